Source: an optimization exercise on an open RTL-to-GDS flow (aim: small area). Production flows keep margins and buffers that such runs may drop. Where RTL was checked, it was by simulation tests only, not by an equivalence proof against the original. Runs are listed by start time; runs that overlapped did not see each other's results, and the first one shown may already differ from the original design. Not every run is shown, and edits may drop behaviour that the tests do not exercise. For runs 8 and 9, only the layout was checked, not whether the RTL still works. No activity file was given, so power comes from the tool's default toggle rates.

==> flow/design.v <==
package rms_pkg;
    localparam int CNT_W  = 17;
    localparam int SUM_W  = 32;
    localparam int SQ_W   = 47;
endpackage
module running_mean_stddev #(
    parameter int MAX_COUNT   = 65536,
    parameter int FRAC_BITS   = 16
) (
    input  logic        aclk,
    input  logic        aresetn,
    input  logic        s_axis_tvalid,
    output logic        s_axis_tready,
    input  logic [15:0] s_axis_tdata,    
    input  logic        s_axis_tlast,
    output logic        m_axis_tvalid,
    input  logic        m_axis_tready,
    output logic [87:0] m_axis_tdata,    
    input  logic        psel,
    input  logic        penable,
    input  logic        pwrite,
    input  logic [1:0]  paddr,
    input  logic [31:0] pwdata,
    output logic [31:0] prdata,
    output logic        pready
);
    logic [16:0]        cnt;
    logic [31:0]        sum;
    logic [46:0]        sq;
    logic               ovf;
    logic               mode;
    logic               busy, valid;
    logic               accept, go, take;
    logic signed [15:0] xg;
    logic [31:0]        x2;
    logic [16:0]        cnt_n;
    logic [31:0]        sum_n;
    logic [46:0]        sq_n;
    logic               ovf_n;
    assign pready = 1'b1;
    assign prdata = {31'd0, mode};
    assign s_axis_tready = ~(s_axis_tlast & (busy | valid));
    assign accept = s_axis_tvalid & s_axis_tready;
    assign go     = accept & s_axis_tlast;
    assign take   = accept & ~cnt[16];
    assign xg     = take ? s_axis_tdata : 16'd0;
    assign x2     = xg * xg;
    assign cnt_n  = cnt + {16'd0, take};
    assign sum_n  = sum + {{16{xg[15]}}, xg};
    assign sq_n   = sq + {15'd0, x2};
    assign ovf_n  = ovf | (accept & cnt[16]);
    always_ff @(posedge aclk) begin
        if (!aresetn || go) begin
            cnt <= '0;
            sum <= '0;
            sq  <= '0;
            ovf <= 1'b0;
        end else begin
            cnt <= cnt_n;
            sum <= sum_n;
            sq  <= sq_n;
            ovf <= ovf_n;
        end
    end
    always_ff @(posedge aclk) begin
        if (!aresetn) mode <= 1'b0;
        else if (psel && penable && pwrite && paddr == 2'd0) mode <= pwdata[0];
    end
    logic [7:0]  t;
    logic [16:0] N;
    logic        OVF, NEG;
    logic [15:0] RM;         
    logic [31:0] MB;         
    logic [62:0] X;          
    logic [33:0] R;
    logic [32:0] DR;
    logic        brw, seen;
    logic ph0, pY, pQ, pM, pD, pDiv, pSq, sqB, fin, tlastdiv;
    assign ph0  = busy & (t[7:6] == 2'b00);
    assign pY   = ph0 & ~t[5];
    assign pD   = ph0 & t[5] & (t[4:0] >= 5'd15);
    assign pQ   = ph0 & ~pD;
    assign pM   = ph0 & t[5];
    assign pDiv = busy & (t[7:6] == 2'b01);
    assign pSq  = busy & (t[7:6] == 2'b10);
    assign sqB  = ~t[0];
    assign tlastdiv = (t[5:0] == 6'd63);
    assign fin  = busy & (t == 8'd190);
    logic [31:0] mp_in;
    logic        m_eff;
    logic [16:0] nm_in;
    assign mp_in = sum_n ^ {32{sum_n[31]}};
    assign m_eff = mode & (cnt != 17'd0);
    assign nm_in = m_eff ? (cnt[16] ? 17'h0FFFF : cnt) : cnt_n;
    logic [31:0] mp;
    logic        s_t, m_t;
    logic [31:0] ya;
    assign mp  = {RM, MB[31:16]};
    assign s_t = mp[t[4:0]] ^ NEG;
    assign m_t = NEG ? (s_t ^ seen) : s_t;
    assign ya  = R[31:0] + (m_t ? mp : 32'd0) + {31'd0, m_t & NEG};
    logic [15:0] xa_a;
    logic        xa_m;
    logic [16:0] xa;
    assign xa_a = pQ ? X[62:47] : DR[32:17];
    assign xa_m = pQ ? X[0] : DR[0];
    assign xa   = {1'b0, xa_a} + (xa_m ? N : 17'd0);
    logic xbit, ybit, abit, brw_n;
    assign xbit  = pQ ? xa[0] : X[47];
    assign ybit  = pY ? ya[0] : R[0];
    assign abit  = xbit ^ ybit ^ brw;
    assign brw_n = (~xbit & (ybit | brw)) | (ybit & brw);
    logic [16:0] r2m;
    logic [17:0] dm;
    logic        gem;
    assign r2m = {RM, MB[31]};
    assign dm  = {1'b0, r2m} - {1'b0, N};
    assign gem = ~dm[17];
    logic [33:0] r2, bop, diff;
    logic        bor, ge;
    assign r2  = {R[32:0], X[31]};
    assign bop = pSq ? {DR[31:0], 2'b01} : {1'b0, DR};
    assign {bor, diff} = {1'b0, r2} - {1'b0, bop};
    assign ge  = ~bor;
    always_ff @(posedge aclk) begin
        if (!aresetn) begin
            busy  <= 1'b0;
            valid <= 1'b0;
        end else begin
            if (go) busy <= 1'b1;
            else if (fin) busy <= 1'b0;
            if (fin) valid <= 1'b1;
            else if (m_axis_tready) valid <= 1'b0;
        end
    end
    always_ff @(posedge aclk) begin
        if (go) t <= '0;
        else if (busy) t <= t + 8'd1;
    end
    always_ff @(posedge aclk) begin
        if (go) begin
            N   <= cnt_n;
            OVF <= ovf_n;
            NEG <= sum_n[31];
        end
    end
    always_ff @(posedge aclk) begin
        if (go) begin
            RM <= mp_in[31:16];
            MB <= {mp_in[15:0], (sum_n[31] & ~cnt[16]) ? ~cnt[15:0] : 16'd0};
        end else if (pM) begin
            RM <= gem ? dm[15:0] : r2m[15:0];
            MB <= {MB[30:0], gem ^ NEG};
        end
    end
    always_ff @(posedge aclk) begin
        if (go) begin
            seen <= 1'b0;
            brw  <= 1'b0;
        end else if (ph0) begin
            if (pY) seen <= seen | s_t;
            brw <= brw_n;
        end
    end
    always_ff @(posedge aclk) begin
        if (go) X <= {16'd0, sq_n};
        else if (pQ) X <= {xa[16:1], pY & abit, X[46:1]};
        else if (pD) X[62:47] <= {1'b0, X[62:48]};
        else if (pDiv || pSq) X <= {X[61:32], ge, X[30:0], X[62]};
    end
    always_ff @(posedge aclk) begin
        if (go) R <= '0;
        else if (pY) R <= {3'd0, ya[31:1]};
        else if (ph0) R[31:0] <= {abit, R[31:1]};
        else if (pDiv) R <= tlastdiv ? 34'd0 : (ge ? diff : r2);
        else if (pSq) R <= (sqB && ge) ? diff : r2;
    end
    always_ff @(posedge aclk) begin
        if (go) DR <= {16'd0, nm_in};
        else if (pD) DR <= {xa, DR[16:1]};
        else if (pDiv && tlastdiv) DR <= '0;
        else if (pSq && sqB) DR[31:0] <= {DR[30:0], ge};
    end
    assign m_axis_tvalid = valid;
    assign m_axis_tdata  = {5'd0,
                            OVF ? 2'd2 : (N[16:1] == 16'd0 ? 2'd1 : 2'd0),
                            N, DR[31:0], MB};
endmodule
==> flow/run.sh <==
#!/bin/bash
# synth_recipe.tcl (not shown) runs the flow's synth.tcl, then flattens the netlist and writes it again
# the make line also repeats each setting of config.mk as NAME=value (left out here)
make -C /OpenROAD-flow-scripts/flow DESIGN_CONFIG=/design/flow/config.mk WORK_HOME=/design/flow/orfs CLKGATE_MAP_FILE= SYNTH_SCRIPT=/design/flow/synth_recipe.tcl finish
==> flow/config.mk <==
export PLATFORM = sky130hd
export DESIGN_NAME = running_mean_stddev
export DESIGN_NICKNAME = running_mean_stddev
export VERILOG_FILES = /design/flow/design.v
export SDC_FILE = /design/flow/constraint.sdc
export NUM_CORES = 4
export LEC_CHECK = 0
export CAP_MARGIN = 20
export CORE_MARGIN = 2
export CORE_UTILIZATION = 40
export SLEW_MARGIN = 20
==> flow/constraint.sdc <==
create_clock -name core_clock -period 11.0 [get_ports {aclk}]
set_input_delay 2.2000 -clock core_clock [delete_from_list [all_inputs] [get_ports {aclk}]]
set_output_delay 2.2000 -clock core_clock [all_outputs]
set_load 0.01 [all_outputs]
==> impl_metrics.json, run 1 <==
{
  "grt_max_degree": 91,
  "seqCellArea_um2": 7440,
  "core.rowCount": 103,
  "fp.dieH_um": 285,
  "fp.dieArea_um2": 81200,
  "dp_hpwl_um": 69700,
  "fin_crit_sh": 0.963,
  "ys_seq_elements": 306,
  "power_frac_seq": 0.140,
  "dieWidth_um": 285,
  "place.gp.congestion": 0.956,
  "synth_top_area_frac": 0.155,
  "endpoint_kind": "register",
  "drt_drc_violations_left": 0,
  "setup-violations-final": 0,
  "cts_tree": "done",
  "slew_viol_final": 0,
  "cp_max_fo": 9,
  "clkTransAtPathRegs_ps": 60,
  "synth_cell_types": 75,
  "seq_area_frac_synth": 0.236,
  "p_int_mw": 6.39,
  "dr.first_iter.drc_count": 2359,
  "final.fill_count": 7786,
  "pwr_density_cell_nw_per_um2": 326,
  "layout-drive-gt1-share": 0.0924,
  "required_ps": 11280,
  "critPathSlowestCell": "fa_1",
  "multi_input_area_um2": 21800,
  "pin_count": 181,
  "arrival_ps": 10880,
  "synthCells": 3691,
  "routed_wl_um": 90300,
  "synth_top_cell_by_area": "fa_1",
  "fmax_mhz": 94.4,
  "grt_pass1_vias": 25300,
  "clock_skew_ps": 17.4,
  "vdd_drop_max_uv": 424,
  "grt_setup_unrepaired": "yes",
  "maxSlewHeadroom": 0.296,
  "synth.avg_cell_area_um2": 8.55,
  "cts.sinks": 306,
  "path_class": "primary input to register",
  "p_leak_nw": 16.7,
  "worstMarginPinSlew_ps": 1050,
  "ant_nets": 0,
  "start_kind": "primary input",
  "synthTopCellsByArea": "fa_1, edfxtp_1, dfxtp_1",
  "post-route-util": 0.459,
  "htree_levels": 2,
  "grt_pass1_wl_um": 143000,
  "crit_top_cell": "fa_1",
  "wl_per_cell_um": 18.3,
  "viasPerCell": 5.37,
  "overflow": 0,
  "min-delay-path-class": "register to register",
  "layout_commonest_cell": "inv_1",
  "max_stage_delay_ps": 560,
  "pwr-share-clk": 0.107,
  "wl_met3_um": 6000,
  "nets": 4410,
  "finalCriticalPeriod_ps": 10600,
  "syn_to_final_growth_pct": 14.2,
  "final_cell_mix": "inv_1, nand2_1, a21oi_1, nor2_1, ha_1",
  "vias": 26500,
  "swShare": 0.456,
  "synthFlopType": "dfxtp_1",
  "p_sw_mw": 5.36,
  "synth_edf_count": 131,
  "grt_usage": 0.219,
  "cts-root-buf": "clkbuf_16",
  "status": "no timing/DRC/antenna violations",
  "fin_tns_setup_ps": 0,
  "antenna_found_initial": 1,
  "dr_wl_met2_um": 40100,
  "max-cap-violations": 0,
  "numPortBuffers": 112,
  "diodes": 0,
  "core-area_um2": 78600,
  "fin_area_um2": 36100,
  "hold_viol_final": 0,
  "dr.max_layer_used": "met4",
  "placed_area_um2": 34700,
  "yosys_warnings": 1,
  "clockBufferDepth": 3,
  "m1WireLength_um": 42600,
  "async_flop_share": 0,
  "combPwrFrac": 0.753,
  "syn_area_um2": 31600,
  "start_util": 0.402,
  "clkLatencyLatePin_ps": 560,
  "cts_made_buffers": 38,
  "total_power_mw": 11.7,
  "drt-pass1-iter-count": 6
}
==> cell type report <==
type                       instances  share of cell area
clock buffer                      50              0.0285
timing repair buffer             335              0.0782
multi-input combinational       2767               0.603
sequential                       306               0.206
clock inverter                    19             0.00500
tap                             1050              0.0364
inverter                         408              0.0425
==> per-stage QoR <==
stage	hold WS [ps]	setup WS [ps]	instances
CTS	501	24.4	4934
floorplan	463	208	3726
global route	532	-32.1	4935
global placement	485	-472	4865
detailed placement	493	-516	4865
finish	504	402	4935
==> sequential cells by signal (all words and copies together) (netlist names), 8 cells and up <==
register and count:
X 63, DR 33, R 33, cnt 17, sq 47, sum 32
t 8, RM 16, N 17, MB 32
==> metal layers <==
layer / track usage / up-vias
li1: - / 12900
met2: 0.339 / 732
met1: 0.325 / 12800
met4: 0.0412 / 0
met3: 0.0320 / 91
met5: 0 / -
==> what timing repair did <==
action | in CTS | in global routing
setup endpoints to repair | 0 | 43
resized for setup | 0 | 28
hold buffers | 0 | 0
endpoints found under the hold margin | 0 | 0
setup buffers | 0 | 1
==> Yosys cell counts (all sizes together), types with 7 or more instances <==
library cell,instances
o21ai,183
or3,9
xnor2,158
nand2,393
mux4,10
edfxtp,131
a21oi,264
a31oi,43
fa,244
o31ai,16
dfxtp,175
nor4,18
a21boi,13
or2,17
nand2b,28
clkbuf,159
nor2b,32
o221ai,8
and2,55
nand3,61
mux2i,63
o21bai,29
o21a,25
a211oi,32
nand4,24
a31o,8
inv,407
a221oi,49
nor2,257
ha,252
xor2,88
a21o,70
o211ai,10
buf,86
nor3,42
o22ai,12
o41ai,7
o31a,13
and3,125
==> worst max-delay path: cells and delay by family <==
kind	cells	cell delay, ps
buffers and inverters	9	1300
AND/OR/NAND/NOR	5	680
AO/OA/AOI/OAI	14	2650
adder cells (fa/ha/maj)	8	3610
XOR/XNOR	2	400
==> logic make-up (layout without fill, tap and decap cells) <==
group / after synthesis / count (layout) / synth area share
simple gates: 1075 / 1075 / 0.158
compound gates: 835 / 835 / 0.168
buf+inv: 653 / 812 / 0.0863
fa+ha+maj: 496 / 496 / 0.255
flops: 306 / 306 / 0.236
xor+xnor: 246 / 246 / 0.0685
mux: 78 / 78 / 0.0289
other cells: 2 / 37 / 0.000238
==> final timing paths <==
check | startpoint | endpoint | slack (ps) | depth (start not counted)
max reg2reg | busy | X[43] | 1900 | 38
min reg2reg | brw | brw | 500 | 2
min | brw | brw | 500 | 2
max | s_axis_tlast | X[43] | 400 | 38
==> power groups by stage <==
stage          combinational (mW)  sequential, mW  clock (mW)
2_1_floorplan                5.43            1.59           0
3_3_place_gp                 8.55            1.66           0
3_5_place_dp                 8.59            1.67           0
4_1_cts                      8.65            1.65        1.27
5_1_grt                      9.85            1.67        1.32
6_report                     8.85            1.65        1.25
==> run 2: changes to the inputs <==
--- a/flow/design.v
+++ b/flow/design.v
@@ -32,7 +32,7 @@
     logic               busy, valid;
     logic               accept, go, take;
     logic signed [15:0] xg;
-    logic [31:0]        x2;
+    logic               c16, c32, c16_n, c32_n;
     logic [16:0]        cnt_n;
     logic [31:0]        sum_n;
     logic [46:0]        sq_n;
@@ -44,21 +44,27 @@
     assign go     = accept & s_axis_tlast;
     assign take   = accept & ~cnt[16];
     assign xg     = take ? s_axis_tdata : 16'd0;
-    assign x2     = xg * xg;
     assign cnt_n  = cnt + {16'd0, take};
     assign sum_n  = sum + {{16{xg[15]}}, xg};
-    assign sq_n   = sq + {15'd0, x2};
+    rms_sqacc u_sqacc (
+        .a(xg), .sq(sq), .c16(c16), .c32(c32),
+        .sq_n(sq_n), .c16_n(c16_n), .c32_n(c32_n)
+    );
     assign ovf_n  = ovf | (accept & cnt[16]);
     always_ff @(posedge aclk) begin
         if (!aresetn || go) begin
             cnt <= '0;
             sum <= '0;
             sq  <= '0;
+            c16 <= 1'b0;
+            c32 <= 1'b0;
             ovf <= 1'b0;
         end else begin
             cnt <= cnt_n;
             sum <= sum_n;
             sq  <= sq_n;
+            c16 <= c16_n;
+            c32 <= c32_n;
             ovf <= ovf_n;
         end
     end
@@ -75,6 +81,7 @@
     logic [33:0] R;
     logic [32:0] DR;
     logic        brw, seen;
+    logic        C16, C32, qc;
     logic ph0, pY, pQ, pM, pD, pDiv, pSq, sqB, fin, tlastdiv;
     assign ph0  = busy & (t[7:6] == 2'b00);
     assign pY   = ph0 & ~t[5];
@@ -103,7 +110,10 @@
     logic        xa_m;
     logic [16:0] xa;
     assign xa_a = pQ ? X[62:47] : DR[32:17];
-    assign xa_m = pQ ? X[0] : DR[0];
+    logic inj, qb;
+    assign inj  = (t == 8'd16 && C16) || (t == 8'd32 && C32);
+    assign qb   = X[0] ^ inj ^ qc;
+    assign xa_m = pQ ? qb : DR[0];
     assign xa   = {1'b0, xa_a} + (xa_m ? N : 17'd0);
     logic xbit, ybit, abit, brw_n;
     assign xbit  = pQ ? xa[0] : X[47];
@@ -142,6 +152,8 @@
             N   <= cnt_n;
             OVF <= ovf_n;
             NEG <= sum_n[31];
+            C16 <= c16_n;
+            C32 <= c32_n;
         end
     end
     always_ff @(posedge aclk) begin
@@ -157,7 +169,9 @@
         if (go) begin
             seen <= 1'b0;
             brw  <= 1'b0;
+            qc   <= 1'b0;
         end else if (ph0) begin
+            qc <= (X[0] & inj) | (qc & (X[0] ^ inj));
             if (pY) seen <= seen | s_t;
             brw <= brw_n;
         end
@@ -186,3 +200,578 @@
                             OVF ? 2'd2 : (N[16:1] == 16'd0 ? 2'd1 : 2'd0),
                             N, DR[31:0], MB};
 endmodule
+module rms_sqacc (
+    input  logic [15:0] a,
+    input  logic [46:0] sq,
+    input  logic        c16,
+    input  logic        c32,
+    output logic [46:0] sq_n,
+    output logic        c16_n,
+    output logic        c32_n
+);
+    wire p1 = a[0] & a[1];
+    wire p2 = a[0] & a[2];
+    wire p3 = a[0] & a[3];
+    wire p4 = a[0] & a[4];
+    wire p5 = a[0] & a[5];
+    wire p6 = a[0] & a[6];
+    wire p7 = a[0] & a[7];
+    wire p8 = a[0] & a[8];
+    wire p9 = a[0] & a[9];
+    wire p10 = a[0] & a[10];
+    wire p11 = a[0] & a[11];
+    wire p12 = a[0] & a[12];
+    wire p13 = a[0] & a[13];
+    wire p14 = a[0] & a[14];
+    wire p15 = a[1] & a[2];
+    wire p16 = a[1] & a[3];
+    wire p17 = a[1] & a[4];
+    wire p18 = a[1] & a[5];
+    wire p19 = a[1] & a[6];
+    wire p20 = a[1] & a[7];
+    wire p21 = a[1] & a[8];
+    wire p22 = a[1] & a[9];
+    wire p23 = a[1] & a[10];
+    wire p24 = a[1] & a[11];
+    wire p25 = a[1] & a[12];
+    wire p26 = a[1] & a[13];
+    wire p27 = a[1] & a[14];
+    wire p28 = a[2] & a[3];
+    wire p29 = a[2] & a[4];
+    wire p30 = a[2] & a[5];
+    wire p31 = a[2] & a[6];
+    wire p32 = a[2] & a[7];
+    wire p33 = a[2] & a[8];
+    wire p34 = a[2] & a[9];
+    wire p35 = a[2] & a[10];
+    wire p36 = a[2] & a[11];
+    wire p37 = a[2] & a[12];
+    wire p38 = a[2] & a[13];
+    wire p39 = a[2] & a[14];
+    wire p40 = a[3] & a[4];
+    wire p41 = a[3] & a[5];
+    wire p42 = a[3] & a[6];
+    wire p43 = a[3] & a[7];
+    wire p44 = a[3] & a[8];
+    wire p45 = a[3] & a[9];
+    wire p46 = a[3] & a[10];
+    wire p47 = a[3] & a[11];
+    wire p48 = a[3] & a[12];
+    wire p49 = a[3] & a[13];
+    wire p50 = a[3] & a[14];
+    wire p51 = a[4] & a[5];
+    wire p52 = a[4] & a[6];
+    wire p53 = a[4] & a[7];
+    wire p54 = a[4] & a[8];
+    wire p55 = a[4] & a[9];
+    wire p56 = a[4] & a[10];
+    wire p57 = a[4] & a[11];
+    wire p58 = a[4] & a[12];
+    wire p59 = a[4] & a[13];
+    wire p60 = a[4] & a[14];
+    wire p61 = a[5] & a[6];
+    wire p62 = a[5] & a[7];
+    wire p63 = a[5] & a[8];
+    wire p64 = a[5] & a[9];
+    wire p65 = a[5] & a[10];
+    wire p66 = a[5] & a[11];
+    wire p67 = a[5] & a[12];
+    wire p68 = a[5] & a[13];
+    wire p69 = a[5] & a[14];
+    wire p70 = a[6] & a[7];
+    wire p71 = a[6] & a[8];
+    wire p72 = a[6] & a[9];
+    wire p73 = a[6] & a[10];
+    wire p74 = a[6] & a[11];
+    wire p75 = a[6] & a[12];
+    wire p76 = a[6] & a[13];
+    wire p77 = a[6] & a[14];
+    wire p78 = a[7] & a[8];
+    wire p79 = a[7] & a[9];
+    wire p80 = a[7] & a[10];
+    wire p81 = a[7] & a[11];
+    wire p82 = a[7] & a[12];
+    wire p83 = a[7] & a[13];
+    wire p84 = a[7] & a[14];
+    wire p85 = a[8] & a[9];
+    wire p86 = a[8] & a[10];
+    wire p87 = a[8] & a[11];
+    wire p88 = a[8] & a[12];
+    wire p89 = a[8] & a[13];
+    wire p90 = a[8] & a[14];
+    wire p91 = a[9] & a[10];
+    wire p92 = a[9] & a[11];
+    wire p93 = a[9] & a[12];
+    wire p94 = a[9] & a[13];
+    wire p95 = a[9] & a[14];
+    wire p96 = a[10] & a[11];
+    wire p97 = a[10] & a[12];
+    wire p98 = a[10] & a[13];
+    wire p99 = a[10] & a[14];
+    wire p100 = a[11] & a[12];
+    wire p101 = a[11] & a[13];
+    wire p102 = a[11] & a[14];
+    wire p103 = a[12] & a[13];
+    wire p104 = a[12] & a[14];
+    wire p105 = a[13] & a[14];
+    wire n106 = ~(a[15] & a[0]);
+    wire n107 = ~(a[15] & a[1]);
+    wire n108 = ~(a[15] & a[2]);
+    wire n109 = ~(a[15] & a[3]);
+    wire n110 = ~(a[15] & a[4]);
+    wire n111 = ~(a[15] & a[5]);
+    wire n112 = ~(a[15] & a[6]);
+    wire n113 = ~(a[15] & a[7]);
+    wire n114 = ~(a[15] & a[8]);
+    wire n115 = ~(a[15] & a[9]);
+    wire n116 = ~(a[15] & a[10]);
+    wire n117 = ~(a[15] & a[11]);
+    wire n118 = ~(a[15] & a[12]);
+    wire n119 = ~(a[15] & a[13]);
+    wire n120 = ~(a[15] & a[14]);
+    wire s121 = sq[16] ^ c16 ^ a[8];
+    wire c122 = (sq[16] & c16) | (a[8] & (sq[16] ^ c16));
+    wire s123 = p27 ^ p38;
+    wire c124 = p27 & p38;
+    wire s125 = sq[17] ^ p39;
+    wire c126 = sq[17] & p39;
+    wire s127 = sq[18] ^ a[9];
+    wire c128 = sq[18] & a[9];
+    wire s129 = sq[10] ^ a[5];
+    wire c130 = sq[10] & a[5];
+    wire s131 = sq[11] ^ p10;
+    wire c132 = sq[11] & p10;
+    wire s133 = sq[12] ^ a[6] ^ p11;
+    wire c134 = (sq[12] & a[6]) | (p11 & (sq[12] ^ a[6]));
+    wire s135 = p23 ^ p34;
+    wire c136 = p23 & p34;
+    wire s137 = sq[13] ^ p12 ^ p24;
+    wire c138 = (sq[13] & p12) | (p24 & (sq[13] ^ p12));
+    wire s139 = p35 ^ p45;
+    wire c140 = p35 & p45;
+    wire s141 = sq[14] ^ a[7] ^ p13;
+    wire c142 = (sq[14] & a[7]) | (p13 & (sq[14] ^ a[7]));
+    wire s143 = p25 ^ p36 ^ p46;
+    wire c144 = (p25 & p36) | (p46 & (p25 ^ p36));
+    wire s145 = p55 ^ p63;
+    wire c146 = p55 & p63;
+    wire s147 = sq[15] ^ p14 ^ p26;
+    wire c148 = (sq[15] & p14) | (p26 & (sq[15] ^ p14));
+    wire s149 = p37 ^ p47 ^ p56;
+    wire c150 = (p37 & p47) | (p56 & (p37 ^ p47));
+    wire s151 = p64 ^ p71;
+    wire c152 = p64 & p71;
+    wire s153 = s121 ^ s123 ^ p48;
+    wire c154 = (s121 & s123) | (p48 & (s121 ^ s123));
+    wire s155 = p57 ^ p65 ^ p72;
+    wire c156 = (p57 & p65) | (p72 & (p57 ^ p65));
+    wire s157 = p78 ^ n106 ^ 1'b1;
+    wire c158 = (p78 & n106) | (1'b1 & (p78 ^ n106));
+    wire s159 = s125 ^ p49 ^ p58;
+    wire c160 = (s125 & p49) | (p58 & (s125 ^ p49));
+    wire s161 = p66 ^ p73 ^ p79;
+    wire c162 = (p66 & p73) | (p79 & (p66 ^ p73));
+    wire s163 = n107 ^ c122 ^ c124;
+    wire c164 = (n107 & c122) | (c124 & (n107 ^ c122));
+    wire s165 = s127 ^ p50 ^ p59;
+    wire c166 = (s127 & p50) | (p59 & (s127 ^ p50));
+    wire s167 = p67 ^ p74 ^ p80;
+    wire c168 = (p67 & p74) | (p80 & (p67 ^ p74));
+    wire s169 = p85 ^ n108 ^ c126;
+    wire c170 = (p85 & n108) | (c126 & (p85 ^ n108));
+    wire s171 = sq[19] ^ p60 ^ p68;
+    wire c172 = (sq[19] & p60) | (p68 & (sq[19] ^ p60));
+    wire s173 = p75 ^ p81 ^ p86;
+    wire c174 = (p75 & p81) | (p86 & (p75 ^ p81));
+    wire s175 = n109 ^ c128;
+    wire c176 = n109 & c128;
+    wire s177 = sq[20] ^ a[10] ^ p69;
+    wire c178 = (sq[20] & a[10]) | (p69 & (sq[20] ^ a[10]));
+    wire s179 = p76 ^ p82 ^ p87;
+    wire c180 = (p76 & p82) | (p87 & (p76 ^ p82));
+    wire s181 = p91 ^ n110;
+    wire c182 = p91 & n110;
+    wire s183 = sq[21] ^ p77 ^ p83;
+    wire c184 = (sq[21] & p77) | (p83 & (sq[21] ^ p77));
+    wire s185 = p88 ^ p92;
+    wire c186 = p88 & p92;
+    wire s187 = sq[22] ^ a[11] ^ p84;
+    wire c188 = (sq[22] & a[11]) | (p84 & (sq[22] ^ a[11]));
+    wire s189 = p89 ^ p93;
+    wire c190 = p89 & p93;
+    wire s191 = sq[23] ^ p90;
+    wire c192 = sq[23] & p90;
+    wire s193 = sq[24] ^ a[12];
+    wire c194 = sq[24] & a[12];
+    wire s195 = sq[6] ^ a[3];
+    wire c196 = sq[6] & a[3];
+    wire s197 = sq[7] ^ p6;
+    wire c198 = sq[7] & p6;
+    wire s199 = sq[8] ^ a[4] ^ p7;
+    wire c200 = (sq[8] & a[4]) | (p7 & (sq[8] ^ a[4]));
+    wire s201 = p19 ^ p30;
+    wire c202 = p19 & p30;
+    wire s203 = sq[9] ^ p8 ^ p20;
+    wire c204 = (sq[9] & p8) | (p20 & (sq[9] ^ p8));
+    wire s205 = p31 ^ p41;
+    wire c206 = p31 & p41;
+    wire s207 = s129 ^ p9 ^ p21;
+    wire c208 = (s129 & p9) | (p21 & (s129 ^ p9));
+    wire s209 = p32 ^ p42 ^ p51;
+    wire c210 = (p32 & p42) | (p51 & (p32 ^ p42));
+    wire s211 = s131 ^ p22 ^ p33;
+    wire c212 = (s131 & p22) | (p33 & (s131 ^ p22));
+    wire s213 = p43 ^ p52 ^ c130;
+    wire c214 = (p43 & p52) | (c130 & (p43 ^ p52));
+    wire s215 = s133 ^ s135 ^ p44;
+    wire c216 = (s133 & s135) | (p44 & (s133 ^ s135));
+    wire s217 = p53 ^ p61 ^ c132;
+    wire c218 = (p53 & p61) | (c132 & (p53 ^ p61));
+    wire s219 = s137 ^ s139 ^ p54;
+    wire c220 = (s137 & s139) | (p54 & (s137 ^ s139));
+    wire s221 = p62 ^ c134 ^ c136;
+    wire c222 = (p62 & c134) | (c136 & (p62 ^ c134));
+    wire s223 = s141 ^ s143 ^ s145;
+    wire c224 = (s141 & s143) | (s145 & (s141 ^ s143));
+    wire s225 = p70 ^ c138 ^ c140;
+    wire c226 = (p70 & c138) | (c140 & (p70 ^ c138));
+    wire s227 = s147 ^ s149 ^ s151;
+    wire c228 = (s147 & s149) | (s151 & (s147 ^ s149));
+    wire s229 = c142 ^ c144 ^ c146;
+    wire c230 = (c142 & c144) | (c146 & (c142 ^ c144));
+    wire s231 = s153 ^ s155 ^ s157;
+    wire c232 = (s153 & s155) | (s157 & (s153 ^ s155));
+    wire s233 = c148 ^ c150 ^ c152;
+    wire c234 = (c148 & c150) | (c152 & (c148 ^ c150));
+    wire s235 = s159 ^ s161 ^ s163;
+    wire c236 = (s159 & s161) | (s163 & (s159 ^ s161));
+    wire s237 = c154 ^ c156 ^ c158;
+    wire c238 = (c154 & c156) | (c158 & (c154 ^ c156));
+    wire s239 = s165 ^ s167 ^ s169;
+    wire c240 = (s165 & s167) | (s169 & (s165 ^ s167));
+    wire s241 = c160 ^ c162 ^ c164;
+    wire c242 = (c160 & c162) | (c164 & (c160 ^ c162));
+    wire s243 = s171 ^ s173 ^ s175;
+    wire c244 = (s171 & s173) | (s175 & (s171 ^ s173));
+    wire s245 = c166 ^ c168 ^ c170;
+    wire c246 = (c166 & c168) | (c170 & (c166 ^ c168));
+    wire s247 = s177 ^ s179 ^ s181;
+    wire c248 = (s177 & s179) | (s181 & (s177 ^ s179));
+    wire s249 = c172 ^ c174 ^ c176;
+    wire c250 = (c172 & c174) | (c176 & (c172 ^ c174));
+    wire s251 = s183 ^ s185 ^ n111;
+    wire c252 = (s183 & s185) | (n111 & (s183 ^ s185));
+    wire s253 = c178 ^ c180 ^ c182;
+    wire c254 = (c178 & c180) | (c182 & (c178 ^ c180));
+    wire s255 = s187 ^ s189 ^ p96;
+    wire c256 = (s187 & s189) | (p96 & (s187 ^ s189));
+    wire s257 = n112 ^ c184 ^ c186;
+    wire c258 = (n112 & c184) | (c186 & (n112 ^ c184));
+    wire s259 = s191 ^ p94 ^ p97;
+    wire c260 = (s191 & p94) | (p97 & (s191 ^ p94));
+    wire s261 = n113 ^ c188 ^ c190;
+    wire c262 = (n113 & c188) | (c190 & (n113 ^ c188));
+    wire s263 = s193 ^ p95 ^ p98;
+    wire c264 = (s193 & p95) | (p98 & (s193 ^ p95));
+    wire s265 = p100 ^ n114 ^ c192;
+    wire c266 = (p100 & n114) | (c192 & (p100 ^ n114));
+    wire s267 = sq[25] ^ p99 ^ p101;
+    wire c268 = (sq[25] & p99) | (p101 & (sq[25] ^ p99));
+    wire s269 = n115 ^ c194;
+    wire c270 = n115 & c194;
+    wire s271 = sq[26] ^ a[13] ^ p102;
+    wire c272 = (sq[26] & a[13]) | (p102 & (sq[26] ^ a[13]));
+    wire s273 = p103 ^ n116;
+    wire c274 = p103 & n116;
+    wire s275 = sq[27] ^ p104;
+    wire c276 = sq[27] & p104;
+    wire s277 = sq[28] ^ a[14];
+    wire c278 = sq[28] & a[14];
+    wire s279 = sq[4] ^ a[2];
+    wire c280 = sq[4] & a[2];
+    wire s281 = sq[5] ^ p4;
+    wire c282 = sq[5] & p4;
+    wire s283 = s195 ^ p5 ^ p17;
+    wire c284 = (s195 & p5) | (p17 & (s195 ^ p5));
+    wire s285 = s197 ^ p18 ^ p29;
+    wire c286 = (s197 & p18) | (p29 & (s197 ^ p18));
+    wire s287 = s199 ^ s201 ^ p40;
+    wire c288 = (s199 & s201) | (p40 & (s199 ^ s201));
+    wire s289 = s203 ^ s205 ^ c200;
+    wire c290 = (s203 & s205) | (c200 & (s203 ^ s205));
+    wire s291 = s207 ^ s209 ^ c204;
+    wire c292 = (s207 & s209) | (c204 & (s207 ^ s209));
+    wire s293 = s211 ^ s213 ^ c208;
+    wire c294 = (s211 & s213) | (c208 & (s211 ^ s213));
+    wire s295 = s215 ^ s217 ^ c212;
+    wire c296 = (s215 & s217) | (c212 & (s215 ^ s217));
+    wire s297 = s219 ^ s221 ^ c216;
+    wire c298 = (s219 & s221) | (c216 & (s219 ^ s221));
+    wire s299 = s223 ^ s225 ^ c220;
+    wire c300 = (s223 & s225) | (c220 & (s223 ^ s225));
+    wire s301 = s227 ^ s229 ^ c224;
+    wire c302 = (s227 & s229) | (c224 & (s227 ^ s229));
+    wire s303 = s231 ^ s233 ^ c228;
+    wire c304 = (s231 & s233) | (c228 & (s231 ^ s233));
+    wire s305 = s235 ^ s237 ^ c232;
+    wire c306 = (s235 & s237) | (c232 & (s235 ^ s237));
+    wire s307 = s239 ^ s241 ^ c236;
+    wire c308 = (s239 & s241) | (c236 & (s239 ^ s241));
+    wire s309 = s243 ^ s245 ^ c240;
+    wire c310 = (s243 & s245) | (c240 & (s243 ^ s245));
+    wire s311 = s247 ^ s249 ^ c244;
+    wire c312 = (s247 & s249) | (c244 & (s247 ^ s249));
+    wire s313 = s251 ^ s253 ^ c248;
+    wire c314 = (s251 & s253) | (c248 & (s251 ^ s253));
+    wire s315 = s255 ^ s257 ^ c252;
+    wire c316 = (s255 & s257) | (c252 & (s255 ^ s257));
+    wire s317 = s259 ^ s261 ^ c256;
+    wire c318 = (s259 & s261) | (c256 & (s259 ^ s261));
+    wire s319 = s263 ^ s265 ^ c260;
+    wire c320 = (s263 & s265) | (c260 & (s263 ^ s265));
+    wire s321 = s267 ^ s269 ^ c264;
+    wire c322 = (s267 & s269) | (c264 & (s267 ^ s269));
+    wire s323 = s271 ^ s273 ^ c268;
+    wire c324 = (s271 & s273) | (c268 & (s271 ^ s273));
+    wire s325 = s275 ^ n117 ^ c272;
+    wire c326 = (s275 & n117) | (c272 & (s275 ^ n117));
+    wire s327 = s277 ^ p105 ^ n118;
+    wire c328 = (s277 & p105) | (n118 & (s277 ^ p105));
+    wire s329 = sq[29] ^ n119;
+    wire c330 = sq[29] & n119;
+    wire s331 = sq[30] ^ a[15];
+    wire c332 = sq[30] & a[15];
+    wire s333 = sq[2] ^ a[1];
+    wire c334 = sq[2] & a[1];
+    wire s335 = sq[3] ^ p2;
+    wire c336 = sq[3] & p2;
+    wire s337 = s279 ^ p3 ^ p15;
+    wire c338 = (s279 & p3) | (p15 & (s279 ^ p3));
+    wire s339 = s281 ^ p16 ^ c280;
+    wire c340 = (s281 & p16) | (c280 & (s281 ^ p16));
+    wire s341 = s283 ^ p28 ^ c282;
+    wire c342 = (s283 & p28) | (c282 & (s283 ^ p28));
+    wire s343 = s285 ^ c196 ^ c284;
+    wire c344 = (s285 & c196) | (c284 & (s285 ^ c196));
+    wire s345 = s287 ^ c198 ^ c286;
+    wire c346 = (s287 & c198) | (c286 & (s287 ^ c198));
+    wire s347 = s289 ^ c202 ^ c288;
+    wire c348 = (s289 & c202) | (c288 & (s289 ^ c202));
+    wire s349 = s291 ^ c206 ^ c290;
+    wire c350 = (s291 & c206) | (c290 & (s291 ^ c206));
+    wire s351 = s293 ^ c210 ^ c292;
+    wire c352 = (s293 & c210) | (c292 & (s293 ^ c210));
+    wire s353 = s295 ^ c214 ^ c294;
+    wire c354 = (s295 & c214) | (c294 & (s295 ^ c214));
+    wire s355 = s297 ^ c218 ^ c296;
+    wire c356 = (s297 & c218) | (c296 & (s297 ^ c218));
+    wire s357 = s299 ^ c222 ^ c298;
+    wire c358 = (s299 & c222) | (c298 & (s299 ^ c222));
+    wire s359 = s301 ^ c226 ^ c300;
+    wire c360 = (s301 & c226) | (c300 & (s301 ^ c226));
+    wire s361 = s303 ^ c230 ^ c302;
+    wire c362 = (s303 & c230) | (c302 & (s303 ^ c230));
+    wire s363 = s305 ^ c234 ^ c304;
+    wire c364 = (s305 & c234) | (c304 & (s305 ^ c234));
+    wire s365 = s307 ^ c238 ^ c306;
+    wire c366 = (s307 & c238) | (c306 & (s307 ^ c238));
+    wire s367 = s309 ^ c242 ^ c308;
+    wire c368 = (s309 & c242) | (c308 & (s309 ^ c242));
+    wire s369 = s311 ^ c246 ^ c310;
+    wire c370 = (s311 & c246) | (c310 & (s311 ^ c246));
+    wire s371 = s313 ^ c250 ^ c312;
+    wire c372 = (s313 & c250) | (c312 & (s313 ^ c250));
+    wire s373 = s315 ^ c254 ^ c314;
+    wire c374 = (s315 & c254) | (c314 & (s315 ^ c254));
+    wire s375 = s317 ^ c258 ^ c316;
+    wire c376 = (s317 & c258) | (c316 & (s317 ^ c258));
+    wire s377 = s319 ^ c262 ^ c318;
+    wire c378 = (s319 & c262) | (c318 & (s319 ^ c262));
+    wire s379 = s321 ^ c266 ^ c320;
+    wire c380 = (s321 & c266) | (c320 & (s321 ^ c266));
+    wire s381 = s323 ^ c270 ^ c322;
+    wire c382 = (s323 & c270) | (c322 & (s323 ^ c270));
+    wire s383 = s325 ^ c274 ^ c324;
+    wire c384 = (s325 & c274) | (c324 & (s325 ^ c274));
+    wire s385 = s327 ^ c276 ^ c326;
+    wire c386 = (s327 & c276) | (c326 & (s327 ^ c276));
+    wire s387 = s329 ^ c278 ^ c328;
+    wire c388 = (s329 & c278) | (c328 & (s329 ^ c278));
+    wire s389 = s331 ^ n120 ^ c330;
+    wire c390 = (s331 & n120) | (c330 & (s331 ^ n120));
+    wire s391 = sq[31] ^ 1'b1 ^ c332;
+    wire c392 = (sq[31] & 1'b1) | (c332 & (sq[31] ^ 1'b1));
+    wire s393 = sq[32] ^ c32 ^ 1'b1;
+    wire c394 = (sq[32] & c32) | (1'b1 & (sq[32] ^ c32));
+    wire s395 = sq[33] ^ 1'b1;
+    wire c396 = sq[33] & 1'b1;
+    wire s397 = sq[34] ^ 1'b1;
+    wire c398 = sq[34] & 1'b1;
+    wire s399 = sq[35] ^ 1'b1;
+    wire c400 = sq[35] & 1'b1;
+    wire s401 = sq[36] ^ 1'b1;
+    wire c402 = sq[36] & 1'b1;
+    wire s403 = sq[37] ^ 1'b1;
+    wire c404 = sq[37] & 1'b1;
+    wire s405 = sq[38] ^ 1'b1;
+    wire c406 = sq[38] & 1'b1;
+    wire s407 = sq[39] ^ 1'b1;
+    wire c408 = sq[39] & 1'b1;
+    wire s409 = sq[40] ^ 1'b1;
+    wire c410 = sq[40] & 1'b1;
+    wire s411 = sq[41] ^ 1'b1;
+    wire c412 = sq[41] & 1'b1;
+    wire s413 = sq[42] ^ 1'b1;
+    wire c414 = sq[42] & 1'b1;
+    wire s415 = sq[43] ^ 1'b1;
+    wire c416 = sq[43] & 1'b1;
+    wire s417 = sq[44] ^ 1'b1;
+    wire c418 = sq[44] & 1'b1;
+    wire s419 = sq[45] ^ 1'b1;
+    wire c420 = sq[45] & 1'b1;
+    wire s421 = sq[46] ^ 1'b1;
+    wire c422 = sq[46] & 1'b1;
+    wire s423 = sq[0] ^ a[0];
+    wire c424 = sq[0] & a[0];
+    wire s425 = sq[1] ^ c424;
+    wire c426 = sq[1] & c424;
+    wire s427 = s333 ^ p1 ^ c426;
+    wire c428 = (s333 & p1) | (c426 & (s333 ^ p1));
+    wire s429 = s335 ^ c334 ^ c428;
+    wire c430 = (s335 & c334) | (c428 & (s335 ^ c334));
+    wire s431 = s337 ^ c336 ^ c430;
+    wire c432 = (s337 & c336) | (c430 & (s337 ^ c336));
+    wire s433 = s339 ^ c338 ^ c432;
+    wire c434 = (s339 & c338) | (c432 & (s339 ^ c338));
+    wire s435 = s341 ^ c340 ^ c434;
+    wire c436 = (s341 & c340) | (c434 & (s341 ^ c340));
+    wire s437 = s343 ^ c342 ^ c436;
+    wire c438 = (s343 & c342) | (c436 & (s343 ^ c342));
+    wire s439 = s345 ^ c344 ^ c438;
+    wire c440 = (s345 & c344) | (c438 & (s345 ^ c344));
+    wire s441 = s347 ^ c346 ^ c440;
+    wire c442 = (s347 & c346) | (c440 & (s347 ^ c346));
+    wire s443 = s349 ^ c348 ^ c442;
+    wire c444 = (s349 & c348) | (c442 & (s349 ^ c348));
+    wire s445 = s351 ^ c350 ^ c444;
+    wire c446 = (s351 & c350) | (c444 & (s351 ^ c350));
+    wire s447 = s353 ^ c352 ^ c446;
+    wire c448 = (s353 & c352) | (c446 & (s353 ^ c352));
+    wire s449 = s355 ^ c354 ^ c448;
+    wire c450 = (s355 & c354) | (c448 & (s355 ^ c354));
+    wire s451 = s357 ^ c356 ^ c450;
+    wire c452 = (s357 & c356) | (c450 & (s357 ^ c356));
+    wire s453 = s359 ^ c358 ^ c452;
+    wire c454 = (s359 & c358) | (c452 & (s359 ^ c358));
+    wire s455 = s361 ^ c360;
+    wire c456 = s361 & c360;
+    wire s457 = s363 ^ c362 ^ c456;
+    wire c458 = (s363 & c362) | (c456 & (s363 ^ c362));
+    wire s459 = s365 ^ c364 ^ c458;
+    wire c460 = (s365 & c364) | (c458 & (s365 ^ c364));
+    wire s461 = s367 ^ c366 ^ c460;
+    wire c462 = (s367 & c366) | (c460 & (s367 ^ c366));
+    wire s463 = s369 ^ c368 ^ c462;
+    wire c464 = (s369 & c368) | (c462 & (s369 ^ c368));
+    wire s465 = s371 ^ c370 ^ c464;
+    wire c466 = (s371 & c370) | (c464 & (s371 ^ c370));
+    wire s467 = s373 ^ c372 ^ c466;
+    wire c468 = (s373 & c372) | (c466 & (s373 ^ c372));
+    wire s469 = s375 ^ c374 ^ c468;
+    wire c470 = (s375 & c374) | (c468 & (s375 ^ c374));
+    wire s471 = s377 ^ c376 ^ c470;
+    wire c472 = (s377 & c376) | (c470 & (s377 ^ c376));
+    wire s473 = s379 ^ c378 ^ c472;
+    wire c474 = (s379 & c378) | (c472 & (s379 ^ c378));
+    wire s475 = s381 ^ c380 ^ c474;
+    wire c476 = (s381 & c380) | (c474 & (s381 ^ c380));
+    wire s477 = s383 ^ c382 ^ c476;
+    wire c478 = (s383 & c382) | (c476 & (s383 ^ c382));
+    wire s479 = s385 ^ c384 ^ c478;
+    wire c480 = (s385 & c384) | (c478 & (s385 ^ c384));
+    wire s481 = s387 ^ c386 ^ c480;
+    wire c482 = (s387 & c386) | (c480 & (s387 ^ c386));
+    wire s483 = s389 ^ c388 ^ c482;
+    wire c484 = (s389 & c388) | (c482 & (s389 ^ c388));
+    wire s485 = s391 ^ c390 ^ c484;
+    wire c486 = (s391 & c390) | (c484 & (s391 ^ c390));
+    wire s487 = s393 ^ c392;
+    wire c488 = s393 & c392;
+    wire s489 = s395 ^ c394 ^ c488;
+    wire c490 = (s395 & c394) | (c488 & (s395 ^ c394));
+    wire s491 = s397 ^ c396 ^ c490;
+    wire c492 = (s397 & c396) | (c490 & (s397 ^ c396));
+    wire s493 = s399 ^ c398 ^ c492;
+    wire c494 = (s399 & c398) | (c492 & (s399 ^ c398));
+    wire s495 = s401 ^ c400 ^ c494;
+    wire c496 = (s401 & c400) | (c494 & (s401 ^ c400));
+    wire s497 = s403 ^ c402 ^ c496;
+    wire c498 = (s403 & c402) | (c496 & (s403 ^ c402));
+    wire s499 = s405 ^ c404 ^ c498;
+    wire c500 = (s405 & c404) | (c498 & (s405 ^ c404));
+    wire s501 = s407 ^ c406 ^ c500;
+    wire c502 = (s407 & c406) | (c500 & (s407 ^ c406));
+    wire s503 = s409 ^ c408 ^ c502;
+    wire c504 = (s409 & c408) | (c502 & (s409 ^ c408));
+    wire s505 = s411 ^ c410 ^ c504;
+    wire c506 = (s411 & c410) | (c504 & (s411 ^ c410));
+    wire s507 = s413 ^ c412 ^ c506;
+    wire c508 = (s413 & c412) | (c506 & (s413 ^ c412));
+    wire s509 = s415 ^ c414 ^ c508;
+    wire c510 = (s415 & c414) | (c508 & (s415 ^ c414));
+    wire s511 = s417 ^ c416 ^ c510;
+    wire c512 = (s417 & c416) | (c510 & (s417 ^ c416));
+    wire s513 = s419 ^ c418 ^ c512;
+    wire c514 = (s419 & c418) | (c512 & (s419 ^ c418));
+    wire s515 = s421 ^ c420 ^ c514;
+    wire c516 = (s421 & c420) | (c514 & (s421 ^ c420));
+    assign sq_n[0] = s423;
+    assign sq_n[1] = s425;
+    assign sq_n[2] = s427;
+    assign sq_n[3] = s429;
+    assign sq_n[4] = s431;
+    assign sq_n[5] = s433;
+    assign sq_n[6] = s435;
+    assign sq_n[7] = s437;
+    assign sq_n[8] = s439;
+    assign sq_n[9] = s441;
+    assign sq_n[10] = s443;
+    assign sq_n[11] = s445;
+    assign sq_n[12] = s447;
+    assign sq_n[13] = s449;
+    assign sq_n[14] = s451;
+    assign sq_n[15] = s453;
+    assign sq_n[16] = s455;
+    assign sq_n[17] = s457;
+    assign sq_n[18] = s459;
+    assign sq_n[19] = s461;
+    assign sq_n[20] = s463;
+    assign sq_n[21] = s465;
+    assign sq_n[22] = s467;
+    assign sq_n[23] = s469;
+    assign sq_n[24] = s471;
+    assign sq_n[25] = s473;
+    assign sq_n[26] = s475;
+    assign sq_n[27] = s477;
+    assign sq_n[28] = s479;
+    assign sq_n[29] = s481;
+    assign sq_n[30] = s483;
+    assign sq_n[31] = s485;
+    assign sq_n[32] = s487;
+    assign sq_n[33] = s489;
+    assign sq_n[34] = s491;
+    assign sq_n[35] = s493;
+    assign sq_n[36] = s495;
+    assign sq_n[37] = s497;
+    assign sq_n[38] = s499;
+    assign sq_n[39] = s501;
+    assign sq_n[40] = s503;
+    assign sq_n[41] = s505;
+    assign sq_n[42] = s507;
+    assign sq_n[43] = s509;
+    assign sq_n[44] = s511;
+    assign sq_n[45] = s513;
+    assign sq_n[46] = s515;
+    assign c16_n = c454;
+    assign c32_n = c486;
+endmodule
==> impl_metrics.json, run 2 <==
{
  "grt_max_degree": 206,
  "nets": 3477,
  "core-area_um2": 65600,
  "synth_top_cell_by_area": "edfxtp_1",
  "pwr_density_cell_nw_per_um2": 223,
  "critPathSlowestCell": "fa_1",
  "maxSlewHeadroom": 0.288,
  "htree_levels": 2,
  "total_power_mw": 6.60,
  "grt_usage": 0.247,
  "async_flop_share": 0,
  "endpoint_kind": "register",
  "dieWidth_um": 261,
  "rrSetupSlack_ps": 1900,
  "hp-start": "qc",
  "min_path_cells": 2,
  "finalCriticalPeriod_ps": 10700,
  "reg2reg_depth": 35,
  "arrival_ps": 11130,
  "ys_seq_elements": 311,
  "layout-drive-gt1-share": 0.0708,
  "synth_edf_count": 133,
  "routed_wl_um": 84700,
  "grt_pass1_vias": 22600,
  "antenna_found_initial": 0,
  "dr.first_iter.drc_count": 1802,
  "min-delay-path-class": "register to register",
  "slew_viol_final": 0,
  "final_cell_mix": "nand2_1, inv_1, nor2_1, a21oi_1, dfxtp_1",
  "clkTransAtPathRegs_ps": 60,
  "cts-root-buf": "clkbuf_16",
  "worstMarginPinSlew_ps": 1050,
  "cts_tree": "done",
  "start_kind": "primary input",
  "viasPerCell": 5.68,
  "fp.dieH_um": 261,
  "hold_viol_final": 0,
  "cts.sinks": 311,
  "synth_cell_types": 82,
  "synth_top_area_frac": 0.151,
  "fin_tns_setup_ps": 0,
  "fmax_mhz": 93.5,
  "seq_area_frac_synth": 0.286,
  "cp_max_fo": 2,
  "clock_skew_ps": 18.0,
  "yosys_warnings": 1,
  "required_ps": 11430,
  "path_class": "primary input to register",
  "fp.dieArea_um2": 68200,
  "postCtsHoldBufs": 0,
  "drt_drc_violations_left": 0,
  "start_util": 0.403,
  "timing.rr.start": "valid",
  "overflow": 0,
  "post_cts_buffers": 0,
  "grt_pass1_wl_um": 131000,
  "cts_made_buffers": 38,
  "setup_ws_ps": 304,
  "crit_top_cell": "fa_1",
  "vias": 22600,
  "largest_reg_flops": 63,
  "dp_hpwl_um": 63400,
  "numPortBuffers": 112,
  "largest_register": "X",
  "syn_area_um2": 26500,
  "setup-violations-final": 0,
  "final.fill_count": 6495,
  "diodes": 0,
  "syn_to_final_growth_pct": 11.8,
  "fin_area_um2": 29600,
  "clockBufferDepth": 3,
  "place.gp.congestion": 0.904,
  "ant_nets": 0,
  "fin_crit_sh": 0.972,
  "synth.avg_cell_area_um2": 8.61,
  "max-cap-violations": 0,
  "placed_area_um2": 28300,
  "p_leak_nw": 13.2,
  "hold_ws_ps": 487,
  "pin_count": 181,
  "core.rowCount": 94,
  "status": "no timing/DRC/antenna violations",
  "wl_per_cell_um": 21.3,
  "max_stage_delay_ps": 540,
  "synthCells": 3075,
  "preCtsSetupSlack_ps": -718,
  "synth_commonest_cells": "nand2_1, inv_1, nor2_1, a21oi_1, dfxtp_1",
  "layout_commonest_cell": "nand2_1",
  "clkLatencyLatePin_ps": 570,
  "drt-pass1-iter-count": 6,
  "grt_setup_unrepaired": "no",
  "r2r_end": "X[31]",
  "vdd_drop_max_uv": 151,
  "min_to": "qc",
  "reg_top3": "X (63), sq (47)",
  "yosysMostFrequentCell": "nand2_1",
  "synthTopCellsByArea": "edfxtp_1, dfxtp_1, fa_1",
  "synthFlopType": "dfxtp_1"
}
run 2: final cells by class:
type                       count  area (um2)  share of cell area
tap                          864        1080              0.0365
timing repair buffer         186        1700              0.0575
clock inverter                22         238             0.00803
inverter                     251         950              0.0321
sequential                   311        7560               0.255
clock buffer                  47        1040              0.0350
multi-input combinational   2306       17000               0.575
run 2: stage by stage:
stage | utilization | cells
finish | 0.451 | 3987
global route | 0.451 | 3987
CTS | 0.450 | 3986
detailed placement | 0.431 | 3917
global placement | 0.431 | 3917
floorplan | - | 3110
run 2: worst max path at each step:
stage / to / slack [ps] / start
after floorplan: X[31] / 2 / s_axis_tlast
after global routing: X[31] / 20 / s_axis_tvalid
after detailed placement: X[31] / -720 / s_axis_tlast
after CTS: X[31] / 130 / s_axis_tvalid
after global placement: X[31] / -680 / s_axis_tlast
final: X[31] / 300 / s_axis_tvalid
run 2: routing by layer:
| layer | track usage | routed length (um) |
|---|---|---|
| met1 | 0.329 | 36600 |
| met2 | 0.412 | 40000 |
| met3 | 0.0308 | 5020 |
| met4 | 0.0908 | 3070 |
| met5 | 0 | 0 |
run 2: what timing repair did:
action,in CTS,in global routing
setup endpoints to repair,3,4
resized for setup,3,6
pin swaps,0,2
run 2: critical path, delay by kind of cell:
kind | cells | cell delay, ps
fa+ha+maj | 21 | 7510
compound gates | 1 | 130
buf+inv | 10 | 960
simple gates | 3 | 320
run 2: cells by family after synthesis:
family | synth area share
AND/OR/NAND/NOR | 0.173
AO/OA/AOI/OAI | 0.167
buffers and inverters | 0.0815
adder cells (fa/ha/maj) | 0.198
flip-flops | 0.286
XOR/XNOR | 0.0551
multiplexers | 0.0393
other | 0.000284
run 2: where the power goes:
group / total (mW) / switching (mW) / internal, mW
Combinational: 3.59 / 2.02 / 1.57
Sequential: 1.70 / 0.238 / 1.46
Clock: 1.32 / 0.546 / 0.771
Total: 6.60 / 2.80 / 3.80
==> run 3: changes to the inputs <==
--- a/flow/design.v
+++ b/flow/design.v
@@ -44,8 +44,8 @@
     assign go     = accept & s_axis_tlast;
     assign take   = accept & ~cnt[16];
     assign xg     = take ? s_axis_tdata : 16'd0;
-    assign cnt_n  = cnt + {16'd0, take};
-    assign sum_n  = sum + {{16{xg[15]}}, xg};
+    rms_add #(.W(17)) u_cnt (.a(cnt), .b(17'd0), .ci(take), .s(cnt_n), .co());
+    rms_add #(.W(32)) u_sum (.a(sum), .b({{16{xg[15]}}, xg}), .ci(1'b0), .s(sum_n), .co());
     rms_sqacc u_sqacc (
         .a(xg), .sq(sq), .c16(c16), .c32(c32),
         .sq_n(sq_n), .c16_n(c16_n), .c32_n(c32_n)
@@ -105,7 +105,9 @@
     assign mp  = {RM, MB[31:16]};
     assign s_t = mp[t[4:0]] ^ NEG;
     assign m_t = NEG ? (s_t ^ seen) : s_t;
-    assign ya  = R[31:0] + (m_t ? mp : 32'd0) + {31'd0, m_t & NEG};
+    logic        ya_co;
+    rms_add #(.W(32)) u_ya (.a(R[31:0]), .b(m_t ? mp : 32'd0), .ci(m_t & NEG),
+                            .s(ya), .co(ya_co));
     logic [15:0] xa_a;
     logic        xa_m;
     logic [16:0] xa;
@@ -114,7 +116,8 @@
     assign inj  = (t == 8'd16 && C16) || (t == 8'd32 && C32);
     assign qb   = X[0] ^ inj ^ qc;
     assign xa_m = pQ ? qb : DR[0];
-    assign xa   = {1'b0, xa_a} + (xa_m ? N : 17'd0);
+    rms_add #(.W(17)) u_xa (.a({1'b0, xa_a}), .b(xa_m ? N : 17'd0), .ci(1'b0),
+                            .s(xa), .co());
     logic xbit, ybit, abit, brw_n;
     assign xbit  = pQ ? xa[0] : X[47];
     assign ybit  = pY ? ya[0] : R[0];
@@ -124,14 +127,18 @@
     logic [17:0] dm;
     logic        gem;
     assign r2m = {RM, MB[31]};
-    assign dm  = {1'b0, r2m} - {1'b0, N};
-    assign gem = ~dm[17];
+    logic        dm_co;
+    rms_add #(.W(17)) u_dm (.a(r2m), .b(~N), .ci(1'b1), .s(dm[16:0]), .co(dm_co));
+    assign dm[17] = 1'b0;
+    assign gem = dm_co;
     logic [33:0] r2, bop, diff;
     logic        bor, ge;
     assign r2  = {R[32:0], X[31]};
     assign bop = pSq ? {DR[31:0], 2'b01} : {1'b0, DR};
-    assign {bor, diff} = {1'b0, r2} - {1'b0, bop};
-    assign ge  = ~bor;
+    logic        d_co;
+    rms_add #(.W(34)) u_diff (.a(r2), .b(~bop), .ci(1'b1), .s(diff), .co(d_co));
+    assign bor = ~d_co;
+    assign ge  = d_co;
     always_ff @(posedge aclk) begin
         if (!aresetn) begin
             busy  <= 1'b0;
@@ -143,9 +150,11 @@
             else if (m_axis_tready) valid <= 1'b0;
         end
     end
+    logic [7:0] t_n;
+    rms_add #(.W(8)) u_t (.a(t), .b(8'd0), .ci(1'b1), .s(t_n), .co());
     always_ff @(posedge aclk) begin
         if (go) t <= '0;
-        else if (busy) t <= t + 8'd1;
+        else if (busy) t <= t_n;
     end
     always_ff @(posedge aclk) begin
         if (go) begin
@@ -200,6 +209,23 @@
                             OVF ? 2'd2 : (N[16:1] == 16'd0 ? 2'd1 : 2'd0),
                             N, DR[31:0], MB};
 endmodule
+module rms_add #(
+    parameter int W = 8
+) (
+    input  logic [W-1:0] a,
+    input  logic [W-1:0] b,
+    input  logic         ci,
+    output logic [W-1:0] s,
+    output logic         co
+);
+    logic [W:0] c;
+    assign c[0] = ci;
+    for (genvar i = 0; i < W; i++) begin : g_bit
+        assign s[i]   = a[i] ^ b[i] ^ c[i];
+        assign c[i+1] = (a[i] & b[i]) | (c[i] & (a[i] ^ b[i]));
+    end
+    assign co = c[W];
+endmodule
 module rms_sqacc (
     input  logic [15:0] a,
     input  logic [46:0] sq,
==> impl_metrics.json, run 3 <==
{
  "pwr_density_cell_nw_per_um2": 205,
  "synth_commonest_cells": "nand2_1, inv_1, fa_1, dfxtp_1, nor2_1",
  "syn_area_um2": 23100,
  "min-delay-path-class": "register to register",
  "core.rowCount": 88,
  "required_ps": 11380,
  "arrival_ps": 14240,
  "setup_ws_ps": -2860,
  "finalNonFillerCells": 3376,
  "cts-root-buf": "clkbuf_16",
  "numPortBuffers": 112,
  "diodes": 0,
  "reg2reg_depth": 47,
  "layout-drive-gt1-share": 0.190,
  "min_path_cells": 2,
  "wl_per_cell_um": 20.7,
  "placed_area_um2": 26000,
  "drt_drc_violations_left": 0,
  "grt_setup_unrepaired": "yes",
  "grt_usage": 0.234,
  "maxSlewHeadroom": 0.272,
  "synth.avg_cell_area_um2": 9.47,
  "crit_top_cell": "fa_2",
  "grt_pass1_vias": 18200,
  "status": "complete, but fails checks",
  "hold_viol_final": 0,
  "vias": 18000,
  "slew_viol_final": 0,
  "vdd_drop_max_uv": 200,
  "fin_crit_sh": 1.26,
  "drt-pass1-iter-count": 5,
  "pwr-share-clk": 0.208,
  "synthTopCellsByArea": "fa_1, edfxtp_1, dfxtp_1",
  "path_class": "register to register",
  "dieWidth_um": 244,
  "p_leak_nw": 12.1,
  "post-route-util": 0.487,
  "clkLatencyLatePin_ps": 560,
  "start_util": 0.402,
  "max_stage_delay_ps": 450,
  "reg_top3": "X (63), sq (47)",
  "grt_max_degree": 83,
  "fp.dieArea_um2": 59600,
  "ys_seq_elements": 311,
  "failed_checks": "setup timing",
  "synth_edf_count": 133,
  "final_cell_mix": "nand2_1, inv_1, dfxtp_1, fa_1, buf_4",
  "place.gp.congestion": 0.931,
  "cts_tree": "done",
  "ant_nets": 0,
  "cts_made_buffers": 37,
  "clockBufferDepth": 3,
  "largest_register": "X",
  "viasPerCell": 5.33,
  "synth_cell_types": 64,
  "min_to": "qc",
  "seqCellArea_um2": 7570,
  "clock_skew_ps": 20.2,
  "clkTransAtPathRegs_ps": 60,
  "syn_to_final_growth_pct": 21.1,
  "seq_area_frac_synth": 0.328,
  "synth_top_cell_by_area": "fa_1",
  "htree_levels": 2,
  "antenna_found_initial": 1,
  "async_flop_share": 0,
  "fp.dieH_um": 244,
  "yosys_warnings": 1,
  "placed_cells": 3290,
  "swShare": 0.386,
  "fmax_mhz": 72.1,
  "combPwrFrac": 0.505,
  "start_kind": "register",
  "endpoint_kind": "register",
  "dp_hpwl_um": 51300,
  "nets": 2982,
  "yosysMostFrequentCell": "nand2_1",
  "synthCells": 2436,
  "postCtsHoldBufs": 0,
  "max-cap-violations": 0,
  "setup-violations-final": 87,
  "grt_pass1_wl_um": 108000,
  "cp_max_fo": 2,
  "synthFlopType": "dfxtp_1",
  "finalCriticalPeriod_ps": 13860,
  "final.fill_count": 5358,
  "largest_reg_flops": 63,
  "critPathSlowestCell": "or4_4",
  "rrSetupSlack_ps": -2860,
  "multi_input_area_um2": 14400,
  "cts.sinks": 311,
  "worstMarginPinSlew_ps": 1090,
  "pin_count": 181,
  "p_int_mw": 3.52,
  "overflow": 0,
  "core-area_um2": 57400,
  "timing.rr.start": "MB[21]",
  "p_sw_mw": 2.21,
  "synth_top_area_frac": 0.236,
  "dr.first_iter.drc_count": 1488,
  "fin_area_um2": 28000,
  "routed_wl_um": 69800,
  "layout_commonest_cell": "nand2_1",
  "r2r_end": "R[29]",
  "hp-start": "qc",
  "power_frac_seq": 0.287
}
run 3: cell families after synthesis:
| family | share of synthesized area |
|---|---|
| adders and majority gates | 0.272 |
| other | 0.000325 |
| buffers and inverters | 0.0971 |
| xor gates and xnor gates | 0.0168 |
| AOI/OAI and AO/OA | 0.107 |
| muxes | 0.0264 |
| DFF | 0.328 |
| and+or+nand+nor | 0.153 |
run 3: worst max-delay path by stage:
stage / from / end / slack, ps
floorplan: MB[21] / R[29] / -2410
global placement: t[1] / R[29] / -2780
detailed placement: t[1] / R[29] / -2920
CTS: MB[21] / R[29] / -2840
global route: MB[21] / R[29] / -3210
finish: MB[21] / R[29] / -2860
run 3: layout make-up:
cell class,instances,area share
multi-input cells,1650,0.517
clock inverters,15,0.00461
flip-flops and latches,311,0.271
clock buffers,50,0.0360
well taps,765,0.0342
inverters,283,0.0381
repair buffers,302,0.0994
run 3: per-layer routing:
metal / up-vias / track usage / part of all wire / routed length [um]
met1: 8930 / 0.317 / 0.42 / 29300
met2: 728 / 0.371 / 0.46 / 32300
met5: - / 0 / 0 / 0
li1: 8203 / - / - / -
met3: 126 / 0.0457 / 0.078 / 5450
met4: 0 / 0.0904 / 0.038 / 2660
run 3: power by group through the flow:
stage          Clock, mW  Combinational (mW)  Sequential (mW)
6_report            1.19                2.89             1.64
5_1_grt             1.26                3.26             1.67
4_1_cts             1.22                2.87             1.64
3_5_place_dp           0                2.72             1.66
3_3_place_gp           0                2.63             1.66
2_1_floorplan          0                2.01             1.62
run 3: worst max-delay path, delay by kind of cell, from the launching register on:
family	cells	cell delay, ps
AOI/OAI and AO/OA	4	820
xor gates and xnor gates	1	110
adders and majority gates	32	10800
buffers and inverters	4	210
DFF	1	380
muxes	2	560
and+or+nand+nor	4	780
run 3: repair_timing:
item,4_1_cts,5_1_grt
pin swaps,47,20
gates cloned,8,1
resized for setup,127,44
setup buffers,8,8
endpoints found under the setup margin,94,91
run 3: through the flow:
| step | hold slack [ps] | total power, mW | setup WS (ps) | TNS (ps) |
|---|---|---|---|---|
| floorplan | 450 | 3.63 | -2410 | -142730 |
| global placement | 459 | 4.29 | -2780 | -187300 |
| detailed placement | 479 | 4.39 | -2920 | -194220 |
| CTS | 487 | 5.73 | -2840 | -141630 |
| global route | 503 | 6.19 | -3210 | -171440 |
| finish | 490 | 5.73 | -2860 | -144740 |
==> run 4: changes to the inputs <==
==> flow/design.v (replaced) <==
package rms_pkg;
    localparam int CNT_W  = 17;
    localparam int SUM_W  = 32;
    localparam int SQ_W   = 47;
endpackage
module running_mean_stddev #(
    parameter int MAX_COUNT   = 65536,
    parameter int FRAC_BITS   = 16
) (
    input  logic        aclk,
    input  logic        aresetn,
    input  logic        s_axis_tvalid,
    output logic        s_axis_tready,
    input  logic [15:0] s_axis_tdata,    
    input  logic        s_axis_tlast,
    output logic        m_axis_tvalid,
    input  logic        m_axis_tready,
    output logic [87:0] m_axis_tdata,    
    input  logic        psel,
    input  logic        penable,
    input  logic        pwrite,
    input  logic [1:0]  paddr,
    input  logic [31:0] pwdata,
    output logic [31:0] prdata,
    output logic        pready
);
    logic [16:0]        cnt;
    logic [31:0]        sum;
    logic [46:0]        sq;
    logic               ovf;
    logic               mode;
    logic               busy, valid;
    logic               accept, go, take;
    logic signed [15:0] xg;
    logic [2:0]         pc, pc_n;          
    logic [16:0]        cnt_n;
    logic [31:0]        sum_n;
    logic [46:0]        sq_n;
    logic               ovf_n;
    assign pready = 1'b1;
    assign prdata = {31'd0, mode};
    assign s_axis_tready = ~(s_axis_tlast & (busy | valid));
    assign accept = s_axis_tvalid & s_axis_tready;
    assign go     = accept & s_axis_tlast;
    assign take   = accept & ~cnt[16];
    assign xg     = take ? s_axis_tdata : 16'd0;
    rms_add #(.W(17)) u_cnt (.a(cnt), .b(17'd0), .ci(take), .s(cnt_n), .co());
    rms_adds #(.W(32), .L(18)) u_sum (.a(sum), .b({{16{xg[15]}}, xg}), .ci(1'b0), .s(sum_n), .co());
    rms_sqacc u_sqacc (
        .a(xg), .sq(sq), .pc(pc), .sq_n(sq_n), .pc_n(pc_n)
    );
    assign ovf_n  = ovf | (accept & cnt[16]);
    always_ff @(posedge aclk) begin
        if (!aresetn || go) begin
            cnt <= '0;
            sum <= '0;
            sq  <= '1;
            pc  <= '1;
            ovf <= 1'b0;
        end else begin
            cnt <= cnt_n;
            sum <= sum_n;
            sq  <= sq_n;
            pc  <= pc_n;
            ovf <= ovf_n;
        end
    end
    always_ff @(posedge aclk) begin
        if (!aresetn) mode <= 1'b0;
        else if (psel && penable && pwrite && paddr == 2'd0) mode <= pwdata[0];
    end
    logic [7:0]  t;
    logic [16:0] N;
    logic        OVF, NEG;
    logic [15:0] RM;         
    logic [31:0] MB;         
    logic [62:0] X;          
    logic [33:0] R;
    logic [32:0] DR;
    logic        brw, seen;
    logic [2:0]  PC;
    logic        qc;
    logic ph0, pY, pQ, pM, pD, pDiv, pSq, sqB, fin, tlastdiv;
    assign ph0  = busy & (t[7:6] == 2'b00);
    assign pY   = ph0 & ~t[5];
    assign pD   = ph0 & t[5] & (t[4:0] >= 5'd15);
    assign pQ   = ph0 & ~pD;
    assign pM   = ph0 & t[5];
    assign pDiv = busy & (t[7:6] == 2'b01);
    assign pSq  = busy & (t[7:6] == 2'b10);
    assign sqB  = ~t[0];
    assign tlastdiv = (t[5:0] == 6'd63);
    assign fin  = busy & (t == 8'd190);
    logic [31:0] mp_in;
    logic        m_eff;
    logic [16:0] nm_in;
    assign mp_in = sum_n ^ {32{sum_n[31]}};
    assign m_eff = mode & (cnt != 17'd0);
    assign nm_in = m_eff ? (cnt[16] ? 17'h0FFFF : cnt) : cnt_n;
    logic [31:0] mp;
    logic        s_t, m_t;
    logic [31:0] ya;
    assign mp  = {RM, MB[31:16]};
    assign s_t = mp[t[4:0]] ^ NEG;
    assign m_t = NEG ? (s_t ^ seen) : s_t;
    logic        ya_co;
    logic        bm;
    assign bm = m_t & pY;
    rms_adds #(.W(32), .L(20)) u_ya (.a(R[31:0]), .b(bm ? mp : 32'd0), .ci(bm & NEG),
                            .s(ya), .co(ya_co));
    logic [15:0] xa_a;
    logic        xa_m;
    logic [16:0] xa;
    assign xa_a = pQ ? X[62:47] : DR[32:17];
    logic inj, qb;
    assign inj  = (t == 8'd11 && PC[0]) || (t == 8'd22 && PC[1]) || (t == 8'd32 && PC[2]);
    assign qb   = ~X[0] ^ inj ^ qc;
    assign xa_m = pQ ? qb : DR[0];
    rms_add #(.W(17)) u_xa (.a({1'b0, xa_a}), .b(xa_m ? N : 17'd0), .ci(1'b0),
                            .s(xa), .co());
    logic xbit, ybit, abit, brw_n;
    assign xbit  = pQ ? xa[0] : X[47];
    assign ybit  = ya[0];
    assign abit  = xbit ^ ybit ^ brw;
    assign brw_n = (~xbit & (ybit | brw)) | (ybit & brw);
    logic [16:0] r2m;
    logic [17:0] dm;
    logic        gem;
    assign r2m = {RM, MB[31]};
    logic        dm_co;
    rms_add #(.W(17)) u_dm (.a(r2m), .b(~N), .ci(1'b1), .s(dm[16:0]), .co(dm_co));
    assign dm[17] = 1'b0;
    assign gem = dm_co;
    logic [33:0] r2, bop, diff;
    logic        bor, ge;
    assign r2  = {R[32:0], X[31]};
    assign bop = pSq ? {DR[31:0], 2'b01} : {1'b0, DR};
    logic        d_co;
    rms_adds #(.W(34), .L(21)) u_diff (.a(r2), .b(~bop), .ci(1'b1), .s(diff), .co(d_co));
    assign bor = ~d_co;
    assign ge  = d_co;
    always_ff @(posedge aclk) begin
        if (!aresetn) begin
            busy  <= 1'b0;
            valid <= 1'b0;
        end else begin
            if (go) busy <= 1'b1;
            else if (fin) busy <= 1'b0;
            if (fin) valid <= 1'b1;
            else if (m_axis_tready) valid <= 1'b0;
        end
    end
    logic [7:0] t_n;
    rms_add #(.W(8)) u_t (.a(t), .b(8'd0), .ci(1'b1), .s(t_n), .co());
    always_ff @(posedge aclk) begin
        if (go) t <= '0;
        else t <= t_n;
    end
    always_ff @(posedge aclk) begin
        if (go) begin
            N   <= cnt_n;
            OVF <= ovf_n;
            NEG <= sum_n[31];
            PC  <= ~pc_n;
        end
    end
    always_ff @(posedge aclk) begin
        if (go) begin
            RM <= mp_in[31:16];
            MB <= {mp_in[15:0], (sum_n[31] & ~cnt[16]) ? ~cnt[15:0] : 16'd0};
        end else if (pM) begin
            RM <= gem ? dm[15:0] : r2m[15:0];
            MB <= {MB[30:0], gem ^ NEG};
        end
    end
    always_ff @(posedge aclk) begin
        if (go) begin
            seen <= 1'b0;
            brw  <= 1'b0;
            qc   <= 1'b0;
        end else if (ph0) begin
            qc <= (~X[0] & inj) | (qc & (~X[0] ^ inj));
            if (pY) seen <= seen | s_t;
            brw <= brw_n;
        end
    end
    always_ff @(posedge aclk) begin
        if (go) X <= {16'd0, sq_n};
        else if (pQ) X <= {xa[16:1], pY & abit, X[46:1]};
        else if (pD) X[62:47] <= {1'b0, X[62:48]};
        else X <= {X[61:32], ge, X[30:0], X[62]};
    end
    always_ff @(posedge aclk) begin
        if (go) R <= '0;
        else if (ph0) R <= {2'd0, abit & ~pY, ya[31:1]};
        else if (pDiv && tlastdiv) R <= '0;
        else R <= ((ge && !(pSq && !sqB)) ? diff : r2);
    end
    always_ff @(posedge aclk) begin
        if (go) DR <= {16'd0, nm_in};
        else if (pD) DR <= {xa, DR[16:1]};
        else if (pDiv && tlastdiv) DR <= '0;
        else if (pSq && sqB) DR[31:0] <= {DR[30:0], ge};
    end
    assign m_axis_tvalid = valid;
    assign m_axis_tdata  = {5'd0,
                            OVF ? 2'd2 : (N[16:1] == 16'd0 ? 2'd1 : 2'd0),
                            N, DR[31:0], MB};
endmodule
module rms_add #(
    parameter int W = 8
) (
    input  logic [W-1:0] a,
    input  logic [W-1:0] b,
    input  logic         ci,
    output logic [W-1:0] s,
    output logic         co
);
    logic [W:0] c;
    assign c[0] = ci;
    for (genvar i = 0; i < W; i++) begin : g_bit
        assign s[i]   = a[i] ^ b[i] ^ c[i];
        assign c[i+1] = (a[i] & b[i]) | (c[i] & (a[i] ^ b[i]));
    end
    assign co = c[W];
endmodule
module rms_adds #(
    parameter int W = 32,
    parameter int L = 16
) (
    input  logic [W-1:0] a,
    input  logic [W-1:0] b,
    input  logic         ci,
    output logic [W-1:0] s,
    output logic         co
);
    logic         c_lo, co0;
    logic [W-L-1:0] u0;
    rms_add #(.W(L)) u_lo (.a(a[L-1:0]), .b(b[L-1:0]), .ci(ci), .s(s[L-1:0]), .co(c_lo));
    rms_add #(.W(W-L)) u_hi (.a(a[W-1:L]), .b(b[W-1:L]), .ci(1'b0), .s(u0), .co(co0));
    assign s[W-1:L] = u0 + {{(W-L-1){1'b0}}, c_lo};
    assign co = co0 | (c_lo & (&u0));
endmodule
module rms_sqacc (
    input  logic [15:0]   a,
    input  logic [46:0]   sq,
    input  logic [2:0]    pc,
    output logic [46:0]   sq_n,
    output logic [2:0]    pc_n
);
    wire d1 = ~a[0];
    wire d2 = ~a[1];
    wire d3 = ~a[2];
    wire d4 = ~a[3];
    wire d5 = ~a[4];
    wire d6 = ~a[5];
    wire d7 = ~a[6];
    wire d8 = ~a[7];
    wire d9 = ~a[8];
    wire d10 = ~a[9];
    wire d11 = ~a[10];
    wire d12 = ~a[11];
    wire d13 = ~a[12];
    wire d14 = ~a[13];
    wire d15 = ~a[14];
    wire d16 = ~a[15];
    wire p17 = ~(a[0] & a[1]);
    wire p18 = ~(a[0] & a[2]);
    wire p19 = ~(a[0] & a[3]);
    wire p20 = ~(a[0] & a[4]);
    wire p21 = ~(a[0] & a[5]);
    wire p22 = ~(a[0] & a[6]);
    wire p23 = ~(a[0] & a[7]);
    wire p24 = ~(a[0] & a[8]);
    wire p25 = ~(a[0] & a[9]);
    wire p26 = ~(a[0] & a[10]);
    wire p27 = ~(a[0] & a[11]);
    wire p28 = ~(a[0] & a[12]);
    wire p29 = ~(a[0] & a[13]);
    wire p30 = ~(a[0] & a[14]);
    wire p31 = ~(a[1] & a[2]);
    wire p32 = ~(a[1] & a[3]);
    wire p33 = ~(a[1] & a[4]);
    wire p34 = ~(a[1] & a[5]);
    wire p35 = ~(a[1] & a[6]);
    wire p36 = ~(a[1] & a[7]);
    wire p37 = ~(a[1] & a[8]);
    wire p38 = ~(a[1] & a[9]);
    wire p39 = ~(a[1] & a[10]);
    wire p40 = ~(a[1] & a[11]);
    wire p41 = ~(a[1] & a[12]);
    wire p42 = ~(a[1] & a[13]);
    wire p43 = ~(a[1] & a[14]);
    wire p44 = ~(a[2] & a[3]);
    wire p45 = ~(a[2] & a[4]);
    wire p46 = ~(a[2] & a[5]);
    wire p47 = ~(a[2] & a[6]);
    wire p48 = ~(a[2] & a[7]);
    wire p49 = ~(a[2] & a[8]);
    wire p50 = ~(a[2] & a[9]);
    wire p51 = ~(a[2] & a[10]);
    wire p52 = ~(a[2] & a[11]);
    wire p53 = ~(a[2] & a[12]);
    wire p54 = ~(a[2] & a[13]);
    wire p55 = ~(a[2] & a[14]);
    wire p56 = ~(a[3] & a[4]);
    wire p57 = ~(a[3] & a[5]);
    wire p58 = ~(a[3] & a[6]);
    wire p59 = ~(a[3] & a[7]);
    wire p60 = ~(a[3] & a[8]);
    wire p61 = ~(a[3] & a[9]);
    wire p62 = ~(a[3] & a[10]);
    wire p63 = ~(a[3] & a[11]);
    wire p64 = ~(a[3] & a[12]);
    wire p65 = ~(a[3] & a[13]);
    wire p66 = ~(a[3] & a[14]);
    wire p67 = ~(a[4] & a[5]);
    wire p68 = ~(a[4] & a[6]);
    wire p69 = ~(a[4] & a[7]);
    wire p70 = ~(a[4] & a[8]);
    wire p71 = ~(a[4] & a[9]);
    wire p72 = ~(a[4] & a[10]);
    wire p73 = ~(a[4] & a[11]);
    wire p74 = ~(a[4] & a[12]);
    wire p75 = ~(a[4] & a[13]);
    wire p76 = ~(a[4] & a[14]);
    wire p77 = ~(a[5] & a[6]);
    wire p78 = ~(a[5] & a[7]);
    wire p79 = ~(a[5] & a[8]);
    wire p80 = ~(a[5] & a[9]);
    wire p81 = ~(a[5] & a[10]);
    wire p82 = ~(a[5] & a[11]);
    wire p83 = ~(a[5] & a[12]);
    wire p84 = ~(a[5] & a[13]);
    wire p85 = ~(a[5] & a[14]);
    wire p86 = ~(a[6] & a[7]);
    wire p87 = ~(a[6] & a[8]);
    wire p88 = ~(a[6] & a[9]);
    wire p89 = ~(a[6] & a[10]);
    wire p90 = ~(a[6] & a[11]);
    wire p91 = ~(a[6] & a[12]);
    wire p92 = ~(a[6] & a[13]);
    wire p93 = ~(a[6] & a[14]);
    wire p94 = ~(a[7] & a[8]);
    wire p95 = ~(a[7] & a[9]);
    wire p96 = ~(a[7] & a[10]);
    wire p97 = ~(a[7] & a[11]);
    wire p98 = ~(a[7] & a[12]);
    wire p99 = ~(a[7] & a[13]);
    wire p100 = ~(a[7] & a[14]);
    wire p101 = ~(a[8] & a[9]);
    wire p102 = ~(a[8] & a[10]);
    wire p103 = ~(a[8] & a[11]);
    wire p104 = ~(a[8] & a[12]);
    wire p105 = ~(a[8] & a[13]);
    wire p106 = ~(a[8] & a[14]);
    wire p107 = ~(a[9] & a[10]);
    wire p108 = ~(a[9] & a[11]);
    wire p109 = ~(a[9] & a[12]);
    wire p110 = ~(a[9] & a[13]);
    wire p111 = ~(a[9] & a[14]);
    wire p112 = ~(a[10] & a[11]);
    wire p113 = ~(a[10] & a[12]);
    wire p114 = ~(a[10] & a[13]);
    wire p115 = ~(a[10] & a[14]);
    wire p116 = ~(a[11] & a[12]);
    wire p117 = ~(a[11] & a[13]);
    wire p118 = ~(a[11] & a[14]);
    wire p119 = ~(a[12] & a[13]);
    wire p120 = ~(a[12] & a[14]);
    wire p121 = ~(a[13] & a[14]);
    wire n122 = a[15] & a[0];
    wire n123 = a[15] & a[1];
    wire n124 = a[15] & a[2];
    wire n125 = a[15] & a[3];
    wire n126 = a[15] & a[4];
    wire n127 = a[15] & a[5];
    wire n128 = a[15] & a[6];
    wire n129 = a[15] & a[7];
    wire n130 = a[15] & a[8];
    wire n131 = a[15] & a[9];
    wire n132 = a[15] & a[10];
    wire n133 = a[15] & a[11];
    wire n134 = a[15] & a[12];
    wire n135 = a[15] & a[13];
    wire n136 = a[15] & a[14];
    wire s137 = sq[16] ^ d9 ^ p43;
    wire c138 = (sq[16] & d9) | (p43 & (sq[16] ^ d9));
    wire s139 = ~(sq[10] ^ d6);
    wire c140 = sq[10] | d6;
    wire s141 = sq[11] ^ pc[0] ^ p26;
    wire c142 = (sq[11] & pc[0]) | (p26 & (sq[11] ^ pc[0]));
    wire s143 = sq[12] ^ d7 ^ p27;
    wire c144 = (sq[12] & d7) | (p27 & (sq[12] ^ d7));
    wire s145 = ~(p39 ^ p50);
    wire c146 = p39 | p50;
    wire s147 = sq[13] ^ p28 ^ p40;
    wire c148 = (sq[13] & p28) | (p40 & (sq[13] ^ p28));
    wire s149 = ~(p51 ^ p61);
    wire c150 = p51 | p61;
    wire s151 = sq[14] ^ d8 ^ p29;
    wire c152 = (sq[14] & d8) | (p29 & (sq[14] ^ d8));
    wire s153 = p41 ^ p52 ^ p62;
    wire c154 = (p41 & p52) | (p62 & (p41 ^ p52));
    wire s155 = ~(p71 ^ p79);
    wire c156 = p71 | p79;
    wire s157 = sq[15] ^ p30 ^ p42;
    wire c158 = (sq[15] & p30) | (p42 & (sq[15] ^ p30));
    wire s159 = p53 ^ p63 ^ p72;
    wire c160 = (p53 & p63) | (p72 & (p53 ^ p63));
    wire s161 = ~(p80 ^ p87);
    wire c162 = p80 | p87;
    wire s163 = s137 ^ p54 ^ p64;
    wire c164 = (s137 & p54) | (p64 & (s137 ^ p54));
    wire s165 = p73 ^ p81 ^ p88;
    wire c166 = (p73 & p81) | (p88 & (p73 ^ p81));
    wire s167 = p94 ^ n122 ^ 1'b0;
    wire c168 = (p94 & n122) | (1'b0 & (p94 ^ n122));
    wire s169 = sq[17] ^ p55 ^ p65;
    wire c170 = (sq[17] & p55) | (p65 & (sq[17] ^ p55));
    wire s171 = p74 ^ p82 ^ p89;
    wire c172 = (p74 & p82) | (p89 & (p74 ^ p82));
    wire s173 = p95 ^ n123 ^ c138;
    wire c174 = (p95 & n123) | (c138 & (p95 ^ n123));
    wire s175 = sq[18] ^ d10 ^ p66;
    wire c176 = (sq[18] & d10) | (p66 & (sq[18] ^ d10));
    wire s177 = p75 ^ p83 ^ p90;
    wire c178 = (p75 & p83) | (p90 & (p75 ^ p83));
    wire s179 = p96 ^ p101 ^ n124;
    wire c180 = (p96 & p101) | (n124 & (p96 ^ p101));
    wire s181 = sq[19] ^ p76 ^ p84;
    wire c182 = (sq[19] & p76) | (p84 & (sq[19] ^ p76));
    wire s183 = p91 ^ p97 ^ p102;
    wire c184 = (p91 & p97) | (p102 & (p91 ^ p97));
    wire s185 = sq[20] ^ d11 ^ p85;
    wire c186 = (sq[20] & d11) | (p85 & (sq[20] ^ d11));
    wire s187 = p92 ^ p98 ^ p103;
    wire c188 = (p92 & p98) | (p103 & (p92 ^ p98));
    wire s189 = sq[21] ^ p93 ^ p99;
    wire c190 = (sq[21] & p93) | (p99 & (sq[21] ^ p93));
    wire s191 = sq[22] ^ pc[1] ^ d12;
    wire c192 = (sq[22] & pc[1]) | (d12 & (sq[22] ^ pc[1]));
    wire s193 = ~(p100 ^ p105);
    wire c194 = p100 | p105;
    wire s195 = ~(sq[23] ^ p106);
    wire c196 = sq[23] | p106;
    wire s197 = ~(sq[24] ^ d13);
    wire c198 = sq[24] | d13;
    wire s199 = ~(sq[6] ^ d4);
    wire c200 = sq[6] | d4;
    wire s201 = ~(sq[7] ^ p22);
    wire c202 = sq[7] | p22;
    wire s203 = sq[8] ^ d5 ^ p23;
    wire c204 = (sq[8] & d5) | (p23 & (sq[8] ^ d5));
    wire s205 = ~(p35 ^ p46);
    wire c206 = p35 | p46;
    wire s207 = sq[9] ^ p24 ^ p36;
    wire c208 = (sq[9] & p24) | (p36 & (sq[9] ^ p24));
    wire s209 = ~(p47 ^ p57);
    wire c210 = p47 | p57;
    wire s211 = s139 ^ p25 ^ p37;
    wire c212 = (s139 & p25) | (p37 & (s139 ^ p25));
    wire s213 = p48 ^ p58 ^ p67;
    wire c214 = (p48 & p58) | (p67 & (p48 ^ p58));
    wire s215 = s141 ^ p38 ^ p49;
    wire c216 = (s141 & p38) | (p49 & (s141 ^ p38));
    wire s217 = p59 ^ p68 ^ c140;
    wire c218 = (p59 & p68) | (c140 & (p59 ^ p68));
    wire s219 = s143 ^ s145 ^ p60;
    wire c220 = (s143 & s145) | (p60 & (s143 ^ s145));
    wire s221 = p69 ^ p77 ^ c142;
    wire c222 = (p69 & p77) | (c142 & (p69 ^ p77));
    wire s223 = s147 ^ s149 ^ p70;
    wire c224 = (s147 & s149) | (p70 & (s147 ^ s149));
    wire s225 = p78 ^ c144 ^ c146;
    wire c226 = (p78 & c144) | (c146 & (p78 ^ c144));
    wire s227 = s151 ^ s153 ^ s155;
    wire c228 = (s151 & s153) | (s155 & (s151 ^ s153));
    wire s229 = p86 ^ c148 ^ c150;
    wire c230 = (p86 & c148) | (c150 & (p86 ^ c148));
    wire s231 = s157 ^ s159 ^ s161;
    wire c232 = (s157 & s159) | (s161 & (s157 ^ s159));
    wire s233 = c152 ^ c154 ^ c156;
    wire c234 = (c152 & c154) | (c156 & (c152 ^ c154));
    wire s235 = s163 ^ s165 ^ s167;
    wire c236 = (s163 & s165) | (s167 & (s163 ^ s165));
    wire s237 = c158 ^ c160 ^ c162;
    wire c238 = (c158 & c160) | (c162 & (c158 ^ c160));
    wire s239 = s169 ^ s171 ^ s173;
    wire c240 = (s169 & s171) | (s173 & (s169 ^ s171));
    wire s241 = c164 ^ c166 ^ c168;
    wire c242 = (c164 & c166) | (c168 & (c164 ^ c166));
    wire s243 = s175 ^ s177 ^ s179;
    wire c244 = (s175 & s177) | (s179 & (s175 ^ s177));
    wire s245 = c170 ^ c172 ^ c174;
    wire c246 = (c170 & c172) | (c174 & (c170 ^ c172));
    wire s247 = s181 ^ s183 ^ n125;
    wire c248 = (s181 & s183) | (n125 & (s181 ^ s183));
    wire s249 = c176 ^ c178 ^ c180;
    wire c250 = (c176 & c178) | (c180 & (c176 ^ c178));
    wire s251 = s185 ^ s187 ^ p107;
    wire c252 = (s185 & s187) | (p107 & (s185 ^ s187));
    wire s253 = n126 ^ c182 ^ c184;
    wire c254 = (n126 & c182) | (c184 & (n126 ^ c182));
    wire s255 = s189 ^ p104 ^ p108;
    wire c256 = (s189 & p104) | (p108 & (s189 ^ p104));
    wire s257 = n127 ^ c186 ^ c188;
    wire c258 = (n127 & c186) | (c188 & (n127 ^ c186));
    wire s259 = s191 ^ s193 ^ p109;
    wire c260 = (s191 & s193) | (p109 & (s191 ^ s193));
    wire s261 = p112 ^ n128 ^ c190;
    wire c262 = (p112 & n128) | (c190 & (p112 ^ n128));
    wire s263 = s195 ^ p110 ^ p113;
    wire c264 = (s195 & p110) | (p113 & (s195 ^ p110));
    wire s265 = n129 ^ c192 ^ c194;
    wire c266 = (n129 & c192) | (c194 & (n129 ^ c192));
    wire s267 = s197 ^ p111 ^ p114;
    wire c268 = (s197 & p111) | (p114 & (s197 ^ p111));
    wire s269 = p116 ^ n130 ^ c196;
    wire c270 = (p116 & n130) | (c196 & (p116 ^ n130));
    wire s271 = sq[25] ^ p115 ^ p117;
    wire c272 = (sq[25] & p115) | (p117 & (sq[25] ^ p115));
    wire s273 = ~(n131 ^ c198);
    wire c274 = n131 | c198;
    wire s275 = sq[26] ^ d14 ^ p118;
    wire c276 = (sq[26] & d14) | (p118 & (sq[26] ^ d14));
    wire s277 = ~(p119 ^ n132);
    wire c278 = p119 | n132;
    wire s279 = ~(sq[27] ^ p120);
    wire c280 = sq[27] | p120;
    wire s281 = ~(sq[28] ^ d15);
    wire c282 = sq[28] | d15;
    wire s283 = ~(sq[4] ^ d3);
    wire c284 = sq[4] | d3;
    wire s285 = ~(sq[5] ^ p20);
    wire c286 = sq[5] | p20;
    wire s287 = s199 ^ p21 ^ p33;
    wire c288 = (s199 & p21) | (p33 & (s199 ^ p21));
    wire s289 = s201 ^ p34 ^ p45;
    wire c290 = (s201 & p34) | (p45 & (s201 ^ p34));
    wire s291 = s203 ^ s205 ^ p56;
    wire c292 = (s203 & s205) | (p56 & (s203 ^ s205));
    wire s293 = s207 ^ s209 ^ c204;
    wire c294 = (s207 & s209) | (c204 & (s207 ^ s209));
    wire s295 = s211 ^ s213 ^ c208;
    wire c296 = (s211 & s213) | (c208 & (s211 ^ s213));
    wire s297 = s215 ^ s217 ^ c212;
    wire c298 = (s215 & s217) | (c212 & (s215 ^ s217));
    wire s299 = s219 ^ s221 ^ c216;
    wire c300 = (s219 & s221) | (c216 & (s219 ^ s221));
    wire s301 = s223 ^ s225 ^ c220;
    wire c302 = (s223 & s225) | (c220 & (s223 ^ s225));
    wire s303 = s227 ^ s229 ^ c224;
    wire c304 = (s227 & s229) | (c224 & (s227 ^ s229));
    wire s305 = s231 ^ s233 ^ c228;
    wire c306 = (s231 & s233) | (c228 & (s231 ^ s233));
    wire s307 = s235 ^ s237 ^ c232;
    wire c308 = (s235 & s237) | (c232 & (s235 ^ s237));
    wire s309 = s239 ^ s241 ^ c236;
    wire c310 = (s239 & s241) | (c236 & (s239 ^ s241));
    wire s311 = s243 ^ s245 ^ c240;
    wire c312 = (s243 & s245) | (c240 & (s243 ^ s245));
    wire s313 = s247 ^ s249 ^ c244;
    wire c314 = (s247 & s249) | (c244 & (s247 ^ s249));
    wire s315 = s251 ^ s253 ^ c248;
    wire c316 = (s251 & s253) | (c248 & (s251 ^ s253));
    wire s317 = s255 ^ s257 ^ c252;
    wire c318 = (s255 & s257) | (c252 & (s255 ^ s257));
    wire s319 = s259 ^ s261 ^ c256;
    wire c320 = (s259 & s261) | (c256 & (s259 ^ s261));
    wire s321 = s263 ^ s265 ^ c260;
    wire c322 = (s263 & s265) | (c260 & (s263 ^ s265));
    wire s323 = s267 ^ s269 ^ c264;
    wire c324 = (s267 & s269) | (c264 & (s267 ^ s269));
    wire s325 = s271 ^ s273 ^ c268;
    wire c326 = (s271 & s273) | (c268 & (s271 ^ s273));
    wire s327 = s275 ^ s277 ^ c272;
    wire c328 = (s275 & s277) | (c272 & (s275 ^ s277));
    wire s329 = s279 ^ n133 ^ c276;
    wire c330 = (s279 & n133) | (c276 & (s279 ^ n133));
    wire s331 = s281 ^ p121 ^ n134;
    wire c332 = (s281 & p121) | (n134 & (s281 ^ p121));
    wire s333 = ~(sq[29] ^ n135);
    wire c334 = sq[29] | n135;
    wire s335 = ~(sq[30] ^ d16);
    wire c336 = sq[30] | d16;
    wire s337 = ~(sq[2] ^ d2);
    wire c338 = sq[2] | d2;
    wire s339 = ~(sq[3] ^ p18);
    wire c340 = sq[3] | p18;
    wire s341 = s283 ^ p19 ^ p31;
    wire c342 = (s283 & p19) | (p31 & (s283 ^ p19));
    wire s343 = s285 ^ p32 ^ c284;
    wire c344 = (s285 & p32) | (c284 & (s285 ^ p32));
    wire s345 = s287 ^ p44 ^ c286;
    wire c346 = (s287 & p44) | (c286 & (s287 ^ p44));
    wire s347 = s289 ^ c200 ^ c288;
    wire c348 = (s289 & c200) | (c288 & (s289 ^ c200));
    wire s349 = s291 ^ c202 ^ c290;
    wire c350 = (s291 & c202) | (c290 & (s291 ^ c202));
    wire s351 = s293 ^ c206 ^ c292;
    wire c352 = (s293 & c206) | (c292 & (s293 ^ c206));
    wire s353 = s295 ^ c210 ^ c294;
    wire c354 = (s295 & c210) | (c294 & (s295 ^ c210));
    wire s355 = s297 ^ c214 ^ c296;
    wire c356 = (s297 & c214) | (c296 & (s297 ^ c214));
    wire s357 = s299 ^ c218 ^ c298;
    wire c358 = (s299 & c218) | (c298 & (s299 ^ c218));
    wire s359 = s301 ^ c222 ^ c300;
    wire c360 = (s301 & c222) | (c300 & (s301 ^ c222));
    wire s361 = s303 ^ c226 ^ c302;
    wire c362 = (s303 & c226) | (c302 & (s303 ^ c226));
    wire s363 = s305 ^ c230 ^ c304;
    wire c364 = (s305 & c230) | (c304 & (s305 ^ c230));
    wire s365 = s307 ^ c234 ^ c306;
    wire c366 = (s307 & c234) | (c306 & (s307 ^ c234));
    wire s367 = s309 ^ c238 ^ c308;
    wire c368 = (s309 & c238) | (c308 & (s309 ^ c238));
    wire s369 = s311 ^ c242 ^ c310;
    wire c370 = (s311 & c242) | (c310 & (s311 ^ c242));
    wire s371 = s313 ^ c246 ^ c312;
    wire c372 = (s313 & c246) | (c312 & (s313 ^ c246));
    wire s373 = s315 ^ c250 ^ c314;
    wire c374 = (s315 & c250) | (c314 & (s315 ^ c250));
    wire s375 = s317 ^ c254 ^ c316;
    wire c376 = (s317 & c254) | (c316 & (s317 ^ c254));
    wire s377 = s319 ^ c258 ^ c318;
    wire c378 = (s319 & c258) | (c318 & (s319 ^ c258));
    wire s379 = s321 ^ c262 ^ c320;
    wire c380 = (s321 & c262) | (c320 & (s321 ^ c262));
    wire s381 = s323 ^ c266 ^ c322;
    wire c382 = (s323 & c266) | (c322 & (s323 ^ c266));
    wire s383 = s325 ^ c270 ^ c324;
    wire c384 = (s325 & c270) | (c324 & (s325 ^ c270));
    wire s385 = s327 ^ c274 ^ c326;
    wire c386 = (s327 & c274) | (c326 & (s327 ^ c274));
    wire s387 = s329 ^ c278 ^ c328;
    wire c388 = (s329 & c278) | (c328 & (s329 ^ c278));
    wire s389 = s331 ^ c280 ^ c330;
    wire c390 = (s331 & c280) | (c330 & (s331 ^ c280));
    wire s391 = s333 ^ c282 ^ c332;
    wire c392 = (s333 & c282) | (c332 & (s333 ^ c282));
    wire s393 = s335 ^ n136 ^ c334;
    wire c394 = (s335 & n136) | (c334 & (s335 ^ n136));
    wire s395 = sq[31] ^ 1'b0 ^ c336;
    wire c396 = (sq[31] & 1'b0) | (c336 & (sq[31] ^ 1'b0));
    wire s397 = sq[32] ^ pc[2] ^ 1'b0;
    wire c398 = (sq[32] & pc[2]) | (1'b0 & (sq[32] ^ pc[2]));
    wire s399 = ~(sq[33] ^ 1'b0);
    wire c400 = sq[33] | 1'b0;
    wire s401 = ~(sq[34] ^ 1'b0);
    wire c402 = sq[34] | 1'b0;
    wire s403 = ~(sq[35] ^ 1'b0);
    wire c404 = sq[35] | 1'b0;
    wire s405 = ~(sq[36] ^ 1'b0);
    wire c406 = sq[36] | 1'b0;
    wire s407 = ~(sq[37] ^ 1'b0);
    wire c408 = sq[37] | 1'b0;
    wire s409 = ~(sq[38] ^ 1'b0);
    wire c410 = sq[38] | 1'b0;
    wire s411 = ~(sq[39] ^ 1'b0);
    wire c412 = sq[39] | 1'b0;
    wire s413 = ~(sq[40] ^ 1'b0);
    wire c414 = sq[40] | 1'b0;
    wire s415 = ~(sq[41] ^ 1'b0);
    wire c416 = sq[41] | 1'b0;
    wire s417 = ~(sq[42] ^ 1'b0);
    wire c418 = sq[42] | 1'b0;
    wire s419 = ~(sq[43] ^ 1'b0);
    wire c420 = sq[43] | 1'b0;
    wire s421 = ~(sq[44] ^ 1'b0);
    wire c422 = sq[44] | 1'b0;
    wire s423 = ~(sq[45] ^ 1'b0);
    wire c424 = sq[45] | 1'b0;
    wire s425 = ~(sq[46] ^ 1'b0);
    wire c426 = sq[46] | 1'b0;
    wire s427 = ~(sq[0] ^ d1);
    wire c428 = sq[0] | d1;
    wire s429 = ~(sq[1] ^ c428);
    wire c430 = sq[1] | c428;
    wire s431 = s337 ^ p17 ^ c430;
    wire c432 = (s337 & p17) | (c430 & (s337 ^ p17));
    wire s433 = s339 ^ c338 ^ c432;
    wire c434 = (s339 & c338) | (c432 & (s339 ^ c338));
    wire s435 = s341 ^ c340 ^ c434;
    wire c436 = (s341 & c340) | (c434 & (s341 ^ c340));
    wire s437 = s343 ^ c342 ^ c436;
    wire c438 = (s343 & c342) | (c436 & (s343 ^ c342));
    wire s439 = s345 ^ c344 ^ c438;
    wire c440 = (s345 & c344) | (c438 & (s345 ^ c344));
    wire s441 = s347 ^ c346 ^ c440;
    wire c442 = (s347 & c346) | (c440 & (s347 ^ c346));
    wire s443 = s349 ^ c348 ^ c442;
    wire c444 = (s349 & c348) | (c442 & (s349 ^ c348));
    wire s445 = s351 ^ c350 ^ c444;
    wire c446 = (s351 & c350) | (c444 & (s351 ^ c350));
    wire s447 = s353 ^ c352 ^ c446;
    wire c448 = (s353 & c352) | (c446 & (s353 ^ c352));
    wire s449 = ~(s355 ^ c354);
    wire c450 = s355 | c354;
    wire s451 = s357 ^ c356 ^ c450;
    wire c452 = (s357 & c356) | (c450 & (s357 ^ c356));
    wire s453 = s359 ^ c358 ^ c452;
    wire c454 = (s359 & c358) | (c452 & (s359 ^ c358));
    wire s455 = s361 ^ c360 ^ c454;
    wire c456 = (s361 & c360) | (c454 & (s361 ^ c360));
    wire s457 = s363 ^ c362 ^ c456;
    wire c458 = (s363 & c362) | (c456 & (s363 ^ c362));
    wire s459 = s365 ^ c364 ^ c458;
    wire c460 = (s365 & c364) | (c458 & (s365 ^ c364));
    wire s461 = s367 ^ c366 ^ c460;
    wire c462 = (s367 & c366) | (c460 & (s367 ^ c366));
    wire s463 = s369 ^ c368 ^ c462;
    wire c464 = (s369 & c368) | (c462 & (s369 ^ c368));
    wire s465 = s371 ^ c370 ^ c464;
    wire c466 = (s371 & c370) | (c464 & (s371 ^ c370));
    wire s467 = s373 ^ c372 ^ c466;
    wire c468 = (s373 & c372) | (c466 & (s373 ^ c372));
    wire s469 = s375 ^ c374 ^ c468;
    wire c470 = (s375 & c374) | (c468 & (s375 ^ c374));
    wire s471 = ~(s377 ^ c376);
    wire c472 = s377 | c376;
    wire s473 = s379 ^ c378 ^ c472;
    wire c474 = (s379 & c378) | (c472 & (s379 ^ c378));
    wire s475 = s381 ^ c380 ^ c474;
    wire c476 = (s381 & c380) | (c474 & (s381 ^ c380));
    wire s477 = s383 ^ c382 ^ c476;
    wire c478 = (s383 & c382) | (c476 & (s383 ^ c382));
    wire s479 = s385 ^ c384 ^ c478;
    wire c480 = (s385 & c384) | (c478 & (s385 ^ c384));
    wire s481 = s387 ^ c386 ^ c480;
    wire c482 = (s387 & c386) | (c480 & (s387 ^ c386));
    wire s483 = s389 ^ c388 ^ c482;
    wire c484 = (s389 & c388) | (c482 & (s389 ^ c388));
    wire s485 = s391 ^ c390 ^ c484;
    wire c486 = (s391 & c390) | (c484 & (s391 ^ c390));
    wire s487 = s393 ^ c392 ^ c486;
    wire c488 = (s393 & c392) | (c486 & (s393 ^ c392));
    wire s489 = s395 ^ c394 ^ c488;
    wire c490 = (s395 & c394) | (c488 & (s395 ^ c394));
    wire s491 = ~(s397 ^ c396);
    wire c492 = s397 | c396;
    wire s493 = s399 ^ c398 ^ c492;
    wire c494 = (s399 & c398) | (c492 & (s399 ^ c398));
    wire s495 = s401 ^ c400 ^ c494;
    wire c496 = (s401 & c400) | (c494 & (s401 ^ c400));
    wire s497 = s403 ^ c402 ^ c496;
    wire c498 = (s403 & c402) | (c496 & (s403 ^ c402));
    wire s499 = s405 ^ c404 ^ c498;
    wire c500 = (s405 & c404) | (c498 & (s405 ^ c404));
    wire s501 = s407 ^ c406 ^ c500;
    wire c502 = (s407 & c406) | (c500 & (s407 ^ c406));
    wire s503 = s409 ^ c408 ^ c502;
    wire c504 = (s409 & c408) | (c502 & (s409 ^ c408));
    wire s505 = s411 ^ c410 ^ c504;
    wire c506 = (s411 & c410) | (c504 & (s411 ^ c410));
    wire s507 = s413 ^ c412 ^ c506;
    wire c508 = (s413 & c412) | (c506 & (s413 ^ c412));
    wire s509 = s415 ^ c414 ^ c508;
    wire c510 = (s415 & c414) | (c508 & (s415 ^ c414));
    wire s511 = s417 ^ c416 ^ c510;
    wire c512 = (s417 & c416) | (c510 & (s417 ^ c416));
    wire s513 = s419 ^ c418 ^ c512;
    wire c514 = (s419 & c418) | (c512 & (s419 ^ c418));
    wire s515 = s421 ^ c420 ^ c514;
    wire c516 = (s421 & c420) | (c514 & (s421 ^ c420));
    wire s517 = s423 ^ c422 ^ c516;
    wire c518 = (s423 & c422) | (c516 & (s423 ^ c422));
    wire s519 = s425 ^ c424 ^ c518;
    wire c520 = (s425 & c424) | (c518 & (s425 ^ c424));
    assign sq_n[0] = s427;
    assign sq_n[1] = s429;
    assign sq_n[2] = s431;
    assign sq_n[3] = s433;
    assign sq_n[4] = s435;
    assign sq_n[5] = s437;
    assign sq_n[6] = s439;
    assign sq_n[7] = s441;
    assign sq_n[8] = s443;
    assign sq_n[9] = s445;
    assign sq_n[10] = s447;
    assign sq_n[11] = s449;
    assign sq_n[12] = s451;
    assign sq_n[13] = s453;
    assign sq_n[14] = s455;
    assign sq_n[15] = s457;
    assign sq_n[16] = s459;
    assign sq_n[17] = s461;
    assign sq_n[18] = s463;
    assign sq_n[19] = s465;
    assign sq_n[20] = s467;
    assign sq_n[21] = s469;
    assign sq_n[22] = s471;
    assign sq_n[23] = s473;
    assign sq_n[24] = s475;
    assign sq_n[25] = s477;
    assign sq_n[26] = s479;
    assign sq_n[27] = s481;
    assign sq_n[28] = s483;
    assign sq_n[29] = s485;
    assign sq_n[30] = s487;
    assign sq_n[31] = s489;
    assign sq_n[32] = s491;
    assign sq_n[33] = s493;
    assign sq_n[34] = s495;
    assign sq_n[35] = s497;
    assign sq_n[36] = s499;
    assign sq_n[37] = s501;
    assign sq_n[38] = s503;
    assign sq_n[39] = s505;
    assign sq_n[40] = s507;
    assign sq_n[41] = s509;
    assign sq_n[42] = s511;
    assign sq_n[43] = s513;
    assign sq_n[44] = s515;
    assign sq_n[45] = s517;
    assign sq_n[46] = s519;
    assign pc_n[0] = c448;
    assign pc_n[1] = c470;
    assign pc_n[2] = c490;
endmodule
--- a/flow/config.mk
+++ b/flow/config.mk
@@ -8,4 +8,7 @@
 export CAP_MARGIN = 20
 export CORE_MARGIN = 2
 export CORE_UTILIZATION = 40
+export CTS_BUF_LIST = sky130_fd_sc_hd__clkbuf_8
+export CTS_CLUSTER_DIAMETER = 60
+export CTS_CLUSTER_SIZE = 20
 export SLEW_MARGIN = 20
==> impl_metrics.json, run 4 <==
{
  "nets": 2758,
  "synthTopCellsByArea": "fa_1, edfxtp_1, dfxtp_1",
  "antenna_found_initial": 2,
  "core.rowCount": 87,
  "core-area_um2": 56300,
  "path_buf_inv": 5,
  "viasPerCell": 5.23,
  "fp.dieArea_um2": 58800,
  "wl_per_cell_um": 20.1,
  "clockBufferDepth": 3,
  "reg2reg_depth": 42,
  "seq_area_frac_synth": 0.335,
  "synth_commonest_cells": "nand2_1, fa_1, inv_1, dfxtp_1, nor2_1",
  "syn_to_final_growth_pct": 12.9,
  "numPortBuffers": 112,
  "p_leak_nw": 10.8,
  "syn_area_um2": 22700,
  "p_sw_mw": 2.10,
  "grt_use_met2": 0.339,
  "pwr_density_cell_nw_per_um2": 200,
  "cts_tree": "done",
  "seqCellArea_um2": 7610,
  "cts_made_buffers": 30,
  "layout-drive-gt1-share": 0.112,
  "slew_viol_final": 0,
  "crit_family": "adder cells",
  "endpoint_kind": "register",
  "max_stage_delay_ps": 510,
  "largest_register": "X",
  "reg_top3": "X (63), sq (47), DR (33)",
  "fin_tns_setup_ps": 0,
  "cp.depth": 42,
  "clkLatencyLatePin_ps": 680,
  "largest_reg_flops": 63,
  "synth_top_area_frac": 0.238,
  "synthFlopType": "dfxtp_1",
  "dr.first_iter.drc_count": 1328,
  "fin_crit_sh": 0.963,
  "start_util": 0.404,
  "setup-violations-final": 0,
  "async_flop_share": 0,
  "use_met3": 0.0414,
  "pin_count": 181,
  "fmax_mhz": 94.4,
  "grt_use_met1": 0.305,
  "finalCriticalPeriod_ps": 10600,
  "max-cap-violations": 0,
  "drt_drc_violations_left": 0,
  "fp.dieH_um": 242,
  "hold_viol_final": 0,
  "crit_top_cell": "fa_2",
  "vdd_drop_max_uv": 193,
  "yosys_warnings": 1,
  "combPwrFrac": 0.505,
  "cts.sinks": 313,
  "finalNonFillerCells": 3142,
  "ys_seq_elements": 313,
  "postCtsHoldBufs": 0,
  "critPathSlowestCell": "mux4_2",
  "grt_usage": 0.216,
  "final.fill_count": 5350,
  "yosysMostFrequentCell": "nand2_1",
  "clkTransAtPathRegs_ps": 120,
  "worstMarginPinSlew_ps": 964,
  "layout_commonest_cell": "nand2_1",
  "htree_levels": 1,
  "synth_top_cell_by_area": "fa_1",
  "ant_nets": 0,
  "fin_area_um2": 25700,
  "place.gp.congestion": 0.885,
  "multi_input_area_um2": 13400,
  "final_cell_mix": "nand2_1, fa_1, inv_1, dfxtp_1, nor2_1",
  "drt-pass1-iter-count": 5,
  "path_class": "register to register",
  "vias": 16400,
  "cts-root-buf": "clkbuf_8",
  "grt_setup_unrepaired": "no",
  "synth_cell_types": 66,
  "maxSlewHeadroom": 0.357,
  "routed_wl_um": 63200,
  "dp_hpwl_um": 47500,
  "power_frac_seq": 0.334,
  "p_int_mw": 3.04,
  "preCtsSetupSlack_ps": -153,
  "synth_edf_count": 134,
  "grt_pass1_wl_um": 99200,
  "start_kind": "register",
  "grt_max_degree": 95,
  "busiest_layer": "met2",
  "swShare": 0.408,
  "overflow": 0,
  "pwr-share-clk": 0.161,
  "grt_pass1_vias": 16700,
  "cp_max_fo": 4,
  "min-delay-path-class": "register to register",
  "synth.avg_cell_area_um2": 10.0,
  "hold_ws_ps": 496,
  "placed_cells": 3082,
  "setup_ws_ps": 403,
  "arrival_ps": 11130,
  "min_path_cells": 2,
  "synthCells": 2268,
  "clock_skew_ps": 23.2,
  "dieWidth_um": 242,
  "placed_area_um2": 24900,
  "status": "no timing/DRC/antenna violations",
  "required_ps": 11530
}
==> run 4: routing by layer <==
layer | up-vias | wire [um]
li1 | 7561 | -
met1 | 8261 | 27800
met2 | 503 | 28700
met3 | 95 | 4890
met4 | 0 | 1810
met5 | - | 0
==> run 4: worst paths after layout <==
path	start	endpoint	slack [ps]
max	t[1]	u_ya.a[27]	400
min reg2reg	X[53]	X[52]	500
max reg2reg	t[1]	u_ya.a[27]	400
min	X[53]	X[52]	500
==> run 4: power groups by stage <==
stage	combinational, mW	clock (mW)	sequential, mW
2_1_floorplan	1.90	0	1.68
3_3_place_gp	2.51	0	1.73
3_5_place_dp	2.58	0	1.74
4_1_cts	2.60	0.853	1.72
5_1_grt	2.98	0.889	1.75
6_report	2.60	0.829	1.72
==> run 4: cell families after synthesis <==
group                      Yosys count  share of synthesized area
AOI/OAI and AO/OA                  283                     0.0842
xor gates and xnor gates            69                     0.0269
adders and majority gates          339                      0.276
buffers and inverters              453                     0.0875
DFF                                313                      0.335
muxes                               81                     0.0403
other                                2                   0.000330
and+or+nand+nor                    728                      0.151
==> run 4: area by class of cell <==
| class | instances | share of cell area |
|---|---|---|
| multi-input combinational | 1537 | 0.524 |
| sequential | 313 | 0.297 |
| timing repair buffer | 227 | 0.0788 |
| inverter | 252 | 0.0370 |
| tap | 756 | 0.0368 |
| clock buffer | 31 | 0.0166 |
| clock inverter | 25 | 0.0103 |
| antenna | 1 | 0.0000975 |
==> run 4: per-stage QoR <==
step	total power [mW]	util
detailed placement	4.32	0.442
finish	5.14	0.456
global route	5.62	0.456
global placement	4.24	0.441
CTS	5.18	0.454
floorplan	3.59	-
==> run 4: repair_timing <==
| item | 4_1_cts | 5_1_grt |
|---|---|---|
| gates resized for setup | 7 | 23 |
| setup endpoints to repair | 6 | 33 |
| pin swaps | 2 | 6 |
| setup buffers | 0 | 3 |
==> run 4: worst reg2reg max path, delay by kind of cell, from the launching register on <==
kind / cells / cell delay (ps)
flops: 1 / 380
buf+inv: 5 / 380
xor+xnor: 2 / 250
mux: 1 / 510
simple gates: 8 / 930
compound gates: 3 / 380
fa+ha+maj: 23 / 7610
==> run 5: changes to the inputs <==
==> flow/flow/run.sh (new file) <==
#!/bin/bash
# Standard layout with two changes: the port buffers are the smallest buffer
# (every port still gets its own buffer), and clock tree synthesis adds no
# dummy loads. Each tool's full output is in the ORFS logs under orfs/logs;
# the make output is in flow_make.log.
set -euo pipefail
export BUFFER_PORTS_ARGS="-buffer_cell sky130_fd_sc_hd__buf_1"
export CTS_ARGS="-sink_clustering_enable -repair_clock_nets -dont_use_dummy_load -buf_list sky130_fd_sc_hd__clkbuf_8 -sink_clustering_size 20 -sink_clustering_max_diameter 60"
bash standard.sh finish > flow_make.log 2>&1
==> flow/standard.sh (new file) <==
#!/bin/bash
# synth_recipe.tcl (not shown) runs the flow's synth.tcl, then flattens the netlist and writes it again
# the make line also repeats each setting of config.mk as NAME=value (left out here)
make -C /OpenROAD-flow-scripts/flow DESIGN_CONFIG=/design/flow/config.mk WORK_HOME=/design/flow/orfs CLKGATE_MAP_FILE= SYNTH_SCRIPT=/design/flow/synth_recipe.tcl "${@:-finish}"
removed: flow/run.sh
==> impl_metrics.json, run 5 <==
{
  "status": "no timing/DRC/antenna violations",
  "postCtsHoldBufs": 0,
  "dp_hpwl_um": 47100,
  "maxSlewHeadroom": 0.346,
  "wl_met3_um": 4050,
  "place.gp.congestion": 0.902,
  "finalNonFillerCells": 3119,
  "max-cap-violations": 0,
  "yosys_warnings": 1,
  "synth_comb_area_leader": "adder cells",
  "antenna_found_initial": 2,
  "grt_pass1_wl_um": 98100,
  "synth_xor_xnor_area_share": 0.0269,
  "synthFlopType": "dfxtp_1",
  "core-area_um2": 56300,
  "final_cell_mix": "nand2_1, fa_1, inv_1, dfxtp_1, nor2_1",
  "endpoint_kind": "register",
  "core.rowCount": 87,
  "synth_top_cell_by_area": "fa_1",
  "grt_max_degree": 94,
  "dr.first_iter.drc_count": 1306,
  "drt-pass1-iter-count": 7,
  "reg_top3": "X (63), sq (47), DR (33)",
  "seq_area_frac_synth": 0.335,
  "htree_levels": 1,
  "grt_usage": 0.213,
  "grt_setup_unrepaired": "no",
  "m1WireLength_um": 27800,
  "clock_skew_ps": 94.8,
  "placed_cells": 3086,
  "dieWidth_um": 242,
  "total_power_mw": 4.91,
  "clkTransAtPathRegs_ps": 110,
  "yosysMostFrequentCell": "nand2_1",
  "synth_commonest_cells": "nand2_1, fa_1, inv_1, dfxtp_1, nor2_1",
  "largest_register": "X",
  "final.fill_count": 5486,
  "vdd_drop_max_uv": 161,
  "fin_crit_sh": 0.963,
  "hold_viol_final": 0,
  "fp.dieH_um": 242,
  "crit_top_cell": "fa_1",
  "synth_edf_count": 134,
  "wl_per_cell_um": 20.0,
  "ys_seq_elements": 313,
  "largest_reg_flops": 63,
  "drt_drc_violations_left": 0,
  "numPortBuffers": 112,
  "arrival_ps": 11050,
  "fp.dieArea_um2": 58800,
  "yosys.area_share.simple": 0.151,
  "nets": 2761,
  "pwr_density_cell_nw_per_um2": 199,
  "max_stage_delay_ps": 450,
  "synthCells": 2268,
  "ant_nets": 0,
  "fin_tns_setup_ps": 0,
  "clockBufferDepth": 3,
  "grt_pass1_vias": 16900,
  "path_class": "register to register",
  "synth.avg_cell_area_um2": 10.0,
  "cts-root-buf": "clkbuf_8",
  "fmax_mhz": 94.4,
  "finalCriticalPeriod_ps": 10600,
  "min-delay-path-class": "register to register",
  "muxShareOfSynthArea": 0.0403,
  "p_leak_nw": 10.3,
  "required_ps": 11450,
  "start_kind": "register",
  "dr.max_layer_used": "met4",
  "cp_max_fo": 6,
  "routed_wl_um": 62500,
  "critPathSlowestCell": "fa_1",
  "clkLatencyLatePin_ps": 670,
  "layout_commonest_cell": "nand2_1",
  "synth-adder-area-share": 0.276,
  "synth_compound_area_frac": 0.0842,
  "start_util": 0.404,
  "overflow": 0,
  "async_flop_share": 0,
  "vias": 16500,
  "synthTopCellsByArea": "fa_1, edfxtp_1, dfxtp_1",
  "syn_to_final_growth_pct": 8.56,
  "synth_top_area_frac": 0.238,
  "pin_count": 181,
  "viasPerCell": 5.29,
  "dr_wl_met2_um": 28800,
  "cts.sinks": 313,
  "setup-violations-final": 0,
  "hold_ws_ps": 478,
  "layout-drive-gt1-share": 0.105,
  "slew_viol_final": 0,
  "syn_area_um2": 22700,
  "cts_tree": "done",
  "synth_cell_types": 66,
  "worstMarginPinSlew_ps": 981,
  "cts_made_buffers": 28
}
-- run 5: cell counts after synthesis --
No cell type changed its count.
-- run 5: final timing paths --
kind	slack, ps	from	end	depth (start not counted)
setup / recovery	400	t[7]	u_ya.a[3]	34
hold / removal	480	X[50]	X[51]	2
setup reg to reg	400	t[7]	u_ya.a[3]	34
hold reg to reg	480	X[50]	X[51]	2
-- run 5: worst max-delay path, delay by kind of cell, from the launching register on --
kind	cells	cell delay [ps]
adders and majority gates	21	7960
AOI/OAI and AO/OA	2	370
buffers and inverters	4	460
muxes	1	340
DFF	1	380
and+or+nand+nor	6	930
-- run 5: per-layer routing --
layer  global-route usage  vias to the layer above
met5                    0                        -
met4               0.0599                        0
met3               0.0376                      115
met2                0.337                      510
met1                0.300                     8339
li1                     -                     7531
-- run 5: repair_timing --
action	in CTS	in global routing
gates resized for setup	10	16
setup buffers	1	3
pin swaps	0	6
endpoints found under the setup margin	8	31
-- run 5: final cells by class --
type,instances,area (um2),area share
Clock buffer,28,385,0.0156
Sequential cell,313,7610,0.308
Multi-Input combinational cell,1537,13400,0.544
Inverter,252,951,0.0385
Antenna cell,1,2.50,0.000101
Timing Repair Buffer,232,1350,0.0547
Tap cell,756,946,0.0383
-- run 5: logic make-up after synthesis --
kind of cell | after synthesis
xor gates and xnor gates | 69
muxes | 81
adders and majority gates | 339
and+or+nand+nor | 728
other | 2
buffers and inverters | 453
AOI/OAI and AO/OA | 283
DFF | 313
-- run 5: power breakdown --
part           leakage [nW]  switching (mW)  internal [mW]
logic                  7.35            1.38           1.18
registers              2.77           0.188           1.53
clock network         0.201           0.401          0.226
total                  10.3            1.97           2.94
-- run 5: through the flow --
step                       util  area [um2]  setup WS, ps
after floorplan               -       22900          11.0
after global placement    0.430       24200          -195
after CTS                 0.437       24600          39.8
final                     0.439       24700           403
after detailed placement  0.430       24200          -239
after global routing      0.439       24700          18.5
==> run 6: changes to the inputs <==
--- a/flow/design.v
+++ b/flow/design.v
@@ -69,7 +69,7 @@
         if (!aresetn) mode <= 1'b0;
         else if (psel && penable && pwrite && paddr == 2'd0) mode <= pwdata[0];
     end
-    logic [7:0]  t;
+    logic [7:0]  t, t_n;
     logic [16:0] N;
     logic        OVF, NEG;
     logic [15:0] RM;         
@@ -77,15 +77,16 @@
     logic [62:0] X;          
     logic [33:0] R;
     logic [32:0] DR;
-    logic        brw, seen;
+    logic        brw, seen, mreg;
     logic [2:0]  PC;
     logic        qc;
+    rms_add #(.W(8)) u_t (.a(t), .b(8'd0), .ci(1'b1), .s(t_n), .co());
     logic ph0, pY, pQ, pM, pD, pDiv, pSq, sqB, fin, tlastdiv;
     assign ph0  = busy & (t[7:6] == 2'b00);
     assign pY   = ph0 & ~t[5];
     assign pD   = ph0 & t[5] & (t[4:0] >= 5'd15);
     assign pQ   = ph0 & ~pD;
-    assign pM   = ph0 & t[5];
+    assign pM   = busy & (t[7:5] == 3'b010);
     assign pDiv = busy & (t[7:6] == 2'b01);
     assign pSq  = busy & (t[7:6] == 2'b10);
     assign sqB  = ~t[0];
@@ -98,47 +99,42 @@
     assign m_eff = mode & (cnt != 17'd0);
     assign nm_in = m_eff ? (cnt[16] ? 17'h0FFFF : cnt) : cnt_n;
     logic [31:0] mp;
-    logic        s_t, m_t;
-    logic [31:0] ya;
-    assign mp  = {RM, MB[31:16]};
-    assign s_t = mp[t[4:0]] ^ NEG;
-    assign m_t = NEG ? (s_t ^ seen) : s_t;
-    logic        ya_co;
+    logic        s_nx, seen_nx, m_nx;
+    assign mp      = {RM, MB[31:16]};
+    assign s_nx    = mp[t_n[4:0]] ^ NEG;
+    assign seen_nx = seen | mreg;
+    assign m_nx    = s_nx ^ (NEG & seen_nx);
+    logic inj, qb;
+    assign inj  = (t == 8'd11 && PC[0]) || (t == 8'd22 && PC[1]) || (t == 8'd32 && PC[2]);
+    assign qb   = ~X[0] ^ inj ^ qc;
     logic        bm;
-    assign bm = m_t & pY;
-    rms_adds #(.W(32), .L(20)) u_ya (.a(R[31:0]), .b(bm ? mp : 32'd0), .ci(bm & NEG),
-                            .s(ya), .co(ya_co));
+    logic [33:0] r2, bop, aa, bb, sa;
+    logic        ca, ge;
+    logic [31:0] ya;
+    assign bm  = mreg & pY;
+    assign r2  = {R[32:0], X[31]};
+    assign bop = pSq ? {DR[31:0], 2'b01} : {1'b0, DR};
+    assign aa  = ph0 ? {2'b00, R[31:0]} : r2;
+    assign bb  = ph0 ? {2'b00, (bm ? mp : 32'd0)} : ~bop;
+    rms_adds #(.W(34), .L(19)) u_sa (.a(aa), .b(bb), .ci(ph0 ? (bm & NEG) : 1'b1),
+                                     .s(sa), .co(ca));
+    assign ya = sa[31:0];
+    assign ge = ca;
     logic [15:0] xa_a;
     logic        xa_m;
-    logic [16:0] xa;
+    logic [16:0] r2m, ab_a, ab_b, xa;
+    logic        gem;
     assign xa_a = pQ ? X[62:47] : DR[32:17];
-    logic inj, qb;
-    assign inj  = (t == 8'd11 && PC[0]) || (t == 8'd22 && PC[1]) || (t == 8'd32 && PC[2]);
-    assign qb   = ~X[0] ^ inj ^ qc;
     assign xa_m = pQ ? qb : DR[0];
-    rms_add #(.W(17)) u_xa (.a({1'b0, xa_a}), .b(xa_m ? N : 17'd0), .ci(1'b0),
-                            .s(xa), .co());
+    assign r2m  = {RM, MB[31]};
+    assign ab_a = ph0 ? {1'b0, xa_a} : r2m;
+    assign ab_b = ph0 ? (xa_m ? N : 17'd0) : ~N;
+    rms_add #(.W(17)) u_xa (.a(ab_a), .b(ab_b), .ci(~ph0), .s(xa), .co(gem));
     logic xbit, ybit, abit, brw_n;
     assign xbit  = pQ ? xa[0] : X[47];
     assign ybit  = ya[0];
     assign abit  = xbit ^ ybit ^ brw;
     assign brw_n = (~xbit & (ybit | brw)) | (ybit & brw);
-    logic [16:0] r2m;
-    logic [17:0] dm;
-    logic        gem;
-    assign r2m = {RM, MB[31]};
-    logic        dm_co;
-    rms_add #(.W(17)) u_dm (.a(r2m), .b(~N), .ci(1'b1), .s(dm[16:0]), .co(dm_co));
-    assign dm[17] = 1'b0;
-    assign gem = dm_co;
-    logic [33:0] r2, bop, diff;
-    logic        bor, ge;
-    assign r2  = {R[32:0], X[31]};
-    assign bop = pSq ? {DR[31:0], 2'b01} : {1'b0, DR};
-    logic        d_co;
-    rms_adds #(.W(34), .L(21)) u_diff (.a(r2), .b(~bop), .ci(1'b1), .s(diff), .co(d_co));
-    assign bor = ~d_co;
-    assign ge  = d_co;
     always_ff @(posedge aclk) begin
         if (!aresetn) begin
             busy  <= 1'b0;
@@ -150,8 +146,6 @@
             else if (m_axis_tready) valid <= 1'b0;
         end
     end
-    logic [7:0] t_n;
-    rms_add #(.W(8)) u_t (.a(t), .b(8'd0), .ci(1'b1), .s(t_n), .co());
     always_ff @(posedge aclk) begin
         if (go) t <= '0;
         else t <= t_n;
@@ -169,18 +163,22 @@
             RM <= mp_in[31:16];
             MB <= {mp_in[15:0], (sum_n[31] & ~cnt[16]) ? ~cnt[15:0] : 16'd0};
         end else if (pM) begin
-            RM <= gem ? dm[15:0] : r2m[15:0];
+            RM <= gem ? xa[15:0] : r2m[15:0];
             MB <= {MB[30:0], gem ^ NEG};
         end
     end
     always_ff @(posedge aclk) begin
         if (go) begin
             seen <= 1'b0;
+            mreg <= sum_n[0];
             brw  <= 1'b0;
             qc   <= 1'b0;
         end else if (ph0) begin
             qc <= (~X[0] & inj) | (qc & (~X[0] ^ inj));
-            if (pY) seen <= seen | s_t;
+            if (pY) begin
+                seen <= seen_nx;
+                mreg <= m_nx;
+            end
             brw <= brw_n;
         end
     end
@@ -194,7 +192,7 @@
         if (go) R <= '0;
         else if (ph0) R <= {2'd0, abit & ~pY, ya[31:1]};
         else if (pDiv && tlastdiv) R <= '0;
-        else R <= ((ge && !(pSq && !sqB)) ? diff : r2);
+        else R <= ((ge && !(pSq && !sqB)) ? sa : r2);
     end
     always_ff @(posedge aclk) begin
         if (go) DR <= {16'd0, nm_in};
==> flow/run.sh (new file) <==
#!/bin/bash
# synth_recipe.tcl (not shown) runs the flow's synth.tcl, then flattens the netlist and writes it again
# the make line also repeats each setting of config.mk as NAME=value (left out here)
make -C /OpenROAD-flow-scripts/flow DESIGN_CONFIG=/design/flow/config.mk WORK_HOME=/design/flow/orfs CLKGATE_MAP_FILE= SYNTH_SCRIPT=/design/flow/synth_recipe.tcl finish
removed: flow/flow/run.sh
removed: flow/standard.sh
==> impl_metrics.json, run 6 <==
{
  "status": "no timing/DRC/antenna violations",
  "final_cell_mix": "nand2_1, inv_1, fa_1, dfxtp_1, nor2_1",
  "cts.sinks": 314,
  "cp_max_fo": 18,
  "grt_pass1_wl_um": 95800,
  "maxSlewHeadroom": 0.268,
  "async_flop_share": 0,
  "synth_commonest_cells": "nand2_1, inv_1, fa_1, dfxtp_1, nor2_1",
  "dr.first_iter.drc_count": 1493,
  "clkTransAtPathRegs_ps": 120,
  "required_ps": 11560,
  "placed_cells": 2985,
  "synthFlopType": "dfxtp_1",
  "clkLatencyLatePin_ps": 650,
  "arrival_ps": 11190,
  "grt_max_degree": 89,
  "start_util": 0.403,
  "vdd_drop_max_uv": 117,
  "drt-pass1-iter-count": 5,
  "post-route-util": 0.447,
  "p_leak_nw": 10.2,
  "synth_edf_count": 135,
  "slew_viol_final": 0,
  "postCtsHoldBufs": 0,
  "grt_usage": 0.215,
  "wl_per_cell_um": 19.6,
  "nets": 2664,
  "layout_commonest_cell": "nand2_1",
  "placed_area_um2": 23700,
  "cts_made_buffers": 34,
  "pin_count": 181,
  "max-cap-violations": 0,
  "clock_skew_ps": 57.8,
  "layout-drive-gt1-share": 0.0717,
  "final.fill_count": 5232,
  "yosys_warnings": 1,
  "finalNonFillerCells": 3047,
  "fp.dieArea_um2": 57200,
  "ys_seq_elements": 314,
  "cts_tree": "done",
  "routed_wl_um": 59800,
  "reg_top3": "X (63), sq (47)",
  "htree_levels": 2,
  "seqCellArea_um2": 7640,
  "ant_nets": 0,
  "syn_to_final_growth_pct": 10.8,
  "dieWidth_um": 239,
  "fp.dieH_um": 239,
  "numPortBuffers": 112,
  "cts-root-buf": "clkbuf_8",
  "hold_viol_final": 0,
  "crit_top_cell": "fa_1",
  "antenna_found_initial": 0,
  "worstMarginPinSlew_ps": 1090,
  "clockBufferDepth": 3,
  "max_stage_delay_ps": 500,
  "path_class": "register to register",
  "largest_register": "X",
  "multi_input_area_um2": 12700,
  "path_buf_inv": 2,
  "vias": 16500,
  "min-delay-path-class": "register to register",
  "finalCriticalPeriod_ps": 10630,
  "pwr_density_cell_nw_per_um2": 216,
  "cts_resized": 0,
  "synth_cell_types": 67,
  "diodes": 0,
  "viasPerCell": 5.41,
  "fin_area_um2": 24500,
  "endpoint_kind": "register",
  "start_kind": "register",
  "setup-violations-final": 0,
  "post_cts_buffers": 0,
  "core.rowCount": 86,
  "seq_area_frac_synth": 0.345,
  "syn_area_um2": 22100,
  "yosysMostFrequentCell": "nand2_1",
  "synth_top_area_frac": 0.206,
  "synthTopCellsByArea": "fa_1, edfxtp_1, dfxtp_1",
  "place.gp.congestion": 0.911,
  "synth.avg_cell_area_um2": 9.66,
  "synthCells": 2289,
  "synth_top_cell_by_area": "fa_1",
  "critPathSlowestCell": "dfxtp_1",
  "fin_crit_sh": 0.966,
  "core-area_um2": 54900,
  "fmax_mhz": 94.1,
  "grt_setup_unrepaired": "no",
  "largest_reg_flops": 63,
  "drt_drc_violations_left": 0,
  "overflow": 0,
  "crit_family": "adder cells",
  "grt_pass1_vias": 16900,
  "dp_hpwl_um": 43700
}
run 6: cell count changes after synthesis, moves of 27 or more:
cell,delta
nor2b_1,-33
a221oi_1,+40
mux2_2,-33
mux2i_1,+29
fa_1,-42
nand2_1,+41
o211ai_1,-27
run 6: per-stage QoR:
step	total power [mW]	hold WS (ps)	setup TNS (ps)	setup WS, ps
floorplan	3.71	432	0	492
global placement	4.31	454	0	42.2
detailed placement	4.39	479	-540	-62.1
CTS	5.34	497	0	401
global route	5.79	519	0	9.39
finish	5.30	499	0	375
run 6: worst min-delay path, cell delays in order (launching register included):
cell and delay (ps):
dfxtp_1 340, nand2_1 60, o21ai_0 60
run 6: layer usage:
layer,GRT usage,share of wire,vias to the layer above
met5,0,0,-
met4,0.0693,0.030,0
met3,0.0507,0.082,120
met2,0.352,0.47,607
met1,0.281,0.42,8158
li1,-,-,7604
run 6: final timing paths:
| path | slack [ps] | from | cells past startpoint | to |
|---|---|---|---|---|
| worst max-delay path | 370 | busy | 32 | R[31] |
| worst min-delay path | 500 | X[50] | 2 | X[49] |
| worst max register to register | 370 | busy | 32 | R[31] |
| worst min register to register | 500 | X[50] | 2 | X[49] |
run 6: report_power, final:
| group | internal (mW) | leakage (nW) | switching (mW) | total, mW |
|---|---|---|---|---|
| Combinational | 1.20 | 7.01 | 1.41 | 2.61 |
| Clock | 0.405 | 0.403 | 0.539 | 0.944 |
| Sequential | 1.55 | 2.80 | 0.195 | 1.74 |
| Total | 3.15 | 10.2 | 2.15 | 5.30 |
run 6: kinds of logic after synthesis:
family,Yosys count,share of synthesized area
AO/OA/AOI/OAI,343,0.112
adder cells (fa/ha/maj),289,0.241
other,2,0.000340
buffers and inverters,456,0.0909
multiplexers,73,0.0337
XOR/XNOR,61,0.0245
AND/OR/NAND/NOR,751,0.152
flip-flops,314,0.345
run 6: final cells by class:
type,count,share of cell area
flip-flops and latches,314,0.312
clock buffers,34,0.0191
repair buffers,175,0.0656
clock inverters,28,0.0141
multi-input cells,1554,0.517
inverters,238,0.0366
well taps,704,0.0359
==> run 7: changes to the inputs <==
--- a/flow/design.v
+++ b/flow/design.v
@@ -74,7 +74,7 @@
     logic        OVF, NEG;
     logic [15:0] RM;         
     logic [31:0] MB;         
-    logic [62:0] X;          
+    logic [63:0] X;          
     logic [33:0] R;
     logic [32:0] DR;
     logic        brw, seen, mreg;
@@ -89,9 +89,9 @@
     assign pM   = busy & (t[7:5] == 3'b010);
     assign pDiv = busy & (t[7:6] == 2'b01);
     assign pSq  = busy & (t[7:6] == 2'b10);
-    assign sqB  = ~t[0];
+    assign sqB  = t[0];
     assign tlastdiv = (t[5:0] == 6'd63);
-    assign fin  = busy & (t == 8'd190);
+    assign fin  = busy & (t == 8'd191);
     logic [31:0] mp_in;
     logic        m_eff;
     logic [16:0] nm_in;
@@ -112,7 +112,7 @@
     logic        ca, ge;
     logic [31:0] ya;
     assign bm  = mreg & pY;
-    assign r2  = {R[32:0], X[31]};
+    assign r2  = {R[32:0], X[14]};
     assign bop = pSq ? {DR[31:0], 2'b01} : {1'b0, DR};
     assign aa  = ph0 ? {2'b00, R[31:0]} : r2;
     assign bb  = ph0 ? {2'b00, (bm ? mp : 32'd0)} : ~bop;
@@ -183,10 +183,10 @@
         end
     end
     always_ff @(posedge aclk) begin
-        if (go) X <= {16'd0, sq_n};
-        else if (pQ) X <= {xa[16:1], pY & abit, X[46:1]};
-        else if (pD) X[62:47] <= {1'b0, X[62:48]};
-        else X <= {X[61:32], ge, X[30:0], X[62]};
+        if (go) X <= {17'd0, sq_n};
+        else if (pQ) X <= {1'b0, xa[16:1], pY & abit, X[46:1]};
+        else if (pD) X <= {X[0], X[63:48], pY & abit, X[46:1]};
+        else X <= {X[62:15], ge, X[13:0], X[63]};
     end
     always_ff @(posedge aclk) begin
         if (go) R <= '0;
==> flow/flow/run.sh (new file) <==
#!/bin/bash
# The standard layout (standard.sh, unchanged synthesis) with two changes:
# each port's buffer is the smallest buffer cell (every port still gets its
# own buffer), and clock tree synthesis inserts no dummy loads. make's output
# goes to flow_make.log here; each tool's full log is under orfs/logs/.
set -euo pipefail
export BUFFER_PORTS_ARGS="-buffer_cell sky130_fd_sc_hd__buf_1"
export CTS_ARGS="-sink_clustering_enable -repair_clock_nets -dont_use_dummy_load -buf_list sky130_fd_sc_hd__clkbuf_8 -sink_clustering_size 16 -sink_clustering_max_diameter 50"
bash standard.sh finish > flow_make.log 2>&1
==> flow/standard.sh (new file) <==
#!/bin/bash
# synth_recipe.tcl (not shown) runs the flow's synth.tcl, then flattens the netlist and writes it again
# the make line also repeats each setting of config.mk as NAME=value (left out here)
make -C /OpenROAD-flow-scripts/flow DESIGN_CONFIG=/design/flow/config.mk WORK_HOME=/design/flow/orfs CLKGATE_MAP_FILE= SYNTH_SCRIPT=/design/flow/synth_recipe.tcl "${@:-finish}"
--- a/flow/config.mk
+++ b/flow/config.mk
@@ -8,7 +8,4 @@
 export CAP_MARGIN = 20
 export CORE_MARGIN = 2
 export CORE_UTILIZATION = 40
-export CTS_BUF_LIST = sky130_fd_sc_hd__clkbuf_8
-export CTS_CLUSTER_DIAMETER = 60
-export CTS_CLUSTER_SIZE = 20
 export SLEW_MARGIN = 20
removed: flow/run.sh
==> impl_metrics.json, run 7 <==
{
  "setup-violations-final": 0,
  "final_cell_mix": "nand2_1, dfxtp_1, fa_1, inv_1, nor2_1",
  "clockBufferDepth": 3,
  "busiest_layer": "met2",
  "fp.dieArea_um2": 56300,
  "async_flop_share": 0,
  "routed_wl_um": 58700,
  "vias": 16200,
  "finalCriticalPeriod_ps": 10410,
  "place.gp.congestion": 0.896,
  "start_util": 0.404,
  "swShare": 0.405,
  "layout-drive-gt1-share": 0.0570,
  "max-cap-violations": 0,
  "start_kind": "register",
  "synth_top_cell_by_area": "fa_1",
  "status": "no timing/DRC/antenna violations",
  "crit_family": "adder cells",
  "grt_pass1_wl_um": 93300,
  "grt_use_met2": 0.349,
  "setup_ws_ps": 587,
  "maxSlewHeadroom": 0.346,
  "grt_use_met1": 0.284,
  "ant_nets": 0,
  "grt_pass1_vias": 16600,
  "clock_skew_ps": 61.0,
  "postCtsHoldBufs": 0,
  "path_buf_inv": 2,
  "power_frac_seq": 0.333,
  "drt-pass1-iter-count": 5,
  "yosysMostFrequentCell": "nand2_1",
  "overflow": 0,
  "synthTopCellsByArea": "fa_1, dfxtp_1, edfxtp_1",
  "min-delay-path-class": "register to register",
  "use_met3": 0.0359,
  "core.rowCount": 85,
  "cts_resized": 0,
  "core-area_um2": 53800,
  "nets": 2719,
  "slew_viol_final": 0,
  "dp_hpwl_um": 43200,
  "synth_edf_count": 88,
  "layout_commonest_cell": "nand2_1",
  "hp-start": "X[10]",
  "largest_reg_flops": 64,
  "wl_per_cell_um": 19.1,
  "fin_crit_sh": 0.947,
  "hold_viol_final": 0,
  "seq_area_frac_synth": 0.330,
  "critPathSlowestCell": "fa_1",
  "dr.first_iter.drc_count": 1304,
  "dieWidth_um": 237,
  "reg_top3": "X (64), sq (47)",
  "synth_top_area_frac": 0.210,
  "fp.dieH_um": 237,
  "clkTransAtPathRegs_ps": 110,
  "synthFlopType": "dfxtp_1",
  "crit_top_cell": "fa_1",
  "synth.avg_cell_area_um2": 9.28,
  "fin_tns_setup_ps": 0,
  "min_path_cells": 2,
  "pwr-share-clk": 0.150,
  "r2r_end": "R[9]",
  "syn_to_final_growth_pct": 6.24,
  "worstMarginPinSlew_ps": 978,
  "p_leak_nw": 9.74,
  "synth_commonest_cells": "nand2_1, fa_1, dfxtp_1, inv_1, nor2_1",
  "viasPerCell": 5.30,
  "max_stage_delay_ps": 460,
  "cts.sinks": 315,
  "cts_tree": "done",
  "reg2reg_depth": 32,
  "arrival_ps": 10860,
  "pin_count": 181,
  "required_ps": 11450,
  "grt_max_degree": 107,
  "cp_max_fo": 21,
  "pwr_density_cell_nw_per_um2": 221,
  "ys_seq_elements": 315,
  "grt_usage": 0.212,
  "clkLatencyLatePin_ps": 640,
  "cts-root-buf": "clkbuf_8",
  "yosys_warnings": 1,
  "rrSetupSlack_ps": 590,
  "htree_levels": 2,
  "fmax_mhz": 96.0,
  "synthCells": 2343,
  "combPwrFrac": 0.518,
  "cts_made_buffers": 41,
  "grt_setup_unrepaired": "no",
  "numPortBuffers": 112,
  "syn_area_um2": 21700,
  "timing.rr.start": "busy",
  "p_int_mw": 3.03,
  "post_cts_buffers": 0,
  "path_class": "register to register",
  "largest_register": "X",
  "min_to": "X[9]",
  "preCtsSetupSlack_ps": 338,
  "synth_cell_types": 63,
  "drt_drc_violations_left": 0,
  "antenna_found_initial": 1,
  "vdd_drop_max_uv": 104,
  "p_sw_mw": 2.06,
  "endpoint_kind": "register"
}
-- run 7: changes by cell type in the layout (fill, tap and decap cells not counted), sizes merged, moves of 17 or more --
cell / change
dfxtp: +48
a21oi: +62
and2: -17
and3: +19
nand2: +47
nor3: -29
o21ai: +23
inv: -28
buf: +105
clkdlybuf4s50: -112
edfxtp: -47
-- run 7: kinds of logic (layout without fill, tap and decap cells) --
kind of cell | Yosys count | after routing | share of synthesized area
buffers and inverters | 446 | 438 | 0.0927
flip-flops | 315 | 315 | 0.330
other | 2 | 38 | 0.000345
AND/OR/NAND/NOR | 786 | 786 | 0.161
XOR/XNOR | 62 | 62 | 0.0267
AO/OA/AOI/OAI | 377 | 377 | 0.113
adder cells (fa/ha/maj) | 289 | 289 | 0.245
multiplexers | 66 | 66 | 0.0305
-- run 7: power by group through the flow --
stage               clock network [mW]  registers, mW  logic [mW]
floorplan                            0           1.65        2.07
global placement                     0           1.71        2.56
detailed placement                   0           1.72        2.63
CTS                              0.790           1.69        2.65
global route                     0.821           1.73        3.02
finish                           0.762           1.70        2.64
-- run 7: per-stage QoR --
step | instance area (um2) | total power, mW | std cells | hold slack (ps) | utilization
6_report | 23100 | 5.10 | 3067 | 431 | 0.429
5_1_grt | 23100 | 5.57 | 3067 | 470 | 0.429
4_1_cts | 23100 | 5.13 | 3066 | 430 | 0.429
3_5_place_dp | 22500 | 4.35 | 3025 | 464 | 0.419
3_3_place_gp | 22500 | 4.27 | 3023 | 446 | 0.418
2_1_floorplan | 21900 | 3.72 | 2378 | 432 | -
-- run 7: area by class of cell --
cell class	count	area (um2)
Fill cell	5297	30700
Sequential cell	315	7190
Tap cell	696	871
Timing Repair Buffer	168	873
Inverter	229	865
Multi-Input combinational cell	1617	12700
Antenna cell	1	2.50
Clock buffer	41	564
-- run 7: worst max path at each step --
stage / start / endpoint / slack (ps) / cells past startpoint
after floorplan: s_axis_tlast / X[46] / 820 / 27
after global placement: s_axis_tlast / MB[2] / 470 / 35
after detailed placement: s_axis_tlast / MB[0] / 340 / 35
after CTS: busy / R[9] / 600 / 32
after global routing: busy / R[9] / 110 / 32
final: busy / R[9] / 590 / 32
-- run 7: worst min-delay path: cells and delay by family (launching register included) --
kind,cells,cell delay [ps]
simple gates,1,60
flops,1,310
compound gates,1,70
-- run 7: layer usage --
layer	part of all wire	up-vias
li1	-	7640
met5	0	-
met3	0.056	80
met2	0.47	462
met4	0.029	0
met1	0.44	8066
==> run 8: changes to the inputs <==
==> flow/design.v (replaced) <==
package rms_pkg;
    localparam int CNT_W  = 17;
    localparam int SUM_W  = 32;
    localparam int SQ_W   = 47;
endpackage
module running_mean_stddev #(
    parameter int MAX_COUNT   = 65536,
    parameter int FRAC_BITS   = 16
) (
    input  logic        aclk,
    input  logic        aresetn,
    input  logic        s_axis_tvalid,
    output logic        s_axis_tready,
    input  logic [15:0] s_axis_tdata,    
    input  logic        s_axis_tlast,
    output logic        m_axis_tvalid,
    input  logic        m_axis_tready,
    output logic [87:0] m_axis_tdata,    
    input  logic        psel,
    input  logic        penable,
    input  logic        pwrite,
    input  logic [1:0]  paddr,
    input  logic [31:0] pwdata,
    output logic [31:0] prdata,
    output logic        pready
);
    logic [16:0]        cnt;
    logic [31:0]        sum;
    logic [46:0]        sq;
    logic               ovf;
    logic               mode;
    logic               busy, valid;
    logic               accept, go, take;
    logic signed [15:0] xg;
    logic [2:0]         pc, pc_n;          
    logic [16:0]        cnt_n;
    logic [31:0]        sum_n;
    logic [46:0]        sq_n;
    logic               ovf_n;
    assign pready = 1'b1;
    assign prdata = {31'd0, mode};
    assign s_axis_tready = ~(s_axis_tlast & (busy | valid));
    assign accept = s_axis_tvalid & s_axis_tready;
    assign go     = accept & s_axis_tlast;
    assign take   = accept & ~cnt[16];
    assign xg     = take ? s_axis_tdata : 16'd0;
    rms_add #(.W(17)) u_cnt (.a(cnt), .b(17'd0), .ci(take), .s(cnt_n), .co());
    rms_adds #(.W(32), .L(18)) u_sum (.a(sum), .b({{16{xg[15]}}, xg}), .ci(1'b0), .s(sum_n), .co());
    rms_sqacc u_sqacc (
        .a(xg), .sq(sq), .pc(pc), .sq_n(sq_n), .pc_n(pc_n)
    );
    assign ovf_n  = ovf | (accept & cnt[16]);
    always_ff @(posedge aclk) begin
        if (!aresetn || go) begin
            cnt <= '0;
            sum <= '0;
            sq  <= '0;
            pc  <= '0;
            ovf <= 1'b0;
        end else begin
            cnt <= cnt_n;
            sum <= sum_n;
            sq  <= sq_n;
            pc  <= pc_n;
            ovf <= ovf_n;
        end
    end
    always_ff @(posedge aclk) begin
        if (!aresetn) mode <= 1'b0;
        else if (psel && penable && pwrite && paddr == 2'd0) mode <= pwdata[0];
    end
    logic [7:0]  t, t_n;
    logic [16:0] N;
    logic        OVF, NEG;
    logic [15:0] RM;         
    logic [31:0] MB;         
    logic [63:0] X;          
    logic [33:0] R;
    logic [32:0] DR;
    logic        brw, seen, mreg;
    logic [2:0]  PC;
    logic        qc;
    rms_add #(.W(8)) u_t (.a(t), .b(8'd0), .ci(1'b1), .s(t_n), .co());
    logic ph0, pY, pQ, pM, pD, pDiv, pSq, sqB, fin, tlastdiv;
    assign ph0  = busy & (t[7:6] == 2'b00);
    assign pY   = ph0 & ~t[5];
    assign pD   = ph0 & t[5] & (t[4:0] >= 5'd15);
    assign pQ   = ph0 & ~pD;
    assign pM   = busy & (t[7:5] == 3'b010);
    assign pDiv = busy & (t[7:6] == 2'b01);
    assign pSq  = busy & (t[7:6] == 2'b10);
    assign sqB  = t[0];
    assign tlastdiv = (t[5:0] == 6'd63);
    assign fin  = busy & (t == 8'd191);
    logic [31:0] mp_in;
    logic        m_eff;
    logic [16:0] nm_in;
    assign mp_in = sum_n ^ {32{sum_n[31]}};
    assign m_eff = mode & (cnt != 17'd0);
    assign nm_in = m_eff ? (cnt[16] ? 17'h0FFFF : cnt) : cnt_n;
    logic [31:0] mp;
    logic        s_nx, seen_nx, m_nx;
    assign mp      = {RM, MB[31:16]};
    assign s_nx    = mp[t_n[4:0]] ^ NEG;
    assign seen_nx = seen | mreg;
    assign m_nx    = s_nx ^ (NEG & seen_nx);
    logic inj, qb;
    assign inj  = (t == 8'd11 && PC[0]) || (t == 8'd22 && PC[1]) || (t == 8'd32 && PC[2]);
    assign qb   = X[0] ^ inj ^ qc;
    logic        bm;
    logic [33:0] r2, bop, aa, bb, sa;
    logic        ca, ge;
    logic [31:0] ya;
    assign bm  = mreg & pY;
    assign r2  = {R[32:0], X[14]};
    assign bop = pSq ? {DR[31:0], 2'b01} : {1'b0, DR};
    assign aa  = ph0 ? {2'b00, R[31:0]} : r2;
    assign bb  = ph0 ? {2'b00, (bm ? mp : 32'd0)} : ~bop;
    rms_adds #(.W(34), .L(19)) u_sa (.a(aa), .b(bb), .ci(ph0 ? (bm & NEG) : 1'b1),
                                     .s(sa), .co(ca));
    assign ya = sa[31:0];
    assign ge = ca;
    logic [15:0] xa_a;
    logic        xa_m;
    logic [16:0] r2m, ab_a, ab_b, xa;
    logic        gem;
    assign xa_a = pQ ? X[62:47] : DR[32:17];
    assign xa_m = pQ ? qb : DR[0];
    assign r2m  = {RM, MB[31]};
    assign ab_a = ph0 ? {1'b0, xa_a} : r2m;
    assign ab_b = ph0 ? (xa_m ? N : 17'd0) : ~N;
    rms_add #(.W(17)) u_xa (.a(ab_a), .b(ab_b), .ci(~ph0), .s(xa), .co(gem));
    logic xbit, ybit, abit, brw_n;
    assign xbit  = pQ ? xa[0] : X[47];
    assign ybit  = ya[0];
    assign abit  = xbit ^ ybit ^ brw;
    assign brw_n = (~xbit & (ybit | brw)) | (ybit & brw);
    always_ff @(posedge aclk) begin
        if (!aresetn) begin
            busy  <= 1'b0;
            valid <= 1'b0;
        end else begin
            if (go) busy <= 1'b1;
            else if (fin) busy <= 1'b0;
            if (fin) valid <= 1'b1;
            else if (m_axis_tready) valid <= 1'b0;
        end
    end
    always_ff @(posedge aclk) begin
        if (go) t <= '0;
        else t <= t_n;
    end
    always_ff @(posedge aclk) begin
        if (go) begin
            N   <= cnt_n;
            OVF <= ovf_n;
            NEG <= sum_n[31];
            PC  <= pc_n;
        end
    end
    always_ff @(posedge aclk) begin
        if (go) begin
            RM <= mp_in[31:16];
            MB <= {mp_in[15:0], (sum_n[31] & ~cnt[16]) ? ~cnt[15:0] : 16'd0};
        end else if (pM) begin
            RM <= gem ? xa[15:0] : r2m[15:0];
            MB <= {MB[30:0], gem ^ NEG};
        end
    end
    always_ff @(posedge aclk) begin
        if (go) begin
            seen <= 1'b0;
            mreg <= sum_n[0];
            brw  <= 1'b0;
            qc   <= 1'b0;
        end else if (ph0) begin
            qc <= (X[0] & inj) | (qc & (X[0] ^ inj));
            if (pY) begin
                seen <= seen_nx;
                mreg <= m_nx;
            end
            brw <= brw_n;
        end
    end
    always_ff @(posedge aclk) begin
        if (go) X <= {17'd0, sq_n};
        else if (pQ) X <= {1'b0, xa[16:1], pY & abit, X[46:1]};
        else if (pD) X <= {X[0], X[63:48], pY & abit, X[46:1]};
        else X <= {X[62:15], ge, X[13:0], X[63]};
    end
    always_ff @(posedge aclk) begin
        if (go) R <= '0;
        else if (ph0) R <= {2'd0, abit & ~pY, ya[31:1]};
        else if (pDiv && tlastdiv) R <= '0;
        else R <= ((ge && !(pSq && !sqB)) ? sa : r2);
    end
    always_ff @(posedge aclk) begin
        if (go) DR <= {16'd0, nm_in};
        else if (pD) DR <= {xa, DR[16:1]};
        else if (pDiv && tlastdiv) DR <= '0;
        else if (pSq && sqB) DR[31:0] <= {DR[30:0], ge};
    end
    assign m_axis_tvalid = valid;
    assign m_axis_tdata  = {5'd0,
                            OVF ? 2'd2 : (N[16:1] == 16'd0 ? 2'd1 : 2'd0),
                            N, DR[31:0], MB};
endmodule
module rms_add #(
    parameter int W = 8
) (
    input  logic [W-1:0] a,
    input  logic [W-1:0] b,
    input  logic         ci,
    output logic [W-1:0] s,
    output logic         co
);
    logic [W:0] c;
    assign c[0] = ci;
    for (genvar i = 0; i < W; i++) begin : g_bit
        assign s[i]   = a[i] ^ b[i] ^ c[i];
        assign c[i+1] = (a[i] & b[i]) | (c[i] & (a[i] ^ b[i]));
    end
    assign co = c[W];
endmodule
module rms_adds #(
    parameter int W = 32,
    parameter int L = 16
) (
    input  logic [W-1:0] a,
    input  logic [W-1:0] b,
    input  logic         ci,
    output logic [W-1:0] s,
    output logic         co
);
    logic         c_lo, co0;
    logic [W-L-1:0] u0;
    rms_add #(.W(L)) u_lo (.a(a[L-1:0]), .b(b[L-1:0]), .ci(ci), .s(s[L-1:0]), .co(c_lo));
    rms_add #(.W(W-L)) u_hi (.a(a[W-1:L]), .b(b[W-1:L]), .ci(1'b0), .s(u0), .co(co0));
    assign s[W-1:L] = u0 + {{(W-L-1){1'b0}}, c_lo};
    assign co = co0 | (c_lo & (&u0));
endmodule
module rms_sqacc (
    input  logic [15:0]   a,
    input  logic [46:0]   sq,
    input  logic [2:0]    pc,
    output logic [46:0]   sq_n,
    output logic [2:0]    pc_n
);
    wire l1 = (a[0]);
    wire l2 = (a[1]);
    wire l3 = (a[2]);
    wire l4 = (a[3]);
    wire l5 = (a[4]);
    wire l6 = (a[5]);
    wire l7 = (a[6]);
    wire l8 = (a[7]);
    wire l9 = (a[8]);
    wire l10 = (a[9]);
    wire l11 = (a[10]);
    wire l12 = (a[11]);
    wire l13 = (a[12]);
    wire l14 = (a[13]);
    wire l15 = (a[14]);
    wire l16 = (a[15]);
    wire l17 = (a[0] & a[1]);
    wire l18 = (a[0] & a[2]);
    wire l19 = (a[0] & a[3]);
    wire l20 = (a[0] & a[4]);
    wire l21 = (a[0] & a[5]);
    wire l22 = (a[0] & a[6]);
    wire l23 = (a[0] & a[7]);
    wire l24 = (a[0] & a[8]);
    wire l25 = (a[0] & a[9]);
    wire l26 = (a[0] & a[10]);
    wire l27 = (a[0] & a[11]);
    wire l28 = (a[0] & a[12]);
    wire l29 = (a[0] & a[13]);
    wire l30 = (a[0] & a[14]);
    wire l31 = (a[1] & a[2]);
    wire l32 = (a[1] & a[3]);
    wire l33 = (a[1] & a[4]);
    wire l34 = (a[1] & a[5]);
    wire l35 = (a[1] & a[6]);
    wire l36 = (a[1] & a[7]);
    wire l37 = (a[1] & a[8]);
    wire l38 = (a[1] & a[9]);
    wire l39 = (a[1] & a[10]);
    wire l40 = (a[1] & a[11]);
    wire l41 = (a[1] & a[12]);
    wire l42 = (a[1] & a[13]);
    wire l43 = (a[1] & a[14]);
    wire l44 = (a[2] & a[3]);
    wire l45 = (a[2] & a[4]);
    wire l46 = (a[2] & a[5]);
    wire l47 = (a[2] & a[6]);
    wire l48 = (a[2] & a[7]);
    wire l49 = (a[2] & a[8]);
    wire l50 = (a[2] & a[9]);
    wire l51 = (a[2] & a[10]);
    wire l52 = (a[2] & a[11]);
    wire l53 = (a[2] & a[12]);
    wire l54 = (a[2] & a[13]);
    wire l55 = (a[2] & a[14]);
    wire l56 = (a[3] & a[4]);
    wire l57 = (a[3] & a[5]);
    wire l58 = (a[3] & a[6]);
    wire l59 = (a[3] & a[7]);
    wire l60 = (a[3] & a[8]);
    wire l61 = (a[3] & a[9]);
    wire l62 = (a[3] & a[10]);
    wire l63 = (a[3] & a[11]);
    wire l64 = (a[3] & a[12]);
    wire l65 = (a[3] & a[13]);
    wire l66 = (a[3] & a[14]);
    wire l67 = (a[4] & a[5]);
    wire l68 = (a[4] & a[6]);
    wire l69 = (a[4] & a[7]);
    wire l70 = (a[4] & a[8]);
    wire l71 = (a[4] & a[9]);
    wire l72 = (a[4] & a[10]);
    wire l73 = (a[4] & a[11]);
    wire l74 = (a[4] & a[12]);
    wire l75 = (a[4] & a[13]);
    wire l76 = (a[4] & a[14]);
    wire l77 = (a[5] & a[6]);
    wire l78 = (a[5] & a[7]);
    wire l79 = (a[5] & a[8]);
    wire l80 = (a[5] & a[9]);
    wire l81 = (a[5] & a[10]);
    wire l82 = (a[5] & a[11]);
    wire l83 = (a[5] & a[12]);
    wire l84 = (a[5] & a[13]);
    wire l85 = (a[5] & a[14]);
    wire l86 = (a[6] & a[7]);
    wire l87 = (a[6] & a[8]);
    wire l88 = (a[6] & a[9]);
    wire l89 = (a[6] & a[10]);
    wire l90 = (a[6] & a[11]);
    wire l91 = (a[6] & a[12]);
    wire l92 = (a[6] & a[13]);
    wire l93 = (a[6] & a[14]);
    wire l94 = (a[7] & a[8]);
    wire l95 = (a[7] & a[9]);
    wire l96 = (a[7] & a[10]);
    wire l97 = (a[7] & a[11]);
    wire l98 = (a[7] & a[12]);
    wire l99 = (a[7] & a[13]);
    wire l100 = (a[7] & a[14]);
    wire l101 = (a[8] & a[9]);
    wire l102 = (a[8] & a[10]);
    wire l103 = (a[8] & a[11]);
    wire l104 = (a[8] & a[12]);
    wire l105 = (a[8] & a[13]);
    wire l106 = (a[8] & a[14]);
    wire l107 = (a[9] & a[10]);
    wire l108 = (a[9] & a[11]);
    wire l109 = (a[9] & a[12]);
    wire l110 = (a[9] & a[13]);
    wire l111 = (a[9] & a[14]);
    wire l112 = (a[10] & a[11]);
    wire l113 = (a[10] & a[12]);
    wire l114 = (a[10] & a[13]);
    wire l115 = (a[10] & a[14]);
    wire l116 = (a[11] & a[12]);
    wire l117 = (a[11] & a[13]);
    wire l118 = (a[11] & a[14]);
    wire l119 = (a[12] & a[13]);
    wire l120 = (a[12] & a[14]);
    wire l121 = (a[13] & a[14]);
    wire l122 = (~(a[15] & a[0]));
    wire l123 = (~(a[15] & a[1]));
    wire l124 = (~(a[15] & a[2]));
    wire l125 = (~(a[15] & a[3]));
    wire l126 = (~(a[15] & a[4]));
    wire l127 = (~(a[15] & a[5]));
    wire l128 = (~(a[15] & a[6]));
    wire l129 = (~(a[15] & a[7]));
    wire l130 = (~(a[15] & a[8]));
    wire l131 = (~(a[15] & a[9]));
    wire l132 = (~(a[15] & a[10]));
    wire l133 = (~(a[15] & a[11]));
    wire l134 = (~(a[15] & a[12]));
    wire l135 = (~(a[15] & a[13]));
    wire l136 = (~(a[15] & a[14]));
    wire s137 = sq[16] ^ l9 ^ l43;
    wire c138 = (sq[16] & l9) | (l43 & (sq[16] ^ l9));
    wire s139 = sq[10] ^ l6;
    wire c140 = sq[10] & l6;
    wire s141 = sq[11] ^ l26;
    wire c142 = sq[11] & l26;
    wire s143 = sq[12] ^ l7 ^ l27;
    wire c144 = (sq[12] & l7) | (l27 & (sq[12] ^ l7));
    wire s145 = l39 ^ l50;
    wire c146 = l39 & l50;
    wire s147 = sq[13] ^ l28 ^ l40;
    wire c148 = (sq[13] & l28) | (l40 & (sq[13] ^ l28));
    wire s149 = l51 ^ l61;
    wire c150 = l51 & l61;
    wire s151 = sq[14] ^ l8 ^ l29;
    wire c152 = (sq[14] & l8) | (l29 & (sq[14] ^ l8));
    wire s153 = l41 ^ l52 ^ l62;
    wire c154 = (l41 & l52) | (l62 & (l41 ^ l52));
    wire s155 = l71 ^ l79;
    wire c156 = l71 & l79;
    wire s157 = sq[15] ^ l30 ^ l42;
    wire c158 = (sq[15] & l30) | (l42 & (sq[15] ^ l30));
    wire s159 = l53 ^ l63 ^ l72;
    wire c160 = (l53 & l63) | (l72 & (l53 ^ l63));
    wire s161 = l80 ^ l87;
    wire c162 = l80 & l87;
    wire s163 = s137 ^ l54 ^ l64;
    wire c164 = (s137 & l54) | (l64 & (s137 ^ l54));
    wire s165 = l73 ^ l81 ^ l88;
    wire c166 = (l73 & l81) | (l88 & (l73 ^ l81));
    wire s167 = l94 ^ l122 ^ 1'b1;
    wire c168 = (l94 & l122) | (1'b1 & (l94 ^ l122));
    wire s169 = sq[17] ^ l55 ^ l65;
    wire c170 = (sq[17] & l55) | (l65 & (sq[17] ^ l55));
    wire s171 = l74 ^ l82 ^ l89;
    wire c172 = (l74 & l82) | (l89 & (l74 ^ l82));
    wire s173 = l95 ^ l123 ^ c138;
    wire c174 = (l95 & l123) | (c138 & (l95 ^ l123));
    wire s175 = sq[18] ^ l10 ^ l66;
    wire c176 = (sq[18] & l10) | (l66 & (sq[18] ^ l10));
    wire s177 = l75 ^ l83 ^ l90;
    wire c178 = (l75 & l83) | (l90 & (l75 ^ l83));
    wire s179 = l96 ^ l101 ^ l124;
    wire c180 = (l96 & l101) | (l124 & (l96 ^ l101));
    wire s181 = sq[19] ^ l76 ^ l84;
    wire c182 = (sq[19] & l76) | (l84 & (sq[19] ^ l76));
    wire s183 = l91 ^ l97 ^ l102;
    wire c184 = (l91 & l97) | (l102 & (l91 ^ l97));
    wire s185 = sq[20] ^ l11 ^ l85;
    wire c186 = (sq[20] & l11) | (l85 & (sq[20] ^ l11));
    wire s187 = l92 ^ l98 ^ l103;
    wire c188 = (l92 & l98) | (l103 & (l92 ^ l98));
    wire s189 = sq[21] ^ l93 ^ l99;
    wire c190 = (sq[21] & l93) | (l99 & (sq[21] ^ l93));
    wire s191 = sq[22] ^ l12 ^ l100;
    wire c192 = (sq[22] & l12) | (l100 & (sq[22] ^ l12));
    wire s193 = sq[6] ^ l4;
    wire c194 = sq[6] & l4;
    wire s195 = sq[7] ^ l22;
    wire c196 = sq[7] & l22;
    wire s197 = sq[8] ^ l5 ^ l23;
    wire c198 = (sq[8] & l5) | (l23 & (sq[8] ^ l5));
    wire s199 = l35 ^ l46;
    wire c200 = l35 & l46;
    wire s201 = sq[9] ^ l24 ^ l36;
    wire c202 = (sq[9] & l24) | (l36 & (sq[9] ^ l24));
    wire s203 = l47 ^ l57;
    wire c204 = l47 & l57;
    wire s205 = s139 ^ l25 ^ l37;
    wire c206 = (s139 & l25) | (l37 & (s139 ^ l25));
    wire s207 = l48 ^ l58 ^ l67;
    wire c208 = (l48 & l58) | (l67 & (l48 ^ l58));
    wire s209 = s141 ^ l38 ^ l49;
    wire c210 = (s141 & l38) | (l49 & (s141 ^ l38));
    wire s211 = l59 ^ l68 ^ c140;
    wire c212 = (l59 & l68) | (c140 & (l59 ^ l68));
    wire s213 = s143 ^ s145 ^ l60;
    wire c214 = (s143 & s145) | (l60 & (s143 ^ s145));
    wire s215 = l69 ^ l77 ^ c142;
    wire c216 = (l69 & l77) | (c142 & (l69 ^ l77));
    wire s217 = s147 ^ s149 ^ l70;
    wire c218 = (s147 & s149) | (l70 & (s147 ^ s149));
    wire s219 = l78 ^ c144 ^ c146;
    wire c220 = (l78 & c144) | (c146 & (l78 ^ c144));
    wire s221 = s151 ^ s153 ^ s155;
    wire c222 = (s151 & s153) | (s155 & (s151 ^ s153));
    wire s223 = l86 ^ c148 ^ c150;
    wire c224 = (l86 & c148) | (c150 & (l86 ^ c148));
    wire s225 = s157 ^ s159 ^ s161;
    wire c226 = (s157 & s159) | (s161 & (s157 ^ s159));
    wire s227 = c152 ^ c154 ^ c156;
    wire c228 = (c152 & c154) | (c156 & (c152 ^ c154));
    wire s229 = s163 ^ s165 ^ s167;
    wire c230 = (s163 & s165) | (s167 & (s163 ^ s165));
    wire s231 = c158 ^ c160 ^ c162;
    wire c232 = (c158 & c160) | (c162 & (c158 ^ c160));
    wire s233 = s169 ^ s171 ^ s173;
    wire c234 = (s169 & s171) | (s173 & (s169 ^ s171));
    wire s235 = c164 ^ c166 ^ c168;
    wire c236 = (c164 & c166) | (c168 & (c164 ^ c166));
    wire s237 = s175 ^ s177 ^ s179;
    wire c238 = (s175 & s177) | (s179 & (s175 ^ s177));
    wire s239 = c170 ^ c172 ^ c174;
    wire c240 = (c170 & c172) | (c174 & (c170 ^ c172));
    wire s241 = s181 ^ s183 ^ l125;
    wire c242 = (s181 & s183) | (l125 & (s181 ^ s183));
    wire s243 = c176 ^ c178 ^ c180;
    wire c244 = (c176 & c178) | (c180 & (c176 ^ c178));
    wire s245 = s185 ^ s187 ^ l107;
    wire c246 = (s185 & s187) | (l107 & (s185 ^ s187));
    wire s247 = l126 ^ c182 ^ c184;
    wire c248 = (l126 & c182) | (c184 & (l126 ^ c182));
    wire s249 = s189 ^ l104 ^ l108;
    wire c250 = (s189 & l104) | (l108 & (s189 ^ l104));
    wire s251 = l127 ^ c186 ^ c188;
    wire c252 = (l127 & c186) | (c188 & (l127 ^ c186));
    wire s253 = s191 ^ l105 ^ l109;
    wire c254 = (s191 & l105) | (l109 & (s191 ^ l105));
    wire s255 = l112 ^ l128 ^ c190;
    wire c256 = (l112 & l128) | (c190 & (l112 ^ l128));
    wire s257 = sq[23] ^ l106 ^ l110;
    wire c258 = (sq[23] & l106) | (l110 & (sq[23] ^ l106));
    wire s259 = l113 ^ l129 ^ c192;
    wire c260 = (l113 & l129) | (c192 & (l113 ^ l129));
    wire s261 = sq[24] ^ l13 ^ l111;
    wire c262 = (sq[24] & l13) | (l111 & (sq[24] ^ l13));
    wire s263 = l114 ^ l116 ^ l130;
    wire c264 = (l114 & l116) | (l130 & (l114 ^ l116));
    wire s265 = sq[25] ^ l115 ^ l117;
    wire c266 = (sq[25] & l115) | (l117 & (sq[25] ^ l115));
    wire s267 = sq[26] ^ l14 ^ l118;
    wire c268 = (sq[26] & l14) | (l118 & (sq[26] ^ l14));
    wire s269 = sq[4] ^ l3;
    wire c270 = sq[4] & l3;
    wire s271 = sq[5] ^ l20;
    wire c272 = sq[5] & l20;
    wire s273 = s193 ^ l21 ^ l33;
    wire c274 = (s193 & l21) | (l33 & (s193 ^ l21));
    wire s275 = s195 ^ l34 ^ l45;
    wire c276 = (s195 & l34) | (l45 & (s195 ^ l34));
    wire s277 = s197 ^ s199 ^ l56;
    wire c278 = (s197 & s199) | (l56 & (s197 ^ s199));
    wire s279 = s201 ^ s203 ^ c198;
    wire c280 = (s201 & s203) | (c198 & (s201 ^ s203));
    wire s281 = s205 ^ s207 ^ c202;
    wire c282 = (s205 & s207) | (c202 & (s205 ^ s207));
    wire s283 = s209 ^ s211 ^ c206;
    wire c284 = (s209 & s211) | (c206 & (s209 ^ s211));
    wire s285 = s213 ^ s215 ^ c210;
    wire c286 = (s213 & s215) | (c210 & (s213 ^ s215));
    wire s287 = s217 ^ s219 ^ c214;
    wire c288 = (s217 & s219) | (c214 & (s217 ^ s219));
    wire s289 = s221 ^ s223 ^ c218;
    wire c290 = (s221 & s223) | (c218 & (s221 ^ s223));
    wire s291 = s225 ^ s227 ^ c222;
    wire c292 = (s225 & s227) | (c222 & (s225 ^ s227));
    wire s293 = s229 ^ s231 ^ c226;
    wire c294 = (s229 & s231) | (c226 & (s229 ^ s231));
    wire s295 = s233 ^ s235 ^ c230;
    wire c296 = (s233 & s235) | (c230 & (s233 ^ s235));
    wire s297 = s237 ^ s239 ^ c234;
    wire c298 = (s237 & s239) | (c234 & (s237 ^ s239));
    wire s299 = s241 ^ s243 ^ c238;
    wire c300 = (s241 & s243) | (c238 & (s241 ^ s243));
    wire s301 = s245 ^ s247 ^ c242;
    wire c302 = (s245 & s247) | (c242 & (s245 ^ s247));
    wire s303 = s249 ^ s251 ^ c246;
    wire c304 = (s249 & s251) | (c246 & (s249 ^ s251));
    wire s305 = s253 ^ s255 ^ c250;
    wire c306 = (s253 & s255) | (c250 & (s253 ^ s255));
    wire s307 = s257 ^ s259 ^ c254;
    wire c308 = (s257 & s259) | (c254 & (s257 ^ s259));
    wire s309 = s261 ^ s263 ^ c258;
    wire c310 = (s261 & s263) | (c258 & (s261 ^ s263));
    wire s311 = s265 ^ l131 ^ c262;
    wire c312 = (s265 & l131) | (c262 & (s265 ^ l131));
    wire s313 = s267 ^ l119 ^ l132;
    wire c314 = (s267 & l119) | (l132 & (s267 ^ l119));
    wire s315 = sq[27] ^ l120 ^ l133;
    wire c316 = (sq[27] & l120) | (l133 & (sq[27] ^ l120));
    wire s317 = sq[28] ^ l15 ^ l121;
    wire c318 = (sq[28] & l15) | (l121 & (sq[28] ^ l15));
    wire s319 = sq[2] ^ l2;
    wire c320 = sq[2] & l2;
    wire s321 = sq[3] ^ l18;
    wire c322 = sq[3] & l18;
    wire s323 = s269 ^ l19 ^ l31;
    wire c324 = (s269 & l19) | (l31 & (s269 ^ l19));
    wire s325 = s271 ^ l32 ^ c270;
    wire c326 = (s271 & l32) | (c270 & (s271 ^ l32));
    wire s327 = s273 ^ l44 ^ c272;
    wire c328 = (s273 & l44) | (c272 & (s273 ^ l44));
    wire s329 = s275 ^ c194 ^ c274;
    wire c330 = (s275 & c194) | (c274 & (s275 ^ c194));
    wire s331 = s277 ^ c196 ^ c276;
    wire c332 = (s277 & c196) | (c276 & (s277 ^ c196));
    wire s333 = s279 ^ c200 ^ c278;
    wire c334 = (s279 & c200) | (c278 & (s279 ^ c200));
    wire s335 = s281 ^ c204 ^ c280;
    wire c336 = (s281 & c204) | (c280 & (s281 ^ c204));
    wire s337 = s283 ^ c208 ^ c282;
    wire c338 = (s283 & c208) | (c282 & (s283 ^ c208));
    wire s339 = s285 ^ c212 ^ c284;
    wire c340 = (s285 & c212) | (c284 & (s285 ^ c212));
    wire s341 = s287 ^ c216 ^ c286;
    wire c342 = (s287 & c216) | (c286 & (s287 ^ c216));
    wire s343 = s289 ^ c220 ^ c288;
    wire c344 = (s289 & c220) | (c288 & (s289 ^ c220));
    wire s345 = s291 ^ c224 ^ c290;
    wire c346 = (s291 & c224) | (c290 & (s291 ^ c224));
    wire s347 = s293 ^ c228 ^ c292;
    wire c348 = (s293 & c228) | (c292 & (s293 ^ c228));
    wire s349 = s295 ^ c232 ^ c294;
    wire c350 = (s295 & c232) | (c294 & (s295 ^ c232));
    wire s351 = s297 ^ c236 ^ c296;
    wire c352 = (s297 & c236) | (c296 & (s297 ^ c236));
    wire s353 = s299 ^ c240 ^ c298;
    wire c354 = (s299 & c240) | (c298 & (s299 ^ c240));
    wire s355 = s301 ^ c244 ^ c300;
    wire c356 = (s301 & c244) | (c300 & (s301 ^ c244));
    wire s357 = s303 ^ c248 ^ c302;
    wire c358 = (s303 & c248) | (c302 & (s303 ^ c248));
    wire s359 = s305 ^ c252 ^ c304;
    wire c360 = (s305 & c252) | (c304 & (s305 ^ c252));
    wire s361 = s307 ^ c256 ^ c306;
    wire c362 = (s307 & c256) | (c306 & (s307 ^ c256));
    wire s363 = s309 ^ c260 ^ c308;
    wire c364 = (s309 & c260) | (c308 & (s309 ^ c260));
    wire s365 = s311 ^ c264 ^ c310;
    wire c366 = (s311 & c264) | (c310 & (s311 ^ c264));
    wire s367 = s313 ^ c266 ^ c312;
    wire c368 = (s313 & c266) | (c312 & (s313 ^ c266));
    wire s369 = s315 ^ c268 ^ c314;
    wire c370 = (s315 & c268) | (c314 & (s315 ^ c268));
    wire s371 = s317 ^ l134 ^ c316;
    wire c372 = (s317 & l134) | (c316 & (s317 ^ l134));
    wire s373 = sq[29] ^ l135 ^ c318;
    wire c374 = (sq[29] & l135) | (c318 & (sq[29] ^ l135));
    wire s375 = sq[30] ^ l16 ^ l136;
    wire c376 = (sq[30] & l16) | (l136 & (sq[30] ^ l16));
    wire s377 = sq[31] ^ 1'b1;
    wire c378 = sq[31] & 1'b1;
    wire s379 = sq[32] ^ 1'b1;
    wire c380 = sq[32] & 1'b1;
    wire s381 = sq[33] ^ 1'b1;
    wire c382 = sq[33] & 1'b1;
    wire s383 = sq[34] ^ 1'b1;
    wire c384 = sq[34] & 1'b1;
    wire s385 = sq[35] ^ 1'b1;
    wire c386 = sq[35] & 1'b1;
    wire s387 = sq[36] ^ 1'b1;
    wire c388 = sq[36] & 1'b1;
    wire s389 = sq[37] ^ 1'b1;
    wire c390 = sq[37] & 1'b1;
    wire s391 = sq[38] ^ 1'b1;
    wire c392 = sq[38] & 1'b1;
    wire s393 = sq[39] ^ 1'b1;
    wire c394 = sq[39] & 1'b1;
    wire s395 = sq[40] ^ 1'b1;
    wire c396 = sq[40] & 1'b1;
    wire s397 = sq[41] ^ 1'b1;
    wire c398 = sq[41] & 1'b1;
    wire s399 = sq[42] ^ 1'b1;
    wire c400 = sq[42] & 1'b1;
    wire s401 = sq[43] ^ 1'b1;
    wire c402 = sq[43] & 1'b1;
    wire s403 = sq[44] ^ 1'b1;
    wire c404 = sq[44] & 1'b1;
    wire s405 = sq[45] ^ 1'b1;
    wire c406 = sq[45] & 1'b1;
    wire s407 = sq[46] ^ 1'b1;
    wire c408 = sq[46] & 1'b1;
    wire s409 = sq[0] ^ l1;
    wire c410 = sq[0] & l1;
    wire s411 = sq[1] ^ c410;
    wire c412 = sq[1] & c410;
    wire s413 = s319 ^ l17 ^ c412;
    wire c414 = (s319 & l17) | (c412 & (s319 ^ l17));
    wire s415 = s321 ^ c320 ^ c414;
    wire c416 = (s321 & c320) | (c414 & (s321 ^ c320));
    wire s417 = s323 ^ c322 ^ c416;
    wire c418 = (s323 & c322) | (c416 & (s323 ^ c322));
    wire s419 = s325 ^ c324 ^ c418;
    wire c420 = (s325 & c324) | (c418 & (s325 ^ c324));
    wire s421 = s327 ^ c326 ^ c420;
    wire c422 = (s327 & c326) | (c420 & (s327 ^ c326));
    wire s423 = s329 ^ c328 ^ c422;
    wire c424 = (s329 & c328) | (c422 & (s329 ^ c328));
    wire s425 = s331 ^ c330 ^ c424;
    wire c426 = (s331 & c330) | (c424 & (s331 ^ c330));
    wire s427 = s333 ^ c332 ^ c426;
    wire c428 = (s333 & c332) | (c426 & (s333 ^ c332));
    wire s429 = s335 ^ c334 ^ c428;
    wire c430 = (s335 & c334) | (c428 & (s335 ^ c334));
    wire s431 = s337 ^ c336 ^ pc[0];
    wire c432 = (s337 & c336) | (pc[0] & (s337 ^ c336));
    wire s433 = s339 ^ c338 ^ c432;
    wire c434 = (s339 & c338) | (c432 & (s339 ^ c338));
    wire s435 = s341 ^ c340 ^ c434;
    wire c436 = (s341 & c340) | (c434 & (s341 ^ c340));
    wire s437 = s343 ^ c342 ^ c436;
    wire c438 = (s343 & c342) | (c436 & (s343 ^ c342));
    wire s439 = s345 ^ c344 ^ c438;
    wire c440 = (s345 & c344) | (c438 & (s345 ^ c344));
    wire s441 = s347 ^ c346 ^ c440;
    wire c442 = (s347 & c346) | (c440 & (s347 ^ c346));
    wire s443 = s349 ^ c348 ^ c442;
    wire c444 = (s349 & c348) | (c442 & (s349 ^ c348));
    wire s445 = s351 ^ c350 ^ c444;
    wire c446 = (s351 & c350) | (c444 & (s351 ^ c350));
    wire s447 = s353 ^ c352 ^ c446;
    wire c448 = (s353 & c352) | (c446 & (s353 ^ c352));
    wire s449 = s355 ^ c354 ^ c448;
    wire c450 = (s355 & c354) | (c448 & (s355 ^ c354));
    wire s451 = s357 ^ c356 ^ c450;
    wire c452 = (s357 & c356) | (c450 & (s357 ^ c356));
    wire s453 = s359 ^ c358 ^ pc[1];
    wire c454 = (s359 & c358) | (pc[1] & (s359 ^ c358));
    wire s455 = s361 ^ c360 ^ c454;
    wire c456 = (s361 & c360) | (c454 & (s361 ^ c360));
    wire s457 = s363 ^ c362 ^ c456;
    wire c458 = (s363 & c362) | (c456 & (s363 ^ c362));
    wire s459 = s365 ^ c364 ^ c458;
    wire c460 = (s365 & c364) | (c458 & (s365 ^ c364));
    wire s461 = s367 ^ c366 ^ c460;
    wire c462 = (s367 & c366) | (c460 & (s367 ^ c366));
    wire s463 = s369 ^ c368 ^ c462;
    wire c464 = (s369 & c368) | (c462 & (s369 ^ c368));
    wire s465 = s371 ^ c370 ^ c464;
    wire c466 = (s371 & c370) | (c464 & (s371 ^ c370));
    wire s467 = s373 ^ c372 ^ c466;
    wire c468 = (s373 & c372) | (c466 & (s373 ^ c372));
    wire s469 = s375 ^ c374 ^ c468;
    wire c470 = (s375 & c374) | (c468 & (s375 ^ c374));
    wire s471 = s377 ^ c376 ^ c470;
    wire c472 = (s377 & c376) | (c470 & (s377 ^ c376));
    wire s473 = s379 ^ c378 ^ pc[2];
    wire c474 = (s379 & c378) | (pc[2] & (s379 ^ c378));
    wire s475 = s381 ^ c380 ^ c474;
    wire c476 = (s381 & c380) | (c474 & (s381 ^ c380));
    wire s477 = s383 ^ c382 ^ c476;
    wire c478 = (s383 & c382) | (c476 & (s383 ^ c382));
    wire s479 = s385 ^ c384 ^ c478;
    wire c480 = (s385 & c384) | (c478 & (s385 ^ c384));
    wire s481 = s387 ^ c386 ^ c480;
    wire c482 = (s387 & c386) | (c480 & (s387 ^ c386));
    wire s483 = s389 ^ c388 ^ c482;
    wire c484 = (s389 & c388) | (c482 & (s389 ^ c388));
    wire s485 = s391 ^ c390 ^ c484;
    wire c486 = (s391 & c390) | (c484 & (s391 ^ c390));
    wire s487 = s393 ^ c392 ^ c486;
    wire c488 = (s393 & c392) | (c486 & (s393 ^ c392));
    wire s489 = s395 ^ c394 ^ c488;
    wire c490 = (s395 & c394) | (c488 & (s395 ^ c394));
    wire s491 = s397 ^ c396 ^ c490;
    wire c492 = (s397 & c396) | (c490 & (s397 ^ c396));
    wire s493 = s399 ^ c398 ^ c492;
    wire c494 = (s399 & c398) | (c492 & (s399 ^ c398));
    wire s495 = s401 ^ c400 ^ c494;
    wire c496 = (s401 & c400) | (c494 & (s401 ^ c400));
    wire s497 = s403 ^ c402 ^ c496;
    wire c498 = (s403 & c402) | (c496 & (s403 ^ c402));
    wire s499 = s405 ^ c404 ^ c498;
    wire c500 = (s405 & c404) | (c498 & (s405 ^ c404));
    wire s501 = s407 ^ c406 ^ c500;
    wire c502 = (s407 & c406) | (c500 & (s407 ^ c406));
    assign sq_n[0] = s409;
    assign sq_n[1] = s411;
    assign sq_n[2] = s413;
    assign sq_n[3] = s415;
    assign sq_n[4] = s417;
    assign sq_n[5] = s419;
    assign sq_n[6] = s421;
    assign sq_n[7] = s423;
    assign sq_n[8] = s425;
    assign sq_n[9] = s427;
    assign sq_n[10] = s429;
    assign sq_n[11] = s431;
    assign sq_n[12] = s433;
    assign sq_n[13] = s435;
    assign sq_n[14] = s437;
    assign sq_n[15] = s439;
    assign sq_n[16] = s441;
    assign sq_n[17] = s443;
    assign sq_n[18] = s445;
    assign sq_n[19] = s447;
    assign sq_n[20] = s449;
    assign sq_n[21] = s451;
    assign sq_n[22] = s453;
    assign sq_n[23] = s455;
    assign sq_n[24] = s457;
    assign sq_n[25] = s459;
    assign sq_n[26] = s461;
    assign sq_n[27] = s463;
    assign sq_n[28] = s465;
    assign sq_n[29] = s467;
    assign sq_n[30] = s469;
    assign sq_n[31] = s471;
    assign sq_n[32] = s473;
    assign sq_n[33] = s475;
    assign sq_n[34] = s477;
    assign sq_n[35] = s479;
    assign sq_n[36] = s481;
    assign sq_n[37] = s483;
    assign sq_n[38] = s485;
    assign sq_n[39] = s487;
    assign sq_n[40] = s489;
    assign sq_n[41] = s491;
    assign sq_n[42] = s493;
    assign sq_n[43] = s495;
    assign sq_n[44] = s497;
    assign sq_n[45] = s499;
    assign sq_n[46] = s501;
    assign pc_n[0] = c430;
    assign pc_n[1] = c452;
    assign pc_n[2] = c472;
endmodule
==> flow/flow/run.sh (replaced) <==
#!/bin/bash
# The standard layout (standard.sh) with three changes:
#  - after the standard synthesis, flow/invopt.py removes inverters around the
#    full adders (a full adder is self-dual; registers and other cells stay);
#  - each port's buffer is the smallest buffer cell (every port still gets its
#    own buffer);
#  - clock tree synthesis inserts no dummy loads.
# Logs here: synth_make.log, invopt.log, flow_make.log; each tool's full log
# is under orfs/logs/.
set -euo pipefail
RES="$PWD/orfs/results/$FLOW_PLATFORM/running_mean_stddev/base"
bash standard.sh "$RES/1_2_yosys.v" > synth_make.log 2>&1
cp "$RES/1_2_yosys.v" "$RES/1_2_yosys.std.v"
python3 flow/invopt.py "$RES/1_2_yosys.std.v" "$RES/1_2_yosys.opt.v" > invopt.log 2>&1
cp "$RES/1_2_yosys.opt.v" "$RES/1_2_yosys.v"
export BUFFER_PORTS_ARGS="-buffer_cell sky130_fd_sc_hd__buf_1"
export CTS_ARGS="-sink_clustering_enable -repair_clock_nets -dont_use_dummy_load -buf_list sky130_fd_sc_hd__clkbuf_8 -sink_clustering_size 16 -sink_clustering_max_diameter 50"
bash standard.sh finish > flow_make.log 2>&1
==> flow/flow/invopt.py (new file) <==
#!/usr/bin/env python3
"""Remove inverters around full adders in a Yosys-written gate netlist.

A full adder is self-dual: FA(~a, ~b, ~c) = (~sum, ~cout). The script strips
every inverter, chooses for each full adder whether it runs on true or on
complemented values so that as few nets as possible need a complement, then
puts back one inverter per net whose complement some pin needs. Registers and
every other cell stay as they are, so the netlist does the same as before.

usage: invopt.py IN.v OUT.v
"""
import random
import re
import sys
from collections import defaultdict

INV_RE = re.compile(r"sky130_fd_sc_hd__(inv|clkinv)_\d+$")
FA_RE = re.compile(r"sky130_fd_sc_hd__fa_\d+$")
OUT_PINS = {"X", "Y", "Q", "Q_N", "SUM", "COUT", "HI", "LO"}
FA_IN = ("A", "B", "CIN")
FA_OUT = ("SUM", "COUT")

src = open(sys.argv[1]).read()
m = re.search(r"\bmodule\s+(\S+)\s*\((.*?)\);", src, re.S)
body_start = m.end()
body_end = src.rindex("endmodule")
header = src[:body_start]
body = src[body_start:body_end]

cell_re = re.compile(r"^(\s*)(sky130_fd_sc_hd__\w+)\s+(\S+)\s*\((.*?)\);[ \t]*$", re.S | re.M)
pin_re = re.compile(r"\.(\w+)\(\s*(.*?)\s*\)\s*(?:,|$)", re.S)


def norm(n):
    return n.replace(" ", "")


cells = {}
order = []
other = []
pos = 0
for cm in cell_re.finditer(body):
    other.append(body[pos:cm.start()])
    pos = cm.end()
    typ, name, pins = cm.group(2), cm.group(3), cm.group(4)
    cells[name] = [typ, {p: norm(n) for p, n in pin_re.findall(pins)}]
    order.append(name)
    other.append(None)
other.append(body[pos:])

# nets read by assign statements or that are ports: keep their values exactly
fixed = set()
for piece in other:
    if piece is None:
        continue
    for am in re.finditer(r"assign\s+(.*?)\s*=\s*(.*?);", piece, re.S):
        for side in am.groups():
            for tok in re.findall(r"(\\\S+|[A-Za-z_][\w$]*(?:\s*\[\d+(?::\d+)?\])?)", side):
                fixed.add(norm(tok))
for p in re.findall(r"\b(?:input|output|inout)\b[^;]*?(\\\S+|\w+)\s*;", body):
    fixed.add(p)


def is_fixed(n):
    return n in fixed or re.sub(r"\[\d+\]$", "", n) in fixed


drv = {}
for name, (typ, pm) in cells.items():
    for p, n in pm.items():
        if p in OUT_PINS:
            drv[n] = (name, p)


def root(n):
    """(root net, parity) through any chain of inverters."""
    par = 0
    seen = set()
    while True:
        d = drv.get(n)
        if d is None or not INV_RE.match(cells[d[0]][0]) or d[0] in seen:
            return n, par
        seen.add(d[0])
        n = cells[d[0]][1]["A"]
        par ^= 1


inv_cells = [c for c, (t, _) in cells.items() if INV_RE.match(t)]
# every load pin of a non-inverter cell, and every fixed net, as (root, parity)
pins = []          # (cell or None, pin, root, parity)
for name, (typ, pm) in cells.items():
    if INV_RE.match(typ):
        continue
    for p, n in pm.items():
        if p in OUT_PINS or n.startswith("1'"):
            continue
        r, par = root(n)
        pins.append((name, p, r, par))
fixed_drv = []     # fixed nets driven by inverters: keep a driver for them
for c in inv_cells:
    y = cells[c][1]["Y"]
    if is_fixed(y):
        r, par = root(y)
        pins.append((None, y, r, par))

fas = [c for c, (t, _) in cells.items() if FA_RE.match(t)]
fa_idx = {c: i for i, c in enumerate(fas)}
src_fa = {}        # root net -> fa index driving it
for c in fas:
    for p in FA_OUT:
        src_fa[cells[c][1][p]] = fa_idx[c]

pol = [0] * len(fas)
need = defaultdict(int)      # root -> number of pins that need its complement
by_fa = defaultdict(list)    # fa index -> pin indices it affects


def req(i):
    c, p, r, par = pins[i]
    v = par
    if c is not None and c in fa_idx and p in FA_IN:
        v ^= pol[fa_idx[c]]
    if r in src_fa:
        v ^= pol[src_fa[r]]
    return v


for i, (c, p, r, par) in enumerate(pins):
    if c is not None and c in fa_idx and p in FA_IN:
        by_fa[fa_idx[c]].append(i)
    if r in src_fa:
        by_fa[src_fa[r]].append(i)
    need[r] += req(i)


def cost():
    return sum(1 for r, k in need.items() if k > 0)


def delta(f):
    """Change in cost if full adder f flips."""
    d = defaultdict(int)
    for i in by_fa[f]:
        c, p, r, par = pins[i]
        # a pin touched twice (FA output feeding the same FA) flips twice
        d[r] += 1 - 2 * req(i)
    dc = 0
    for r, k in d.items():
        # pins counted twice in by_fa contribute twice, which nets out below
        old = need[r]
        new = old + k
        dc += (new > 0) - (old > 0)
    return dc, d


def apply(f, d):
    for i in by_fa[f]:
        pass
    for r, k in d.items():
        need[r] += k
    pol[f] ^= 1


# pins that appear twice in by_fa[f] (an FA output looping into the same FA)
# would be counted twice by delta; those do not occur in adder trees, but guard
for f, lst in by_fa.items():
    if len(lst) != len(set(lst)):
        by_fa[f] = list(dict.fromkeys(lst))
        for i in set(lst):
            c, p, r, par = pins[i]
            if (c is not None and c in fa_idx and fa_idx[c] == f and p in FA_IN
                    and r in src_fa and src_fa[r] == f):
                by_fa[f].remove(i)     # its requirement does not change

start = cost()
best = start
best_pol = list(pol)
import math
rng = random.Random(1)
cur = start
T0, T1, SW = 2.0, 0.05, 400
for sweep in range(SW):
    temp = T0 * (T1 / T0) ** (sweep / (SW - 1))
    idx = list(range(len(fas)))
    rng.shuffle(idx)
    for f in idx:
        dc, d = delta(f)
        if dc <= 0 or rng.random() < math.exp(-dc / temp):
            apply(f, d)
            cur += dc
            if cur < best:
                best = cur
                best_pol = list(pol)
pol[:] = best_pol
need.clear()
for i in range(len(pins)):
    need[pins[i][2]] += req(i)
sys.stderr.write(f"invopt: {len(inv_cells)} inverters before, {cost()} after, {sum(pol)} of {len(fas)} adders flipped\n")

# ---- rebuild --------------------------------------------------------------------
for c in inv_cells:
    del cells[c]
uid = [0]


def fresh(tag):
    uid[0] += 1
    return f"_invopt_{tag}{uid[0]}_"


# flipped adders drive new nets carrying the complement of the old root nets
flipped_out = {}   # root -> new net driven by a flipped adder (carries ~root)
for f, c in enumerate(fas):
    if pol[f]:
        for p in FA_OUT:
            r = cells[c][1][p]
            nn = fresh("n")
            cells[c][1][p] = nn
            flipped_out[r] = nn
new_cells = []
t_made = set()
c_made = {}


def add_cell(typ, a, y):
    name = fresh("i")
    cells[name] = [typ, {"A": a, "X" if "buf" in typ else "Y": y}]
    new_cells.append(name)


def T(r):
    """A net carrying the root's own value."""
    if r in flipped_out and r not in t_made:
        add_cell("sky130_fd_sc_hd__inv_1", flipped_out[r], r)
        t_made.add(r)
    return r


def C(r):
    """A net carrying the root's complement."""
    if r in flipped_out:
        return flipped_out[r]
    if r not in c_made:
        nn = fresh("n")
        add_cell("sky130_fd_sc_hd__inv_1", r, nn)
        c_made[r] = nn
    return c_made[r]


for i, (c, p, r, par) in enumerate(pins):
    if c is None:
        # fixed net p must carry root ^ par
        if r in flipped_out:
            add_cell("sky130_fd_sc_hd__buf_1" if par else "sky130_fd_sc_hd__inv_1", flipped_out[r], p)
        else:
            add_cell("sky130_fd_sc_hd__inv_1" if par else "sky130_fd_sc_hd__buf_1", r, p)
        continue
    want = par
    if c in fa_idx and p in FA_IN:
        want ^= pol[fa_idx[c]]
    cells[c][1][p] = C(r) if want else T(r)
order.extend(new_cells)

new_wires = sorted({n for _, pm in cells.values() for n in pm.values() if n.startswith("_invopt")})
res = [header, "\n"] + [f"  wire {w};\n" for w in new_wires]
oi = 0
emitted = set()


def emit(name):
    typ, pm = cells[name]
    pstr = ",\n".join(f"    .{p}({n}{' ' if n.startswith(chr(92)) else ''})" for p, n in pm.items())
    return f"  {typ} {name} (\n{pstr}\n  );"


for piece in other:
    if piece is not None:
        res.append(piece)
    else:
        name = order[oi]
        oi += 1
        if name in cells:
            res.append(emit(name))
            emitted.add(name)
for name in order:
    if name in cells and name not in emitted:
        res.append(emit(name) + "\n")
res.append(src[body_end:])
open(sys.argv[2], "w").write("".join(res))
==> impl_metrics.json, run 8 <==
{
  "core-area_um2": 52600,
  "pwr-share-clk": 0.157,
  "fmax_mhz": 93.8,
  "max-cap-violations": 0,
  "dieWidth_um": 235,
  "wl_per_cell_um": 19.8,
  "hold_viol_final": 0,
  "arrival_ps": 10950,
  "nets": 2631,
  "largest_reg_flops": 64,
  "place.gp.congestion": 0.912,
  "syn_to_final_growth_pct": 6.78,
  "critPathSlowestCell": "fa_1",
  "final.fill_count": 5059,
  "endpoint_kind": "register",
  "cts-root-buf": "clkbuf_8",
  "dp_hpwl_um": 42800,
  "synth.avg_cell_area_um2": 9.39,
  "slew_viol_final": 0,
  "p_int_mw": 3.01,
  "clock_skew_ps": 95.4,
  "dr.first_iter.drc_count": 1192,
  "layout_commonest_cell": "nand2_1",
  "postCtsHoldBufs": 0,
  "fp.dieH_um": 235,
  "start_util": 0.405,
  "cts_made_buffers": 45,
  "antenna_found_initial": 1,
  "reg2reg_depth": 33,
  "crit_start": "s_axis_tlast",
  "grt_setup_unrepaired": "no",
  "hold_ws_ps": 462,
  "grt_usage": 0.213,
  "largest_register": "X",
  "reg_top3": "X (64), sq (47)",
  "routed_wl_um": 59100,
  "syn_area_um2": 21300,
  "final_cell_mix": "nand2_1, fa_1, dfxtp_1, nor2_1, inv_1",
  "drt_drc_violations_left": 0,
  "min-delay-path-class": "register to register",
  "cts.sinks": 315,
  "path_class": "primary input to register",
  "timing.rr.start": "busy",
  "numPortBuffers": 112,
  "fin_tns_setup_ps": 0,
  "multi_input_area_um2": 12500,
  "maxSlewHeadroom": 0.286,
  "core.rowCount": 84,
  "finalCriticalPeriod_ps": 10660,
  "drt-pass1-iter-count": 6,
  "viasPerCell": 5.44,
  "cp-endpoint": "MB[29]",
  "synthCells": 2266,
  "clockBufferDepth": 3,
  "clkTransAtPathRegs_ps": 70,
  "swShare": 0.402,
  "fin_crit_sh": 0.969,
  "power_frac_seq": 0.340,
  "cts_tree": "done",
  "p_sw_mw": 2.02,
  "r2r_end": "R[29]",
  "crit_top_cell": "fa_1",
  "cp_max_fo": 11,
  "max_stage_delay_ps": 400,
  "vdd_drop_max_uv": 133,
  "worstMarginPinSlew_ps": 1070,
  "vias": 16200,
  "clkLatencyLatePin_ps": 650,
  "pin_count": 181,
  "grt_pass1_wl_um": 93200,
  "htree_levels": 2,
  "fin_area_um2": 22700,
  "status": "no timing/DRC/antenna violations",
  "overflow": 0,
  "p_leak_nw": 10.2,
  "pwr_density_cell_nw_per_um2": 221,
  "start_kind": "primary input",
  "fp.dieArea_um2": 55100,
  "grt_pass1_vias": 16200,
  "required_ps": 11300,
  "placed_area_um2": 22100,
  "seqCellArea_um2": 7190,
  "combPwrFrac": 0.503,
  "grt_max_degree": 117,
  "ant_nets": 0,
  "post-route-util": 0.433,
  "layout-drive-gt1-share": 0.0650,
  "total_power_mw": 5.03,
  "yosys_warnings": 1,
  "setup-violations-final": 0,
  "rrSetupSlack_ps": 370
}
run 8: how the worst min path moves through the flow:
stage	from	endpoint	slack, ps	depth (start not counted)
floorplan	seen	seen	440	2
global placement	X[7]	X[6]	460	2
detailed placement	X[6]	X[5]	460	2
CTS	X[31]	X[30]	460	2
global route	X[31]	X[30]	480	2
finish	X[21]	X[20]	460	2
run 8: routing by layer:
| layer | vias to the layer above | share of wire | global-route usage | wire, um |
|---|---|---|---|---|
| li1 | 7483 | - | - | - |
| met1 | 8051 | 0.44 | 0.295 | 25800 |
| met2 | 591 | 0.46 | 0.338 | 27300 |
| met3 | 106 | 0.069 | 0.0336 | 4110 |
| met4 | 0 | 0.033 | 0.0809 | 1960 |
| met5 | - | 0 | 0 | 0 |
run 8: cell type report:
| class | count | area share |
|---|---|---|
| Inverter | 170 | 0.0283 |
| Sequential cell | 315 | 0.316 |
| Antenna cell | 1 | 0.000110 |
| Timing Repair Buffer | 173 | 0.0405 |
| Clock buffer | 45 | 0.0273 |
| Multi-Input combinational cell | 1590 | 0.550 |
| Tap cell | 688 | 0.0379 |
run 8: repair_timing:
action                                  in CTS  in global routing
endpoints found under the setup margin       0                 24
resized for setup                            0                  6
setup buffers                                0                  1
run 8: critical path: cells and delay by family:
kind	cells	cell delay, ps
fa+ha+maj	19	7040
simple gates	6	810
xor+xnor	2	380
buf+inv	2	330
compound gates	2	150
run 8: power by group through the flow:
| stage | Combinational [mW] | Clock (mW) | Sequential, mW |
|---|---|---|---|
| floorplan | 1.95 | 0 | 1.66 |
| global placement | 2.46 | 0 | 1.72 |
| detailed placement | 2.52 | 0 | 1.73 |
| CTS | 2.54 | 0.816 | 1.71 |
| global route | 2.90 | 0.860 | 1.74 |
| finish | 2.53 | 0.791 | 1.71 |
run 8: metrics by stage:
step / worst slack [ps] / std cells
after CTS: 269 / 2980
after floorplan: 5.74 / 2301
after detailed placement: -330 / 2935
after global placement: -279 / 2934
final: 344 / 2982
after global routing: 18.9 / 2981
==> run 9: changes to the inputs <==
--- a/flow/flow/run.sh
+++ b/flow/flow/run.sh
@@ -14,5 +14,5 @@
 python3 flow/invopt.py "$RES/1_2_yosys.std.v" "$RES/1_2_yosys.opt.v" > invopt.log 2>&1
 cp "$RES/1_2_yosys.opt.v" "$RES/1_2_yosys.v"
 export BUFFER_PORTS_ARGS="-buffer_cell sky130_fd_sc_hd__buf_1"
-export CTS_ARGS="-sink_clustering_enable -repair_clock_nets -dont_use_dummy_load -buf_list sky130_fd_sc_hd__clkbuf_8 -sink_clustering_size 16 -sink_clustering_max_diameter 50"
+export CTS_ARGS="-sink_clustering_enable -repair_clock_nets -dont_use_dummy_load -buf_list sky130_fd_sc_hd__clkbuf_16 -sink_clustering_size 30 -sink_clustering_max_diameter 80"
 bash standard.sh finish > flow_make.log 2>&1
==> impl_metrics.json, run 9 <==
{
  "total_power_mw": 5.04,
  "fp.dieH_um": 235,
  "layout_commonest_cell": "nand2_1",
  "clock_skew_ps": 69.8,
  "critPathSlowestCell": "fa_1",
  "p_int_mw": 3.04,
  "arrival_ps": 10990,
  "placed_cells": 2935,
  "clockBufferDepth": 3,
  "place.gp.congestion": 0.912,
  "drt_drc_violations_left": 0,
  "start_kind": "primary input",
  "power_frac_seq": 0.339,
  "max-cap-violations": 0,
  "p_leak_nw": 10.2,
  "fin_tns_setup_ps": 0,
  "overflow": 0,
  "multi_input_area_um2": 12500,
  "pwr_density_cell_nw_per_um2": 222,
  "yosys_warnings": 1,
  "combPwrFrac": 0.503,
  "wl_per_cell_um": 19.8,
  "viasPerCell": 5.45,
  "clkTransAtPathRegs_ps": 90,
  "hp-start": "X[3]",
  "reg_top3": "X (64), sq (47)",
  "htree_levels": 1,
  "path_class": "primary input to register",
  "worstMarginPinSlew_ps": 1060,
  "fmax_mhz": 93.4,
  "syn_area_um2": 21300,
  "swShare": 0.398,
  "pin_count": 181,
  "setup-violations-final": 0,
  "grt_pass1_vias": 16100,
  "timing.rr.start": "busy",
  "core-area_um2": 52600,
  "vias": 16100,
  "hold_viol_final": 0,
  "cts_made_buffers": 24,
  "vdd_drop_max_uv": 133,
  "finalCriticalPeriod_ps": 10710,
  "dieWidth_um": 235,
  "post-route-util": 0.433,
  "cp_max_fo": 8,
  "numPortBuffers": 112,
  "postCtsHoldBufs": 0,
  "largest_reg_flops": 64,
  "drt-pass1-iter-count": 5,
  "cts-root-buf": "clkbuf_16",
  "status": "no timing/DRC/antenna violations",
  "crit_top_cell": "fa_1",
  "cts.sinks": 315,
  "routed_wl_um": 58800,
  "endpoint_kind": "register",
  "slew_viol_final": 0,
  "seqCellArea_um2": 7190,
  "crit_start": "s_axis_tlast",
  "pwr-share-clk": 0.159,
  "antenna_found_initial": 1,
  "grt_pass1_wl_um": 92700,
  "final.fill_count": 5021,
  "grt_setup_unrepaired": "no",
  "grt_max_degree": 117,
  "largest_register": "X",
  "finalNonFillerCells": 2965,
  "p_sw_mw": 2.01,
  "start_util": 0.405,
  "layout-drive-gt1-share": 0.0584,
  "ant_nets": 0,
  "max_stage_delay_ps": 400,
  "min-delay-path-class": "register to register",
  "fp.dieArea_um2": 55100,
  "fin_crit_sh": 0.974,
  "final_cell_mix": "nand2_1, fa_1, dfxtp_1, nor2_1, inv_1",
  "hold_ws_ps": 458,
  "dr.first_iter.drc_count": 1232,
  "maxSlewHeadroom": 0.290,
  "required_ps": 11280,
  "core.rowCount": 84,
  "nets": 2615,
  "grt_usage": 0.211,
  "syn_to_final_growth_pct": 6.95,
  "synthCells": 2266,
  "diodes": 0,
  "dp_hpwl_um": 42800,
  "cts_tree": "done",
  "synth.avg_cell_area_um2": 9.39,
  "clkLatencyLatePin_ps": 570
}
[run 9: worst paths after layout]
path                                to  slack [ps]  cells after the start
worst min-delay path              X[2]         460                      2
worst min register to register    X[2]         460                      2
worst max register to register   R[29]         370                     33
worst max-delay path            MB[21]         290                     32
[run 9: final cells by class]
| class | instances | share of cell area |
|---|---|---|
| Clock buffer | 24 | 0.0264 |
| Inverter | 170 | 0.0283 |
| Multi-Input combinational cell | 1591 | 0.549 |
| Sequential cell | 315 | 0.316 |
| Tap cell | 688 | 0.0378 |
| Timing Repair Buffer | 177 | 0.0425 |
[run 9: per-stage QoR]
step	setup slack (ps)	area, um2
after global placement	-279	22100
after CTS	221	22700
after detailed placement	-330	22100
after global routing	3.21	22800
after floorplan	5.74	21400
final	288	22800
[run 9: critical path, delay by kind of cell]
| kind | cells | cell delay (ps) |
|---|---|---|
| AO/OA/AOI/OAI | 2 | 140 |
| XOR/XNOR | 2 | 320 |
| adder cells (fa/ha/maj) | 19 | 7060 |
| buffers and inverters | 3 | 410 |
| AND/OR/NAND/NOR | 6 | 820 |
[run 9: what timing repair did]
item,in CTS,in global routing
setup endpoints to repair,0,41
resized for setup,0,6
setup buffers,0,4
[run 9: layer usage]
layer	vias to the layer above	wire, um	global-route usage
li1	7445	-	-
met1	8041	25500	0.298
met2	568	27400	0.341
met3	91	4200	0.0250
met4	0	1730	0.0621
met5	-	0	0
[run 9: power groups by stage]
stage               Combinational (mW)  Clock, mW  Sequential (mW)
floorplan                         1.95          0             1.66
global placement                  2.46          0             1.72
detailed placement                2.52          0             1.73
CTS                               2.54      0.822             1.70
global route                      2.91      0.861             1.74
finish                            2.54      0.799             1.71
==> run 10: changes to the inputs <==
--- a/flow/design.v
+++ b/flow/design.v
@@ -76,7 +76,7 @@
     logic [31:0] MB;         
     logic [63:0] X;          
     logic [33:0] R;
-    logic [32:0] DR;
+    logic [33:0] DR;         
     logic        brw, seen, mreg;
     logic [2:0]  PC;
     logic        qc;
@@ -107,19 +107,18 @@
     logic inj, qb;
     assign inj  = (t == 8'd11 && PC[0]) || (t == 8'd22 && PC[1]) || (t == 8'd32 && PC[2]);
     assign qb   = X[0] ^ inj ^ qc;
-    logic        bm;
-    logic [33:0] r2, bop, aa, bb, sa;
+    logic        bm, cmp;
+    logic [33:0] bb, sa, rn;
     logic        ca, ge;
     logic [31:0] ya;
     assign bm  = mreg & pY;
-    assign r2  = {R[32:0], X[14]};
-    assign bop = pSq ? {DR[31:0], 2'b01} : {1'b0, DR};
-    assign aa  = ph0 ? {2'b00, R[31:0]} : r2;
-    assign bb  = ph0 ? {2'b00, (bm ? mp : 32'd0)} : ~bop;
-    rms_adds #(.W(34), .L(19)) u_sa (.a(aa), .b(bb), .ci(ph0 ? (bm & NEG) : 1'b1),
+    assign bb  = ph0 ? {2'b00, (bm ? mp : 32'd0)} : ~DR;
+    rms_adds #(.W(34), .L(19)) u_sa (.a(R), .b(bb), .ci(ph0 ? (bm & NEG) : 1'b1),
                                      .s(sa), .co(ca));
-    assign ya = sa[31:0];
-    assign ge = ca;
+    assign ya  = sa[31:0];
+    assign ge  = ca;
+    assign cmp = ge && !(pSq && !sqB);
+    assign rn  = cmp ? sa : R;
     logic [15:0] xa_a;
     logic        xa_m;
     logic [16:0] r2m, ab_a, ab_b, xa;
@@ -190,20 +189,20 @@
     end
     always_ff @(posedge aclk) begin
         if (go) R <= '0;
-        else if (ph0) R <= {2'd0, abit & ~pY, ya[31:1]};
+        else if (ph0) R <= {1'b0, abit & ~pY, sa[32:2], (t[5:0] == 6'd63) ? X[15] : sa[1]};
         else if (pDiv && tlastdiv) R <= '0;
-        else R <= ((ge && !(pSq && !sqB)) ? sa : r2);
+        else R <= {rn[32:0], X[13]};
     end
     always_ff @(posedge aclk) begin
-        if (go) DR <= {16'd0, nm_in};
-        else if (pD) DR <= {xa, DR[16:1]};
-        else if (pDiv && tlastdiv) DR <= '0;
-        else if (pSq && sqB) DR[31:0] <= {DR[30:0], ge};
+        if (go) DR <= {17'd0, nm_in};
+        else if (pD) DR <= {1'b0, xa, DR[16:1]};
+        else if (pDiv && tlastdiv) DR <= 34'd1;
+        else if (pSq && sqB) DR[33:2] <= {DR[32:2], ge};
     end
     assign m_axis_tvalid = valid;
     assign m_axis_tdata  = {5'd0,
                             OVF ? 2'd2 : (N[16:1] == 16'd0 ? 2'd1 : 2'd0),
-                            N, DR[31:0], MB};
+                            N, DR[33:2], MB};
 endmodule
 module rms_add #(
     parameter int W = 8
--- a/flow/flow/run.sh
+++ b/flow/flow/run.sh
@@ -14,5 +14,5 @@
 python3 flow/invopt.py "$RES/1_2_yosys.std.v" "$RES/1_2_yosys.opt.v" > invopt.log 2>&1
 cp "$RES/1_2_yosys.opt.v" "$RES/1_2_yosys.v"
 export BUFFER_PORTS_ARGS="-buffer_cell sky130_fd_sc_hd__buf_1"
-export CTS_ARGS="-sink_clustering_enable -repair_clock_nets -dont_use_dummy_load -buf_list sky130_fd_sc_hd__clkbuf_16 -sink_clustering_size 30 -sink_clustering_max_diameter 80"
+export CTS_ARGS="-sink_clustering_enable -repair_clock_nets -dont_use_dummy_load -buf_list sky130_fd_sc_hd__clkbuf_8 -sink_clustering_size 16 -sink_clustering_max_diameter 50"
 bash standard.sh finish > flow_make.log 2>&1
==> impl_metrics.json, run 10 <==
{
  "drt-pass1-iter-count": 8,
  "setup_ws_ps": 265,
  "htree_levels": 2,
  "syn_area_um2": 20700,
  "vdd_drop_max_uv": 111,
  "grt_pass1_vias": 15600,
  "finalNonFillerCells": 2817,
  "grt_setup_unrepaired": "no",
  "cp_max_fo": 15,
  "fmax_mhz": 93.2,
  "grt_max_degree": 84,
  "cts_made_buffers": 39,
  "setup-violations-final": 0,
  "wl_per_cell_um": 20.6,
  "post-route-util": 0.433,
  "pin_count": 181,
  "power_frac_seq": 0.351,
  "endpoint_kind": "register",
  "place.gp.congestion": 0.859,
  "final_cell_mix": "nand2_1, dfxtp_1, fa_1, nor2_1, and3_1",
  "final.fill_count": 5031,
  "clkTransAtPathRegs_ps": 100,
  "clock_skew_ps": 59.7,
  "synth.avg_cell_area_um2": 9.90,
  "p_int_mw": 2.95,
  "worstMarginPinSlew_ps": 1020,
  "syn_to_final_growth_pct": 7.08,
  "hold_viol_final": 0,
  "fin_area_um2": 22200,
  "cts-root-buf": "clkbuf_8",
  "crit_top_cell": "fa_1",
  "layout-drive-gt1-share": 0.0769,
  "p_sw_mw": 1.97,
  "fp.dieH_um": 232,
  "reg_top3": "X (64), sq (47)",
  "fp.dieArea_um2": 53700,
  "overflow": 0,
  "synthCells": 2095,
  "dp_hpwl_um": 42100,
  "start_kind": "primary input",
  "fin_tns_setup_ps": 0,
  "cts.sinks": 317,
  "viasPerCell": 5.43,
  "required_ps": 11370,
  "status": "no timing/DRC/antenna violations",
  "rrSetupSlack_ps": 600,
  "nets": 2472,
  "max-cap-violations": 0,
  "postCtsHoldBufs": 0,
  "grt_pass1_wl_um": 90600,
  "core-area_um2": 51300,
  "vias": 15300,
  "p_leak_nw": 9.92,
  "critPathSlowestCell": "fa_1",
  "total_power_mw": 4.92,
  "start_util": 0.404,
  "largest_reg_flops": 64,
  "yosys_warnings": 1,
  "ant_nets": 0,
  "dr.first_iter.drc_count": 1196,
  "finalCriticalPeriod_ps": 10730,
  "max_stage_delay_ps": 410,
  "clockBufferDepth": 3,
  "hold_ws_ps": 425,
  "slew_viol_final": 0,
  "preCtsSetupSlack_ps": -389,
  "layout_commonest_cell": "nand2_1",
  "fin_crit_sh": 0.976,
  "placed_cells": 2774,
  "pwr-share-clk": 0.150,
  "drt_drc_violations_left": 0,
  "placed_area_um2": 21600,
  "routed_wl_um": 57900,
  "combPwrFrac": 0.499,
  "pwr_density_cell_nw_per_um2": 222,
  "core.rowCount": 83,
  "largest_register": "X",
  "arrival_ps": 11110,
  "swShare": 0.400,
  "min-delay-path-class": "register to register",
  "dieWidth_um": 232,
  "cts_tree": "done",
  "path_class": "primary input to register",
  "clkLatencyLatePin_ps": 610,
  "seqCellArea_um2": 7230,
  "antenna_found_initial": 1,
  "multi_input_area_um2": 12100,
  "grt_usage": 0.219,
  "maxSlewHeadroom": 0.322,
  "numPortBuffers": 112
}
==> run 10: worst max-delay path, delay by kind of cell <==
kind | cells | cell delay (ps)
AOI/OAI and AO/OA | 2 | 280
xor gates and xnor gates | 1 | 260
adders and majority gates | 19 | 7020
buffers and inverters | 3 | 470
and+or+nand+nor | 7 | 840
==> run 10: final timing paths <==
check | startpoint | endpoint | cells past startpoint
min reg2reg | X[14] | X[13] | 2
max | s_axis_tlast | MB[5] | 32
min | X[14] | X[13] | 2
max reg2reg | t[7] | DR[2] | 31
==> run 10: repair_timing <==
item / 4_1_cts / 5_1_grt
setup buffers: 0 / 0
gates resized for setup: 0 / 6
endpoints found under the setup margin: 0 / 37
==> run 10: routing by layer <==
metal	part of all wire	wire length (um)	vias to the layer above	track usage
li1	-	-	6971	-
met1	0.45	25800	7723	0.307
met2	0.45	26000	519	0.337
met3	0.082	4730	86	0.0541
met4	0.024	1380	0	0.0613
met5	0	0	-	0
==> run 10: cell type report <==
| class | count | share of cell area |
|---|---|---|
| diodes | 3 | 0.000338 |
| clock buffers | 39 | 0.0242 |
| repair buffers | 176 | 0.0423 |
| inverters | 135 | 0.0230 |
| flip-flops and latches | 317 | 0.326 |
| multi-input cells | 1467 | 0.546 |
| well taps | 680 | 0.0383 |
==> run 10: power by group through the flow <==
stage / Sequential (mW) / Combinational [mW] / Clock, mW
finish: 1.73 / 2.46 / 0.739
CTS: 1.73 / 2.47 / 0.762
detailed placement: 1.75 / 2.44 / 0
global route: 1.76 / 2.81 / 0.805
floorplan: 1.68 / 1.88 / 0
global placement: 1.74 / 2.37 / 0
==> run 11: changes to the inputs <==
--- a/flow/flow/run.sh
+++ b/flow/flow/run.sh
@@ -14,5 +14,5 @@
 python3 flow/invopt.py "$RES/1_2_yosys.std.v" "$RES/1_2_yosys.opt.v" > invopt.log 2>&1
 cp "$RES/1_2_yosys.opt.v" "$RES/1_2_yosys.v"
 export BUFFER_PORTS_ARGS="-buffer_cell sky130_fd_sc_hd__buf_1"
-export CTS_ARGS="-sink_clustering_enable -repair_clock_nets -dont_use_dummy_load -buf_list sky130_fd_sc_hd__clkbuf_8 -sink_clustering_size 16 -sink_clustering_max_diameter 50"
+export CTS_ARGS="-sink_clustering_enable -repair_clock_nets -dont_use_dummy_load -buf_list sky130_fd_sc_hd__clkbuf_8 -sink_clustering_size 18 -sink_clustering_max_diameter 60"
 bash standard.sh finish > flow_make.log 2>&1
==> impl_metrics.json, run 11 <==
{
  "combPwrFrac": 0.504,
  "vias": 15200,
  "dieWidth_um": 232,
  "grt_pass1_wl_um": 90900,
  "setup_ws_ps": 247,
  "routed_wl_um": 58100,
  "p_sw_mw": 1.97,
  "crit_top_cell": "fa_1",
  "cts_tree": "done",
  "core-area_um2": 51300,
  "start_kind": "primary input",
  "cts.sinks": 317,
  "final_cell_mix": "nand2_1, dfxtp_1, fa_1, nor2_1, and3_1",
  "p_leak_nw": 9.89,
  "core.rowCount": 83,
  "reg2reg_depth": 31,
  "fin_crit_sh": 0.978,
  "clockBufferDepth": 3,
  "start_util": 0.404,
  "pwr-share-clk": 0.143,
  "grt_max_degree": 84,
  "fin_area_um2": 22100,
  "min_path_cells": 2,
  "grt_setup_unrepaired": "no",
  "required_ps": 11320,
  "status": "no timing/DRC/antenna violations",
  "wl_per_cell_um": 20.7,
  "clkTransAtPathRegs_ps": 100,
  "endpoint_kind": "register",
  "postCtsHoldBufs": 0,
  "drt_drc_violations_left": 0,
  "finalCriticalPeriod_ps": 10750,
  "yosys_warnings": 1,
  "largest_reg_flops": 64,
  "p_int_mw": 2.91,
  "path_class": "primary input to register",
  "crit_start": "s_axis_tlast",
  "slew_viol_final": 0,
  "grt_usage": 0.220,
  "cp_max_fo": 19,
  "grt_pass1_vias": 15500,
  "maxSlewHeadroom": 0.325,
  "setup-violations-final": 0,
  "overflow": 0,
  "clock_skew_ps": 86.6,
  "max-cap-violations": 0,
  "cts_made_buffers": 34,
  "drt-pass1-iter-count": 7,
  "layout_commonest_cell": "nand2_1",
  "layout-drive-gt1-share": 0.0747,
  "viasPerCell": 5.42,
  "syn_area_um2": 20700,
  "max_stage_delay_ps": 410,
  "vdd_drop_max_uv": 106,
  "preCtsSetupSlack_ps": -389,
  "synthCells": 2095,
  "pwr_density_cell_nw_per_um2": 221,
  "synth.avg_cell_area_um2": 9.90,
  "total_power_mw": 4.88,
  "reg_top3": "X (64), sq (47)",
  "min-delay-path-class": "register to register",
  "numPortBuffers": 112,
  "arrival_ps": 11070,
  "fp.dieArea_um2": 53700,
  "cts-root-buf": "clkbuf_8",
  "placed_area_um2": 21600,
  "hp-start": "X[14]",
  "power_frac_seq": 0.353,
  "timing.rr.start": "t[7]",
  "clkLatencyLatePin_ps": 620,
  "antenna_found_initial": 2,
  "syn_to_final_growth_pct": 6.73,
  "hold_viol_final": 0,
  "fp.dieH_um": 232,
  "place.gp.congestion": 0.859,
  "dp_hpwl_um": 42100,
  "pin_count": 181,
  "htree_levels": 2,
  "worstMarginPinSlew_ps": 1010,
  "critPathSlowestCell": "fa_1",
  "hold_ws_ps": 416,
  "swShare": 0.403,
  "nets": 2467,
  "largest_register": "X",
  "ant_nets": 0,
  "fmax_mhz": 93.0,
  "dr.first_iter.drc_count": 1254
}
## run 11: area by class of cell
cell class	instances	area, um2
inverters	135	512
flip-flops and latches	317	7230
well taps	680	851
clock buffers	34	468
fillers	5031	29200
diodes	1	2.50
multi-input cells	1467	12100
repair buffers	176	940
## run 11: power groups by stage
stage | Combinational (mW) | Sequential, mW | Clock (mW)
global route | 2.81 | 1.76 | 0.760
global placement | 2.37 | 1.74 | 0
finish | 2.46 | 1.73 | 0.699
floorplan | 1.88 | 1.68 | 0
CTS | 2.47 | 1.72 | 0.724
detailed placement | 2.44 | 1.75 | 0
## run 11: critical path: cells and delay by family
family                     cells  cell delay, ps
AOI/OAI and AO/OA              1              70
xor gates and xnor gates       2             350
adders and majority gates     19            7020
buffers and inverters          2             350
muxes                          1             260
and+or+nand+nor                6             770
## run 11: what timing repair did
action,4_1_cts,5_1_grt
gates resized for setup,0,6
setup buffers,0,0
setup endpoints to repair,0,41
## run 11: per-stage QoR
step / util / std cells / TNS, ps
final: 0.431 / 2810 / 0
after global routing: 0.431 / 2810 / 0
after CTS: 0.430 / 2808 / 0
after detailed placement: 0.421 / 2774 / -15830
after global placement: 0.421 / 2774 / -11480
after floorplan: - / 2130 / 0
## run 11: per-layer routing
layer | vias up | track usage | part of all wire
met5 | - | 0 | 0
met4 | 0 | 0.0685 | 0.026
met3 | 78 | 0.0466 | 0.076
met2 | 495 | 0.337 | 0.45
met1 | 7722 | 0.311 | 0.45
li1 | 6945 | - | -
## run 11: final timing paths
kind,to,slack [ps]
worst max-delay path,MB[19],250
worst min-delay path,X[13],420
worst min register to register,X[13],420
worst max register to register,DR[2],540
==> run 12: changes to the inputs <==
--- a/flow/flow/run.sh
+++ b/flow/flow/run.sh
@@ -14,5 +14,5 @@
 python3 flow/invopt.py "$RES/1_2_yosys.std.v" "$RES/1_2_yosys.opt.v" > invopt.log 2>&1
 cp "$RES/1_2_yosys.opt.v" "$RES/1_2_yosys.v"
 export BUFFER_PORTS_ARGS="-buffer_cell sky130_fd_sc_hd__buf_1"
-export CTS_ARGS="-sink_clustering_enable -repair_clock_nets -dont_use_dummy_load -buf_list sky130_fd_sc_hd__clkbuf_8 -sink_clustering_size 18 -sink_clustering_max_diameter 60"
+export CTS_ARGS="-sink_clustering_enable -repair_clock_nets -dont_use_dummy_load -buf_list sky130_fd_sc_hd__clkbuf_8 -sink_clustering_size 20 -sink_clustering_max_diameter 60"
 bash standard.sh finish > flow_make.log 2>&1
--- a/flow/config.mk
+++ b/flow/config.mk
@@ -7,5 +7,5 @@
 export LEC_CHECK = 0
 export CAP_MARGIN = 20
 export CORE_MARGIN = 2
-export CORE_UTILIZATION = 40
+export CORE_UTILIZATION = 60
 export SLEW_MARGIN = 20
==> impl_metrics.json, run 12 <==
{
  "post-route-util": 0.639,
  "pwr_density_cell_nw_per_um2": 223,
  "fin_crit_sh": 0.967,
  "vias": 15200,
  "postCtsHoldBufs": 0,
  "synth.avg_cell_area_um2": 9.90,
  "fmax_mhz": 94.0,
  "crit_family": "adder cells",
  "drt_drc_violations_left": 0,
  "fp.dieArea_um2": 36100,
  "clkLatencyLatePin_ps": 580,
  "max_stage_delay_ps": 400,
  "total_power_mw": 4.87,
  "diodes": 0,
  "htree_levels": 2,
  "largest_register": "X",
  "core-area_um2": 34300,
  "p_leak_nw": 9.92,
  "grt_pass1_vias": 15400,
  "critPathSlowestCell": "fa_1",
  "setup_ws_ps": 358,
  "synthCells": 2095,
  "placed_area_um2": 21400,
  "required_ps": 11320,
  "grt_max_degree": 94,
  "cts_tree": "done",
  "numPortBuffers": 112,
  "syn_to_final_growth_pct": 5.64,
  "layout-drive-gt1-share": 0.0778,
  "viasPerCell": 5.88,
  "finalNonFillerCells": 2589,
  "fin_tns_setup_ps": 0,
  "crit_top_cell": "fa_1",
  "maxSlewHeadroom": 0.344,
  "vdd_drop_max_uv": 165,
  "layout_commonest_cell": "nand2_1",
  "core.rowCount": 68,
  "start_kind": "primary input",
  "ant_nets": 0,
  "dr.first_iter.drc_count": 1310,
  "dieWidth_um": 190,
  "preCtsSetupSlack_ps": -436,
  "worstMarginPinSlew_ps": 984,
  "hold_ws_ps": 450,
  "pin_count": 181,
  "reg_top3": "X (64), sq (47)",
  "arrival_ps": 10960,
  "setup-violations-final": 0,
  "antenna_found_initial": 0,
  "nets": 2472,
  "clkTransAtPathRegs_ps": 100,
  "grt_pass1_wl_um": 87200,
  "start_util": 0.605,
  "fin_area_um2": 21900,
  "hold_viol_final": 0,
  "drt-pass1-iter-count": 5,
  "yosys_warnings": 1,
  "cts_made_buffers": 34,
  "place.gp.congestion": 0.892,
  "largest_reg_flops": 64,
  "dp_hpwl_um": 39100,
  "placed_cells": 2552,
  "slew_viol_final": 0,
  "min-delay-path-class": "register to register",
  "clockBufferDepth": 3,
  "status": "no timing/DRC/antenna violations",
  "grt_setup_unrepaired": "no",
  "final_cell_mix": "nand2_1, dfxtp_1, fa_1, nor2_1, and3_1",
  "endpoint_kind": "register",
  "routed_wl_um": 54600,
  "finalCriticalPeriod_ps": 10640,
  "cts-root-buf": "clkbuf_8",
  "fp.dieH_um": 190,
  "wl_per_cell_um": 21.1,
  "path_class": "primary input to register",
  "grt_usage": 0.314,
  "overflow": 0,
  "cp_max_fo": 13,
  "clock_skew_ps": 56.8,
  "max-cap-violations": 0,
  "path_buf_inv": 3,
  "cts.sinks": 317,
  "syn_area_um2": 20700
}
==> run 12: cell types whose count changed in the layout (fill, tap and decap cells not counted), sizes merged <==
cell | previous run | this run
clkbuf | 35 | 37
o21a | 3 | 2
diode | 1 | 0
buf | 175 | 179
==> run 12: repair_timing <==
item,4_1_cts,5_1_grt
setup endpoints to repair,0,37
gates resized for setup,0,4
setup buffers,0,2
==> run 12: final timing paths <==
kind                start  endpoint  slack [ps]  cells past startpoint
min                 X[20]     X[19]         450                      2
max          s_axis_tlast     RM[3]         360                     32
min reg2reg         X[20]     X[19]         450                      2
max reg2reg          t[7]      R[6]         430                     32
==> run 12: worst reg2reg max path: cells and delay by family, from the launching register on <==
family | cells | cell delay [ps]
fa+ha+maj | 19 | 7830
simple gates | 6 | 830
compound gates | 4 | 830
flops | 1 | 430
buf+inv | 2 | 290
mux | 1 | 190
==> run 12: cell type report <==
type                       count  area (um2)
clock buffer                  34         468
multi-input combinational   1466       12100
timing repair buffer         182        1020
fill                        2917       12400
tap                          455         569
inverter                     135         512
sequential                   317        7230
==> run 12: metal layers <==
layer / vias to the layer above / wire, um / GRT usage
met5: - / 0 / 0
met4: 0 / 1430 / 0.0844
met3: 93 / 4730 / 0.0743
met2: 599 / 24400 / 0.474
met1: 7587 / 24000 / 0.456
li1: 6949 / - / -
==> run 12: report_power, final <==
| group | internal [mW] | leakage [nW] | switching, mW | total, mW |
|---|---|---|---|---|
| Combinational | 1.14 | 6.97 | 1.33 | 2.47 |
| Clock | 0.277 | 0.244 | 0.409 | 0.686 |
| Sequential | 1.51 | 2.71 | 0.208 | 1.72 |
| Total | 2.92 | 9.92 | 1.95 | 4.87 |
==> run 13: changes to the inputs <==
--- a/flow/design.v
+++ b/flow/design.v
@@ -45,7 +45,18 @@
     assign take   = accept & ~cnt[16];
     assign xg     = take ? s_axis_tdata : 16'd0;
     rms_add #(.W(17)) u_cnt (.a(cnt), .b(17'd0), .ci(take), .s(cnt_n), .co());
-    rms_adds #(.W(32), .L(18)) u_sum (.a(sum), .b({{16{xg[15]}}, xg}), .ci(1'b0), .s(sum_n), .co());
+    logic        sum_c16, sum_up, sum_dn;
+    logic [15:0] sum_p1, sum_p0;
+    rms_add #(.W(16)) u_sum (.a(sum[15:0]), .b(xg), .ci(1'b0), .s(sum_n[15:0]), .co(sum_c16));
+    assign sum_up = sum_c16 & ~xg[15];
+    assign sum_dn = ~sum_c16 & xg[15];
+    assign sum_p1[0] = 1'b1;
+    assign sum_p0[0] = 1'b1;
+    for (genvar k = 1; k < 16; k++) begin : g_sum_hi
+        assign sum_p1[k] = sum_p1[k-1] & sum[15+k];
+        assign sum_p0[k] = sum_p0[k-1] & ~sum[15+k];
+    end
+    assign sum_n[31:16] = sum[31:16] ^ (({16{sum_up}} & sum_p1) | ({16{sum_dn}} & sum_p0));
     rms_sqacc u_sqacc (
         .a(xg), .sq(sq), .pc(pc), .sq_n(sq_n), .pc_n(pc_n)
     );
--- a/flow/flow/run.sh
+++ b/flow/flow/run.sh
@@ -14,5 +14,5 @@
 python3 flow/invopt.py "$RES/1_2_yosys.std.v" "$RES/1_2_yosys.opt.v" > invopt.log 2>&1
 cp "$RES/1_2_yosys.opt.v" "$RES/1_2_yosys.v"
 export BUFFER_PORTS_ARGS="-buffer_cell sky130_fd_sc_hd__buf_1"
-export CTS_ARGS="-sink_clustering_enable -repair_clock_nets -dont_use_dummy_load -buf_list sky130_fd_sc_hd__clkbuf_8 -sink_clustering_size 20 -sink_clustering_max_diameter 60"
+export CTS_ARGS="-sink_clustering_enable -repair_clock_nets -dont_use_dummy_load -buf_list sky130_fd_sc_hd__clkbuf_8 -sink_clustering_size 18 -sink_clustering_max_diameter 60"
 bash standard.sh finish > flow_make.log 2>&1
--- a/flow/config.mk
+++ b/flow/config.mk
@@ -7,5 +7,5 @@
 export LEC_CHECK = 0
 export CAP_MARGIN = 20
 export CORE_MARGIN = 2
-export CORE_UTILIZATION = 60
+export CORE_UTILIZATION = 40
 export SLEW_MARGIN = 20
==> impl_metrics.json, run 13 <==
{
  "clkLatencyLatePin_ps": 630,
  "yosys_warnings": 1,
  "critPathSlowestCell": "fa_1",
  "ant_nets": 0,
  "final_cell_mix": "nand2_1, dfxtp_1, fa_1, nor2_1, and3_1",
  "max-cap-violations": 0,
  "wl_per_cell_um": 20.1,
  "reg2reg_depth": 34,
  "drt_drc_violations_left": 0,
  "crit_family": "adder cells",
  "min-delay-path-class": "register to register",
  "grt_usage": 0.220,
  "layout-drive-gt1-share": 0.0654,
  "antenna_found_initial": 1,
  "overflow": 0,
  "start_util": 0.403,
  "pwr_density_cell_nw_per_um2": 221,
  "numPortBuffers": 112,
  "dieWidth_um": 231,
  "post-route-util": 0.431,
  "fin_tns_setup_ps": 0,
  "core.rowCount": 83,
  "layout_commonest_cell": "nand2_1",
  "largest_register": "X",
  "syn_to_final_growth_pct": 7.03,
  "reg_top3": "X (64), sq (47)",
  "fp.dieH_um": 231,
  "total_power_mw": 4.87,
  "cts_made_buffers": 34,
  "endpoint_kind": "register",
  "fp.dieArea_um2": 53200,
  "drt-pass1-iter-count": 5,
  "clkTransAtPathRegs_ps": 70,
  "place.gp.congestion": 0.862,
  "maxSlewHeadroom": 0.228,
  "min_path_cells": 2,
  "syn_area_um2": 20500,
  "required_ps": 11260,
  "cts.sinks": 317,
  "pin_count": 181,
  "htree_levels": 2,
  "cp_max_fo": 6,
  "fmax_mhz": 94.0,
  "crit_top_cell": "fa_1",
  "path_buf_inv": 4,
  "core-area_um2": 51000,
  "worstMarginPinSlew_ps": 1160,
  "p_leak_nw": 9.69,
  "cts-root-buf": "clkbuf_8",
  "clock_skew_ps": 88.2,
  "arrival_ps": 10900,
  "vdd_drop_max_uv": 182,
  "cp.depth": 31,
  "cts_tree": "done",
  "fin_crit_sh": 0.967,
  "largest_reg_flops": 64,
  "status": "no timing/DRC/antenna violations",
  "preCtsSetupSlack_ps": -459,
  "grt_pass1_wl_um": 91300,
  "grt_max_degree": 161,
  "synthCells": 2122,
  "clockBufferDepth": 3,
  "slew_viol_final": 0,
  "final.fill_count": 4921,
  "routed_wl_um": 57100,
  "dr.first_iter.drc_count": 1243,
  "start_kind": "primary input",
  "finalCriticalPeriod_ps": 10640,
  "synth.avg_cell_area_um2": 9.68,
  "dp_hpwl_um": 41200,
  "postCtsHoldBufs": 0,
  "grt_pass1_vias": 15900,
  "nets": 2480,
  "path_class": "primary input to register",
  "setup-violations-final": 0,
  "setup_ws_ps": 364,
  "vias": 15500,
  "viasPerCell": 5.46,
  "max_stage_delay_ps": 440,
  "hold_viol_final": 0
}
## run 13: cell count changes in the layout (fill, tap and decap cells not counted), moves of 13 or more
cell     change
fa_1        -17
o21ai_1     +13
mux2_2      -14
o22ai_1     +15
a21oi_1     -25
nor3_1      +28
o21ai_0     -13
o311a_1     +16
xor2_1      -24
xnor2_1     +28
## run 13: repair_timing
action,CTS,global route
hold endpoints to repair,0,0
setup buffers,0,2
endpoints found under the setup margin,0,61
gates resized for setup,0,4
## run 13: routing by layer
layer | vias to the layer above | wire (um) | global-route usage
met2 | 493 | 26400 | 0.348
met1 | 7806 | 25400 | 0.309
met3 | 96 | 3720 | 0.0322
li1 | 7099 | - | -
met4 | 0 | 1540 | 0.0748
met5 | - | 0 | 0
## run 13: worst paths after layout
kind	from	end	slack (ps)
setup / recovery	s_axis_tlast	RM[13]	360
hold / removal	X[6]	X[7]	440
hold reg to reg	X[6]	X[7]	440
setup reg to reg	t[6]	R[13]	390
## run 13: per-stage QoR
stage / instances / hold WS (ps) / area, um2
floorplan: 2157 / 434 / 20700
global placement: 2800 / 445 / 21500
detailed placement: 2800 / 455 / 21500
CTS: 2834 / 458 / 21900
global route: 2838 / 489 / 22000
finish: 2838 / 442 / 22000
## run 13: where the power goes
group / total [mW] / switching, mW / leakage [nW] / internal (mW)
sequential: 1.72 / 0.211 / 2.71 / 1.51
clock: 0.693 / 0.416 / 0.244 / 0.277
combinational: 2.46 / 1.33 / 6.73 / 1.13
## run 13: tightest hold or removal path: stages (launching register included)
cell     delay (ps)
dfxtp_1         310
nand2_1          60
a31oi_1          70
## run 13: layout make-up
type | instances | area [um2] | area share
diodes | 1 | 2.50 | 0.000114
multi-input cells | 1501 | 12000 | 0.545
well taps | 680 | 851 | 0.0387
clock buffers | 34 | 468 | 0.0213
inverters | 128 | 484 | 0.0220
flip-flops and latches | 317 | 7230 | 0.329
repair buffers | 177 | 976 | 0.0444
==> run 14: changes to the inputs <==
--- a/flow/flow/run.sh
+++ b/flow/flow/run.sh
@@ -13,6 +13,7 @@
 cp "$RES/1_2_yosys.v" "$RES/1_2_yosys.std.v"
 python3 flow/invopt.py "$RES/1_2_yosys.std.v" "$RES/1_2_yosys.opt.v" > invopt.log 2>&1
 cp "$RES/1_2_yosys.opt.v" "$RES/1_2_yosys.v"
+export SKIP_REPAIR_TIE_FANOUT=1
 export BUFFER_PORTS_ARGS="-buffer_cell sky130_fd_sc_hd__buf_1"
 export CTS_ARGS="-sink_clustering_enable -repair_clock_nets -dont_use_dummy_load -buf_list sky130_fd_sc_hd__clkbuf_8 -sink_clustering_size 18 -sink_clustering_max_diameter 60"
 bash standard.sh finish > flow_make.log 2>&1
==> impl_metrics.json, run 14 <==
{
  "endpoint_kind": "register",
  "fp.dieH_um": 231,
  "hold_ws_ps": 414,
  "drt-pass1-iter-count": 7,
  "largest_reg_flops": 64,
  "path_class": "primary input to register",
  "start_util": 0.403,
  "cts_made_buffers": 31,
  "min_to": "X[5]",
  "timing.rr.start": "t[6]",
  "p_leak_nw": 9.55,
  "pwr_density_cell_nw_per_um2": 222,
  "hp-start": "X[6]",
  "dr.first_iter.drc_count": 1327,
  "overflow": 0,
  "clkLatencyLatePin_ps": 690,
  "grt_usage": 0.216,
  "grt_setup_unrepaired": "no",
  "r2r_end": "R[28]",
  "placed_cells": 2765,
  "layout_commonest_cell": "nand2_1",
  "rrSetupSlack_ps": 430,
  "clockBufferDepth": 3,
  "fmax_mhz": 93.9,
  "routed_wl_um": 56600,
  "drt_drc_violations_left": 0,
  "pin_count": 181,
  "finalCriticalPeriod_ps": 10650,
  "crit_top_cell": "fa_1",
  "cts-root-buf": "clkbuf_8",
  "cts.sinks": 317,
  "dp_hpwl_um": 41100,
  "numPortBuffers": 112,
  "yosys_warnings": 1,
  "core-area_um2": 51000,
  "slew_viol_final": 0,
  "worstMarginPinSlew_ps": 1080,
  "grt_pass1_wl_um": 90800,
  "critPathSlowestCell": "fa_1",
  "reg2reg_depth": 34,
  "ant_nets": 0,
  "placed_area_um2": 21300,
  "maxSlewHeadroom": 0.283,
  "largest_register": "X",
  "synth.avg_cell_area_um2": 9.68,
  "grt_pass1_vias": 15700,
  "vias": 15500,
  "post-route-util": 0.427,
  "vdd_drop_max_uv": 202,
  "synthCells": 2122,
  "fin_area_um2": 21800,
  "required_ps": 11320,
  "cts_tree": "done",
  "min_path_cells": 2,
  "dieWidth_um": 231,
  "clkTransAtPathRegs_ps": 100,
  "syn_area_um2": 20500,
  "final_cell_mix": "nand2_1, dfxtp_1, fa_1, nor2_1, and3_1",
  "reg_top3": "X (64), sq (47)",
  "grt_max_degree": 95,
  "total_power_mw": 4.84,
  "setup-violations-final": 0,
  "core.rowCount": 83,
  "wl_per_cell_um": 20.2,
  "max-cap-violations": 0,
  "clock_skew_ps": 114,
  "antenna_found_initial": 0,
  "place.gp.congestion": 0.854,
  "status": "no timing/DRC/antenna violations",
  "cp_max_fo": 4,
  "finalNonFillerCells": 2798,
  "arrival_ps": 10970,
  "syn_to_final_growth_pct": 6.11,
  "max_stage_delay_ps": 470,
  "min-delay-path-class": "register to register",
  "fp.dieArea_um2": 53200,
  "fin_crit_sh": 0.968,
  "htree_levels": 1,
  "viasPerCell": 5.55,
  "layout-drive-gt1-share": 0.0638,
  "hold_viol_final": 0,
  "nets": 2440,
  "start_kind": "primary input",
  "post_cts_buffers": 0
}
-- run 14: routing by layer --
metal | vias up | part of all wire | global-route usage
met1 | 7842 | 0.44 | 0.304
li1 | 7061 | - | -
met4 | 0 | 0.026 | 0.0524
met3 | 98 | 0.066 | 0.0275
met2 | 523 | 0.47 | 0.352
met5 | - | 0 | 0
-- run 14: critical path, delay by kind of cell --
family	cells	cell delay (ps)
adders and majority gates	17	6610
and+or+nand+nor	5	1050
xor gates and xnor gates	2	380
buffers and inverters	3	340
AOI/OAI and AO/OA	3	360
-- run 14: worst max path at each step --
stage | from | to | slack (ps)
2_1_floorplan | s_axis_tlast | MB[26] | 2
3_3_place_gp | s_axis_tlast | MB[27] | -290
3_5_place_dp | s_axis_tlast | MB[26] | -390
4_1_cts | s_axis_tlast | RM[11] | 270
5_1_grt | s_axis_tlast | MB[2] | 40
6_report | s_axis_tlast | RM[5] | 350
-- run 14: power breakdown --
group	total (mW)	switching, mW	internal (mW)
Clock	0.651	0.402	0.248
Combinational	2.47	1.34	1.13
Sequential	1.72	0.211	1.50
-- run 14: metrics by stage --
step	TNS, ps	setup WS [ps]
floorplan	0	2.15
global placement	-11390	-294
detailed placement	-16190	-389
CTS	0	275
global route	0	40.4
finish	0	352
-- run 14: final cells by class --
| type | count | area [um2] |
|---|---|---|
| Fill cell | 4926 | 29200 |
| Multi-Input combinational cell | 1466 | 11800 |
| Sequential cell | 317 | 7230 |
| Timing Repair Buffer | 175 | 962 |
| Tap cell | 680 | 851 |
| Inverter | 128 | 484 |
| Clock buffer | 31 | 427 |
| Antenna cell | 1 | 2.50 |
-- run 14: timing repair --
action | in CTS | in global routing
resized for setup | 0 | 2
hold buffers | 0 | 0
hold endpoints to repair | 0 | 0
setup endpoints to repair | 0 | 21
==> run 15: changes to the inputs <==
--- a/flow/flow/run.sh
+++ b/flow/flow/run.sh
@@ -13,7 +13,8 @@
 cp "$RES/1_2_yosys.v" "$RES/1_2_yosys.std.v"
 python3 flow/invopt.py "$RES/1_2_yosys.std.v" "$RES/1_2_yosys.opt.v" > invopt.log 2>&1
 cp "$RES/1_2_yosys.opt.v" "$RES/1_2_yosys.v"
-export SKIP_REPAIR_TIE_FANOUT=1
+export REMOVE_ABC_BUFFERS=1
+export RECOVER_POWER=100
 export BUFFER_PORTS_ARGS="-buffer_cell sky130_fd_sc_hd__buf_1"
 export CTS_ARGS="-sink_clustering_enable -repair_clock_nets -dont_use_dummy_load -buf_list sky130_fd_sc_hd__clkbuf_8 -sink_clustering_size 18 -sink_clustering_max_diameter 60"
 bash standard.sh finish > flow_make.log 2>&1
==> impl_metrics.json, run 15 <==
{
  "start_util": 0.403,
  "hold_viol_final": 0,
  "setup_ws_ps": 337,
  "postCtsHoldBufs": 0,
  "fin_area_um2": 21900,
  "finalCriticalPeriod_ps": 10660,
  "critPathSlowestCell": "fa_1",
  "arrival_ps": 11010,
  "pwr_density_cell_nw_per_um2": 220,
  "path_class": "primary input to register",
  "slew_viol_final": 228,
  "vdd_drop_max_uv": 88.6,
  "cp_max_fo": 5,
  "grt_pass1_vias": 15900,
  "drt-pass1-iter-count": 5,
  "required_ps": 11350,
  "dieWidth_um": 231,
  "largest_register": "X",
  "place.gp.congestion": 0.872,
  "routed_wl_um": 56100,
  "synthCells": 2122,
  "syn_area_um2": 20500,
  "pin_count": 181,
  "min-delay-path-class": "register to register",
  "grt_usage": 0.214,
  "max_stage_delay_ps": 440,
  "core.rowCount": 83,
  "setup-violations-final": 0,
  "max-cap-violations": 5,
  "dr.first_iter.drc_count": 1142,
  "cts-root-buf": "clkbuf_8",
  "preCtsSetupSlack_ps": -841,
  "htree_levels": 1,
  "clkTransAtPathRegs_ps": 80,
  "maxSlewHeadroom": -1.08,
  "numPortBuffers": 112,
  "wl_per_cell_um": 19.8,
  "final_cell_mix": "nand2_1, dfxtp_1, fa_1, nor2_1, and3_1",
  "placed_area_um2": 21500,
  "start_kind": "primary input",
  "dp_hpwl_um": 40700,
  "ant_nets": 0,
  "layout_commonest_cell": "nand2_1",
  "nets": 2477,
  "clkLatencyLatePin_ps": 650,
  "overflow": 0,
  "drt_drc_violations_left": 0,
  "fin_crit_sh": 0.969,
  "failed_checks": "capacitance limit, slew limit",
  "crit_top_cell": "fa_1",
  "reg_top3": "X (64), sq (47)",
  "antenna_found_initial": 0,
  "p_leak_nw": 9.62,
  "worstMarginPinSlew_ps": 3120,
  "final.fill_count": 4960,
  "syn_to_final_growth_pct": 6.76,
  "grt_pass1_wl_um": 89800,
  "fp.dieArea_um2": 53200,
  "grt_max_degree": 105,
  "cts_tree": "done",
  "clockBufferDepth": 3,
  "synth.avg_cell_area_um2": 9.68,
  "fmax_mhz": 93.8,
  "fp.dieH_um": 231,
  "hold_ws_ps": 456,
  "core-area_um2": 51000,
  "yosys_warnings": 1,
  "endpoint_kind": "register",
  "layout-drive-gt1-share": 0.0599,
  "status": "complete, but fails checks",
  "viasPerCell": 5.41,
  "clock_skew_ps": 65.9,
  "cts.sinks": 317,
  "cts_made_buffers": 29,
  "vias": 15300,
  "largest_reg_flops": 64
}
-- run 15: path summary, 6_finish.rpt --
path                                   start  endpoint  slack [ps]  depth (start not counted)
worst min-delay path                   X[18]     X[17]         460                          2
worst min register to register         X[18]     X[17]         460                          2
worst max-delay path            s_axis_tlast    MB[27]         340                         31
worst max register to register          t[6]     R[19]         430                         32
-- run 15: metrics by stage --
step | setup TNS (ps) | std cells | utilization | power (mW)
2_1_floorplan | -292410 | 1946 | - | 3.52
3_3_place_gp | -38100 | 2800 | 0.421 | 4.11
3_5_place_dp | -42880 | 2801 | 0.421 | 4.18
4_1_cts | 0 | 2831 | 0.429 | 4.84
5_1_grt | -26.8 | 2834 | 0.430 | 5.27
6_report | 0 | 2835 | 0.430 | 4.81
-- run 15: per-layer routing --
| metal | part of all wire | up-vias | GRT usage |
|---|---|---|---|
| li1 | - | 7088 | - |
| met4 | 0.035 | 0 | 0.0694 |
| met5 | 0 | - | 0 |
| met1 | 0.42 | 7716 | 0.277 |
| met3 | 0.062 | 107 | 0.0375 |
| met2 | 0.48 | 424 | 0.364 |
-- run 15: repair_timing --
| action | CTS | global route |
|---|---|---|
| setup endpoints to repair | 46 | 81 |
| pin swaps | 3 | 4 |
| gates resized for setup | 4 | 12 |
| gates cloned | 0 | 1 |
| setup buffers | 1 | 2 |
| endpoints found under the hold margin | 0 | 0 |
-- run 15: where the power goes --
part	switching, mW	total (mW)	leakage, nW	internal [mW]
Sequential	0.204	1.71	2.71	1.51
Combinational	1.34	2.47	6.70	1.14
Clock	0.396	0.630	0.209	0.234
-- run 15: critical path: cells and delay by family --
family	cells	cell delay (ps)
and+or+nand+nor	5	1030
xor gates and xnor gates	2	400
adders and majority gates	17	6510
buffers and inverters	4	500
AOI/OAI and AO/OA	3	360
-- run 15: area by class of cell --
type                    instances  area [um2]  area share
clock buffers                  29         399      0.0182
well taps                     680         851      0.0388
repair buffers                179         997      0.0455
inverters                     128         484      0.0221
multi-input cells            1501       12000       0.546
diodes                          1        2.50    0.000114
flip-flops and latches        317        7230       0.330
==> run 16: changes to the inputs <==
--- a/flow/flow/run.sh
+++ b/flow/flow/run.sh
@@ -14,7 +14,7 @@
 python3 flow/invopt.py "$RES/1_2_yosys.std.v" "$RES/1_2_yosys.opt.v" > invopt.log 2>&1
 cp "$RES/1_2_yosys.opt.v" "$RES/1_2_yosys.v"
 export REMOVE_ABC_BUFFERS=1
-export RECOVER_POWER=100
+export SKIP_REPAIR_TIE_FANOUT=1
 export BUFFER_PORTS_ARGS="-buffer_cell sky130_fd_sc_hd__buf_1"
 export CTS_ARGS="-sink_clustering_enable -repair_clock_nets -dont_use_dummy_load -buf_list sky130_fd_sc_hd__clkbuf_8 -sink_clustering_size 18 -sink_clustering_max_diameter 60"
 bash standard.sh finish > flow_make.log 2>&1
==> impl_metrics.json, run 16 <==
{
  "status": "no timing/DRC/antenna violations",
  "fp.dieH_um": 231,
  "path_class": "register to register",
  "cts_tree": "done",
  "syn_to_final_growth_pct": 6.54,
  "max-cap-violations": 0,
  "layout-drive-gt1-share": 0.0718,
  "cts_made_buffers": 29,
  "antenna_found_initial": 1,
  "cp_max_fo": 15,
  "vias": 15200,
  "max_stage_delay_ps": 440,
  "grt_max_degree": 93,
  "largest_register": "X",
  "syn_area_um2": 20500,
  "place.gp.congestion": 0.907,
  "crit_top_cell": "fa_1",
  "fp.dieArea_um2": 53200,
  "cts.sinks": 317,
  "arrival_ps": 11100,
  "dp_hpwl_um": 41300,
  "min_to": "R[33]",
  "total_power_mw": 4.85,
  "setup-violations-final": 0,
  "start_util": 0.403,
  "final_cell_mix": "nand2_1, dfxtp_1, fa_1, nor2_1, and3_1",
  "finalCriticalPeriod_ps": 10630,
  "grt_pass1_vias": 15600,
  "r2r_end": "R[19]",
  "drt_drc_violations_left": 0,
  "path_buf_inv": 4,
  "hold_viol_final": 0,
  "pin_count": 181,
  "slew_viol_final": 0,
  "vdd_drop_max_uv": 104,
  "wl_per_cell_um": 19.9,
  "grt_usage": 0.214,
  "clockBufferDepth": 3,
  "drt-pass1-iter-count": 5,
  "viasPerCell": 5.41,
  "endpoint_kind": "register",
  "worstMarginPinSlew_ps": 1030,
  "pwr_density_cell_nw_per_um2": 222,
  "clkTransAtPathRegs_ps": 100,
  "start_kind": "register",
  "cts-root-buf": "clkbuf_8",
  "fin_tns_setup_ps": 0,
  "min-delay-path-class": "register to register",
  "postCtsHoldBufs": 0,
  "largest_reg_flops": 64,
  "p_leak_nw": 9.61,
  "synth.avg_cell_area_um2": 9.68,
  "dr.first_iter.drc_count": 1087,
  "hp-start": "R[32]",
  "core.rowCount": 83,
  "htree_levels": 1,
  "critPathSlowestCell": "fa_1",
  "overflow": 0,
  "reg2reg_depth": 34,
  "core-area_um2": 51000,
  "min_path_cells": 2,
  "routed_wl_um": 56100,
  "nets": 2455,
  "rrSetupSlack_ps": 370,
  "synthCells": 2122,
  "ant_nets": 0,
  "numPortBuffers": 112,
  "fin_crit_sh": 0.966,
  "fmax_mhz": 94.1,
  "clock_skew_ps": 87.7,
  "layout_commonest_cell": "nand2_1",
  "reg_top3": "X (64), sq (47)",
  "timing.rr.start": "t[7]",
  "yosys_warnings": 1,
  "grt_pass1_wl_um": 89400,
  "required_ps": 11470,
  "crit_family": "adder cells",
  "clkLatencyLatePin_ps": 650,
  "maxSlewHeadroom": 0.314,
  "dieWidth_um": 231
}
## run 16: what timing repair did
item / in CTS / in global routing
resized for setup: 2 / 12
pin swaps: 4 / 4
setup buffers: 1 / 11
endpoints found under the setup margin: 36 / 79
## run 16: worst max path at each step
stage / startpoint / end / slack, ps / depth (start not counted)
4_1_cts: s_axis_tlast / RM[13] / 30 / 30
3_5_place_dp: s_axis_tlast / RM[13] / -770 / 30
6_report: t[7] / R[19] / 370 / 34
3_3_place_gp: s_axis_tlast / RM[13] / -680 / 30
5_1_grt: s_axis_tlast / RM[13] / -6 / 31
2_1_floorplan: t[7] / R[28] / -4460 / 31
## run 16: final cells by class
| cell class | count | area (um2) |
|---|---|---|
| diodes | 1 | 2.50 |
| clock buffers | 29 | 399 |
| fillers | 4932 | 29100 |
| inverters | 128 | 484 |
| multi-input cells | 1466 | 11800 |
| flip-flops and latches | 317 | 7230 |
| well taps | 680 | 851 |
| repair buffers | 192 | 1080 |
## run 16: through the flow
stage,hold WS (ps),setup slack [ps],area (um2),std cells,util
2_1_floorplan,434,-4460,19400,1911,-
3_3_place_gp,446,-680,21300,2770,0.418
3_5_place_dp,457,-765,21400,2771,0.419
4_1_cts,462,32.2,21800,2801,0.427
5_1_grt,499,-5.91,21900,2813,0.429
6_report,462,374,21900,2813,0.429
## run 16: worst reg2reg max path: cells and delay by family (launching register included)
kind	cells	cell delay (ps)
AOI/OAI and AO/OA	3	400
muxes	1	260
buffers and inverters	4	650
DFF	1	390
and+or+nand+nor	7	980
adders and majority gates	19	7820
## run 16: routing by layer
layer  vias to the layer above  track usage  share of wire
met1                      7574        0.280           0.43
met2                       469        0.353           0.47
li1                       7088            -              -
met3                        91       0.0443          0.067
met4                         0       0.0720          0.033
met5                         -            0              0
## run 16: power breakdown
part           internal [mW]  switching, mW  leakage [nW]
logic                   1.17           1.35          6.69
registers               1.50          0.203          2.71
clock network          0.234          0.393         0.209
==> run 17: changes to the inputs <==
==> flow/flow/run.sh (replaced) <==
#!/bin/bash
# The standard layout (standard.sh) with these changes:
#  - after the standard synthesis, flow/invopt.py removes inverters around the
#    full adders (a full adder is self-dual; registers and other cells stay);
#  - each port's buffer is the smallest buffer cell (every port still gets its
#    own buffer);
#  - the constant outputs share one tie cell per value (no tie fanout repair);
#  - clock tree synthesis inserts no dummy loads and uses clkbuf_8 with
#    clusters of at most 18 sinks.
# Logs here: synth_make.log, invopt.log, flow_make.log; each tool's full log
# is under orfs/logs/.
set -euo pipefail
RES="$PWD/orfs/results/$FLOW_PLATFORM/running_mean_stddev/base"
bash standard.sh "$RES/1_2_yosys.v" > synth_make.log 2>&1
cp "$RES/1_2_yosys.v" "$RES/1_2_yosys.std.v"
python3 flow/invopt.py "$RES/1_2_yosys.std.v" "$RES/1_2_yosys.opt.v" > invopt.log 2>&1
cp "$RES/1_2_yosys.opt.v" "$RES/1_2_yosys.v"
export SKIP_REPAIR_TIE_FANOUT=1
export BUFFER_PORTS_ARGS="-buffer_cell sky130_fd_sc_hd__buf_1"
export CTS_ARGS="-sink_clustering_enable -repair_clock_nets -dont_use_dummy_load -buf_list sky130_fd_sc_hd__clkbuf_8 -sink_clustering_size 18 -sink_clustering_max_diameter 60"
bash standard.sh finish > flow_make.log 2>&1
==> impl_metrics.json, run 17 <==
{
  "status": "no timing/DRC/antenna violations",
  "max_stage_delay_ps": 470,
  "wl_per_cell_um": 20.2,
  "cp_max_fo": 4,
  "min_path_cells": 2,
  "postCtsHoldBufs": 0,
  "endpoint_kind": "register",
  "cts_made_buffers": 31,
  "worstMarginPinSlew_ps": 1080,
  "slew_viol_final": 0,
  "dr.first_iter.drc_count": 1327,
  "final.fill_count": 4926,
  "path_class": "primary input to register",
  "cts.sinks": 317,
  "largest_register": "X",
  "largest_reg_flops": 64,
  "pin_count": 181,
  "setup_ws_ps": 352,
  "start_util": 0.403,
  "vias": 15500,
  "grt_setup_unrepaired": "no",
  "vdd_drop_max_uv": 202,
  "core-area_um2": 51000,
  "post_cts_buffers": 0,
  "min-delay-path-class": "register to register",
  "r2r_end": "R[28]",
  "crit_top_cell": "fa_1",
  "drt-pass1-iter-count": 7,
  "timing.rr.start": "t[6]",
  "synthCells": 2122,
  "yosys_warnings": 1,
  "overflow": 0,
  "fp.dieH_um": 231,
  "preCtsSetupSlack_ps": -389,
  "hp-start": "X[6]",
  "clockBufferDepth": 3,
  "drt_drc_violations_left": 0,
  "dieWidth_um": 231,
  "nets": 2440,
  "seqCellArea_um2": 7230,
  "grt_pass1_wl_um": 90800,
  "multi_input_area_um2": 11800,
  "start_kind": "primary input",
  "dp_hpwl_um": 41100,
  "syn_area_um2": 20500,
  "fin_crit_sh": 0.968,
  "grt_usage": 0.216,
  "syn_to_final_growth_pct": 6.11,
  "setup-violations-final": 0,
  "cts-root-buf": "clkbuf_8",
  "place.gp.congestion": 0.854,
  "reg2reg_depth": 34,
  "rrSetupSlack_ps": 430,
  "numPortBuffers": 112,
  "arrival_ps": 10970,
  "reg_top3": "X (64), sq (47)",
  "final_cell_mix": "nand2_1, dfxtp_1, fa_1, nor2_1, and3_1",
  "critPathSlowestCell": "fa_1",
  "antenna_found_initial": 0,
  "hold_viol_final": 0,
  "layout-drive-gt1-share": 0.0638,
  "pwr_density_cell_nw_per_um2": 222,
  "grt_max_degree": 95,
  "clkTransAtPathRegs_ps": 100,
  "post-route-util": 0.427,
  "required_ps": 11320,
  "p_leak_nw": 9.55,
  "grt_pass1_vias": 15700,
  "layout_commonest_cell": "nand2_1",
  "htree_levels": 1,
  "clkLatencyLatePin_ps": 690,
  "cts_resized": 0,
  "max-cap-violations": 0,
  "fmax_mhz": 93.9,
  "ant_nets": 0,
  "finalCriticalPeriod_ps": 10650,
  "routed_wl_um": 56600,
  "clock_skew_ps": 114,
  "min_to": "X[5]",
  "fp.dieArea_um2": 53200,
  "viasPerCell": 5.55,
  "synth.avg_cell_area_um2": 9.68,
  "cts_tree": "done",
  "core.rowCount": 83,
  "maxSlewHeadroom": 0.283
}
-- run 17: critical path, delay by kind of cell --
kind                     cells  cell delay (ps)
adder cells (fa/ha/maj)     17             6610
buffers and inverters        3              340
AO/OA/AOI/OAI                3              360
XOR/XNOR                     2              380
AND/OR/NAND/NOR              5             1050
-- run 17: power by group --
group          switching, mW  internal, mW  leakage (nW)
sequential             0.211          1.50          2.71
clock                  0.402         0.248         0.223
combinational           1.34          1.13          6.62
total                   1.95          2.89          9.55
-- run 17: worst max path at each step --
stage	from	endpoint	depth (start not counted)	slack, ps
after floorplan	s_axis_tlast	MB[26]	30	2
after global placement	s_axis_tlast	MB[27]	31	-290
after detailed placement	s_axis_tlast	MB[26]	31	-390
after CTS	s_axis_tlast	RM[11]	29	270
after global routing	s_axis_tlast	MB[2]	31	40
final	s_axis_tlast	RM[5]	30	350
-- run 17: metrics by stage --
step	cell area (um2)	TNS (ps)	power [mW]	std cells	hold WS, ps
2_1_floorplan	20600	0	3.53	2122	434
3_3_place_gp	21300	-11390	4.11	2765	444
3_5_place_dp	21300	-16190	4.19	2765	448
4_1_cts	21800	0	4.86	2796	423
5_1_grt	21800	0	5.29	2797	457
6_report	21800	0	4.84	2798	414
-- run 17: final cells by class --
class                   count  share of cell area
well taps                 680              0.0390
flip-flops and latches    317               0.332
multi-input cells        1466               0.543
inverters                 128              0.0222
clock buffers              31              0.0196
diodes                      1            0.000115
repair buffers            175              0.0441
-- run 17: metal layers --
metal	vias up	track usage	wire length, um
met5	-	0	0
met4	0	0.0524	1450
met3	98	0.0275	3760
met2	523	0.352	26600
met1	7842	0.304	24800
li1	7061	-	-
==> run 18: changes to the inputs <==
--- a/flow/flow/run.sh
+++ b/flow/flow/run.sh
@@ -17,5 +17,5 @@
 cp "$RES/1_2_yosys.opt.v" "$RES/1_2_yosys.v"
 export SKIP_REPAIR_TIE_FANOUT=1
 export BUFFER_PORTS_ARGS="-buffer_cell sky130_fd_sc_hd__buf_1"
-export CTS_ARGS="-sink_clustering_enable -repair_clock_nets -dont_use_dummy_load -buf_list sky130_fd_sc_hd__clkbuf_8 -sink_clustering_size 18 -sink_clustering_max_diameter 60"
+export CTS_ARGS="-sink_clustering_enable -repair_clock_nets -dont_use_dummy_load -buf_list sky130_fd_sc_hd__clkbuf_4 -sink_clustering_size 10 -sink_clustering_max_diameter 40"
 bash standard.sh finish > flow_make.log 2>&1
==> impl_metrics.json, run 18 <==
{
  "status": "no timing/DRC/antenna violations",
  "hold_viol_final": 0,
  "grt_usage": 0.218,
  "post-route-util": 0.427,
  "synthCells": 2122,
  "slew_viol_final": 0,
  "numPortBuffers": 112,
  "routed_wl_um": 57000,
  "setup-violations-final": 0,
  "largest_register": "X",
  "p_leak_nw": 9.58,
  "drt-pass1-iter-count": 5,
  "max_stage_delay_ps": 530,
  "layout_commonest_cell": "nand2_1",
  "clock_skew_ps": 126,
  "ant_nets": 0,
  "grt_pass1_vias": 15900,
  "vias": 15600,
  "synth.avg_cell_area_um2": 9.68,
  "worstMarginPinSlew_ps": 1070,
  "grt_max_degree": 95,
  "pwr_density_cell_nw_per_um2": 222,
  "pin_count": 181,
  "largest_reg_flops": 64,
  "reg_top3": "X (64), sq (47)",
  "min-delay-path-class": "register to register",
  "layout-drive-gt1-share": 0.0742,
  "maxSlewHeadroom": 0.285,
  "crit_top_cell": "fa_1",
  "nets": 2465,
  "total_power_mw": 4.84,
  "path_class": "register to register",
  "drt_drc_violations_left": 0,
  "finalCriticalPeriod_ps": 10570,
  "cp_max_fo": 27,
  "overflow": 0,
  "clkTransAtPathRegs_ps": 110,
  "endpoint_kind": "register",
  "yosys_warnings": 1,
  "fp.dieArea_um2": 53200,
  "arrival_ps": 11150,
  "htree_levels": 2,
  "cts.sinks": 317,
  "dr.first_iter.drc_count": 1244,
  "fmax_mhz": 94.6,
  "reg2reg_depth": 30,
  "finalNonFillerCells": 2824,
  "wl_per_cell_um": 20.2,
  "antenna_found_initial": 2,
  "start_util": 0.403,
  "required_ps": 11580,
  "start_kind": "register",
  "clockBufferDepth": 3,
  "core.rowCount": 83,
  "viasPerCell": 5.53,
  "clkLatencyLatePin_ps": 850,
  "dieWidth_um": 231,
  "rrSetupSlack_ps": 430,
  "grt_setup_unrepaired": "no",
  "syn_area_um2": 20500,
  "fp.dieH_um": 231,
  "grt_pass1_wl_um": 90900,
  "fin_crit_sh": 0.961,
  "cts_made_buffers": 56,
  "core-area_um2": 51000,
  "min_path_cells": 2,
  "max-cap-violations": 0,
  "post_cts_buffers": 0,
  "cts_tree": "done",
  "vdd_drop_max_uv": 203,
  "critPathSlowestCell": "a221oi_1",
  "cts-root-buf": "clkbuf_4",
  "placed_cells": 2765,
  "dp_hpwl_um": 41100,
  "place.gp.congestion": 0.854,
  "syn_to_final_growth_pct": 6.08,
  "final_cell_mix": "nand2_1, dfxtp_1, fa_1, nor2_1, and3_1"
}
-- run 18: worst max-delay path, delay by kind of cell, from the launching register on --
kind                     cells  cell delay [ps]
adder cells (fa/ha/maj)     19             7810
AND/OR/NAND/NOR              4              740
flip-flops                   1              320
AO/OA/AOI/OAI                4              890
buffers and inverters        3              510
-- run 18: cell type report --
cell class / count / area [um2]
fill: 4908 / 29200
timing repair buffer: 175 / 962
multi-input combinational: 1466 / 11800
clock buffer: 56 / 420
inverter: 128 / 484
tap: 680 / 851
sequential: 317 / 7230
antenna: 2 / 5.00
-- run 18: where the power goes --
group	switching, mW	internal (mW)	leakage, nW	total [mW]
combinational	1.34	1.13	6.62	2.47
sequential	0.213	1.51	2.71	1.72
clock	0.421	0.230	0.258	0.650
total	1.97	2.87	9.58	4.84
-- run 18: final timing paths --
path                               to  startpoint
worst max-delay path            DR[2]        t[7]
worst min register to register  X[29]       X[30]
worst min-delay path            X[29]       X[30]
worst max register to register  DR[2]        t[7]
-- run 18: what timing repair did --
| item | 4_1_cts | 5_1_grt |
|---|---|---|
| resized for setup | 0 | 1 |
| hold buffers | 0 | 0 |
| setup endpoints to repair | 0 | 33 |
-- run 18: metal layers --
metal,routed length [um],vias to the layer above,global-route usage
li1,-,7120,-
met1,25000,7863,0.298
met2,26600,525,0.349
met3,3660,115,0.0406
met4,1740,2,0.0714
met5,11,-,0
-- run 18: through the flow --
step	hold WS (ps)	setup slack (ps)	TNS [ps]	instance area (um2)
after floorplan	434	2.15	0	20600
after global placement	444	-294	-11390	21300
after detailed placement	448	-389	-16190	21300
after CTS	439	330	0	21700
after global routing	472	3.44	0	21800
final	435	432	0	21800
==> run 19: changes to the inputs <==
--- a/flow/flow/run.sh
+++ b/flow/flow/run.sh
@@ -17,5 +17,5 @@
 cp "$RES/1_2_yosys.opt.v" "$RES/1_2_yosys.v"
 export SKIP_REPAIR_TIE_FANOUT=1
 export BUFFER_PORTS_ARGS="-buffer_cell sky130_fd_sc_hd__buf_1"
-export CTS_ARGS="-sink_clustering_enable -repair_clock_nets -dont_use_dummy_load -buf_list sky130_fd_sc_hd__clkbuf_4 -sink_clustering_size 10 -sink_clustering_max_diameter 40"
+export CTS_ARGS="-sink_clustering_enable -repair_clock_nets -dont_use_dummy_load -buf_list {sky130_fd_sc_hd__clkbuf_4 sky130_fd_sc_hd__clkbuf_8} -sink_clustering_size 14 -sink_clustering_max_diameter 50"
 bash standard.sh finish > flow_make.log 2>&1
==> impl_metrics.json, run 19 <==
{
  "place.gp.congestion": 0.854,
  "vias": 15500,
  "start_kind": "primary input",
  "setup-violations-final": 0,
  "dp_hpwl_um": 41100,
  "layout-drive-gt1-share": 0.0691,
  "required_ps": 11350,
  "slew_viol_final": 0,
  "cts.sinks": 317,
  "layout_commonest_cell": "nand2_1",
  "start_util": 0.403,
  "rrSetupSlack_ps": 420,
  "status": "no timing/DRC/antenna violations",
  "p_leak_nw": 9.62,
  "wl_per_cell_um": 20.3,
  "drt-pass1-iter-count": 5,
  "min_path_cells": 2,
  "grt_max_degree": 95,
  "pwr_density_cell_nw_per_um2": 226,
  "crit_top_cell": "fa_1",
  "antenna_found_initial": 1,
  "synth.avg_cell_area_um2": 9.68,
  "clkLatencyLatePin_ps": 630,
  "syn_to_final_growth_pct": 6.87,
  "clkTransAtPathRegs_ps": 70,
  "cts-root-buf": "clkbuf_8",
  "fmax_mhz": 93.3,
  "endpoint_kind": "register",
  "grt_setup_unrepaired": "no",
  "ant_nets": 0,
  "numPortBuffers": 112,
  "htree_levels": 2,
  "finalCriticalPeriod_ps": 10720,
  "dieWidth_um": 231,
  "finalNonFillerCells": 2809,
  "clockBufferDepth": 3,
  "max-cap-violations": 0,
  "arrival_ps": 11070,
  "nets": 2451,
  "synthCells": 2122,
  "fp.dieArea_um2": 53200,
  "vdd_drop_max_uv": 206,
  "postCtsHoldBufs": 0,
  "placed_area_um2": 21300,
  "fin_area_um2": 21900,
  "min-delay-path-class": "register to register",
  "worstMarginPinSlew_ps": 1080,
  "min_to": "X[8]",
  "reg2reg_depth": 34,
  "critPathSlowestCell": "fa_1",
  "routed_wl_um": 57100,
  "clock_skew_ps": 113,
  "core.rowCount": 83,
  "hp-start": "X[7]",
  "cts_made_buffers": 40,
  "total_power_mw": 4.95,
  "reg_top3": "X (64), sq (47)",
  "viasPerCell": 5.53,
  "final_cell_mix": "nand2_1, dfxtp_1, fa_1, nor2_1, and3_1",
  "cp_max_fo": 13,
  "placed_cells": 2765,
  "hold_viol_final": 0,
  "drt_drc_violations_left": 0,
  "grt_usage": 0.218,
  "overflow": 0,
  "cts_tree": "done",
  "largest_reg_flops": 64,
  "grt_pass1_wl_um": 90700,
  "hold_ws_ps": 443,
  "pin_count": 181,
  "path_class": "primary input to register",
  "largest_register": "X",
  "syn_area_um2": 20500,
  "fp.dieH_um": 231,
  "core-area_um2": 51000,
  "max_stage_delay_ps": 470,
  "yosys_warnings": 1,
  "timing.rr.start": "t[6]",
  "grt_pass1_vias": 15800,
  "r2r_end": "R[32]",
  "maxSlewHeadroom": 0.280,
  "fin_crit_sh": 0.974,
  "dr.first_iter.drc_count": 1301
}
-- run 19: report_power, final --
| group | internal [mW] | switching (mW) |
|---|---|---|
| logic | 1.14 | 1.35 |
| registers | 1.51 | 0.213 |
| clock network | 0.322 | 0.427 |
-- run 19: how the worst max path moves through the flow --
stage          cells past startpoint    startpoint     end
5_1_grt                           31  s_axis_tlast   MB[1]
3_5_place_dp                      31  s_axis_tlast  MB[26]
6_report                          31  s_axis_tlast  MB[30]
3_3_place_gp                      31  s_axis_tlast  MB[27]
4_1_cts                           29  s_axis_tlast  RM[11]
2_1_floorplan                     30  s_axis_tlast  MB[26]
-- run 19: timing repair --
action,4_1_cts,5_1_grt
setup buffers,0,2
resized for setup,0,4
endpoints found under the setup margin,0,25
-- run 19: worst max-delay path, delay by kind of cell --
family	cells	cell delay [ps]
XOR/XNOR	2	370
AND/OR/NAND/NOR	5	1010
buffers and inverters	4	510
adder cells (fa/ha/maj)	17	6600
AO/OA/AOI/OAI	3	350
-- run 19: layout make-up --
class,count,area [um2]
antenna,1,2.50
clock buffer,40,551
fill,4888,29000
inverter,128,484
multi-input combinational,1466,11900
sequential,317,7230
tap,680,851
timing repair buffer,177,977
-- run 19: per-stage QoR --
| stage | setup WS [ps] | util | TNS (ps) |
|---|---|---|---|
| 3_3_place_gp | -294 | 0.418 | -11390 |
| 6_report | 281 | 0.430 | 0 |
| 3_5_place_dp | -389 | 0.418 | -16190 |
| 2_1_floorplan | 2.15 | - | 0 |
| 4_1_cts | 225 | 0.429 | 0 |
| 5_1_grt | 6.87 | 0.430 | 0 |
-- run 19: per-layer routing --
| layer | vias up | wire length, um | global-route usage |
|---|---|---|---|
| met4 | 2 | 1640 | 0.0718 |
| met5 | - | 11 | 0 |
| li1 | 7093 | - | - |
| met1 | 7813 | 24700 | 0.298 |
| met3 | 104 | 3960 | 0.0371 |
| met2 | 528 | 26800 | 0.351 |
==> run 20: changes to the inputs <==
--- a/flow/flow/run.sh
+++ b/flow/flow/run.sh
@@ -1,7 +1,8 @@
 #!/bin/bash
 # The standard layout (standard.sh) with these changes:
 #  - after the standard synthesis, flow/invopt.py removes inverters around the
-#    full adders (a full adder is self-dual; registers and other cells stay);
+#    full adders (a full adder is self-dual) and merges gate+inverter pairs
+#    into complement gates; registers stay as they are;
 #  - each port's buffer is the smallest buffer cell (every port still gets its
 #    own buffer);
 #  - the constant outputs share one tie cell per value (no tie fanout repair);
@@ -17,5 +18,5 @@
 cp "$RES/1_2_yosys.opt.v" "$RES/1_2_yosys.v"
 export SKIP_REPAIR_TIE_FANOUT=1
 export BUFFER_PORTS_ARGS="-buffer_cell sky130_fd_sc_hd__buf_1"
-export CTS_ARGS="-sink_clustering_enable -repair_clock_nets -dont_use_dummy_load -buf_list {sky130_fd_sc_hd__clkbuf_4 sky130_fd_sc_hd__clkbuf_8} -sink_clustering_size 14 -sink_clustering_max_diameter 50"
+export CTS_ARGS="-sink_clustering_enable -repair_clock_nets -dont_use_dummy_load -buf_list sky130_fd_sc_hd__clkbuf_8 -sink_clustering_size 18 -sink_clustering_max_diameter 60"
 bash standard.sh finish > flow_make.log 2>&1
--- a/flow/flow/invopt.py
+++ b/flow/flow/invopt.py
@@ -4,8 +4,10 @@
 A full adder is self-dual: FA(~a, ~b, ~c) = (~sum, ~cout). The script strips
 every inverter, chooses for each full adder whether it runs on true or on
 complemented values so that as few nets as possible need a complement, then
-puts back one inverter per net whose complement some pin needs. Registers and
-every other cell stay as they are, so the netlist does the same as before.
+puts back one inverter per net whose complement some pin needs. Then a gate
+whose only load is an inverter is replaced by its complement gate (nand2 and
+inverter become and2, and so on). Registers stay as they are, and the netlist
+does the same as before.
 
 usage: invopt.py IN.v OUT.v
 """
@@ -261,6 +263,54 @@
     cells[c][1][p] = C(r) if want else T(r)
 order.extend(new_cells)
 
+# ---- peephole: a gate whose only load is an inverter becomes its complement ----
+COMP = {
+    "nand2_1": ("and2_1", "X"), "and2_1": ("nand2_1", "Y"), "and2_0": ("nand2_1", "Y"),
+    "nor2_1": ("or2_1", "X"), "or2_1": ("nor2_1", "Y"), "or2_0": ("nor2_1", "Y"),
+    "nand3_1": ("and3_1", "X"), "and3_1": ("nand3_1", "Y"),
+    "nor3_1": ("or3_1", "X"), "or3_1": ("nor3_1", "Y"),
+    "nand4_1": ("and4_1", "X"), "and4_1": ("nand4_1", "Y"),
+    "xor2_1": ("xnor2_1", "Y"), "xnor2_1": ("xor2_1", "X"),
+}
+PFX = "sky130_fd_sc_hd__"
+n_peep = 0
+changed = True
+while changed:
+    changed = False
+    drv2 = {}
+    lds = defaultdict(list)
+    for name, (typ, pm) in cells.items():
+        for p, n in pm.items():
+            if p in OUT_PINS:
+                drv2[n] = name
+            else:
+                lds[n].append(name)
+    for name in list(cells):
+        if name not in cells:
+            continue
+        typ, pm = cells[name]
+        if not INV_RE.match(typ):
+            continue
+        a = pm["A"]
+        d = drv2.get(a)
+        if d is None or d not in cells:
+            continue
+        dt, dpm = cells[d]
+        base = dt[len(PFX):]
+        if base not in COMP or is_fixed(a) or len(lds[a]) != 1:
+            continue
+        out_old = "Y" if "Y" in dpm else "X"
+        newt, out_new = COMP[base]
+        y = pm["Y"]
+        del dpm[out_old]
+        dpm[out_new] = y
+        cells[d][0] = PFX + newt
+        del cells[name]
+        n_peep += 1
+        changed = True
+        break
+sys.stderr.write(f"invopt: {n_peep} gate+inverter pairs merged\n")
+
 new_wires = sorted({n for _, pm in cells.values() for n in pm.values() if n.startswith("_invopt")})
 res = [header, "\n"] + [f"  wire {w};\n" for w in new_wires]
 oi = 0
==> impl_metrics.json, run 20 <==
{
  "grt_setup_unrepaired": "no",
  "final.fill_count": 4866,
  "dr.first_iter.drc_count": 1186,
  "postCtsHoldBufs": 0,
  "grt_pass1_wl_um": 89300,
  "grt_max_degree": 82,
  "fin_crit_sh": 0.969,
  "total_power_mw": 4.79,
  "numPortBuffers": 112,
  "drt-pass1-iter-count": 5,
  "fp.dieH_um": 230,
  "required_ps": 11450,
  "start_util": 0.406,
  "htree_levels": 1,
  "reg_top3": "X (64), sq (47)",
  "dieWidth_um": 230,
  "largest_register": "X",
  "vdd_drop_max_uv": 148,
  "place.gp.congestion": 0.902,
  "max-cap-violations": 0,
  "clock_skew_ps": 105,
  "start_kind": "register",
  "fin_tns_setup_ps": 0,
  "core-area_um2": 50400,
  "critPathSlowestCell": "dfxtp_1",
  "routed_wl_um": 55900,
  "grt_pass1_vias": 15300,
  "wl_per_cell_um": 20.4,
  "nets": 2394,
  "pwr_density_cell_nw_per_um2": 221,
  "syn_area_um2": 20500,
  "ant_nets": 0,
  "timing.rr.start": "t[7]",
  "cts_tree": "done",
  "clkTransAtPathRegs_ps": 120,
  "dp_hpwl_um": 41300,
  "cts-root-buf": "clkbuf_8",
  "viasPerCell": 5.53,
  "overflow": 0,
  "final_cell_mix": "nand2_1, dfxtp_1, fa_1, nor2_1, and3_1",
  "multi_input_area_um2": 11900,
  "seqCellArea_um2": 7230,
  "fmax_mhz": 93.8,
  "hold_viol_final": 0,
  "clockBufferDepth": 3,
  "cts_made_buffers": 30,
  "worstMarginPinSlew_ps": 1090,
  "path_class": "register to register",
  "slew_viol_final": 0,
  "post-route-util": 0.430,
  "setup-violations-final": 0,
  "cts.sinks": 317,
  "fin_area_um2": 21700,
  "drt_drc_violations_left": 0,
  "status": "no timing/DRC/antenna violations",
  "cp_max_fo": 12,
  "layout-drive-gt1-share": 0.0652,
  "vias": 15200,
  "hold_ws_ps": 407,
  "synthCells": 2081,
  "largest_reg_flops": 64,
  "crit_top_cell": "fa_1",
  "crit_start": "t[7]",
  "fp.dieArea_um2": 53000,
  "min-delay-path-class": "register to register",
  "maxSlewHeadroom": 0.266,
  "clkLatencyLatePin_ps": 660,
  "p_leak_nw": 9.22,
  "yosys_warnings": 1,
  "placed_area_um2": 21200,
  "pin_count": 181,
  "max_stage_delay_ps": 460,
  "synth.avg_cell_area_um2": 9.84,
  "arrival_ps": 11110,
  "hp-start": "X[58]",
  "antenna_found_initial": 1,
  "finalCriticalPeriod_ps": 10660,
  "core.rowCount": 82,
  "endpoint_kind": "register",
  "grt_usage": 0.213,
  "rrSetupSlack_ps": 340,
  "layout_commonest_cell": "nand2_1",
  "syn_to_final_growth_pct": 5.89
}
[run 20: routing by layer]
layer | up-vias | GRT usage | wire (um) | part of all wire
met5 | - | 0 | 0 | 0
met4 | 0 | 0.0639 | 1480 | 0.027
met3 | 95 | 0.0241 | 3200 | 0.057
met2 | 464 | 0.339 | 25900 | 0.46
met1 | 7641 | 0.306 | 25300 | 0.45
li1 | 6981 | - | - | -
[run 20: final cells by class]
class                   count  area share
clock buffers              30      0.0190
multi-input cells        1466       0.551
flip-flops and latches    317       0.333
well taps                 672      0.0388
diodes                      1    0.000115
inverters                  87      0.0152
repair buffers            171      0.0425
[run 20: worst max-delay path, delay by kind of cell, from the launching register on]
family / cells / cell delay, ps
AOI/OAI and AO/OA: 4 / 370
adders and majority gates: 19 / 7830
buffers and inverters: 3 / 520
DFF: 1 / 460
muxes: 1 / 220
and+or+nand+nor: 6 / 1050
[run 20: report_power, final]
group          internal, mW  leakage (nW)  total, mW  switching [mW]
combinational          1.12          6.30       2.44            1.32
sequential             1.50          2.71       1.71           0.209
clock                 0.241         0.216      0.642           0.400
[run 20: path summary, 6_finish.rpt]
kind,endpoint,cells after the start
worst min register to register,X[57],2
worst max-delay path,R[32],33
worst min-delay path,X[57],2
worst max register to register,R[32],33
[run 20: metrics by stage]
stage	cells	setup slack [ps]
final	2744	343
after global routing	2744	7.11
after CTS	2742	239
after detailed placement	2712	-382
after global placement	2711	-236
after floorplan	2081	28.4
[run 20: repair_timing]
action | CTS | global route
setup buffers | 0 | 1
resized for setup | 0 | 7
endpoints found under the setup margin | 0 | 37
==> run 21: changes to the inputs <==
--- a/flow/config.mk
+++ b/flow/config.mk
@@ -8,4 +8,5 @@
 export CAP_MARGIN = 20
 export CORE_MARGIN = 2
 export CORE_UTILIZATION = 40
+export GPL_TIMING_DRIVEN = 0
 export SLEW_MARGIN = 20
==> impl_metrics.json, run 21 <==
{
  "final.fill_count": 4851,
  "routed_wl_um": 63400,
  "power_frac_seq": 0.343,
  "reg2reg_depth": 34,
  "fmax_mhz": 93.2,
  "overflow": 0,
  "start_kind": "primary input",
  "dp_hpwl_um": 49800,
  "vdd_drop_max_uv": 243,
  "combPwrFrac": 0.518,
  "numPortBuffers": 111,
  "multi_input_area_um2": 11900,
  "fp.dieArea_um2": 53000,
  "p_int_mw": 2.94,
  "maxSlewHeadroom": 0.419,
  "grt_pass1_wl_um": 97700,
  "p_sw_mw": 2.06,
  "endpoint_kind": "register",
  "max-cap-violations": 0,
  "rrSetupSlack_ps": 390,
  "pwr-share-clk": 0.139,
  "clkTransAtPathRegs_ps": 100,
  "cts_made_buffers": 34,
  "drt-pass1-iter-count": 5,
  "grt_pass1_vias": 16100,
  "grt_setup_unrepaired": "yes",
  "cts.sinks": 317,
  "worstMarginPinSlew_ps": 872,
  "final_cell_mix": "nand2_1, dfxtp_1, fa_1, nor2_1, and3_1",
  "htree_levels": 2,
  "pwr_density_cell_nw_per_um2": 222,
  "layout_commonest_cell": "nand2_1",
  "syn_area_um2": 20500,
  "vias": 16000,
  "crit_start": "s_axis_tlast",
  "required_ps": 11330,
  "largest_register": "X",
  "cp_max_fo": 10,
  "antenna_found_initial": 1,
  "r2r_end": "RM[8]",
  "max_stage_delay_ps": 440,
  "hold_ws_ps": 427,
  "reg_top3": "X (64), sq (47)",
  "status": "no timing/DRC/antenna violations",
  "dr.first_iter.drc_count": 1379,
  "core.rowCount": 82,
  "swShare": 0.412,
  "pin_count": 181,
  "hold_viol_final": 0,
  "min-delay-path-class": "register to register",
  "cp-endpoint": "RM[1]",
  "finalCriticalPeriod_ps": 10730,
  "clockBufferDepth": 3,
  "fin_crit_sh": 0.976,
  "crit_top_cell": "fa_2",
  "place.gp.congestion": 0.984,
  "drt_drc_violations_left": 0,
  "core-area_um2": 50400,
  "fin_area_um2": 22500,
  "slew_viol_final": 0,
  "viasPerCell": 5.52,
  "synth.avg_cell_area_um2": 9.84,
  "timing.rr.start": "t[0]",
  "nets": 2558,
  "p_leak_nw": 9.64,
  "seqCellArea_um2": 7230,
  "fp.dieH_um": 230,
  "grt_max_degree": 37,
  "clkLatencyLatePin_ps": 630,
  "largest_reg_flops": 64,
  "grt_usage": 0.241,
  "syn_to_final_growth_pct": 10.1,
  "cts_tree": "done",
  "placed_area_um2": 21800,
  "postCtsHoldBufs": 0,
  "start_util": 0.406,
  "wl_per_cell_um": 21.8,
  "path_class": "primary input to register",
  "yosys_warnings": 1,
  "arrival_ps": 11060,
  "hp-start": "X[5]",
  "synthCells": 2081,
  "layout-drive-gt1-share": 0.0846,
  "clock_skew_ps": 90.2,
  "critPathSlowestCell": "fa_1",
  "dieWidth_um": 230,
  "setup-violations-final": 0,
  "cts-root-buf": "clkbuf_8",
  "ant_nets": 0
}
[run 21: stage by stage]
| step | power [mW] | setup slack [ps] | TNS [ps] | util | instances |
|---|---|---|---|---|---|
| floorplan | 3.51 | 28.4 | 0 | - | 2081 |
| global placement | 4.20 | -1450 | -102920 | 0.432 | 2864 |
| detailed placement | 4.26 | -1500 | -106120 | 0.433 | 2868 |
| CTS | 5.00 | 2.61 | 0 | 0.445 | 2906 |
| global route | 5.40 | -28.6 | -51.9 | 0.447 | 2908 |
| finish | 5.00 | 269 | 0 | 0.447 | 2908 |
[run 21: area by class of cell]
class                      count  area share
sequential                   317       0.321
clock buffer                  34      0.0208
inverter                      87      0.0145
timing repair buffer         122      0.0241
multi-input combinational   1466       0.529
buffer                       209      0.0529
antenna                        1    0.000111
tap                          672      0.0373
[run 21: per-layer routing]
metal  wire, um  GRT usage
met3       4830     0.0403
met2      28500      0.369
met4       1980     0.0833
met5          0          0
met1      28100      0.346
[run 21: what timing repair did]
item	CTS	global route
setup buffers	5	2
pin swaps	3	4
endpoints found under the setup margin	86	83
resized for setup	40	34
endpoints found under the hold margin	0	0
[run 21: power groups by stage]
stage	logic (mW)	registers, mW	clock network (mW)
after floorplan	1.84	1.67	0
after global placement	2.47	1.73	0
after detailed placement	2.52	1.73	0
after CTS	2.57	1.71	0.717
after global routing	2.90	1.75	0.753
final	2.59	1.71	0.698
[run 21: how the worst min path moves through the flow]
stage | end | cells after the start
after floorplan | X[13] | 2
after global placement | X[13] | 2
after detailed placement | X[13] | 2
after CTS | X[16] | 2
after global routing | X[16] | 2
final | X[6] | 2
[run 21: critical path, delay by kind of cell]
kind	cells	cell delay (ps)
compound gates	3	410
buf+inv	4	580
fa+ha+maj	17	6240
simple gates	5	1040
xor+xnor	2	600
==> run 22: changes to the inputs <==
--- a/flow/config.mk
+++ b/flow/config.mk
@@ -5,8 +5,7 @@
 export SDC_FILE = /design/flow/constraint.sdc
 export NUM_CORES = 4
 export LEC_CHECK = 0
-export CAP_MARGIN = 20
+export CAP_MARGIN = 0
 export CORE_MARGIN = 2
 export CORE_UTILIZATION = 40
-export GPL_TIMING_DRIVEN = 0
-export SLEW_MARGIN = 20
+export SLEW_MARGIN = 0
==> impl_metrics.json, run 22 <==
{
  "use_met3": 0.0267,
  "cp_max_fo": 22,
  "dr.first_iter.drc_count": 1319,
  "vias": 15200,
  "critPathSlowestCell": "dfxtp_1",
  "finalCriticalPeriod_ps": 10690,
  "cts.sinks": 317,
  "start_util": 0.406,
  "final_cell_mix": "nand2_1, dfxtp_1, fa_1, nor2_1, and3_1",
  "path_class": "register to register",
  "largest_register": "X",
  "crit_top_cell": "fa_1",
  "slew_viol_final": 0,
  "grt_pass1_vias": 15400,
  "placed_area_um2": 21200,
  "yosys_warnings": 1,
  "ant_nets": 0,
  "cts-root-buf": "clkbuf_8",
  "min-delay-path-class": "register to register",
  "grt_usage": 0.213,
  "antenna_found_initial": 1,
  "final.fill_count": 4877,
  "clock_skew_ps": 87.8,
  "placed_cells": 2711,
  "rrSetupSlack_ps": 310,
  "reg2reg_depth": 33,
  "clockBufferDepth": 3,
  "numPortBuffers": 112,
  "max_stage_delay_ps": 440,
  "total_power_mw": 4.79,
  "fmax_mhz": 93.6,
  "fp.dieH_um": 230,
  "p_leak_nw": 9.20,
  "timing.rr.start": "t[7]",
  "post_cts_buffers": 0,
  "finalNonFillerCells": 2742,
  "status": "no timing/DRC/antenna violations",
  "arrival_ps": 11130,
  "largest_reg_flops": 64,
  "wl_per_cell_um": 20.4,
  "hold_viol_final": 0,
  "grt_use_met1": 0.304,
  "synth.avg_cell_area_um2": 9.84,
  "maxSlewHeadroom": 0.207,
  "fin_crit_sh": 0.972,
  "endpoint_kind": "register",
  "drt_drc_violations_left": 0,
  "worstMarginPinSlew_ps": 1190,
  "setup-violations-final": 0,
  "max-cap-violations": 0,
  "required_ps": 11440,
  "cp-endpoint": "R[16]",
  "syn_to_final_growth_pct": 5.68,
  "multi_input_area_um2": 11900,
  "grt_pass1_wl_um": 89400,
  "seqCellArea_um2": 7230,
  "clkTransAtPathRegs_ps": 110,
  "post-route-util": 0.429,
  "grt_setup_unrepaired": "no",
  "dieWidth_um": 230,
  "synthCells": 2081,
  "vdd_drop_max_uv": 153,
  "fin_area_um2": 21600,
  "drt-pass1-iter-count": 5,
  "dp_hpwl_um": 41100,
  "routed_wl_um": 56000,
  "overflow": 0,
  "layout-drive-gt1-share": 0.0619,
  "fp.dieArea_um2": 53000,
  "layout_commonest_cell": "nand2_1",
  "reg_top3": "X (64), sq (47)",
  "cts_made_buffers": 30,
  "crit_start": "t[7]",
  "pin_count": 181,
  "syn_area_um2": 20500,
  "grt_max_degree": 82,
  "start_kind": "register",
  "core-area_um2": 50400,
  "clkLatencyLatePin_ps": 670,
  "r2r_end": "R[16]",
  "fin_tns_setup_ps": 0,
  "nets": 2392,
  "busiest_layer": "met2",
  "place.gp.congestion": 0.902,
  "cts_tree": "done",
  "grt_use_met2": 0.341,
  "postCtsHoldBufs": 0,
  "viasPerCell": 5.54,
  "pwr_density_cell_nw_per_um2": 222,
  "htree_levels": 1,
  "core.rowCount": 82
}
-- run 22: cell types whose count changed in the layout (fill, tap and decap cells not counted), sizes merged --
cell	before	now
buf	217	168
inv	87	86
clkbuf	148	31
clkinv	0	1
-- run 22: how the worst min path moves through the flow --
| stage | startpoint | end | slack, ps | cells past startpoint |
|---|---|---|---|---|
| 4_1_cts | X[3] | X[2] | 470 | 2 |
| 6_report | X[3] | X[2] | 470 | 2 |
| 5_1_grt | X[6] | X[5] | 500 | 2 |
| 3_5_place_dp | X[14] | X[13] | 460 | 2 |
| 2_1_floorplan | X[14] | X[13] | 430 | 2 |
| 3_3_place_gp | X[14] | X[13] | 440 | 2 |
-- run 22: what timing repair did --
action | CTS | global route
resized for setup | 0 | 5
hold endpoints to repair | 0 | 0
endpoints found under the setup margin | 0 | 44
-- run 22: layout make-up --
class | instances | share of cell area
Tap cell | 672 | 0.0389
Multi-Input combinational cell | 1466 | 0.551
Sequential cell | 317 | 0.334
Inverter | 87 | 0.0153
Clock buffer | 30 | 0.0191
Timing Repair Buffer | 169 | 0.0418
Antenna cell | 1 | 0.000116
-- run 22: critical path: cells and delay by family, from the launching register on --
kind | cells | cell delay, ps
AO/OA/AOI/OAI | 4 | 390
adder cells (fa/ha/maj) | 19 | 7880
buffers and inverters | 3 | 450
flip-flops | 1 | 440
multiplexers | 1 | 220
AND/OR/NAND/NOR | 6 | 1040
-- run 22: stage by stage --
stage	setup WS, ps	hold slack [ps]
2_1_floorplan	28.4	434
3_3_place_gp	-236	442
3_5_place_dp	-374	458
4_1_cts	236	473
5_1_grt	38.3	499
6_report	311	472
-- run 22: power breakdown --
part           leakage (nW)  internal (mW)  total [mW]  switching [mW]
logic                  6.27           1.12        2.44            1.32
registers              2.71           1.50        1.71           0.209
clock network         0.216          0.241       0.642           0.401
total                  9.20           2.87        4.79            1.93
-- run 22: metal layers --
metal,wire (um),up-vias
met5,0,-
li1,-,6966
met2,26000,497
met3,3130,87
met1,25400,7642
met4,1440,0
==> run 23: changes to the inputs <==
==> flow/run.sh (new file) <==
#!/bin/bash
# synth_recipe.tcl (not shown) runs the flow's synth.tcl, then flattens the netlist and writes it again
# the make line also repeats each setting of config.mk as NAME=value (left out here)
make -C /OpenROAD-flow-scripts/flow DESIGN_CONFIG=/design/flow/config.mk WORK_HOME=/design/flow/orfs CLKGATE_MAP_FILE= SYNTH_SCRIPT=/design/flow/synth_recipe.tcl finish
--- a/flow/config.mk
+++ b/flow/config.mk
@@ -5,7 +5,10 @@
 export SDC_FILE = /design/flow/constraint.sdc
 export NUM_CORES = 4
 export LEC_CHECK = 0
-export CAP_MARGIN = 0
+export CAP_MARGIN = 20
 export CORE_MARGIN = 2
 export CORE_UTILIZATION = 40
-export SLEW_MARGIN = 0
+export CTS_BUF_LIST = sky130_fd_sc_hd__clkbuf_8
+export CTS_CLUSTER_DIAMETER = 50
+export CTS_CLUSTER_SIZE = 16
+export SLEW_MARGIN = 20
removed: flow/flow/run.sh
removed: flow/flow/invopt.py
removed: flow/standard.sh
==> impl_metrics.json, run 23 <==
{
  "grt_max_degree": 94,
  "finalNonFillerCells": 2961,
  "crit_top_cell": "fa_1",
  "syn_to_final_growth_pct": 12.6,
  "min-delay-path-class": "register to register",
  "synth_top_area_frac": 0.220,
  "start_util": 0.405,
  "syn_area_um2": 20800,
  "final_cell_mix": "nand2_1, dfxtp_1, fa_1, inv_1, nor2_1",
  "fmax_mhz": 93.8,
  "p_leak_nw": 10.3,
  "numPortBuffers": 112,
  "fp.dieH_um": 232,
  "reg_top3": "X (64), sq (47)",
  "async_flop_share": 0,
  "preCtsSetupSlack_ps": -504,
  "clkTransAtPathRegs_ps": 90,
  "drt_drc_violations_left": 0,
  "use_met3": 0.0355,
  "place.gp.congestion": 0.873,
  "maxSlewHeadroom": 0.344,
  "dr.first_iter.drc_count": 1221,
  "vdd_drop_max_uv": 190,
  "yosys_warnings": 1,
  "synth_edf_count": 88,
  "finalCriticalPeriod_ps": 10660,
  "setup_ws_ps": 342,
  "pin_count": 181,
  "viasPerCell": 5.38,
  "arrival_ps": 11110,
  "clock_skew_ps": 58.5,
  "required_ps": 11460,
  "ys_seq_elements": 317,
  "synthTopCellsByArea": "dfxtp_1, fa_1, edfxtp_1",
  "cts.sinks": 317,
  "grt_setup_unrepaired": "no",
  "routed_wl_um": 58200,
  "grt_use_met1": 0.303,
  "grt_pass1_vias": 16200,
  "max-cap-violations": 0,
  "worstMarginPinSlew_ps": 984,
  "grt_use_met2": 0.349,
  "synth_commonest_cells": "nand2_1, dfxtp_1, fa_1, inv_1, nor2_1",
  "post-route-util": 0.456,
  "slew_viol_final": 0,
  "status": "no timing/DRC/antenna violations",
  "seq_area_frac_synth": 0.347,
  "nets": 2573,
  "synthFlopType": "dfxtp_1",
  "placed_cells": 2886,
  "cts-root-buf": "clkbuf_8",
  "drt-pass1-iter-count": 6,
  "postCtsHoldBufs": 0,
  "core-area_um2": 51400,
  "start_kind": "register",
  "setup-violations-final": 0,
  "largest_register": "X",
  "core.rowCount": 83,
  "synthCells": 2198,
  "dieWidth_um": 232,
  "layout_commonest_cell": "nand2_1",
  "cts_tree": "done",
  "clkLatencyLatePin_ps": 630,
  "hold_ws_ps": 464,
  "hold_viol_final": 0,
  "critPathSlowestCell": "fa_1",
  "htree_levels": 2,
  "grt_pass1_wl_um": 92200,
  "path_class": "register to register",
  "synth_cell_types": 62,
  "fin_crit_sh": 0.969,
  "fin_tns_setup_ps": 0,
  "fp.dieArea_um2": 53900,
  "busiest_layer": "met2",
  "total_power_mw": 5.15,
  "largest_reg_flops": 64,
  "yosysMostFrequentCell": "nand2_1",
  "placed_area_um2": 22500,
  "overflow": 0,
  "grt_usage": 0.220,
  "max_stage_delay_ps": 470,
  "layout-drive-gt1-share": 0.0789,
  "pwr_density_cell_nw_per_um2": 220,
  "endpoint_kind": "register",
  "synth_top_cell_by_area": "dfxtp_1",
  "fin_area_um2": 23400,
  "cts_made_buffers": 37,
  "dp_hpwl_um": 42300,
  "wl_per_cell_um": 19.7,
  "antenna_found_initial": 1,
  "vias": 15900,
  "cp_max_fo": 29,
  "clockBufferDepth": 3,
  "ant_nets": 0,
  "synth.avg_cell_area_um2": 9.47
}
run 23: logic make-up (layout without fill, tap and decap cells):
kind of cell             count (synthesis)  in the layout  synth area share
AND/OR/NAND/NOR                        753            753             0.167
buffers and inverters                  415            462            0.0895
AO/OA/AOI/OAI                          318            318             0.101
flip-flops                             317            317             0.347
adder cells (fa/ha/maj)                263            263             0.236
multiplexers                            66             66            0.0317
XOR/XNOR                                64             64            0.0278
other                                    2             38          0.000361
run 23: worst max-delay path: cells and delay by family (launching register included):
family / cells / cell delay, ps
AOI/OAI and AO/OA: 4 / 710
buffers and inverters: 3 / 630
muxes: 1 / 210
DFF: 1 / 370
adders and majority gates: 19 / 7870
and+or+nand+nor: 4 / 660
run 23: path summary, 6_finish.rpt:
| path | slack [ps] | startpoint | cells past startpoint | endpoint |
|---|---|---|---|---|
| worst max register to register | 340 | t[7] | 31 | R[31] |
| worst min register to register | 460 | X[27] | 2 | X[28] |
| worst min-delay path | 460 | X[27] | 2 | X[28] |
| worst max-delay path | 340 | t[7] | 31 | R[31] |
run 23: layout make-up:
class / count / area, um2
Antenna cell: 1 / 2.50
Fill cell: 4944 / 28000
Clock buffer: 40 / 551
Sequential cell: 317 / 7230
Inverter: 204 / 769
Tap cell: 680 / 851
Clock inverter: 27 / 267
Timing Repair Buffer: 191 / 1800
Multi-Input combinational cell: 1501 / 12000
run 23: timing repair:
item,CTS,global route
endpoints found under the hold margin,0,0
setup buffers,0,5
resized for setup,0,11
endpoints found under the setup margin,0,80
run 23: power by group:
group,switching (mW),total (mW),internal (mW)
Sequential,0.205,1.71,1.50
Clock,0.519,0.912,0.392
Combinational,1.37,2.53,1.16
Total,2.10,5.15,3.05
run 23: per-layer routing:
layer,up-vias,share of wire
li1,7328,-
met1,7983,0.44
met2,522,0.46
met3,104,0.062
met4,0,0.032
met5,-,0
==> run 24: changes to the inputs <==
==> flow/flow/run.sh (new file) <==
#!/bin/bash
# The standard layout (standard.sh) with these changes:
#  - after the standard synthesis, flow/invopt.py removes inverters around the
#    full adders (a full adder is self-dual) and merges gate+inverter pairs
#    into complement gates; then flow/reabc.py has Yosys map the
#    combinational cells again with the synthesis's own ABC command, while
#    registers, full/half adders and tie cells stay as they are;
#  - each port's buffer is the smallest buffer cell (every port still gets its
#    own buffer);
#  - the constant outputs share one tie cell per value (no tie fanout repair);
#  - clock tree synthesis inserts no dummy loads and uses clkbuf_8 with
#    clusters of at most 18 sinks.
# Logs here: synth_make.log, invopt.log, reabc.log, flow_make.log; each
# tool's full log is under orfs/logs/.
set -euo pipefail
RES="$PWD/orfs/results/$FLOW_PLATFORM/running_mean_stddev/base"
LOGS="$PWD/orfs/logs/$FLOW_PLATFORM/running_mean_stddev/base"
YOSYS="$FLOW_HOME/../tools/install/yosys/bin/yosys"
bash standard.sh "$RES/1_2_yosys.v" > synth_make.log 2>&1
cp "$RES/1_2_yosys.v" "$RES/1_2_yosys.std.v"
python3 flow/invopt.py "$RES/1_2_yosys.std.v" "$RES/1_2_yosys.inv.v" > invopt.log 2>&1
python3 flow/reabc.py "$LOGS/1_2_yosys.log" "$RES/1_2_yosys.inv.v" "$RES/1_2_yosys.abc.v" "$FLOW_TOP" > reabc.ys
"$YOSYS" -s reabc.ys > reabc.log 2>&1
cp "$RES/1_2_yosys.abc.v" "$RES/1_2_yosys.v"
export SKIP_REPAIR_TIE_FANOUT=1
export BUFFER_PORTS_ARGS="-buffer_cell sky130_fd_sc_hd__buf_1"
export CTS_ARGS="-sink_clustering_enable -repair_clock_nets -dont_use_dummy_load -buf_list sky130_fd_sc_hd__clkbuf_8 -sink_clustering_size 18 -sink_clustering_max_diameter 60"
bash standard.sh finish > flow_make.log 2>&1
==> flow/flow/invopt.py: back to that of run 20 <==
==> flow/flow/reabc.py (new file) <==
#!/usr/bin/env python3
"""Write a Yosys script that maps a gate netlist's combinational cells again
with the same ABC command the standard synthesis ran (its script, liberty,
dont-use list, driver/load constraints and period, read from the synthesis
log), while every register, full adder, half adder and tie cell stays as it is
(a black box); then tie cells and pass-through buffers go in as in ORFS's
synthesis.

usage: reabc.py SYNTH_LOG IN.v OUT.v TOP > script.ys
"""
import re
import shlex
import sys

log, src, dst, top = sys.argv[1:5]
abc_cmd = None
for line in open(log):
    if line.startswith("abc -script "):
        abc_cmd = line.strip()
if abc_cmd is None:
    sys.exit("no abc command in " + log)
args = shlex.split(abc_cmd)
libs = [args[i + 1] for i, a in enumerate(args) if a == "-liberty"]
used = set(re.findall(r"\b(sky130_fd_sc_hd__\w+)\s+\S+\s*\(", open(src).read()))
keep = sorted(c for c in used if re.search(r"__(df|edf|sdf|dl|fa_|ha_|conb)", c))
for lib in libs:
    print(f"read_liberty -ignore_miss_func {lib}")
for c in keep:
    print(f"setattr -mod -set blackbox 1 {c}")
print(f"read_verilog {src}")
print(f"hierarchy -check -top {top}")
print("flatten")
print("opt_clean -purge")
print(abc_cmd)
print("splitnets")
print("opt_clean -purge")
print("hilomap -singleton -hicell sky130_fd_sc_hd__conb_1 HI -locell sky130_fd_sc_hd__conb_1 LO")
print("insbuf -buf sky130_fd_sc_hd__buf_4 A X")
print("opt_clean -purge")
print(f"write_verilog -noattr -nohex -nodec {dst}")
==> flow/standard.sh (new file) <==
#!/bin/bash
# synth_recipe.tcl (not shown) runs the flow's synth.tcl, then flattens the netlist and writes it again
# the make line also repeats each setting of config.mk as NAME=value (left out here)
make -C /OpenROAD-flow-scripts/flow DESIGN_CONFIG=/design/flow/config.mk WORK_HOME=/design/flow/orfs CLKGATE_MAP_FILE= SYNTH_SCRIPT=/design/flow/synth_recipe.tcl "${@:-finish}"
--- a/flow/config.mk
+++ b/flow/config.mk
@@ -8,7 +8,4 @@
 export CAP_MARGIN = 20
 export CORE_MARGIN = 2
 export CORE_UTILIZATION = 40
-export CTS_BUF_LIST = sky130_fd_sc_hd__clkbuf_8
-export CTS_CLUSTER_DIAMETER = 50
-export CTS_CLUSTER_SIZE = 16
 export SLEW_MARGIN = 20
removed: flow/run.sh
==> impl_metrics.json, run 24 <==
{
  "core-area_um2": 51100,
  "numPortBuffers": 112,
  "cts_made_buffers": 30,
  "dieWidth_um": 231,
  "dr.max_layer_used": "met4",
  "total_power_mw": 4.71,
  "multi_input_area_um2": 11700,
  "required_ps": 11350,
  "nets": 2339,
  "dr.first_iter.drc_count": 1209,
  "grt_setup_unrepaired": "no",
  "layout_commonest_cell": "nand2_1",
  "setup_ws_ps": 513,
  "fp.dieH_um": 231,
  "max-cap-violations": 0,
  "clkTransAtPathRegs_ps": 110,
  "p_sw_mw": 1.88,
  "min-delay-path-class": "register to register",
  "critPathSlowestCell": "fa_1",
  "final.fill_count": 4957,
  "postCtsHoldBufs": 0,
  "hold_viol_final": 0,
  "finalNonFillerCells": 2696,
  "max_stage_delay_ps": 470,
  "syn_area_um2": 20600,
  "fp.dieArea_um2": 53400,
  "cts-root-buf": "clkbuf_8",
  "maxSlewHeadroom": 0.345,
  "slew_viol_final": 0,
  "clock_skew_ps": 84.7,
  "start_kind": "primary input",
  "synth.avg_cell_area_um2": 9.89,
  "final_cell_mix": "nand2_1, dfxtp_1, fa_1, and3_1, nor2_1",
  "dr_wl_met2_um": 25400,
  "seqCellArea_um2": 7230,
  "grt_max_degree": 103,
  "setup-violations-final": 0,
  "p_leak_nw": 9.40,
  "drt-pass1-iter-count": 5,
  "grt_pass1_wl_um": 89300,
  "p_int_mw": 2.83,
  "crit_family": "adder cells",
  "pwr_density_cell_nw_per_um2": 221,
  "grt_pass1_vias": 15200,
  "place.gp.congestion": 0.888,
  "antenna_found_initial": 0,
  "drt_drc_violations_left": 0,
  "path_class": "primary input to register",
  "largest_reg_flops": 64,
  "power_frac_seq": 0.364,
  "swShare": 0.400,
  "grt_usage": 0.213,
  "routed_wl_um": 56100,
  "htree_levels": 1,
  "status": "no timing/DRC/antenna violations",
  "wl_per_cell_um": 20.8,
  "cp_max_fo": 12,
  "clockBufferDepth": 3,
  "pin_count": 181,
  "m1WireLength_um": 25000,
  "arrival_ps": 10840,
  "placed_cells": 2666,
  "ant_nets": 0,
  "crit_top_cell": "fa_1",
  "overflow": 0,
  "synthCells": 2086,
  "preCtsSetupSlack_ps": -235,
  "layout-drive-gt1-share": 0.0600,
  "dp_hpwl_um": 41500,
  "combPwrFrac": 0.501,
  "viasPerCell": 5.51,
  "worstMarginPinSlew_ps": 983,
  "clkLatencyLatePin_ps": 660,
  "start_util": 0.404,
  "fin_crit_sh": 0.953,
  "yosys_warnings": 1,
  "wl_met3_um": 3630,
  "syn_to_final_growth_pct": 3.39,
  "cts.sinks": 317,
  "post-route-util": 0.417,
  "vias": 14900,
  "finalCriticalPeriod_ps": 10490,
  "diodes": 0,
  "pwr-share-clk": 0.136,
  "path_buf_inv": 3,
  "reg_top3": "X (64), sq (47)",
  "vdd_drop_max_uv": 92.8,
  "core.rowCount": 83,
  "fmax_mhz": 95.4,
  "largest_register": "X",
  "endpoint_kind": "register",
  "cts_tree": "done"
}
## run 24: timing repair
action                                 CTS  global route
resized for setup                        0             1
setup buffers                            0             0
setup endpoints to repair                0            16
endpoints found under the hold margin    0             0
## run 24: final cells by class
cell class | instances | area share
Multi-Input combinational cell | 1423 | 0.548
Sequential cell | 317 | 0.339
Tap cell | 680 | 0.0399
Timing Repair Buffer | 165 | 0.0390
Clock buffer | 30 | 0.0194
Inverter | 81 | 0.0145
## run 24: stage by stage
| step | hold WS, ps | setup TNS [ps] | area [um2] |
|---|---|---|---|
| after global routing | 480 | 0 | 21300 |
| after floorplan | 432 | 0 | 20600 |
| final | 442 | 0 | 21300 |
| after detailed placement | 450 | -6630 | 20900 |
| after global placement | 440 | -2350 | 20900 |
| after CTS | 446 | 0 | 21300 |
## run 24: final timing paths
kind,start,cells after the start,end,slack (ps)
setup / recovery,s_axis_tlast,30,RM[2],510
hold / removal,X[11],2,X[12],440
setup reg to reg,busy,31,R[14],590
hold reg to reg,X[11],2,X[12],440
## run 24: routing by layer
| layer | up-vias | GRT usage |
|---|---|---|
| met5 | - | 0 |
| met3 | 84 | 0.0303 |
| met2 | 494 | 0.333 |
| li1 | 6859 | - |
| met1 | 7425 | 0.304 |
| met4 | 0 | 0.0720 |
## run 24: tightest hold or removal path, delay by kind of cell (launching register included)
family / cells / cell delay (ps)
DFF: 1 / 310
AOI/OAI and AO/OA: 1 / 80
and+or+nand+nor: 1 / 60
## run 24: power by group through the flow
stage	Clock, mW	Sequential (mW)	Combinational (mW)
global route	0.701	1.75	2.71
detailed placement	0	1.74	2.37
CTS	0.659	1.71	2.39
finish	0.639	1.71	2.36
global placement	0	1.73	2.31
floorplan	0	1.67	1.81
==> run 25: changes to the inputs <==
--- a/flow/flow/run.sh
+++ b/flow/flow/run.sh
@@ -3,8 +3,9 @@
 #  - after the standard synthesis, flow/invopt.py removes inverters around the
 #    full adders (a full adder is self-dual) and merges gate+inverter pairs
 #    into complement gates; then flow/reabc.py has Yosys map the
-#    combinational cells again with the synthesis's own ABC command, while
-#    registers, full/half adders and tie cells stay as they are;
+#    combinational cells again with the synthesis's own ABC command minus its
+#    buffering and sizing (the layout's repair does those), while registers,
+#    full/half adders and tie cells stay as they are;
 #  - each port's buffer is the smallest buffer cell (every port still gets its
 #    own buffer);
 #  - the constant outputs share one tie cell per value (no tie fanout repair);
@@ -19,7 +20,7 @@
 bash standard.sh "$RES/1_2_yosys.v" > synth_make.log 2>&1
 cp "$RES/1_2_yosys.v" "$RES/1_2_yosys.std.v"
 python3 flow/invopt.py "$RES/1_2_yosys.std.v" "$RES/1_2_yosys.inv.v" > invopt.log 2>&1
-python3 flow/reabc.py "$LOGS/1_2_yosys.log" "$RES/1_2_yosys.inv.v" "$RES/1_2_yosys.abc.v" "$FLOW_TOP" > reabc.ys
+python3 flow/reabc.py --nobuf "$LOGS/1_2_yosys.log" "$RES/1_2_yosys.inv.v" "$RES/1_2_yosys.abc.v" "$FLOW_TOP" > reabc.ys
 "$YOSYS" -s reabc.ys > reabc.log 2>&1
 cp "$RES/1_2_yosys.abc.v" "$RES/1_2_yosys.v"
 export SKIP_REPAIR_TIE_FANOUT=1
--- a/flow/flow/reabc.py
+++ b/flow/flow/reabc.py
@@ -6,13 +6,18 @@
 (a black box); then tie cells and pass-through buffers go in as in ORFS's
 synthesis.
 
-usage: reabc.py SYNTH_LOG IN.v OUT.v TOP > script.ys
+With --nobuf the ABC script's buffering and gate sizing commands are left
+out (the layout's own repair sizes and buffers the gates).
+
+usage: reabc.py [--nobuf] SYNTH_LOG IN.v OUT.v TOP > script.ys
 """
 import re
 import shlex
 import sys
 
-log, src, dst, top = sys.argv[1:5]
+NOBUF = "--nobuf" in sys.argv
+argv = [a for a in sys.argv[1:] if a != "--nobuf"]
+log, src, dst, top = argv[:4]
 abc_cmd = None
 for line in open(log):
     if line.startswith("abc -script "):
@@ -20,6 +25,15 @@
 if abc_cmd is None:
     sys.exit("no abc command in " + log)
 args = shlex.split(abc_cmd)
+if NOBUF:
+    import os
+    i = args.index("-script")
+    keep_lines = [l for l in open(args[i + 1])
+                  if not re.match(r"\s*(buffer|topo|stime|upsize|dnsize)\b", l)]
+    scr = os.path.join(os.path.dirname(os.path.abspath(dst)), "reabc_nobuf.script")
+    open(scr, "w").write("".join(keep_lines))
+    args[i + 1] = scr
+    abc_cmd = " ".join(shlex.quote(a) for a in args)
 libs = [args[i + 1] for i, a in enumerate(args) if a == "-liberty"]
 used = set(re.findall(r"\b(sky130_fd_sc_hd__\w+)\s+\S+\s*\(", open(src).read()))
 keep = sorted(c for c in used if re.search(r"__(df|edf|sdf|dl|fa_|ha_|conb)", c))
==> impl_metrics.json, run 25 <==
{
  "status": "no timing/DRC/antenna violations",
  "endpoint_kind": "register",
  "place.gp.congestion": 0.860,
  "viasPerCell": 5.61,
  "grt_usage": 0.222,
  "dp_hpwl_um": 40200,
  "antenna_found_initial": 1,
  "arrival_ps": 10810,
  "dr.first_iter.drc_count": 1250,
  "layout-drive-gt1-share": 0.0646,
  "pin_count": 181,
  "vdd_drop_max_uv": 102,
  "fin_crit_sh": 0.939,
  "core-area_um2": 49200,
  "grt_pass1_vias": 15000,
  "fmax_mhz": 96.8,
  "post_cts_buffers": 0,
  "grt_max_degree": 96,
  "wl_per_cell_um": 20.8,
  "clockBufferDepth": 3,
  "syn_area_um2": 20000,
  "cts_tree": "done",
  "post-route-util": 0.435,
  "fp.dieArea_um2": 51800,
  "htree_levels": 2,
  "syn_to_final_growth_pct": 6.98,
  "fin_tns_setup_ps": 0,
  "hold_viol_final": 0,
  "cts-root-buf": "clkbuf_8",
  "setup-violations-final": 0,
  "final.fill_count": 4746,
  "clkTransAtPathRegs_ps": 90,
  "cp_max_fo": 95,
  "finalCriticalPeriod_ps": 10330,
  "layout_commonest_cell": "nand2_1",
  "slew_viol_final": 0,
  "start_kind": "register",
  "worstMarginPinSlew_ps": 1090,
  "start_util": 0.407,
  "crit_family": "adder cells",
  "ant_nets": 0,
  "min-delay-path-class": "register to register",
  "overflow": 0,
  "clock_skew_ps": 78.2,
  "grt_pass1_wl_um": 88200,
  "max_stage_delay_ps": 530,
  "postCtsHoldBufs": 0,
  "routed_wl_um": 55600,
  "path_class": "register to register",
  "clkLatencyLatePin_ps": 620,
  "critPathSlowestCell": "and4_1",
  "placed_area_um2": 20900,
  "drt_drc_violations_left": 0,
  "fp.dieH_um": 228,
  "path_buf_inv": 3,
  "max-cap-violations": 0,
  "synthCells": 1940,
  "grt_setup_unrepaired": "no",
  "largest_reg_flops": 64,
  "dieWidth_um": 228,
  "fin_area_um2": 21400,
  "cts.sinks": 317,
  "core.rowCount": 81,
  "yosys_warnings": 1,
  "synth.avg_cell_area_um2": 10.3,
  "vias": 15000,
  "numPortBuffers": 112,
  "cts_resized": 0,
  "nets": 2335,
  "final_cell_mix": "nand2_1, dfxtp_1, fa_1, and3_1, nor2_1",
  "cts_made_buffers": 34,
  "reg_top3": "X (64), sq (47)",
  "largest_register": "X",
  "crit_top_cell": "fa_2",
  "drt-pass1-iter-count": 6,
  "p_leak_nw": 9.06,
  "pwr_density_cell_nw_per_um2": 223,
  "required_ps": 11480,
  "maxSlewHeadroom": 0.275
}
[run 25: changes by cell type in the layout (fill, tap and decap cells not counted), sizes merged]
cell | before | now
buf | 164 | 156
clkbuf | 31 | 35
inv | 81 | 1
clkinv | 0 | 80
diode | 0 | 1
[run 25: worst paths after layout]
kind | from | cells after the start | slack [ps] | to
worst min register to register | X[21] | 2 | 440 | X[20]
worst max-delay path | busy | 29 | 670 | R[7]
worst min-delay path | X[21] | 2 | 440 | X[20]
worst max register to register | busy | 29 | 670 | R[7]
[run 25: cell type report]
class                           instances  area, um2  area share
Tap cell                              664        831      0.0388
Clock buffer                           34        468      0.0219
Sequential cell                       317       7230       0.338
Antenna cell                            1       2.50    0.000117
Timing Repair Buffer                  157        772      0.0361
Inverter                               81        333      0.0156
Multi-Input combinational cell       1423      11800       0.550
[run 25: report_power, final]
group	internal, mW	leakage (nW)	switching (mW)	total, mW
clock	0.277	0.244	0.415	0.692
combinational	1.09	6.10	1.28	2.38
sequential	1.50	2.72	0.209	1.71
[run 25: worst reg2reg max path: cells and delay by family, from the launching register on]
kind	cells	cell delay, ps
and+or+nand+nor	4	1270
buffers and inverters	3	660
adders and majority gates	19	7100
AOI/OAI and AO/OA	3	750
DFF	1	420
[run 25: through the flow]
step           hold slack, ps  std cells  worst slack [ps]  power [mW]
6_report                  440       2677               674        4.78
3_3_place_gp              451       2642               211        4.03
5_1_grt                   457       2677               284        5.22
2_1_floorplan             432       1940              24.0        3.47
3_5_place_dp              451       2642               113        4.11
4_1_cts                   439       2676               713        4.83
[run 25: per-layer routing]
metal  wire length, um  global-route usage  vias to the layer above  part of all wire
met4              1600              0.0719                        0             0.029
met1             24200               0.311                     7550              0.43
met5                 0                   0                        -                 0
met2             25400               0.347                      522              0.46
li1                  -                   -                     6859                 -
met3              4360              0.0411                       90             0.078
==> run 26: changes to the inputs <==
==> flow/flow/run.sh (replaced) <==
#!/bin/bash
# The standard layout (standard.sh) with these changes:
#  - after the standard synthesis, flow/invopt.py removes inverters around the
#    full adders (a full adder is self-dual) and merges gate+inverter pairs
#    into complement gates; then flow/reabc.py has Yosys map the
#    combinational cells again with the synthesis's ABC command but the ABC
#    script flow/abc_reabc.script (two syn2/dch/nf rounds, then ORFS's
#    buffering and sizing), while
#    registers, full/half adders and tie cells stay as they are;
#  - each port's buffer is the smallest buffer cell (every port still gets its
#    own buffer);
#  - the constant outputs share one tie cell per value (no tie fanout repair);
#  - clock tree synthesis inserts no dummy loads and uses clkbuf_8 with
#    clusters of at most 16 sinks.
# Logs here: synth_make.log, invopt.log, reabc.log, flow_make.log; each
# tool's full log is under orfs/logs/.
set -euo pipefail
RES="$PWD/orfs/results/$FLOW_PLATFORM/running_mean_stddev/base"
LOGS="$PWD/orfs/logs/$FLOW_PLATFORM/running_mean_stddev/base"
YOSYS="$FLOW_HOME/../tools/install/yosys/bin/yosys"
bash standard.sh "$RES/1_2_yosys.v" > synth_make.log 2>&1
cp "$RES/1_2_yosys.v" "$RES/1_2_yosys.std.v"
python3 flow/invopt.py "$RES/1_2_yosys.std.v" "$RES/1_2_yosys.inv.v" > invopt.log 2>&1
python3 flow/reabc.py --script flow/abc_reabc.script "$LOGS/1_2_yosys.log" "$RES/1_2_yosys.inv.v" "$RES/1_2_yosys.abc.v" "$FLOW_TOP" > reabc.ys
"$YOSYS" -s reabc.ys > reabc.log 2>&1
cp "$RES/1_2_yosys.abc.v" "$RES/1_2_yosys.v"
export SKIP_REPAIR_TIE_FANOUT=1
export BUFFER_PORTS_ARGS="-buffer_cell sky130_fd_sc_hd__buf_1"
export CTS_ARGS="-sink_clustering_enable -repair_clock_nets -dont_use_dummy_load -buf_list sky130_fd_sc_hd__clkbuf_8 -sink_clustering_size 16 -sink_clustering_max_diameter 50"
bash standard.sh finish > flow_make.log 2>&1
==> flow/flow/abc_reabc.script (new file) <==
&get -n
&st
&syn2
&dch
&nf
&st
&syn2
&dch
&nf
&put
buffer -c
topo
stime -c
upsize -c
dnsize -c
--- a/flow/flow/reabc.py
+++ b/flow/flow/reabc.py
@@ -6,17 +6,19 @@
 (a black box); then tie cells and pass-through buffers go in as in ORFS's
 synthesis.
 
-With --nobuf the ABC script's buffering and gate sizing commands are left
-out (the layout's own repair sizes and buffers the gates).
+With --script FILE that ABC script replaces the synthesis's one.
 
-usage: reabc.py [--nobuf] SYNTH_LOG IN.v OUT.v TOP > script.ys
+usage: reabc.py [--script FILE] SYNTH_LOG IN.v OUT.v TOP > script.ys
 """
 import re
 import shlex
 import sys
 
-NOBUF = "--nobuf" in sys.argv
-argv = [a for a in sys.argv[1:] if a != "--nobuf"]
+argv = sys.argv[1:]
+script = None
+if argv and argv[0] == "--script":
+    script = argv[1]
+    argv = argv[2:]
 log, src, dst, top = argv[:4]
 abc_cmd = None
 for line in open(log):
@@ -25,14 +27,9 @@
 if abc_cmd is None:
     sys.exit("no abc command in " + log)
 args = shlex.split(abc_cmd)
-if NOBUF:
+if script is not None:
     import os
-    i = args.index("-script")
-    keep_lines = [l for l in open(args[i + 1])
-                  if not re.match(r"\s*(buffer|topo|stime|upsize|dnsize)\b", l)]
-    scr = os.path.join(os.path.dirname(os.path.abspath(dst)), "reabc_nobuf.script")
-    open(scr, "w").write("".join(keep_lines))
-    args[i + 1] = scr
+    args[args.index("-script") + 1] = os.path.abspath(script)
     abc_cmd = " ".join(shlex.quote(a) for a in args)
 libs = [args[i + 1] for i, a in enumerate(args) if a == "-liberty"]
 used = set(re.findall(r"\b(sky130_fd_sc_hd__\w+)\s+\S+\s*\(", open(src).read()))
==> impl_metrics.json, run 26 <==
{
  "status": "no timing/DRC/antenna violations",
  "p_sw_mw": 1.95,
  "pwr_density_cell_nw_per_um2": 228,
  "maxSlewHeadroom": 0.392,
  "drt-pass1-iter-count": 6,
  "pwr-share-clk": 0.152,
  "grt_max_degree": 95,
  "combPwrFrac": 0.494,
  "ant_nets": 0,
  "final.fill_count": 4833,
  "yosys_warnings": 1,
  "place.gp.congestion": 0.923,
  "critPathSlowestCell": "or4b_4",
  "dp_hpwl_um": 39200,
  "p_leak_nw": 8.73,
  "viasPerCell": 5.56,
  "slew_viol_final": 0,
  "layout-drive-gt1-share": 0.0770,
  "numPortBuffers": 112,
  "syn_to_final_growth_pct": 5.17,
  "endpoint_kind": "register",
  "worstMarginPinSlew_ps": 913,
  "diodes": 0,
  "grt_pass1_wl_um": 87900,
  "dieWidth_um": 229,
  "fp.dieArea_um2": 52600,
  "core-area_um2": 50200,
  "fmax_mhz": 93.2,
  "clkTransAtPathRegs_ps": 90,
  "max-cap-violations": 0,
  "clockBufferDepth": 3,
  "wl_per_cell_um": 20.3,
  "vias": 15000,
  "synth.avg_cell_area_um2": 9.75,
  "pin_count": 181,
  "layout_commonest_cell": "o21ai_0",
  "hold_ws_ps": 491,
  "postCtsHoldBufs": 0,
  "routed_wl_um": 54700,
  "htree_levels": 2,
  "cts_made_buffers": 39,
  "final_cell_mix": "o21ai_0, dfxtp_1, fa_1, nor2_1, nand2_1",
  "reg_top3": "X (64), sq (47)",
  "busiest_layer": "met2",
  "start_util": 0.405,
  "core.rowCount": 82,
  "syn_area_um2": 20300,
  "fin_crit_sh": 0.975,
  "reg2reg_depth": 33,
  "dr.first_iter.drc_count": 1587,
  "grt_use_met2": 0.329,
  "overflow": 0,
  "grt_use_met1": 0.293,
  "path_class": "primary input to register",
  "synthCells": 2081,
  "cts_tree": "done",
  "largest_reg_flops": 64,
  "total_power_mw": 4.86,
  "cts-root-buf": "clkbuf_8",
  "post-route-util": 0.425,
  "grt_usage": 0.212,
  "cp_max_fo": 16,
  "arrival_ps": 11040,
  "swShare": 0.401,
  "crit_top_cell": "fa_2",
  "max_stage_delay_ps": 510,
  "start_kind": "primary input",
  "largest_register": "X",
  "antenna_found_initial": 0,
  "vdd_drop_max_uv": 112,
  "p_int_mw": 2.91,
  "min-delay-path-class": "register to register",
  "finalCriticalPeriod_ps": 10730,
  "grt_setup_unrepaired": "no",
  "drt_drc_violations_left": 0,
  "cts.sinks": 317,
  "nets": 2350,
  "use_met3": 0.0474,
  "grt_pass1_vias": 15500,
  "clock_skew_ps": 89.8,
  "fp.dieH_um": 229,
  "hold_viol_final": 0,
  "power_frac_seq": 0.354,
  "required_ps": 11310,
  "clkLatencyLatePin_ps": 630,
  "min_path_cells": 2,
  "setup-violations-final": 0
}
-- run 26: layout make-up --
class                           count  area (um2)  area share
Clock buffer                       39         537      0.0251
Tap cell                          672         841      0.0394
Inverter                           65         251      0.0118
Timing Repair Buffer              172         947      0.0444
Sequential cell                   317        7230       0.339
Multi-Input combinational cell   1434       11500       0.541
-- run 26: metal layers --
metal | routed length [um] | vias up | part of all wire
met5 | 0 | - | 0
met4 | 1610 | 0 | 0.029
met3 | 4740 | 104 | 0.087
met2 | 24700 | 579 | 0.45
met1 | 23600 | 7436 | 0.43
li1 | - | 6889 | -
-- run 26: final timing paths --
path	from	to	slack, ps
worst max register to register	t[7]	R[30]	420
worst max-delay path	s_axis_tlast	MB[28]	270
worst min register to register	seen	seen	490
worst min-delay path	seen	seen	490
-- run 26: worst max-delay path: cells and delay by family --
kind / cells / cell delay, ps
AO/OA/AOI/OAI: 2 / 160
XOR/XNOR: 2 / 300
adder cells (fa/ha/maj): 17 / 5630
buffers and inverters: 4 / 590
AND/OR/NAND/NOR: 8 / 2140
-- run 26: per-stage QoR --
step           TNS [ps]  cells  instance area [um2]  setup slack, ps
2_1_floorplan     -2710   2081                20500             -128
6_report              0   2699                21300              272
5_1_grt               0   2699                21300             13.7
4_1_cts               0   2699                21300              277
3_3_place_gp     -10190   2659                20800             -296
3_5_place_dp     -13730   2660                20800             -370
-- run 26: repair_timing --
item,CTS,global route
endpoints found under the setup margin,0,3
setup buffers,0,0
resized for setup,0,5
-- run 26: power by group through the flow --
stage / clock network, mW / logic [mW] / registers, mW
5_1_grt: 0.801 / 2.76 / 1.75
2_1_floorplan: 0 / 1.81 / 1.67
3_3_place_gp: 0 / 2.33 / 1.73
6_report: 0.738 / 2.40 / 1.72
4_1_cts: 0.762 / 2.40 / 1.72
3_5_place_dp: 0 / 2.38 / 1.74
==> run 27: changes to the inputs <==
--- a/flow/flow/run.sh
+++ b/flow/flow/run.sh
@@ -11,7 +11,7 @@
 #    own buffer);
 #  - the constant outputs share one tie cell per value (no tie fanout repair);
 #  - clock tree synthesis inserts no dummy loads and uses clkbuf_8 with
-#    clusters of at most 16 sinks.
+#    clusters of at most 18 sinks.
 # Logs here: synth_make.log, invopt.log, reabc.log, flow_make.log; each
 # tool's full log is under orfs/logs/.
 set -euo pipefail
@@ -26,5 +26,5 @@
 cp "$RES/1_2_yosys.abc.v" "$RES/1_2_yosys.v"
 export SKIP_REPAIR_TIE_FANOUT=1
 export BUFFER_PORTS_ARGS="-buffer_cell sky130_fd_sc_hd__buf_1"
-export CTS_ARGS="-sink_clustering_enable -repair_clock_nets -dont_use_dummy_load -buf_list sky130_fd_sc_hd__clkbuf_8 -sink_clustering_size 16 -sink_clustering_max_diameter 50"
+export CTS_ARGS="-sink_clustering_enable -repair_clock_nets -dont_use_dummy_load -buf_list sky130_fd_sc_hd__clkbuf_8 -sink_clustering_size 18 -sink_clustering_max_diameter 60"
 bash standard.sh finish > flow_make.log 2>&1
==> impl_metrics.json, run 27 <==
{
  "grt_usage": 0.210,
  "hold_ws_ps": 494,
  "syn_area_um2": 20300,
  "fin_area_um2": 21200,
  "rrSetupSlack_ps": 430,
  "ant_nets": 0,
  "dr.first_iter.drc_count": 1421,
  "crit_family": "adder cells",
  "core-area_um2": 50200,
  "antenna_found_initial": 0,
  "synth.avg_cell_area_um2": 9.75,
  "endpoint_kind": "register",
  "grt_pass1_vias": 15500,
  "p_int_mw": 2.84,
  "diodes": 0,
  "power_frac_seq": 0.360,
  "largest_reg_flops": 64,
  "pin_count": 181,
  "grt_pass1_wl_um": 87600,
  "wl_per_cell_um": 20.3,
  "syn_to_final_growth_pct": 4.59,
  "fin_tns_setup_ps": 0,
  "synthCells": 2081,
  "fin_crit_sh": 0.976,
  "status": "no timing/DRC/antenna violations",
  "fp.dieArea_um2": 52600,
  "worstMarginPinSlew_ps": 900,
  "cts.sinks": 317,
  "drt_drc_violations_left": 0,
  "place.gp.congestion": 0.923,
  "critPathSlowestCell": "or4b_4",
  "path_buf_inv": 4,
  "setup-violations-final": 0,
  "maxSlewHeadroom": 0.400,
  "clock_skew_ps": 79.3,
  "pwr-share-clk": 0.137,
  "dp_hpwl_um": 39200,
  "final_cell_mix": "o21ai_0, dfxtp_1, fa_1, nor2_1, nand2_1",
  "clkTransAtPathRegs_ps": 70,
  "overflow": 0,
  "placed_area_um2": 20800,
  "vias": 15100,
  "post_cts_buffers": 0,
  "postCtsHoldBufs": 0,
  "pwr_density_cell_nw_per_um2": 224,
  "yosys_warnings": 1,
  "routed_wl_um": 54600,
  "reg_top3": "X (64), sq (47)",
  "min-delay-path-class": "register to register",
  "dieWidth_um": 229,
  "combPwrFrac": 0.503,
  "max_stage_delay_ps": 510,
  "start_kind": "primary input",
  "total_power_mw": 4.76,
  "fmax_mhz": 93.1,
  "viasPerCell": 5.60,
  "p_sw_mw": 1.93,
  "grt_setup_unrepaired": "no",
  "path_class": "primary input to register",
  "p_leak_nw": 8.66,
  "clockBufferDepth": 3,
  "max-cap-violations": 0,
  "required_ps": 11310,
  "swShare": 0.405,
  "drt-pass1-iter-count": 5,
  "cts_tree": "done",
  "largest_register": "X",
  "vdd_drop_max_uv": 112,
  "slew_viol_final": 0,
  "crit_top_cell": "fa_2",
  "finalCriticalPeriod_ps": 10740,
  "cts-root-buf": "clkbuf_8",
  "core.rowCount": 82,
  "cts_made_buffers": 31,
  "fp.dieH_um": 229,
  "clkLatencyLatePin_ps": 660,
  "grt_max_degree": 95,
  "post-route-util": 0.423,
  "htree_levels": 1,
  "arrival_ps": 11040,
  "cp_max_fo": 16,
  "cts_resized": 0,
  "layout_commonest_cell": "o21ai_0",
  "hold_viol_final": 0,
  "layout-drive-gt1-share": 0.0728,
  "start_util": 0.405,
  "final.fill_count": 4843,
  "nets": 2342,
  "numPortBuffers": 112
}
[run 27: final cells by class]
| type | count | area (um2) | share of cell area |
|---|---|---|---|
| Clock buffer | 31 | 427 | 0.0201 |
| Inverter | 65 | 251 | 0.0118 |
| Multi-Input combinational cell | 1434 | 11500 | 0.543 |
| Sequential cell | 317 | 7230 | 0.341 |
| Tap cell | 672 | 841 | 0.0396 |
| Timing Repair Buffer | 172 | 947 | 0.0446 |
[run 27: path summary, 6_finish.rpt]
path | start | end | depth (start not counted)
worst max-delay path | s_axis_tlast | MB[28] | 33
worst min-delay path | X[25] | X[24] | 2
worst max register to register | busy | R[30] | 33
worst min register to register | X[25] | X[24] | 2
[run 27: layer usage]
layer | routed length, um | part of all wire | track usage | vias to the layer above
met2 | 24900 | 0.46 | 0.331 | 584
li1 | - | - | - | 6873
met5 | 0 | 0 | 0 | -
met1 | 23800 | 0.44 | 0.293 | 7514
met3 | 4580 | 0.084 | 0.0398 | 91
met4 | 1410 | 0.026 | 0.0611 | 0
[run 27: tightest hold or removal path: stages (launching register included)]
cell and delay, ps:
dfxtp_1 310, nor2_1 90, o21ai_0 80
[run 27: power groups by stage]
stage          combinational (mW)  clock [mW]  sequential (mW)
5_1_grt                      2.76       0.713             1.75
2_1_floorplan                1.81           0             1.67
3_5_place_dp                 2.38           0             1.74
4_1_cts                      2.40       0.677             1.72
3_3_place_gp                 2.33           0             1.73
6_report                     2.39       0.653             1.72
[run 27: stage by stage]
step                      setup slack (ps)  instances
after floorplan                       -128       2081
after global placement                -296       2659
after detailed placement              -370       2660
after CTS                              286       2691
after global routing                  26.4       2691
final                                  264       2691
==> run 28: changes to the inputs <==
--- a/flow/flow/run.sh
+++ b/flow/flow/run.sh
@@ -11,7 +11,7 @@
 #    own buffer);
 #  - the constant outputs share one tie cell per value (no tie fanout repair);
 #  - clock tree synthesis inserts no dummy loads and uses clkbuf_8 with
-#    clusters of at most 18 sinks.
+#    clusters of at most 17 sinks.
 # Logs here: synth_make.log, invopt.log, reabc.log, flow_make.log; each
 # tool's full log is under orfs/logs/.
 set -euo pipefail
@@ -26,5 +26,5 @@
 cp "$RES/1_2_yosys.abc.v" "$RES/1_2_yosys.v"
 export SKIP_REPAIR_TIE_FANOUT=1
 export BUFFER_PORTS_ARGS="-buffer_cell sky130_fd_sc_hd__buf_1"
-export CTS_ARGS="-sink_clustering_enable -repair_clock_nets -dont_use_dummy_load -buf_list sky130_fd_sc_hd__clkbuf_8 -sink_clustering_size 18 -sink_clustering_max_diameter 60"
+export CTS_ARGS="-sink_clustering_enable -repair_clock_nets -dont_use_dummy_load -buf_list sky130_fd_sc_hd__clkbuf_8 -sink_clustering_size 17 -sink_clustering_max_diameter 55"
 bash standard.sh finish > flow_make.log 2>&1
==> impl_metrics.json, run 28 <==
{
  "clock_skew_ps": 69.6,
  "fmax_mhz": 93.3,
  "htree_levels": 2,
  "worstMarginPinSlew_ps": 901,
  "post-route-util": 0.425,
  "path_class": "primary input to register",
  "largest_reg_flops": 64,
  "viasPerCell": 5.57,
  "antenna_found_initial": 0,
  "vias": 15000,
  "numPortBuffers": 112,
  "required_ps": 11260,
  "ant_nets": 0,
  "final_cell_mix": "o21ai_0, dfxtp_1, fa_1, nor2_1, nand2_1",
  "power_frac_seq": 0.356,
  "overflow": 0,
  "total_power_mw": 4.82,
  "maxSlewHeadroom": 0.399,
  "min_path_cells": 2,
  "min-delay-path-class": "register to register",
  "grt_use_met1": 0.296,
  "clkLatencyLatePin_ps": 610,
  "pin_count": 181,
  "drt_drc_violations_left": 0,
  "endpoint_kind": "register",
  "grt_pass1_wl_um": 87900,
  "yosys_warnings": 1,
  "min_to": "seen",
  "fp.dieArea_um2": 52600,
  "dr.first_iter.drc_count": 1505,
  "start_kind": "primary input",
  "clockBufferDepth": 3,
  "arrival_ps": 10980,
  "postCtsHoldBufs": 0,
  "cts_tree": "done",
  "place.gp.congestion": 0.923,
  "p_int_mw": 2.88,
  "start_util": 0.405,
  "dieWidth_um": 229,
  "hold_ws_ps": 495,
  "finalNonFillerCells": 2698,
  "hp-start": "seen",
  "largest_register": "X",
  "dp_hpwl_um": 39200,
  "cts-root-buf": "clkbuf_8",
  "vdd_drop_max_uv": 107,
  "setup-violations-final": 0,
  "busiest_layer": "met2",
  "synthCells": 2081,
  "fin_area_um2": 21300,
  "routed_wl_um": 54600,
  "nets": 2349,
  "p_sw_mw": 1.94,
  "fp.dieH_um": 229,
  "grt_max_degree": 95,
  "core.rowCount": 82,
  "core-area_um2": 50200,
  "grt_setup_unrepaired": "no",
  "grt_usage": 0.212,
  "placed_cells": 2660,
  "rrSetupSlack_ps": 420,
  "cts.sinks": 317,
  "layout-drive-gt1-share": 0.0770,
  "wl_per_cell_um": 20.3,
  "hold_viol_final": 0,
  "max-cap-violations": 0,
  "placed_area_um2": 20800,
  "syn_area_um2": 20300,
  "pwr_density_cell_nw_per_um2": 226,
  "combPwrFrac": 0.499,
  "critPathSlowestCell": "or4b_4",
  "cts_made_buffers": 35,
  "finalCriticalPeriod_ps": 10720,
  "synth.avg_cell_area_um2": 9.75,
  "grt_use_met2": 0.329,
  "diodes": 0,
  "p_leak_nw": 8.72,
  "max_stage_delay_ps": 510,
  "crit_top_cell": "fa_2",
  "clkTransAtPathRegs_ps": 90,
  "reg_top3": "X (64), sq (47)",
  "reg2reg_depth": 33,
  "status": "no timing/DRC/antenna violations",
  "drt-pass1-iter-count": 5,
  "swShare": 0.403,
  "layout_commonest_cell": "o21ai_0",
  "syn_to_final_growth_pct": 5.02,
  "r2r_end": "R[30]",
  "grt_pass1_vias": 15400,
  "pwr-share-clk": 0.145,
  "fin_crit_sh": 0.974,
  "slew_viol_final": 0,
  "use_met3": 0.0402,
  "cp_max_fo": 15,
  "timing.rr.start": "t[7]"
}
run 28: cell types whose count changed in the layout (fill, tap and decap cells not counted), sizes merged:
cell and change:
buf +3, clkbuf +4
run 28: how the worst max path moves through the flow:
stage | from | end | depth (start not counted)
after floorplan | s_axis_tlast | RM[5] | 33
after global placement | s_axis_tlast | MB[29] | 33
after detailed placement | s_axis_tlast | MB[28] | 33
after CTS | s_axis_tlast | MB[28] | 33
after global routing | s_axis_tlast | MB[28] | 33
final | s_axis_tlast | MB[28] | 33
run 28: repair_timing:
action,CTS,global route
setup buffers,0,3
resized for setup,0,6
endpoints found under the setup margin,0,7
run 28: power groups by stage:
| stage | Sequential (mW) | Combinational [mW] | Clock [mW] |
|---|---|---|---|
| 2_1_floorplan | 1.67 | 1.81 | 0 |
| 3_3_place_gp | 1.73 | 2.33 | 0 |
| 3_5_place_dp | 1.74 | 2.38 | 0 |
| 4_1_cts | 1.72 | 2.40 | 0.721 |
| 5_1_grt | 1.75 | 2.77 | 0.759 |
| 6_report | 1.72 | 2.41 | 0.701 |
run 28: stage by stage:
| step | setup slack, ps | setup TNS [ps] |
|---|---|---|
| 2_1_floorplan | -128 | -2710 |
| 3_3_place_gp | -296 | -10190 |
| 3_5_place_dp | -370 | -13730 |
| 4_1_cts | 226 | 0 |
| 5_1_grt | 25.3 | 0 |
| 6_report | 282 | 0 |
run 28: critical path: cells and delay by family:
| family | cells | cell delay [ps] |
|---|---|---|
| adder cells (fa/ha/maj) | 17 | 5640 |
| XOR/XNOR | 2 | 300 |
| AND/OR/NAND/NOR | 8 | 2070 |
| AO/OA/AOI/OAI | 2 | 160 |
| buffers and inverters | 4 | 580 |
run 28: per-layer routing:
metal / up-vias / part of all wire
met2: 572 / 0.46
met5: - / 0
met1: 7487 / 0.44
met4: 0 / 0.026
li1: 6889 / -
met3: 83 / 0.081
run 28: cell type report:
type / instances / area [um2]
Fill cell: 4825 / 28900
Multi-Input combinational cell: 1434 / 11500
Sequential cell: 317 / 7230
Timing Repair Buffer: 175 / 970
Tap cell: 672 / 841
Clock buffer: 35 / 482
Inverter: 65 / 251

-- afterwards: timing with drivers on the ports --
No port has a modelled driver above. Below, the same layouts with a new extraction and two added sets of constraints.
Step 1: set_driving_cell puts a clkbuf_16 on aclk and a buf_2 on each other input, an assumption about the parent block.
Step 2 also shifts input and output timing later by t, the mid clock arrival at the registers, as if the neighbouring blocks saw the same clock.
a / b / c = ideal / step 1 / step 2; a / b = the first two.
run	t, ns	setup slack, ns	latest minus earliest clock arrival (ns)	pins driven straight from the clock port
run 1	0.607	0.402 / 0.436 / -0.172	0.019 / 0.019	1
run 2	0.629	0.304 / 0.349 / -0.280	0.019 / 0.020	1
run 3	0.607	-2.862 / -2.862 / -2.862	0.021 / 0.020	1
run 4	0.721	0.403 / 0.403 / -0.035	0.024 / 0.024	1
run 5	0.679	0.403 / 0.403 / 0.156	0.096 / 0.096	1
run 6	0.675	0.375 / 0.375 / -0.088	0.058 / 0.057	1
run 7	0.659	0.587 / 0.587 / 0.322	0.062 / 0.062	1
run 8	0.647	0.344 / 0.366 / -0.274	0.106 / 0.106	1
run 9	0.598	0.288 / 0.321 / -0.277	0.070 / 0.070	1
run 10	0.637	0.265 / 0.294 / -0.343	0.062 / 0.062	1
run 11	0.629	0.247 / 0.275 / -0.353	0.090 / 0.089	1
run 12	0.601	0.358 / 0.383 / -0.218	0.058 / 0.058	1
run 13	0.629	0.364 / 0.388 / -0.241	0.089 / 0.089	1
run 14	0.686	0.352 / 0.382 / -0.304	0.113 / 0.113	1
run 15	0.676	0.337 / 0.368 / -0.308	0.067 / 0.066	1
run 16	0.670	0.374 / 0.374 / -0.246	0.087 / 0.087	1
run 17	0.686	0.352 / 0.382 / -0.304	0.113 / 0.113	1
run 18	0.843	0.432 / 0.432 / -0.359	0.129 / 0.129	1
run 19	0.634	0.281 / 0.312 / -0.322	0.118 / 0.118	1
run 20	0.673	0.343 / 0.343 / -0.282	0.126 / 0.126	1
run 21	0.639	0.269 / 0.300 / -0.340	0.091 / 0.091	1
run 22	0.673	0.311 / 0.311 / -0.186	0.089 / 0.089	1
run 23	0.655	0.342 / 0.342 / -0.111	0.058 / 0.059	1
run 24	0.669	0.513 / 0.527 / -0.142	0.085 / 0.084	1
run 25	0.629	0.674 / 0.674 / 0.167	0.079 / 0.079	1
run 26	0.640	0.272 / 0.302 / -0.338	0.090 / 0.090	1
run 27	0.675	0.264 / 0.294 / -0.382	0.080 / 0.079	1
run 28	0.630	0.282 / 0.310 / -0.320	0.070 / 0.070	1
For run 18, which loses most, drivers alone change the setup slack by 0.000 ns; drivers and shift together by -0.791 ns.
